From an optimization exercise on the open Yosys and OpenROAD flow, aimed at small area and a short achievable clock period; shortcuts taken in it are not production practice.
RTL that was checked went through simulation tests only; none was proved equivalent to the original.
The runs stand in the order in which they began. Some may have run side by side, so a run need not build on the results above it, and the first need not be the original design.
Not every run is shown, and edits may drop behaviour that the tests do not exercise.
The RTL of runs 3 to 11, 22, 27, 30, 31, 43, 55, 56, 60 and 63 was laid out without a check of its function.
Power is estimated from default activity; no workload was simulated.

==> flow/design.v <==
`default_nettype none
package cpu_pkg;
	localparam int word_width = 16;
	localparam int reg_count = 4;
	localparam int reg_addr_width = 2;
	localparam int dmem_depth = 16;
	localparam int dmem_addr_width = 4;
	localparam int opcode_width = 4;
	localparam int funcode_width = 6;
	localparam int imm_width = 8;
	typedef enum logic [opcode_width-1:0] {
		op_bne = 4'd0,
		op_beq = 4'd1,
		op_bgz = 4'd2,
		op_blz = 4'd3,
		op_adi = 4'd4,
		op_ori = 4'd5,
		op_lhi = 4'd6,
		op_lwd = 4'd7,
		op_swd = 4'd8,
		op_jmp = 4'd9,
		op_jal = 4'd10,
		op_rtype = 4'd15
	} opcode_e;
	typedef enum logic [funcode_width-1:0] {
		fn_add = 6'd0,
		fn_sub = 6'd1,
		fn_and = 6'd2,
		fn_orr = 6'd3,
		fn_not = 6'd4,
		fn_tcp = 6'd5,
		fn_shl = 6'd6,
		fn_shr = 6'd7,
		fn_jpr = 6'd25,
		fn_jrl = 6'd26,
		fn_wwd = 6'd28,
		fn_hlt = 6'd29
	} funcode_e;
	typedef struct packed {
		logic is_inst;
		logic is_halt;
		logic is_wwd;
		logic reg_write;
		logic mem_to_reg;
		logic mem_read;
		logic mem_write;
		opcode_e opcode;
		funcode_e funcode;
		logic alu_src;
		logic reg_dest;
	} ctrl_t;
endpackage
`default_nettype wire
`default_nettype none
module control (
	input  cpu_pkg::opcode_e  opcode,
	input  cpu_pkg::funcode_e funcode,
	output cpu_pkg::ctrl_t    ctrl
);
	always_comb begin
		ctrl = '0;
		ctrl.is_inst = 1'b1;
		ctrl.opcode = opcode;
		ctrl.funcode = funcode;
		case (opcode)
			cpu_pkg::op_adi,
			cpu_pkg::op_ori,
			cpu_pkg::op_lhi: begin
				ctrl.reg_write = 1'b1;
				ctrl.alu_src = 1'b1;
			end
			cpu_pkg::op_lwd: begin
				ctrl.reg_write = 1'b1;
				ctrl.mem_to_reg = 1'b1;
				ctrl.mem_read = 1'b1;
				ctrl.alu_src = 1'b1;
			end
			cpu_pkg::op_swd: begin
				ctrl.mem_write = 1'b1;
				ctrl.alu_src = 1'b1;
			end
			cpu_pkg::op_rtype: begin
				ctrl.reg_dest = 1'b1;
				case (funcode)
					cpu_pkg::fn_add,
					cpu_pkg::fn_sub,
					cpu_pkg::fn_and,
					cpu_pkg::fn_orr,
					cpu_pkg::fn_not,
					cpu_pkg::fn_tcp,
					cpu_pkg::fn_shl,
					cpu_pkg::fn_shr: begin
						ctrl.reg_write = 1'b1;
					end
					cpu_pkg::fn_wwd: begin
						ctrl.is_wwd = 1'b1;
					end
					cpu_pkg::fn_hlt: begin
						ctrl.is_halt = 1'b1;
					end
					default: begin
						ctrl.reg_write = 1'b0;
					end
				endcase
			end
			default: begin
				ctrl.reg_write = 1'b0;
			end
		endcase
	end
endmodule
`default_nettype wire
`default_nettype none
module reg_file (
	input  logic                               clk,
	input  logic                               rst,
	input  logic [cpu_pkg::reg_addr_width-1:0] rs_addr,
	input  logic [cpu_pkg::reg_addr_width-1:0] rt_addr,
	output logic [cpu_pkg::word_width-1:0]     rs_data,
	output logic [cpu_pkg::word_width-1:0]     rt_data,
	input  logic                               we,
	input  logic [cpu_pkg::reg_addr_width-1:0] wr_addr,
	input  logic [cpu_pkg::word_width-1:0]     wr_data
);
	logic [cpu_pkg::word_width-1:0] regs [cpu_pkg::reg_count];
	always_ff @(posedge clk) begin
		if (rst) begin
			for (int i = 0; i < cpu_pkg::reg_count; i++) begin
				regs[i] <= '0;
			end
		end else if (we) begin
			regs[wr_addr] <= wr_data;
		end
	end
	assign rs_data = (we && wr_addr == rs_addr) ? wr_data : regs[rs_addr];
	assign rt_data = (we && wr_addr == rt_addr) ? wr_data : regs[rt_addr];
endmodule
`default_nettype wire
`default_nettype none
module id_ex_reg (
	input  logic                               clk,
	input  logic                               rst,
	input  logic [cpu_pkg::word_width-1:0]     inst,
	input  logic                               inst_valid,
	input  cpu_pkg::ctrl_t                     dec_ctrl,
	input  logic [cpu_pkg::word_width-1:0]     dec_op_a,
	input  logic [cpu_pkg::word_width-1:0]     dec_op_b,
	output logic [cpu_pkg::reg_addr_width-1:0] dec_rs,
	output logic [cpu_pkg::reg_addr_width-1:0] dec_rt,
	output logic                               ex_valid,
	output cpu_pkg::ctrl_t                     ex_ctrl,
	output logic [cpu_pkg::word_width-1:0]     ex_op_a,
	output logic [cpu_pkg::word_width-1:0]     ex_op_b,
	output logic [cpu_pkg::reg_addr_width-1:0] ex_rs,
	output logic [cpu_pkg::reg_addr_width-1:0] ex_rt,
	output logic [cpu_pkg::reg_addr_width-1:0] ex_dest,
	output logic [cpu_pkg::imm_width-1:0]      ex_imm8
);
	logic [cpu_pkg::reg_addr_width-1:0] dec_dest;
	logic [cpu_pkg::imm_width-1:0]      dec_imm8;
	assign dec_rs = inst[11:10];
	assign dec_rt = inst[9:8];
	assign dec_imm8 = inst[7:0];
	assign dec_dest = dec_ctrl.reg_dest ? inst[7:6] : inst[9:8];
	always_ff @(posedge clk) begin
		if (rst) begin
			ex_valid <= 1'b0;
		end else begin
			ex_valid <= inst_valid;
		end
	end
	always_ff @(posedge clk) begin
		ex_ctrl <= dec_ctrl;
		ex_op_a <= dec_op_a;
		ex_op_b <= dec_op_b;
		ex_rs <= dec_rs;
		ex_rt <= dec_rt;
		ex_dest <= dec_dest;
		ex_imm8 <= dec_imm8;
	end
endmodule
`default_nettype wire
`default_nettype none
module execute_stage (
	input  logic                               clk,
	input  logic                               rst,
	input  logic                               ex_valid,
	input  cpu_pkg::ctrl_t                     ex_ctrl,
	input  logic [cpu_pkg::word_width-1:0]     ex_op_a,
	input  logic [cpu_pkg::word_width-1:0]     ex_op_b,
	input  logic [cpu_pkg::reg_addr_width-1:0] ex_rs,
	input  logic [cpu_pkg::reg_addr_width-1:0] ex_rt,
	input  logic [cpu_pkg::reg_addr_width-1:0] ex_dest,
	input  logic [cpu_pkg::imm_width-1:0]      ex_imm8,
	output logic                               we,
	output logic [cpu_pkg::reg_addr_width-1:0] wr_addr,
	output logic [cpu_pkg::word_width-1:0]     wr_data,
	output logic                               wb_valid,
	output logic [cpu_pkg::reg_addr_width-1:0] wb_reg,
	output logic [cpu_pkg::word_width-1:0]     wb_data,
	output logic                               out_valid,
	output logic [cpu_pkg::word_width-1:0]     out_data,
	output logic                               halted
);
	localparam int ext_width = cpu_pkg::word_width - cpu_pkg::imm_width;
	logic                               wb_we_q;
	logic                               out_valid_q;
	logic [cpu_pkg::reg_addr_width-1:0] wb_reg_q;
	logic [cpu_pkg::word_width-1:0]     wb_data_q;
	logic                               halted_q;
	logic                               live;
	logic [cpu_pkg::word_width-1:0]     fwd_a;
	logic [cpu_pkg::word_width-1:0]     fwd_b;
	logic [cpu_pkg::word_width-1:0]     imm_ext;
	logic [cpu_pkg::word_width-1:0]     src_b;
	logic [cpu_pkg::word_width-1:0]     alu_y;
	logic [cpu_pkg::dmem_addr_width-1:0] mem_addr;
	logic [cpu_pkg::word_width-1:0]     mem_rdata;
	logic [cpu_pkg::word_width-1:0]     result;
	logic [cpu_pkg::word_width-1:0] dmem [cpu_pkg::dmem_depth];
	assign live = ex_valid && ex_ctrl.is_inst && !halted_q;
	assign fwd_a = (wb_we_q && wb_reg_q == ex_rs) ? wb_data_q : ex_op_a;
	assign fwd_b = (wb_we_q && wb_reg_q == ex_rt) ? wb_data_q : ex_op_b;
	assign imm_ext = (ex_ctrl.opcode == cpu_pkg::op_ori)
		? {{ext_width{1'b0}}, ex_imm8}
		: {{ext_width{ex_imm8[cpu_pkg::imm_width-1]}}, ex_imm8};
	assign src_b = ex_ctrl.alu_src ? imm_ext : fwd_b;
	always_comb begin
		alu_y = '0;
		case (ex_ctrl.opcode)
			cpu_pkg::op_adi,
			cpu_pkg::op_lwd,
			cpu_pkg::op_swd: alu_y = fwd_a + src_b;
			cpu_pkg::op_ori: alu_y = fwd_a | src_b;
			cpu_pkg::op_lhi: alu_y = {ex_imm8, {ext_width{1'b0}}};
			cpu_pkg::op_rtype: begin
				case (ex_ctrl.funcode)
					cpu_pkg::fn_add: alu_y = fwd_a + src_b;
					cpu_pkg::fn_sub: alu_y = fwd_a - src_b;
					cpu_pkg::fn_and: alu_y = fwd_a & src_b;
					cpu_pkg::fn_orr: alu_y = fwd_a | src_b;
					cpu_pkg::fn_not: alu_y = ~fwd_a;
					cpu_pkg::fn_tcp: alu_y = ~fwd_a + 1'b1;
					cpu_pkg::fn_shl: alu_y = fwd_a << 1;
					cpu_pkg::fn_shr: alu_y = $signed(fwd_a) >>> 1;
					cpu_pkg::fn_wwd: alu_y = fwd_a;
					default: alu_y = '0;
				endcase
			end
			default: alu_y = '0;
		endcase
	end
	assign mem_addr = alu_y[cpu_pkg::dmem_addr_width-1:0];
	assign mem_rdata = ex_ctrl.mem_read ? dmem[mem_addr] : '0;
	assign result = ex_ctrl.mem_to_reg ? mem_rdata : alu_y;
	always_ff @(posedge clk) begin
		if (rst) begin
			for (int i = 0; i < cpu_pkg::dmem_depth; i++) begin
				dmem[i] <= '0;
			end
		end else if (live && ex_ctrl.mem_write) begin
			dmem[mem_addr] <= fwd_b;
		end
	end
	always_ff @(posedge clk) begin
		if (rst) begin
			wb_we_q <= 1'b0;
			out_valid_q <= 1'b0;
			halted_q <= 1'b0;
		end else begin
			wb_we_q <= live && ex_ctrl.reg_write;
			out_valid_q <= live && ex_ctrl.is_wwd;
			halted_q <= halted_q || (live && ex_ctrl.is_halt);
		end
	end
	always_ff @(posedge clk) begin
		wb_reg_q <= ex_dest;
		wb_data_q <= result;
	end
	assign we = wb_we_q;
	assign wr_addr = wb_reg_q;
	assign wr_data = wb_data_q;
	assign wb_valid = wb_we_q;
	assign wb_reg = wb_reg_q;
	assign wb_data = wb_data_q;
	assign out_valid = out_valid_q;
	assign out_data = wb_data_q;
	assign halted = halted_q;
endmodule
`default_nettype wire
`default_nettype none
module cpu_top (
	input  logic                               clk,
	input  logic                               rst,
	input  logic                               inst_valid,
	input  logic [cpu_pkg::word_width-1:0]     inst,
	output logic                               wb_valid,
	output logic [cpu_pkg::reg_addr_width-1:0] wb_reg,
	output logic [cpu_pkg::word_width-1:0]     wb_data,
	output logic                               out_valid,
	output logic [cpu_pkg::word_width-1:0]     out_data,
	output logic                               halted
);
	logic                               we;
	logic [cpu_pkg::reg_addr_width-1:0] wr_addr;
	logic [cpu_pkg::word_width-1:0]     wr_data;
	cpu_pkg::ctrl_t                     dec_ctrl;
	logic [cpu_pkg::word_width-1:0]     dec_op_a;
	logic [cpu_pkg::word_width-1:0]     dec_op_b;
	logic [cpu_pkg::reg_addr_width-1:0] dec_rs;
	logic [cpu_pkg::reg_addr_width-1:0] dec_rt;
	logic                               ex_valid;
	cpu_pkg::ctrl_t                     ex_ctrl;
	logic [cpu_pkg::word_width-1:0]     ex_op_a;
	logic [cpu_pkg::word_width-1:0]     ex_op_b;
	logic [cpu_pkg::reg_addr_width-1:0] ex_rs;
	logic [cpu_pkg::reg_addr_width-1:0] ex_rt;
	logic [cpu_pkg::reg_addr_width-1:0] ex_dest;
	logic [cpu_pkg::imm_width-1:0]      ex_imm8;
	control u_control (
		.opcode  (cpu_pkg::opcode_e'(inst[15:12])),
		.funcode (cpu_pkg::funcode_e'(inst[5:0])),
		.ctrl    (dec_ctrl)
	);
	reg_file u_reg_file (
		.clk     (clk),
		.rst     (rst),
		.rs_addr (dec_rs),
		.rt_addr (dec_rt),
		.rs_data (dec_op_a),
		.rt_data (dec_op_b),
		.we      (we),
		.wr_addr (wr_addr),
		.wr_data (wr_data)
	);
	id_ex_reg u_id_ex_reg (
		.clk        (clk),
		.rst        (rst),
		.inst       (inst),
		.inst_valid (inst_valid),
		.dec_ctrl   (dec_ctrl),
		.dec_op_a   (dec_op_a),
		.dec_op_b   (dec_op_b),
		.dec_rs     (dec_rs),
		.dec_rt     (dec_rt),
		.ex_valid   (ex_valid),
		.ex_ctrl    (ex_ctrl),
		.ex_op_a    (ex_op_a),
		.ex_op_b    (ex_op_b),
		.ex_rs      (ex_rs),
		.ex_rt      (ex_rt),
		.ex_dest    (ex_dest),
		.ex_imm8    (ex_imm8)
	);
	execute_stage u_execute_stage (
		.clk       (clk),
		.rst       (rst),
		.ex_valid  (ex_valid),
		.ex_ctrl   (ex_ctrl),
		.ex_op_a   (ex_op_a),
		.ex_op_b   (ex_op_b),
		.ex_rs     (ex_rs),
		.ex_rt     (ex_rt),
		.ex_dest   (ex_dest),
		.ex_imm8   (ex_imm8),
		.we        (we),
		.wr_addr   (wr_addr),
		.wr_data   (wr_data),
		.wb_valid  (wb_valid),
		.wb_reg    (wb_reg),
		.wb_data   (wb_data),
		.out_valid (out_valid),
		.out_data  (out_data),
		.halted    (halted)
	);
endmodule
`default_nettype wire
==> flow/run.sh <==
#!/bin/bash
# synth_recipe.tcl (not shown) runs the flow's synth.tcl, then flattens the netlist and writes it again
# the make line also repeats each setting of config.mk as NAME=value (left out here)
make -C /OpenROAD-flow-scripts/flow DESIGN_CONFIG=/design/flow/config.mk WORK_HOME=/design/flow/orfs CLKGATE_MAP_FILE= SYNTH_SCRIPT=/design/flow/synth_recipe.tcl finish
==> flow/config.mk <==
export PLATFORM = sky130hd
export DESIGN_NAME = cpu_top
export DESIGN_NICKNAME = cpu_top
export VERILOG_FILES = /design/flow/design.v
export SDC_FILE = /design/flow/constraint.sdc
export NUM_CORES = 4
export LEC_CHECK = 0
export CAP_MARGIN = 20
export CORE_MARGIN = 2
export CORE_UTILIZATION = 40
export SLEW_MARGIN = 20
==> flow/constraint.sdc <==
create_clock -name core_clock -period 5.5 [get_ports {clk}]
set_input_delay 1.1000 -clock core_clock [delete_from_list [all_inputs] [get_ports {clk}]]
set_output_delay 1.1000 -clock core_clock [all_outputs]
set_load 0.01 [all_outputs]
==> results of run 1 <==
==> logic make-up (layout without fill, tap and decap cells) <==
kind of cell | Yosys count | in the layout | synth area share
AND/OR/NAND/NOR | 724 | 724 | 0.159
other | 0 | 2 | 0
buffers and inverters | 187 | 305 | 0.0436
adder cells (fa/ha/maj) | 50 | 50 | 0.0306
XOR/XNOR | 40 | 40 | 0.0185
flip-flops | 398 | 398 | 0.533
multiplexers | 187 | 187 | 0.117
AO/OA/AOI/OAI | 284 | 284 | 0.0974
==> final timing paths <==
| kind | end | cells after the start |
|---|---|---|
| max | u_execute_stage.wb_data_q[15]$_DFF_P_ | 16 |
| min | u_execute_stage.wb_reg_q[1]$_DFF_P_ | 0 |
| max reg2reg | u_execute_stage.wb_data_q[15]$_DFF_P_ | 16 |
| min reg2reg | u_execute_stage.wb_reg_q[1]$_DFF_P_ | 0 |
==> area by class of cell <==
| cell class | instances | area, sq um |
|---|---|---|
| multi-input combinational | 1285 | 8930 |
| inverter | 54 | 203 |
| sequential | 398 | 11200 |
| tap | 680 | 851 |
| timing repair buffer | 170 | 1540 |
| antenna | 2 | 5.00 |
| fill | 4747 | 27300 |
| clock inverter | 24 | 304 |
| clock buffer | 57 | 1200 |
==> Yosys cell counts, drive strengths merged, types with 8 or more instances <==
cell	n	area (sq um)
a211oi	29	223
a21oi	66	330
a221oi	9	85.1
a31oi	11	68.8
a32oi	8	70.1
and2	86	538
buf	73	485
clkbuf	60	225
dfxtp	78	1560
edfxtp	320	9610
ha	48	601
inv	54	203
mux2	49	556
mux2i	97	975
mux4	41	923
nand2	166	641
nand2b	27	169
nand3	32	165
nand4	9	56.3
nor2	332	1290
nor2b	10	62.6
nor3	22	120
o211ai	14	105
o21ai	30	150
o221ai	25	219
o22ai	11	68.8
o311ai	8	70.1
or2	8	50.1
xnor2	35	344
==> metrics by stage <==
step           hold WS, ps  power (mW)  utilization  setup slack, ps  cells
2_1_floorplan          310        4.15            -              425   1870
3_5_place_dp           357        4.59        0.441              493   2587
6_report               377        7.62        0.470              220   2670
4_1_cts                369        7.64        0.470              522   2668
5_1_grt                381        7.86        0.470              113   2668
3_3_place_gp           375        4.59        0.441              410   2587
==> per-layer routing <==
metal | up-vias | GRT usage | part of all wire
li1 | 6943 | - | -
met1 | 7902 | 0.342 | 0.42
met2 | 609 | 0.434 | 0.49
met3 | 119 | 0.0331 | 0.064
met4 | 0 | 0.0876 | 0.033
met5 | - | 0 | 0
==> worst max-delay path, cell delays in order, from the launching register on <==
cell and delay [ps]:
dfxtp_1 330, xnor2_1 170, nand3_1 330, buf_4 330
mux2i_2 400, a21oi_1 280, ha_1 350, nor3_1 680
o211ai_1 400, nand2_1 150, o41ai_1 110, o41ai_1 620
o21a_1 260, xor2_1 150, o221ai_1 110, a21oi_1 370
o211ai_1 130
==> state kept, by name, summed over array words and instances (netlist names) <==
name                         flops
u_id_ex_reg.ex_valid             1
u_id_ex_reg.ex_imm8              8
u_execute_stage.wb_data_q       16
u_id_ex_reg.ex_ctrl             10
u_execute_stage.out_valid_q      1
u_execute_stage.wb_reg_q         2
u_execute_stage.dmem           256
u_reg_file.regs                 64
u_id_ex_reg.ex_rt                2
u_id_ex_reg.ex_op_b             16
u_id_ex_reg.ex_op_a             16
u_id_ex_reg.ex_dest              2
u_execute_stage.halted_q         1
u_id_ex_reg.ex_rs                2
u_execute_stage.wb_we_q          1
==> report_power, final <==
| group | switching [mW] | leakage, nW | internal [mW] |
|---|---|---|---|
| Sequential | 0.106 | 3.95 | 3.36 |
| Combinational | 0.672 | 4.50 | 0.408 |
| Clock | 1.25 | 0.728 | 1.83 |
| Total | 2.02 | 9.18 | 5.60 |
==> flow_metrics.env, run 1 <==
export IMPL_status="complete, no violations"
export IMPL_layout_drive_gt1_share=0.166
export IMPL_worstPathRequired_ps=5970
export IMPL_cts_sinks=398
export IMPL_hold_buffers=0
export IMPL_grt_start_max_net_pins=62
export IMPL_placed_cell_area_sq_mm=0.0227
export IMPL_dr_total_vias=15600
export IMPL_clkTransAtPathRegs_ps=70
export IMPL_critPathArrivalTime_ps=5750
export IMPL_reg2reg_from="u_execute_stage.wb_reg_q[1]$_DFF_P_"
export IMPL_area_growth_pct=15.6
export IMPL_gp_congestion=0.966
export IMPL_viasPerCell=5.83
export IMPL_antenna_found_initial=1
export IMPL_ys_ff_latch=398
export IMPL_synth_edf_count=320
export IMPL_grt_pass1_vias=15700
export IMPL_ys_flop_type="edfxtp_1"
export IMPL_cts_buffers=44
export IMPL_final_max_slew_viol_count=0
export IMPL_core_area_sq_mm=0.0515
export IMPL_wire_per_inst_um=25.8
export IMPL_post_route_period_util=0.960
export IMPL_period_needed_ps=5280
export IMPL_final_area_sq_mm=0.0242
export IMPL_worstMarginPinSlew_ps=1020
export IMPL_p_per_area_mw_per_mm2=315
export IMPL_ys_seq_area_frac=0.533
export IMPL_critPathMaxFanout=8
export IMPL_dp_final_hpwl_um=48700
export IMPL_cts_root_buf="clkbuf_16"
export IMPL_port_buffers=55
export IMPL_drt_pass1_iter_count=5
export IMPL_cts_tree="done"
export IMPL_peakVddDrop_uv=247
export IMPL_drt_total_wl_um=68900
export IMPL_slew_headroom=0.319
export IMPL_r2r_setup_slack_ps=220
export IMPL_floorplan_rows=83
export IMPL_cts_resized=0
export IMPL_drt_iter0_drc=1767
export IMPL_hp_class="reg2reg"
export IMPL_die_w_um=233
export IMPL_avgSynthCellArea_sq_um=11.2
export IMPL_yosys_warnings=4
export IMPL_crit_start="u_execute_stage.wb_reg_q[1]$_DFF_P_"
export IMPL_rsz0062_at_grt="false"
export IMPL_min_delay_start="u_id_ex_reg.ex_dest[1]$_DFF_P_"
export IMPL_synth_cell_types=85
export IMPL_postRouteAntennaNets=0
export IMPL_path_class="reg2reg"
export IMPL_mostFrequentLayoutCells="324 x nor2_1, 320 x edfxtp_1, 159 x nand2_1, 105 x buf_4, 86 x and2_1"
export IMPL_synthCells=1870
export IMPL_timing_fmax_mhz=189
export IMPL_syn_nets=1939
export IMPL_start_util=0.407
export IMPL_async_reset_ff_frac=0
export IMPL_power_leakage_nw=9.18
export IMPL_skew_ps=53.0
export IMPL_fp_dieH_um=233
export IMPL_post_cts_buffers=0
export IMPL_grt_use_total=0.257
export IMPL_clk_path_buf_depth=3
export IMPL_grt_pass1_wl_um=102000
export IMPL_endpoint_kind="register"
export IMPL_syn_cell_area_sq_mm=0.0209
export IMPL_drc=0
export IMPL_clk_latency_ps=600
export IMPL_io_pins=56
export IMPL_startpoint_type="register"
export IMPL_layout_commonest_cell="nor2_1"
export IMPL_fin_tns_setup_ps=0
export IMPL_overflow=0
export IMPL_die_area_sq_mm=0.0542
export IMPL_cap_violations=0
export IMPL_finalHoldViolations=0
export IMPL_htreeDepth=2
export IMPL_num_nets_final=2022
export IMPL_finalSetupViolCount=0
==> inputs of run 2 (changes only) <==
==> flow/design.v (replaced) <==
`default_nettype none
package cpu_pkg;
	localparam int word_width = 16;
	localparam int reg_count = 4;
	localparam int reg_addr_width = 2;
	localparam int dmem_depth = 16;
	localparam int dmem_addr_width = 4;
	localparam logic [3:0] op_adi = 4'd4;
	localparam logic [3:0] op_ori = 4'd5;
	localparam logic [3:0] op_lhi = 4'd6;
	localparam logic [3:0] op_lwd = 4'd7;
	localparam logic [3:0] op_swd = 4'd8;
	localparam logic [3:0] op_rtype = 4'd15;
	localparam logic [5:0] fn_add = 6'd0;
	localparam logic [5:0] fn_sub = 6'd1;
	localparam logic [5:0] fn_and = 6'd2;
	localparam logic [5:0] fn_orr = 6'd3;
	localparam logic [5:0] fn_not = 6'd4;
	localparam logic [5:0] fn_tcp = 6'd5;
	localparam logic [5:0] fn_shl = 6'd6;
	localparam logic [5:0] fn_shr = 6'd7;
	localparam logic [5:0] fn_wwd = 6'd28;
	localparam logic [5:0] fn_hlt = 6'd29;
	localparam logic [3:0] c_nop = 4'd0;
	localparam logic [3:0] c_adi = 4'd1;
	localparam logic [3:0] c_ori = 4'd2;
	localparam logic [3:0] c_lhi = 4'd3;
	localparam logic [3:0] c_lwd = 4'd4;
	localparam logic [3:0] c_swd = 4'd5;
	localparam logic [3:0] c_wwd = 4'd6;
	localparam logic [3:0] c_hlt = 4'd7;
	localparam logic [3:0] c_add = 4'd8;
	localparam logic [3:0] c_sub = 4'd9;
	localparam logic [3:0] c_and = 4'd10;
	localparam logic [3:0] c_orr = 4'd11;
	localparam logic [3:0] c_not = 4'd12;
	localparam logic [3:0] c_tcp = 4'd13;
	localparam logic [3:0] c_shl = 4'd14;
	localparam logic [3:0] c_shr = 4'd15;
endpackage
`default_nettype wire
`default_nettype none
module control (
	input  logic [15:0] inst,
	output logic [3:0]  cls,
	output logic [1:0]  dest
);
	always_comb begin
		cls = cpu_pkg::c_nop;
		case (inst[15:12])
			cpu_pkg::op_adi: cls = cpu_pkg::c_adi;
			cpu_pkg::op_ori: cls = cpu_pkg::c_ori;
			cpu_pkg::op_lhi: cls = cpu_pkg::c_lhi;
			cpu_pkg::op_lwd: cls = cpu_pkg::c_lwd;
			cpu_pkg::op_swd: cls = cpu_pkg::c_swd;
			cpu_pkg::op_rtype: begin
				case (inst[5:0])
					cpu_pkg::fn_add: cls = cpu_pkg::c_add;
					cpu_pkg::fn_sub: cls = cpu_pkg::c_sub;
					cpu_pkg::fn_and: cls = cpu_pkg::c_and;
					cpu_pkg::fn_orr: cls = cpu_pkg::c_orr;
					cpu_pkg::fn_not: cls = cpu_pkg::c_not;
					cpu_pkg::fn_tcp: cls = cpu_pkg::c_tcp;
					cpu_pkg::fn_shl: cls = cpu_pkg::c_shl;
					cpu_pkg::fn_shr: cls = cpu_pkg::c_shr;
					cpu_pkg::fn_wwd: cls = cpu_pkg::c_wwd;
					cpu_pkg::fn_hlt: cls = cpu_pkg::c_hlt;
					default: cls = cpu_pkg::c_nop;
				endcase
			end
			default: cls = cpu_pkg::c_nop;
		endcase
	end
	assign dest = (inst[15:12] == cpu_pkg::op_rtype) ? inst[7:6] : inst[9:8];
endmodule
`default_nettype wire
`default_nettype none
module reg_file (
	input  logic        clk,
	input  logic        rst,
	input  logic [3:0]  rs_oh,
	input  logic [3:0]  rt_oh,
	output logic [15:0] rs_data,
	output logic [15:0] rt_data,
	input  logic [3:0]  we_oh,
	input  logic [15:0] wr_data
);
	logic [15:0] regs [4];
	always_ff @(posedge clk) begin
		for (int i = 0; i < 4; i++) begin
			if (rst || we_oh[i]) begin
				regs[i] <= wr_data;
			end
		end
	end
	always_comb begin
		rs_data = '0;
		rt_data = '0;
		for (int i = 0; i < 4; i++) begin
			rs_data = rs_data | ({16{rs_oh[i]}} & regs[i]);
			rt_data = rt_data | ({16{rt_oh[i]}} & regs[i]);
		end
	end
endmodule
`default_nettype wire
`default_nettype none
module id_ex_reg (
	input  logic        clk,
	input  logic        rst,
	input  logic        inst_valid,
	input  logic [15:0] inst,
	input  logic [3:0]  dec_cls,
	input  logic [1:0]  dec_dest,
	output logic [3:0]  ex_cls,
	output logic [3:0]  ex_rs_oh,
	output logic [3:0]  ex_rt_oh,
	output logic [1:0]  ex_dest,
	output logic [7:0]  ex_imm8
);
	always_ff @(posedge clk) begin
		if (rst || !inst_valid) begin
			ex_cls <= cpu_pkg::c_nop;
		end else begin
			ex_cls <= dec_cls;
		end
	end
	always_ff @(posedge clk) begin
		ex_rs_oh <= 4'b0001 << inst[11:10];
		ex_rt_oh <= 4'b0001 << inst[9:8];
		ex_dest <= dec_dest;
		ex_imm8 <= inst[7:0];
	end
endmodule
`default_nettype wire
`default_nettype none
module execute_stage (
	input  logic        clk,
	input  logic        rst,
	input  logic [3:0]  ex_cls,
	input  logic [1:0]  ex_dest,
	input  logic [7:0]  ex_imm8,
	input  logic [15:0] a,
	input  logic [15:0] b,
	output logic [3:0]  we_oh,
	output logic [15:0] result,
	output logic        wb_valid,
	output logic [1:0]  wb_reg,
	output logic [15:0] wb_data,
	output logic        out_valid,
	output logic [15:0] out_data,
	output logic        halted
);
	logic        halted_q;
	logic        wb_valid_q;
	logic        out_valid_q;
	logic [1:0]  wb_reg_q;
	logic [15:0] wb_data_q;
	logic        live;
	logic        reg_write;
	logic [15:0] sext;
	logic [15:0] add_b;
	logic        add_c;
	logic [15:0] sum;
	logic [3:0]  mem_addr;
	logic [15:0] mem_rdata;
	logic [15:0] alu_y;
	logic [15:0] dmem [16];
	assign live = !halted_q;
	assign sext = {{8{ex_imm8[7]}}, ex_imm8};
	always_comb begin
		add_b = b;
		add_c = 1'b0;
		case (ex_cls)
			cpu_pkg::c_adi: add_b = sext;
			cpu_pkg::c_sub: begin
				add_b = ~b;
				add_c = 1'b1;
			end
			default: ;
		endcase
	end
	assign sum = a + add_b + {15'd0, add_c};
	assign mem_addr = a[3:0] + ex_imm8[3:0];
	assign mem_rdata = dmem[mem_addr];
	always_comb begin
		alu_y = '0;
		case (ex_cls)
			cpu_pkg::c_adi,
			cpu_pkg::c_add,
			cpu_pkg::c_sub: alu_y = sum;
			cpu_pkg::c_ori: alu_y = a | {8'd0, ex_imm8};
			cpu_pkg::c_lhi: alu_y = {ex_imm8, 8'd0};
			cpu_pkg::c_lwd: alu_y = mem_rdata;
			cpu_pkg::c_and: alu_y = a & b;
			cpu_pkg::c_orr: alu_y = a | b;
			cpu_pkg::c_not: alu_y = ~a;
			cpu_pkg::c_tcp: alu_y = -a;
			cpu_pkg::c_shl: alu_y = {a[14:0], 1'b0};
			cpu_pkg::c_shr: alu_y = {a[15], a[15:1]};
			cpu_pkg::c_wwd: alu_y = a;
			default: alu_y = '0;
		endcase
	end
	assign result = rst ? '0 : alu_y;
	always_comb begin
		case (ex_cls)
			cpu_pkg::c_adi, cpu_pkg::c_ori, cpu_pkg::c_lhi, cpu_pkg::c_lwd,
			cpu_pkg::c_add, cpu_pkg::c_sub, cpu_pkg::c_and, cpu_pkg::c_orr,
			cpu_pkg::c_not, cpu_pkg::c_tcp, cpu_pkg::c_shl, cpu_pkg::c_shr:
				reg_write = live;
			default: reg_write = 1'b0;
		endcase
	end
	assign we_oh = reg_write ? (4'b0001 << ex_dest) : 4'b0000;
	always_ff @(posedge clk) begin
		for (int i = 0; i < 16; i++) begin
			if (rst || (live && ex_cls == cpu_pkg::c_swd && mem_addr == 4'(i))) begin
				dmem[i] <= rst ? '0 : b;
			end
		end
	end
	always_ff @(posedge clk) begin
		if (rst) begin
			wb_valid_q <= 1'b0;
			out_valid_q <= 1'b0;
			halted_q <= 1'b0;
		end else begin
			wb_valid_q <= reg_write;
			out_valid_q <= live && ex_cls == cpu_pkg::c_wwd;
			halted_q <= halted_q || (live && ex_cls == cpu_pkg::c_hlt);
		end
	end
	always_ff @(posedge clk) begin
		wb_reg_q <= ex_dest;
		wb_data_q <= alu_y;
	end
	assign wb_valid = wb_valid_q;
	assign wb_reg = wb_reg_q;
	assign wb_data = wb_data_q;
	assign out_valid = out_valid_q;
	assign out_data = wb_data_q;
	assign halted = halted_q;
endmodule
`default_nettype wire
`default_nettype none
module cpu_top (
	input  logic                               clk,
	input  logic                               rst,
	input  logic                               inst_valid,
	input  logic [cpu_pkg::word_width-1:0]     inst,
	output logic                               wb_valid,
	output logic [cpu_pkg::reg_addr_width-1:0] wb_reg,
	output logic [cpu_pkg::word_width-1:0]     wb_data,
	output logic                               out_valid,
	output logic [cpu_pkg::word_width-1:0]     out_data,
	output logic                               halted
);
	logic [3:0]  dec_cls;
	logic [1:0]  dec_dest;
	logic [3:0]  ex_cls;
	logic [3:0]  ex_rs_oh;
	logic [3:0]  ex_rt_oh;
	logic [1:0]  ex_dest;
	logic [7:0]  ex_imm8;
	logic [15:0] a;
	logic [15:0] b;
	logic [3:0]  we_oh;
	logic [15:0] result;
	control u_control (
		.inst (inst),
		.cls  (dec_cls),
		.dest (dec_dest)
	);
	id_ex_reg u_id_ex_reg (
		.clk        (clk),
		.rst        (rst),
		.inst_valid (inst_valid),
		.inst       (inst),
		.dec_cls    (dec_cls),
		.dec_dest   (dec_dest),
		.ex_cls     (ex_cls),
		.ex_rs_oh   (ex_rs_oh),
		.ex_rt_oh   (ex_rt_oh),
		.ex_dest    (ex_dest),
		.ex_imm8    (ex_imm8)
	);
	reg_file u_reg_file (
		.clk     (clk),
		.rst     (rst),
		.rs_oh   (ex_rs_oh),
		.rt_oh   (ex_rt_oh),
		.rs_data (a),
		.rt_data (b),
		.we_oh   (we_oh),
		.wr_data (result)
	);
	execute_stage u_execute_stage (
		.clk       (clk),
		.rst       (rst),
		.ex_cls    (ex_cls),
		.ex_dest   (ex_dest),
		.ex_imm8   (ex_imm8),
		.a         (a),
		.b         (b),
		.we_oh     (we_oh),
		.result    (result),
		.wb_valid  (wb_valid),
		.wb_reg    (wb_reg),
		.wb_data   (wb_data),
		.out_valid (out_valid),
		.out_data  (out_data),
		.halted    (halted)
	);
endmodule
`default_nettype wire
==> run 2 against run 1 <==
Net effect:
- total power shrank 5.6%
- synthesized cell count fell by 28%
- clock skew fell by 12 ps
- count of clock-buffer cells in the layout shrank 12
- utilization grew 0.33 points
- critical endpoint is now u_reg_file.regs[2][4]$_DFFE_PP_
- largest cell class unchanged
==> flow_metrics.env, run 2 <==
export IMPL_post_route_period_util=0.904
export IMPL_top_regs="u_execute_stage.dmem: 256 flops, u_reg_file.regs: 64 flops, u_execute_stage.wb_data_q: 16 flops"
export IMPL_yosysTopAreaCellShare=0.573
export IMPL_overflow=0
export IMPL_fp_dieH_um=209
export IMPL_dr_total_vias=12500
export IMPL_top_register="u_execute_stage.dmem"
export IMPL_status="complete, no violations"
export IMPL_num_nets_final=1470
export IMPL_hold_buffers=0
export IMPL_cap_violations=0
export IMPL_synth_edf_count=320
export IMPL_dp_final_hpwl_um=38500
export IMPL_antenna_found_initial=1
export IMPL_critPathArrivalTime_ps=5190
export IMPL_yosys_cell_count_top_type="edfxtp_1"
export IMPL_reg2reg_from="u_reg_file.regs[0][0]$_DFFE_PP_"
export IMPL_core_area_sq_mm=0.0417
export IMPL_clk_latency_ps=600
export IMPL_crit_slowest_cell="a221oi_1"
export IMPL_reg2reg_depth=14
export IMPL_worstHoldEndpoint="u_execute_stage.wb_reg_q[1]$_DFF_P_"
export IMPL_slew_headroom=0.274
export IMPL_met3_usage=0.0497
export IMPL_clk_path_buf_depth=3
export IMPL_finalSetupViolCount=0
export IMPL_die_w_um=209
export IMPL_cts_buffers=40
export IMPL_worstPathRequired_ps=5720
export IMPL_largest_register_ffs=256
export IMPL_drt_iter0_drc=1547
export IMPL_synth_cell_types=83
export IMPL_ys_flop_type="edfxtp_1"
export IMPL_worstMarginPinSlew_ps=1090
export IMPL_hold_path_depth=0
export IMPL_grt_util_met1=0.331
export IMPL_r2r_setup_slack_ps=530
export IMPL_startpoint_type="register"
export IMPL_floorplan_rows=75
export IMPL_critPathMaxFanout=5
export IMPL_crit_start="u_reg_file.regs[0][0]$_DFFE_PP_"
export IMPL_fin_tns_setup_ps=0
export IMPL_r2r_end="u_reg_file.regs[2][4]$_DFFE_PP_"
export IMPL_hp_class="reg2reg"
export IMPL_slowest_delay_ps=770
export IMPL_top_usage_layer="met2"
export IMPL_timing_fmax_mhz=201
export IMPL_layout_commonest_cell="edfxtp_1"
export IMPL_synthCells=1349
export IMPL_async_reset_ff_frac=0
export IMPL_rsz0062_at_grt="false"
export IMPL_power_leakage_nw=7.02
export IMPL_postRouteAntennaNets=0
export IMPL_crit_path_end="u_reg_file.regs[2][4]$_DFFE_PP_"
export IMPL_grt_start_max_net_pins=51
export IMPL_cp_top_family="compound AO/OA/AOI/OAI gates"
export IMPL_path_cells="a22o_1 -> a221oi_1 -> nand2_1 -> o21ai_0 -> o21ai_0 -> fa_1 -> fa_1 -> nor2b_1 -> o21a_1 -> nor2_1 -> xnor2_1 -> a221o_1 -> a221oi_1 -> a21oi_1"
export IMPL_ys_seq_area_frac=0.625
export IMPL_grt_use_total=0.254
export IMPL_syn_nets=1393
export IMPL_clkTransAtPathRegs_ps=60
export IMPL_cts_root_buf="clkbuf_16"
export IMPL_post_cts_buffers=0
export IMPL_io_pins=56
export IMPL_cts_tree="done"
export IMPL_mostFrequentLayoutCells="320 x edfxtp_1, 110 x nand2_1, 79 x buf_4, 66 x a22oi_1, 60 x a21oi_1"
export IMPL_yosys_top_cells_area="edfxtp_1 57%, dfxtp_1 5.1%, a22oi_1 3.0%, nand2_1 2.5%, a221oi_1 1.8%"
export IMPL_critPathBufInv=0
export IMPL_final_max_slew_viol_count=0
export IMPL_path_class="reg2reg"
export IMPL_gp_congestion=0.989
run 2: changes by cell type after synthesis, sizes merged, moves of 25 or more:
cell    change
a221oi     +26
a22o       +25
a22oi      +62
and2       -66
buf        -27
dfxtp      -35
ha         -26
inv        -26
mux2       -43
mux2i      -75
mux4       -40
nand2      -55
nor2      -271
run 2: area by class of cell:
cell class	instances	area [sq um]
sequential	363	10500
tap	539	674
timing repair buffer	140	1270
fill	3740	21900
clock inverter	26	343
clock buffer	45	1030
multi-input combinational	852	5820
inverter	29	109
run 2: metrics by stage:
step	utilization	worst slack [ps]	hold slack [ps]	power [mW]	cells
2_1_floorplan	-	1250	373	3.94	1349
3_3_place_gp	0.439	566	404	4.44	1921
3_5_place_dp	0.439	584	408	4.45	1922
4_1_cts	0.472	556	419	7.21	1993
5_1_grt	0.473	259	436	7.41	1994
6_report	0.473	529	416	7.20	1994
run 2: layer usage:
| metal | vias to the layer above | routed length (um) |
|---|---|---|
| met5 | - | 0 |
| met4 | 0 | 2860 |
| met3 | 150 | 3930 |
| met2 | 624 | 25900 |
| met1 | 6206 | 22800 |
| li1 | 5501 | - |
run 2: cells by family after synthesis:
logic type,share of synthesized area
AO/OA/AOI/OAI,0.180
XOR/XNOR,0.0130
adder cells (fa/ha/maj),0.0212
buffers and inverters,0.0363
flip-flops,0.625
multiplexers,0.0185
AND/OR/NAND/NOR,0.107
run 2: report_power, final:
| group | internal (mW) | switching [mW] |
|---|---|---|
| Sequential | 3.19 | 0.0705 |
| Combinational | 0.391 | 0.774 |
| Clock | 1.65 | 1.13 |
==> inputs of run 3 (changes only) <==
--- a/flow/design.v
+++ b/flow/design.v
@@ -43,27 +43,56 @@
 module control (
 	input  logic [15:0] inst,
 	output logic [3:0]  cls,
-	output logic [1:0]  dest
+	output logic [1:0]  dest,
+	output logic [3:0]  rs_oh,
+	output logic [3:0]  rt_oh
 );
+	logic [3:0] rs_dec;
+	logic [3:0] rt_dec;
+	assign rs_dec = 4'b0001 << inst[11:10];
+	assign rt_dec = 4'b0001 << inst[9:8];
 	always_comb begin
 		cls = cpu_pkg::c_nop;
+		rs_oh = rs_dec;
+		rt_oh = 4'b0000;
 		case (inst[15:12])
 			cpu_pkg::op_adi: cls = cpu_pkg::c_adi;
 			cpu_pkg::op_ori: cls = cpu_pkg::c_ori;
-			cpu_pkg::op_lhi: cls = cpu_pkg::c_lhi;
+			cpu_pkg::op_lhi: begin
+				cls = cpu_pkg::c_lhi;
+				rs_oh = 4'b0000;
+			end
 			cpu_pkg::op_lwd: cls = cpu_pkg::c_lwd;
-			cpu_pkg::op_swd: cls = cpu_pkg::c_swd;
+			cpu_pkg::op_swd: begin
+				cls = cpu_pkg::c_swd;
+				rt_oh = rt_dec;
+			end
 			cpu_pkg::op_rtype: begin
+				rt_oh = rt_dec;
 				case (inst[5:0])
 					cpu_pkg::fn_add: cls = cpu_pkg::c_add;
 					cpu_pkg::fn_sub: cls = cpu_pkg::c_sub;
 					cpu_pkg::fn_and: cls = cpu_pkg::c_and;
 					cpu_pkg::fn_orr: cls = cpu_pkg::c_orr;
-					cpu_pkg::fn_not: cls = cpu_pkg::c_not;
-					cpu_pkg::fn_tcp: cls = cpu_pkg::c_tcp;
-					cpu_pkg::fn_shl: cls = cpu_pkg::c_shl;
+					cpu_pkg::fn_not: begin
+						cls = cpu_pkg::c_not;
+						rs_oh = 4'b0000;
+						rt_oh = rs_dec;
+					end
+					cpu_pkg::fn_tcp: begin
+						cls = cpu_pkg::c_tcp;
+						rs_oh = 4'b0000;
+						rt_oh = rs_dec;
+					end
+					cpu_pkg::fn_shl: begin
+						cls = cpu_pkg::c_shl;
+						rt_oh = rs_dec;
+					end
 					cpu_pkg::fn_shr: cls = cpu_pkg::c_shr;
-					cpu_pkg::fn_wwd: cls = cpu_pkg::c_wwd;
+					cpu_pkg::fn_wwd: begin
+						cls = cpu_pkg::c_wwd;
+						rt_oh = 4'b0000;
+					end
 					cpu_pkg::fn_hlt: cls = cpu_pkg::c_hlt;
 					default: cls = cpu_pkg::c_nop;
 				endcase
@@ -80,6 +109,7 @@
 	input  logic        rst,
 	input  logic [3:0]  rs_oh,
 	input  logic [3:0]  rt_oh,
+	input  logic [15:0] imm,
 	output logic [15:0] rs_data,
 	output logic [15:0] rt_data,
 	input  logic [3:0]  we_oh,
@@ -95,7 +125,7 @@
 	end
 	always_comb begin
 		rs_data = '0;
-		rt_data = '0;
+		rt_data = imm;
 		for (int i = 0; i < 4; i++) begin
 			rs_data = rs_data | ({16{rs_oh[i]}} & regs[i]);
 			rt_data = rt_data | ({16{rt_oh[i]}} & regs[i]);
@@ -111,6 +141,8 @@
 	input  logic [15:0] inst,
 	input  logic [3:0]  dec_cls,
 	input  logic [1:0]  dec_dest,
+	input  logic [3:0]  dec_rs_oh,
+	input  logic [3:0]  dec_rt_oh,
 	output logic [3:0]  ex_cls,
 	output logic [3:0]  ex_rs_oh,
 	output logic [3:0]  ex_rt_oh,
@@ -125,8 +157,8 @@
 		end
 	end
 	always_ff @(posedge clk) begin
-		ex_rs_oh <= 4'b0001 << inst[11:10];
-		ex_rt_oh <= 4'b0001 << inst[9:8];
+		ex_rs_oh <= dec_rs_oh;
+		ex_rt_oh <= dec_rt_oh;
 		ex_dest <= dec_dest;
 		ex_imm8 <= inst[7:0];
 	end
@@ -141,6 +173,7 @@
 	input  logic [7:0]  ex_imm8,
 	input  logic [15:0] a,
 	input  logic [15:0] b,
+	output logic [15:0] imm,
 	output logic [3:0]  we_oh,
 	output logic [15:0] result,
 	output logic        wb_valid,
@@ -157,51 +190,60 @@
 	logic [15:0] wb_data_q;
 	logic        live;
 	logic        reg_write;
-	logic [15:0] sext;
-	logic [15:0] add_b;
-	logic        add_c;
+	logic        inv;
+	logic [15:0] bx;
 	logic [15:0] sum;
 	logic [3:0]  mem_addr;
 	logic [15:0] mem_rdata;
-	logic [15:0] alu_y;
+	logic        sel_sum;
+	logic        sel_or;
+	logic        sel_and;
+	logic        sel_shr;
+	logic        sel_mem;
 	logic [15:0] dmem [16];
 	assign live = !halted_q;
-	assign sext = {{8{ex_imm8[7]}}, ex_imm8};
 	always_comb begin
-		add_b = b;
-		add_c = 1'b0;
 		case (ex_cls)
-			cpu_pkg::c_adi: add_b = sext;
-			cpu_pkg::c_sub: begin
-				add_b = ~b;
-				add_c = 1'b1;
-			end
-			default: ;
+			cpu_pkg::c_adi: imm = {{8{ex_imm8[7]}}, ex_imm8};
+			cpu_pkg::c_ori: imm = {8'd0, ex_imm8};
+			cpu_pkg::c_lhi: imm = {ex_imm8, 8'd0};
+			default: imm = '0;
 		endcase
 	end
-	assign sum = a + add_b + {15'd0, add_c};
+	assign inv = (ex_cls == cpu_pkg::c_sub) || (ex_cls == cpu_pkg::c_tcp) ||
+		(ex_cls == cpu_pkg::c_not);
+	assign bx = inv ? ~b : b;
+	assign sum = a + bx + {15'd0, inv};
 	assign mem_addr = a[3:0] + ex_imm8[3:0];
 	assign mem_rdata = dmem[mem_addr];
 	always_comb begin
-		alu_y = '0;
+		sel_sum = 1'b0;
+		sel_or = 1'b0;
+		sel_and = 1'b0;
+		sel_shr = 1'b0;
+		sel_mem = 1'b0;
 		case (ex_cls)
-			cpu_pkg::c_adi,
-			cpu_pkg::c_add,
-			cpu_pkg::c_sub: alu_y = sum;
-			cpu_pkg::c_ori: alu_y = a | {8'd0, ex_imm8};
-			cpu_pkg::c_lhi: alu_y = {ex_imm8, 8'd0};
-			cpu_pkg::c_lwd: alu_y = mem_rdata;
-			cpu_pkg::c_and: alu_y = a & b;
-			cpu_pkg::c_orr: alu_y = a | b;
-			cpu_pkg::c_not: alu_y = ~a;
-			cpu_pkg::c_tcp: alu_y = -a;
-			cpu_pkg::c_shl: alu_y = {a[14:0], 1'b0};
-			cpu_pkg::c_shr: alu_y = {a[15], a[15:1]};
-			cpu_pkg::c_wwd: alu_y = a;
-			default: alu_y = '0;
+			cpu_pkg::c_adi, cpu_pkg::c_lhi, cpu_pkg::c_add, cpu_pkg::c_sub,
+			cpu_pkg::c_tcp, cpu_pkg::c_shl, cpu_pkg::c_wwd: sel_sum = 1'b1;
+			cpu_pkg::c_ori, cpu_pkg::c_orr, cpu_pkg::c_not: sel_or = 1'b1;
+			cpu_pkg::c_and: sel_and = 1'b1;
+			cpu_pkg::c_shr: sel_shr = 1'b1;
+			cpu_pkg::c_lwd: sel_mem = 1'b1;
+			default: ;
 		endcase
+		if (rst) begin
+			sel_sum = 1'b0;
+			sel_or = 1'b0;
+			sel_and = 1'b0;
+			sel_shr = 1'b0;
+			sel_mem = 1'b0;
+		end
 	end
-	assign result = rst ? '0 : alu_y;
+	assign result = ({16{sel_sum}} & sum) |
+		({16{sel_or}} & (a | bx)) |
+		({16{sel_and}} & (a & b)) |
+		({16{sel_shr}} & {a[15], a[15:1]}) |
+		({16{sel_mem}} & mem_rdata);
 	always_comb begin
 		case (ex_cls)
 			cpu_pkg::c_adi, cpu_pkg::c_ori, cpu_pkg::c_lhi, cpu_pkg::c_lwd,
@@ -232,7 +274,7 @@
 	end
 	always_ff @(posedge clk) begin
 		wb_reg_q <= ex_dest;
-		wb_data_q <= alu_y;
+		wb_data_q <= result;
 	end
 	assign wb_valid = wb_valid_q;
 	assign wb_reg = wb_reg_q;
@@ -266,10 +308,15 @@
 	logic [15:0] b;
 	logic [3:0]  we_oh;
 	logic [15:0] result;
+	logic [15:0] imm;
+	logic [3:0]  dec_rs_oh;
+	logic [3:0]  dec_rt_oh;
 	control u_control (
 		.inst (inst),
 		.cls  (dec_cls),
-		.dest (dec_dest)
+		.dest (dec_dest),
+		.rs_oh (dec_rs_oh),
+		.rt_oh (dec_rt_oh)
 	);
 	id_ex_reg u_id_ex_reg (
 		.clk        (clk),
@@ -278,6 +325,8 @@
 		.inst       (inst),
 		.dec_cls    (dec_cls),
 		.dec_dest   (dec_dest),
+		.dec_rs_oh  (dec_rs_oh),
+		.dec_rt_oh  (dec_rt_oh),
 		.ex_cls     (ex_cls),
 		.ex_rs_oh   (ex_rs_oh),
 		.ex_rt_oh   (ex_rt_oh),
@@ -289,6 +338,7 @@
 		.rst     (rst),
 		.rs_oh   (ex_rs_oh),
 		.rt_oh   (ex_rt_oh),
+		.imm     (imm),
 		.rs_data (a),
 		.rt_data (b),
 		.we_oh   (we_oh),
@@ -302,6 +352,7 @@
 		.ex_imm8   (ex_imm8),
 		.a         (a),
 		.b         (b),
+		.imm       (imm),
 		.we_oh     (we_oh),
 		.result    (result),
 		.wb_valid  (wb_valid),
--- a/flow/config.mk
+++ b/flow/config.mk
@@ -5,7 +5,9 @@
 export SDC_FILE = /design/flow/constraint.sdc
 export NUM_CORES = 4
 export LEC_CHECK = 0
+export ABC_CLOCK_PERIOD_IN_PS = 3000
 export CAP_MARGIN = 20
 export CORE_MARGIN = 2
 export CORE_UTILIZATION = 40
+export SETUP_SLACK_MARGIN = 2.5
 export SLEW_MARGIN = 20
==> run 3 against run 2 <==
Net effect:
- utilization rose by 7.7 points
- area after synthesis is 2.7% lower
- still clean
- synthesized cell count is 7.9% lower
- die area decreased by 2.7%
- maximum frequency increased by 34%
- setup slack improved by 1300 ps
- largest cell class unchanged
- wire length shrank 5.8%
- sequential share of layout area shrank 4.9 points
==> flow_metrics.env, run 3 <==
export IMPL_status="complete, no violations"
export IMPL_fp_dieH_um=206
export IMPL_synth_edf_count=320
export IMPL_postRouteAntennaNets=0
export IMPL_async_reset_ff_frac=0
export IMPL_cts_tree="done"
export IMPL_post_route_period_util=0.675
export IMPL_overflow=0
export IMPL_clk_path_buf_depth=3
export IMPL_critPathMaxFanout=6
export IMPL_cap_violations=0
export IMPL_finalSetupViolCount=0
export IMPL_hold_path_depth=0
export IMPL_timing_fmax_mhz=269
export IMPL_clk_latency_ps=550
export IMPL_ys_flop_type="edfxtp_1"
export IMPL_hold_slack_ps=372
export IMPL_io_pins=56
export IMPL_worstMarginPinSlew_ps=1080
export IMPL_startpoint_type="register"
export IMPL_yosys_top_cells_area="edfxtp_1 59%, dfxtp_1 5.9%, ha_1 2.8%, nand2_1 2.8%, a22oi_1 2.6%"
export IMPL_path_class="reg2reg"
export IMPL_critPathArrivalTime_ps=3970
export IMPL_yosys_cell_count_top_type="edfxtp_1"
export IMPL_dr_total_vias=11900
export IMPL_cts_root_buf="clkbuf_16"
export IMPL_gp_congestion=0.877
export IMPL_rsz0062_at_grt="true"
export IMPL_num_nets_final=1494
export IMPL_cts_buffers=38
export IMPL_drt_iter0_drc=1390
export IMPL_dp_cells=1759
export IMPL_yosysTopAreaCellShare=0.589
export IMPL_grt_start_max_net_pins=51
export IMPL_r2r_end="u_reg_file.regs[1][15]$_DFFE_PP_"
export IMPL_top_register="u_execute_stage.dmem"
export IMPL_dp_final_hpwl_um=29500
export IMPL_floorplan_rows=73
export IMPL_hp_class="reg2reg"
export IMPL_hold_buffers=0
export IMPL_layout_commonest_cell="edfxtp_1"
export IMPL_reg2reg_depth=15
export IMPL_syn_nets=1300
export IMPL_crit_path_end="u_reg_file.regs[1][15]$_DFFE_PP_"
export IMPL_power_leakage_nw=8.13
export IMPL_fin_tns_setup_ps=0
export IMPL_ys_seq_area_frac=0.648
export IMPL_place_ws_ps=877
export IMPL_worstHoldEndpoint="u_execute_stage.wb_reg_q[1]$_DFF_P_"
export IMPL_layoutNonFillerInstCount=1989
export IMPL_largest_register_ffs=256
export IMPL_worstPathRequired_ps=5750
export IMPL_design_power_total_mw=7.50
export IMPL_avgSynthCellArea_sq_um=13.1
export IMPL_antenna_found_initial=0
export IMPL_reg2reg_from="u_reg_file.regs[0][0]$_DFFE_PP_"
export IMPL_synth_cell_types=70
export IMPL_layout_setup_ws_ps=1790
export IMPL_r2r_setup_slack_ps=1790
export IMPL_slew_headroom=0.280
export IMPL_synthCells=1243
export IMPL_die_w_um=206
export IMPL_crit_start="u_reg_file.regs[0][0]$_DFFE_PP_"
export IMPL_fin_util=0.550
export IMPL_core_area_sq_mm=0.0400
export IMPL_ys_top_cells_by_count="320 x edfxtp_1, 120 x nand2_1, 63 x a21oi_1"
export IMPL_mostFrequentLayoutCells="320 x edfxtp_1, 101 x nand2_1, 84 x buf_4, 54 x a22oi_1, 46 x clkdlybuf4s50_1"
export IMPL_grt_use_total=0.242
export IMPL_top_regs="u_execute_stage.dmem: 256 flops, u_reg_file.regs: 64 flops, u_execute_stage.wb_data_q: 16 flops"
export IMPL_final_max_slew_viol_count=0
export IMPL_clkTransAtPathRegs_ps=60
[run 3: cell types whose count changed after synthesis, sizes merged, moves of 10 or more]
cell    change
a211oi     -24
o21bai     +19
a221oi     -17
a22o       -17
mux4       +17
and2       -15
inv        +15
a222oi     -14
ha         +14
a22oi      -11
buf        -11
nand4      -10
[run 3: logic make-up (layout without fill, tap and decap cells)]
family / after synthesis / count (layout) / synth area share
AOI/OAI and AO/OA: 327 / 327 / 0.139
and+or+nand+nor: 296 / 296 / 0.0835
xor gates and xnor gates: 31 / 31 / 0.0176
DFF: 368 / 368 / 0.648
adders and majority gates: 38 / 38 / 0.0301
buffers and inverters: 130 / 351 / 0.0352
muxes: 53 / 53 / 0.0467
[run 3: worst max-delay path, stage by stage, from the launching register on]
cell	delay, ps
edfxtp_1	400
a22o_1	250
a221oi_4	280
inv_2	80
ha_4	170
inv_2	60
fa_2	250
xor2_4	360
buf_6	170
nor3_4	40
buf_6	140
a221o_1	330
mux2i_2	190
o221ai_2	150
a221oi_2	330
o311ai_4	190
[run 3: where the power goes]
part	internal [mW]	switching (mW)
registers	3.16	0.0591
logic	0.802	0.970
clock network	1.43	1.09
total	5.39	2.12
[run 3: cell type report]
cell class	instances	area (sq um)
Inverter	43	169
Tap cell	525	657
Timing Repair inverter	1	6.26
Sequential cell	368	10600
Multi-Input combinational cell	745	6430
Timing Repair Buffer	240	2940
Clock buffer	48	1030
Clock inverter	19	161
Fill cell	3153	18000
[run 3: repair_timing]
action                                  4_1_cts  5_1_grt
pin swaps                                    70       59
setup buffers                               113       36
endpoints found under the setup margin      338      339
gates cloned                                 12        2
gates resized for setup                     178      109
[run 3: routing by layer]
layer,part of all wire,global-route usage,up-vias
met5,0,0,-
met3,0.079,0.0375,163
li1,-,-,5169
met4,0.053,0.120,0
met2,0.47,0.397,661
met1,0.39,0.312,5948
==> inputs of run 4 (changes only) <==
==> flow/config.mk (replaced) <==
export PLATFORM = sky130hd
export DESIGN_NAME = cpu_top
export DESIGN_NICKNAME = cpu_top
export VERILOG_FILES = /design/flow/design.v
export SDC_FILE = /design/flow/constraint.sdc
export NUM_CORES = 4
export LEC_CHECK = 0
export CAP_MARGIN = 20
export CORE_MARGIN = 2
export CORE_UTILIZATION = 40
export SLEW_MARGIN = 20
==> run 4 against run 3 <==
Net effect:
- still clean
- global-route usage down 2.5 points
- sequential share of layout area up 7.6 points
- first-iteration DRC count down 27%
- via count down 8.5%
- total power down 9.1%
- die area unchanged
- clock power up 4%
- maximum frequency down 16%
- critical path type unchanged
==> flow_metrics.env, run 4 <==
export IMPL_status="complete, no violations"
export IMPL_top_regs="u_execute_stage.dmem: 256 flops, u_reg_file.regs: 64 flops, u_execute_stage.wb_data_q: 16 flops"
export IMPL_synth_cell_types=70
export IMPL_reg2reg_depth=14
export IMPL_largest_register_ffs=256
export IMPL_drt_iter0_drc=1011
export IMPL_synth_simple_area_share=0.0835
export IMPL_worstHoldEndpoint="u_execute_stage.wb_reg_q[1]$_DFF_P_"
export IMPL_cts_resized=0
export IMPL_crit_start="u_reg_file.regs[0][0]$_DFFE_PP_"
export IMPL_crit_top_cell="inv_1"
export IMPL_worstMarginPinSlew_ps=1090
export IMPL_overflow=0
export IMPL_fin_tns_setup_ps=0
export IMPL_crit_slowest_cell="a221oi_1"
export IMPL_worstPathRequired_ps=5650
export IMPL_critPathArrivalTime_ps=4580
export IMPL_yosys_top_cells_area="edfxtp_1 59%, dfxtp_1 5.9%, ha_1 2.8%, nand2_1 2.8%, a22oi_1 2.6%"
export IMPL_startpoint_type="register"
export IMPL_clkTransAtPathRegs_ps=60
export IMPL_num_nets_final=1358
export IMPL_ys_flop_type="edfxtp_1"
export IMPL_hp_class="reg2reg"
export IMPL_timing_fmax_mhz=225
export IMPL_cts_tree="done"
export IMPL_power_leakage_nw=6.83
export IMPL_ys_top_cells_by_count="320 x edfxtp_1, 120 x nand2_1, 63 x a21oi_1"
export IMPL_cp_top_family="compound AO/OA/AOI/OAI gates"
export IMPL_synth_comb_area_leader="compound AO/OA/AOI/OAI gates"
export IMPL_dr_total_vias=10900
export IMPL_reg2reg_from="u_reg_file.regs[0][0]$_DFFE_PP_"
export IMPL_layout_commonest_cell="edfxtp_1"
export IMPL_clk_path_buf_depth=3
export IMPL_postRouteAntennaNets=0
export IMPL_post_route_period_util=0.806
export IMPL_ys_seq_area_frac=0.648
export IMPL_async_reset_ff_frac=0
export IMPL_post_cts_buffers=0
export IMPL_gr_usage_met2=0.350
export IMPL_synth_adder_area_share=0.0301
export IMPL_avgSynthCellArea_sq_um=13.1
export IMPL_hold_slack_ps=377
export IMPL_syn_nets=1300
export IMPL_r2r_end="u_reg_file.regs[0][0]$_DFFE_PP_"
export IMPL_rsz0062_at_grt="false"
export IMPL_cap_violations=0
export IMPL_synth_compound_area_share=0.139
export IMPL_design_power_total_mw=6.82
export IMPL_cts_root_buf="clkbuf_16"
run 4: cell counts after synthesis:
No cell type changed its count.
run 4: cell families (layout without fill, tap and decap cells):
logic type / count (synthesis) / in the layout
fa+ha+maj: 38 / 38
xor+xnor: 31 / 31
buf+inv: 130 / 216
other cells: 0 / 1
mux: 53 / 53
flops: 368 / 368
compound gates: 327 / 327
simple gates: 296 / 296
run 4: cell type report:
cell class	instances	area, sq um
fill	3496	21100
sequential	368	10600
multi-input combinational	745	5280
clock buffer	41	993
timing repair buffer	104	993
tap	525	657
clock inverter	28	264
inverter	43	161
antenna	1	2.50
run 4: worst register-to-register path, cell delays in order (launching register included):
cell      delay, ps
edfxtp_1        390
a22o_1          250
a221oi_1        520
inv_1           140
ha_2            210
inv_1            80
fa_2            470
inv_1           470
buf_4           290
a21oi_1          70
a31oi_1         170
nor2_1           80
a221o_1         260
o211ai_1        240
o311ai_0        410
run 4: power by group:
part | internal (mW) | switching, mW | total, mW
logic | 0.343 | 0.653 | 0.996
registers | 3.16 | 0.0508 | 3.21
clock network | 1.51 | 1.10 | 2.61
run 4: how the worst max path moves through the flow:
stage | end | slack (ps) | cells after the start
final | u_reg_file.regs[0][0]$_DFFE_PP_ | 1060 | 14
after global routing | u_reg_file.regs[2][12]$_DFFE_PP_ | 700 | 13
after CTS | u_reg_file.regs[0][0]$_DFFE_PP_ | 1120 | 14
after detailed placement | u_reg_file.regs[0][0]$_DFFE_PP_ | 1160 | 14
after global placement | u_execute_stage.dmem[3][12]$_DFFE_PP_ | 1220 | 10
after floorplan | u_execute_stage.dmem[13][0]$_DFFE_PP_ | 1220 | 12
run 4: per-stage QoR:
step	instances	utilization	cell area, sq um
global route	1854	0.473	18900
CTS	1854	0.472	18900
floorplan	1243	-	16300
finish	1855	0.473	18900
detailed placement	1785	0.441	17600
global placement	1785	0.441	17600
==> inputs of run 5 (changes only) <==
--- a/flow/design.v
+++ b/flow/design.v
@@ -42,33 +42,43 @@
 `default_nettype none
 module control (
 	input  logic [15:0] inst,
+	input  logic        ex_wr,
+	input  logic [1:0]  ex_dest,
 	output logic [3:0]  cls,
 	output logic [1:0]  dest,
 	output logic [3:0]  rs_oh,
-	output logic [3:0]  rt_oh
+	output logic [3:0]  rt_oh,
+	output logic        fwd_a,
+	output logic        fwd_b
 );
-	logic [3:0] rs_dec;
-	logic [3:0] rt_dec;
-	assign rs_dec = 4'b0001 << inst[11:10];
-	assign rt_dec = 4'b0001 << inst[9:8];
+	logic [1:0] rs;
+	logic [1:0] rt;
+	logic       a_use;
+	logic       b_use;
+	logic [1:0] b_reg;
+	logic       a_hit;
+	logic       b_hit;
+	assign rs = inst[11:10];
+	assign rt = inst[9:8];
 	always_comb begin
 		cls = cpu_pkg::c_nop;
-		rs_oh = rs_dec;
-		rt_oh = 4'b0000;
+		a_use = 1'b1;
+		b_use = 1'b0;
+		b_reg = rt;
 		case (inst[15:12])
 			cpu_pkg::op_adi: cls = cpu_pkg::c_adi;
 			cpu_pkg::op_ori: cls = cpu_pkg::c_ori;
 			cpu_pkg::op_lhi: begin
 				cls = cpu_pkg::c_lhi;
-				rs_oh = 4'b0000;
+				a_use = 1'b0;
 			end
 			cpu_pkg::op_lwd: cls = cpu_pkg::c_lwd;
 			cpu_pkg::op_swd: begin
 				cls = cpu_pkg::c_swd;
-				rt_oh = rt_dec;
+				b_use = 1'b1;
 			end
 			cpu_pkg::op_rtype: begin
-				rt_oh = rt_dec;
+				b_use = 1'b1;
 				case (inst[5:0])
 					cpu_pkg::fn_add: cls = cpu_pkg::c_add;
 					cpu_pkg::fn_sub: cls = cpu_pkg::c_sub;
@@ -76,22 +86,22 @@
 					cpu_pkg::fn_orr: cls = cpu_pkg::c_orr;
 					cpu_pkg::fn_not: begin
 						cls = cpu_pkg::c_not;
-						rs_oh = 4'b0000;
-						rt_oh = rs_dec;
+						a_use = 1'b0;
+						b_reg = rs;
 					end
 					cpu_pkg::fn_tcp: begin
 						cls = cpu_pkg::c_tcp;
-						rs_oh = 4'b0000;
-						rt_oh = rs_dec;
+						a_use = 1'b0;
+						b_reg = rs;
 					end
 					cpu_pkg::fn_shl: begin
 						cls = cpu_pkg::c_shl;
-						rt_oh = rs_dec;
+						b_reg = rs;
 					end
 					cpu_pkg::fn_shr: cls = cpu_pkg::c_shr;
 					cpu_pkg::fn_wwd: begin
 						cls = cpu_pkg::c_wwd;
-						rt_oh = 4'b0000;
+						b_use = 1'b0;
 					end
 					cpu_pkg::fn_hlt: cls = cpu_pkg::c_hlt;
 					default: cls = cpu_pkg::c_nop;
@@ -100,6 +110,12 @@
 			default: cls = cpu_pkg::c_nop;
 		endcase
 	end
+	assign a_hit = ex_wr && ex_dest == rs;
+	assign b_hit = ex_wr && ex_dest == b_reg;
+	assign fwd_a = a_use && a_hit;
+	assign fwd_b = b_use && b_hit;
+	assign rs_oh = (a_use && !a_hit) ? (4'b0001 << rs) : 4'b0000;
+	assign rt_oh = (b_use && !b_hit) ? (4'b0001 << b_reg) : 4'b0000;
 	assign dest = (inst[15:12] == cpu_pkg::op_rtype) ? inst[7:6] : inst[9:8];
 endmodule
 `default_nettype wire
@@ -109,23 +125,26 @@
 	input  logic        rst,
 	input  logic [3:0]  rs_oh,
 	input  logic [3:0]  rt_oh,
+	input  logic        fwd_a,
+	input  logic        fwd_b,
 	input  logic [15:0] imm,
 	output logic [15:0] rs_data,
 	output logic [15:0] rt_data,
-	input  logic [3:0]  we_oh,
+	input  logic        we,
+	input  logic [1:0]  wr_addr,
 	input  logic [15:0] wr_data
 );
 	logic [15:0] regs [4];
 	always_ff @(posedge clk) begin
 		for (int i = 0; i < 4; i++) begin
-			if (rst || we_oh[i]) begin
-				regs[i] <= wr_data;
+			if (rst || (we && wr_addr == 2'(i))) begin
+				regs[i] <= rst ? '0 : wr_data;
 			end
 		end
 	end
 	always_comb begin
-		rs_data = '0;
-		rt_data = imm;
+		rs_data = {16{fwd_a}} & wr_data;
+		rt_data = ({16{fwd_b}} & wr_data) | imm;
 		for (int i = 0; i < 4; i++) begin
 			rs_data = rs_data | ({16{rs_oh[i]}} & regs[i]);
 			rt_data = rt_data | ({16{rt_oh[i]}} & regs[i]);
@@ -143,9 +162,13 @@
 	input  logic [1:0]  dec_dest,
 	input  logic [3:0]  dec_rs_oh,
 	input  logic [3:0]  dec_rt_oh,
+	input  logic        dec_fwd_a,
+	input  logic        dec_fwd_b,
 	output logic [3:0]  ex_cls,
 	output logic [3:0]  ex_rs_oh,
 	output logic [3:0]  ex_rt_oh,
+	output logic        ex_fwd_a,
+	output logic        ex_fwd_b,
 	output logic [1:0]  ex_dest,
 	output logic [7:0]  ex_imm8
 );
@@ -159,6 +182,8 @@
 	always_ff @(posedge clk) begin
 		ex_rs_oh <= dec_rs_oh;
 		ex_rt_oh <= dec_rt_oh;
+		ex_fwd_a <= dec_fwd_a;
+		ex_fwd_b <= dec_fwd_b;
 		ex_dest <= dec_dest;
 		ex_imm8 <= inst[7:0];
 	end
@@ -174,8 +199,7 @@
 	input  logic [15:0] a,
 	input  logic [15:0] b,
 	output logic [15:0] imm,
-	output logic [3:0]  we_oh,
-	output logic [15:0] result,
+	output logic        ex_wr,
 	output logic        wb_valid,
 	output logic [1:0]  wb_reg,
 	output logic [15:0] wb_data,
@@ -190,6 +214,8 @@
 	logic [15:0] wb_data_q;
 	logic        live;
 	logic        reg_write;
+	logic [15:0] result;
+	logic [16:0] sum_c;
 	logic        inv;
 	logic [15:0] bx;
 	logic [15:0] sum;
@@ -213,7 +239,8 @@
 	assign inv = (ex_cls == cpu_pkg::c_sub) || (ex_cls == cpu_pkg::c_tcp) ||
 		(ex_cls == cpu_pkg::c_not);
 	assign bx = inv ? ~b : b;
-	assign sum = a + bx + {15'd0, inv};
+	assign sum_c = {a, 1'b1} + {bx, inv};
+	assign sum = sum_c[16:1];
 	assign mem_addr = a[3:0] + ex_imm8[3:0];
 	assign mem_rdata = dmem[mem_addr];
 	always_comb begin
@@ -231,13 +258,6 @@
 			cpu_pkg::c_lwd: sel_mem = 1'b1;
 			default: ;
 		endcase
-		if (rst) begin
-			sel_sum = 1'b0;
-			sel_or = 1'b0;
-			sel_and = 1'b0;
-			sel_shr = 1'b0;
-			sel_mem = 1'b0;
-		end
 	end
 	assign result = ({16{sel_sum}} & sum) |
 		({16{sel_or}} & (a | bx)) |
@@ -253,7 +273,7 @@
 			default: reg_write = 1'b0;
 		endcase
 	end
-	assign we_oh = reg_write ? (4'b0001 << ex_dest) : 4'b0000;
+	assign ex_wr = reg_write;
 	always_ff @(posedge clk) begin
 		for (int i = 0; i < 16; i++) begin
 			if (rst || (live && ex_cls == cpu_pkg::c_swd && mem_addr == 4'(i))) begin
@@ -306,13 +326,20 @@
 	logic [7:0]  ex_imm8;
 	logic [15:0] a;
 	logic [15:0] b;
-	logic [3:0]  we_oh;
-	logic [15:0] result;
+	logic        ex_wr;
+	logic        dec_fwd_a;
+	logic        dec_fwd_b;
+	logic        ex_fwd_a;
+	logic        ex_fwd_b;
 	logic [15:0] imm;
 	logic [3:0]  dec_rs_oh;
 	logic [3:0]  dec_rt_oh;
 	control u_control (
 		.inst (inst),
+		.ex_wr (ex_wr),
+		.ex_dest (ex_dest),
+		.fwd_a (dec_fwd_a),
+		.fwd_b (dec_fwd_b),
 		.cls  (dec_cls),
 		.dest (dec_dest),
 		.rs_oh (dec_rs_oh),
@@ -327,6 +354,10 @@
 		.dec_dest   (dec_dest),
 		.dec_rs_oh  (dec_rs_oh),
 		.dec_rt_oh  (dec_rt_oh),
+		.dec_fwd_a  (dec_fwd_a),
+		.dec_fwd_b  (dec_fwd_b),
+		.ex_fwd_a   (ex_fwd_a),
+		.ex_fwd_b   (ex_fwd_b),
 		.ex_cls     (ex_cls),
 		.ex_rs_oh   (ex_rs_oh),
 		.ex_rt_oh   (ex_rt_oh),
@@ -339,10 +370,13 @@
 		.rs_oh   (ex_rs_oh),
 		.rt_oh   (ex_rt_oh),
 		.imm     (imm),
+		.fwd_a   (ex_fwd_a),
+		.fwd_b   (ex_fwd_b),
 		.rs_data (a),
 		.rt_data (b),
-		.we_oh   (we_oh),
-		.wr_data (result)
+		.we      (wb_valid),
+		.wr_addr (wb_reg),
+		.wr_data (wb_data)
 	);
 	execute_stage u_execute_stage (
 		.clk       (clk),
@@ -353,8 +387,7 @@
 		.a         (a),
 		.b         (b),
 		.imm       (imm),
-		.we_oh     (we_oh),
-		.result    (result),
+		.ex_wr     (ex_wr),
 		.wb_valid  (wb_valid),
 		.wb_reg    (wb_reg),
 		.wb_data   (wb_data),
==> run 5 against run 4 <==
Net effect:
- clock skew is 3.1 ps lower
- highest routed layer unchanged
- critical path depth is 2 lower
- utilization is 1.2 points lower
- cell count is 5.7% higher
- combinational power is 2% lower
- sequential power hardly changed
- worst hold slack better by 79 ps
- largest cell class unchanged
- sequential share of layout area is 1.2 points lower
- area after synthesis is 5.0% higher
- critical path type unchanged
- die area is 4.9% higher
==> flow_metrics.env, run 5 <==
export IMPL_port_buffers=55
export IMPL_dr_total_vias=12100
export IMPL_overflow=0
export IMPL_critPathArrivalTime_ps=4800
export IMPL_hold_slack_ps=456
export IMPL_clk_path_buf_depth=3
export IMPL_top_usage_layer="met2"
export IMPL_postRouteAntennaNets=0
export IMPL_yosysTopAreaCellShare=0.561
export IMPL_fillCellCount=3671
export IMPL_gr_usage_met2=0.353
export IMPL_layoutNonFillerInstCount=1961
export IMPL_insertedDiodeCount=0
export IMPL_critPathBufInv=2
export IMPL_mostFrequentLayoutCells="320 x edfxtp_1, 130 x nand2_1, 64 x a21oi_1, 54 x clkdlybuf4s50_1, 53 x nor2_1"
export IMPL_num_nets_final=1449
export IMPL_cts_resized=0
export IMPL_top_regs="u_execute_stage.dmem: 256 flops, u_reg_file.regs: 64 flops, u_execute_stage.wb_data_q: 16 flops"
export IMPL_fin_util=0.461
export IMPL_cap_violations=0
export IMPL_startpoint_type="register"
export IMPL_fin_tns_setup_ps=0
export IMPL_yosys_top_cells_area="edfxtp_1 56%, dfxtp_1 5.8%, nand2_1 2.8%, ha_1 2.7%, mux2i_1 1.9%"
export IMPL_post_route_period_util=0.806
export IMPL_htreeDepth=2
export IMPL_async_reset_ff_frac=0
export IMPL_cp_top_family="compound AO/OA/AOI/OAI gates"
export IMPL_layout_setup_ws_ps=1070
export IMPL_hp_class="reg2reg"
export IMPL_min_delay_start="u_id_ex_reg.ex_dest[0]$_DFF_P_"
export IMPL_endpoint_kind="register"
export IMPL_clkTransAtPathRegs_ps=60
export IMPL_placed_cell_area_sq_mm=0.0182
export IMPL_avgSynthCellArea_sq_um=12.6
export IMPL_start_util=0.406
export IMPL_reg2reg_from="u_id_ex_reg.ex_rs_oh[2]$_SDFF_PN0_"
export IMPL_die_area_sq_mm=0.0445
export IMPL_ys_flop_type="edfxtp_1"
export IMPL_post_cts_buffers=0
export IMPL_layout_commonest_cell="edfxtp_1"
export IMPL_viasPerCell=6.15
export IMPL_slew_headroom=0.273
export IMPL_synth_cell_types=88
export IMPL_final_max_slew_viol_count=0
export IMPL_drt_iter0_drc=1446
export IMPL_rsz0062_at_grt="false"
export IMPL_finalSetupViolCount=0
export IMPL_worstPathRequired_ps=5870
export IMPL_synthCells=1361
export IMPL_crit_slowest_cell="dfxtp_1"
export IMPL_dp_cells=1890
export IMPL_grt_start_max_net_pins=41
export IMPL_place_ws_ps=1150
export IMPL_worstMarginPinSlew_ps=1090
export IMPL_syn_cell_area_sq_mm=0.0171
export IMPL_syn_nets=1418
export IMPL_critPathMaxFanout=40
export IMPL_die_w_um=211
export IMPL_timing_fmax_mhz=226
export IMPL_drt_pass1_iter_count=9
export IMPL_cts_root_buf="clkbuf_16"
export IMPL_crit_start="u_id_ex_reg.ex_rs_oh[2]$_SDFF_PN0_"
export IMPL_status="complete, no violations"
export IMPL_design_power_total_mw=6.75
export IMPL_power_leakage_nw=6.85
export IMPL_final_area_sq_mm=0.0194
export IMPL_dp_final_hpwl_um=33200
export IMPL_ys_seq_area_frac=0.620
export IMPL_cts_tree="done"
export IMPL_ys_top_cells_by_count="320 x edfxtp_1, 130 x nand2_1, 64 x a21oi_1"
export IMPL_largest_register_ffs=256
[run 5: changes by cell type after synthesis, sizes merged, moves of 11 or more]
cell    before  now
nand3       25   48
mux2         5   17
a222oi       2   32
a31oi       17   38
nor2b       17   34
o21bai      21    6
nand2      120  131
a21o         7   18
a22oi       57   38
[run 5: cell families (layout without fill, tap and decap cells)]
family | Yosys count | after routing | share of synthesized area
simple gates | 356 | 356 | 0.102
fa+ha+maj | 38 | 38 | 0.0282
flops | 370 | 370 | 0.620
buf+inv | 144 | 205 | 0.0395
compound gates | 362 | 362 | 0.149
xor+xnor | 29 | 29 | 0.0153
mux | 62 | 62 | 0.0467
[run 5: report_power, final]
group	internal [mW]	total [mW]	leakage, nW	switching [mW]
clock	1.46	2.54	0.582	1.08
combinational	0.326	0.978	2.56	0.652
sequential	3.17	3.24	3.71	0.0654
total	4.95	6.75	6.85	1.80
[run 5: routing by layer]
metal | share of wire | vias to the layer above
met5 | 0 | -
met4 | 0.036 | 0
met3 | 0.084 | 90
met2 | 0.47 | 606
met1 | 0.42 | 6028
li1 | - | 5336
[run 5: cell type report]
cell class | instances | area [sq um] | share of cell area
Tap cell | 539 | 674 | 0.0347
Multi-Input combinational cell | 847 | 5930 | 0.305
Sequential cell | 370 | 10600 | 0.546
Clock inverter | 17 | 158 | 0.00812
Inverter | 50 | 188 | 0.00966
Clock buffer | 54 | 1060 | 0.0548
Timing Repair Buffer | 84 | 801 | 0.0412
[run 5: path summary, 6_finish.rpt]
| check | endpoint | cells after the start |
|---|---|---|
| worst max-delay path | u_execute_stage.wb_data_q[14]$_DFF_P_ | 12 |
| worst min-delay path | u_execute_stage.wb_reg_q[0]$_DFF_P_ | 0 |
| worst min register to register | u_execute_stage.wb_reg_q[0]$_DFF_P_ | 0 |
| worst max register to register | u_execute_stage.wb_data_q[14]$_DFF_P_ | 12 |
==> inputs of run 6 (changes only) <==
==> flow/flow/run.sh (new file) <==
#!/bin/bash
bash standard.sh ADDER_MAP_FILE= finish > standard.log 2>&1
==> flow/standard.sh (new file) <==
#!/bin/bash
# synth_recipe.tcl (not shown) runs the flow's synth.tcl, then flattens the netlist and writes it again
# the make line also repeats each setting of config.mk as NAME=value (left out here)
make -C /OpenROAD-flow-scripts/flow DESIGN_CONFIG=/design/flow/config.mk WORK_HOME=/design/flow/orfs CLKGATE_MAP_FILE= SYNTH_SCRIPT=/design/flow/synth_recipe.tcl "${@:-finish}"
--- a/flow/config.mk
+++ b/flow/config.mk
@@ -5,7 +5,9 @@
 export SDC_FILE = /design/flow/constraint.sdc
 export NUM_CORES = 4
 export LEC_CHECK = 0
+export ABC_CLOCK_PERIOD_IN_PS = 2500
 export CAP_MARGIN = 20
 export CORE_MARGIN = 2
 export CORE_UTILIZATION = 40
+export SETUP_SLACK_MARGIN = 2.2
 export SLEW_MARGIN = 20
removed: flow/run.sh
==> run 6 against run 5 <==
Net effect:
- register-to-register slack improved by 680 ps
- setup slack improved by 680 ps
- global-route usage rose by 0.12 points
==> flow_metrics.env, run 6 <==
export IMPL_status="complete, no violations"
export IMPL_synth_cell_types=85
export IMPL_hold_path_depth=0
export IMPL_min_delay_start="u_id_ex_reg.ex_dest[0]$_DFF_P_"
export IMPL_final_max_slew_viol_count=0
export IMPL_largest_register_ffs=256
export IMPL_area_growth_pct=23.3
export IMPL_gp_congestion=0.874
export IMPL_rsz0062_at_grt="true"
export IMPL_hp_class="reg2reg"
export IMPL_post_cts_buffers=66
export IMPL_insertedDiodeCount=0
export IMPL_power_leakage_nw=7.01
export IMPL_ys_seq_area_frac=0.656
export IMPL_viasPerCell=6.20
export IMPL_crit_start="u_reg_file.regs[0][1]$_DFFE_PP_"
export IMPL_drt_pass1_iter_count=7
export IMPL_async_reset_ff_frac=0
export IMPL_cts_root_buf="clkbuf_16"
export IMPL_yosys_top_cells_area="edfxtp_1 59%, dfxtp_1 6.2%, a22oi_1 3.8%, a222oi_1 2.8%, nand2_1 2.3%"
export IMPL_yosysTopAreaCellShare=0.594
export IMPL_finalSetupViolCount=0
export IMPL_synthCells=1219
export IMPL_layout_setup_ws_ps=1750
export IMPL_port_buffers=55
export IMPL_die_w_um=205
export IMPL_startpoint_type="register"
export IMPL_drt_iter0_drc=1615
export IMPL_avgSynthCellArea_sq_um=13.3
export IMPL_worstPathRequired_ps=5930
export IMPL_clkTransAtPathRegs_ps=60
export IMPL_syn_cell_area_sq_mm=0.0162
export IMPL_timing_fmax_mhz=267
export IMPL_overflow=0
export IMPL_dr_total_vias=11800
export IMPL_design_power_total_mw=6.50
export IMPL_critPathArrivalTime_ps=4170
export IMPL_r2r_end="u_execute_stage.wb_data_q[2]$_DFF_P_"
export IMPL_dp_final_hpwl_um=29600
export IMPL_reg2reg_depth=13
export IMPL_htreeDepth=2
export IMPL_cts_tree="done"
export IMPL_fillCellCount=3468
export IMPL_placed_cell_area_sq_mm=0.0172
export IMPL_top_regs="u_execute_stage.dmem: 256 flops, u_reg_file.regs: 64 flops, u_execute_stage.wb_data_q: 16 flops"
export IMPL_final_area_sq_mm=0.0200
export IMPL_cts_sinks=370
export IMPL_fin_util=0.501
export IMPL_clk_path_buf_depth=3
export IMPL_start_util=0.406
export IMPL_critPathMaxFanout=6
export IMPL_worstMarginPinSlew_ps=1100
export IMPL_cts_resized=123
export IMPL_worstHoldEndpoint="u_execute_stage.wb_reg_q[0]$_DFF_P_"
export IMPL_place_ws_ps=910
export IMPL_hold_slack_ps=440
export IMPL_mostFrequentLayoutCells="320 x edfxtp_1, 100 x nand2_1, 97 x buf_4, 75 x a22oi_1, 54 x clkdlybuf4s50_1"
export IMPL_grt_start_max_net_pins=31
export IMPL_die_area_sq_mm=0.0421
export IMPL_layout_commonest_cell="edfxtp_1"
export IMPL_dp_cells=1736
export IMPL_layoutNonFillerInstCount=1910
export IMPL_cap_violations=0
export IMPL_slew_headroom=0.268
export IMPL_post_route_period_util=0.681
export IMPL_ys_flop_type="edfxtp_1"
export IMPL_postRouteAntennaNets=0
export IMPL_fin_tns_setup_ps=0
export IMPL_num_nets_final=1373
export IMPL_syn_nets=1238
export IMPL_ys_top_cells_by_count="320 x edfxtp_1, 100 x nand2_1, 81 x a22oi_1"
==> run 6: report_power, final <==
| group | switching, mW | internal [mW] |
|---|---|---|
| Combinational | 0.431 | 0.279 |
| Sequential | 0.0620 | 3.16 |
| Clock | 1.15 | 1.42 |
| Total | 1.64 | 4.86 |
==> run 6: cells by family after synthesis <==
group	Yosys count	synth area share
buffers and inverters	101	0.0298
xor gates and xnor gates	49	0.0274
muxes	9	0.00580
AOI/OAI and AO/OA	350	0.173
DFF	370	0.656
and+or+nand+nor	332	0.104
adders and majority gates	8	0.00510
==> run 6: worst max-delay path, cell delays in order (launching register included) <==
cell and delay (ps):
edfxtp_1 400, a222oi_1 380, nand3_1 230, maj3_2 420, buf_6 140, mux2i_1 130
a22o_2 270, nor2b_4 160, buf_4 200, a221oi_2 280, nand4_1 150, a221oi_2 300
a31oi_1 180, or3_1 380
==> run 6: worst max-delay path by stage <==
stage,endpoint,cells after the start
5_1_grt,u_execute_stage.wb_data_q[6]$_DFF_P_,13
2_1_floorplan,u_execute_stage.dmem[1][0]$_DFFE_PP_,10
3_3_place_gp,u_execute_stage.wb_data_q[12]$_DFF_P_,12
3_5_place_dp,u_execute_stage.wb_data_q[12]$_DFF_P_,12
4_1_cts,u_execute_stage.wb_data_q[6]$_DFF_P_,13
6_report,u_execute_stage.wb_data_q[2]$_DFF_P_,13
==> run 6: layout make-up <==
type	count	area, sq um	area share
sequential	370	10600	0.533
tap	525	657	0.0329
timing repair buffer	176	1620	0.0810
clock buffer	54	1050	0.0528
inverter	11	41.3	0.00207
multi-input combinational	755	5770	0.289
clock inverter	19	179	0.00897
==> run 6: layer usage <==
layer  global-route usage  part of all wire  vias to the layer above
li1                     -                 -                     5155
met1                0.311              0.42                     5996
met2                0.366              0.47                      592
met3               0.0318             0.074                       91
met4               0.0701             0.027                        0
met5                    0                 0                        -
==> inputs of run 7 (changes only) <==
==> flow/run.sh (new file) <==
#!/bin/bash
# synth_recipe.tcl (not shown) runs the flow's synth.tcl, then flattens the netlist and writes it again
# the make line also repeats each setting of config.mk as NAME=value (left out here)
make -C /OpenROAD-flow-scripts/flow DESIGN_CONFIG=/design/flow/config.mk WORK_HOME=/design/flow/orfs CLKGATE_MAP_FILE= SYNTH_SCRIPT=/design/flow/synth_recipe.tcl finish
removed: flow/flow/run.sh
removed: flow/standard.sh
==> run 7 against run 6 <==
Net effect:
- clock power is 2% lower
- critical path depth shrank 3
- sequential power hardly changed
- cell count grew 10%
- maximum frequency is 13% higher
- still clean on timing, DRC and antenna
- via count up 10%
- wire length rose by 11%
- largest power group unchanged
==> flow_metrics.env, run 7 <==
export IMPL_ys_seq_area_frac=0.620
export IMPL_worstPathRequired_ps=5930
export IMPL_cts_root_buf="clkbuf_16"
export IMPL_finalSetupViolCount=0
export IMPL_regArea_sq_mm=0.0107
export IMPL_mostFrequentLayoutCells="320 x edfxtp_1, 124 x nand2_1, 118 x buf_4, 54 x clkdlybuf4s50_1, 46 x inv_1"
export IMPL_place_ws_ps=1040
export IMPL_synth_cell_types=88
export IMPL_gp_congestion=0.907
export IMPL_drt_pass1_iter_count=10
export IMPL_num_nets_final=1595
export IMPL_hp_class="reg2reg"
export IMPL_grt_pass1_wl_um=79100
export IMPL_avgSynthCellArea_sq_um=12.6
export IMPL_cap_violations=0
export IMPL_r2r_end="u_execute_stage.wb_data_q[7]$_DFF_P_"
export IMPL_drt_total_wl_um=54400
export IMPL_crit_slowest_cell="fa_2"
export IMPL_postRouteAntennaNets=0
export IMPL_top_regs="u_execute_stage.dmem: 256 flops, u_reg_file.regs: 64 flops, u_execute_stage.wb_data_q: 16 flops"
export IMPL_layout_setup_ws_ps=2190
export IMPL_worstHoldEndpoint="u_execute_stage.wb_reg_q[0]$_DFF_P_"
export IMPL_syn_cell_area_sq_mm=0.0171
export IMPL_overflow=0
export IMPL_status="complete, no violations"
export IMPL_die_w_um=211
export IMPL_start_util=0.406
export IMPL_reg2reg_depth=10
export IMPL_path_cells="a222oi_1 -> nand3_1 -> ha_4 -> inv_2 -> fa_2 -> buf_12 -> mux4_2 -> mux4_2 -> a21oi_2 -> o211ai_1"
export IMPL_slew_headroom=0.171
export IMPL_largest_register_ffs=256
export IMPL_ys_flop_type="edfxtp_1"
export IMPL_rsz0062_at_grt="true"
export IMPL_syn_nets=1418
export IMPL_die_area_sq_mm=0.0445
export IMPL_timing_fmax_mhz=303
export IMPL_yosysTopAreaCellShare=0.561
export IMPL_power_leakage_nw=7.97
export IMPL_hold_path_depth=0
export IMPL_worstMarginPinSlew_ps=1240
export IMPL_fin_tns_setup_ps=0
export IMPL_critPathMaxFanout=12
export IMPL_p_per_area_mw_per_mm2=330
export IMPL_slowest_delay_ps=570
export IMPL_fillCellCount=3457
export IMPL_synthCells=1361
export IMPL_async_reset_ff_frac=0
export IMPL_crit_top_cell="mux4_2"
export IMPL_yosys_top_cells_area="edfxtp_1 56%, dfxtp_1 5.8%, nand2_1 2.8%, ha_1 2.7%, mux2i_1 1.9%"
export IMPL_layout_commonest_cell="edfxtp_1"
export IMPL_crit_path_end="u_execute_stage.wb_data_q[7]$_DFF_P_"
export IMPL_dr_total_vias=13000
export IMPL_ys_top_cells_by_count="320 x edfxtp_1, 130 x nand2_1, 64 x a21oi_1"
export IMPL_ys_ff_latch=370
export IMPL_drt_iter0_drc=1891
export IMPL_post_route_period_util=0.601
export IMPL_crit_start="u_execute_stage.wb_data_q[0]$_DFF_P_"
export IMPL_final_max_slew_viol_count=0
export IMPL_critPathArrivalTime_ps=3730
export IMPL_port_buffers=55
export IMPL_clk_path_buf_depth=3
export IMPL_hold_slack_ps=454
export IMPL_multi_input_area_sq_mm=0.00675
export IMPL_area_growth_pct=27.8
export IMPL_grt_start_max_net_pins=55
export IMPL_clkTransAtPathRegs_ps=60
export IMPL_cts_tree="done"
export IMPL_cts_sinks=370
export IMPL_layout_drive_gt1_share=0.270
export IMPL_startpoint_type="register"
export IMPL_insertedDiodeCount=0
run 7: metrics by stage:
stage	utilization	cells	cell area, sq um	power, mW
after floorplan	-	1361	17200	3.90
after global placement	0.432	1889	18200	4.24
after detailed placement	0.432	1889	18200	4.25
after CTS	0.495	2049	20900	7.00
after global routing	0.520	2106	21900	7.42
final	0.520	2106	21900	7.22
run 7: report_power, final:
part	switching, mW	internal [mW]	total [mW]
clock	1.08	1.43	2.51
sequential	0.0594	3.17	3.22
combinational	0.837	0.646	1.48
run 7: per-layer routing:
layer,global-route usage,vias to the layer above,wire (um)
met5,0,-,0
met2,0.380,778,25100
met1,0.334,6437,22200
li1,-,5651,-
met3,0.0358,151,4990
met4,0.0806,0,2200
run 7: worst max-delay path: cells and delay by family (launching register included):
family                     cells  cell delay [ps]
AOI/OAI and AO/OA              3              590
adders and majority gates      2              810
buffers and inverters          2              270
DFF                            1              350
muxes                          2              930
and+or+nand+nor                1              240
run 7: cell type report:
type / instances / share of cell area
clock buffers: 53 / 0.0493
repair buffers: 223 / 0.110
clock inverters: 18 / 0.00572
well taps: 539 / 0.0308
flip-flops and latches: 370 / 0.487
multi-input cells: 853 / 0.308
inverters: 50 / 0.00880
run 7: cells by family after synthesis:
group           share of synthesized area
xor+xnor                           0.0153
compound gates                      0.149
simple gates                        0.102
buf+inv                            0.0395
flops                               0.620
fa+ha+maj                          0.0282
mux                                0.0467
run 7: repair_timing:
item                                    CTS  global route
gates cloned                              8             5
endpoints found under the setup margin  272           225
pin swaps                                32            73
setup buffers                            81            52
gates resized for setup                 103           118
hold endpoints to repair                  0             0
==> inputs of run 8 (changes only) <==
==> flow/design.v (replaced) <==
`default_nettype none
package cpu_pkg;
	localparam int word_width = 16;
	localparam int reg_count = 4;
	localparam int reg_addr_width = 2;
	localparam int dmem_depth = 16;
	localparam int dmem_addr_width = 4;
	localparam logic [3:0] op_adi = 4'd4;
	localparam logic [3:0] op_ori = 4'd5;
	localparam logic [3:0] op_lhi = 4'd6;
	localparam logic [3:0] op_lwd = 4'd7;
	localparam logic [3:0] op_swd = 4'd8;
	localparam logic [3:0] op_rtype = 4'd15;
	localparam logic [5:0] fn_add = 6'd0;
	localparam logic [5:0] fn_sub = 6'd1;
	localparam logic [5:0] fn_and = 6'd2;
	localparam logic [5:0] fn_orr = 6'd3;
	localparam logic [5:0] fn_not = 6'd4;
	localparam logic [5:0] fn_tcp = 6'd5;
	localparam logic [5:0] fn_shl = 6'd6;
	localparam logic [5:0] fn_shr = 6'd7;
	localparam logic [5:0] fn_wwd = 6'd28;
	localparam logic [5:0] fn_hlt = 6'd29;
	typedef struct packed {
		logic inv;
		logic imm_lo;
		logic imm_sx;
		logic imm_hi;
		logic s_sum;
		logic s_or;
		logic s_and;
		logic s_shr;
		logic s_mem;
		logic wr;
		logic sw;
		logic wwd;
		logic hlt;
	} ctrl_t;
endpackage
`default_nettype wire
`default_nettype none
module control (
	input  logic              [15:0] inst,
	input  logic                     ex_wr,
	input  logic              [1:0]  ex_dest,
	output cpu_pkg::ctrl_t           ctrl,
	output logic              [1:0]  dest,
	output logic              [3:0]  rs_oh,
	output logic              [3:0]  rt_oh,
	output logic                     fwd_a,
	output logic                     fwd_b
);
	logic [1:0] rs;
	logic [1:0] rt;
	logic       a_use;
	logic       b_use;
	logic [1:0] b_reg;
	logic       a_hit;
	logic       b_hit;
	assign rs = inst[11:10];
	assign rt = inst[9:8];
	always_comb begin
		ctrl = '0;
		a_use = 1'b1;
		b_use = 1'b0;
		b_reg = rt;
		case (inst[15:12])
			cpu_pkg::op_adi: begin
				ctrl.imm_lo = 1'b1;
				ctrl.imm_sx = 1'b1;
				ctrl.s_sum = 1'b1;
				ctrl.wr = 1'b1;
			end
			cpu_pkg::op_ori: begin
				ctrl.imm_lo = 1'b1;
				ctrl.s_or = 1'b1;
				ctrl.wr = 1'b1;
			end
			cpu_pkg::op_lhi: begin
				ctrl.imm_hi = 1'b1;
				ctrl.s_sum = 1'b1;
				ctrl.wr = 1'b1;
				a_use = 1'b0;
			end
			cpu_pkg::op_lwd: begin
				ctrl.s_mem = 1'b1;
				ctrl.wr = 1'b1;
			end
			cpu_pkg::op_swd: begin
				ctrl.sw = 1'b1;
				b_use = 1'b1;
			end
			cpu_pkg::op_rtype: begin
				b_use = 1'b1;
				ctrl.wr = 1'b1;
				case (inst[5:0])
					cpu_pkg::fn_add: ctrl.s_sum = 1'b1;
					cpu_pkg::fn_sub: begin
						ctrl.inv = 1'b1;
						ctrl.s_sum = 1'b1;
					end
					cpu_pkg::fn_and: ctrl.s_and = 1'b1;
					cpu_pkg::fn_orr: ctrl.s_or = 1'b1;
					cpu_pkg::fn_not: begin
						ctrl.inv = 1'b1;
						ctrl.s_or = 1'b1;
						a_use = 1'b0;
						b_reg = rs;
					end
					cpu_pkg::fn_tcp: begin
						ctrl.inv = 1'b1;
						ctrl.s_sum = 1'b1;
						a_use = 1'b0;
						b_reg = rs;
					end
					cpu_pkg::fn_shl: begin
						ctrl.s_sum = 1'b1;
						b_reg = rs;
					end
					cpu_pkg::fn_shr: ctrl.s_shr = 1'b1;
					cpu_pkg::fn_wwd: begin
						ctrl.wr = 1'b0;
						ctrl.wwd = 1'b1;
						ctrl.s_sum = 1'b1;
						b_use = 1'b0;
					end
					cpu_pkg::fn_hlt: begin
						ctrl.wr = 1'b0;
						ctrl.hlt = 1'b1;
						a_use = 1'b0;
						b_use = 1'b0;
					end
					default: begin
						ctrl.wr = 1'b0;
						a_use = 1'b0;
						b_use = 1'b0;
					end
				endcase
			end
			default: begin
				a_use = 1'b0;
			end
		endcase
	end
	assign a_hit = ex_wr && ex_dest == rs;
	assign b_hit = ex_wr && ex_dest == b_reg;
	assign fwd_a = a_use && a_hit;
	assign fwd_b = b_use && b_hit;
	assign rs_oh = (a_use && !a_hit) ? (4'b0001 << rs) : 4'b0000;
	assign rt_oh = (b_use && !b_hit) ? (4'b0001 << b_reg) : 4'b0000;
	assign dest = (inst[15:12] == cpu_pkg::op_rtype) ? inst[7:6] : inst[9:8];
endmodule
`default_nettype wire
`default_nettype none
module reg_file (
	input  logic        clk,
	input  logic        rst,
	input  logic [3:0]  rs_oh,
	input  logic [3:0]  rt_oh,
	input  logic        fwd_a,
	input  logic        fwd_b,
	input  logic [15:0] imm,
	input  logic [3:0]  off,
	output logic [15:0] rs_data,
	output logic [15:0] rt_data,
	output logic [3:0]  addr,
	input  logic        we,
	input  logic [1:0]  wr_addr,
	input  logic [15:0] wr_data
);
	logic [15:0] regs [4];
	always_ff @(posedge clk) begin
		for (int i = 0; i < 4; i++) begin
			if (rst || (we && wr_addr == 2'(i))) begin
				regs[i] <= rst ? '0 : wr_data;
			end
		end
	end
	logic [3:0] cand [4];
	logic [3:0] cand_fwd;
	assign cand_fwd = wr_data[3:0] + off;
	always_comb begin
		addr = {4{fwd_a}} & cand_fwd;
		for (int i = 0; i < 4; i++) begin
			cand[i] = regs[i][3:0] + off;
			addr = addr | ({4{rs_oh[i]}} & cand[i]);
		end
	end
	always_comb begin
		rs_data = {16{fwd_a}} & wr_data;
		rt_data = ({16{fwd_b}} & wr_data) | imm;
		for (int i = 0; i < 4; i++) begin
			rs_data = rs_data | ({16{rs_oh[i]}} & regs[i]);
			rt_data = rt_data | ({16{rt_oh[i]}} & regs[i]);
		end
	end
endmodule
`default_nettype wire
`default_nettype none
module id_ex_reg (
	input  logic                     clk,
	input  logic                     rst,
	input  logic                     inst_valid,
	input  logic              [15:0] inst,
	input  cpu_pkg::ctrl_t           dec_ctrl,
	input  logic              [1:0]  dec_dest,
	input  logic              [3:0]  dec_rs_oh,
	input  logic              [3:0]  dec_rt_oh,
	input  logic                     dec_fwd_a,
	input  logic                     dec_fwd_b,
	output cpu_pkg::ctrl_t           ex_ctrl,
	output logic              [3:0]  ex_rs_oh,
	output logic              [3:0]  ex_rt_oh,
	output logic                     ex_fwd_a,
	output logic                     ex_fwd_b,
	output logic              [1:0]  ex_dest,
	output logic              [7:0]  ex_imm8
);
	always_ff @(posedge clk) begin
		if (rst || !inst_valid) begin
			ex_ctrl <= '0;
		end else begin
			ex_ctrl <= dec_ctrl;
		end
	end
	always_ff @(posedge clk) begin
		ex_rs_oh <= dec_rs_oh;
		ex_rt_oh <= dec_rt_oh;
		ex_fwd_a <= dec_fwd_a;
		ex_fwd_b <= dec_fwd_b;
		ex_dest <= dec_dest;
		ex_imm8 <= inst[7:0];
	end
endmodule
`default_nettype wire
`default_nettype none
module execute_stage (
	input  logic                     clk,
	input  logic                     rst,
	input  cpu_pkg::ctrl_t           ex_ctrl,
	input  logic              [1:0]  ex_dest,
	input  logic              [7:0]  ex_imm8,
	input  logic              [15:0] a,
	input  logic              [15:0] b,
	input  logic              [3:0]  mem_addr,
	output logic              [15:0] imm,
	output logic                     ex_wr,
	output logic                     wb_valid,
	output logic              [1:0]  wb_reg,
	output logic              [15:0] wb_data,
	output logic                     out_valid,
	output logic              [15:0] out_data,
	output logic                     halted
);
	logic        halted_q;
	logic        wb_valid_q;
	logic        out_valid_q;
	logic [1:0]  wb_reg_q;
	logic [15:0] wb_data_q;
	logic        live;
	logic [15:0] bx;
	logic [16:0] sum_c;
	logic [15:0] sum;
	logic [15:0] mem_rdata;
	logic [15:0] result;
	logic [15:0] dmem [16];
	assign live = !halted_q;
	assign imm[7:0] = ex_ctrl.imm_lo ? ex_imm8 : 8'd0;
	assign imm[15:8] = ex_ctrl.imm_hi ? ex_imm8 : {8{ex_ctrl.imm_sx && ex_imm8[7]}};
	assign bx = ex_ctrl.inv ? ~b : b;
	assign sum_c = {a, 1'b1} + {bx, ex_ctrl.inv};
	assign sum = sum_c[16:1];
	assign mem_rdata = dmem[mem_addr];
	assign result = ({16{ex_ctrl.s_sum}} & sum) |
		({16{ex_ctrl.s_or}} & (a | bx)) |
		({16{ex_ctrl.s_and}} & (a & b)) |
		({16{ex_ctrl.s_shr}} & {a[15], a[15:1]}) |
		({16{ex_ctrl.s_mem}} & mem_rdata);
	assign ex_wr = live && ex_ctrl.wr;
	always_ff @(posedge clk) begin
		for (int i = 0; i < 16; i++) begin
			if (rst || (live && ex_ctrl.sw && mem_addr == 4'(i))) begin
				dmem[i] <= rst ? '0 : b;
			end
		end
	end
	always_ff @(posedge clk) begin
		if (rst) begin
			wb_valid_q <= 1'b0;
			out_valid_q <= 1'b0;
			halted_q <= 1'b0;
		end else begin
			wb_valid_q <= ex_wr;
			out_valid_q <= live && ex_ctrl.wwd;
			halted_q <= halted_q || (live && ex_ctrl.hlt);
		end
	end
	always_ff @(posedge clk) begin
		wb_reg_q <= ex_dest;
		wb_data_q <= result;
	end
	assign wb_valid = wb_valid_q;
	assign wb_reg = wb_reg_q;
	assign wb_data = wb_data_q;
	assign out_valid = out_valid_q;
	assign out_data = wb_data_q;
	assign halted = halted_q;
endmodule
`default_nettype wire
`default_nettype none
module cpu_top (
	input  logic                               clk,
	input  logic                               rst,
	input  logic                               inst_valid,
	input  logic [cpu_pkg::word_width-1:0]     inst,
	output logic                               wb_valid,
	output logic [cpu_pkg::reg_addr_width-1:0] wb_reg,
	output logic [cpu_pkg::word_width-1:0]     wb_data,
	output logic                               out_valid,
	output logic [cpu_pkg::word_width-1:0]     out_data,
	output logic                               halted
);
	cpu_pkg::ctrl_t dec_ctrl;
	logic [1:0]  dec_dest;
	cpu_pkg::ctrl_t ex_ctrl;
	logic [3:0]  ex_rs_oh;
	logic [3:0]  ex_rt_oh;
	logic [1:0]  ex_dest;
	logic [7:0]  ex_imm8;
	logic [15:0] a;
	logic [15:0] b;
	logic        ex_wr;
	logic [3:0]  mem_addr;
	logic        dec_fwd_a;
	logic        dec_fwd_b;
	logic        ex_fwd_a;
	logic        ex_fwd_b;
	logic [15:0] imm;
	logic [3:0]  dec_rs_oh;
	logic [3:0]  dec_rt_oh;
	control u_control (
		.inst (inst),
		.ex_wr (ex_wr),
		.ex_dest (ex_dest),
		.fwd_a (dec_fwd_a),
		.fwd_b (dec_fwd_b),
		.ctrl (dec_ctrl),
		.dest (dec_dest),
		.rs_oh (dec_rs_oh),
		.rt_oh (dec_rt_oh)
	);
	id_ex_reg u_id_ex_reg (
		.clk        (clk),
		.rst        (rst),
		.inst_valid (inst_valid),
		.inst       (inst),
		.dec_ctrl   (dec_ctrl),
		.dec_dest   (dec_dest),
		.dec_rs_oh  (dec_rs_oh),
		.dec_rt_oh  (dec_rt_oh),
		.dec_fwd_a  (dec_fwd_a),
		.dec_fwd_b  (dec_fwd_b),
		.ex_fwd_a   (ex_fwd_a),
		.ex_fwd_b   (ex_fwd_b),
		.ex_ctrl    (ex_ctrl),
		.ex_rs_oh   (ex_rs_oh),
		.ex_rt_oh   (ex_rt_oh),
		.ex_dest    (ex_dest),
		.ex_imm8    (ex_imm8)
	);
	reg_file u_reg_file (
		.clk     (clk),
		.rst     (rst),
		.rs_oh   (ex_rs_oh),
		.rt_oh   (ex_rt_oh),
		.imm     (imm),
		.off     (ex_imm8[3:0]),
		.addr    (mem_addr),
		.fwd_a   (ex_fwd_a),
		.fwd_b   (ex_fwd_b),
		.rs_data (a),
		.rt_data (b),
		.we      (wb_valid),
		.wr_addr (wb_reg),
		.wr_data (wb_data)
	);
	execute_stage u_execute_stage (
		.clk       (clk),
		.rst       (rst),
		.ex_ctrl   (ex_ctrl),
		.ex_dest   (ex_dest),
		.ex_imm8   (ex_imm8),
		.a         (a),
		.b         (b),
		.mem_addr  (mem_addr),
		.imm       (imm),
		.ex_wr     (ex_wr),
		.wb_valid  (wb_valid),
		.wb_reg    (wb_reg),
		.wb_data   (wb_data),
		.out_valid (out_valid),
		.out_data  (out_data),
		.halted    (halted)
	);
endmodule
`default_nettype wire
==> flow/flow/run.sh (new file) <==
#!/bin/bash
bash standard.sh ADDER_MAP_FILE= finish > standard.log 2>&1
==> flow/standard.sh (new file) <==
#!/bin/bash
# synth_recipe.tcl (not shown) runs the flow's synth.tcl, then flattens the netlist and writes it again
# the make line also repeats each setting of config.mk as NAME=value (left out here)
make -C /OpenROAD-flow-scripts/flow DESIGN_CONFIG=/design/flow/config.mk WORK_HOME=/design/flow/orfs CLKGATE_MAP_FILE= SYNTH_SCRIPT=/design/flow/synth_recipe.tcl "${@:-finish}"
--- a/flow/config.mk
+++ b/flow/config.mk
@@ -5,7 +5,6 @@
 export SDC_FILE = /design/flow/constraint.sdc
 export NUM_CORES = 4
 export LEC_CHECK = 0
-export ABC_CLOCK_PERIOD_IN_PS = 2500
 export CAP_MARGIN = 20
 export CORE_MARGIN = 2
 export CORE_UTILIZATION = 40
removed: flow/run.sh
==> run 8 against run 7 <==
Net effect:
- utilization down 2.8 points
- worst hold slack worse by 9.0 ps
- area after synthesis down 1.5%
- global-route usage up 0.36 points
- setup slack worse by 97 ps
- largest cell class unchanged
- synthesized cell count down 1.1%
- clock skew down 2.2 ps
- combinational power down 57%
- non-clock buffer count down 51
- design area down 6.1%
- wire length down 0.90%
- count of clock-buffer cells in the layout down 4
==> flow_metrics.env, run 8 <==
export IMPL_status="complete, no violations"
export IMPL_clkPwrFrac=0.398
export IMPL_dr_total_vias=12800
export IMPL_ys_flop_type="edfxtp_1"
export IMPL_synthCells=1346
export IMPL_reg2reg_depth=11
export IMPL_r2r_end="u_execute_stage.wb_data_q[12]$_DFF_P_"
export IMPL_die_w_um=209
export IMPL_final_max_slew_viol_count=0
export IMPL_pwr_share_comb=0.098
export IMPL_critPathMaxFanout=15
export IMPL_top_usage_layer="met2"
export IMPL_ys_top_cells_by_count="320 x edfxtp_1, 115 x nand2_1, 92 x a22oi_1"
export IMPL_gp_congestion=0.938
export IMPL_timing_fmax_mhz=294
export IMPL_p_seq_frac=0.504
export IMPL_largest_register_ffs=256
export IMPL_p_clk_mw=2.58
export IMPL_syn_nets=1365
export IMPL_fin_util=0.492
export IMPL_gr_usage_met2=0.375
export IMPL_power_leakage_nw=7.33
export IMPL_met1_length_um=22600
export IMPL_ys_ff_latch=374
export IMPL_clkTransAtPathRegs_ps=60
export IMPL_grt_util_met1=0.348
export IMPL_avgSynthCellArea_sq_um=12.5
export IMPL_yosysTopAreaCellShare=0.570
export IMPL_area_growth_pct=21.8
export IMPL_hp_class="reg2reg"
export IMPL_top_regs="u_execute_stage.dmem: 256 flops, u_reg_file.regs: 64 flops, u_execute_stage.wb_data_q: 16 flops"
export IMPL_top_layer="met4"
export IMPL_rsz0062_at_grt="true"
export IMPL_internal_power_mw=4.87
export IMPL_cap_violations=0
export IMPL_cts_sinks=374
export IMPL_drt_iter0_drc=1498
export IMPL_wl_met3_um=5270
export IMPL_post_route_period_util=0.619
export IMPL_die_area_sq_mm=0.0438
export IMPL_cts_root_buf="clkbuf_16"
export IMPL_cts_tree="done"
export IMPL_path_depth=11
export IMPL_worstHoldEndpoint="u_execute_stage.halted_q$_SDFF_PP0_"
export IMPL_p_seq_mw=3.26
export IMPL_switching_power_mw=1.60
export IMPL_async_reset_ff_frac=0
export IMPL_switching_share=0.248
export IMPL_crit_path_end="u_execute_stage.wb_data_q[12]$_DFF_P_"
export IMPL_final_area_sq_mm=0.0205
export IMPL_critPathArrivalTime_ps=3810
export IMPL_met3_usage=0.0462
export IMPL_num_nets_final=1481
export IMPL_wl_met2_um=24600
export IMPL_worstPathRequired_ps=5900
export IMPL_slowest_delay_ps=470
export IMPL_crit_slowest_cell="dfxtp_2"
export IMPL_clk_path_buf_depth=3
export IMPL_fin_tns_setup_ps=0
export IMPL_yosys_top_cells_area="edfxtp_1 57%, dfxtp_1 6.4%, a22oi_1 4.1%, xnor2_1 3.2%, nand2_1 2.6%"
export IMPL_overflow=0
export IMPL_fillCellCount=3624
export IMPL_placed_cell_area_sq_mm=0.0181
export IMPL_cp_top_family="compound AO/OA/AOI/OAI gates"
export IMPL_startpoint_type="register"
export IMPL_port_buffers=55
export IMPL_path_cells="a21oi_1 -> o31ai_1 -> xnor2_1 -> a22oi_1 -> and4_4 -> buf_4 -> nor3_4 -> a222oi_1 -> o21ai_0 -> nor3_1 -> o22ai_1"
export IMPL_dp_cells=1897
export IMPL_drt_total_wl_um=54000
export IMPL_layout_drive_gt1_share=0.216
export IMPL_hold_path_depth=2
run 8: changes by cell type after synthesis, sizes merged, moves of 14 or more:
| cell | before | now |
|---|---|---|
| ha | 37 | 0 |
| xnor2 | 26 | 61 |
| mux2 | 17 | 3 |
| a31oi | 38 | 19 |
| inv | 48 | 17 |
| nor2 | 54 | 69 |
| a221oi | 8 | 28 |
| xor2 | 3 | 18 |
| a22oi | 38 | 92 |
| a21oi | 65 | 50 |
run 8: cell type report:
cell class / instances / area (sq um) / area share
flip-flops and latches: 374 / 10700 / 0.522
multi-input cells: 857 / 6290 / 0.306
clock buffers: 49 / 1120 / 0.0544
repair buffers: 172 / 1540 / 0.0750
inverters: 17 / 63.8 / 0.00311
clock inverters: 23 / 130 / 0.00633
well taps: 539 / 674 / 0.0328
run 8: timing repair:
action | 4_1_cts | 5_1_grt
setup buffers | 28 | 34
pin swaps | 22 | 40
hold endpoints to repair | 0 | 0
gates resized for setup | 103 | 79
endpoints found under the setup margin | 272 | 175
run 8: worst reg2reg max path, cell delays in order, from the launching register on:
cell and delay [ps]:
dfxtp_2 470, a21oi_1 150, o31ai_1 290, xnor2_1 110, a22oi_1 320, and4_4 330, buf_4 280, nor3_4 140
a222oi_1 310, o21ai_0 270, nor3_1 450, o22ai_1 130
run 8: through the flow:
stage          worst slack [ps]  hold slack [ps]
2_1_floorplan              2450              408
3_3_place_gp               1270              422
3_5_place_dp               1230              431
4_1_cts                    2180              447
5_1_grt                    1990              466
6_report                   2100              445
run 8: kinds of logic (layout without fill, tap and decap cells):
group	after synthesis	count (layout)	share of synthesized area
AOI/OAI and AO/OA	388	388	0.168
xor gates and xnor gates	79	79	0.0410
muxes	25	25	0.0151
adders and majority gates	3	3	0.00208
DFF	374	374	0.634
and+or+nand+nor	362	362	0.107
buffers and inverters	115	261	0.0332
==> inputs of run 9 (changes only) <==
--- a/flow/design.v
+++ b/flow/design.v
@@ -160,10 +160,8 @@
 	input  logic        fwd_a,
 	input  logic        fwd_b,
 	input  logic [15:0] imm,
-	input  logic [3:0]  off,
 	output logic [15:0] rs_data,
 	output logic [15:0] rt_data,
-	output logic [3:0]  addr,
 	input  logic        we,
 	input  logic [1:0]  wr_addr,
 	input  logic [15:0] wr_data
@@ -176,16 +174,6 @@
 			end
 		end
 	end
-	logic [3:0] cand [4];
-	logic [3:0] cand_fwd;
-	assign cand_fwd = wr_data[3:0] + off;
-	always_comb begin
-		addr = {4{fwd_a}} & cand_fwd;
-		for (int i = 0; i < 4; i++) begin
-			cand[i] = regs[i][3:0] + off;
-			addr = addr | ({4{rs_oh[i]}} & cand[i]);
-		end
-	end
 	always_comb begin
 		rs_data = {16{fwd_a}} & wr_data;
 		rt_data = ({16{fwd_b}} & wr_data) | imm;
@@ -242,7 +230,6 @@
 	input  logic              [7:0]  ex_imm8,
 	input  logic              [15:0] a,
 	input  logic              [15:0] b,
-	input  logic              [3:0]  mem_addr,
 	output logic              [15:0] imm,
 	output logic                     ex_wr,
 	output logic                     wb_valid,
@@ -261,6 +248,7 @@
 	logic [15:0] bx;
 	logic [16:0] sum_c;
 	logic [15:0] sum;
+	logic [3:0]  mem_addr;
 	logic [15:0] mem_rdata;
 	logic [15:0] result;
 	logic [15:0] dmem [16];
@@ -270,6 +258,7 @@
 	assign bx = ex_ctrl.inv ? ~b : b;
 	assign sum_c = {a, 1'b1} + {bx, ex_ctrl.inv};
 	assign sum = sum_c[16:1];
+	assign mem_addr = a[3:0] + ex_imm8[3:0];
 	assign mem_rdata = dmem[mem_addr];
 	assign result = ({16{ex_ctrl.s_sum}} & sum) |
 		({16{ex_ctrl.s_or}} & (a | bx)) |
@@ -330,7 +319,6 @@
 	logic [15:0] a;
 	logic [15:0] b;
 	logic        ex_wr;
-	logic [3:0]  mem_addr;
 	logic        dec_fwd_a;
 	logic        dec_fwd_b;
 	logic        ex_fwd_a;
@@ -374,8 +362,6 @@
 		.rs_oh   (ex_rs_oh),
 		.rt_oh   (ex_rt_oh),
 		.imm     (imm),
-		.off     (ex_imm8[3:0]),
-		.addr    (mem_addr),
 		.fwd_a   (ex_fwd_a),
 		.fwd_b   (ex_fwd_b),
 		.rs_data (a),
@@ -392,7 +378,6 @@
 		.ex_imm8   (ex_imm8),
 		.a         (a),
 		.b         (b),
-		.mem_addr  (mem_addr),
 		.imm       (imm),
 		.ex_wr     (ex_wr),
 		.wb_valid  (wb_valid),
==> run 9 against run 8 <==
Net effect:
- maximum frequency shrank 11%
- largest power group unchanged
- setup slack lost 410 ps
- flip-flop and latch count unchanged
- wire length decreased by 11%
- highest routed layer unchanged
- via count fell by 11%
- clock skew up 6.9 ps
- area after synthesis is 5.1% lower
==> flow_metrics.env, run 9 <==
export IMPL_ys_top_cells_by_count="320 x edfxtp_1, 101 x a22oi_1, 89 x nand2_1"
export IMPL_insertedDiodeCount=0
export IMPL_hold_path_depth=2
export IMPL_top_regs="u_execute_stage.dmem: 256 flops, u_reg_file.regs: 64 flops, u_execute_stage.wb_data_q: 16 flops"
export IMPL_place_ws_ps=1140
export IMPL_yosys_top_cells_area="edfxtp_1 60%, dfxtp_1 6.7%, a22oi_1 4.7%, xnor2_1 2.3%, a222oi_1 2.2%"
export IMPL_gr_usage_met2=0.360
export IMPL_multi_input_area_share=0.280
export IMPL_reg2reg_depth=12
export IMPL_die_w_um=204
export IMPL_ys_ff_latch=374
export IMPL_clkbuf_count=53
export IMPL_wl_met2_um=22300
export IMPL_met3_usage=0.0327
export IMPL_layout_setup_ws_ps=1680
export IMPL_hold_slack_ps=439
export IMPL_top_layer="met4"
export IMPL_fin_util=0.494
export IMPL_fin_tns_setup_ps=0
export IMPL_cap_violations=0
export IMPL_wl_met3_um=3710
export IMPL_clkTransAtPathRegs_ps=60
export IMPL_design_seq_count=374
export IMPL_timing_fmax_mhz=262
export IMPL_grt_util_met1=0.325
export IMPL_syn_nets=1201
export IMPL_final_area_sq_mm=0.0196
export IMPL_gp_congestion=0.843
export IMPL_async_reset_ff_frac=0
export IMPL_layout_drive_gt1_share=0.218
export IMPL_status="complete, no violations"
export IMPL_hp_class="reg2reg"
export IMPL_dp_cells=1700
export IMPL_rsz0062_at_grt="true"
export IMPL_clock_area_frac=0.0613
export IMPL_critPathMaxFanout=9
export IMPL_ys_flop_type="edfxtp_1"
export IMPL_synthCells=1182
export IMPL_multi_input_area_sq_mm=0.00550
export IMPL_power_leakage_nw=6.78
export IMPL_die_area_sq_mm=0.0417
export IMPL_drt_total_wl_um=48000
export IMPL_port_buffers=55
export IMPL_cts_tree="done"
export IMPL_tap_cells=525
export IMPL_startpoint_type="register"
export IMPL_largest_class="sequential cells"
export IMPL_final_max_slew_viol_count=0
export IMPL_worstPathRequired_ps=5920
export IMPL_non_clock_buffer_area_share=0.0748
export IMPL_path_depth=12
export IMPL_n_all_inverters=16
export IMPL_postRouteAntennaNets=0
export IMPL_dr_total_vias=11400
export IMPL_grt_pass1_wl_um=71400
export IMPL_clk_path_buf_depth=3
export IMPL_n_all_buffers=157
export IMPL_avgSynthCellArea_sq_um=13.6
export IMPL_area_growth_pct=22.3
export IMPL_cp_top_family="compound AO/OA/AOI/OAI gates"
export IMPL_cts_sinks=374
export IMPL_num_nets_final=1312
export IMPL_slowest_delay_ps=570
export IMPL_largest_register_ffs=256
export IMPL_path_cells="a222oi_1 -> a31oi_2 -> maj3_4 -> buf_4 -> mux2i_4 -> buf_6 -> a21oi_4 -> buf_4 -> a222oi_1 -> nand4_1 -> o221ai_2 -> nand3_1"
export IMPL_fillCellCount=3385
export IMPL_sh_seq_area=0.547
export IMPL_post_route_period_util=0.694
export IMPL_cts_root_buf="clkbuf_16"
export IMPL_critPathArrivalTime_ps=4230
export IMPL_multi_input_gates=705
## run 9: cell count changes after synthesis, moves of 9 or more
cell and delta:
a21oi_1 -29, nand2_1 -26, o21ai_0 -25, nor2_1 -22
xnor2_1 -19, mux2i_1 -16, xor2_1 -15, a222oi_1 +14
buf_2 -14, a31oi_1 -12, nand3_1 -12, a21oi_2 +11
a221o_1 +11, a22oi_1 +9
## run 9: where the power goes
group	internal, mW	switching, mW
clock	1.38	1.10
sequential	3.19	0.0632
combinational	0.187	0.319
## run 9: final timing paths
kind | from | to
max reg2reg | u_reg_file.regs[1][0]$_DFFE_PP_ | u_execute_stage.wb_data_q[5]$_DFF_P_
min | u_id_ex_reg.ex_ctrl[0]$_SDFF_PP0_ | u_execute_stage.halted_q$_SDFF_PP0_
max | u_reg_file.regs[1][0]$_DFFE_PP_ | u_execute_stage.wb_data_q[5]$_DFF_P_
min reg2reg | u_id_ex_reg.ex_ctrl[0]$_SDFF_PP0_ | u_execute_stage.halted_q$_SDFF_PP0_
## run 9: timing repair
| item | CTS | global route |
|---|---|---|
| setup buffers | 57 | 18 |
| resized for setup | 116 | 33 |
| gates cloned | 1 | 1 |
| pin swaps | 62 | 30 |
| setup endpoints to repair | 270 | 258 |
## run 9: worst reg2reg max path, delay by kind of cell (launching register included)
kind / cells / cell delay, ps
adder cells (fa/ha/maj): 1 / 440
AND/OR/NAND/NOR: 2 / 390
AO/OA/AOI/OAI: 5 / 1650
multiplexers: 1 / 240
buffers and inverters: 3 / 550
flip-flops: 1 / 420
## run 9: kinds of logic after synthesis
kind of cell / after synthesis / share of synthesized area
buf+inv: 105 / 0.0306
compound gates: 347 / 0.171
fa+ha+maj: 10 / 0.00633
xor+xnor: 45 / 0.0246
simple gates: 286 / 0.0892
mux: 15 / 0.0112
flops: 374 / 0.667
==> inputs of run 10 (changes only) <==
==> flow/design.v: back to that of run 5 <==
==> flow/flow/run.sh (replaced) <==
#!/bin/bash
bash standard.sh "BUFFER_PORTS_ARGS=-buffer_cell sky130_fd_sc_hd__buf_4" finish > standard.log 2>&1
==> run 10 against run 9 <==
Net effect:
- sequential share of layout area down 6.3 points
- critical path type unchanged
- still clean
- critical path depth up 6
- total power up 19%
==> flow_metrics.env, run 10 <==
export IMPL_status="complete, no violations"
export IMPL_syn_nets=1418
export IMPL_post_cts_buffers=70
export IMPL_timing_fmax_mhz=291
export IMPL_grt_pass1_wl_um=80300
export IMPL_cts_root_buf="clkbuf_16"
export IMPL_die_w_um=211
export IMPL_largest_register_ffs=256
export IMPL_final_max_slew_viol_count=0
export IMPL_wl_met2_um=25500
export IMPL_hold_slack_ps=470
export IMPL_critPathArrivalTime_ps=3850
export IMPL_layout_setup_ws_ps=2060
export IMPL_drt_total_wl_um=56100
export IMPL_met3_usage=0.0373
export IMPL_dr_total_vias=13100
export IMPL_path_depth=18
export IMPL_comb_cell_power_mw=1.57
export IMPL_rsz0062_at_grt="true"
export IMPL_r2r_end="u_execute_stage.wb_data_q[3]$_DFF_P_"
export IMPL_gp_congestion=0.912
export IMPL_layout_commonest_cell="edfxtp_1"
export IMPL_insertedDiodeCount=0
export IMPL_ys_ff_latch=370
export IMPL_p_clk_mw=2.62
export IMPL_hp_class="reg2reg"
export IMPL_post_route_period_util=0.626
export IMPL_switching_share=0.273
export IMPL_postRouteAntennaNets=0
export IMPL_slowest_delay_ps=520
export IMPL_synthCells=1361
export IMPL_cts_sinks=370
export IMPL_path_cells="a222oi_1 -> nand3_1 -> buf_4 -> buf_6 -> buf_6 -> buf_6 -> buf_4 -> buf_4 -> buf_4 -> buf_4 -> buf_4 -> buf_4 -> buf_6 -> buf_6 -> buf_6 -> a31oi_4 -> o311a_4 -> o211ai_1"
export IMPL_num_nets_final=1592
export IMPL_clkPwrFrac=0.353
export IMPL_power_leakage_nw=8.09
export IMPL_fin_util=0.522
export IMPL_pwr_share_comb=0.211
export IMPL_grt_util_met1=0.340
export IMPL_reg2reg_from="u_id_ex_reg.ex_fwd_b$_DFF_P_"
export IMPL_clk_latency_ps=550
export IMPL_dp_cells=1889
export IMPL_die_area_sq_mm=0.0445
export IMPL_startpoint_type="register"
export IMPL_clkTransAtPathRegs_ps=60
export IMPL_port_buffers=55
export IMPL_ys_flop_type="edfxtp_1"
export IMPL_internal_power_mw=5.39
export IMPL_crit_start="u_id_ex_reg.ex_fwd_b$_DFF_P_"
export IMPL_p_seq_frac=0.435
export IMPL_reg2reg_depth=18
export IMPL_gr_usage_met2=0.372
export IMPL_worstPathRequired_ps=5900
export IMPL_wl_met3_um=5420
export IMPL_top_layer="met4"
export IMPL_clk_path_buf_depth=3
export IMPL_async_reset_ff_frac=0
export IMPL_final_area_sq_mm=0.0220
export IMPL_fin_tns_setup_ps=0
export IMPL_ys_top_cells_by_count="320 x edfxtp_1, 130 x nand2_1, 64 x a21oi_1"
export IMPL_crit_path_end="u_execute_stage.wb_data_q[3]$_DFF_P_"
export IMPL_cts_tree="done"
export IMPL_avgSynthCellArea_sq_um=12.6
export IMPL_cap_violations=0
export IMPL_cp_top_family="buffers and inverters"
export IMPL_area_growth_pct=28.5
export IMPL_yosys_top_cells_area="edfxtp_1 56%, dfxtp_1 5.8%, nand2_1 2.8%, ha_1 2.7%, mux2i_1 1.9%"
export IMPL_place_ws_ps=975
export IMPL_switching_power_mw=2.02
export IMPL_cts_resized=128
export IMPL_top_regs="u_execute_stage.dmem: 256 flops, u_reg_file.regs: 64 flops, u_execute_stage.wb_data_q: 16 flops"
[run 10: layout make-up]
class | count | area, sq um
Inverter | 50 | 194
Timing Repair Buffer | 221 | 2340
Multi-Input combinational cell | 855 | 6910
Clock inverter | 21 | 269
Fill cell | 3408 | 20100
Sequential cell | 370 | 10700
Clock buffer | 43 | 970
Tap cell | 539 | 674
[run 10: how the worst min path moves through the flow]
stage	from	end	slack, ps	cells after the start
6_report	u_id_ex_reg.ex_dest[1]$_DFF_P_	u_execute_stage.wb_reg_q[1]$_DFF_P_	470	0
5_1_grt	u_id_ex_reg.ex_dest[1]$_DFF_P_	u_execute_stage.wb_reg_q[1]$_DFF_P_	480	0
4_1_cts	u_id_ex_reg.ex_dest[1]$_DFF_P_	u_execute_stage.wb_reg_q[1]$_DFF_P_	460	0
3_5_place_dp	u_id_ex_reg.ex_dest[1]$_DFF_P_	u_execute_stage.wb_reg_q[1]$_DFF_P_	450	0
3_3_place_gp	u_id_ex_reg.ex_dest[1]$_DFF_P_	u_execute_stage.wb_reg_q[1]$_DFF_P_	460	0
2_1_floorplan	u_id_ex_reg.ex_dest[1]$_DFF_P_	u_execute_stage.wb_reg_q[1]$_DFF_P_	410	0
[run 10: worst reg2reg max path, delay by kind of cell (launching register included)]
kind / cells / cell delay, ps
AO/OA/AOI/OAI: 4 / 1070
buffers and inverters: 13 / 1600
flip-flops: 1 / 380
AND/OR/NAND/NOR: 1 / 250
[run 10: kinds of logic (layout without fill, tap and decap cells)]
kind of cell | after synthesis | in the layout | synth area share
XOR/XNOR | 29 | 29 | 0.0153
flip-flops | 370 | 370 | 0.620
AND/OR/NAND/NOR | 356 | 357 | 0.102
multiplexers | 62 | 62 | 0.0467
adder cells (fa/ha/maj) | 38 | 38 | 0.0282
AO/OA/AOI/OAI | 362 | 369 | 0.149
buffers and inverters | 144 | 335 | 0.0395
==> inputs of run 11 (changes only) <==
==> flow/design.v: back to that of run 8 <==
==> flow/flow/run.sh (replaced) <==
#!/bin/bash
bash standard.sh ADDER_MAP_FILE= "BUFFER_PORTS_ARGS=-buffer_cell sky130_fd_sc_hd__buf_4" finish > standard.log 2>&1
==> run 11 against run 10 <==
Net effect:
- setup slack improved by 78 ps
- flip-flop and latch count increased by 4
- sequential share of layout area grew 3.8 points
- first-iteration DRC count fell by 12%
- area after synthesis down 1.5%
- count of clock-buffer cells in the layout rose by 3
- non-clock buffer count fell by 54
- still clean on timing, DRC and antenna
- synthesized cell count decreased by 1.1%
- die area down 1.5%
- sequential power is essentially flat
- critical endpoint is now u_execute_stage.wb_data_q[2]$_DFF_P_
- global-route usage down 0.17 points
- maximum frequency increased by 2.3%
==> flow_metrics.env, run 11 <==
export IMPL_timing_fmax_mhz=297
export IMPL_die_w_um=209
export IMPL_layoutNonFillerInstCount=2027
export IMPL_final_area_sq_mm=0.0206
export IMPL_rsz0062_at_grt="true"
export IMPL_yosys_cell_count_top_type="edfxtp_1"
export IMPL_async_reset_ff_frac=0
export IMPL_status="complete, no violations"
export IMPL_num_nets_final=1477
export IMPL_syn_nets=1365
export IMPL_hp_class="reg2reg"
export IMPL_min_delay_start="u_id_ex_reg.ex_ctrl[0]$_SDFF_PP0_"
export IMPL_cp_top_family="compound AO/OA/AOI/OAI gates"
export IMPL_cts_root_buf="clkbuf_16"
export IMPL_grt_pass1_wl_um=78800
export IMPL_cap_violations=0
export IMPL_ys_flop_type="edfxtp_1"
export IMPL_path_cells="buf_6 -> a21oi_2 -> nor2_1 -> xnor2_1 -> a221o_1 -> nor2b_4 -> buf_12 -> mux2_2 -> a32o_2 -> a221oi_4 -> nand4_1 -> o221ai_2 -> o2111ai_2"
export IMPL_power_leakage_nw=7.45
export IMPL_startpoint_type="register"
export IMPL_cts_resized=106
export IMPL_cts_sinks=374
export IMPL_mostFrequentLayoutCells="320 x edfxtp_1, 142 x buf_4, 109 x nand2_1, 85 x a22oi_1, 63 x nor2_1"
export IMPL_port_buffers=55
export IMPL_ys_ff_latch=374
export IMPL_fin_tns_setup_ps=0
export IMPL_ys_top_cells_by_count="320 x edfxtp_1, 115 x nand2_1, 92 x a22oi_1"
export IMPL_dr_total_vias=12800
export IMPL_drt_pass1_iter_count=8
export IMPL_reg2reg_from="u_reg_file.regs[2][1]$_DFFE_PP_"
export IMPL_post_cts_buffers=33
export IMPL_core_area_sq_mm=0.0418
export IMPL_area_growth_pct=22.0
export IMPL_post_route_period_util=0.612
export IMPL_insertedDiodeCount=0
export IMPL_multi_input_area_sq_mm=0.00636
export IMPL_clk_latency_ps=550
export IMPL_critPathBufInv=2
export IMPL_cts_tree="done"
export IMPL_top_regs="u_execute_stage.dmem: 256 flops, u_reg_file.regs: 64 flops, u_execute_stage.wb_data_q: 16 flops"
export IMPL_clk_path_buf_depth=3
export IMPL_dp_cells=1884
export IMPL_critPathArrivalTime_ps=3770
export IMPL_synthCells=1346
export IMPL_final_max_slew_viol_count=0
export IMPL_yosys_top_cells_area="edfxtp_1 57%, dfxtp_1 6.4%, a22oi_1 4.1%, xnor2_1 3.2%, nand2_1 2.6%"
export IMPL_postRouteAntennaNets=0
export IMPL_clkTransAtPathRegs_ps=60
export IMPL_slowest_delay_ps=490
[run 11: changes by cell type after synthesis, sizes merged, moves of 15 or more]
cell,change
inv,-31
a21oi,-15
a31oi,-19
nor2,+15
ha,-37
a22oi,+54
xor2,+15
a221oi,+20
xnor2,+35
[run 11: through the flow]
stage	utilization	setup slack, ps
detailed placement	0.427	774
floorplan	-	2450
global placement	0.427	817
CTS	0.474	2060
global route	0.493	2070
finish	0.493	2140
[run 11: path summary, 6_finish.rpt]
path                                     endpoint  slack [ps]  cells past startpoint
max          u_execute_stage.wb_data_q[2]$_DFF_P_        2140                     13
min           u_execute_stage.halted_q$_SDFF_PP0_         440                      2
max reg2reg  u_execute_stage.wb_data_q[2]$_DFF_P_        2140                     13
min reg2reg   u_execute_stage.halted_q$_SDFF_PP0_         440                      2
[run 11: cells by family after synthesis]
group,Yosys count,share of synthesized area
compound gates,388,0.168
flops,374,0.634
fa+ha+maj,3,0.00208
xor+xnor,79,0.0410
mux,25,0.0151
simple gates,362,0.107
buf+inv,115,0.0332
[run 11: area by class of cell]
| cell class | count | share of cell area |
|---|---|---|
| Tap cell | 539 | 0.0328 |
| Clock inverter | 26 | 0.0102 |
| Clock buffer | 46 | 0.0518 |
| Sequential cell | 374 | 0.522 |
| Inverter | 17 | 0.00310 |
| Timing Repair Buffer | 167 | 0.0708 |
| Multi-Input combinational cell | 858 | 0.309 |
[run 11: power by group]
group	total, mW	internal, mW	switching [mW]
sequential	3.25	3.18	0.0689
combinational	0.642	0.235	0.408
clock	2.62	1.49	1.13
[run 11: layer usage]
metal	share of wire	track usage	up-vias
li1	-	-	5505
met1	0.42	0.341	6421
met2	0.47	0.381	747
met3	0.082	0.0292	101
met4	0.034	0.0884	0
met5	0	0	-
==> inputs of run 12 (changes only) <==
--- a/flow/design.v
+++ b/flow/design.v
@@ -160,10 +160,11 @@
 	input  logic        fwd_a,
 	input  logic        fwd_b,
 	input  logic [15:0] imm,
-	input  logic [3:0]  off,
+	input  logic [1:0]  dec_rs,
+	input  logic [3:0]  dec_off,
+	output logic [3:0]  dec_addr,
 	output logic [15:0] rs_data,
 	output logic [15:0] rt_data,
-	output logic [3:0]  addr,
 	input  logic        we,
 	input  logic [1:0]  wr_addr,
 	input  logic [15:0] wr_data
@@ -176,16 +177,9 @@
 			end
 		end
 	end
-	logic [3:0] cand [4];
-	logic [3:0] cand_fwd;
-	assign cand_fwd = wr_data[3:0] + off;
-	always_comb begin
-		addr = {4{fwd_a}} & cand_fwd;
-		for (int i = 0; i < 4; i++) begin
-			cand[i] = regs[i][3:0] + off;
-			addr = addr | ({4{rs_oh[i]}} & cand[i]);
-		end
-	end
+	logic [3:0] dec_rs_low;
+	assign dec_rs_low = (we && wr_addr == dec_rs) ? wr_data[3:0] : regs[dec_rs][3:0];
+	assign dec_addr = dec_rs_low + dec_off;
 	always_comb begin
 		rs_data = {16{fwd_a}} & wr_data;
 		rt_data = ({16{fwd_b}} & wr_data) | imm;
@@ -208,13 +202,15 @@
 	input  logic              [3:0]  dec_rt_oh,
 	input  logic                     dec_fwd_a,
 	input  logic                     dec_fwd_b,
+	input  logic              [3:0]  dec_addr,
 	output cpu_pkg::ctrl_t           ex_ctrl,
 	output logic              [3:0]  ex_rs_oh,
 	output logic              [3:0]  ex_rt_oh,
 	output logic                     ex_fwd_a,
 	output logic                     ex_fwd_b,
 	output logic              [1:0]  ex_dest,
-	output logic              [7:0]  ex_imm8
+	output logic              [7:0]  ex_imm8,
+	output logic              [3:0]  ex_addr
 );
 	always_ff @(posedge clk) begin
 		if (rst || !inst_valid) begin
@@ -230,6 +226,7 @@
 		ex_fwd_b <= dec_fwd_b;
 		ex_dest <= dec_dest;
 		ex_imm8 <= inst[7:0];
+		ex_addr <= dec_addr;
 	end
 endmodule
 `default_nettype wire
@@ -242,7 +239,8 @@
 	input  logic              [7:0]  ex_imm8,
 	input  logic              [15:0] a,
 	input  logic              [15:0] b,
-	input  logic              [3:0]  mem_addr,
+	input  logic                     fwd_a,
+	input  logic              [3:0]  ex_addr,
 	output logic              [15:0] imm,
 	output logic                     ex_wr,
 	output logic                     wb_valid,
@@ -261,6 +259,7 @@
 	logic [15:0] bx;
 	logic [16:0] sum_c;
 	logic [15:0] sum;
+	logic [3:0]  mem_addr;
 	logic [15:0] mem_rdata;
 	logic [15:0] result;
 	logic [15:0] dmem [16];
@@ -270,6 +269,7 @@
 	assign bx = ex_ctrl.inv ? ~b : b;
 	assign sum_c = {a, 1'b1} + {bx, ex_ctrl.inv};
 	assign sum = sum_c[16:1];
+	assign mem_addr = fwd_a ? (wb_data_q[3:0] + ex_imm8[3:0]) : ex_addr;
 	assign mem_rdata = dmem[mem_addr];
 	assign result = ({16{ex_ctrl.s_sum}} & sum) |
 		({16{ex_ctrl.s_or}} & (a | bx)) |
@@ -330,7 +330,8 @@
 	logic [15:0] a;
 	logic [15:0] b;
 	logic        ex_wr;
-	logic [3:0]  mem_addr;
+	logic [3:0]  dec_addr;
+	logic [3:0]  ex_addr;
 	logic        dec_fwd_a;
 	logic        dec_fwd_b;
 	logic        ex_fwd_a;
@@ -360,6 +361,8 @@
 		.dec_rt_oh  (dec_rt_oh),
 		.dec_fwd_a  (dec_fwd_a),
 		.dec_fwd_b  (dec_fwd_b),
+		.dec_addr   (dec_addr),
+		.ex_addr    (ex_addr),
 		.ex_fwd_a   (ex_fwd_a),
 		.ex_fwd_b   (ex_fwd_b),
 		.ex_ctrl    (ex_ctrl),
@@ -374,8 +377,9 @@
 		.rs_oh   (ex_rs_oh),
 		.rt_oh   (ex_rt_oh),
 		.imm     (imm),
-		.off     (ex_imm8[3:0]),
-		.addr    (mem_addr),
+		.dec_rs  (inst[11:10]),
+		.dec_off (inst[3:0]),
+		.dec_addr (dec_addr),
 		.fwd_a   (ex_fwd_a),
 		.fwd_b   (ex_fwd_b),
 		.rs_data (a),
@@ -392,7 +396,8 @@
 		.ex_imm8   (ex_imm8),
 		.a         (a),
 		.b         (b),
-		.mem_addr  (mem_addr),
+		.fwd_a     (ex_fwd_a),
+		.ex_addr   (ex_addr),
 		.imm       (imm),
 		.ex_wr     (ex_wr),
 		.wb_valid  (wb_valid),
==> run 12 against run 11 <==
Net effect:
- cell count rose by 1.6%
- non-clock buffer count down 60
- utilization shrank 2.5 points
- critical path depth down 3
- first-iteration DRC count grew 22%
- design area is 2.5% lower
- global-route usage up 1.2 points
- critical endpoint is now u_execute_stage.wb_data_q[14]$_DFF_P_
- sequential share of layout area up 1.6 points
- clock skew increased by 7.4 ps
- via count grew 1.3%
==> flow_metrics.env, run 12 <==
export IMPL_status="complete, no violations"
export IMPL_cts_root_buf="clkbuf_16"
export IMPL_cts_resized=34
export IMPL_worstHoldEndpoint="u_execute_stage.halted_q$_SDFF_PP0_"
export IMPL_num_nets_final=1464
export IMPL_rsz0062_at_grt="true"
export IMPL_r2r_setup_slack_ps=2230
export IMPL_viasPerCell=6.28
export IMPL_met3_usage=0.0456
export IMPL_startpoint_type="register"
export IMPL_power_leakage_nw=7.06
export IMPL_finalHoldViolations=0
export IMPL_synthCells=1400
export IMPL_critPathArrivalTime_ps=3720
export IMPL_postRouteAntennaNets=0
export IMPL_die_w_um=212
export IMPL_cts_sinks=378
export IMPL_design_power_total_mw=6.92
export IMPL_cts_tree="done"
export IMPL_grt_pass1_wl_um=82900
export IMPL_layout_setup_ws_ps=2230
export IMPL_top_regs="u_execute_stage.dmem: 256 flops, u_reg_file.regs: 64 flops, u_execute_stage.wb_data_q: 16 flops"
export IMPL_r2r_end="u_execute_stage.wb_data_q[14]$_DFF_P_"
export IMPL_clkTransAtPathRegs_ps=70
export IMPL_avgSynthCellArea_sq_um=12.4
export IMPL_ys_top_cells_by_count="320 x edfxtp_1, 133 x nand2_1, 76 x a22oi_1"
export IMPL_final_max_slew_viol_count=0
export IMPL_crit_path_end="u_execute_stage.wb_data_q[14]$_DFF_P_"
export IMPL_io_pins=56
export IMPL_grt_start_max_net_pins=58
export IMPL_clk_path_buf_depth=3
export IMPL_wl_met3_um=5750
export IMPL_ys_flop_type="edfxtp_1"
export IMPL_gp_congestion=0.921
export IMPL_yosys_top_cells_area="edfxtp_1 55%, dfxtp_1 6.7%, a22oi_1 3.3%, nand2_1 2.9%, xnor2_1 2.1%"
export IMPL_area_growth_pct=15.6
export IMPL_yosys_cell_count_top_type="edfxtp_1"
export IMPL_fin_tns_setup_ps=0
export IMPL_place_ws_ps=1510
export IMPL_core_area_sq_mm=0.0429
export IMPL_async_reset_ff_frac=0
export IMPL_ys_ff_latch=378
export IMPL_hold_path_depth=2
export IMPL_post_route_period_util=0.595
export IMPL_skew_ps=20.1
export IMPL_top_layer="met4"
export IMPL_dp_final_hpwl_um=37700
export IMPL_top_usage_layer="met2"
export IMPL_dp_cells=1968
export IMPL_endpoint_kind="register"
export IMPL_clk_latency_ps=570
export IMPL_reg2reg_from="u_execute_stage.wb_data_q[0]$_DFF_P_"
export IMPL_insertedDiodeCount=0
export IMPL_mostFrequentLayoutCells="320 x edfxtp_1, 132 x nand2_1, 103 x buf_4, 75 x a22oi_1, 64 x nor2_1"
export IMPL_drt_pass1_iter_count=8
export IMPL_min_delay_start="u_id_ex_reg.ex_ctrl[0]$_SDFF_PP0_"
export IMPL_dr_total_vias=12900
export IMPL_cap_violations=0
export IMPL_timing_fmax_mhz=305
export IMPL_port_buffers=55
export IMPL_worstMarginPinSlew_ps=1150
export IMPL_gr_usage_met2=0.400
export IMPL_reg2reg_depth=10
export IMPL_layoutNonFillerInstCount=2060
export IMPL_grt_util_met1=0.347
export IMPL_synth_cell_types=82
export IMPL_syn_nets=1419
export IMPL_met1_length_um=23100
export IMPL_wl_met2_um=26400
export IMPL_post_cts_buffers=3
export IMPL_hp_class="reg2reg"
[run 12: cell count changes after synthesis, moves of 6 or more]
cell | before | now
xnor2_1 | 61 | 42
nand2_1 | 115 | 133
a22oi_1 | 92 | 76
clkbuf_1 | 40 | 56
mux2_2 | 3 | 17
a221oi_1 | 28 | 18
maj3_1 | 1 | 10
and3_1 | 15 | 23
nor3_1 | 20 | 28
inv_1 | 16 | 9
buf_2 | 30 | 24
nor3_2 | 6 | 0
o21a_1 | 3 | 9
[run 12: worst max-delay path, cell delays in order, from the launching register on]
cell,delay [ps]
dfxtp_4,430
a31oi_4,140
a2bb2oi_1,180
or4_4,600
and3_4,310
buf_4,170
mux2_2,260
a222oi_1,400
nand4_1,210
a21o_1,230
a31o_1,220
[run 12: logic make-up (layout without fill, tap and decap cells)]
| logic type | count (synthesis) | after routing | synth area share |
|---|---|---|---|
| AOI/OAI and AO/OA | 403 | 404 | 0.171 |
| xor gates and xnor gates | 55 | 55 | 0.0278 |
| adders and majority gates | 10 | 10 | 0.00577 |
| buffers and inverters | 119 | 191 | 0.0318 |
| DFF | 378 | 378 | 0.621 |
| muxes | 46 | 46 | 0.0310 |
| and+or+nand+nor | 389 | 391 | 0.111 |
[run 12: layout make-up]
type / count / area (sq um)
fillers: 3815 / 22800
flip-flops and latches: 378 / 10800
multi-input cells: 906 / 6310
clock buffers: 53 / 1100
repair buffers: 107 / 836
well taps: 585 / 732
clock inverters: 20 / 218
inverters: 11 / 45.0
[run 12: through the flow]
step | cell area (sq um) | util
after detailed placement | 18300 | 0.427
after floorplan | 17300 | -
after CTS | 19800 | 0.461
after global placement | 18300 | 0.427
after global routing | 20100 | 0.468
final | 20100 | 0.468
[run 12: report_power, final]
part           switching, mW  internal, mW  total, mW
Clock                   1.16          1.57       2.73
Combinational          0.605         0.288      0.893
Sequential            0.0764          3.22       3.30
==> inputs of run 13 (changes only) <==
--- a/flow/config.mk
+++ b/flow/config.mk
@@ -8,5 +8,6 @@
 export CAP_MARGIN = 20
 export CORE_MARGIN = 2
 export CORE_UTILIZATION = 40
+export CTS_BUF_LIST = sky130_fd_sc_hd__clkbuf_4 sky130_fd_sc_hd__clkbuf_8
 export SETUP_SLACK_MARGIN = 2.2
 export SLEW_MARGIN = 20
==> run 13 against run 12 <==
Net effect:
- critical path depth fell by 4
- die area did not move
- highest routed layer unchanged
- worst hold slack got worse by 9.8 ps
- cell count rose by 1.9%
- total power fell by 4.2%
- flip-flop and latch count did not move
- synthesized cell count did not move
- non-clock buffer count rose by 1
- sequential share of layout area rose by 0.20 points
- sequential power barely moved
- largest power group unchanged
- setup slack got worse by 15 ps
==> flow_metrics.env, run 13 <==
export IMPL_dp_cells=1968
export IMPL_grt_start_max_net_pins=58
export IMPL_yosys_cell_count_top_type="edfxtp_1"
export IMPL_power_leakage_nw=7.10
export IMPL_status="complete, no violations"
export IMPL_critPathArrivalTime_ps=3550
export IMPL_skew_ps=38.3
export IMPL_top_layer="met4"
export IMPL_design_power_total_mw=6.63
export IMPL_grt_pass1_wl_um=84000
export IMPL_endpoint_kind="register"
export IMPL_switching_power_mw=1.83
export IMPL_core_area_sq_mm=0.0429
export IMPL_port_buffers=55
export IMPL_place_ws_ps=1510
export IMPL_p_seq_frac=0.498
export IMPL_mostFrequentLayoutCells="320 x edfxtp_1, 131 x nand2_1, 104 x buf_4, 76 x a22oi_1"
export IMPL_cp_top_family="compound AO/OA/AOI/OAI gates"
export IMPL_cts_root_buf="clkbuf_8"
export IMPL_clk_latency_ps=670
export IMPL_layout_setup_ws_ps=2210
export IMPL_hp_class="reg2reg"
export IMPL_top_regs="u_execute_stage.dmem: 256 flops, u_reg_file.regs: 64 flops, u_execute_stage.wb_data_q: 16 flops"
export IMPL_path_cells="a31oi_4 -> o21a_2 -> o31a_4 -> a311oi_2 -> buf_4 -> a21o_1"
export IMPL_io_pins=56
export IMPL_wl_met3_um=5670
export IMPL_cts_tree="done"
export IMPL_die_w_um=212
export IMPL_drt_pass1_iter_count=9
export IMPL_yosys_top_cells_area="edfxtp_1 55%, dfxtp_1 6.7%, a22oi_1 3.3%, nand2_1 2.9%, xnor2_1 2.1%"
export IMPL_switching_share=0.277
export IMPL_final_max_slew_viol_count=0
export IMPL_synthCells=1400
export IMPL_antenna_found_initial=0
export IMPL_dp_final_hpwl_um=37700
export IMPL_crit_slowest_cell="a21o_1"
export IMPL_met1_length_um=23300
export IMPL_finalHoldViolations=0
export IMPL_met3_usage=0.0470
export IMPL_fillCellCount=3859
export IMPL_clk_path_buf_depth=3
export IMPL_placed_cell_area_sq_mm=0.0183
export IMPL_postRouteAntennaNets=0
export IMPL_fin_util=0.466
export IMPL_slowest_delay_ps=850
export IMPL_wl_met2_um=26700
export IMPL_startpoint_type="register"
export IMPL_timing_fmax_mhz=304
export IMPL_gr_usage_met2=0.404
export IMPL_top_usage_layer="met2"
export IMPL_clkPwrFrac=0.367
export IMPL_avgSynthCellArea_sq_um=12.4
export IMPL_grt_util_met1=0.349
export IMPL_post_route_period_util=0.598
export IMPL_cts_sinks=378
export IMPL_synth_cell_types=82
export IMPL_pwr_share_comb=0.135
export IMPL_layoutNonFillerInstCount=2100
export IMPL_cap_violations=0
export IMPL_rsz0062_at_grt="true"
export IMPL_num_nets_final=1485
export IMPL_final_area_sq_mm=0.0200
export IMPL_insertedDiodeCount=0
export IMPL_internal_power_mw=4.79
export IMPL_viasPerCell=6.26
export IMPL_ys_top_cells_by_count="320 x edfxtp_1, 133 x nand2_1, 76 x a22oi_1"
export IMPL_fin_tns_setup_ps=0
export IMPL_async_reset_ff_frac=0
export IMPL_dr_total_vias=13100
export IMPL_gp_congestion=0.921
export IMPL_critPathBufInv=1
## run 13: cell counts after synthesis
No cell type changed its count.
## run 13: worst paths after layout
path | start | cells after the start | endpoint | slack [ps]
setup / recovery | u_id_ex_reg.ex_imm8[0]$_DFF_P_ | 6 | u_execute_stage.dmem[14][14]$_DFFE_PP_ | 2210
hold / removal | u_id_ex_reg.ex_ctrl[0]$_SDFF_PP0_ | 2 | u_execute_stage.halted_q$_SDFF_PP0_ | 430
setup reg to reg | u_id_ex_reg.ex_imm8[0]$_DFF_P_ | 6 | u_execute_stage.dmem[14][14]$_DFFE_PP_ | 2210
hold reg to reg | u_id_ex_reg.ex_ctrl[0]$_SDFF_PP0_ | 2 | u_execute_stage.halted_q$_SDFF_PP0_ | 430
## run 13: kinds of logic after synthesis
kind of cell / Yosys count / synth area share
compound gates: 403 / 0.171
flops: 378 / 0.621
fa+ha+maj: 10 / 0.00577
buf+inv: 119 / 0.0318
simple gates: 389 / 0.111
mux: 46 / 0.0310
xor+xnor: 55 / 0.0278
## run 13: power by group through the flow
stage | logic, mW | registers [mW] | clock network (mW)
after floorplan | 0.509 | 3.32 | 0
after global placement | 0.800 | 3.36 | 0
after detailed placement | 0.808 | 3.36 | 0
after CTS | 0.837 | 3.30 | 2.47
after global routing | 0.937 | 3.31 | 2.58
final | 0.893 | 3.30 | 2.43
## run 13: repair_timing
action / 4_1_cts / 5_1_grt
hold buffers: 0 / 0
setup buffers: 3 / 13
gates cloned: 2 / 1
setup endpoints to repair: 250 / 91
pin swaps: 3 / 6
resized for setup: 34 / 40
## run 13: area by class of cell
class,instances,area [sq um],area share
Multi-Input combinational cell,906,6350,0.318
Timing Repair Buffer,108,838,0.0420
Inverter,11,45.0,0.00225
Clock buffer,81,1000,0.0502
Tap cell,585,732,0.0366
Sequential cell,378,10800,0.541
Clock inverter,31,205,0.0103
==> inputs of run 14 (changes only) <==
--- a/flow/config.mk
+++ b/flow/config.mk
@@ -8,6 +8,8 @@
 export CAP_MARGIN = 20
 export CORE_MARGIN = 2
 export CORE_UTILIZATION = 40
-export CTS_BUF_LIST = sky130_fd_sc_hd__clkbuf_4 sky130_fd_sc_hd__clkbuf_8
+export CTS_BUF_LIST = sky130_fd_sc_hd__clkbuf_8
+export CTS_CLUSTER_DIAMETER = 50
+export CTS_CLUSTER_SIZE = 20
 export SETUP_SLACK_MARGIN = 2.2
 export SLEW_MARGIN = 20
==> run 14 against run 13 <==
Net effect:
- still clean
- register-to-register slack lost 20 ps
- area after synthesis unchanged
- synthesized cell count did not move
- non-clock buffer count is 5 higher
- design area shrank 1.5%
- sequential share of layout area is 0.80 points higher
- count of clock-buffer cells in the layout is 42 lower
- clock skew rose by 12 ps
- via count down 0.59%
- maximum frequency fell by 0.58%
- first-iteration DRC count up 3.1%
- critical endpoint is now u_execute_stage.dmem[10][15]$_DFFE_PP_
- largest cell class unchanged
- largest power group unchanged
- highest routed layer unchanged
==> flow_metrics.env, run 14 <==
export IMPL_dr_total_vias=13100
export IMPL_power_leakage_nw=6.94
export IMPL_cap_violations=0
export IMPL_clkbuf_count=39
export IMPL_crit_start="u_execute_stage.wb_data_q[0]$_DFF_P_"
export IMPL_multi_input_gates=906
export IMPL_port_buffers=55
export IMPL_clk_latency_ps=640
export IMPL_postRouteAntennaNets=0
export IMPL_top_usage_layer="met2"
export IMPL_final_max_slew_viol_count=0
export IMPL_synthCells=1400
export IMPL_reg2reg_from="u_execute_stage.wb_data_q[0]$_DFF_P_"
export IMPL_cts_root_buf="clkbuf_8"
export IMPL_slowest_delay_ps=650
export IMPL_power_group_top="registers"
export IMPL_tap_cells=585
export IMPL_gp_congestion=0.921
export IMPL_gr_usage_met2=0.397
export IMPL_hold_path_depth=2
export IMPL_viasPerCell=6.34
export IMPL_synth_cell_types=82
export IMPL_n_all_inverters=11
export IMPL_top_layer="met4"
export IMPL_p_seq_mw=3.29
export IMPL_p_clk_mw=2.02
export IMPL_skew_ps=50.4
export IMPL_regArea_sq_mm=0.0108
export IMPL_die_w_um=212
export IMPL_core_area_sq_mm=0.0429
export IMPL_layoutNonFillerInstCount=2061
export IMPL_mostFrequentLayoutCells="320 x edfxtp_1, 132 x nand2_1, 107 x buf_4, 75 x a22oi_1, 64 x nor2_1"
export IMPL_largest_class="sequential cells"
export IMPL_wl_met2_um=26400
export IMPL_reg2reg_depth=7
export IMPL_async_reset_ff_frac=0
export IMPL_grt_pass1_wl_um=82700
export IMPL_timing_fmax_mhz=302
export IMPL_status="complete, no violations"
export IMPL_clk_path_buf_depth=3
export IMPL_grt_util_met1=0.345
export IMPL_design_seq_count=378
export IMPL_cts_tree="done"
export IMPL_hold_buffers=0
export IMPL_yosys_cell_count_top_type="edfxtp_1"
export IMPL_dp_cells=1968
export IMPL_design_power_total_mw=6.22
export IMPL_num_nets_final=1466
export IMPL_startpoint_type="register"
export IMPL_fin_tns_setup_ps=0
export IMPL_r2r_setup_slack_ps=2190
export IMPL_r2r_end="u_execute_stage.dmem[10][15]$_DFFE_PP_"
export IMPL_pwr_share_comb=0.146
export IMPL_internal_power_mw=4.39
export IMPL_clock_area_frac=0.0445
export IMPL_crit_path_end="u_execute_stage.dmem[10][15]$_DFFE_PP_"
export IMPL_cts_sinks=378
export IMPL_switching_power_mw=1.83
export IMPL_top_regs="u_execute_stage.dmem: 256 flops, u_reg_file.regs: 64 flops, u_execute_stage.wb_data_q: 16 flops"
export IMPL_met1_length_um=22900
export IMPL_grt_start_max_net_pins=58
export IMPL_endpoint_kind="register"
export IMPL_met3_usage=0.0449
export IMPL_p_seq_frac=0.530
export IMPL_sh_seq_area=0.549
export IMPL_post_route_period_util=0.601
export IMPL_avgSynthCellArea_sq_um=12.4
export IMPL_drt_pass1_iter_count=7
export IMPL_cts_resized=37
export IMPL_crit_slowest_cell="or4_4"
export IMPL_ys_top_cells_by_count="320 x edfxtp_1, 133 x nand2_1, 76 x a22oi_1"
run 14: cells by family after synthesis:
group           Yosys count  share of synthesized area
compound gates          403                      0.171
xor+xnor                 55                     0.0278
fa+ha+maj                10                    0.00577
buf+inv                 119                     0.0318
flops                   378                      0.621
mux                      46                     0.0310
simple gates            389                      0.111
run 14: through the flow:
step / hold slack (ps) / utilization / cell area, sq um / setup WS, ps
after floorplan: 411 / - / 17300 / 2260
after global placement: 422 / 0.427 / 18300 / 1640
after detailed placement: 424 / 0.427 / 18300 / 1510
after CTS: 448 / 0.451 / 19300 / 2180
after global routing: 462 / 0.459 / 19700 / 2150
final: 446 / 0.459 / 19700 / 2190
run 14: critical path, delay by kind of cell (launching register included):
kind	cells	cell delay, ps
simple gates	3	1500
compound gates	3	840
buf+inv	1	170
flops	1	440
run 14: worst min path at each step:
| stage | start | end | slack, ps |
|---|---|---|---|
| 4_1_cts | u_id_ex_reg.ex_ctrl[0]$_SDFF_PP0_ | u_execute_stage.halted_q$_SDFF_PP0_ | 450 |
| 5_1_grt | u_id_ex_reg.ex_dest[1]$_DFF_P_ | u_execute_stage.wb_reg_q[1]$_DFF_P_ | 460 |
| 3_3_place_gp | u_id_ex_reg.ex_ctrl[0]$_SDFF_PP0_ | u_execute_stage.halted_q$_SDFF_PP0_ | 420 |
| 2_1_floorplan | u_id_ex_reg.ex_ctrl[0]$_SDFF_PP0_ | u_execute_stage.halted_q$_SDFF_PP0_ | 410 |
| 6_report | u_id_ex_reg.ex_ctrl[0]$_SDFF_PP0_ | u_execute_stage.halted_q$_SDFF_PP0_ | 450 |
| 3_5_place_dp | u_id_ex_reg.ex_ctrl[0]$_SDFF_PP0_ | u_execute_stage.halted_q$_SDFF_PP0_ | 420 |
==> inputs of run 15 (changes only) <==
--- a/flow/config.mk
+++ b/flow/config.mk
@@ -8,8 +8,6 @@
 export CAP_MARGIN = 20
 export CORE_MARGIN = 2
 export CORE_UTILIZATION = 40
-export CTS_BUF_LIST = sky130_fd_sc_hd__clkbuf_8
-export CTS_CLUSTER_DIAMETER = 50
-export CTS_CLUSTER_SIZE = 20
-export SETUP_SLACK_MARGIN = 2.2
+export CTS_BUF_LIST = sky130_fd_sc_hd__clkbuf_4 sky130_fd_sc_hd__clkbuf_8
+export SETUP_SLACK_MARGIN = 2.6
 export SLEW_MARGIN = 20
==> run 15 against run 14 <==
Net effect:
- sequential share of layout area down 3.8 points
- setup slack better by 230 ps
- synthesized cell count unchanged
- global-route usage up 1.1 points
- design area up 7.7%
- clock skew down 14 ps
- via count up 3.8%
- clock power up 25%
- flip-flop and latch count unchanged
- critical endpoint is now u_execute_stage.wb_data_q[6]$_DFF_P_
- largest cell class unchanged
==> flow_metrics.env, run 15 <==
export IMPL_top_register="u_execute_stage.dmem"
export IMPL_n_all_inverters=11
export IMPL_grt_pass1_wl_um=86000
export IMPL_grt_start_max_net_pins=58
export IMPL_timing_fmax_mhz=325
export IMPL_grt_util_met1=0.348
export IMPL_cts_root_buf="clkbuf_8"
export IMPL_hold_slack_ps=445
export IMPL_final_area_sq_mm=0.0212
export IMPL_pwr_share_comb=0.156
export IMPL_gp_congestion=0.892
export IMPL_viasPerCell=6.25
export IMPL_post_route_period_util=0.559
export IMPL_gr_usage_met2=0.423
export IMPL_p_seq_frac=0.477
export IMPL_clkbuf_count=94
export IMPL_avgSynthCellArea_sq_um=12.4
export IMPL_clock_area_frac=0.0602
export IMPL_dr_total_vias=13600
export IMPL_top_usage_layer="met2"
export IMPL_port_buffers=55
export IMPL_yosys_warnings=6
export IMPL_fin_tns_setup_ps=0
export IMPL_die_area_sq_mm=0.0450
export IMPL_ys_ff_latch=378
export IMPL_skew_ps=36.0
export IMPL_internal_power_mw=4.99
export IMPL_critPathBufInv=3
export IMPL_cp_top_family="compound AO/OA/AOI/OAI gates"
export IMPL_mostFrequentLayoutCells="320 x edfxtp_1, 156 x buf_4, 125 x nand2_1, 73 x a22oi_1, 70 x clkbuf_8"
export IMPL_cap_violations=0
export IMPL_switching_power_mw=1.90
export IMPL_num_nets_final=1558
export IMPL_design_seq_count=378
export IMPL_layoutNonFillerInstCount=2172
export IMPL_multi_input_gates=909
export IMPL_dp_final_hpwl_um=36400
export IMPL_crit_slowest_cell="or4_4"
export IMPL_wl_met2_um=27700
export IMPL_synth_cell_types=82
export IMPL_hold_buffers=0
export IMPL_ys_top_cells_by_count="320 x edfxtp_1, 133 x nand2_1, 76 x a22oi_1"
export IMPL_status="complete, no violations"
export IMPL_placed_cell_area_sq_mm=0.0183
export IMPL_largest_class="sequential cells"
export IMPL_met3_usage=0.0483
export IMPL_core_area_sq_mm=0.0429
export IMPL_sh_seq_area=0.511
export IMPL_place_ws_ps=1400
export IMPL_tap_cells=585
export IMPL_layout_setup_ws_ps=2430
export IMPL_startpoint_type="register"
export IMPL_cts_tree="done"
export IMPL_yosys_cell_count_top_type="edfxtp_1"
export IMPL_synthCells=1400
export IMPL_clk_path_buf_depth=3
export IMPL_drt_pass1_iter_count=6
export IMPL_die_w_um=212
export IMPL_fillCellCount=3733
export IMPL_top_regs="u_execute_stage.dmem: 256 flops, u_reg_file.regs: 64 flops, u_execute_stage.wb_data_q: 16 flops"
export IMPL_fin_util=0.494
export IMPL_final_max_slew_viol_count=0
export IMPL_met1_length_um=23100
export IMPL_design_power_total_mw=6.89
export IMPL_clk_latency_ps=630
export IMPL_dp_cells=1963
export IMPL_top_layer="met4"
export IMPL_slowest_delay_ps=620
export IMPL_postRouteAntennaNets=0
export IMPL_endpoint_kind="register"
export IMPL_cts_sinks=378
-- run 15: cell count changes in the layout (fill, tap and decap cells not counted), sizes merged, moves of 2 or more --
cell | before | now
clkbuf | 39 | 97
bufinv | 3 | 1
and3 | 24 | 27
clkinv | 13 | 19
inv | 22 | 11
buf | 113 | 169
-- run 15: path summary, 6_finish.rpt --
kind                                     startpoint                                    to  slack (ps)  depth (start not counted)
setup / recovery       u_id_ex_reg.ex_fwd_a$_DFF_P_  u_execute_stage.wb_data_q[6]$_DFF_P_        2430                         10
hold / removal    u_id_ex_reg.ex_ctrl[0]$_SDFF_PP0_   u_execute_stage.halted_q$_SDFF_PP0_         450                          2
setup reg to reg       u_id_ex_reg.ex_fwd_a$_DFF_P_  u_execute_stage.wb_data_q[6]$_DFF_P_        2430                         10
hold reg to reg   u_id_ex_reg.ex_ctrl[0]$_SDFF_PP0_   u_execute_stage.halted_q$_SDFF_PP0_         450                          2
-- run 15: cells by family (layout without fill, tap and decap cells) --
logic type	Yosys count	after routing	synth area share
AOI/OAI and AO/OA	403	404	0.171
xor gates and xnor gates	55	55	0.0278
adders and majority gates	10	10	0.00577
buffers and inverters	119	300	0.0318
DFF	378	378	0.621
muxes	46	46	0.0310
and+or+nand+nor	389	394	0.111
-- run 15: repair_timing --
| item | 4_1_cts | 5_1_grt |
|---|---|---|
| pin swaps | 29 | 49 |
| resized for setup | 113 | 83 |
| cloned | 6 | 3 |
| setup endpoints to repair | 272 | 91 |
| setup buffers | 42 | 42 |
-- run 15: power groups by stage --
stage	clock network (mW)	registers, mW	logic [mW]
3_5_place_dp	0	3.35	0.819
4_1_cts	2.56	3.29	0.969
2_1_floorplan	0	3.32	0.511
6_report	2.53	3.29	1.07
3_3_place_gp	0	3.35	0.814
5_1_grt	2.69	3.30	1.11
==> inputs of run 16 (changes only) <==
--- a/flow/config.mk
+++ b/flow/config.mk
@@ -8,6 +8,8 @@
 export CAP_MARGIN = 20
 export CORE_MARGIN = 2
 export CORE_UTILIZATION = 40
-export CTS_BUF_LIST = sky130_fd_sc_hd__clkbuf_4 sky130_fd_sc_hd__clkbuf_8
-export SETUP_SLACK_MARGIN = 2.6
+export CTS_BUF_LIST = sky130_fd_sc_hd__clkbuf_8
+export CTS_CLUSTER_DIAMETER = 40
+export CTS_CLUSTER_SIZE = 16
+export SETUP_SLACK_MARGIN = 2.2
 export SLEW_MARGIN = 20
==> run 16 against run 15 <==
Net effect:
- wire length is 4.2% lower
- flip-flop and latch count stayed put
- cell count is 4.0% lower
- count of clock-buffer cells in the layout is 40 lower
- utilization is 2.9 points lower
- total power is 2.4% lower
==> flow_metrics.env, run 16 <==
export IMPL_status="complete, no violations"
export IMPL_num_nets_final=1477
export IMPL_grt_start_max_net_pins=58
export IMPL_synthCells=1400
export IMPL_cap_violations=0
export IMPL_synth_cell_types=82
export IMPL_layout_commonest_cell="edfxtp_1"
export IMPL_p_seq_frac=0.490
export IMPL_cts_sinks=378
export IMPL_critPathBufInv=1
export IMPL_cts_root_buf="clkbuf_8"
export IMPL_p_clk_mw=2.54
export IMPL_synth_xor_area_frac=0.0278
export IMPL_fin_tns_setup_ps=0
export IMPL_min_delay_start="u_id_ex_reg.ex_ctrl[0]$_SDFF_PP0_"
export IMPL_clkTransAtPathRegs_ps=70
export IMPL_crit_slowest_cell="or4_4"
export IMPL_die_area_sq_mm=0.0450
export IMPL_design_power_total_mw=6.73
export IMPL_grt_pass1_vias=12600
export IMPL_gp_congestion=0.921
export IMPL_endpoint_kind="register"
export IMPL_worstHoldEndpoint="u_execute_stage.halted_q$_SDFF_PP0_"
export IMPL_startpoint_type="register"
export IMPL_muxShareOfSynthArea=0.0310
export IMPL_drt_iter0_drc=1834
export IMPL_drt_pass1_iter_count=6
export IMPL_r2r_setup_slack_ps=2200
export IMPL_clk_path_buf_depth=3
export IMPL_hold_path_depth=2
export IMPL_grt_pass1_wl_um=83100
export IMPL_placed_cell_area_sq_mm=0.0183
export IMPL_dp_final_hpwl_um=37700
export IMPL_switching_power_mw=1.91
export IMPL_clk_latency_ps=660
export IMPL_port_buffers=55
export IMPL_synth_adder_area_share=0.00577
export IMPL_p_seq_mw=3.29
export IMPL_skew_ps=49.1
export IMPL_reg2reg_from="u_execute_stage.wb_data_q[0]$_DFF_P_"
export IMPL_synth_comb_area_leader="compound AO/OA/AOI/OAI gates"
export IMPL_finalHoldViolations=0
export IMPL_synth_simple_area_share=0.111
export IMPL_hold_slack_ps=442
export IMPL_ys_ff_latch=378
export IMPL_reg2reg_depth=10
export IMPL_postRouteAntennaNets=0
export IMPL_cts_tree="done"
export IMPL_slowest_delay_ps=650
export IMPL_die_w_um=212
export IMPL_dr_total_vias=13100
export IMPL_internal_power_mw=4.82
export IMPL_mostFrequentLayoutCells="320 x edfxtp_1, 132 x nand2_1, 107 x buf_4, 76 x a22oi_1, 64 x nor2_1"
export IMPL_core_area_sq_mm=0.0429
export IMPL_yosys_warnings=6
export IMPL_pwr_share_comb=0.132
export IMPL_r2r_end="u_execute_stage.wb_data_q[14]$_DFF_P_"
export IMPL_final_max_slew_viol_count=0
export IMPL_post_route_period_util=0.599
export IMPL_crit_start="u_execute_stage.wb_data_q[0]$_DFF_P_"
export IMPL_avgSynthCellArea_sq_um=12.4
export IMPL_top_regs="u_execute_stage.dmem: 256 flops, u_reg_file.regs: 64 flops, u_execute_stage.wb_data_q: 16 flops"
export IMPL_timing_fmax_mhz=303
export IMPL_final_area_sq_mm=0.0200
export IMPL_start_util=0.404
export IMPL_cp_top_family="compound AO/OA/AOI/OAI gates"
export IMPL_comb_cell_power_uw=892
export IMPL_ys_top_cells_by_count="320 x edfxtp_1, 133 x nand2_1, 76 x a22oi_1"
export IMPL_hold_buffers=0
export IMPL_power_group_top="registers"
export IMPL_yosys_cell_count_top_type="edfxtp_1"
-- run 16: cell types whose count changed in the layout (fill, tap and decap cells not counted), sizes merged, moves of 2 or more --
cell	previous run	this run
buf	169	110
and3	27	24
clkinvlp	2	4
bufinv	1	7
inv	11	35
clkinv	19	8
clkbuf	97	54
-- run 16: timing repair --
item / in CTS / in global routing
setup endpoints to repair: 231 / 95
resized for setup: 34 / 37
cloned: 2 / 0
pin swaps: 3 / 7
setup buffers: 3 / 15
-- run 16: worst max path at each step --
stage | slack [ps] | cells after the start | to
after floorplan | 2260 | 6 | u_id_ex_reg.ex_addr[3]$_DFF_P_
after global placement | 1640 | 7 | u_execute_stage.dmem[1][12]$_DFFE_PP_
after detailed placement | 1510 | 6 | u_execute_stage.dmem[3][0]$_DFFE_PP_
after CTS | 2190 | 10 | u_execute_stage.wb_data_q[2]$_DFF_P_
after global routing | 2180 | 10 | u_execute_stage.wb_data_q[8]$_DFF_P_
final | 2200 | 10 | u_execute_stage.wb_data_q[14]$_DFF_P_
-- run 16: through the flow --
| stage | util | setup slack, ps | std cells |
|---|---|---|---|
| after floorplan | - | 2260 | 1400 |
| after global placement | 0.427 | 1640 | 1966 |
| after detailed placement | 0.427 | 1510 | 1968 |
| after CTS | 0.459 | 2190 | 2070 |
| after global routing | 0.466 | 2180 | 2086 |
| final | 0.466 | 2200 | 2086 |
-- run 16: layout make-up --
class                      count  area [sq um]
tap                          585           732
fill                        3855         22900
timing repair buffer         110           846
multi-input combinational    905          6320
clock inverter                43           475
clock buffer                  54           743
sequential                   378         10800
inverter                      11          45.0
-- run 16: metal layers --
layer  wire length, um  part of all wire  vias to the layer above  track usage
li1                  -                 -                     5645            -
met1             22800              0.40                     6472        0.340
met2             26200              0.46                      847        0.397
met3              5840              0.10                      148       0.0523
met4              2290             0.040                        0        0.108
met5                 0                 0                        -            0
==> inputs of run 17 (changes only) <==
==> flow/flow/run.sh (replaced) <==
#!/bin/bash
export CUSTOM_ABC_SCRIPT=$PWD/flow/abc.script
bash standard.sh ADDER_MAP_FILE= "BUFFER_PORTS_ARGS=-buffer_cell sky130_fd_sc_hd__buf_4" SYNTH_SCRIPT=$PWD/flow/synth_custom.tcl finish > standard.log 2>&1
==> flow/flow/abc.script (new file) <==
strash
&get -n
&fraig -x
&put
scorr
dc2
strash
&get -n
&dch -f
&nf {D}
&put
buffer -c
topo
stime -c
upsize -c {D}
dnsize -c {D}
==> flow/flow/synth_custom.tcl (new file) <==
# The standard synthesis script (synth_recipe.tcl), with one change:
# the ABC mapping step uses flow/abc.script in place of ORFS's speed script.
# Registers are mapped before ABC runs, so they are the same as the
# standard synthesis's.
proc synth {args} { yosys synth -nofsm -noshare {*}$args }
proc abc {args} {
  set i [lsearch -exact $args -script]
  if {$i >= 0} { lset args [expr {$i + 1}] $::env(CUSTOM_ABC_SCRIPT) }
  yosys abc {*}$args
}
source $::env(SCRIPTS_DIR)/synth.tcl
# left out here: clear keep_hierarchy, flatten, clean up, hide names made inside functions, write 1_2_yosys.v
--- a/flow/config.mk
+++ b/flow/config.mk
@@ -8,8 +8,6 @@
 export CAP_MARGIN = 20
 export CORE_MARGIN = 2
 export CORE_UTILIZATION = 40
-export CTS_BUF_LIST = sky130_fd_sc_hd__clkbuf_8
-export CTS_CLUSTER_DIAMETER = 40
-export CTS_CLUSTER_SIZE = 16
+export CTS_BUF_LIST = sky130_fd_sc_hd__clkbuf_4 sky130_fd_sc_hd__clkbuf_8
 export SETUP_SLACK_MARGIN = 2.2
 export SLEW_MARGIN = 20
==> run 17 against run 16 <==
Net effect:
- setup slack worse by 470 ps
- still clean on timing, DRC and antenna
- synthesized cell count down 22%
- flip-flop and latch count unchanged
- global-route usage down 2.7 points
- sequential share of layout area up 4.7 points
- sequential power about the same
- register-to-register slack worse by 470 ps
- area after synthesis down 11%
- cell count down 15%
- clock power up 2%
- total power down 3.6%
- critical path type unchanged
==> flow_metrics.env, run 17 <==
export IMPL_status="complete, no violations"
export IMPL_die_area_sq_mm=0.0401
export IMPL_core_area_sq_mm=0.0378
export IMPL_clk_latency_ps=620
export IMPL_clkTransAtPathRegs_ps=60
export IMPL_fillCellCount=3277
export IMPL_skew_ps=33.6
export IMPL_post_cts_buffers=18
export IMPL_worstHoldEndpoint="u_execute_stage.wb_reg_q[1]$_DFF_P_"
export IMPL_cts_tree="done"
export IMPL_comb_cell_power_uw=606
export IMPL_top_usage_layer="met2"
export IMPL_startpoint_type="register"
export IMPL_switching_power_mw=1.65
export IMPL_place_ws_ps=1420
export IMPL_ys_ff_latch=378
export IMPL_drt_iter0_drc=1801
export IMPL_grt_pass1_vias=10600
export IMPL_synth_adder_area_share=0.00195
export IMPL_layout_commonest_cell="edfxtp_1"
export IMPL_finalHoldViolations=0
export IMPL_internal_power_mw=4.83
export IMPL_dp_final_hpwl_um=28600
export IMPL_met3_usage=0.0447
export IMPL_power_group_top="registers"
export IMPL_top_regs="u_execute_stage.dmem: 256 flops, u_reg_file.regs: 64 flops, u_execute_stage.wb_data_q: 16 flops"
export IMPL_syn_cell_area_sq_mm=0.0154
export IMPL_p_seq_mw=3.29
export IMPL_min_delay_start="u_id_ex_reg.ex_dest[1]$_DFF_P_"
export IMPL_synthCells=1093
export IMPL_avgSynthCellArea_sq_um=14.1
export IMPL_hold_path_depth=0
export IMPL_cts_root_buf="clkbuf_8"
export IMPL_synth_xor_area_frac=0.0233
export IMPL_met1_length_um=18800
export IMPL_synth_cell_types=58
export IMPL_grt_start_max_net_pins=57
export IMPL_drt_pass1_iter_count=9
export IMPL_mostFrequentLayoutCells="320 x edfxtp_1, 121 x buf_4, 104 x a222oi_1, 99 x nand2_1, 67 x clkbuf_8"
export IMPL_dr_total_vias=11100
export IMPL_multi_input_area_sq_mm=0.00452
export IMPL_timing_fmax_mhz=266
export IMPL_grt_pass1_wl_um=67900
export IMPL_p_clk_mw=2.59
export IMPL_wl_met2_um=22000
export IMPL_synth_comb_area_leader="compound AO/OA/AOI/OAI gates"
export IMPL_slowest_delay_ps=470
export IMPL_die_w_um=200
export IMPL_hold_buffers=0
export IMPL_pwr_share_comb=0.093
export IMPL_wl_met3_um=4260
export IMPL_reg2reg_depth=14
export IMPL_top_layer="met4"
export IMPL_design_power_total_mw=6.49
export IMPL_port_buffers=55
export IMPL_start_util=0.408
export IMPL_crit_slowest_cell="a222oi_1"
export IMPL_ys_top_cells_by_count="320 x edfxtp_1, 104 x a222oi_1, 103 x nand2_1"
export IMPL_final_max_slew_viol_count=0
export IMPL_clk_path_buf_depth=3
export IMPL_num_nets_final=1240
export IMPL_endpoint_kind="register"
export IMPL_cp_top_family="compound AO/OA/AOI/OAI gates"
export IMPL_fin_tns_setup_ps=0
export IMPL_layout_setup_ws_ps=1730
export IMPL_r2r_end="u_execute_stage.wb_data_q[15]$_DFF_P_"
export IMPL_yosys_warnings=6
export IMPL_cap_violations=0
export IMPL_regArea_sq_mm=0.0108
export IMPL_gr_usage_met2=0.362
export IMPL_muxShareOfSynthArea=0.00479
## run 17: cell count changes in the layout (fill, tap and decap cells not counted), sizes merged, moves of 20 or more
cell | before | now
a21oi | 55 | 16
a222oi | 24 | 104
buf | 110 | 133
clkbuf | 54 | 88
inv | 35 | 15
mux2i | 24 | 4
nand2 | 133 | 103
nor2 | 71 | 48
nor3 | 29 | 6
## run 17: how the worst max path moves through the flow
stage | cells after the start | endpoint | start
6_report | 14 | u_execute_stage.wb_data_q[15]$_DFF_P_ | u_reg_file.regs[0][0]$_DFFE_PP_
5_1_grt | 14 | u_execute_stage.wb_data_q[15]$_DFF_P_ | u_reg_file.regs[0][0]$_DFFE_PP_
4_1_cts | 13 | u_execute_stage.wb_data_q[14]$_DFF_P_ | u_reg_file.regs[0][0]$_DFFE_PP_
3_5_place_dp | 13 | u_execute_stage.wb_data_q[14]$_DFF_P_ | u_id_ex_reg.ex_rt_oh[0]$_SDFF_PP0_
3_3_place_gp | 13 | u_execute_stage.wb_data_q[14]$_DFF_P_ | u_id_ex_reg.ex_rt_oh[0]$_SDFF_PP0_
2_1_floorplan | 14 | u_execute_stage.wb_data_q[14]$_DFF_P_ | u_id_ex_reg.ex_rt_oh[2]$_SDFF_PN0_
## run 17: area by class of cell
cell class / instances / share of cell area
tap: 511 / 0.0348
clock buffer: 88 / 0.0588
inverter: 10 / 0.00211
multi-input combinational: 632 / 0.246
clock inverter: 27 / 0.0126
sequential: 378 / 0.588
timing repair buffer: 133 / 0.0573
## run 17: through the flow
stage                util  instance area, sq um  hold slack [ps]  instances
floorplan               -                 15400              374       1093
global placement    0.434                 16400              392       1619
detailed placement  0.434                 16400              389       1619
CTS                 0.476                 18000              398       1752
global route        0.486                 18400              405       1779
finish              0.486                 18400              397       1779
==> inputs of run 18 (changes only) <==
==> flow/flow/run.sh (replaced) <==
#!/bin/bash
bash standard.sh ADDER_MAP_FILE= "BUFFER_PORTS_ARGS=-buffer_cell sky130_fd_sc_hd__buf_4" finish > standard.log 2>&1
--- a/flow/config.mk
+++ b/flow/config.mk
@@ -7,7 +7,8 @@
 export LEC_CHECK = 0
 export CAP_MARGIN = 20
 export CORE_MARGIN = 2
-export CORE_UTILIZATION = 40
+export CORE_UTILIZATION = 65
 export CTS_BUF_LIST = sky130_fd_sc_hd__clkbuf_4 sky130_fd_sc_hd__clkbuf_8
+export PLACE_DENSITY = 0.75
 export SETUP_SLACK_MARGIN = 2.2
 export SLEW_MARGIN = 20
removed: flow/flow/abc.script
removed: flow/flow/synth_custom.tcl
==> run 18 against run 17 <==
Net effect:
- design area up 5.8%
- cell count up 2.6%
- sequential power about the same
- area after synthesis up 13%
- wire length up 13%
- critical endpoint is now u_execute_stage.dmem[13][7]$_DFFE_PP_
- largest power group unchanged
- synthesized cell count up 28%
==> flow_metrics.env, run 18 <==
export IMPL_ys_ff_latch=378
export IMPL_clk_path_buf_depth=3
export IMPL_grt_start_max_net_pins=58
export IMPL_top_layer="met4"
export IMPL_peakVddDrop_uv=334
export IMPL_yosys_cell_count_top_type="edfxtp_1"
export IMPL_top_usage_layer="met2"
export IMPL_hold_buffers=0
export IMPL_die_area_sq_mm=0.0280
export IMPL_clk_latency_ps=630
export IMPL_drt_iter0_drc=2513
export IMPL_num_nets_final=1461
export IMPL_synth_adder_area_share=0.00577
export IMPL_synth_cell_types=82
export IMPL_p_clk_mw=2.34
export IMPL_met1_length_um=19600
export IMPL_cp_top_family="compound AO/OA/AOI/OAI gates"
export IMPL_grt_pass1_vias=12600
export IMPL_min_delay_start="u_id_ex_reg.ex_dest[1]$_DFF_P_"
export IMPL_fillCellCount=1750
export IMPL_fin_tns_setup_ps=0
export IMPL_io_pins=56
export IMPL_muxShareOfSynthArea=0.0310
export IMPL_cap_violations=0
export IMPL_switching_power_mw=1.76
export IMPL_top_regs="u_execute_stage.dmem: 256 flops, u_reg_file.regs: 64 flops, u_execute_stage.wb_data_q: 16 flops"
export IMPL_internal_power_mw=4.74
export IMPL_yosys_warnings=6
export IMPL_grt_pass1_wl_um=78500
export IMPL_core_area_sq_mm=0.0261
export IMPL_syn_cell_area_sq_mm=0.0173
export IMPL_finalSetupViolCount=0
export IMPL_crit_slowest_cell="a21o_1"
export IMPL_ys_top_cells_by_count="320 x edfxtp_1, 133 x nand2_1, 76 x a22oi_1"
export IMPL_synth_top_area_cell="edfxtp_1"
export IMPL_slowest_delay_ps=800
export IMPL_die_w_um=167
export IMPL_drt_pass1_iter_count=18
export IMPL_grt_util_met1=0.512
export IMPL_gr_usage_met2=0.583
export IMPL_avgSynthCellArea_sq_um=12.4
export IMPL_layout_commonest_cell="edfxtp_1"
export IMPL_finalHoldViolations=0
export IMPL_cts_tree="done"
export IMPL_status="complete, no violations"
export IMPL_hold_slack_ps=456
export IMPL_comb_cell_power_uw=871
export IMPL_path_depth=7
export IMPL_final_max_slew_viol_count=0
export IMPL_postRouteAntennaNets=0
export IMPL_hold_path_depth=0
export IMPL_viasPerCell=7.25
export IMPL_worstHoldEndpoint="u_execute_stage.wb_reg_q[1]$_DFF_P_"
export IMPL_timing_fmax_mhz=308
export IMPL_dp_final_hpwl_um=33800
export IMPL_wl_met2_um=23900
export IMPL_clkTransAtPathRegs_ps=60
export IMPL_synth_xor_area_frac=0.0278
export IMPL_endpoint_kind="register"
export IMPL_reg2reg_depth=7
export IMPL_synthCells=1400
export IMPL_start_util=0.664
export IMPL_met3_usage=0.0721
export IMPL_port_buffers=55
export IMPL_p_seq_mw=3.30
export IMPL_mostFrequentLayoutCells="320 x edfxtp_1, 132 x nand2_1, 82 x buf_4, 76 x a22oi_1, 64 x clkbuf_8"
export IMPL_skew_ps=30.1
export IMPL_dr_total_vias=13200
export IMPL_power_group_top="registers"
export IMPL_cts_root_buf="clkbuf_8"
export IMPL_startpoint_type="register"
-- run 18: area by class of cell --
type / count / area, sq um / share of cell area
Clock inverter: 20 / 115 / 0.00593
Multi-Input combinational cell: 906 / 6300 / 0.324
Antenna cell: 1 / 2.50 / 0.000129
Clock buffer: 88 / 1060 / 0.0546
Inverter: 11 / 46.3 / 0.00238
Sequential cell: 378 / 10800 / 0.556
Timing Repair Buffer: 87 / 682 / 0.0351
Tap cell: 335 / 419 / 0.0216
-- run 18: worst max-delay path by stage --
stage	slack, ps	endpoint	from
finish	2250	u_execute_stage.dmem[13][7]$_DFFE_PP_	u_execute_stage.wb_data_q[0]$_DFF_P_
global route	2140	u_execute_stage.wb_data_q[11]$_DFF_P_	u_execute_stage.wb_data_q[0]$_DFF_P_
CTS	2200	u_execute_stage.wb_data_q[5]$_DFF_P_	u_id_ex_reg.ex_imm8[0]$_DFF_P_
detailed placement	1390	u_execute_stage.dmem[6][15]$_DFFE_PP_	u_execute_stage.wb_data_q[0]$_DFF_P_
global placement	1600	u_execute_stage.dmem[14][10]$_DFFE_PP_	u_id_ex_reg.ex_fwd_a$_DFF_P_
floorplan	2260	u_id_ex_reg.ex_addr[3]$_DFF_P_	inst[10]
-- run 18: through the flow --
step	cells	area, sq um	worst slack (ps)	util	power [mW]
after detailed placement	1701	17900	1390	0.685	4.14
after global routing	1825	19400	2140	0.743	6.68
after CTS	1817	19200	2200	0.735	6.46
final	1826	19400	2250	0.743	6.51
after floorplan	1400	17300	2260	-	3.83
after global placement	1701	17900	1600	0.684	4.13
-- run 18: repair_timing --
| action | CTS | global route |
|---|---|---|
| pin swaps | 4 | 6 |
| endpoints found under the setup margin | 258 | 135 |
| setup buffers | 5 | 8 |
| gates cloned | 3 | 0 |
| gates resized for setup | 33 | 27 |
==> inputs of run 19 (changes only) <==
--- a/flow/config.mk
+++ b/flow/config.mk
@@ -7,8 +7,8 @@
 export LEC_CHECK = 0
 export CAP_MARGIN = 20
 export CORE_MARGIN = 2
-export CORE_UTILIZATION = 65
+export CORE_UTILIZATION = 75
 export CTS_BUF_LIST = sky130_fd_sc_hd__clkbuf_4 sky130_fd_sc_hd__clkbuf_8
-export PLACE_DENSITY = 0.75
+export PLACE_DENSITY = 0.85
 export SETUP_SLACK_MARGIN = 2.2
 export SLEW_MARGIN = 20
==> run 19 against run 18 <==
Net effect:
- still clean
- register-to-register slack worse by 60 ps
- count of clock-buffer cells in the layout down 4
- clock skew up 13 ps
- area after synthesis unchanged
- flip-flop and latch count unchanged
- worst hold slack worse by 11 ps
- cell count down 3.2%
- design area down 0.84%
- first-iteration DRC count up 3.9%
- combinational power up 1%
- setup slack worse by 64 ps
- critical path depth up 2
==> flow_metrics.env, run 19 <==
export IMPL_status="complete, no violations"
export IMPL_timing_fmax_mhz=302
export IMPL_dr_total_vias=13500
export IMPL_wl_met2_um=23300
export IMPL_grt_pass1_wl_um=76600
export IMPL_n_all_buffers=87
export IMPL_fillCellCount=1150
export IMPL_synthCells=1400
export IMPL_drt_pass1_iter_count=6
export IMPL_cts_root_buf="clkbuf_8"
export IMPL_final_area_sq_mm=0.0193
export IMPL_insertedDiodeCount=0
export IMPL_design_power_total_mw=6.44
export IMPL_ys_top_cells_by_count="320 x edfxtp_1, 133 x nand2_1, 76 x a22oi_1"
export IMPL_placed_cell_area_sq_mm=0.0178
export IMPL_clkTransAtPathRegs_ps=70
export IMPL_multi_input_gates=905
export IMPL_dp_cells=1654
export IMPL_port_buffers=55
export IMPL_start_util=0.766
export IMPL_synth_cell_types=82
export IMPL_slowest_delay_ps=650
export IMPL_path_depth=9
export IMPL_cp_top_family="compound AO/OA/AOI/OAI gates"
export IMPL_tap_cells=285
export IMPL_layout_commonest_cell="edfxtp_1"
export IMPL_hold_buffers=0
export IMPL_regArea_sq_mm=0.0108
export IMPL_num_nets_final=1458
export IMPL_n_all_inverters=11
export IMPL_drt_iter0_drc=2610
export IMPL_hold_slack_ps=445
export IMPL_place_ws_ps=1340
export IMPL_mostFrequentLayoutCells="320 x edfxtp_1, 131 x nand2_1, 82 x buf_4, 75 x a22oi_1, 60 x nor2_1"
export IMPL_cap_violations=0
export IMPL_die_area_sq_mm=0.0244
export IMPL_fin_util=0.851
export IMPL_peakVddDrop_uv=314
export IMPL_dp_final_hpwl_um=32700
export IMPL_reg2reg_depth=9
export IMPL_clock_area_frac=0.0573
export IMPL_finalSetupViolCount=0
export IMPL_top_layer="met4"
export IMPL_cts_tree="done"
export IMPL_ys_ff_latch=378
export IMPL_fin_tns_setup_ps=0
export IMPL_multi_input_area_share=0.326
export IMPL_core_area_sq_mm=0.0226
export IMPL_yosys_cell_count_top_type="edfxtp_1"
export IMPL_design_seq_count=378
export IMPL_final_max_slew_viol_count=0
export IMPL_yosys_warnings=6
export IMPL_multi_input_area_sq_mm=0.00627
export IMPL_clk_path_buf_depth=3
export IMPL_finalHoldViolations=0
export IMPL_clk_latency_ps=640
export IMPL_largest_class="sequential cells"
export IMPL_postRouteAntennaNets=0
export IMPL_io_pins=56
export IMPL_layoutNonFillerInstCount=1768
export IMPL_top_regs="u_execute_stage.dmem: 256 flops, u_reg_file.regs: 64 flops, u_execute_stage.wb_data_q: 16 flops"
export IMPL_grt_pass1_vias=12700
export IMPL_sh_seq_area=0.561
export IMPL_synth_top_area_cell="edfxtp_1"
export IMPL_clkbuf_count=84
export IMPL_skew_ps=43.2
export IMPL_layout_setup_ws_ps=2190
export IMPL_non_clock_buffer_area_share=0.0357
export IMPL_met1_length_um=17000
export IMPL_endpoint_kind="register"
export IMPL_viasPerCell=7.64
run 19: changes by cell type in the layout (fill, tap and decap cells not counted), moves of 2 or more:
cell / delta
clkinv_1: +5
clkbuf_8: -5
o21bai_4: -2
a21oi_2: +2
a31oi_2: +2
clkinv_2: -7
nor2_2: -2
nor2_1: +2
o21bai_1: +3
run 19: worst paths after layout:
check	endpoint	start
worst max-delay path	u_execute_stage.wb_data_q[7]$_DFF_P_	u_execute_stage.wb_data_q[1]$_DFF_P_
worst min-delay path	u_execute_stage.halted_q$_SDFF_PP0_	u_id_ex_reg.ex_ctrl[0]$_SDFF_PP0_
worst max register to register	u_execute_stage.wb_data_q[7]$_DFF_P_	u_execute_stage.wb_data_q[1]$_DFF_P_
worst min register to register	u_execute_stage.halted_q$_SDFF_PP0_	u_id_ex_reg.ex_ctrl[0]$_SDFF_PP0_
run 19: repair_timing:
action | in CTS | in global routing
resized for setup | 35 | 30
cloned | 2 | 0
setup buffers | 6 | 4
endpoints found under the hold margin | 0 | 0
pin swaps | 3 | 3
endpoints found under the setup margin | 255 | 74
run 19: metal layers:
layer	vias to the layer above	GRT usage
li1	5611	-
met1	6277	0.555
met2	1338	0.655
met3	281	0.109
met4	0	0.272
met5	-	0
run 19: cell families after synthesis:
logic type / Yosys count / synth area share
AND/OR/NAND/NOR: 389 / 0.111
adder cells (fa/ha/maj): 10 / 0.00577
flip-flops: 378 / 0.621
AO/OA/AOI/OAI: 403 / 0.171
multiplexers: 46 / 0.0310
XOR/XNOR: 55 / 0.0278
buffers and inverters: 119 / 0.0318
run 19: power breakdown:
group | leakage (nW) | switching [mW] | internal (mW)
logic | 2.54 | 0.608 | 0.276
clock network | 0.589 | 1.08 | 1.17
registers | 3.78 | 0.0745 | 3.22
total | 6.91 | 1.77 | 4.67
==> inputs of run 20 (changes only) <==
==> flow/flow/run.sh (replaced) <==
#!/bin/bash
export CUSTOM_ABC_SCRIPT=$PWD/flow/abc.script
bash standard.sh ADDER_MAP_FILE= "BUFFER_PORTS_ARGS=-buffer_cell sky130_fd_sc_hd__buf_4" SYNTH_SCRIPT=$PWD/flow/synth_custom.tcl finish > standard.log 2>&1
==> flow/flow/abc.script (new file) <==
&get -n
&st
&dch
&nf
&put
buffer -c
topo
stime -c
upsize -c
dnsize -c
==> flow/flow/synth_custom.tcl (new file) <==
# The standard synthesis script (synth_recipe.tcl), with one change:
# the ABC mapping step uses flow/abc.script in place of ORFS's speed script.
# Registers are mapped before ABC runs, so they are the same as the
# standard synthesis's.
proc synth {args} { yosys synth -nofsm -noshare {*}$args }
proc abc {args} {
  set i [lsearch -exact $args -script]
  if {$i >= 0} { lset args [expr {$i + 1}] $::env(CUSTOM_ABC_SCRIPT) }
  yosys abc {*}$args
}
source $::env(SCRIPTS_DIR)/synth.tcl
# left out here: clear keep_hierarchy, flatten, clean up, hide names made inside functions, write 1_2_yosys.v
--- a/flow/config.mk
+++ b/flow/config.mk
@@ -7,8 +7,8 @@
 export LEC_CHECK = 0
 export CAP_MARGIN = 20
 export CORE_MARGIN = 2
-export CORE_UTILIZATION = 75
+export CORE_UTILIZATION = 65
 export CTS_BUF_LIST = sky130_fd_sc_hd__clkbuf_4 sky130_fd_sc_hd__clkbuf_8
-export PLACE_DENSITY = 0.85
+export PLACE_DENSITY = 0.75
 export SETUP_SLACK_MARGIN = 2.2
 export SLEW_MARGIN = 20
==> run 20 against run 19 <==
Net effect:
- critical path depth unchanged
- sequential power about the same
- design area down 6.4%
- synthesized cell count down 15%
- utilization down 11 points
- clock power up 8.9%
- non-clock buffer count down 17
- combinational power down 35%
- sequential share of layout area up 3.8 points
- highest routed layer unchanged
==> flow_metrics.env, run 20 <==
export IMPL_reg2reg_from="u_id_ex_reg.ex_imm8[0]$_DFF_P_"
export IMPL_final_area_sq_mm=0.0180
export IMPL_final_max_slew_viol_count=0
export IMPL_postRouteAntennaNets=0
export IMPL_drt_iter0_drc=2254
export IMPL_peakVddDrop_uv=310
export IMPL_top_regs="u_execute_stage.dmem: 256 flops, u_reg_file.regs: 64 flops, u_execute_stage.wb_data_q: 16 flops"
export IMPL_place_ws_ps=1780
export IMPL_top_usage_layer="met2"
export IMPL_grt_util_met1=0.499
export IMPL_gr_usage_met2=0.514
export IMPL_timing_fmax_mhz=307
export IMPL_path_class="reg2reg"
export IMPL_synth_comb_area_leader="compound AO/OA/AOI/OAI gates"
export IMPL_layout_commonest_cell="edfxtp_1"
export IMPL_dp_cells=1489
export IMPL_cp_top_family="compound AO/OA/AOI/OAI gates"
export IMPL_cts_tree="done"
export IMPL_hold_slack_ps=392
export IMPL_synth_adder_area_share=0.00374
export IMPL_fin_util=0.741
export IMPL_ys_seq_area_frac=0.670
export IMPL_endpoint_kind="register"
export IMPL_ys_top_cells_by_count="320 x edfxtp_1, 102 x nand2_1, 86 x a22oi_1"
export IMPL_synth_cell_types=71
export IMPL_design_power_total_mw=6.32
export IMPL_layoutNonFillerInstCount=1607
export IMPL_start_util=0.661
export IMPL_grt_pass1_wl_um=64600
export IMPL_rsz0062_at_grt="true"
export IMPL_yosys_cell_count_top_type="edfxtp_1"
export IMPL_period_needed_ps=3260
export IMPL_fin_tns_setup_ps=0
export IMPL_crit_start="u_id_ex_reg.ex_imm8[0]$_DFF_P_"
export IMPL_met3_usage=0.0678
export IMPL_core_area_sq_mm=0.0243
export IMPL_layout_setup_ws_ps=2240
export IMPL_dr_total_vias=11400
export IMPL_finalSetupViolCount=0
export IMPL_finalHoldViolations=0
export IMPL_fp_dieH_um=161
export IMPL_synth_top_area_cell="edfxtp_1"
export IMPL_clkTransAtPathRegs_ps=60
export IMPL_slowest_delay_ps=590
export IMPL_hp_class="reg2reg"
export IMPL_io_pins=56
export IMPL_die_w_um=161
export IMPL_muxShareOfSynthArea=0.00732
export IMPL_die_area_sq_mm=0.0260
export IMPL_synthCells=1187
export IMPL_placed_cell_area_sq_mm=0.0166
export IMPL_dp_final_hpwl_um=28700
export IMPL_status="complete, no violations"
export IMPL_synth_compound_area_share=0.152
export IMPL_yosys_warnings=6
export IMPL_port_buffers=55
export IMPL_skew_ps=22.1
export IMPL_min_delay_start="u_id_ex_reg.ex_dest[1]$_DFF_P_"
export IMPL_drt_pass1_iter_count=8
export IMPL_critPathMaxFanout=17
export IMPL_cap_violations=0
export IMPL_viasPerCell=7.08
export IMPL_insertedDiodeCount=0
export IMPL_crit_slowest_cell="a222oi_1"
export IMPL_clk_path_buf_depth=3
export IMPL_synth_xor_area_frac=0.0322
export IMPL_cts_root_buf="clkbuf_8"
export IMPL_mostFrequentLayoutCells="320 x edfxtp_1, 102 x nand2_1, 86 x a22oi_1, 70 x buf_4, 66 x a222oi_1"
export IMPL_synth_simple_area_share=0.105
export IMPL_clk_latency_ps=610
export IMPL_num_nets_final=1252
[run 20: final timing paths]
check	end	slack (ps)	cells after the start
hold reg to reg	u_execute_stage.wb_reg_q[1]$_DFF_P_	390	0
hold / removal	u_execute_stage.wb_reg_q[1]$_DFF_P_	390	0
setup reg to reg	u_execute_stage.wb_data_q[9]$_DFF_P_	2240	9
setup / recovery	u_execute_stage.wb_data_q[9]$_DFF_P_	2240	9
[run 20: power breakdown]
group / leakage, nW / total, mW / switching (mW) / internal (mW)
Clock: 0.648 / 2.45 / 1.09 / 1.36
Combinational: 2.07 / 0.572 / 0.395 / 0.177
Sequential: 3.78 / 3.30 / 0.0707 / 3.22
Total: 6.50 / 6.32 / 1.56 / 4.76
[run 20: routing by layer]
metal	vias to the layer above	wire length [um]	part of all wire
met2	842	20200	0.46
met1	5532	17000	0.38
met5	-	0	0
met4	0	1650	0.037
met3	136	5540	0.12
li1	4860	-	-
[run 20: layout make-up]
| class | count | area, sq um |
|---|---|---|
| multi-input cells | 711 | 5010 |
| fillers | 1585 | 6290 |
| well taps | 324 | 405 |
| inverters | 14 | 52.6 |
| clock buffers | 79 | 987 |
| clock inverters | 31 | 255 |
| flip-flops and latches | 378 | 10800 |
| repair buffers | 70 | 526 |
[run 20: timing repair]
| action | CTS | global route |
|---|---|---|
| setup endpoints to repair | 176 | 68 |
| hold endpoints to repair | 0 | 0 |
| cloned | 0 | 0 |
| hold buffers | 0 | 0 |
| gates resized for setup | 16 | 22 |
| setup buffers | 3 | 5 |
| pin swaps | 5 | 10 |
==> inputs of run 21 (changes only) <==
--- a/flow/config.mk
+++ b/flow/config.mk
@@ -7,8 +7,7 @@
 export LEC_CHECK = 0
 export CAP_MARGIN = 20
 export CORE_MARGIN = 2
-export CORE_UTILIZATION = 65
+export CORE_UTILIZATION = 40
 export CTS_BUF_LIST = sky130_fd_sc_hd__clkbuf_4 sky130_fd_sc_hd__clkbuf_8
-export PLACE_DENSITY = 0.75
 export SETUP_SLACK_MARGIN = 2.2
 export SLEW_MARGIN = 20
==> run 21 against run 20 <==
Net effect:
- count of clock-buffer cells in the layout grew 3
- first-iteration DRC count decreased by 22%
- combinational power is 4.0% higher
- sequential share of layout area down 1.5 points
- sequential power about the same
- design area is 2.5% higher
- global-route usage fell by 11 points
- die area increased by 61%
- area after synthesis stayed put
- largest cell class unchanged
==> flow_metrics.env, run 21 <==
export IMPL_comb_cell_power_uw=595
export IMPL_wl_met2_um=22200
export IMPL_hp_class="reg2reg"
export IMPL_dr_total_vias=11200
export IMPL_internal_power_mw=4.78
export IMPL_p_seq_mw=3.29
export IMPL_critPathMaxFanout=17
export IMPL_ys_top_cells_by_count="320 x edfxtp_1, 102 x nand2_1, 86 x a22oi_1"
export IMPL_path_cells="xor2_1 -> xnor2_1 -> mux2_2 -> nor2_1 -> and3_4 -> a222oi_1 -> nand3_1 -> o31ai_4 -> nand3_1 -> a21o_1"
export IMPL_yosys_warnings=6
export IMPL_floorplan_rows=73
export IMPL_fin_tns_setup_ps=0
export IMPL_crit_slowest_cell="a222oi_1"
export IMPL_yosys_cell_count_top_type="edfxtp_1"
export IMPL_pwr_share_comb=0.093
export IMPL_num_nets_final=1269
export IMPL_cts_tree="done"
export IMPL_mostFrequentLayoutCells="320 x edfxtp_1, 102 x nand2_1, 86 x a22oi_1, 83 x buf_4"
export IMPL_regArea_sq_mm=0.0108
export IMPL_p_clk_mw=2.53
export IMPL_layout_commonest_cell="edfxtp_1"
export IMPL_viasPerCell=6.13
export IMPL_clkPwrFrac=0.394
export IMPL_final_max_slew_viol_count=0
export IMPL_clk_path_buf_depth=3
export IMPL_dp_final_hpwl_um=31100
export IMPL_ys_seq_area_frac=0.670
export IMPL_drt_iter0_drc=1765
export IMPL_drt_pass1_iter_count=7
export IMPL_hold_slack_ps=380
export IMPL_rsz0062_at_grt="false"
export IMPL_cts_resized=20
export IMPL_top_regs="u_execute_stage.dmem: 256 flops, u_reg_file.regs: 64 flops, u_execute_stage.wb_data_q: 16 flops"
export IMPL_die_w_um=204
export IMPL_p_seq_frac=0.513
export IMPL_final_area_sq_mm=0.0185
export IMPL_peakVddDrop_uv=198
export IMPL_multi_input_area_sq_mm=0.00507
export IMPL_synth_top_area_cell="edfxtp_1"
export IMPL_synthCells=1187
export IMPL_wl_met3_um=4310
export IMPL_port_buffers=55
export IMPL_period_needed_ps=3230
export IMPL_yosysTopAreaCellShare=0.598
export IMPL_dp_cells=1694
export IMPL_status="complete, no violations"
export IMPL_io_pins=56
export IMPL_cap_violations=0
export IMPL_endpoint_kind="register"
export IMPL_finalHoldViolations=0
export IMPL_placed_cell_area_sq_mm=0.0169
export IMPL_grt_pass1_wl_um=70800
export IMPL_skew_ps=51.5
export IMPL_core_area_sq_mm=0.0397
export IMPL_finalSetupViolCount=0
export IMPL_cts_root_buf="clkbuf_8"
export IMPL_slowest_delay_ps=710
export IMPL_top_layer="met4"
export IMPL_timing_fmax_mhz=310
export IMPL_postRouteAntennaNets=0
export IMPL_met1_length_um=20400
export IMPL_synth_cell_types=71
export IMPL_clkTransAtPathRegs_ps=60
export IMPL_clk_latency_ps=680
export IMPL_switching_share=0.255
export IMPL_die_area_sq_mm=0.0418
export IMPL_fp_dieH_um=204
export IMPL_start_util=0.405
export IMPL_hold_buffers=0
export IMPL_path_class="reg2reg"
export IMPL_post_cts_buffers=4
## run 21: logic make-up (layout without fill, tap and decap cells)
| logic type | count (synthesis) | after routing | synth area share |
|---|---|---|---|
| compound gates | 314 | 314 | 0.152 |
| xor+xnor | 51 | 51 | 0.0322 |
| fa+ha+maj | 6 | 6 | 0.00374 |
| buf+inv | 98 | 213 | 0.0292 |
| flops | 378 | 378 | 0.670 |
| mux | 11 | 11 | 0.00732 |
| other cells | 0 | 1 | 0 |
| simple gates | 329 | 329 | 0.105 |
## run 21: stage by stage
stage	setup WS [ps]	power, mW
6_report	2270	6.42
5_1_grt	2210	6.63
4_1_cts	2200	6.43
3_5_place_dp	1600	3.91
3_3_place_gp	1600	3.90
2_1_floorplan	2500	3.67
## run 21: final cells by class
cell class                 instances  area share
tap                              525      0.0355
clock buffer                      82      0.0556
multi-input combinational        711       0.274
timing repair buffer              84      0.0343
inverter                          14     0.00284
antenna                            1    0.000135
sequential                       378       0.583
clock inverter                    33      0.0140
## run 21: per-layer routing
metal,GRT usage,vias to the layer above
li1,-,4892
met1,0.322,5640
met2,0.358,594
met3,0.0466,73
met4,0.0771,0
met5,0,-
## run 21: path summary, 6_finish.rpt
check                                      start                               endpoint  slack, ps  cells after the start
setup / recovery  u_id_ex_reg.ex_imm8[1]$_DFF_P_  u_execute_stage.wb_data_q[10]$_DFF_P_       2270                     10
hold / removal    u_id_ex_reg.ex_dest[0]$_DFF_P_    u_execute_stage.wb_reg_q[0]$_DFF_P_        380                      0
setup reg to reg  u_id_ex_reg.ex_imm8[1]$_DFF_P_  u_execute_stage.wb_data_q[10]$_DFF_P_       2270                     10
hold reg to reg   u_id_ex_reg.ex_dest[0]$_DFF_P_    u_execute_stage.wb_reg_q[0]$_DFF_P_        380                      0
==> inputs of run 22 (changes only) <==
--- a/flow/design.v
+++ b/flow/design.v
@@ -162,7 +162,8 @@
 	input  logic [15:0] imm,
 	input  logic [1:0]  dec_rs,
 	input  logic [3:0]  dec_off,
-	output logic [3:0]  dec_addr,
+	input  logic        dec_fwd_a,
+	output logic [15:0] dec_line,
 	output logic [15:0] rs_data,
 	output logic [15:0] rt_data,
 	input  logic        we,
@@ -178,8 +179,10 @@
 		end
 	end
 	logic [3:0] dec_rs_low;
+	logic [3:0] dec_addr;
 	assign dec_rs_low = (we && wr_addr == dec_rs) ? wr_data[3:0] : regs[dec_rs][3:0];
 	assign dec_addr = dec_rs_low + dec_off;
+	assign dec_line = dec_fwd_a ? 16'd0 : (16'd1 << dec_addr);
 	always_comb begin
 		rs_data = {16{fwd_a}} & wr_data;
 		rt_data = ({16{fwd_b}} & wr_data) | imm;
@@ -202,7 +205,7 @@
 	input  logic              [3:0]  dec_rt_oh,
 	input  logic                     dec_fwd_a,
 	input  logic                     dec_fwd_b,
-	input  logic              [3:0]  dec_addr,
+	input  logic              [15:0] dec_line,
 	output cpu_pkg::ctrl_t           ex_ctrl,
 	output logic              [3:0]  ex_rs_oh,
 	output logic              [3:0]  ex_rt_oh,
@@ -210,7 +213,7 @@
 	output logic                     ex_fwd_b,
 	output logic              [1:0]  ex_dest,
 	output logic              [7:0]  ex_imm8,
-	output logic              [3:0]  ex_addr
+	output logic              [15:0] ex_line
 );
 	always_ff @(posedge clk) begin
 		if (rst || !inst_valid) begin
@@ -226,7 +229,7 @@
 		ex_fwd_b <= dec_fwd_b;
 		ex_dest <= dec_dest;
 		ex_imm8 <= inst[7:0];
-		ex_addr <= dec_addr;
+		ex_line <= dec_line;
 	end
 endmodule
 `default_nettype wire
@@ -240,7 +243,7 @@
 	input  logic              [15:0] a,
 	input  logic              [15:0] b,
 	input  logic                     fwd_a,
-	input  logic              [3:0]  ex_addr,
+	input  logic              [15:0] ex_line,
 	output logic              [15:0] imm,
 	output logic                     ex_wr,
 	output logic                     wb_valid,
@@ -259,8 +262,9 @@
 	logic [15:0] bx;
 	logic [16:0] sum_c;
 	logic [15:0] sum;
-	logic [3:0]  mem_addr;
 	logic [15:0] mem_rdata;
+	logic [3:0]  fwd_addr;
+	logic [15:0] line;
 	logic [15:0] result;
 	logic [15:0] dmem [16];
 	assign live = !halted_q;
@@ -269,8 +273,14 @@
 	assign bx = ex_ctrl.inv ? ~b : b;
 	assign sum_c = {a, 1'b1} + {bx, ex_ctrl.inv};
 	assign sum = sum_c[16:1];
-	assign mem_addr = fwd_a ? (wb_data_q[3:0] + ex_imm8[3:0]) : ex_addr;
-	assign mem_rdata = dmem[mem_addr];
+	assign fwd_addr = wb_data_q[3:0] + ex_imm8[3:0];
+	assign line = ex_line | (fwd_a ? (16'd1 << fwd_addr) : 16'd0);
+	always_comb begin
+		mem_rdata = '0;
+		for (int i = 0; i < 16; i++) begin
+			mem_rdata = mem_rdata | ({16{line[i]}} & dmem[i]);
+		end
+	end
 	assign result = ({16{ex_ctrl.s_sum}} & sum) |
 		({16{ex_ctrl.s_or}} & (a | bx)) |
 		({16{ex_ctrl.s_and}} & (a & b)) |
@@ -279,7 +289,7 @@
 	assign ex_wr = live && ex_ctrl.wr;
 	always_ff @(posedge clk) begin
 		for (int i = 0; i < 16; i++) begin
-			if (rst || (live && ex_ctrl.sw && mem_addr == 4'(i))) begin
+			if (rst || (live && ex_ctrl.sw && line[i])) begin
 				dmem[i] <= rst ? '0 : b;
 			end
 		end
@@ -330,8 +340,8 @@
 	logic [15:0] a;
 	logic [15:0] b;
 	logic        ex_wr;
-	logic [3:0]  dec_addr;
-	logic [3:0]  ex_addr;
+	logic [15:0] dec_line;
+	logic [15:0] ex_line;
 	logic        dec_fwd_a;
 	logic        dec_fwd_b;
 	logic        ex_fwd_a;
@@ -361,8 +371,8 @@
 		.dec_rt_oh  (dec_rt_oh),
 		.dec_fwd_a  (dec_fwd_a),
 		.dec_fwd_b  (dec_fwd_b),
-		.dec_addr   (dec_addr),
-		.ex_addr    (ex_addr),
+		.dec_line   (dec_line),
+		.ex_line    (ex_line),
 		.ex_fwd_a   (ex_fwd_a),
 		.ex_fwd_b   (ex_fwd_b),
 		.ex_ctrl    (ex_ctrl),
@@ -379,7 +389,8 @@
 		.imm     (imm),
 		.dec_rs  (inst[11:10]),
 		.dec_off (inst[3:0]),
-		.dec_addr (dec_addr),
+		.dec_fwd_a (dec_fwd_a),
+		.dec_line (dec_line),
 		.fwd_a   (ex_fwd_a),
 		.fwd_b   (ex_fwd_b),
 		.rs_data (a),
@@ -397,7 +408,7 @@
 		.a         (a),
 		.b         (b),
 		.fwd_a     (ex_fwd_a),
-		.ex_addr   (ex_addr),
+		.ex_line   (ex_line),
 		.imm       (imm),
 		.ex_wr     (ex_wr),
 		.wb_valid  (wb_valid),
--- a/flow/config.mk
+++ b/flow/config.mk
@@ -7,7 +7,8 @@
 export LEC_CHECK = 0
 export CAP_MARGIN = 20
 export CORE_MARGIN = 2
-export CORE_UTILIZATION = 40
+export CORE_UTILIZATION = 65
 export CTS_BUF_LIST = sky130_fd_sc_hd__clkbuf_4 sky130_fd_sc_hd__clkbuf_8
+export PLACE_DENSITY = 0.75
 export SETUP_SLACK_MARGIN = 2.2
 export SLEW_MARGIN = 20
==> run 22 against run 21 <==
Net effect:
- non-clock buffer count fell by 7
- highest routed layer unchanged
- total power fell by 1.0%
- still clean
- critical path depth is the same
- critical endpoint is now u_execute_stage.wb_data_q[0]$_DFF_P_
- maximum frequency shrank 1.8%
==> flow_metrics.env, run 22 <==
export IMPL_status="complete, no violations"
export IMPL_grt_pass1_wl_um=64700
export IMPL_finalSetupViolCount=0
export IMPL_synth_simple_area_share=0.0993
export IMPL_io_pins=56
export IMPL_yosysTopAreaCellShare=0.590
export IMPL_synth_edf_count=320
export IMPL_ys_seq_area_frac=0.677
export IMPL_num_nets_final=1272
export IMPL_slew_headroom=0.303
export IMPL_yosys_cell_count_top_type="edfxtp_1"
export IMPL_drt_iter0_drc=2098
export IMPL_sh_seq_area=0.604
export IMPL_die_w_um=162
export IMPL_hp_class="reg2reg"
export IMPL_top_regs="u_execute_stage.dmem: 256 flops, u_reg_file.regs: 64 flops"
export IMPL_start_util=0.665
export IMPL_peakVddDrop_uv=247
export IMPL_clk_path_buf_depth=3
export IMPL_multi_input_gates=713
export IMPL_non_clock_buffer_area_share=0.0317
export IMPL_multi_input_area_sq_mm=0.00495
export IMPL_slowest_delay_ps=450
export IMPL_regArea_sq_mm=0.0110
export IMPL_port_buffers=55
export IMPL_critPathMaxFanout=17
export IMPL_drt_pass1_iter_count=7
export IMPL_post_cts_buffers=5
export IMPL_fp_dieH_um=162
export IMPL_insertedDiodeCount=0
export IMPL_clock_area_frac=0.0685
export IMPL_overflow=0
export IMPL_rsz0062_at_grt="true"
export IMPL_ys_top_cells_by_count="320 x edfxtp_1, 103 x nand2_1, 90 x a222oi_1"
export IMPL_cts_resized=27
export IMPL_period_needed_ps=3280
export IMPL_muxShareOfSynthArea=0.00523
export IMPL_core_area_sq_mm=0.0245
export IMPL_clk_latency_ps=610
export IMPL_dp_cells=1503
export IMPL_skew_ps=35.3
export IMPL_layout_commonest_cell="edfxtp_1"
export IMPL_dr_total_vias=11300
export IMPL_die_area_sq_mm=0.0263
export IMPL_synthCells=1200
export IMPL_hold_buffers=0
export IMPL_n_all_buffers=77
export IMPL_largest_class="sequential cells"
export IMPL_timing_fmax_mhz=305
export IMPL_clkbuf_count=87
export IMPL_synth_compound_area_share=0.158
export IMPL_yosys_warnings=6
export IMPL_crit_slowest_cell="a31o_2"
export IMPL_tap_cells=324
export IMPL_hold_slack_ps=403
export IMPL_synth_adder_area_share=0.00261
export IMPL_viasPerCell=6.99
export IMPL_path_class="reg2reg"
export IMPL_synth_comb_area_leader="compound AO/OA/AOI/OAI gates"
export IMPL_cts_root_buf="clkbuf_8"
export IMPL_design_seq_count=390
export IMPL_n_all_inverters=12
export IMPL_endpoint_kind="register"
export IMPL_floorplan_rows=57
export IMPL_clkTransAtPathRegs_ps=70
export IMPL_layout_setup_ws_ps=2220
export IMPL_path_cells="xnor2_2 -> o21ai_2 -> maj3_2 -> xnor2_2 -> a31o_2 -> a22o_1 -> a221oi_1 -> nand4_1 -> o21ai_0 -> nand4_1"
export IMPL_mostFrequentLayoutCells="320 x edfxtp_1, 103 x nand2_1, 90 x a222oi_1, 77 x buf_4, 70 x clkbuf_8"
export IMPL_postRouteAntennaNets=0
export IMPL_cts_tree="done"
export IMPL_synth_top_area_cell="edfxtp_1"
run 22: changes by cell type after synthesis, sizes merged, moves of 10 or more:
cell    previous run  this run
nor2              51        73
a222oi            66        90
a31o               7        24
nor3              19         9
dfxtp             58        70
a22oi             86        65
run 22: final timing paths:
| path | from | to | slack (ps) | cells after the start |
|---|---|---|---|---|
| hold reg to reg | u_id_ex_reg.ex_dest[1]$_DFF_P_ | u_execute_stage.wb_reg_q[1]$_DFF_P_ | 400 | 0 |
| hold / removal | u_id_ex_reg.ex_dest[1]$_DFF_P_ | u_execute_stage.wb_reg_q[1]$_DFF_P_ | 400 | 0 |
| setup reg to reg | u_execute_stage.wb_data_q[1]$_DFF_P_ | u_execute_stage.wb_data_q[0]$_DFF_P_ | 2220 | 10 |
| setup / recovery | u_execute_stage.wb_data_q[1]$_DFF_P_ | u_execute_stage.wb_data_q[0]$_DFF_P_ | 2220 | 10 |
run 22: per-layer routing:
| metal | vias to the layer above | share of wire | track usage |
|---|---|---|---|
| li1 | 4928 | - | - |
| met1 | 5486 | 0.39 | 0.465 |
| met2 | 811 | 0.45 | 0.489 |
| met3 | 116 | 0.13 | 0.0843 |
| met4 | 0 | 0.037 | 0.140 |
| met5 | - | 0 | 0 |
run 22: worst register-to-register path, cell delays in order (launching register included):
cell,delay (ps)
dfxtp_2,380
xnor2_2,260
o21ai_2,120
maj3_2,370
xnor2_2,260
a31o_2,450
a22o_1,250
a221oi_1,290
nand4_1,260
o21ai_0,370
nand4_1,130
run 22: power breakdown:
group	switching (mW)	internal, mW	total (mW)
combinational	0.341	0.156	0.497
clock	1.09	1.37	2.46
sequential	0.0711	3.32	3.39
run 22: through the flow:
step	total power, mW	instance area [sq um]
floorplan	3.73	16300
global placement	3.90	16800
detailed placement	3.92	16800
CTS	6.35	18100
global route	6.53	18300
finish	6.35	18300
==> inputs of run 23 (changes only) <==
==> flow/design.v: back to that of run 12 <==
--- a/flow/config.mk
+++ b/flow/config.mk
@@ -8,7 +8,9 @@
 export CAP_MARGIN = 20
 export CORE_MARGIN = 2
 export CORE_UTILIZATION = 65
-export CTS_BUF_LIST = sky130_fd_sc_hd__clkbuf_4 sky130_fd_sc_hd__clkbuf_8
+export CTS_BUF_LIST = sky130_fd_sc_hd__clkbuf_8
+export CTS_CLUSTER_DIAMETER = 50
+export CTS_CLUSTER_SIZE = 20
 export PLACE_DENSITY = 0.75
 export SETUP_SLACK_MARGIN = 2.2
 export SLEW_MARGIN = 20
==> run 23 against run 22 <==
Net effect:
- still clean
- non-clock buffer count fell by 4
- combinational power rose by 15%
- utilization fell by 2.7 points
- global-route usage grew 0.29 points
==> flow_metrics.env, run 23 <==
export IMPL_status="complete, no violations"
export IMPL_slew_headroom=0.237
export IMPL_final_area_sq_mm=0.0175
export IMPL_clk_latency_ps=660
export IMPL_synthCells=1187
export IMPL_fillCellCount=1656
export IMPL_wl_met2_um=20100
export IMPL_critPathMaxFanout=17
export IMPL_overflow=0
export IMPL_hp_class="reg2reg"
export IMPL_ys_seq_area_frac=0.670
export IMPL_clk_path_buf_depth=3
export IMPL_core_area_sq_mm=0.0243
export IMPL_layout_setup_ws_ps=2170
export IMPL_mostFrequentLayoutCells="320 x edfxtp_1, 102 x nand2_1, 86 x a22oi_1, 73 x buf_4, 66 x a222oi_1"
export IMPL_yosys_warnings=6
export IMPL_worstPathRequired_ps=5990
export IMPL_ys_top_cells_by_count="320 x edfxtp_1, 102 x nand2_1, 86 x a22oi_1"
export IMPL_num_nets_final=1228
export IMPL_top_usage_layer="met2"
export IMPL_grt_pass1_wl_um=63500
export IMPL_drt_total_wl_um=43600
export IMPL_period_needed_ps=3330
export IMPL_rsz0062_at_grt="true"
export IMPL_fp_dieH_um=161
export IMPL_io_pins=56
export IMPL_top_layer="met4"
export IMPL_insertedDiodeCount=0
export IMPL_hold_slack_ps=397
export IMPL_slowest_delay_ps=630
export IMPL_die_area_sq_mm=0.0260
export IMPL_finalSetupViolCount=0
export IMPL_met1_length_um=16900
export IMPL_viasPerCell=7.16
export IMPL_drt_pass1_iter_count=9
export IMPL_endpoint_kind="register"
export IMPL_path_cells="nand2_1 -> o211ai_1 -> a31oi_1 -> a22o_2 -> and3_4 -> a222oi_1 -> nand4_1 -> o221ai_1 -> o2111ai_1"
export IMPL_finalHoldViolations=0
export IMPL_peakVddDrop_uv=269
export IMPL_drt_iter0_drc=2337
export IMPL_wl_met3_um=5260
export IMPL_clkTransAtPathRegs_ps=110
export IMPL_crit_slowest_cell="a222oi_1"
export IMPL_timing_fmax_mhz=300
export IMPL_grt_use_total=0.331
export IMPL_postRouteAntennaNets=0
export IMPL_fin_tns_setup_ps=0
export IMPL_post_cts_buffers=4
export IMPL_cts_tree="done"
export IMPL_port_buffers=55
export IMPL_grt_util_met1=0.502
export IMPL_met3_usage=0.0534
export IMPL_design_power_total_mw=5.56
export IMPL_top_regs="u_execute_stage.dmem: 256 flops, u_reg_file.regs: 64 flops, u_execute_stage.wb_data_q: 16 flops"
export IMPL_layout_commonest_cell="edfxtp_1"
export IMPL_cts_resized=16
export IMPL_synth_edf_count=320
export IMPL_dp_cells=1489
export IMPL_start_util=0.661
export IMPL_cap_violations=0
export IMPL_path_class="reg2reg"
export IMPL_cts_root_buf="clkbuf_8"
export IMPL_synth_top_area_cell="edfxtp_1"
export IMPL_dr_total_vias=11200
export IMPL_gr_usage_met2=0.508
export IMPL_yosysTopAreaCellShare=0.598
export IMPL_yosys_cell_count_top_type="edfxtp_1"
export IMPL_dp_final_hpwl_um=28700
export IMPL_hold_buffers=0
export IMPL_skew_ps=42.9
export IMPL_die_w_um=161
==> run 23: cell count changes in the layout (fill, tap and decap cells not counted), sizes merged, moves of 9 or more <==
cell,delta
a22oi,+21
a211o,+9
nor3,+10
dfxtp,-12
inv,+13
clkbuf,-56
a31o,-17
a222oi,-24
nor2,-22
==> run 23: worst paths after layout <==
check,endpoint,start,cells after the start,slack [ps]
setup reg to reg,u_execute_stage.wb_data_q[9]$_DFF_P_,u_execute_stage.wb_data_q[0]$_DFF_P_,9,2170
setup / recovery,u_execute_stage.wb_data_q[9]$_DFF_P_,u_execute_stage.wb_data_q[0]$_DFF_P_,9,2170
hold reg to reg,u_execute_stage.wb_reg_q[1]$_DFF_P_,u_id_ex_reg.ex_dest[1]$_DFF_P_,0,400
hold / removal,u_execute_stage.wb_reg_q[1]$_DFF_P_,u_id_ex_reg.ex_dest[1]$_DFF_P_,0,400
==> run 23: cells by family (layout without fill, tap and decap cells) <==
logic type      after synthesis  after routing  synth area share
flops                       378            378             0.670
simple gates                329            329             0.105
compound gates              314            314             0.152
buf+inv                      98            145            0.0292
xor+xnor                     51             51            0.0322
mux                          11             11           0.00732
fa+ha+maj                     6              6           0.00374
==> run 23: power breakdown <==
part           switching [mW]  leakage, nW  total [mW]  internal [mW]
Sequential             0.0700         3.78        3.29           3.22
Clock                    1.04        0.357        1.69          0.652
Combinational           0.395         2.08       0.571          0.176
==> run 23: area by class of cell <==
class / count / area [sq um] / share of cell area
Inverter: 14 / 52.6 / 0.00300
Sequential cell: 378 / 10800 / 0.616
Clock buffer: 31 / 427 / 0.0244
Multi-Input combinational cell: 711 / 5000 / 0.286
Timing Repair Buffer: 73 / 548 / 0.0313
Clock inverter: 27 / 279 / 0.0159
Tap cell: 324 / 405 / 0.0232
==> inputs of run 24 (changes only) <==
==> flow/flow/abc.script (replaced) <==
&get -n
&st
&dch
&nf -R 20
&put
buffer -c
topo
stime -c
upsize -c
dnsize -c
--- a/flow/config.mk
+++ b/flow/config.mk
@@ -8,9 +8,7 @@
 export CAP_MARGIN = 20
 export CORE_MARGIN = 2
 export CORE_UTILIZATION = 65
-export CTS_BUF_LIST = sky130_fd_sc_hd__clkbuf_8
-export CTS_CLUSTER_DIAMETER = 50
-export CTS_CLUSTER_SIZE = 20
+export CTS_BUF_LIST = sky130_fd_sc_hd__clkbuf_4 sky130_fd_sc_hd__clkbuf_8
 export PLACE_DENSITY = 0.75
 export SETUP_SLACK_MARGIN = 2.2
 export SLEW_MARGIN = 20
==> run 24 against run 23 <==
Net effect:
- global-route usage shrank 2.3 points
- largest power group unchanged
- sequential power is essentially flat
- worst hold slack lost 5.1 ps
- first-iteration DRC count decreased by 16%
- count of clock-buffer cells in the layout is 49 higher
- area after synthesis down 1.9%
==> flow_metrics.env, run 24 <==
export IMPL_mostFrequentLayoutCells="320 x edfxtp_1, 107 x nand2_1, 85 x a22oi_1, 84 x buf_4, 68 x a222oi_1"
export IMPL_dp_final_hpwl_um=26200
export IMPL_design_power_total_mw=6.05
export IMPL_cts_root_buf="clkbuf_8"
export IMPL_reg2reg_depth=13
export IMPL_worstHoldEndpoint="u_execute_stage.wb_reg_q[1]$_DFF_P_"
export IMPL_ys_top_cells_by_count="320 x edfxtp_1, 107 x nand2_1, 85 x a22oi_1"
export IMPL_r2r_end="u_execute_stage.wb_data_q[4]$_DFF_P_"
export IMPL_top_regs="u_execute_stage.dmem: 256 flops, u_reg_file.regs: 64 flops, u_execute_stage.wb_data_q: 16 flops"
export IMPL_hold_buffers=0
export IMPL_gr_usage_met2=0.462
export IMPL_met3_usage=0.0590
export IMPL_yosys_cell_count_top_type="edfxtp_1"
export IMPL_viasPerCell=6.85
export IMPL_dr_total_vias=11000
export IMPL_rsz0062_at_grt="true"
export IMPL_r2r_setup_slack_ps=2260
export IMPL_insertedDiodeCount=0
export IMPL_final_area_sq_mm=0.0176
export IMPL_ys_seq_area_frac=0.683
export IMPL_num_nets_final=1251
export IMPL_drt_total_wl_um=40200
export IMPL_cap_violations=0
export IMPL_start_util=0.654
export IMPL_fin_util=0.731
export IMPL_path_class="reg2reg"
export IMPL_post_cts_buffers=1
export IMPL_die_area_sq_mm=0.0255
export IMPL_hold_path_depth=0
export IMPL_overflow=0
export IMPL_grt_util_met1=0.463
export IMPL_clk_latency_ps=610
export IMPL_die_w_um=160
export IMPL_critPathMaxFanout=17
export IMPL_cts_tree="done"
export IMPL_dp_cells=1487
export IMPL_clkTransAtPathRegs_ps=60
export IMPL_multi_input_area_sq_mm=0.00463
export IMPL_hp_class="reg2reg"
export IMPL_timing_fmax_mhz=309
export IMPL_layoutNonFillerInstCount=1599
export IMPL_min_delay_start="u_id_ex_reg.ex_dest[1]$_DFF_P_"
export IMPL_postRouteAntennaNets=0
export IMPL_worstPathRequired_ps=5980
export IMPL_status="complete, no violations"
export IMPL_period_needed_ps=3240
export IMPL_io_pins=56
export IMPL_slew_headroom=0.442
export IMPL_peakVddDrop_uv=331
export IMPL_avgSynthCellArea_sq_um=13.5
export IMPL_yosysTopAreaCellShare=0.609
export IMPL_grt_use_total=0.309
export IMPL_reg2reg_from="u_id_ex_reg.ex_imm8[2]$_DFF_P_"
export IMPL_skew_ps=25.7
export IMPL_cts_resized=11
export IMPL_synthCells=1168
export IMPL_fp_dieH_um=160
export IMPL_grt_pass1_wl_um=60100
export IMPL_drt_iter0_drc=1972
export IMPL_port_buffers=55
export IMPL_fillCellCount=1625
export IMPL_regArea_sq_mm=0.0108
export IMPL_crit_start="u_id_ex_reg.ex_imm8[2]$_DFF_P_"
export IMPL_yosys_warnings=6
export IMPL_synth_edf_count=320
export IMPL_endpoint_kind="register"
export IMPL_top_usage_layer="met1"
export IMPL_finalHoldViolations=0
export IMPL_clk_path_buf_depth=3
export IMPL_crit_path_end="u_execute_stage.wb_data_q[4]$_DFF_P_"
export IMPL_layout_commonest_cell="edfxtp_1"
==> run 24: cell count changes after synthesis, moves of 8 or more <==
cell,change
nor2_1,+14
or2_2,+11
a21o_1,-8
nand3_1,-8
nand4_1,-8
nor3_1,-8
==> run 24: worst max-delay path: stages, from the launching register on <==
cell	delay, ps
dfxtp_1	400
or2_2	360
nand2_1	80
xnor2_1	60
mux2i_1	290
nand2b_1	230
nor2_1	60
buf_4	220
a222oi_1	590
nand3_1	130
a21oi_1	210
a31oi_1	130
a211oi_1	220
o21ai_0	110
==> run 24: power breakdown <==
group	switching, mW	leakage, nW	internal, mW	total (mW)
registers	0.0654	3.78	3.23	3.29
clock network	1.05	0.590	1.19	2.24
logic	0.353	2.03	0.166	0.519
==> run 24: metal layers <==
metal  part of all wire  vias to the layer above
met1               0.40                     5325
met2               0.45                      769
met3               0.13                       88
met5                  0                        -
li1                   -                     4774
met4              0.026                        0
==> run 24: area by class of cell <==
type | instances | area share
Timing Repair Buffer | 84 | 0.0358
Clock buffer | 80 | 0.0553
Inverter | 16 | 0.00362
Tap cell | 324 | 0.0230
Clock inverter | 23 | 0.00773
Sequential cell | 378 | 0.612
Multi-Input combinational cell | 694 | 0.263
==> run 24: kinds of logic after synthesis <==
group	count (synthesis)	share of synthesized area
flip-flops	378	0.683
AND/OR/NAND/NOR	320	0.0981
AO/OA/AOI/OAI	313	0.153
buffers and inverters	96	0.0290
XOR/XNOR	50	0.0299
multiplexers	7	0.00468
adder cells (fa/ha/maj)	4	0.00254
==> run 24: through the flow <==
| step | hold WS [ps] | setup WS [ps] |
|---|---|---|
| 2_1_floorplan | 374 | 2500 |
| 3_3_place_gp | 383 | 1770 |
| 3_5_place_dp | 385 | 1760 |
| 4_1_cts | 394 | 2210 |
| 5_1_grt | 398 | 2140 |
| 6_report | 392 | 2260 |
==> inputs of run 25 (changes only) <==
==> flow/flow/abc.script (replaced) <==
&get -n
&st
&dch
&nf
&put
buffer -c
topo
stime -c
upsize -c
dnsize -c
--- a/flow/config.mk
+++ b/flow/config.mk
@@ -8,7 +8,9 @@
 export CAP_MARGIN = 20
 export CORE_MARGIN = 2
 export CORE_UTILIZATION = 65
-export CTS_BUF_LIST = sky130_fd_sc_hd__clkbuf_4 sky130_fd_sc_hd__clkbuf_8
+export CTS_BUF_LIST = sky130_fd_sc_hd__clkbuf_8
+export CTS_CLUSTER_DIAMETER = 50
+export CTS_CLUSTER_SIZE = 20
 export PLACE_DENSITY = 0.75
-export SETUP_SLACK_MARGIN = 2.2
+export SETUP_SLACK_MARGIN = 2.5
 export SLEW_MARGIN = 20
==> run 25 against run 24 <==
Net effect:
- worst hold slack better by 5.1 ps
- cell count grew 1.1%
- wire length up 13%
- die area rose by 1.8%
- sequential share of layout area shrank 1.6 points
- clock power decreased by 24%
- combinational power grew 26%
- maximum frequency is 3.0% higher
- non-clock buffer count grew 47
- register-to-register slack improved by 90 ps
- largest power group unchanged
- highest routed layer is now met5
==> flow_metrics.env, run 25 <==
export IMPL_status="complete, no violations"
export IMPL_ys_top_cells_by_count="320 x edfxtp_1, 102 x nand2_1, 86 x a22oi_1"
export IMPL_die_area_sq_mm=0.0260
export IMPL_timing_fmax_mhz=318
export IMPL_path_depth=9
export IMPL_peakVddDrop_uv=268
export IMPL_critPathMaxFanout=7
export IMPL_synth_compound_area_share=0.152
export IMPL_synth_xor_area_frac=0.0322
export IMPL_final_max_slew_viol_count=0
export IMPL_io_pins=56
export IMPL_path_cells="xor2_1 -> a31oi_1 -> a22o_4 -> clkbuf_4 -> and3_4 -> a222oi_1 -> nand4_1 -> o221ai_2 -> o2111ai_1"
export IMPL_viasPerCell=7.19
export IMPL_reg2reg_from="u_execute_stage.wb_data_q[3]$_DFF_P_"
export IMPL_endpoint_kind="register"
export IMPL_start_util=0.661
export IMPL_power_leakage_nw=6.56
export IMPL_clk_latency_ps=670
export IMPL_area_growth_pct=13.1
export IMPL_cp_top_family="compound AO/OA/AOI/OAI gates"
export IMPL_yosys_warnings=6
export IMPL_ys_seq_area_frac=0.670
export IMPL_async_reset_ff_frac=0
export IMPL_drt_iter0_drc=2258
export IMPL_clkTransAtPathRegs_ps=110
export IMPL_yosysTopAreaCellShare=0.598
export IMPL_hp_class="reg2reg"
export IMPL_synth_comb_area_leader="compound AO/OA/AOI/OAI gates"
export IMPL_reg2reg_depth=9
export IMPL_synth_edf_count=320
export IMPL_port_buffers=55
export IMPL_yosys_cell_count_top_type="edfxtp_1"
export IMPL_cts_root_buf="clkbuf_8"
export IMPL_grt_pass1_wl_um=63800
export IMPL_num_nets_final=1287
export IMPL_worstPathRequired_ps=6000
export IMPL_avgSynthCellArea_sq_um=13.5
export IMPL_slew_headroom=0.231
export IMPL_dp_cells=1489
export IMPL_skew_ps=48.5
export IMPL_top_regs="u_execute_stage.dmem: 256 flops, u_reg_file.regs: 64 flops, u_execute_stage.wb_data_q: 16 flops"
export IMPL_hold_path_depth=0
export IMPL_drt_total_wl_um=45500
export IMPL_crit_path_end="u_execute_stage.wb_data_q[9]$_DFF_P_"
export IMPL_wire_per_inst_um=28.1
export IMPL_muxShareOfSynthArea=0.00732
export IMPL_r2r_end="u_execute_stage.wb_data_q[9]$_DFF_P_"
export IMPL_mostFrequentLayoutCells="320 x edfxtp_1, 127 x buf_4, 101 x nand2_1, 81 x a22oi_1, 66 x a222oi_1"
export IMPL_dp_final_hpwl_um=28700
export IMPL_finalHoldViolations=0
export IMPL_die_w_um=161
export IMPL_synth_adder_area_share=0.00374
export IMPL_postRouteAntennaNets=0
export IMPL_crit_start="u_execute_stage.wb_data_q[3]$_DFF_P_"
export IMPL_r2r_setup_slack_ps=2350
export IMPL_grt_use_total=0.333
export IMPL_crit_slowest_cell="a222oi_1"
export IMPL_period_needed_ps=3150
export IMPL_rsz0062_at_grt="true"
export IMPL_worstMarginPinSlew_ps=1150
export IMPL_layout_commonest_cell="edfxtp_1"
export IMPL_overflow=0
export IMPL_worstHoldEndpoint="u_execute_stage.wb_reg_q[1]$_DFF_P_"
export IMPL_clk_path_buf_depth=3
export IMPL_layoutNonFillerInstCount=1617
export IMPL_dr_total_vias=11600
export IMPL_fin_util=0.748
export IMPL_min_delay_start="u_id_ex_reg.ex_dest[1]$_DFF_P_"
export IMPL_critPathBufInv=1
export IMPL_cts_tree="done"
export IMPL_insertedDiodeCount=0
## run 25: area by class of cell
cell class	count	area [sq um]	area share
inverter	14	52.6	0.00289
sequential	378	10800	0.596
clock inverter	27	279	0.0153
tap	324	405	0.0223
timing repair buffer	131	991	0.0545
multi-input combinational	712	5200	0.286
clock buffer	31	427	0.0235
## run 25: cell families (layout without fill, tap and decap cells)
| kind of cell | after synthesis | after routing |
|---|---|---|
| muxes | 11 | 12 |
| and+or+nand+nor | 329 | 329 |
| xor gates and xnor gates | 51 | 51 |
| buffers and inverters | 98 | 203 |
| AOI/OAI and AO/OA | 314 | 314 |
| adders and majority gates | 6 | 6 |
| DFF | 378 | 378 |
## run 25: power by group
part / total, mW / switching [mW] / leakage [nW] / internal (mW)
sequential: 3.29 / 0.0703 / 3.79 / 3.21
combinational: 0.656 / 0.429 / 2.42 / 0.228
clock: 1.70 / 1.05 / 0.357 / 0.652
## run 25: what timing repair did
item,CTS,global route
pin swaps,19,48
endpoints found under the setup margin,272,61
gates resized for setup,55,41
gates cloned,0,1
setup buffers,15,54
## run 25: per-layer routing
metal | vias to the layer above | GRT usage | share of wire
met3 | 120 | 0.0478 | 0.12
met2 | 921 | 0.515 | 0.46
met1 | 5662 | 0.507 | 0.38
met4 | 2 | 0.0897 | 0.032
li1 | 4919 | - | -
met5 | - | 0 | 0.00029
## run 25: per-stage QoR
stage / area (sq um) / setup slack (ps) / hold WS, ps / power, mW
after floorplan: 16100 / 2500 / 374 / 3.67
after global placement: 16600 / 1880 / 384 / 3.87
after detailed placement: 16600 / 1780 / 386 / 3.89
after CTS: 17600 / 2470 / 400 / 5.55
after global routing: 18200 / 2320 / 404 / 5.78
final: 18200 / 2350 / 397 / 5.64
==> inputs of run 26 (changes only) <==
==> flow/flow/abc.script (replaced) <==
&get -n
&st
&dch
&nf -R 20
&put
buffer -c
topo
stime -c
upsize -c
dnsize -c
--- a/flow/config.mk
+++ b/flow/config.mk
@@ -12,5 +12,5 @@
 export CTS_CLUSTER_DIAMETER = 50
 export CTS_CLUSTER_SIZE = 20
 export PLACE_DENSITY = 0.75
-export SETUP_SLACK_MARGIN = 2.5
+export SETUP_SLACK_MARGIN = 2.2
 export SLEW_MARGIN = 20
==> run 26 against run 25 <==
Net effect:
- flip-flop and latch count stayed put
- area after synthesis is 1.9% lower
- sequential power hardly changed
- first-iteration DRC count fell by 9.5%
- cell count fell by 3.3%
- global-route usage shrank 2.5 points
- design area fell by 4.3%
- utilization fell by 2.6 points
- clock power rose by 13%
- maximum frequency decreased by 3.8%
- via count decreased by 7.0%
- critical endpoint is now u_execute_stage.wb_data_q[14]$_DFF_P_
- highest routed layer is now met4
==> flow_metrics.env, run 26 <==
export IMPL_post_cts_buffers=7
export IMPL_r2r_end="u_execute_stage.wb_data_q[14]$_DFF_P_"
export IMPL_viasPerCell=6.92
export IMPL_die_w_um=160
export IMPL_endpoint_kind="register"
export IMPL_placed_cell_area_sq_mm=0.0164
export IMPL_final_max_slew_viol_count=0
export IMPL_top_usage_layer="met1"
export IMPL_skew_ps=45.1
export IMPL_insertedDiodeCount=0
export IMPL_yosys_warnings=6
export IMPL_ys_top_cells_by_count="320 x edfxtp_1, 107 x nand2_1, 85 x a22oi_1"
export IMPL_met3_usage=0.0527
export IMPL_area_growth_pct=10.2
export IMPL_cts_tree="done"
export IMPL_muxShareOfSynthArea=0.00468
export IMPL_period_needed_ps=3270
export IMPL_wl_met2_um=18000
export IMPL_worstMarginPinSlew_ps=1090
export IMPL_min_delay_start="u_id_ex_reg.ex_dest[1]$_DFF_P_"
export IMPL_layout_setup_ws_ps=2230
export IMPL_final_area_sq_mm=0.0174
export IMPL_io_pins=56
export IMPL_floorplan_rows=57
export IMPL_avgSynthCellArea_sq_um=13.5
export IMPL_dr_total_vias=10800
export IMPL_wl_met3_um=4680
export IMPL_top_regs="u_execute_stage.dmem: 256 flops, u_reg_file.regs: 64 flops, u_execute_stage.wb_data_q: 16 flops"
export IMPL_synth_adder_area_share=0.00254
export IMPL_grt_use_total=0.309
export IMPL_overflow=0
export IMPL_hold_slack_ps=398
export IMPL_mostFrequentLayoutCells="320 x edfxtp_1, 107 x nand2_1, 88 x buf_4, 85 x a22oi_1, 68 x a222oi_1"
export IMPL_synth_compound_area_share=0.153
export IMPL_drt_iter0_drc=2043
export IMPL_peakVddDrop_uv=315
export IMPL_worstHoldEndpoint="u_execute_stage.wb_reg_q[1]$_DFF_P_"
export IMPL_wire_per_inst_um=25.5
export IMPL_slew_headroom=0.271
export IMPL_design_power_total_mw=5.73
export IMPL_multi_input_area_sq_mm=0.00463
export IMPL_synth_edf_count=320
export IMPL_async_reset_ff_frac=0
export IMPL_cts_resized=10
export IMPL_status="complete, no violations"
export IMPL_worstPathRequired_ps=5910
export IMPL_yosysTopAreaCellShare=0.609
export IMPL_dp_final_hpwl_um=26200
export IMPL_critPathMaxFanout=16
export IMPL_cts_root_buf="clkbuf_8"
export IMPL_regArea_sq_mm=0.0108
export IMPL_hold_path_depth=0
export IMPL_clk_latency_ps=570
export IMPL_timing_fmax_mhz=306
export IMPL_r2r_setup_slack_ps=2230
export IMPL_synth_comb_area_leader="compound AO/OA/AOI/OAI gates"
export IMPL_yosys_cell_count_top_type="edfxtp_1"
export IMPL_hold_buffers=0
export IMPL_clk_path_buf_depth=3
export IMPL_layout_commonest_cell="edfxtp_1"
export IMPL_top_layer="met4"
export IMPL_rsz0062_at_grt="true"
export IMPL_fin_util=0.722
export IMPL_start_util=0.654
export IMPL_power_leakage_nw=6.26
export IMPL_finalHoldViolations=0
export IMPL_ys_seq_area_frac=0.683
export IMPL_reg2reg_depth=13
export IMPL_port_buffers=55
export IMPL_dp_cells=1487
export IMPL_clkTransAtPathRegs_ps=100
run 26: report_power, final:
group          switching (mW)  total (mW)  internal (mW)
combinational           0.352       0.522          0.171
clock                    1.04        1.92          0.885
sequential             0.0655        3.28           3.22
run 26: worst max-delay path by stage:
stage	endpoint	start	depth (start not counted)	slack, ps
after floorplan	u_id_ex_reg.ex_rt_oh[3]$_SDFF_PN0_	inst[12]	8	2500
after global placement	u_execute_stage.dmem[10][15]$_DFFE_PP_	u_id_ex_reg.ex_fwd_a$_DFF_P_	6	1770
after detailed placement	u_execute_stage.wb_data_q[7]$_DFF_P_	u_id_ex_reg.ex_fwd_a$_DFF_P_	11	1760
after CTS	u_execute_stage.wb_data_q[10]$_DFF_P_	u_id_ex_reg.ex_imm8[1]$_DFF_P_	12	2210
after global routing	u_execute_stage.wb_data_q[14]$_DFF_P_	u_id_ex_reg.ex_rt_oh[1]$_SDFF_PP0_	13	2070
final	u_execute_stage.wb_data_q[14]$_DFF_P_	u_id_ex_reg.ex_rt_oh[3]$_SDFF_PN0_	13	2230
run 26: critical path, cell delays in order, from the launching register on:
cell      delay, ps
dfxtp_2         610
a222oi_1        160
buf_4           190
and3_1          210
o21a_1          200
maj3_1          380
o21bai_2        230
a31oi_1         200
or2_1           190
o21a_1          210
nor3_1           90
nor2_1          150
xor2_1          230
o21ai_1          80
run 26: cell families after synthesis:
family | after synthesis
DFF | 378
and+or+nand+nor | 320
AOI/OAI and AO/OA | 313
buffers and inverters | 96
xor gates and xnor gates | 50
muxes | 7
adders and majority gates | 4
run 26: area by class of cell:
type                       count  area share
inverter                      16     0.00367
timing repair buffer          88      0.0380
clock inverter                25      0.0181
clock buffer                  38      0.0301
multi-input combinational    694       0.266
tap                          324      0.0233
sequential                   378       0.621
==> inputs of run 27 (changes only) <==
==> flow/design.v: back to that of run 22 <==
--- a/flow/config.mk
+++ b/flow/config.mk
@@ -12,5 +12,5 @@
 export CTS_CLUSTER_DIAMETER = 50
 export CTS_CLUSTER_SIZE = 20
 export PLACE_DENSITY = 0.75
-export SETUP_SLACK_MARGIN = 2.2
+export SETUP_SLACK_MARGIN = 2.5
 export SLEW_MARGIN = 20
==> run 27 against run 26 <==
Net effect:
- clock skew down 17 ps
- critical path depth decreased by 3
- total power increased by 0.61%
- worst hold slack is essentially flat
- wire length is 13% higher
- area after synthesis grew 2.0%
- first-iteration DRC count is 22% higher
- synthesized cell count up 0.77%
- register-to-register slack better by 110 ps
- flip-flop and latch count grew 12
- setup slack better by 110 ps
- sequential power grew 3%
- critical path type unchanged
==> flow_metrics.env, run 27 <==
export IMPL_period_needed_ps=3160
export IMPL_synth_edf_count=320
export IMPL_clock_area_frac=0.0411
export IMPL_muxShareOfSynthArea=0.00404
export IMPL_clk_path_buf_depth=3
export IMPL_sh_seq_area=0.601
export IMPL_die_w_um=161
export IMPL_multi_input_area_share=0.277
export IMPL_dp_cells=1480
export IMPL_start_util=0.662
export IMPL_cts_root_buf="clkbuf_8"
export IMPL_yosys_warnings=6
export IMPL_cts_tree="done"
export IMPL_layout_setup_ws_ps=2340
export IMPL_wire_per_inst_um=27.9
export IMPL_clk_latency_ps=570
export IMPL_syn_cell_area_sq_mm=0.0161
export IMPL_overflow=0
export IMPL_grt_use_total=0.337
export IMPL_worstMarginPinSlew_ps=1150
export IMPL_synth_compound_area_share=0.150
export IMPL_hold_slack_ps=398
export IMPL_antenna_found_initial=1
export IMPL_power_leakage_nw=6.79
export IMPL_design_power_total_mw=5.76
export IMPL_critPathMaxFanout=17
export IMPL_ys_seq_area_frac=0.684
export IMPL_yosys_cell_count_top_type="edfxtp_1"
export IMPL_io_pins=56
export IMPL_skew_ps=28.3
export IMPL_finalHoldViolations=0
export IMPL_floorplan_rows=57
export IMPL_ys_flop_type="edfxtp_1"
export IMPL_clkbuf_count=37
export IMPL_synth_adder_area_share=0.00187
export IMPL_n_all_buffers=131
export IMPL_placed_cell_area_sq_mm=0.0166
export IMPL_hold_path_depth=0
export IMPL_multi_input_area_sq_mm=0.00509
export IMPL_dp_final_hpwl_um=28300
export IMPL_yosysTopAreaCellShare=0.597
export IMPL_peakVddDrop_uv=289
export IMPL_mostFrequentLayoutCells="320 x edfxtp_1, 126 x buf_4, 116 x nand2_1, 92 x a222oi_1, 67 x nor2_1"
export IMPL_ys_top_cells_by_count="320 x edfxtp_1, 118 x nand2_1, 92 x a222oi_1"
export IMPL_tap_cells=324
export IMPL_n_all_inverters=15
export IMPL_status="complete, no violations"
export IMPL_area_growth_pct=14.4
export IMPL_viasPerCell=7.13
export IMPL_insertedDiodeCount=0
export IMPL_design_seq_count=390
export IMPL_port_buffers=55
export IMPL_regArea_sq_mm=0.0111
export IMPL_finalSetupViolCount=0
export IMPL_avgSynthCellArea_sq_um=13.7
export IMPL_non_clock_buffer_area_share=0.0563
export IMPL_fin_util=0.757
export IMPL_worstPathRequired_ps=5930
export IMPL_dr_total_vias=11500
export IMPL_num_nets_final=1283
export IMPL_drt_iter0_drc=2498
export IMPL_endpoint_kind="register"
export IMPL_clkTransAtPathRegs_ps=100
export IMPL_largest_class="sequential cells"
export IMPL_layout_commonest_cell="edfxtp_1"
export IMPL_slew_headroom=0.234
export IMPL_async_reset_ff_frac=0
export IMPL_top_regs="u_execute_stage.dmem: 256 flops, u_reg_file.regs: 64 flops"
export IMPL_rsz0062_at_grt="true"
export IMPL_reg2reg_depth=10
export IMPL_final_max_slew_viol_count=0
[run 27: worst max-delay path, stage by stage (launching register included)]
cell      delay [ps]
dfxtp_4          380
xnor2_4          200
o21ai_4           80
maj3_2           330
xnor2_2          190
nor2b_2          130
a21o_4           300
a222oi_1         850
nand4_1          230
o21ai_1          200
nand4b_1         140
[run 27: path summary, 6_finish.rpt]
path | start | end | slack (ps)
worst max register to register | u_execute_stage.wb_data_q[1]$_DFF_P_ | u_execute_stage.wb_data_q[15]$_DFF_P_ | 2340
worst min-delay path | u_id_ex_reg.ex_dest[1]$_DFF_P_ | u_execute_stage.wb_reg_q[1]$_DFF_P_ | 400
worst min register to register | u_id_ex_reg.ex_dest[1]$_DFF_P_ | u_execute_stage.wb_reg_q[1]$_DFF_P_ | 400
worst max-delay path | u_execute_stage.wb_data_q[1]$_DFF_P_ | u_execute_stage.wb_data_q[15]$_DFF_P_ | 2340
[run 27: per-layer routing]
| layer | share of wire | global-route usage | vias up | wire length [um] |
|---|---|---|---|---|
| li1 | - | - | 4827 | - |
| met1 | 0.38 | 0.489 | 5636 | 17000 |
| met2 | 0.45 | 0.517 | 927 | 20500 |
| met3 | 0.14 | 0.0799 | 121 | 6170 |
| met4 | 0.032 | 0.0994 | 0 | 1430 |
| met5 | 0 | 0 | - | 0 |
[run 27: timing repair]
item                                    4_1_cts  5_1_grt
setup buffers                                25       46
endpoints found under the setup margin      272       46
gates resized for setup                      92       42
pin swaps                                    25       58
[run 27: report_power, final]
part | leakage (nW) | total (mW) | switching (mW) | internal [mW]
Sequential | 3.88 | 3.38 | 0.0702 | 3.31
Combinational | 2.53 | 0.580 | 0.385 | 0.194
Clock | 0.380 | 1.81 | 1.07 | 0.736
Total | 6.79 | 5.76 | 1.52 | 4.24
==> inputs of run 28 (changes only) <==
--- a/flow/design.v
+++ b/flow/design.v
@@ -162,7 +162,9 @@
 	input  logic [15:0] imm,
 	input  logic [1:0]  dec_rs,
 	input  logic [3:0]  dec_off,
-	input  logic        dec_fwd_a,
+	input  logic        we_next,
+	input  logic [1:0]  wr_addr_next,
+	input  logic [15:0] ex_result,
 	output logic [15:0] dec_line,
 	output logic [15:0] rs_data,
 	output logic [15:0] rt_data,
@@ -179,10 +181,14 @@
 		end
 	end
 	logic [3:0] dec_rs_low;
+	logic [3:0] reg_addr;
+	logic [3:0] fwd_addr;
 	logic [3:0] dec_addr;
 	assign dec_rs_low = (we && wr_addr == dec_rs) ? wr_data[3:0] : regs[dec_rs][3:0];
-	assign dec_addr = dec_rs_low + dec_off;
-	assign dec_line = dec_fwd_a ? 16'd0 : (16'd1 << dec_addr);
+	assign reg_addr = dec_rs_low + dec_off;
+	assign fwd_addr = ex_result[3:0] + dec_off;
+	assign dec_addr = (we_next && wr_addr_next == dec_rs) ? fwd_addr : reg_addr;
+	assign dec_line = 16'd1 << dec_addr;
 	always_comb begin
 		rs_data = {16{fwd_a}} & wr_data;
 		rt_data = ({16{fwd_b}} & wr_data) | imm;
@@ -242,10 +248,10 @@
 	input  logic              [7:0]  ex_imm8,
 	input  logic              [15:0] a,
 	input  logic              [15:0] b,
-	input  logic                     fwd_a,
 	input  logic              [15:0] ex_line,
 	output logic              [15:0] imm,
 	output logic                     ex_wr,
+	output logic              [15:0] ex_result,
 	output logic                     wb_valid,
 	output logic              [1:0]  wb_reg,
 	output logic              [15:0] wb_data,
@@ -263,7 +269,6 @@
 	logic [16:0] sum_c;
 	logic [15:0] sum;
 	logic [15:0] mem_rdata;
-	logic [3:0]  fwd_addr;
 	logic [15:0] line;
 	logic [15:0] result;
 	logic [15:0] dmem [16];
@@ -273,8 +278,7 @@
 	assign bx = ex_ctrl.inv ? ~b : b;
 	assign sum_c = {a, 1'b1} + {bx, ex_ctrl.inv};
 	assign sum = sum_c[16:1];
-	assign fwd_addr = wb_data_q[3:0] + ex_imm8[3:0];
-	assign line = ex_line | (fwd_a ? (16'd1 << fwd_addr) : 16'd0);
+	assign line = ex_line;
 	always_comb begin
 		mem_rdata = '0;
 		for (int i = 0; i < 16; i++) begin
@@ -287,6 +291,7 @@
 		({16{ex_ctrl.s_shr}} & {a[15], a[15:1]}) |
 		({16{ex_ctrl.s_mem}} & mem_rdata);
 	assign ex_wr = live && ex_ctrl.wr;
+	assign ex_result = result;
 	always_ff @(posedge clk) begin
 		for (int i = 0; i < 16; i++) begin
 			if (rst || (live && ex_ctrl.sw && line[i])) begin
@@ -341,6 +346,7 @@
 	logic [15:0] b;
 	logic        ex_wr;
 	logic [15:0] dec_line;
+	logic [15:0] ex_result;
 	logic [15:0] ex_line;
 	logic        dec_fwd_a;
 	logic        dec_fwd_b;
@@ -389,7 +395,9 @@
 		.imm     (imm),
 		.dec_rs  (inst[11:10]),
 		.dec_off (inst[3:0]),
-		.dec_fwd_a (dec_fwd_a),
+		.we_next  (ex_wr),
+		.wr_addr_next (ex_dest),
+		.ex_result (ex_result),
 		.dec_line (dec_line),
 		.fwd_a   (ex_fwd_a),
 		.fwd_b   (ex_fwd_b),
@@ -407,10 +415,10 @@
 		.ex_imm8   (ex_imm8),
 		.a         (a),
 		.b         (b),
-		.fwd_a     (ex_fwd_a),
 		.ex_line   (ex_line),
 		.imm       (imm),
 		.ex_wr     (ex_wr),
+		.ex_result (ex_result),
 		.wb_valid  (wb_valid),
 		.wb_reg    (wb_reg),
 		.wb_data   (wb_data),
--- a/flow/config.mk
+++ b/flow/config.mk
@@ -9,8 +9,8 @@
 export CORE_MARGIN = 2
 export CORE_UTILIZATION = 65
 export CTS_BUF_LIST = sky130_fd_sc_hd__clkbuf_8
-export CTS_CLUSTER_DIAMETER = 50
-export CTS_CLUSTER_SIZE = 20
+export CTS_CLUSTER_DIAMETER = 40
+export CTS_CLUSTER_SIZE = 16
 export PLACE_DENSITY = 0.75
-export SETUP_SLACK_MARGIN = 2.5
+export SETUP_SLACK_MARGIN = 2.8
 export SLEW_MARGIN = 20
==> run 28 against run 27 <==
Net effect:
- worst hold slack gained 7.3 ps
- total power grew 4.7%
- clock power increased by 17%
- clock skew up 6.2 ps
- die area down 1.6%
- still clean
==> flow_metrics.env, run 28 <==
export IMPL_fin_util=0.757
export IMPL_placed_cell_area_sq_mm=0.0164
export IMPL_clkTransAtPathRegs_ps=80
export IMPL_top_usage_layer="met2"
export IMPL_r2r_setup_slack_ps=2280
export IMPL_top_regs="u_execute_stage.dmem: 256 flops, u_reg_file.regs: 64 flops"
export IMPL_ys_seq_area_frac=0.696
export IMPL_rsz0062_at_grt="true"
export IMPL_peakVddDrop_uv=275
export IMPL_synth_compound_area_share=0.146
export IMPL_clk_latency_ps=570
export IMPL_port_buffers=55
export IMPL_endpoint_kind="register"
export IMPL_synth_edf_count=320
export IMPL_crit_path_end="u_id_ex_reg.ex_line[4]$_SDFF_PP0_"
export IMPL_met3_usage=0.0639
export IMPL_insertedDiodeCount=0
export IMPL_drt_iter0_drc=2060
export IMPL_top_layer="met4"
export IMPL_switching_share=0.246
export IMPL_slew_headroom=0.329
export IMPL_io_pins=56
export IMPL_timing_fmax_mhz=311
export IMPL_ys_top_cells_by_count="320 x edfxtp_1, 103 x nand2_1, 91 x a222oi_1"
export IMPL_layout_commonest_cell="edfxtp_1"
export IMPL_worstPathRequired_ps=5940
export IMPL_wl_met2_um=19200
export IMPL_hold_slack_ps=405
export IMPL_final_max_slew_viol_count=0
export IMPL_cts_tree="done"
export IMPL_area_growth_pct=15.2
export IMPL_grt_use_total=0.310
export IMPL_finalSetupViolCount=0
export IMPL_yosys_warnings=6
export IMPL_floorplan_rows=57
export IMPL_wl_met3_um=4740
export IMPL_clkPwrFrac=0.350
export IMPL_overflow=0
export IMPL_avgSynthCellArea_sq_um=13.7
export IMPL_viasPerCell=6.93
export IMPL_synth_adder_area_share=0.00142
export IMPL_skew_ps=34.6
export IMPL_status="complete, no violations"
export IMPL_post_cts_buffers=33
export IMPL_syn_cell_area_sq_mm=0.0158
export IMPL_reg2reg_depth=12
export IMPL_finalHoldViolations=0
export IMPL_grt_util_met1=0.438
export IMPL_yosysTopAreaCellShare=0.607
export IMPL_clk_path_buf_depth=3
export IMPL_met1_length_um=15600
export IMPL_worstMarginPinSlew_ps=1000
export IMPL_muxShareOfSynthArea=0.00340
export IMPL_num_nets_final=1249
export IMPL_start_util=0.657
export IMPL_ys_flop_type="edfxtp_1"
export IMPL_r2r_end="u_id_ex_reg.ex_line[4]$_SDFF_PP0_"
export IMPL_internal_power_mw=4.55
export IMPL_critPathMaxFanout=16
export IMPL_period_needed_ps=3220
export IMPL_design_power_total_mw=6.04
export IMPL_postRouteAntennaNets=0
export IMPL_switching_power_mw=1.48
export IMPL_reg2reg_from="u_id_ex_reg.ex_rt_oh[2]$_SDFF_PN0_"
export IMPL_gr_usage_met2=0.491
export IMPL_synth_xor_area_frac=0.0292
export IMPL_dp_final_hpwl_um=24900
export IMPL_antenna_found_initial=0
export IMPL_crit_start="u_id_ex_reg.ex_rt_oh[2]$_SDFF_PN0_"
export IMPL_mostFrequentLayoutCells="320 x edfxtp_1, 108 x buf_4, 101 x nand2_1, 91 x a222oi_1, 61 x a22oi_1"
export IMPL_die_w_um=160
## run 28: how the worst min path moves through the flow
stage | startpoint | to | slack, ps | depth (start not counted)
final | u_id_ex_reg.ex_dest[1]$_DFF_P_ | u_execute_stage.wb_reg_q[1]$_DFF_P_ | 410 | 0
after floorplan | u_id_ex_reg.ex_dest[1]$_DFF_P_ | u_execute_stage.wb_reg_q[1]$_DFF_P_ | 370 | 0
after global routing | u_id_ex_reg.ex_dest[0]$_DFF_P_ | u_execute_stage.wb_reg_q[0]$_DFF_P_ | 420 | 0
after CTS | u_id_ex_reg.ex_dest[1]$_DFF_P_ | u_execute_stage.wb_reg_q[1]$_DFF_P_ | 410 | 0
after detailed placement | u_id_ex_reg.ex_dest[0]$_DFF_P_ | u_execute_stage.wb_reg_q[0]$_DFF_P_ | 400 | 0
after global placement | u_id_ex_reg.ex_dest[0]$_DFF_P_ | u_execute_stage.wb_reg_q[0]$_DFF_P_ | 400 | 0
## run 28: cell type report
cell class / instances / area, sq um
tap: 324 / 405
multi-input combinational: 662 / 4770
sequential: 390 / 11100
timing repair buffer: 124 / 998
inverter: 10 / 40.0
fill: 1525 / 5870
clock inverter: 27 / 280
clock buffer: 50 / 688
## run 28: critical path, stage by stage (launching register included)
cell	delay, ps
dfxtp_4	500
a22oi_2	150
and4_1	250
or3_4	430
and2_4	180
o21ai_1	150
nand3_1	130
nor2_1	130
a21oi_2	60
maj3_2	330
maj3_2	400
xor2_4	300
nor3_1	80
## run 28: power by group through the flow
stage	combinational [mW]	sequential (mW)	clock, mW
after floorplan	0.335	3.41	0
final	0.504	3.42	2.11
after global routing	0.539	3.43	2.24
after global placement	0.442	3.48	0
after CTS	0.483	3.42	2.13
after detailed placement	0.453	3.48	0
==> inputs of run 29 (changes only) <==
==> flow/design.v: back to that of run 12 <==
--- a/flow/config.mk
+++ b/flow/config.mk
@@ -12,5 +12,5 @@
 export CTS_CLUSTER_DIAMETER = 40
 export CTS_CLUSTER_SIZE = 16
 export PLACE_DENSITY = 0.75
-export SETUP_SLACK_MARGIN = 2.8
+export SETUP_SLACK_MARGIN = 2.5
 export SLEW_MARGIN = 20
==> run 29 against run 28 <==
Net effect:
- still clean on timing, DRC and antenna
- setup slack gained 140 ps
- total power shrank 1.5%
- flip-flop and latch count shrank 12
- critical path depth shrank 1
- wire length is essentially flat
- area after synthesis shrank 0.33%
- critical endpoint is now u_execute_stage.wb_data_q[10]$_DFF_P_
==> flow_metrics.env, run 29 <==
export IMPL_status="complete, no violations"
export IMPL_met3_usage=0.0634
export IMPL_multi_input_area_sq_mm=0.00485
export IMPL_clk_latency_ps=570
export IMPL_wl_met3_um=5050
export IMPL_grt_util_met1=0.472
export IMPL_cp_top_family="compound AO/OA/AOI/OAI gates"
export IMPL_internal_power_mw=4.46
export IMPL_slew_headroom=0.268
export IMPL_fillCellCount=1561
export IMPL_layout_commonest_cell="edfxtp_1"
export IMPL_insertedDiodeCount=0
export IMPL_floorplan_rows=57
export IMPL_critPathBufInv=2
export IMPL_worstMarginPinSlew_ps=1090
export IMPL_ys_top_cells_by_count="320 x edfxtp_1, 107 x nand2_1, 85 x a22oi_1"
export IMPL_clkPwrFrac=0.350
export IMPL_yosysTopAreaCellShare=0.609
export IMPL_gr_usage_met2=0.468
export IMPL_cts_tree="done"
export IMPL_design_power_total_mw=5.95
export IMPL_yosys_warnings=6
export IMPL_antenna_found_initial=0
export IMPL_hold_slack_ps=395
export IMPL_finalHoldViolations=0
export IMPL_met1_length_um=16300
export IMPL_drt_iter0_drc=2002
export IMPL_regArea_sq_mm=0.0108
export IMPL_top_usage_layer="met1"
export IMPL_syn_nets=1187
export IMPL_crit_slowest_cell="dfxtp_4"
export IMPL_port_buffers=55
export IMPL_placed_cell_area_sq_mm=0.0164
export IMPL_dp_final_hpwl_um=26200
export IMPL_clk_path_buf_depth=3
export IMPL_die_w_um=160
export IMPL_finalSetupViolCount=0
export IMPL_avgSynthCellArea_sq_um=13.5
export IMPL_ys_flop_type="edfxtp_1"
export IMPL_final_max_slew_viol_count=0
export IMPL_path_cells="inv_1 -> a31o_2 -> o2bb2ai_4 -> nand2b_4 -> nor2_2 -> buf_4 -> a22oi_1 -> nand4_1 -> a211o_1 -> a222oi_1 -> nand3_1"
export IMPL_synth_top_area_cell="edfxtp_1"
export IMPL_critPathMaxFanout=21
export IMPL_top_layer="met4"
export IMPL_io_pins=56
export IMPL_overflow=0
export IMPL_mostFrequentLayoutCells="320 x edfxtp_1, 108 x buf_4, 103 x nand2_1, 85 x a22oi_1, 68 x a222oi_1"
export IMPL_fp_dieH_um=160
export IMPL_timing_fmax_mhz=325
export IMPL_syn_cell_area_sq_mm=0.0158
export IMPL_start_util=0.654
export IMPL_slowest_delay_ps=560
export IMPL_drc=0
export IMPL_switching_share=0.250
export IMPL_endpoint_kind="register"
export IMPL_skew_ps=23.0
export IMPL_worstPathRequired_ps=5950
export IMPL_post_route_period_util=0.559
export IMPL_viasPerCell=6.95
export IMPL_fin_util=0.748
export IMPL_grt_use_total=0.312
export IMPL_area_growth_pct=14.3
export IMPL_period_needed_ps=3080
export IMPL_wl_met2_um=18400
export IMPL_postRouteAntennaNets=0
export IMPL_switching_power_mw=1.49
export IMPL_clkTransAtPathRegs_ps=80
export IMPL_ys_seq_area_frac=0.683
export IMPL_peakVddDrop_uv=259
export IMPL_synth_edf_count=320
export IMPL_top_regs="u_execute_stage.dmem: 256 flops, u_reg_file.regs: 64 flops, u_execute_stage.wb_data_q: 16 flops"
run 29: power groups by stage:
stage	clock, mW	combinational, mW	sequential (mW)
after floorplan	0	0.330	3.32
after global placement	0	0.490	3.34
after detailed placement	0	0.498	3.35
after CTS	2.09	0.531	3.28
after global routing	2.21	0.614	3.29
final	2.08	0.583	3.28
run 29: worst register-to-register path, cell delays in order, from the launching register on:
cell and delay, ps:
dfxtp_4 560, inv_1 180, a31o_2 270, o2bb2ai_4 240
nand2b_4 240, nor2_2 110, buf_4 220, a22oi_1 270
nand4_1 180, a211o_1 310, a222oi_1 290, nand3_1 110
run 29: layout make-up:
cell class,count,area share
flip-flops and latches,378,0.600
multi-input cells,694,0.269
repair buffers,117,0.0520
clock buffers,46,0.0351
well taps,324,0.0225
clock inverters,30,0.0176
inverters,16,0.00354
run 29: kinds of logic after synthesis:
group,count (synthesis),share of synthesized area
buffers and inverters,96,0.0290
xor gates and xnor gates,50,0.0299
muxes,7,0.00468
adders and majority gates,4,0.00254
and+or+nand+nor,320,0.0981
DFF,378,0.683
AOI/OAI and AO/OA,313,0.153
run 29: timing repair:
action	in CTS	in global routing
endpoints found under the setup margin	272	122
setup buffers	11	31
resized for setup	48	54
hold buffers	0	0
pin swaps	10	44
run 29: final timing paths:
check	cells after the start	slack (ps)	startpoint	end
max	11	2420	u_id_ex_reg.ex_fwd_a$_DFF_P_	u_execute_stage.wb_data_q[10]$_DFF_P_
min	0	390	u_id_ex_reg.ex_dest[1]$_DFF_P_	u_execute_stage.wb_reg_q[1]$_DFF_P_
max reg2reg	11	2420	u_id_ex_reg.ex_fwd_a$_DFF_P_	u_execute_stage.wb_data_q[10]$_DFF_P_
min reg2reg	0	390	u_id_ex_reg.ex_dest[1]$_DFF_P_	u_execute_stage.wb_reg_q[1]$_DFF_P_
==> inputs of run 30 (changes only) <==
--- a/flow/design.v
+++ b/flow/design.v
@@ -162,7 +162,10 @@
 	input  logic [15:0] imm,
 	input  logic [1:0]  dec_rs,
 	input  logic [3:0]  dec_off,
-	output logic [3:0]  dec_addr,
+	input  logic        we_next,
+	input  logic [1:0]  wr_addr_next,
+	input  logic [15:0] ex_result,
+	output logic [15:0] dec_line,
 	output logic [15:0] rs_data,
 	output logic [15:0] rt_data,
 	input  logic        we,
@@ -177,9 +180,21 @@
 			end
 		end
 	end
-	logic [3:0] dec_rs_low;
-	assign dec_rs_low = (we && wr_addr == dec_rs) ? wr_data[3:0] : regs[dec_rs][3:0];
-	assign dec_addr = dec_rs_low + dec_off;
+	logic [3:0] reg_addr;
+	logic [3:0] fwd_addr;
+	logic [3:0] dec_addr;
+	logic [3:0] cand [4];
+	logic [3:0] cand_wr;
+	assign cand_wr = wr_data[3:0] + dec_off;
+	always_comb begin
+		for (int i = 0; i < 4; i++) begin
+			cand[i] = regs[i][3:0] + dec_off;
+		end
+	end
+	assign reg_addr = (we && wr_addr == dec_rs) ? cand_wr : cand[dec_rs];
+	assign fwd_addr = ex_result[3:0] + dec_off;
+	assign dec_addr = (we_next && wr_addr_next == dec_rs) ? fwd_addr : reg_addr;
+	assign dec_line = 16'd1 << dec_addr;
 	always_comb begin
 		rs_data = {16{fwd_a}} & wr_data;
 		rt_data = ({16{fwd_b}} & wr_data) | imm;
@@ -202,7 +217,7 @@
 	input  logic              [3:0]  dec_rt_oh,
 	input  logic                     dec_fwd_a,
 	input  logic                     dec_fwd_b,
-	input  logic              [3:0]  dec_addr,
+	input  logic              [15:0] dec_line,
 	output cpu_pkg::ctrl_t           ex_ctrl,
 	output logic              [3:0]  ex_rs_oh,
 	output logic              [3:0]  ex_rt_oh,
@@ -210,7 +225,7 @@
 	output logic                     ex_fwd_b,
 	output logic              [1:0]  ex_dest,
 	output logic              [7:0]  ex_imm8,
-	output logic              [3:0]  ex_addr
+	output logic              [15:0] ex_line
 );
 	always_ff @(posedge clk) begin
 		if (rst || !inst_valid) begin
@@ -226,7 +241,7 @@
 		ex_fwd_b <= dec_fwd_b;
 		ex_dest <= dec_dest;
 		ex_imm8 <= inst[7:0];
-		ex_addr <= dec_addr;
+		ex_line <= dec_line;
 	end
 endmodule
 `default_nettype wire
@@ -239,10 +254,10 @@
 	input  logic              [7:0]  ex_imm8,
 	input  logic              [15:0] a,
 	input  logic              [15:0] b,
-	input  logic                     fwd_a,
-	input  logic              [3:0]  ex_addr,
+	input  logic              [15:0] ex_line,
 	output logic              [15:0] imm,
 	output logic                     ex_wr,
+	output logic              [15:0] ex_result,
 	output logic                     wb_valid,
 	output logic              [1:0]  wb_reg,
 	output logic              [15:0] wb_data,
@@ -259,8 +274,8 @@
 	logic [15:0] bx;
 	logic [16:0] sum_c;
 	logic [15:0] sum;
-	logic [3:0]  mem_addr;
 	logic [15:0] mem_rdata;
+	logic [15:0] line;
 	logic [15:0] result;
 	logic [15:0] dmem [16];
 	assign live = !halted_q;
@@ -269,17 +284,23 @@
 	assign bx = ex_ctrl.inv ? ~b : b;
 	assign sum_c = {a, 1'b1} + {bx, ex_ctrl.inv};
 	assign sum = sum_c[16:1];
-	assign mem_addr = fwd_a ? (wb_data_q[3:0] + ex_imm8[3:0]) : ex_addr;
-	assign mem_rdata = dmem[mem_addr];
+	assign line = ex_line;
+	always_comb begin
+		mem_rdata = '0;
+		for (int i = 0; i < 16; i++) begin
+			mem_rdata = mem_rdata | ({16{line[i]}} & dmem[i]);
+		end
+	end
 	assign result = ({16{ex_ctrl.s_sum}} & sum) |
 		({16{ex_ctrl.s_or}} & (a | bx)) |
 		({16{ex_ctrl.s_and}} & (a & b)) |
 		({16{ex_ctrl.s_shr}} & {a[15], a[15:1]}) |
 		({16{ex_ctrl.s_mem}} & mem_rdata);
 	assign ex_wr = live && ex_ctrl.wr;
+	assign ex_result = result;
 	always_ff @(posedge clk) begin
 		for (int i = 0; i < 16; i++) begin
-			if (rst || (live && ex_ctrl.sw && mem_addr == 4'(i))) begin
+			if (rst || (live && ex_ctrl.sw && line[i])) begin
 				dmem[i] <= rst ? '0 : b;
 			end
 		end
@@ -330,8 +351,9 @@
 	logic [15:0] a;
 	logic [15:0] b;
 	logic        ex_wr;
-	logic [3:0]  dec_addr;
-	logic [3:0]  ex_addr;
+	logic [15:0] dec_line;
+	logic [15:0] ex_result;
+	logic [15:0] ex_line;
 	logic        dec_fwd_a;
 	logic        dec_fwd_b;
 	logic        ex_fwd_a;
@@ -361,8 +383,8 @@
 		.dec_rt_oh  (dec_rt_oh),
 		.dec_fwd_a  (dec_fwd_a),
 		.dec_fwd_b  (dec_fwd_b),
-		.dec_addr   (dec_addr),
-		.ex_addr    (ex_addr),
+		.dec_line   (dec_line),
+		.ex_line    (ex_line),
 		.ex_fwd_a   (ex_fwd_a),
 		.ex_fwd_b   (ex_fwd_b),
 		.ex_ctrl    (ex_ctrl),
@@ -379,7 +401,10 @@
 		.imm     (imm),
 		.dec_rs  (inst[11:10]),
 		.dec_off (inst[3:0]),
-		.dec_addr (dec_addr),
+		.we_next  (ex_wr),
+		.wr_addr_next (ex_dest),
+		.ex_result (ex_result),
+		.dec_line (dec_line),
 		.fwd_a   (ex_fwd_a),
 		.fwd_b   (ex_fwd_b),
 		.rs_data (a),
@@ -396,10 +421,10 @@
 		.ex_imm8   (ex_imm8),
 		.a         (a),
 		.b         (b),
-		.fwd_a     (ex_fwd_a),
-		.ex_addr   (ex_addr),
+		.ex_line   (ex_line),
 		.imm       (imm),
 		.ex_wr     (ex_wr),
+		.ex_result (ex_result),
 		.wb_valid  (wb_valid),
 		.wb_reg    (wb_reg),
 		.wb_data   (wb_data),
--- a/flow/config.mk
+++ b/flow/config.mk
@@ -9,8 +9,8 @@
 export CORE_MARGIN = 2
 export CORE_UTILIZATION = 65
 export CTS_BUF_LIST = sky130_fd_sc_hd__clkbuf_8
-export CTS_CLUSTER_DIAMETER = 40
-export CTS_CLUSTER_SIZE = 16
+export CTS_CLUSTER_DIAMETER = 50
+export CTS_CLUSTER_SIZE = 20
 export PLACE_DENSITY = 0.75
-export SETUP_SLACK_MARGIN = 2.5
+export SETUP_SLACK_MARGIN = 2.6
 export SLEW_MARGIN = 20
==> run 30 against run 29 <==
Net effect:
- still clean
- first-iteration DRC count increased by 19%
- cell count increased by 0.81%
- critical path depth increased by 4
- combinational power decreased by 14%
- maximum frequency decreased by 4.3%
- wire length increased by 6.6%
- worst hold slack improved by 7.1 ps
- utilization increased by 1.8 points
- sequential power increased by 5%
- global-route usage increased by 1.4 points
- critical path type unchanged
- largest power group unchanged
==> flow_metrics.env, run 30 <==
export IMPL_ys_flop_type="edfxtp_1"
export IMPL_hold_path_depth=0
export IMPL_postRouteAntennaNets=0
export IMPL_status="complete, no violations"
export IMPL_mostFrequentLayoutCells="320 x edfxtp_1, 131 x buf_4, 111 x nand2_1, 85 x a222oi_1, 61 x a22oi_1"
export IMPL_crit_path_end="u_id_ex_reg.ex_line[1]$_SDFF_PP0_"
export IMPL_die_w_um=160
export IMPL_port_buffers=55
export IMPL_worstHoldEndpoint="u_execute_stage.wb_reg_q[1]$_DFF_P_"
export IMPL_layout_commonest_cell="edfxtp_1"
export IMPL_viasPerCell=7.14
export IMPL_drc=0
export IMPL_path_depth=15
export IMPL_overflow=0
export IMPL_post_route_period_util=0.584
export IMPL_cts_tree="done"
export IMPL_peakVddDrop_uv=302
export IMPL_syn_nets=1180
export IMPL_reg2reg_from="u_id_ex_reg.ex_fwd_b$_DFF_P_"
export IMPL_ys_top_cells_by_count="320 x edfxtp_1, 114 x nand2_1, 85 x a222oi_1"
export IMPL_insertedDiodeCount=0
export IMPL_synth_top_area_cell="edfxtp_1"
export IMPL_area_growth_pct=16.5
export IMPL_critPathBufInv=3
export IMPL_synth_edf_count=320
export IMPL_slowest_delay_ps=460
export IMPL_floorplan_rows=57
export IMPL_fin_util=0.766
export IMPL_start_util=0.658
export IMPL_worstMarginPinSlew_ps=1040
export IMPL_dp_final_hpwl_um=24900
export IMPL_crit_slowest_cell="a222oi_1"
export IMPL_io_pins=56
export IMPL_finalSetupViolCount=0
export IMPL_r2r_setup_slack_ps=2290
export IMPL_met3_usage=0.0723
export IMPL_path_cells="buf_8 -> a222oi_1 -> nand2_1 -> xnor2_2 -> buf_4 -> o21ai_0 -> nand3_1 -> a31oi_1 -> o21ai_2 -> nor2_1 -> a21oi_2 -> xor2_2 -> buf_12 -> xnor2_4 -> nor2_1"
export IMPL_period_needed_ps=3210
export IMPL_design_power_total_mw=5.86
export IMPL_yosys_warnings=7
export IMPL_clk_path_buf_depth=3
export IMPL_drt_iter0_drc=2376
export IMPL_clk_latency_ps=580
export IMPL_placed_cell_area_sq_mm=0.0164
export IMPL_final_max_slew_viol_count=0
export IMPL_critPathMaxFanout=8
export IMPL_slew_headroom=0.308
export IMPL_antenna_found_initial=1
export IMPL_clkTransAtPathRegs_ps=110
==> run 30: logic make-up (layout without fill, tap and decap cells) <==
| logic type | Yosys count | in the layout | share of synthesized area |
|---|---|---|---|
| AND/OR/NAND/NOR | 311 | 311 | 0.0939 |
| AO/OA/AOI/OAI | 300 | 300 | 0.147 |
| buffers and inverters | 100 | 233 | 0.0275 |
| XOR/XNOR | 51 | 51 | 0.0335 |
| multiplexers | 6 | 6 | 0.00409 |
| adder cells (fa/ha/maj) | 3 | 3 | 0.00205 |
| flip-flops | 390 | 390 | 0.692 |
==> run 30: final cells by class <==
cell class | count | area [sq um]
Clock buffer | 38 | 523
Inverter | 13 | 48.8
Clock inverter | 25 | 305
Fill cell | 1418 | 5660
Tap cell | 324 | 405
Multi-Input combinational cell | 671 | 4840
Sequential cell | 390 | 11100
Timing Repair Buffer | 157 | 1320
==> run 30: through the flow <==
| stage | instances | worst slack (ps) |
|---|---|---|
| detailed placement | 1459 | 1830 |
| global route | 1618 | 2050 |
| global placement | 1459 | 1880 |
| floorplan | 1161 | 2480 |
| CTS | 1584 | 2370 |
| finish | 1618 | 2290 |
==> run 30: per-layer routing <==
metal | part of all wire | up-vias | wire length [um]
met4 | 0.043 | 2 | 1860
met1 | 0.36 | 5557 | 15800
met3 | 0.13 | 179 | 5690
li1 | - | 4835 | -
met2 | 0.46 | 972 | 20000
met5 | 0.00097 | - | 42
==> run 30: power breakdown <==
part	leakage, nW	switching, mW	internal [mW]	total (mW)
Combinational	2.52	0.310	0.189	0.499
Sequential	3.89	0.140	3.31	3.45
Clock	0.426	1.09	0.818	1.91
Total	6.83	1.54	4.32	5.86
==> run 30: timing repair <==
action	in CTS	in global routing
resized for setup	78	59
setup endpoints to repair	27	27
pin swaps	53	38
endpoints found under the hold margin	0	0
setup buffers	62	34
hold buffers	0	0
cloned	0	0
==> inputs of run 31 (changes only) <==
--- a/flow/config.mk
+++ b/flow/config.mk
@@ -9,8 +9,8 @@
 export CORE_MARGIN = 2
 export CORE_UTILIZATION = 65
 export CTS_BUF_LIST = sky130_fd_sc_hd__clkbuf_8
-export CTS_CLUSTER_DIAMETER = 50
-export CTS_CLUSTER_SIZE = 20
+export CTS_CLUSTER_DIAMETER = 40
+export CTS_CLUSTER_SIZE = 16
 export PLACE_DENSITY = 0.75
-export SETUP_SLACK_MARGIN = 2.6
+export SETUP_SLACK_MARGIN = 2.5
 export SLEW_MARGIN = 20
==> run 31 against run 30 <==
Net effect:
- still clean
- synthesized cell count unchanged
- worst hold slack worse by 5.2 ps
- area after synthesis unchanged
- sequential power about the same
- critical path type unchanged
- critical endpoint is now u_id_ex_reg.ex_line[14]$_SDFF_PN0_
- highest routed layer is now met4
==> flow_metrics.env, run 31 <==
export IMPL_critPathMaxFanout=8
export IMPL_crit_slowest_cell="a222oi_1"
export IMPL_mostFrequentLayoutCells="320 x edfxtp_1, 113 x nand2_1, 111 x buf_4, 85 x a222oi_1, 61 x nor2_1"
export IMPL_clkbuf_count=45
export IMPL_synth_xor_area_frac=0.0335
export IMPL_layoutNonFillerInstCount=1599
export IMPL_muxShareOfSynthArea=0.00409
export IMPL_layout_commonest_cell="edfxtp_1"
export IMPL_cts_tree="done"
export IMPL_slew_headroom=0.272
export IMPL_non_clock_buffer_area_share=0.0532
export IMPL_tap_cells=324
export IMPL_p_seq_frac=0.551
export IMPL_peakVddDrop_uv=307
export IMPL_placed_cell_area_sq_mm=0.0164
export IMPL_fillCellCount=1468
export IMPL_multi_input_area_share=0.259
export IMPL_yosys_top_cells_area="edfxtp_1 60%, dfxtp_1 8.8%, a222oi_1 5.4%, a22oi_1 3.0%, nand2_1 2.7%"
export IMPL_critPathBufInv=1
export IMPL_ys_top_cells_by_count="320 x edfxtp_1, 114 x nand2_1, 85 x a222oi_1"
export IMPL_n_all_inverters=13
export IMPL_largest_class="sequential cells"
export IMPL_pwr_share_comb=0.085
export IMPL_multi_input_area_sq_mm=0.00472
export IMPL_switching_power_mw=1.58
export IMPL_synth_simple_area_share=0.0939
export IMPL_overflow=0
export IMPL_drc=0
export IMPL_multi_input_gates=671
export IMPL_postRouteAntennaNets=0
export IMPL_layout_setup_ws_ps=2280
export IMPL_finalSetupViolCount=0
export IMPL_num_nets_final=1259
export IMPL_synth_adder_area_share=0.00205
export IMPL_fin_util=0.756
export IMPL_synth_edf_count=320
export IMPL_path_cells="a222oi_1 -> and3_4 -> o21ai_2 -> a31oi_1 -> o31ai_2 -> xor2_1 -> o21ai_2 -> nor2_1 -> a21oi_2 -> xor2_2 -> buf_12 -> xor2_4 -> nor2_1"
export IMPL_clkTransAtPathRegs_ps=80
export IMPL_yosys_warnings=7
export IMPL_internal_power_mw=4.62
export IMPL_drt_iter0_drc=2023
export IMPL_place_ws_ps=1910
export IMPL_area_growth_pct=14.9
export IMPL_switching_share=0.255
export IMPL_hold_buffers=0
export IMPL_regArea_sq_mm=0.0111
export IMPL_syn_nets=1180
export IMPL_dp_cells=1466
export IMPL_port_buffers=55
export IMPL_synth_comb_area_leader="compound AO/OA/AOI/OAI gates"
export IMPL_post_route_period_util=0.585
export IMPL_cts_sinks=390
export IMPL_clkPwrFrac=0.365
export IMPL_io_pins=56
export IMPL_clk_path_buf_depth=3
export IMPL_insertedDiodeCount=0
export IMPL_ys_flop_type="edfxtp_1"
export IMPL_viasPerCell=6.93
export IMPL_fp_dieH_um=160
export IMPL_start_util=0.658
export IMPL_slowest_delay_ps=500
export IMPL_clock_area_frac=0.0576
export IMPL_design_seq_count=390
export IMPL_dp_final_hpwl_um=25000
export IMPL_status="complete, no violations"
export IMPL_synth_compound_area_share=0.147
export IMPL_die_w_um=160
export IMPL_layout_drive_gt1_share=0.229
export IMPL_synth_top_area_cell="edfxtp_1"
export IMPL_final_max_slew_viol_count=0
export IMPL_period_needed_ps=3220
-- run 31: worst paths after layout --
kind	from	end	slack, ps	depth (start not counted)
worst max-delay path	u_reg_file.regs[2][2]$_DFFE_PP_	u_id_ex_reg.ex_line[14]$_SDFF_PN0_	2280	13
worst min register to register	u_id_ex_reg.ex_dest[0]$_DFF_P_	u_execute_stage.wb_reg_q[0]$_DFF_P_	400	0
worst max register to register	u_reg_file.regs[2][2]$_DFFE_PP_	u_id_ex_reg.ex_line[14]$_SDFF_PN0_	2280	13
worst min-delay path	u_id_ex_reg.ex_dest[0]$_DFF_P_	u_execute_stage.wb_reg_q[0]$_DFF_P_	400	0
-- run 31: routing by layer --
layer,vias up,wire length (um),GRT usage
met4,0,1100,0.104
met2,788,19400,0.492
met3,116,5170,0.0713
li1,4767,-,-
met1,5408,15800,0.458
met5,-,0,0
-- run 31: worst register-to-register path: stages, from the launching register on --
cell      delay, ps
edfxtp_1        420
a222oi_1        500
and3_4          300
o21ai_2          90
a31oi_1         350
o31ai_2         160
xor2_1          190
o21ai_2         190
nor2_1           80
a21oi_2         160
xor2_2          200
buf_12          150
xor2_4          240
nor2_1           80
-- run 31: what timing repair did --
action                     4_1_cts  5_1_grt
setup buffers                   37       13
setup endpoints to repair       26       27
pin swaps                       55       24
gates resized for setup         66       24
-- run 31: power groups by stage --
| stage | Clock, mW | Sequential [mW] | Combinational, mW |
|---|---|---|---|
| floorplan | 0 | 3.41 | 0.331 |
| global placement | 0 | 3.48 | 0.455 |
| detailed placement | 0 | 3.48 | 0.460 |
| CTS | 2.27 | 3.41 | 0.507 |
| global route | 2.40 | 3.43 | 0.559 |
| finish | 2.26 | 3.42 | 0.525 |
==> inputs of run 32 (changes only) <==
--- a/flow/design.v
+++ b/flow/design.v
@@ -180,18 +180,12 @@
 			end
 		end
 	end
+	logic [3:0] dec_rs_low;
 	logic [3:0] reg_addr;
 	logic [3:0] fwd_addr;
 	logic [3:0] dec_addr;
-	logic [3:0] cand [4];
-	logic [3:0] cand_wr;
-	assign cand_wr = wr_data[3:0] + dec_off;
-	always_comb begin
-		for (int i = 0; i < 4; i++) begin
-			cand[i] = regs[i][3:0] + dec_off;
-		end
-	end
-	assign reg_addr = (we && wr_addr == dec_rs) ? cand_wr : cand[dec_rs];
+	assign dec_rs_low = (we && wr_addr == dec_rs) ? wr_data[3:0] : regs[dec_rs][3:0];
+	assign reg_addr = dec_rs_low + dec_off;
 	assign fwd_addr = ex_result[3:0] + dec_off;
 	assign dec_addr = (we_next && wr_addr_next == dec_rs) ? fwd_addr : reg_addr;
 	assign dec_line = 16'd1 << dec_addr;
--- a/flow/config.mk
+++ b/flow/config.mk
@@ -9,8 +9,8 @@
 export CORE_MARGIN = 2
 export CORE_UTILIZATION = 65
 export CTS_BUF_LIST = sky130_fd_sc_hd__clkbuf_8
-export CTS_CLUSTER_DIAMETER = 40
-export CTS_CLUSTER_SIZE = 16
+export CTS_CLUSTER_DIAMETER = 50
+export CTS_CLUSTER_SIZE = 20
 export PLACE_DENSITY = 0.75
-export SETUP_SLACK_MARGIN = 2.5
+export SETUP_SLACK_MARGIN = 2.6
 export SLEW_MARGIN = 20
==> run 32 against run 31 <==
Net effect:
- utilization down 2.5 points
- worst hold slack better by 15 ps
- clock skew up 2.3 ps
- flip-flop and latch count stayed put
==> flow_metrics.env, run 32 <==
export IMPL_status="complete, no violations"
export IMPL_slew_headroom=0.340
export IMPL_final_max_slew_viol_count=0
export IMPL_switching_power_mw=1.43
export IMPL_insertedDiodeCount=0
export IMPL_comb_cell_power_uw=470
export IMPL_synth_top_area_cell="edfxtp_1"
export IMPL_top_regs="u_execute_stage.dmem: 256 flops, u_reg_file.regs: 64 flops"
export IMPL_cts_resized=63
export IMPL_min_delay_start="u_id_ex_reg.ex_dest[1]$_DFF_P_"
export IMPL_syn_nets=1173
export IMPL_die_w_um=160
export IMPL_period_needed_ps=3150
export IMPL_io_pins=56
export IMPL_yosys_top_cells_area="edfxtp_1 61%, dfxtp_1 8.9%, a222oi_1 5.8%, a22oi_1 3.1%, nand2_1 2.4%"
export IMPL_largest_register_ffs=256
export IMPL_ys_seq_area_frac=0.696
export IMPL_endpoint_kind="register"
export IMPL_clk_path_buf_depth=3
export IMPL_internal_power_mw=4.36
export IMPL_p_seq_mw=3.43
export IMPL_cts_tree="done"
export IMPL_crit_start="u_reg_file.regs[2][1]$_DFFE_PP_"
export IMPL_synth_edf_count=320
export IMPL_layout_drive_gt1_share=0.190
export IMPL_hp_class="reg2reg"
export IMPL_slowest_delay_ps=470
export IMPL_reg2reg_from="u_reg_file.regs[2][1]$_DFFE_PP_"
export IMPL_power_group_top="registers"
export IMPL_p_seq_frac=0.592
export IMPL_path_cells="a22oi_2 -> a31oi_1 -> or3_4 -> a21bo_2 -> a31o_4 -> xor2_1 -> o21ai_2 -> o21a_1 -> maj3_2 -> xnor2_4 -> nor3_1"
export IMPL_cts_sinks=390
export IMPL_layout_commonest_cell="edfxtp_1"
export IMPL_drt_pass1_iter_count=11
export IMPL_pwr_share_comb=0.081
export IMPL_port_buffers=55
export IMPL_start_util=0.657
export IMPL_hold_buffers=0
export IMPL_p_clk_mw=1.89
export IMPL_clkTransAtPathRegs_ps=90
export IMPL_fp_dieH_um=160
export IMPL_critPathBufInv=0
export IMPL_clk_latency_ps=570
export IMPL_num_nets_final=1202
export IMPL_worstPathRequired_ps=5920
export IMPL_mostFrequentLayoutCells="320 x edfxtp_1, 102 x nand2_1, 91 x a222oi_1, 82 x buf_4, 62 x a22oi_1"
export IMPL_yosys_warnings=6
export IMPL_overflow=0
export IMPL_clkPwrFrac=0.327
export IMPL_yosys_cell_count_top_type="edfxtp_1"
export IMPL_post_route_period_util=0.574
export IMPL_peakVddDrop_uv=281
export IMPL_drc=0
export IMPL_hold_slack_ps=411
export IMPL_ys_flop_type="edfxtp_1"
export IMPL_finalSetupViolCount=0
export IMPL_critPathMaxFanout=8
export IMPL_syn_cell_area_sq_mm=0.0158
export IMPL_cts_buffers=34
export IMPL_drt_iter0_drc=1774
export IMPL_r2r_setup_slack_ps=2350
export IMPL_crit_slowest_cell="edfxtp_1"
export IMPL_area_growth_pct=11.2
export IMPL_gp_congestion=0.956
export IMPL_postRouteAntennaNets=0
export IMPL_switching_share=0.247
export IMPL_viasPerCell=6.88
export IMPL_dp_final_hpwl_um=24800
export IMPL_post_cts_buffers=9
export IMPL_ys_top_cells_by_count="320 x edfxtp_1, 103 x nand2_1, 91 x a222oi_1"
export IMPL_htreeDepth=2
## run 32: cell count changes after synthesis, sizes merged, moves of 4 or more
cell    change
nand2      -11
clkbuf      +6
nor3       +12
nand3       +5
and3        +4
a222oi      +6
nor2       -12
a21oi       -5
nand4       -4
## run 32: cells by family after synthesis
kind of cell               share of synthesized area
AOI/OAI and AO/OA                              0.146
buffers and inverters                         0.0282
and+or+nand+nor                               0.0959
xor gates and xnor gates                      0.0292
muxes                                        0.00340
adders and majority gates                    0.00142
DFF                                            0.696
## run 32: path summary, 6_finish.rpt
| kind | endpoint | cells after the start |
|---|---|---|
| worst min-delay path | u_execute_stage.wb_reg_q[1]$_DFF_P_ | 0 |
| worst max-delay path | u_id_ex_reg.ex_line[12]$_SDFF_PN0_ | 11 |
| worst max register to register | u_id_ex_reg.ex_line[12]$_SDFF_PN0_ | 11 |
| worst min register to register | u_execute_stage.wb_reg_q[1]$_DFF_P_ | 0 |
## run 32: routing by layer
metal	up-vias	wire (um)	track usage
met5	-	0	0
met4	0	988	0.0905
met1	5124	15200	0.444
met3	93	4460	0.0538
li1	4647	-	-
met2	682	18300	0.470
## run 32: final cells by class
| class | instances | area, sq um |
|---|---|---|
| timing repair buffer | 85 | 658 |
| clock inverter | 23 | 263 |
| inverter | 10 | 37.5 |
| fill | 1625 | 6500 |
| sequential | 390 | 11100 |
| clock buffer | 39 | 537 |
| multi-input combinational | 662 | 4650 |
| tap | 324 | 405 |
## run 32: through the flow
step	power [mW]	utilization	cells	area (sq um)	setup slack (ps)
final	5.79	0.730	1533	17600	2350
after global placement	3.92	0.679	1452	16400	1910
after CTS	5.79	0.724	1523	17400	2400
after global routing	5.95	0.730	1533	17600	2210
after floorplan	3.74	-	1154	15900	2290
after detailed placement	3.93	0.679	1452	16400	1850
==> inputs of run 33 (changes only) <==
--- a/flow/config.mk
+++ b/flow/config.mk
@@ -14,3 +14,4 @@
 export PLACE_DENSITY = 0.75
 export SETUP_SLACK_MARGIN = 2.6
 export SLEW_MARGIN = 20
+export TNS_END_PERCENT = 20
==> run 33 against run 32 <==
Net effect:
- still clean on timing, DRC and antenna
- sequential power about the same
- synthesized cell count unchanged
- design area fell by 0.17%
- worst hold slack about the same
- cell count is 0.26% lower
- clock skew is 2.7 ps lower
- critical path depth unchanged
- clock power down 3%
- global-route usage is 0.45 points higher
- area after synthesis is the same
- sequential share of layout area increased by 0.10 points
==> flow_metrics.env, run 33 <==
export IMPL_cts_resized=45
export IMPL_synth_compound_area_share=0.146
export IMPL_fp_dieH_um=160
export IMPL_area_growth_pct=11.1
export IMPL_dp_final_hpwl_um=24900
export IMPL_ys_top_cells_by_count="320 x edfxtp_1, 103 x nand2_1, 91 x a222oi_1"
export IMPL_finalSetupViolCount=0
export IMPL_synth_top_area_cell="edfxtp_1"
export IMPL_muxShareOfSynthArea=0.00340
export IMPL_p_seq_mw=3.43
export IMPL_slew_headroom=0.312
export IMPL_final_max_slew_viol_count=0
export IMPL_path_cells="a22oi_1 -> a31oi_1 -> o21a_1 -> a21bo_2 -> a31o_4 -> xor2_1 -> o21ai_2 -> o21a_2 -> maj3_2 -> xor2_4 -> nor3_1"
export IMPL_pwr_share_comb=0.084
export IMPL_post_cts_buffers=9
export IMPL_syn_cell_area_sq_mm=0.0158
export IMPL_clkPwrFrac=0.320
export IMPL_grt_pass1_wl_um=59400
export IMPL_critPathBufInv=0
export IMPL_viasPerCell=6.95
export IMPL_clk_latency_ps=570
export IMPL_reg2reg_depth=11
export IMPL_io_pins=56
export IMPL_internal_power_mw=4.32
export IMPL_power_group_top="registers"
export IMPL_cts_tree="done"
export IMPL_gp_congestion=0.965
export IMPL_r2r_end="u_id_ex_reg.ex_line[0]$_SDFF_PP0_"
export IMPL_ys_seq_area_frac=0.696
export IMPL_switching_power_mw=1.43
export IMPL_yosys_warnings=6
export IMPL_hold_path_depth=0
export IMPL_synth_xor_area_frac=0.0292
export IMPL_syn_nets=1173
export IMPL_hp_class="reg2reg"
export IMPL_postRouteAntennaNets=0
export IMPL_cts_sinks=390
export IMPL_yosys_cell_count_top_type="edfxtp_1"
export IMPL_largest_register_ffs=256
export IMPL_period_needed_ps=3240
export IMPL_start_util=0.657
export IMPL_insertedDiodeCount=0
export IMPL_synth_simple_area_share=0.0959
export IMPL_drc=0
export IMPL_grt_use_total=0.306
export IMPL_clkTransAtPathRegs_ps=120
export IMPL_peakVddDrop_uv=252
export IMPL_port_buffers=55
export IMPL_htreeDepth=2
export IMPL_yosys_top_cells_area="edfxtp_1 61%, dfxtp_1 8.9%, a222oi_1 5.8%, a22oi_1 3.1%, nand2_1 2.4%"
export IMPL_die_w_um=160
export IMPL_cts_buffers=34
export IMPL_r2r_setup_slack_ps=2260
export IMPL_p_clk_mw=1.84
export IMPL_drt_iter0_drc=1850
export IMPL_post_route_period_util=0.590
export IMPL_worstHoldEndpoint="u_execute_stage.wb_reg_q[0]$_DFF_P_"
export IMPL_num_nets_final=1198
export IMPL_crit_slowest_cell="a22oi_1"
export IMPL_ys_flop_type="edfxtp_1"
export IMPL_comb_cell_power_uw=481
export IMPL_synth_comb_area_leader="compound AO/OA/AOI/OAI gates"
export IMPL_path_depth=11
export IMPL_endpoint_kind="register"
export IMPL_mostFrequentLayoutCells="320 x edfxtp_1, 102 x nand2_1, 91 x a222oi_1, 80 x buf_4, 62 x a22oi_1"
export IMPL_overflow=0
export IMPL_slowest_delay_ps=500
export IMPL_min_delay_start="u_id_ex_reg.ex_dest[0]$_DFF_P_"
export IMPL_layout_drive_gt1_share=0.193
export IMPL_synth_edf_count=320
export IMPL_status="complete, no violations"
## run 33: worst max path at each step
stage,from,end,slack (ps)
after floorplan,inst[11],u_id_ex_reg.ex_line[12]$_SDFF_PN0_,2290
after global placement,u_id_ex_reg.ex_rt_oh[2]$_SDFF_PN0_,u_id_ex_reg.ex_line[4]$_SDFF_PP0_,1910
after detailed placement,u_id_ex_reg.ex_rt_oh[2]$_SDFF_PN0_,u_id_ex_reg.ex_line[2]$_SDFF_PP0_,1830
after CTS,u_reg_file.regs[0][1]$_DFFE_PP_,u_id_ex_reg.ex_line[13]$_SDFF_PN0_,2360
after global routing,u_id_ex_reg.ex_line[0]$_SDFF_PP0_,u_id_ex_reg.ex_line[7]$_SDFF_PP0_,2150
final,u_reg_file.regs[2][0]$_DFFE_PP_,u_id_ex_reg.ex_line[0]$_SDFF_PP0_,2260
## run 33: final cells by class
cell class	count	area, sq um
multi-input cells	662	4690
clock buffers	39	537
repair buffers	81	616
clock inverters	23	240
inverters	10	37.5
flip-flops and latches	390	11100
well taps	324	405
fillers	1619	6530
## run 33: per-stage QoR
| stage | worst slack (ps) | utilization | instance area [sq um] | std cells | total power, mW |
|---|---|---|---|---|---|
| CTS | 2360 | 0.719 | 17300 | 1523 | 5.73 |
| global placement | 1910 | 0.679 | 16400 | 1452 | 3.92 |
| global route | 2150 | 0.729 | 17600 | 1529 | 5.92 |
| finish | 2260 | 0.729 | 17600 | 1529 | 5.75 |
| detailed placement | 1830 | 0.679 | 16400 | 1452 | 3.93 |
| floorplan | 2290 | - | 15900 | 1154 | 3.74 |
## run 33: layer usage
| metal | global-route usage | wire [um] |
|---|---|---|
| met3 | 0.0470 | 4090 |
| met5 | 0 | 0 |
| met2 | 0.470 | 18500 |
| met4 | 0.0971 | 1110 |
| met1 | 0.459 | 15700 |
==> inputs of run 34 (changes only) <==
==> flow/flow/run.sh (replaced) <==
#!/bin/bash
export CUSTOM_ABC_SCRIPT=$PWD/flow/abc.script
bash standard.sh ADDER_MAP_FILE= "BUFFER_PORTS_ARGS=-buffer_cell sky130_fd_sc_hd__buf_4" "CTS_ARGS=-sink_clustering_enable -repair_clock_nets -buf_list sky130_fd_sc_hd__clkbuf_8 -sink_clustering_size 20 -sink_clustering_max_diameter 50 -dont_use_dummy_load" SYNTH_SCRIPT=$PWD/flow/synth_custom.tcl finish > standard.log 2>&1
==> flow/flow/abc.script (replaced) <==
&get -n
&st
&dch
&nf
&put
buffer -c
topo
stime -c
upsize -c
dnsize -c
--- a/flow/config.mk
+++ b/flow/config.mk
@@ -14,4 +14,3 @@
 export PLACE_DENSITY = 0.75
 export SETUP_SLACK_MARGIN = 2.6
 export SLEW_MARGIN = 20
-export TNS_END_PERCENT = 20
==> run 34 against run 33 <==
Net effect:
- flip-flop and latch count stayed put
- die area is 0.49% higher
- first-iteration DRC count is 25% higher
- largest power group unchanged
- setup slack worse by 35 ps
- register-to-register slack worse by 30 ps
- count of clock-buffer cells in the layout is 3 lower
- cell count is 0.33% lower
- highest routed layer unchanged
- via count is 3.0% higher
- design area is 0.33% higher
- combinational power is 4.2% lower
==> flow_metrics.env, run 34 <==
export IMPL_layout_drive_gt1_share=0.200
export IMPL_crit_path_end="u_id_ex_reg.ex_line[8]$_SDFF_PN0_"
export IMPL_htreeDepth=2
export IMPL_crit_slowest_cell="edfxtp_1"
export IMPL_io_pins=56
export IMPL_drc=0
export IMPL_wl_met3_um=4920
export IMPL_hp_class="reg2reg"
export IMPL_crit_start="u_reg_file.regs[0][1]$_DFFE_PP_"
export IMPL_critPathMaxFanout=8
export IMPL_port_buffers=55
export IMPL_overflow=0
export IMPL_viasPerCell=7.18
export IMPL_post_route_period_util=0.596
export IMPL_endpoint_kind="register"
export IMPL_fp_dieH_um=160
export IMPL_die_w_um=160
export IMPL_status="complete, no violations"
export IMPL_yosys_top_cells_area="edfxtp_1 60%, dfxtp_1 8.8%, a222oi_1 5.7%, a22oi_1 3.0%, nand2_1 2.0%"
export IMPL_dp_final_hpwl_um=25600
export IMPL_wl_met2_um=19400
export IMPL_path_depth=11
export IMPL_postRouteAntennaNets=0
export IMPL_synth_edf_count=320
export IMPL_synth_top_area_cell="edfxtp_1"
export IMPL_clkTransAtPathRegs_ps=100
export IMPL_mostFrequentLayoutCells="320 x edfxtp_1, 100 x buf_4, 91 x a222oi_1, 84 x nand2_1, 59 x a22oi_1"
export IMPL_finalSetupViolCount=0
export IMPL_path_cells="a222oi_1 -> nand2_1 -> buf_4 -> o21ai_1 -> o31ai_2 -> or3_1 -> a31o_1 -> o21a_1 -> maj3_2 -> xnor2_4 -> nor3_1"
export IMPL_grt_pass1_wl_um=61400
export IMPL_reg2reg_depth=11
export IMPL_switching_power_mw=1.31
export IMPL_internal_power_mw=4.07
export IMPL_met1_length_um=15700
export IMPL_place_ws_ps=1930
export IMPL_fin_util=0.729
export IMPL_area_growth_pct=10.9
export IMPL_clk_latency_ps=570
export IMPL_drt_iter0_drc=2313
export IMPL_ys_seq_area_frac=0.692
export IMPL_met3_usage=0.0622
export IMPL_grt_util_met1=0.454
export IMPL_slowest_delay_ps=480
export IMPL_ys_flop_type="edfxtp_1"
export IMPL_yosys_warnings=6
export IMPL_cts_buffers=36
export IMPL_cts_sinks=390
export IMPL_pwr_share_comb=0.086
export IMPL_switching_share=0.243
export IMPL_peakVddDrop_uv=265
export IMPL_insertedDiodeCount=0
export IMPL_yosys_cell_count_top_type="edfxtp_1"
export IMPL_critPathBufInv=1
export IMPL_dp_cells=1446
export IMPL_final_max_slew_viol_count=0
export IMPL_min_delay_start="u_id_ex_reg.ex_dest[1]$_DFF_P_"
export IMPL_worstHoldEndpoint="u_execute_stage.wb_reg_q[1]$_DFF_P_"
export IMPL_cts_tree="done"
export IMPL_grt_use_total=0.316
export IMPL_r2r_setup_slack_ps=2220
export IMPL_syn_cell_area_sq_mm=0.0159
export IMPL_top_layer="met4"
export IMPL_clkPwrFrac=0.271
export IMPL_num_nets_final=1221
export IMPL_period_needed_ps=3280
export IMPL_layoutNonFillerInstCount=1524
export IMPL_hold_path_depth=0
export IMPL_syn_nets=1172
export IMPL_r2r_end="u_id_ex_reg.ex_line[8]$_SDFF_PN0_"
export IMPL_slew_headroom=0.289
export IMPL_top_usage_layer="met2"
## run 34: cell count changes after synthesis, moves of 5 or more
cell	delta
nand2_1	-18
nor3_1	+6
a21o_1	+6
xnor2_1	-7
and4_1	+7
o21ai_0	-6
a31oi_1	-5
nand3_1	+6
nand4_1	-8
## run 34: repair_timing
action,CTS,global route
hold buffers,0,0
gates resized for setup,72,34
setup buffers,21,21
pin swaps,18,27
setup endpoints to repair,25,24
## run 34: kinds of logic (layout without fill, tap and decap cells)
| kind of cell | Yosys count | after routing | share of synthesized area |
|---|---|---|---|
| flip-flops | 390 | 390 | 0.692 |
| AO/OA/AOI/OAI | 306 | 306 | 0.152 |
| AND/OR/NAND/NOR | 301 | 301 | 0.0959 |
| buffers and inverters | 103 | 150 | 0.0285 |
| XOR/XNOR | 44 | 44 | 0.0256 |
| multiplexers | 5 | 5 | 0.00338 |
| adder cells (fa/ha/maj) | 4 | 4 | 0.00267 |
## run 34: layout make-up
cell class,instances,area (sq um)
Clock buffer,36,495
Multi-Input combinational cell,660,4860
Sequential cell,390,11100
Tap cell,324,405
Inverter,13,52.6
Fill cell,1555,6540
Timing Repair Buffer,101,762
## run 34: power by group through the flow
| stage | Clock (mW) | Combinational [mW] | Sequential [mW] |
|---|---|---|---|
| detailed placement | 0 | 0.418 | 3.52 |
| finish | 1.46 | 0.461 | 3.46 |
| global route | 1.58 | 0.492 | 3.47 |
| floorplan | 0 | 0.326 | 3.41 |
| global placement | 0 | 0.411 | 3.51 |
| CTS | 1.46 | 0.439 | 3.45 |
## run 34: through the flow
stage,power [mW],hold WS (ps),cell area [sq um]
2_1_floorplan,3.74,374,15900
3_3_place_gp,3.92,399,16400
3_5_place_dp,3.93,391,16400
4_1_cts,5.35,384,17300
5_1_grt,5.53,392,17600
6_report,5.37,376,17600
==> inputs of run 35 (changes only) <==
==> flow/flow/run.sh (replaced) <==
#!/bin/bash
export CUSTOM_ABC_SCRIPT=$PWD/flow/abc.script
bash standard.sh ADDER_MAP_FILE= "BUFFER_PORTS_ARGS=-buffer_cell sky130_fd_sc_hd__buf_2" "CTS_ARGS=-sink_clustering_enable -repair_clock_nets -buf_list sky130_fd_sc_hd__clkbuf_8 -sink_clustering_size 20 -sink_clustering_max_diameter 50 -dont_use_dummy_load" SYNTH_SCRIPT=$PWD/flow/synth_custom.tcl finish > standard.log 2>&1
==> flow/flow/abc.script (replaced) <==
&get -n
&st
&dch
&nf -R 20
&put
buffer -c
topo
stime -c
upsize -c
dnsize -c
==> run 35 against run 34 <==
Net effect:
- combinational power up 7.4%
- critical endpoint is now u_id_ex_reg.ex_line[15]$_SDFF_PN0_
- clock skew up 1.1 ps
- still clean
- die area is 0.49% lower
- design area fell by 0.92%
- highest routed layer unchanged
- area after synthesis is 0.50% lower
==> flow_metrics.env, run 35 <==
export IMPL_status="complete, no violations"
export IMPL_overflow=0
export IMPL_crit_path_end="u_id_ex_reg.ex_line[15]$_SDFF_PN0_"
export IMPL_critPathMaxFanout=8
export IMPL_ys_flop_type="edfxtp_1"
export IMPL_yosys_cell_count_top_type="edfxtp_1"
export IMPL_crit_start="u_reg_file.regs[0][1]$_DFFE_PP_"
export IMPL_syn_nets=1173
export IMPL_fillCellCount=1599
export IMPL_num_nets_final=1234
export IMPL_r2r_end="u_id_ex_reg.ex_line[15]$_SDFF_PN0_"
export IMPL_area_growth_pct=10.4
export IMPL_synth_top_area_cell="edfxtp_1"
export IMPL_hold_buffers=0
export IMPL_placed_cell_area_sq_mm=0.0162
export IMPL_io_pins=56
export IMPL_hold_slack_ps=409
export IMPL_period_needed_ps=3270
export IMPL_endpoint_kind="register"
export IMPL_yosys_top_cells_area="edfxtp_1 61%, dfxtp_1 8.9%, a222oi_1 5.8%, a22oi_1 3.1%, nand2_1 2.4%"
export IMPL_hp_class="reg2reg"
export IMPL_grt_start_max_net_pins=33
export IMPL_min_delay_start="u_id_ex_reg.ex_dest[1]$_DFF_P_"
export IMPL_die_w_um=160
export IMPL_final_area_sq_mm=0.0175
export IMPL_clkTransAtPathRegs_ps=90
export IMPL_gp_congestion=0.971
export IMPL_r2r_setup_slack_ps=2230
export IMPL_grt_pass1_wl_um=58900
export IMPL_path_class="reg2reg"
export IMPL_cts_sinks=390
export IMPL_port_buffers=55
export IMPL_postRouteAntennaNets=0
export IMPL_crit_slowest_cell="edfxtp_1"
export IMPL_path_cells="a222oi_1 -> nand2_1 -> or3_4 -> a21bo_2 -> a31o_2 -> xor2_2 -> o21ai_2 -> o21a_2 -> maj3_2 -> xnor2_4 -> nor3_1"
export IMPL_drt_pass1_iter_count=9
export IMPL_reg2reg_from="u_reg_file.regs[0][1]$_DFFE_PP_"
export IMPL_ys_seq_area_frac=0.696
export IMPL_startpoint_type="register"
export IMPL_fin_tns_setup_ps=0
export IMPL_synth_edf_count=320
export IMPL_slowest_delay_ps=480
export IMPL_drc=0
export IMPL_htreeDepth=2
export IMPL_design_power_total_mw=5.35
export IMPL_yosys_warnings=6
export IMPL_peakVddDrop_uv=247
export IMPL_mostFrequentLayoutCells="320 x edfxtp_1, 101 x nand2_1, 91 x a222oi_1, 61 x a22oi_1, 55 x buf_2"
export IMPL_syn_cell_area_sq_mm=0.0158
export IMPL_cts_buffers=34
export IMPL_dp_cells=1453
export IMPL_hold_path_depth=0
export IMPL_post_route_period_util=0.595
export IMPL_reg2reg_depth=11
export IMPL_clk_latency_ps=560
export IMPL_cts_tree="done"
export IMPL_finalSetupViolCount=0
export IMPL_dp_final_hpwl_um=24800
export IMPL_layout_drive_gt1_share=0.199
export IMPL_place_ws_ps=1760
export IMPL_layoutNonFillerInstCount=1537
export IMPL_drt_iter0_drc=1882
export IMPL_viasPerCell=6.98
export IMPL_insertedDiodeCount=0
export IMPL_final_max_slew_viol_count=0
export IMPL_fp_dieH_um=160
export IMPL_grt_use_total=0.303
export IMPL_slew_headroom=0.324
export IMPL_worstHoldEndpoint="u_execute_stage.wb_reg_q[1]$_DFF_P_"
export IMPL_fin_util=0.725
export IMPL_critPathArrivalTime_ps=3670
==> run 35: cell types whose count changed after synthesis, moves of 7 or more <==
cell	before	now
and4_1	9	2
nand4_1	17	25
nand2_1	85	103
xnor2_1	26	33
==> run 35: logic make-up (layout without fill, tap and decap cells) <==
family | count (synthesis) | count (layout) | share of synthesized area
XOR/XNOR | 51 | 51 | 0.0292
buffers and inverters | 102 | 161 | 0.0282
flip-flops | 390 | 390 | 0.696
AO/OA/AOI/OAI | 296 | 296 | 0.146
adder cells (fa/ha/maj) | 2 | 2 | 0.00142
multiplexers | 5 | 5 | 0.00340
AND/OR/NAND/NOR | 308 | 308 | 0.0959
==> run 35: report_power, final <==
part	leakage (nW)	switching [mW]	internal, mW	total, mW
Sequential	3.89	0.114	3.31	3.43
Clock	0.244	0.872	0.556	1.43
Combinational	2.17	0.312	0.182	0.495
==> run 35: timing repair <==
| action | in CTS | in global routing |
|---|---|---|
| gates resized for setup | 65 | 40 |
| cloned | 0 | 0 |
| setup endpoints to repair | 28 | 29 |
| setup buffers | 40 | 10 |
| pin swaps | 27 | 15 |
==> run 35: layout make-up <==
cell class / instances / area (sq um) / area share
Sequential cell: 390 / 11100 / 0.633
Inverter: 10 / 37.5 / 0.00215
Multi-Input combinational cell: 662 / 4650 / 0.266
Tap cell: 324 / 405 / 0.0232
Clock buffer: 34 / 468 / 0.0268
Timing Repair Buffer: 117 / 852 / 0.0488
==> run 35: critical path, delay by kind of cell, from the launching register on <==
kind            cells  cell delay, ps
xor+xnor            2             470
compound gates      5            1160
simple gates        3             600
flops               1             480
fa+ha+maj           1             400
==> run 35: routing by layer <==
metal,track usage,part of all wire,vias up
met3,0.0621,0.11,78
met5,0,0,-
met2,0.474,0.47,695
met1,0.437,0.40,5287
li1,-,-,4672
met4,0.0889,0.023,0
==> inputs of run 36 (changes only) <==
==> flow/flow/run.sh (replaced) <==
#!/bin/bash
export CUSTOM_ABC_SCRIPT=$PWD/flow/abc.script
bash standard.sh ADDER_MAP_FILE= "BUFFER_PORTS_ARGS=-buffer_cell sky130_fd_sc_hd__buf_4" "CTS_ARGS=-sink_clustering_enable -repair_clock_nets -buf_list sky130_fd_sc_hd__clkbuf_8 -sink_clustering_size 20 -sink_clustering_max_diameter 50 -dont_use_dummy_load" SYNTH_SCRIPT=$PWD/flow/synth_custom.tcl finish > standard.log 2>&1
==> flow/flow/abc.script (replaced) <==
&get -n
&st
&dch
&nf -R 30
&put
buffer -c
topo
stime -c
upsize -c
dnsize -c
==> run 36 against run 35 <==
Net effect:
- still clean
- cell count shrank 2.6%
- first-iteration DRC count decreased by 7.1%
- worst hold slack got worse by 9.6 ps
- register-to-register slack improved by 150 ps
- critical path depth increased by 2
- largest power group unchanged
==> flow_metrics.env, run 36 <==
export IMPL_startpoint_type="register"
export IMPL_cts_sinks=390
export IMPL_cts_tree="done"
export IMPL_grt_use_total=0.300
export IMPL_hold_buffers=0
export IMPL_internal_power_mw=4.07
export IMPL_clkPwrFrac=0.272
export IMPL_grt_util_met1=0.432
export IMPL_p_seq_frac=0.640
export IMPL_hp_class="reg2reg"
export IMPL_switching_share=0.241
export IMPL_final_area_sq_mm=0.0172
export IMPL_top_usage_layer="met2"
export IMPL_num_nets_final=1194
export IMPL_peakVddDrop_uv=211
export IMPL_viasPerCell=6.96
export IMPL_critPathArrivalTime_ps=3580
export IMPL_yosys_warnings=6
export IMPL_gr_usage_met2=0.462
export IMPL_synth_adder_area_share=0.000711
export IMPL_ys_flop_type="edfxtp_1"
export IMPL_overflow=0
export IMPL_final_max_slew_viol_count=0
export IMPL_layout_drive_gt1_share=0.177
export IMPL_grt_pass1_wl_um=58300
export IMPL_p_clk_mw=1.46
export IMPL_dp_final_hpwl_um=25100
export IMPL_syn_nets=1166
export IMPL_finalSetupViolCount=0
export IMPL_area_growth_pct=8.77
export IMPL_grt_start_max_net_pins=57
export IMPL_yosys_top_cells_area="edfxtp_1 61%, dfxtp_1 8.9%, a222oi_1 5.8%, a22oi_1 3.1%, nand2_1 2.4%"
export IMPL_status="complete, no violations"
export IMPL_p_seq_mw=3.43
export IMPL_pwr_share_comb=0.088
export IMPL_ys_seq_area_frac=0.696
export IMPL_io_pins=56
export IMPL_synth_top_area_cell="edfxtp_1"
export IMPL_fp_dieH_um=160
export IMPL_drc=0
export IMPL_gp_congestion=0.934
export IMPL_synth_simple_area_share=0.0938
export IMPL_drt_pass1_iter_count=8
export IMPL_fin_tns_setup_ps=0
export IMPL_comb_cell_power_uw=470
export IMPL_synth_compound_area_share=0.146
export IMPL_yosys_cell_count_top_type="edfxtp_1"
export IMPL_critPathMaxFanout=8
export IMPL_clk_latency_ps=570
export IMPL_synth_xor_area_frac=0.0311
export IMPL_power_group_top="registers"
export IMPL_post_route_period_util=0.567
export IMPL_insertedDiodeCount=0
export IMPL_synth_comb_area_leader="compound AO/OA/AOI/OAI gates"
export IMPL_hold_slack_ps=399
export IMPL_postRouteAntennaNets=0
export IMPL_syn_cell_area_sq_mm=0.0158
export IMPL_clkTransAtPathRegs_ps=110
export IMPL_fillCellCount=1644
export IMPL_port_buffers=55
export IMPL_met1_length_um=15400
export IMPL_fin_util=0.714
export IMPL_slew_headroom=0.301
export IMPL_synth_edf_count=320
export IMPL_placed_cell_area_sq_mm=0.0164
export IMPL_met3_usage=0.0618
export IMPL_muxShareOfSynthArea=0.00435
export IMPL_switching_power_mw=1.29
export IMPL_design_power_total_mw=5.36
export IMPL_cts_buffers=36
export IMPL_endpoint_kind="register"
==> run 36: cell count changes after synthesis, moves of 5 or more <==
cell      previous run  this run
xor2_1              16        21
clkbuf_1            69        63
a31oi_1             13         8
a21oi_1             22        28
xnor2_1             33        26
==> run 36: worst max-delay path: stages (launching register included) <==
cell	delay, ps
edfxtp_1	470
a222oi_1	300
buf_4	180
nand3_4	120
xor2_1	260
nand3_1	130
nand3_2	110
xnor2_1	90
a22oi_2	120
nand4_1	140
o21a_2	260
maj3_2	400
xor2_4	320
nor3_1	90
==> run 36: worst paths after layout <==
check | start | endpoint | slack [ps] | cells past startpoint
min reg2reg | u_id_ex_reg.ex_dest[1]$_DFF_P_ | u_execute_stage.wb_reg_q[1]$_DFF_P_ | 400 | 0
max reg2reg | u_reg_file.regs[0][0]$_DFFE_PP_ | u_id_ex_reg.ex_line[2]$_SDFF_PP0_ | 2380 | 13
max | u_reg_file.regs[0][0]$_DFFE_PP_ | u_id_ex_reg.ex_line[2]$_SDFF_PP0_ | 2380 | 13
min | u_id_ex_reg.ex_dest[1]$_DFF_P_ | u_execute_stage.wb_reg_q[1]$_DFF_P_ | 400 | 0
==> run 36: final cells by class <==
| class | instances | area [sq um] | share of cell area |
|---|---|---|---|
| clock buffers | 36 | 495 | 0.0288 |
| inverters | 12 | 45.0 | 0.00262 |
| repair buffers | 81 | 624 | 0.0363 |
| well taps | 324 | 405 | 0.0235 |
| flip-flops and latches | 390 | 11100 | 0.642 |
| multi-input cells | 654 | 4590 | 0.267 |
==> run 36: timing repair <==
action,CTS,global route
pin swaps,16,8
gates resized for setup,41,25
setup buffers,7,8
endpoints found under the setup margin,21,24
==> run 36: per-stage QoR <==
stage	setup WS [ps]	cells
floorplan	2500	1147
global placement	2130	1445
detailed placement	2010	1446
CTS	2400	1489
global route	2190	1497
finish	2380	1497
==> inputs of run 37 (changes only) <==
==> flow/flow/abc.script (replaced) <==
&get -n
&st
&dch
&nf -R 20
&put
buffer -c
topo
stime -c
upsize -c
dnsize -c
==> run 37 against run 36 <==
Net effect:
- combinational power increased by 1%
- sequential share of layout area decreased by 0.42 points
- count of clock-buffer cells in the layout decreased by 2
- area after synthesis about the same
- total power decreased by 0.60%
- sequential power about the same
- clock power decreased by 3%
- global-route usage about the same
- setup slack got worse by 15 ps
- critical path type unchanged
- highest routed layer unchanged
==> flow_metrics.env, run 37 <==
export IMPL_status="complete, no violations"
export IMPL_floorplan_rows=57
export IMPL_placed_cell_area_sq_mm=0.0164
export IMPL_top_regs="u_execute_stage.dmem: 256 flops, u_reg_file.regs: 64 flops"
export IMPL_yosys_warnings=6
export IMPL_postRouteAntennaNets=0
export IMPL_layout_setup_ws_ps=2370
export IMPL_dp_final_hpwl_um=24800
export IMPL_grt_start_max_net_pins=57
export IMPL_place_ws_ps=1850
export IMPL_largest_register_ffs=256
export IMPL_met3_usage=0.0499
export IMPL_fillCellCount=1659
export IMPL_switching_power_mw=1.28
export IMPL_cts_buffers=34
export IMPL_design_power_total_mw=5.32
export IMPL_mostFrequentLayoutCells="320 x edfxtp_1, 101 x nand2_1, 91 x a222oi_1, 82 x buf_4, 61 x a22oi_1"
export IMPL_p_seq_mw=3.43
export IMPL_overflow=0
export IMPL_ys_seq_area_frac=0.696
export IMPL_post_route_period_util=0.570
export IMPL_final_max_slew_viol_count=0
export IMPL_port_buffers=55
export IMPL_yosys_top_cells_area="edfxtp_1 61%, dfxtp_1 8.9%, a222oi_1 5.8%, a22oi_1 3.1%, nand2_1 2.4%"
export IMPL_layout_drive_gt1_share=0.180
export IMPL_fp_dieH_um=160
export IMPL_synth_edf_count=320
export IMPL_dr_total_vias=10500
export IMPL_yosys_cell_count_top_type="edfxtp_1"
export IMPL_syn_cell_area_sq_mm=0.0158
export IMPL_critPathArrivalTime_ps=3540
export IMPL_start_util=0.657
export IMPL_final_area_sq_mm=0.0173
export IMPL_grt_pass1_wl_um=58100
export IMPL_yosysTopAreaCellShare=0.607
export IMPL_comb_cell_power_uw=476
export IMPL_gr_usage_met2=0.471
export IMPL_cap_violations=0
export IMPL_finalSetupViolCount=0
export IMPL_fin_util=0.719
export IMPL_top_usage_layer="met2"
export IMPL_hold_slack_ps=398
export IMPL_drc=0
export IMPL_grt_use_total=0.299
export IMPL_top_layer="met4"
export IMPL_drt_pass1_iter_count=8
export IMPL_syn_nets=1173
export IMPL_p_clk_mw=1.42
export IMPL_fin_tns_setup_ps=0
export IMPL_hp_class="reg2reg"
export IMPL_grt_pass1_vias=9930
export IMPL_num_nets_final=1202
export IMPL_p_seq_frac=0.643
export IMPL_io_pins=56
export IMPL_endpoint_kind="register"
export IMPL_layoutNonFillerInstCount=1506
export IMPL_gp_congestion=0.956
export IMPL_clk_latency_ps=570
export IMPL_met1_length_um=15500
export IMPL_power_group_top="registers"
export IMPL_viasPerCell=6.94
export IMPL_r2r_setup_slack_ps=2370
export IMPL_cts_sinks=390
export IMPL_slew_headroom=0.335
export IMPL_switching_share=0.241
export IMPL_synth_top_area_cell="edfxtp_1"
export IMPL_dp_cells=1452
export IMPL_startpoint_type="register"
export IMPL_cts_tree="done"
export IMPL_pwr_share_comb=0.089
export IMPL_critPathMaxFanout=8
[run 37: kinds of logic (layout without fill, tap and decap cells)]
family | count (synthesis) | after routing | share of synthesized area
compound gates | 296 | 296 | 0.146
xor+xnor | 51 | 51 | 0.0292
fa+ha+maj | 2 | 2 | 0.00142
buf+inv | 102 | 129 | 0.0282
flops | 390 | 390 | 0.696
mux | 5 | 5 | 0.00340
other cells | 0 | 1 | 0
simple gates | 308 | 308 | 0.0959
[run 37: timing repair]
item                                    in CTS  in global routing
hold buffers                                 0                  0
pin swaps                                   25                 16
resized for setup                           63                 23
endpoints found under the setup margin      27                 26
setup buffers                               11                  8
[run 37: worst paths after layout]
check	start	end	cells past startpoint
max	u_reg_file.regs[2][1]$_DFFE_PP_	u_id_ex_reg.ex_line[14]$_SDFF_PN0_	11
min	u_id_ex_reg.ex_dest[1]$_DFF_P_	u_execute_stage.wb_reg_q[1]$_DFF_P_	0
max reg2reg	u_reg_file.regs[2][1]$_DFFE_PP_	u_id_ex_reg.ex_line[14]$_SDFF_PN0_	11
min reg2reg	u_id_ex_reg.ex_dest[1]$_DFF_P_	u_execute_stage.wb_reg_q[1]$_DFF_P_	0
[run 37: cell type report]
cell class              instances  area (sq um)  share of cell area
well taps                     324           405              0.0234
flip-flops and latches        390         11100               0.638
diodes                          1          2.50            0.000144
clock buffers                  34           468              0.0270
multi-input cells             662          4700               0.271
repair buffers                 85           658              0.0380
inverters                      10          37.5             0.00217
[run 37: critical path: stages (launching register included)]
cell	delay, ps
edfxtp_1	470
a22oi_2	260
a31oi_1	170
or3_4	410
a21bo_2	210
a31o_4	220
xor2_2	170
o21ai_2	80
o21a_2	260
maj3_2	410
xnor2_4	260
nor3_1	70
==> inputs of run 38 (changes only) <==
==> flow/flow/abc.script (replaced) <==
&get -n
&st
&dch
&nf -R 30
&put
buffer -c
topo
stime -c
upsize -c
dnsize -c
--- a/flow/config.mk
+++ b/flow/config.mk
@@ -7,10 +7,10 @@
 export LEC_CHECK = 0
 export CAP_MARGIN = 20
 export CORE_MARGIN = 2
-export CORE_UTILIZATION = 65
+export CORE_UTILIZATION = 72
 export CTS_BUF_LIST = sky130_fd_sc_hd__clkbuf_8
 export CTS_CLUSTER_DIAMETER = 50
 export CTS_CLUSTER_SIZE = 20
-export PLACE_DENSITY = 0.75
+export PLACE_DENSITY = 0.8
 export SETUP_SLACK_MARGIN = 2.6
 export SLEW_MARGIN = 20
==> run 38 against run 37 <==
Net effect:
- still clean on timing, DRC and antenna
- flip-flop and latch count unchanged
- clock skew rose by 16 ps
- die area fell by 9.5%
- count of clock-buffer cells in the layout is 2 higher
- cell count shrank 2.3%
- design area grew 1.0%
- area after synthesis hardly changed
- maximum frequency down 3.3%
- setup slack worse by 110 ps
- total power increased by 1.1%
- sequential share of layout area shrank 0.71 points
- non-clock buffer count rose by 14
- critical endpoint is now u_id_ex_reg.ex_line[4]$_SDFF_PP0_
- largest cell class unchanged
- highest routed layer unchanged
==> flow_metrics.env, run 38 <==
export IMPL_status="complete, no violations"
export IMPL_post_route_period_util=0.589
export IMPL_cts_buffers=36
export IMPL_final_area_sq_mm=0.0175
export IMPL_final_max_slew_viol_count=0
export IMPL_reg2reg_depth=13
export IMPL_layoutNonFillerInstCount=1471
export IMPL_min_delay_start="u_id_ex_reg.ex_dest[1]$_DFF_P_"
export IMPL_r2r_setup_slack_ps=2260
export IMPL_fillCellCount=1172
export IMPL_port_buffers=55
export IMPL_dp_final_hpwl_um=25400
export IMPL_mostFrequentLayoutCells="320 x edfxtp_1, 98 x nand2_1, 94 x buf_4, 91 x a222oi_1, 62 x a22oi_1"
export IMPL_yosys_cell_count_top_type="edfxtp_1"
export IMPL_gp_congestion=0.964
export IMPL_hold_path_depth=0
export IMPL_startpoint_type="register"
export IMPL_floorplan_rows=54
export IMPL_timing_fmax_mhz=309
export IMPL_fp_dieH_um=152
export IMPL_fin_tns_setup_ps=0
export IMPL_synth_compound_area_share=0.146
export IMPL_dp_cells=1400
export IMPL_slew_headroom=0.274
export IMPL_multi_input_area_sq_mm=0.00478
export IMPL_muxShareOfSynthArea=0.00435
export IMPL_cts_tree="done"
export IMPL_synth_top_area_cell="edfxtp_1"
export IMPL_postRouteAntennaNets=0
export IMPL_synth_adder_area_share=0.000711
export IMPL_clk_latency_ps=570
export IMPL_place_ws_ps=1910
export IMPL_power_leakage_nw=6.32
export IMPL_cap_violations=0
export IMPL_grt_pass1_wl_um=59700
export IMPL_syn_cell_area_sq_mm=0.0158
export IMPL_overflow=0
export IMPL_hold_slack_ps=366
export IMPL_hp_class="reg2reg"
export IMPL_worstHoldEndpoint="u_execute_stage.wb_reg_q[1]$_DFF_P_"
export IMPL_grt_use_total=0.335
export IMPL_grt_pass1_vias=10400
export IMPL_num_nets_final=1212
export IMPL_critPathMaxFanout=8
export IMPL_hold_buffers=0
export IMPL_yosysTopAreaCellShare=0.607
export IMPL_drt_pass1_iter_count=12
export IMPL_insertedDiodeCount=0
export IMPL_dr_total_vias=11000
export IMPL_viasPerCell=7.44
export IMPL_synth_comb_area_leader="compound AO/OA/AOI/OAI gates"
export IMPL_synth_xor_area_frac=0.0311
export IMPL_fin_util=0.807
export IMPL_yosys_warnings=6
export IMPL_placed_cell_area_sq_mm=0.0163
export IMPL_critPathArrivalTime_ps=3680
export IMPL_post_cts_buffers=20
export IMPL_drc=0
export IMPL_yosys_top_cells_area="edfxtp_1 61%, dfxtp_1 8.9%, a222oi_1 5.8%, a22oi_1 3.1%, nand2_1 2.4%"
export IMPL_r2r_end="u_id_ex_reg.ex_line[4]$_SDFF_PP0_"
export IMPL_layout_drive_gt1_share=0.213
export IMPL_cts_resized=64
export IMPL_start_util=0.730
export IMPL_cts_sinks=390
export IMPL_io_pins=56
export IMPL_top_regs="u_execute_stage.dmem: 256 flops, u_reg_file.regs: 64 flops"
export IMPL_ys_seq_area_frac=0.696
export IMPL_synth_simple_area_share=0.0938
export IMPL_crit_start="u_id_ex_reg.ex_line[4]$_SDFF_PP0_"
export IMPL_finalSetupViolCount=0
export IMPL_layout_setup_ws_ps=2260
[run 38: cell types whose count changed in the layout (fill, tap and decap cells not counted), moves of 6 or more]
cell / delta
xor2_2: +7
buf_4: +12
and3_1: -6
a31oi_1: -6
o21ai_2: -7
a21oi_1: +6
dfxtp_2: +8
nor2_1: -6
[run 38: per-layer routing]
metal | vias to the layer above | wire (um) | track usage
li1 | 4604 | - | -
met1 | 5286 | 14800 | 0.489
met2 | 925 | 19200 | 0.518
met3 | 135 | 5280 | 0.0671
met4 | 0 | 1360 | 0.110
met5 | - | 0 | 0
[run 38: worst max-delay path, stage by stage, from the launching register on]
cell and delay (ps):
dfxtp_2 360, buf_12 130, a222oi_1 450, nand4_1 190, a221oi_2 260, nand4_1 150
a32oi_1 180, nand3_1 160, a21oi_2 200, nand2b_4 170, o21ai_4 60, maj3_2 400
xor2_4 310, nor3_1 80
[run 38: how the worst max path moves through the flow]
stage,cells after the start,end
detailed placement,13,u_id_ex_reg.ex_line[9]$_SDFF_PN0_
CTS,13,u_id_ex_reg.ex_line[4]$_SDFF_PP0_
finish,13,u_id_ex_reg.ex_line[4]$_SDFF_PP0_
floorplan,10,u_id_ex_reg.ex_line[12]$_SDFF_PN0_
global route,13,u_id_ex_reg.ex_line[13]$_SDFF_PN0_
global placement,13,u_id_ex_reg.ex_line[0]$_SDFF_PP0_
[run 38: cell type report]
cell class / instances / area share
sequential: 390 / 0.631
clock buffer: 36 / 0.0283
timing repair buffer: 99 / 0.0450
inverter: 12 / 0.00272
multi-input combinational: 654 / 0.273
tap: 280 / 0.0200
[run 38: where the power goes]
group          internal [mW]  total, mW  leakage [nW]  switching, mW
sequential              3.32       3.44          3.89          0.122
clock                  0.587       1.45         0.259          0.865
combinational          0.177      0.490          2.17          0.313
total                   4.08       5.38          6.32           1.30
==> inputs of run 39 (changes only) <==
==> flow/flow/run.sh (replaced) <==
#!/bin/bash
export CUSTOM_ABC_SCRIPT=$PWD/flow/abc.script
bash standard.sh ADDER_MAP_FILE= "BUFFER_PORTS_ARGS=-buffer_cell sky130_fd_sc_hd__buf_4" "CTS_ARGS=-sink_clustering_enable -repair_clock_nets -buf_list sky130_fd_sc_hd__clkbuf_16 -sink_clustering_size 30 -sink_clustering_max_diameter 60 -dont_use_dummy_load" SYNTH_SCRIPT=$PWD/flow/synth_custom.tcl finish > standard.log 2>&1
==> flow/config.mk (replaced) <==
export PLATFORM = sky130hd
export DESIGN_NAME = cpu_top
export DESIGN_NICKNAME = cpu_top
export VERILOG_FILES = /design/flow/design.v
export SDC_FILE = /design/flow/constraint.sdc
export NUM_CORES = 4
export LEC_CHECK = 0
export CAP_MARGIN = 20
export CORE_MARGIN = 2
export CORE_UTILIZATION = 65
export PLACE_DENSITY = 0.75
export SETUP_SLACK_MARGIN = 2.6
export SLEW_MARGIN = 20
==> run 39 against run 38 <==
Net effect:
- largest power group unchanged
- setup slack improved by 17 ps
- clock skew is 13 ps higher
- critical endpoint is now u_id_ex_reg.ex_line[5]$_SDFF_PP0_
- critical path type unchanged
- largest cell class unchanged
- design area shrank 0.47%
==> flow_metrics.env, run 39 <==
export IMPL_dp_cells=1446
export IMPL_place_ws_ps=2010
export IMPL_fin_tns_setup_ps=0
export IMPL_clock_area_frac=0.0373
export IMPL_gp_congestion=0.934
export IMPL_clkTransAtPathRegs_ps=70
export IMPL_fin_util=0.723
export IMPL_mostFrequentLayoutCells="320 x edfxtp_1, 103 x nand2_1, 91 x a222oi_1, 87 x buf_4, 62 x a22oi_1"
export IMPL_yosys_warnings=6
export IMPL_non_clock_buffer_area_share=0.0394
export IMPL_largest_class="sequential cells"
export IMPL_syn_cell_area_sq_mm=0.0158
export IMPL_critPathArrivalTime_ps=3630
export IMPL_slew_headroom=0.309
export IMPL_start_util=0.657
export IMPL_internal_power_mw=4.32
export IMPL_final_area_sq_mm=0.0174
export IMPL_overflow=0
export IMPL_n_all_inverters=12
export IMPL_cts_resized=47
export IMPL_post_route_period_util=0.586
export IMPL_synth_top_area_cell="edfxtp_1"
export IMPL_layout_setup_ws_ps=2280
export IMPL_floorplan_rows=57
export IMPL_p_seq_frac=0.611
export IMPL_hold_buffers=0
export IMPL_cts_tree="done"
export IMPL_placed_cell_area_sq_mm=0.0164
export IMPL_tap_cells=324
export IMPL_power_leakage_nw=6.25
export IMPL_top_regs="u_execute_stage.dmem: 256 flops, u_reg_file.regs: 64 flops"
export IMPL_final_max_slew_viol_count=0
export IMPL_clk_latency_ps=580
export IMPL_regArea_sq_mm=0.0111
export IMPL_drt_pass1_iter_count=9
export IMPL_n_all_buffers=90
export IMPL_dp_final_hpwl_um=25100
export IMPL_drc=0
export IMPL_cts_sinks=390
export IMPL_grt_pass1_vias=10000
export IMPL_clkbuf_count=26
export IMPL_design_seq_count=390
export IMPL_status="complete, no violations"
export IMPL_postRouteAntennaNets=0
export IMPL_pwr_share_comb=0.084
export IMPL_grt_pass1_wl_um=59100
export IMPL_sh_seq_area=0.634
export IMPL_post_cts_buffers=15
export IMPL_hold_path_depth=0
export IMPL_multi_input_area_sq_mm=0.00458
export IMPL_hold_slack_ps=377
export IMPL_cts_buffers=26
export IMPL_reg2reg_depth=13
export IMPL_fillCellCount=1612
export IMPL_yosysTopAreaCellShare=0.607
export IMPL_cap_violations=0
export IMPL_async_reset_ff_frac=0
export IMPL_num_nets_final=1193
export IMPL_yosys_cell_count_top_type="edfxtp_1"
export IMPL_io_pins=56
export IMPL_top_register="u_execute_stage.dmem"
export IMPL_insertedDiodeCount=0
export IMPL_layout_drive_gt1_share=0.177
export IMPL_grt_use_total=0.301
export IMPL_ys_seq_area_frac=0.696
export IMPL_switching_power_mw=1.30
export IMPL_multi_input_area_share=0.263
export IMPL_finalSetupViolCount=0
export IMPL_viasPerCell=6.95
export IMPL_hp_class="reg2reg"
export IMPL_multi_input_gates=654
run 39: cell counts after synthesis:
Identical to the previous run, type by type.
run 39: metal layers:
layer | routed length (um) | share of wire | GRT usage
met1 | 15500 | 0.40 | 0.448
met3 | 4030 | 0.10 | 0.0491
met4 | 931 | 0.024 | 0.0868
met5 | 0 | 0 | 0
met2 | 18300 | 0.47 | 0.468
run 39: path summary, 6_finish.rpt:
kind,startpoint,to,slack [ps]
worst min-delay path,u_id_ex_reg.ex_dest[0]$_DFF_P_,u_execute_stage.wb_reg_q[0]$_DFF_P_,380
worst min register to register,u_id_ex_reg.ex_dest[0]$_DFF_P_,u_execute_stage.wb_reg_q[0]$_DFF_P_,380
worst max register to register,u_reg_file.regs[0][0]$_DFFE_PP_,u_id_ex_reg.ex_line[5]$_SDFF_PP0_,2280
worst max-delay path,u_reg_file.regs[0][0]$_DFFE_PP_,u_id_ex_reg.ex_line[5]$_SDFF_PP0_,2280
run 39: power groups by stage:
stage	logic, mW	clock network [mW]	registers, mW
3_5_place_dp	0.433	0	3.49
5_1_grt	0.508	1.82	3.44
6_report	0.471	1.72	3.43
3_3_place_gp	0.424	0	3.49
4_1_cts	0.455	1.72	3.43
2_1_floorplan	0.330	0	3.41
run 39: cells by family (layout without fill, tap and decap cells):
logic type,Yosys count,in the layout,share of synthesized area
xor+xnor,52,52,0.0311
mux,6,6,0.00435
buf+inv,103,128,0.0287
flops,390,390,0.696
simple gates,302,302,0.0938
compound gates,293,293,0.146
fa+ha+maj,1,1,0.000711
run 39: critical path: stages (launching register included):
cell and delay (ps):
edfxtp_1 440, buf_4 180, a222oi_1 300, nand2_1 240, buf_4 210, nand3_1 90
nand3_2 100, xnor2_1 150, a22oi_2 110, nand4_1 130, o21a_2 280, maj3_2 410
xor2_4 340, nor3_1 80
==> inputs of run 40 (changes only) <==
==> flow/flow/run.sh (replaced) <==
#!/bin/bash
export CUSTOM_ABC_SCRIPT=$PWD/flow/abc.script
bash standard.sh ADDER_MAP_FILE= "BUFFER_PORTS_ARGS=-buffer_cell sky130_fd_sc_hd__buf_4" "CTS_ARGS=-sink_clustering_enable -repair_clock_nets -buf_list sky130_fd_sc_hd__clkbuf_8 -sink_clustering_size 20 -sink_clustering_max_diameter 50 -dont_use_dummy_load" SYNTH_SCRIPT=$PWD/flow/synth_custom.tcl finish > standard.log 2>&1
--- a/flow/config.mk
+++ b/flow/config.mk
@@ -8,6 +8,9 @@
 export CAP_MARGIN = 20
 export CORE_MARGIN = 2
 export CORE_UTILIZATION = 65
+export CTS_BUF_LIST = sky130_fd_sc_hd__clkbuf_8
+export CTS_CLUSTER_DIAMETER = 50
+export CTS_CLUSTER_SIZE = 20
 export PLACE_DENSITY = 0.75
-export SETUP_SLACK_MARGIN = 2.6
+export SETUP_SLACK_MARGIN = 2.45
 export SLEW_MARGIN = 20
==> run 40 against run 39 <==
Net effect:
- worst hold slack better by 11 ps
- global-route usage is 0.054 points lower
- total power is 3.5% lower
- setup slack worse by 86 ps
- highest routed layer unchanged
==> flow_metrics.env, run 40 <==
export IMPL_p_per_area_mw_per_mm2=309
export IMPL_clkTransAtPathRegs_ps=90
export IMPL_yosys_warnings=6
export IMPL_grt_pass1_wl_um=58700
export IMPL_hp_class="reg2reg"
export IMPL_place_ws_ps=1970
export IMPL_cts_tree="done"
export IMPL_synth_xor_area_frac=0.0311
export IMPL_top_usage_layer="met2"
export IMPL_grt_use_total=0.301
export IMPL_finalSetupViolCount=0
export IMPL_hold_path_depth=0
export IMPL_finalHoldViolations=0
export IMPL_hold_slack_ps=388
export IMPL_cts_sinks=390
export IMPL_io_pins=56
export IMPL_fin_tns_setup_ps=0
export IMPL_final_max_slew_viol_count=0
export IMPL_grt_pass1_vias=10200
export IMPL_postRouteAntennaNets=0
export IMPL_fin_util=0.727
export IMPL_cap_violations=0
export IMPL_start_util=0.657
export IMPL_slew_headroom=0.319
export IMPL_dp_cells=1449
export IMPL_final_area_sq_mm=0.0175
export IMPL_period_needed_ps=3310
export IMPL_synth_edf_count=320
export IMPL_regArea_sq_mm=0.0110
export IMPL_top_regs="u_execute_stage.dmem: 256 flops, u_reg_file.regs: 64 flops"
export IMPL_path_cells="a22oi_2 -> nand3_2 -> xor2_4 -> xor2_2 -> nand3_2 -> nand3_4 -> xnor2_2 -> a22oi_2 -> nand4_1 -> o21a_2 -> maj3_2 -> xor2_4 -> buf_6 -> nor3_2"
export IMPL_synth_top_area_cell="edfxtp_1"
export IMPL_synth_comb_area_leader="compound AO/OA/AOI/OAI gates"
export IMPL_drc=0
export IMPL_reg2reg_depth=14
export IMPL_met3_usage=0.0626
export IMPL_fillCellCount=1644
export IMPL_slowest_delay_ps=460
export IMPL_clk_latency_ps=560
export IMPL_status="complete, no violations"
export IMPL_floorplan_rows=57
export IMPL_num_nets_final=1211
export IMPL_gr_usage_met2=0.477
export IMPL_layout_drive_gt1_share=0.203
export IMPL_synth_adder_area_share=0.000711
export IMPL_mostFrequentLayoutCells="320 x edfxtp_1, 102 x nand2_1, 91 x a222oi_1, 89 x buf_4, 62 x a22oi_1"
export IMPL_top_register="u_execute_stage.dmem"
export IMPL_drt_pass1_iter_count=10
export IMPL_syn_cell_area_sq_mm=0.0158
export IMPL_synthCells=1147
export IMPL_dr_total_vias=10600
export IMPL_synth_compound_area_share=0.146
export IMPL_design_power_total_mw=5.42
export IMPL_layout_setup_ws_ps=2190
export IMPL_post_route_period_util=0.602
export IMPL_insertedDiodeCount=0
export IMPL_critPathArrivalTime_ps=3760
export IMPL_power_leakage_nw=6.31
export IMPL_placed_cell_area_sq_mm=0.0164
export IMPL_hold_buffers=0
export IMPL_viasPerCell=6.99
export IMPL_grt_util_met1=0.428
export IMPL_async_reset_ff_frac=0
export IMPL_crit_slowest_cell="edfxtp_1"
export IMPL_dp_final_hpwl_um=25500
export IMPL_ys_seq_area_frac=0.696
export IMPL_cts_buffers=36
export IMPL_synth_simple_area_share=0.0938
export IMPL_yosys_cell_count_top_type="edfxtp_1"
export IMPL_overflow=0
export IMPL_yosysTopAreaCellShare=0.607
## run 40: cell counts after synthesis
Identical to the previous run, type by type.
## run 40: report_power, final
part	internal, mW	switching (mW)	total (mW)	leakage [nW]
clock network	0.586	0.865	1.45	0.259
registers	3.31	0.0970	3.41	3.88
logic	0.206	0.355	0.560	2.16
total	4.11	1.32	5.42	6.31
## run 40: area by class of cell
cell class                 count  share of cell area
sequential                   390               0.630
multi-input combinational    654               0.270
timing repair buffer          98              0.0454
clock buffer                  36              0.0283
tap                          324              0.0231
inverter                      12             0.00257
## run 40: path summary, 6_finish.rpt
check	startpoint	endpoint	slack, ps
max	u_reg_file.regs[2][1]$_DFFE_PP_	u_id_ex_reg.ex_line[3]$_SDFF_PP0_	2190
min reg2reg	u_id_ex_reg.ex_dest[1]$_DFF_P_	u_execute_stage.wb_reg_q[1]$_DFF_P_	390
max reg2reg	u_reg_file.regs[2][1]$_DFFE_PP_	u_id_ex_reg.ex_line[3]$_SDFF_PP0_	2190
min	u_id_ex_reg.ex_dest[1]$_DFF_P_	u_execute_stage.wb_reg_q[1]$_DFF_P_	390
## run 40: metal layers
layer	routed length [um]	part of all wire
met1	15400	0.39
met2	19200	0.48
met5	0	0
met4	1040	0.026
met3	4280	0.11
## run 40: what timing repair did
item                                    in CTS  in global routing
resized for setup                           34                 59
pin swaps                                   18                 34
setup buffers                                8                 21
endpoints found under the setup margin      21                 22
## run 40: critical path: cells and delay by family (launching register included)
kind | cells | cell delay (ps)
AOI/OAI and AO/OA | 3 | 660
and+or+nand+nor | 5 | 780
buffers and inverters | 1 | 130
xor gates and xnor gates | 4 | 770
adders and majority gates | 1 | 400
DFF | 1 | 460
==> inputs of run 41 (changes only) <==
==> flow/flow/abc.script (replaced) <==
&get -n
&st
&dch
&nf -R 40
&put
buffer -c
topo
stime -c
upsize -c
dnsize -c
--- a/flow/config.mk
+++ b/flow/config.mk
@@ -12,5 +12,5 @@
 export CTS_CLUSTER_DIAMETER = 50
 export CTS_CLUSTER_SIZE = 20
 export PLACE_DENSITY = 0.75
-export SETUP_SLACK_MARGIN = 2.45
+export SETUP_SLACK_MARGIN = 2.6
 export SLEW_MARGIN = 20
==> run 41 against run 40 <==
Net effect:
- still clean on timing, DRC and antenna
- combinational power decreased by 13%
- utilization decreased by 0.26 points
- sequential share of layout area increased by 0.28 points
- clock skew increased by 10 ps
- critical path type unchanged
- highest routed layer unchanged
==> flow_metrics.env, run 41 <==
export IMPL_start_util=0.655
export IMPL_finalHoldViolations=0
export IMPL_async_reset_ff_frac=0
export IMPL_placed_cell_area_sq_mm=0.0163
export IMPL_viasPerCell=6.97
export IMPL_reg2reg_depth=13
export IMPL_clkPwrFrac=0.267
export IMPL_grt_pass1_vias=10100
export IMPL_cap_violations=0
export IMPL_dp_final_hpwl_um=25500
export IMPL_min_delay_start="u_id_ex_reg.ex_ctrl[0]$_SDFF_PP0_"
export IMPL_syn_cell_area_sq_mm=0.0158
export IMPL_slowest_delay_ps=400
export IMPL_top_register="u_execute_stage.dmem"
export IMPL_yosys_warnings=6
export IMPL_p_seq_frac=0.642
export IMPL_power_leakage_nw=6.30
export IMPL_critPathBufInv=1
export IMPL_cp_top_family="compound AO/OA/AOI/OAI gates"
export IMPL_synth_compound_area_share=0.143
export IMPL_finalSetupViolCount=0
export IMPL_synthCells=1144
export IMPL_clkTransAtPathRegs_ps=100
export IMPL_synth_xor_area_frac=0.0293
export IMPL_path_cells="a222oi_1 -> nand4_1 -> a221oi_2 -> nand4_1 -> a222oi_1 -> o211ai_1 -> a21oi_2 -> nand2b_4 -> inv_2 -> maj3_2 -> maj3_2 -> xnor2_4 -> nor3_1"
export IMPL_internal_power_mw=4.04
export IMPL_crit_slowest_cell="a222oi_1"
export IMPL_overflow=0
export IMPL_switching_share=0.243
export IMPL_grt_start_max_net_pins=57
export IMPL_crit_path_end="u_id_ex_reg.ex_line[9]$_SDFF_PN0_"
export IMPL_layout_drive_gt1_share=0.201
export IMPL_ys_seq_area_frac=0.698
export IMPL_synth_simple_area_share=0.0938
export IMPL_synth_top_area_cell="edfxtp_1"
export IMPL_cts_buffers=34
export IMPL_yosysTopAreaCellShare=0.609
export IMPL_final_area_sq_mm=0.0175
export IMPL_drc=0
export IMPL_critPathMaxFanout=8
export IMPL_ys_top_cells_by_count="320 x edfxtp_1, 112 x nand2_1, 93 x a222oi_1"
export IMPL_crit_start="u_execute_stage.dmem[0][0]$_DFFE_PP_"
export IMPL_fin_tns_setup_ps=0
export IMPL_path_depth=13
export IMPL_period_needed_ps=3420
export IMPL_io_pins=56
export IMPL_status="complete, no violations"
export IMPL_dr_total_vias=10600
export IMPL_fin_util=0.724
export IMPL_p_per_area_mw_per_mm2=306
export IMPL_r2r_setup_slack_ps=2080
export IMPL_synth_comb_area_leader="compound AO/OA/AOI/OAI gates"
export IMPL_largest_register_ffs=256
export IMPL_synth_edf_count=320
export IMPL_floorplan_rows=57
export IMPL_cts_sinks=390
export IMPL_grt_pass1_wl_um=59500
export IMPL_pwr_share_comb=0.091
export IMPL_hold_buffers=0
export IMPL_post_route_period_util=0.621
export IMPL_slew_headroom=0.335
export IMPL_num_nets_final=1222
export IMPL_grt_use_total=0.307
export IMPL_switching_power_mw=1.29
export IMPL_synth_adder_area_share=0.00143
export IMPL_drt_pass1_iter_count=8
export IMPL_yosys_cell_count_top_type="edfxtp_1"
export IMPL_worstHoldEndpoint="u_execute_stage.halted_q$_SDFF_PP0_"
export IMPL_critPathArrivalTime_ps=3870
export IMPL_r2r_end="u_id_ex_reg.ex_line[9]$_SDFF_PN0_"
export IMPL_hold_path_depth=2
[run 41: changes by cell type in the layout (fill, tap and decap cells not counted), sizes merged, moves of 3 or more]
cell | previous run | this run
nor2b | 19 | 22
nor2 | 47 | 43
nand2 | 104 | 112
and2 | 7 | 3
xnor2 | 28 | 31
inv | 12 | 15
buf | 98 | 113
a22oi | 66 | 62
xor2 | 24 | 20
[run 41: metal layers]
layer  vias to the layer above  routed length (um)  GRT usage
li1                       4620                   -          -
met1                      5207               15700      0.443
met2                       707               18600      0.477
met3                       108                4360     0.0595
met4                         0                1460      0.102
met5                         -                   0          0
[run 41: through the flow]
| stage | setup WS (ps) | power (mW) | hold slack, ps | cells |
|---|---|---|---|---|
| after floorplan | 2270 | 3.74 | 374 | 1144 |
| after global placement | 1920 | 3.91 | 406 | 1442 |
| after detailed placement | 1820 | 3.93 | 401 | 1442 |
| after CTS | 2080 | 5.32 | 408 | 1503 |
| after global routing | 1870 | 5.49 | 429 | 1525 |
| final | 2080 | 5.33 | 390 | 1526 |
[run 41: power groups by stage]
stage	sequential [mW]	clock, mW	combinational, mW
6_report	3.42	1.43	0.485
5_1_grt	3.43	1.54	0.519
4_1_cts	3.42	1.43	0.465
3_5_place_dp	3.49	0	0.434
3_3_place_gp	3.49	0	0.426
2_1_floorplan	3.41	0	0.330
[run 41: layout make-up]
class	count	area (sq um)
Fill cell	1624	6640
Multi-Input combinational cell	648	4580
Sequential cell	390	11100
Timing Repair Buffer	114	891
Antenna cell	1	2.50
Clock buffer	34	468
Tap cell	324	405
Inverter	15	58.8
[run 41: what timing repair did]
item | in CTS | in global routing
resized for setup | 45 | 41
setup buffers | 27 | 20
pin swaps | 25 | 22
endpoints found under the setup margin | 24 | 25
==> run 42: too many edits to list; what changed since run 41 <==
flow/design.v: 430 -> 427 lines; modules unchanged: 0
  control: edited, 111 -> 120 lines
  reg_file: edited, 46 -> 41 lines
  id_ex_reg: edited, 38 -> 35 lines
  execute_stage: edited, 81 -> 81 lines, not shown
  cpu_top: edited, 104 -> 103 lines, shown in part
  code outside the modules changed too, not shown
==> module control, changes in run 42 <==
@@ -4,8 +4,10 @@
 	input  logic              [1:0]  ex_dest,
 	output cpu_pkg::ctrl_t           ctrl,
 	output logic              [1:0]  dest,
-	output logic              [3:0]  rs_oh,
-	output logic              [3:0]  rt_oh,
+	output logic              [1:0]  b_reg,
+	output logic                     a_rd,
+	output logic                     b_rd,
+	output logic              [15:0] imm,
 	output logic                     fwd_a,
 	output logic                     fwd_b
 );
@@ -13,9 +15,11 @@
 	logic [1:0] rt;
 	logic       a_use;
 	logic       b_use;
-	logic [1:0] b_reg;
 	logic       a_hit;
 	logic       b_hit;
+	logic       imm_lo;
+	logic       imm_sx;
+	logic       imm_hi;
 	assign rs = inst[11:10];
 	assign rt = inst[9:8];
 	always_comb begin
@@ -23,20 +27,23 @@
 		a_use = 1'b1;
 		b_use = 1'b0;
 		b_reg = rt;
+		imm_lo = 1'b0;
+		imm_sx = 1'b0;
+		imm_hi = 1'b0;
 		case (inst[15:12])
 			cpu_pkg::op_adi: begin
-				ctrl.imm_lo = 1'b1;
-				ctrl.imm_sx = 1'b1;
+				imm_lo = 1'b1;
+				imm_sx = 1'b1;
 				ctrl.s_sum = 1'b1;
 				ctrl.wr = 1'b1;
 			end
 			cpu_pkg::op_ori: begin
-				ctrl.imm_lo = 1'b1;
+				imm_lo = 1'b1;
 				ctrl.s_or = 1'b1;
 				ctrl.wr = 1'b1;
 			end
 			cpu_pkg::op_lhi: begin
-				ctrl.imm_hi = 1'b1;
+				imm_hi = 1'b1;
 				ctrl.s_sum = 1'b1;
 				ctrl.wr = 1'b1;
 				a_use = 1'b0;
@@ -101,11 +108,13 @@
 			end
 		endcase
 	end
+	assign imm[7:0] = imm_lo ? inst[7:0] : 8'd0;
+	assign imm[15:8] = imm_hi ? inst[7:0] : {8{imm_sx && inst[7]}};
 	assign a_hit = ex_wr && ex_dest == rs;
 	assign b_hit = ex_wr && ex_dest == b_reg;
 	assign fwd_a = a_use && a_hit;
 	assign fwd_b = b_use && b_hit;
-	assign rs_oh = (a_use && !a_hit) ? (4'b0001 << rs) : 4'b0000;
-	assign rt_oh = (b_use && !b_hit) ? (4'b0001 << b_reg) : 4'b0000;
+	assign a_rd = a_use && !a_hit;
+	assign b_rd = b_use && !b_hit;
 	assign dest = (inst[15:12] == cpu_pkg::op_rtype) ? inst[7:6] : inst[9:8];
 endmodule
==> module reg_file as of run 42 <==
module reg_file (
	input  logic        clk,
	input  logic        rst,
	input  logic [1:0]  rs,
	input  logic [1:0]  b_reg,
	input  logic        a_rd,
	input  logic        b_rd,
	input  logic [15:0] imm,
	output logic [15:0] rs_data,
	output logic [15:0] rt_data,
	input  logic [3:0]  off,
	input  logic        we_next,
	input  logic [1:0]  wr_addr_next,
	input  logic [15:0] ex_result,
	output logic [15:0] line,
	input  logic        we,
	input  logic [1:0]  wr_addr,
	input  logic [15:0] wr_data
);
	logic [15:0] regs [4];
	logic [15:0] rd_a;
	logic [15:0] rd_b;
	logic [3:0]  reg_addr;
	logic [3:0]  fwd_addr;
	logic [3:0]  addr;
	always_ff @(posedge clk) begin
		for (int i = 0; i < 4; i++) begin
			if (rst || (we && wr_addr == 2'(i))) begin
				regs[i] <= rst ? '0 : wr_data;
			end
		end
	end
	assign rd_a = (we && wr_addr == rs) ? wr_data : regs[rs];
	assign rd_b = (we && wr_addr == b_reg) ? wr_data : regs[b_reg];
	assign rs_data = a_rd ? rd_a : '0;
	assign rt_data = b_rd ? rd_b : imm;
	assign reg_addr = rd_a[3:0] + off;
	assign fwd_addr = ex_result[3:0] + off;
	assign addr = (we_next && wr_addr_next == rs) ? fwd_addr : reg_addr;
	assign line = 16'd1 << addr;
endmodule
==> module id_ex_reg as of run 42 <==
module id_ex_reg (
	input  logic                     clk,
	input  logic                     rst,
	input  logic                     inst_valid,
	input  cpu_pkg::ctrl_t           dec_ctrl,
	input  logic              [1:0]  dec_dest,
	input  logic              [15:0] dec_op_a,
	input  logic              [15:0] dec_op_b,
	input  logic                     dec_fwd_a,
	input  logic                     dec_fwd_b,
	input  logic              [15:0] dec_line,
	output cpu_pkg::ctrl_t           ex_ctrl,
	output logic              [15:0] ex_op_a,
	output logic              [15:0] ex_op_b,
	output logic                     ex_fwd_a,
	output logic                     ex_fwd_b,
	output logic              [1:0]  ex_dest,
	output logic              [15:0] ex_line
);
	always_ff @(posedge clk) begin
		if (rst || !inst_valid) begin
			ex_ctrl <= '0;
		end else begin
			ex_ctrl <= dec_ctrl;
		end
	end
	always_ff @(posedge clk) begin
		ex_op_a <= dec_op_a;
		ex_op_b <= dec_op_b;
		ex_fwd_a <= dec_fwd_a;
		ex_fwd_b <= dec_fwd_b;
		ex_dest <= dec_dest;
		ex_line <= dec_line;
	end
endmodule
==> module cpu_top, changes in run 42, first 73 of 141 lines <==
@@ -11,87 +11,86 @@
 	output logic                               halted
 );
 	cpu_pkg::ctrl_t dec_ctrl;
+	cpu_pkg::ctrl_t ex_ctrl;
 	logic [1:0]  dec_dest;
-	cpu_pkg::ctrl_t ex_ctrl;
-	logic [3:0]  ex_rs_oh;
-	logic [3:0]  ex_rt_oh;
-	logic [1:0]  ex_dest;
-	logic [7:0]  ex_imm8;
-	logic [15:0] a;
-	logic [15:0] b;
-	logic        ex_wr;
-	logic [15:0] dec_line;
-	logic [15:0] ex_result;
-	logic [15:0] ex_line;
+	logic [1:0]  dec_b_reg;
+	logic        dec_a_rd;
+	logic        dec_b_rd;
+	logic [15:0] dec_imm;
 	logic        dec_fwd_a;
 	logic        dec_fwd_b;
+	logic [15:0] dec_op_a;
+	logic [15:0] dec_op_b;
+	logic [15:0] dec_line;
+	logic [15:0] ex_op_a;
+	logic [15:0] ex_op_b;
 	logic        ex_fwd_a;
 	logic        ex_fwd_b;
-	logic [15:0] imm;
-	logic [3:0]  dec_rs_oh;
-	logic [3:0]  dec_rt_oh;
+	logic [1:0]  ex_dest;
+	logic [15:0] ex_line;
+	logic        ex_wr;
+	logic [15:0] ex_result;
 	control u_control (
-		.inst (inst),
-		.ex_wr (ex_wr),
+		.inst    (inst),
+		.ex_wr   (ex_wr),
 		.ex_dest (ex_dest),
-		.fwd_a (dec_fwd_a),
-		.fwd_b (dec_fwd_b),
-		.ctrl (dec_ctrl),
-		.dest (dec_dest),
-		.rs_oh (dec_rs_oh),
-		.rt_oh (dec_rt_oh)
+		.ctrl    (dec_ctrl),
+		.dest    (dec_dest),
+		.b_reg   (dec_b_reg),
+		.a_rd    (dec_a_rd),
+		.b_rd    (dec_b_rd),
+		.imm     (dec_imm),
+		.fwd_a   (dec_fwd_a),
+		.fwd_b   (dec_fwd_b)
+	);
+	reg_file u_reg_file (
+		.clk          (clk),
+		.rst          (rst),
+		.rs           (inst[11:10]),
+		.b_reg        (dec_b_reg),
+		.a_rd         (dec_a_rd),
+		.b_rd         (dec_b_rd),
+		.imm          (dec_imm),
+		.rs_data      (dec_op_a),
+		.rt_data      (dec_op_b),
+		.off          (inst[3:0]),
+		.we_next      (ex_wr),
+		.wr_addr_next (ex_dest),
+		.ex_result    (ex_result),
+		.line         (dec_line),
==> flow/flow/abc.script (replaced) <==
&get -n
&st
&dch
&nf -R 30
&put
buffer -c
topo
stime -c
upsize -c
dnsize -c
==> run 42 against run 41 <==
Net effect:
- still clean on timing, DRC and antenna
- first-iteration DRC count shrank 6.3%
- flip-flop and latch count grew 13
- design area is 5.7% higher
- via count rose by 6.7%
- sequential power increased by 4%
- cell count grew 9.0%
- utilization grew 1.3 points
- critical path type is now in2reg
- critical endpoint is now u_id_ex_reg.ex_op_b[12]$_DFF_P_
==> flow_metrics.env, run 42 <==
export IMPL_pwr_share_comb=0.110
export IMPL_hold_buffers=0
export IMPL_dp_final_hpwl_um=25500
export IMPL_r2r_setup_slack_ps=2530
export IMPL_n_all_buffers=123
export IMPL_critPathMaxFanout=8
export IMPL_design_power_total_mw=5.62
export IMPL_crit_slowest_cell="nor4_4"
export IMPL_largest_register_ffs=256
export IMPL_ys_top_cells_by_count="320 x edfxtp_1, 143 x nand2_1, 89 x nor2_1"
export IMPL_power_leakage_nw=6.73
export IMPL_grt_pass1_wl_um=62500
export IMPL_top_register="u_execute_stage.dmem"
export IMPL_status="complete, no violations"
export IMPL_ys_ff_latch=403
export IMPL_grt_pass1_vias=10900
export IMPL_internal_power_mw=4.23
export IMPL_finalHoldViolations=0
export IMPL_viasPerCell=6.82
export IMPL_fin_util=0.738
export IMPL_finalSetupViolCount=0
export IMPL_p_per_area_mw_per_mm2=304
export IMPL_drt_pass1_iter_count=8
export IMPL_die_w_um=163
export IMPL_clock_area_frac=0.0261
export IMPL_post_route_period_util=0.542
export IMPL_switching_power_mw=1.39
export IMPL_floorplan_rows=58
export IMPL_cp_top_family="simple AND/OR/NAND/NOR gates"
export IMPL_synth_edf_count=320
export IMPL_critPathArrivalTime_ps=3360
export IMPL_synth_top_area_cell="edfxtp_1"
export IMPL_fillCellCount=1631
export IMPL_switching_share=0.248
export IMPL_slowest_delay_ps=420
export IMPL_clkPwrFrac=0.259
export IMPL_async_reset_ff_frac=0
export IMPL_multi_input_area_sq_mm=0.00520
export IMPL_non_clock_buffer_area_share=0.0560
export IMPL_multi_input_gates=766
export IMPL_wl_met2_um=21200
export IMPL_yosys_warnings=6
export IMPL_fin_tns_setup_ps=0
export IMPL_dr_total_vias=11400
export IMPL_insertedDiodeCount=0
export IMPL_p_seq_frac=0.631
export IMPL_grt_use_total=0.313
export IMPL_cts_buffers=35
export IMPL_path_cells="buf_8 -> nand4_1 -> nor4_4 -> nand3_2 -> mux2i_4 -> xnor2_2 -> and3_4 -> a31oi_1 -> a21oi_1 -> o21ai_2"
export IMPL_hold_slack_ps=369
export IMPL_place_ws_ps=1360
export IMPL_ys_seq_area_frac=0.683
export IMPL_period_needed_ps=2980
export IMPL_cts_sinks=403
export IMPL_layout_drive_gt1_share=0.206
export IMPL_top_layer="met4"
export IMPL_design_seq_count=403
export IMPL_clkbuf_count=35
export IMPL_layout_setup_ws_ps=2520
export IMPL_critPathBufInv=1
export IMPL_clkTransAtPathRegs_ps=80
export IMPL_largest_class="sequential cells"
export IMPL_drc=0
export IMPL_yosys_cell_count_top_type="edfxtp_1"
export IMPL_synthCells=1272
export IMPL_grt_start_max_net_pins=58
export IMPL_start_util=0.659
export IMPL_io_pins=56
export IMPL_regArea_sq_mm=0.0113
export IMPL_met1_length_um=15900
export IMPL_n_all_inverters=7
## run 42: worst paths after layout
path / startpoint / endpoint / cells after the start
hold / removal: u_id_ex_reg.ex_dest[1]$_DFF_P_ / u_execute_stage.wb_reg_q[1]$_DFF_P_ / 0
setup / recovery: inst[13] / u_id_ex_reg.ex_op_b[12]$_DFF_P_ / 10
hold reg to reg: u_id_ex_reg.ex_dest[1]$_DFF_P_ / u_execute_stage.wb_reg_q[1]$_DFF_P_ / 0
setup reg to reg: u_id_ex_reg.ex_line[2]$_SDFF_PP0_ / u_id_ex_reg.ex_line[13]$_SDFF_PN0_ / 12
## run 42: power groups by stage
stage	Clock [mW]	Combinational (mW)	Sequential, mW
after floorplan	0	0.390	3.53
after global placement	0	0.505	3.61
after detailed placement	0	0.515	3.61
after CTS	1.47	0.544	3.54
after global routing	1.57	0.655	3.55
final	1.46	0.615	3.54
## run 42: cells by family (layout without fill, tap and decap cells)
| kind of cell | after synthesis | after routing | share of synthesized area |
|---|---|---|---|
| AO/OA/AOI/OAI | 345 | 345 | 0.153 |
| XOR/XNOR | 50 | 50 | 0.0299 |
| AND/OR/NAND/NOR | 362 | 365 | 0.101 |
| flip-flops | 403 | 403 | 0.683 |
| adder cells (fa/ha/maj) | 1 | 1 | 0.000834 |
| multiplexers | 5 | 5 | 0.00364 |
| buffers and inverters | 106 | 165 | 0.0286 |
## run 42: stage by stage
step                      area [sq um]  cells
final                            18500   1664
after detailed placement         17000   1571
after global routing             18500   1664
after floorplan                  16600   1272
after global placement           17000   1571
after CTS                        17800   1626
## run 42: per-layer routing
layer,vias up,GRT usage
met3,149,0.0434
met5,-,0
li1,4972,-
met2,713,0.533
met4,0,0.137
met1,5520,0.406
## run 42: timing repair
item,CTS,global route
setup buffers,20,33
setup endpoints to repair,41,37
cloned,0,4
gates resized for setup,44,82
pin swaps,13,39
==> inputs of run 43 (changes only) <==
--- a/flow/design.v
+++ b/flow/design.v
@@ -42,9 +42,9 @@
 	input  logic              [1:0]  ex_dest,
 	output cpu_pkg::ctrl_t           ctrl,
 	output logic              [1:0]  dest,
-	output logic              [1:0]  b_reg,
 	output logic                     a_rd,
-	output logic                     b_rd,
+	output logic                     b_rd_rt,
+	output logic                     b_rd_rs,
 	output logic              [15:0] imm,
 	output logic                     fwd_a,
 	output logic                     fwd_b
@@ -53,8 +53,9 @@
 	logic [1:0] rt;
 	logic       a_use;
 	logic       b_use;
+	logic       b_swap;
 	logic       a_hit;
-	logic       b_hit;
+	logic       t_hit;
 	logic       imm_lo;
 	logic       imm_sx;
 	logic       imm_hi;
@@ -64,7 +65,7 @@
 		ctrl = '0;
 		a_use = 1'b1;
 		b_use = 1'b0;
-		b_reg = rt;
+		b_swap = 1'b0;
 		imm_lo = 1'b0;
 		imm_sx = 1'b0;
 		imm_hi = 1'b0;
@@ -109,17 +110,17 @@
 						ctrl.inv = 1'b1;
 						ctrl.s_or = 1'b1;
 						a_use = 1'b0;
-						b_reg = rs;
+						b_swap = 1'b1;
 					end
 					cpu_pkg::fn_tcp: begin
 						ctrl.inv = 1'b1;
 						ctrl.s_sum = 1'b1;
 						a_use = 1'b0;
-						b_reg = rs;
+						b_swap = 1'b1;
 					end
 					cpu_pkg::fn_shl: begin
 						ctrl.s_sum = 1'b1;
-						b_reg = rs;
+						b_swap = 1'b1;
 					end
 					cpu_pkg::fn_shr: ctrl.s_shr = 1'b1;
 					cpu_pkg::fn_wwd: begin
@@ -149,11 +150,12 @@
 	assign imm[7:0] = imm_lo ? inst[7:0] : 8'd0;
 	assign imm[15:8] = imm_hi ? inst[7:0] : {8{imm_sx && inst[7]}};
 	assign a_hit = ex_wr && ex_dest == rs;
-	assign b_hit = ex_wr && ex_dest == b_reg;
+	assign t_hit = ex_wr && ex_dest == rt;
 	assign fwd_a = a_use && a_hit;
-	assign fwd_b = b_use && b_hit;
+	assign fwd_b = b_use && (b_swap ? a_hit : t_hit);
 	assign a_rd = a_use && !a_hit;
-	assign b_rd = b_use && !b_hit;
+	assign b_rd_rt = b_use && !b_swap && !t_hit;
+	assign b_rd_rs = b_use && b_swap && !a_hit;
 	assign dest = (inst[15:12] == cpu_pkg::op_rtype) ? inst[7:6] : inst[9:8];
 endmodule
 `default_nettype wire
@@ -162,9 +164,10 @@
 	input  logic        clk,
 	input  logic        rst,
 	input  logic [1:0]  rs,
-	input  logic [1:0]  b_reg,
+	input  logic [1:0]  rt,
 	input  logic        a_rd,
-	input  logic        b_rd,
+	input  logic        b_rd_rt,
+	input  logic        b_rd_rs,
 	input  logic [15:0] imm,
 	output logic [15:0] rs_data,
 	output logic [15:0] rt_data,
@@ -191,9 +194,9 @@
 		end
 	end
 	assign rd_a = (we && wr_addr == rs) ? wr_data : regs[rs];
-	assign rd_b = (we && wr_addr == b_reg) ? wr_data : regs[b_reg];
-	assign rs_data = a_rd ? rd_a : '0;
-	assign rt_data = b_rd ? rd_b : imm;
+	assign rd_b = (we && wr_addr == rt) ? wr_data : regs[rt];
+	assign rs_data = {16{a_rd}} & rd_a;
+	assign rt_data = ({16{b_rd_rt}} & rd_b) | ({16{b_rd_rs}} & rd_a) | imm;
 	assign reg_addr = rd_a[3:0] + off;
 	assign fwd_addr = ex_result[3:0] + off;
 	assign addr = (we_next && wr_addr_next == rs) ? fwd_addr : reg_addr;
@@ -336,9 +339,9 @@
 	cpu_pkg::ctrl_t dec_ctrl;
 	cpu_pkg::ctrl_t ex_ctrl;
 	logic [1:0]  dec_dest;
-	logic [1:0]  dec_b_reg;
 	logic        dec_a_rd;
-	logic        dec_b_rd;
+	logic        dec_b_rd_rt;
+	logic        dec_b_rd_rs;
 	logic [15:0] dec_imm;
 	logic        dec_fwd_a;
 	logic        dec_fwd_b;
@@ -359,9 +362,9 @@
 		.ex_dest (ex_dest),
 		.ctrl    (dec_ctrl),
 		.dest    (dec_dest),
-		.b_reg   (dec_b_reg),
 		.a_rd    (dec_a_rd),
-		.b_rd    (dec_b_rd),
+		.b_rd_rt (dec_b_rd_rt),
+		.b_rd_rs (dec_b_rd_rs),
 		.imm     (dec_imm),
 		.fwd_a   (dec_fwd_a),
 		.fwd_b   (dec_fwd_b)
@@ -370,9 +373,10 @@
 		.clk          (clk),
 		.rst          (rst),
 		.rs           (inst[11:10]),
-		.b_reg        (dec_b_reg),
+		.rt           (inst[9:8]),
 		.a_rd         (dec_a_rd),
-		.b_rd         (dec_b_rd),
+		.b_rd_rt      (dec_b_rd_rt),
+		.b_rd_rs      (dec_b_rd_rs),
 		.imm          (dec_imm),
 		.rs_data      (dec_op_a),
 		.rt_data      (dec_op_b),
==> run 43 against run 42 <==
Net effect:
- clock power about the same
- synthesized cell count decreased by 1.1%
- clock skew decreased by 8.6 ps
- critical path depth increased by 1
- via count decreased by 0.64%
- first-iteration DRC count decreased by 9.8%
- area after synthesis unchanged
- wire length decreased by 4.2%
- total power increased by 0.84%
- still clean on timing, DRC and antenna
- global-route usage decreased by 1.1 points
==> flow_metrics.env, run 43 <==
export IMPL_fillCellCount=1609
export IMPL_pwr_share_comb=0.118
export IMPL_hold_slack_ps=378
export IMPL_dr_total_vias=11300
export IMPL_critPathBufInv=1
export IMPL_start_util=0.659
export IMPL_p_clk_mw=1.47
export IMPL_wl_met3_um=3420
export IMPL_wire_per_inst_um=24.9
export IMPL_p_seq_mw=3.52
export IMPL_floorplan_rows=58
export IMPL_slowest_delay_ps=520
export IMPL_clkTransAtPathRegs_ps=80
export IMPL_min_delay_start="u_id_ex_reg.ex_dest[1]$_DFF_P_"
export IMPL_path_cells="buf_12 -> xnor3_1 -> or4_1 -> a311o_1 -> nand3_2 -> a31oi_4 -> o31a_1 -> o41ai_2 -> xnor2_1 -> a22oi_2 -> o2111ai_2"
export IMPL_synth_top_area_cell="edfxtp_1"
export IMPL_synth_edf_count=320
export IMPL_layout_setup_ws_ps=2330
export IMPL_top_usage_layer="met2"
export IMPL_status="complete, no violations"
export IMPL_reg2reg_from="u_id_ex_reg.ex_ctrl[9]$_SDFF_PP0_"
export IMPL_dp_final_hpwl_um=25800
export IMPL_crit_slowest_cell="or4_1"
export IMPL_finalSetupViolCount=0
export IMPL_p_per_area_mw_per_mm2=305
export IMPL_r2r_end="u_execute_stage.wb_data_q[15]$_DFF_P_"
export IMPL_die_w_um=163
export IMPL_clkPwrFrac=0.260
export IMPL_hold_buffers=0
export IMPL_p_seq_frac=0.621
export IMPL_r2r_setup_slack_ps=2330
export IMPL_ys_ff_latch=403
export IMPL_worstMarginPinSlew_ps=1060
export IMPL_fin_tns_setup_ps=0
export IMPL_io_pins=56
export IMPL_final_area_sq_mm=0.0186
export IMPL_wl_met2_um=20100
export IMPL_synthCells=1258
export IMPL_grt_use_total=0.302
export IMPL_multi_input_area_sq_mm=0.00521
export IMPL_top_layer="met4"
export IMPL_critPathArrivalTime_ps=3570
export IMPL_grt_util_met1=0.414
export IMPL_met1_length_um=16400
export IMPL_switching_power_mw=1.39
export IMPL_finalHoldViolations=0
export IMPL_cts_resized=36
export IMPL_design_power_total_mw=5.66
export IMPL_ys_seq_area_frac=0.683
export IMPL_layoutNonFillerInstCount=1655
export IMPL_fin_util=0.741
export IMPL_place_ws_ps=1590
export IMPL_met3_usage=0.0414
export IMPL_largest_register_ffs=256
export IMPL_reg2reg_depth=11
export IMPL_post_route_period_util=0.575
export IMPL_syn_cell_area_sq_mm=0.0165
export IMPL_grt_pass1_vias=10600
export IMPL_switching_share=0.246
export IMPL_regArea_sq_mm=0.0113
export IMPL_layout_drive_gt1_share=0.198
export IMPL_placed_cell_area_sq_mm=0.0171
export IMPL_internal_power_mw=4.27
export IMPL_period_needed_ps=3170
export IMPL_power_group_top="registers"
export IMPL_grt_pass1_wl_um=60900
export IMPL_yosys_warnings=6
export IMPL_viasPerCell=6.82
export IMPL_yosys_cell_count_top_type="edfxtp_1"
export IMPL_power_leakage_nw=6.79
export IMPL_worstHoldEndpoint="u_execute_stage.wb_reg_q[1]$_DFF_P_"
## run 43: cell count changes after synthesis, sizes merged, moves of 5 or more
| cell | change |
|---|---|
| buf | -6 |
| a21o | +6 |
| clkbuf | +6 |
| a31oi | -16 |
| a21oi | -9 |
| o221ai | +8 |
| nand2 | -38 |
| nor3 | +24 |
| a221o | +5 |
| nand4 | +11 |
| nor2 | -14 |
| a311oi | +9 |
## run 43: layout make-up
type | count | area share
Inverter | 9 | 0.00182
Sequential cell | 403 | 0.610
Timing Repair Buffer | 130 | 0.0581
Multi-Input combinational cell | 747 | 0.281
Clock buffer | 36 | 0.0267
Tap cell | 330 | 0.0223
## run 43: cells by family (layout without fill, tap and decap cells)
logic type | count (synthesis) | after routing | synth area share
xor gates and xnor gates | 54 | 54 | 0.0329
adders and majority gates | 2 | 2 | 0.00121
and+or+nand+nor | 339 | 339 | 0.0982
buffers and inverters | 108 | 175 | 0.0284
DFF | 403 | 403 | 0.683
AOI/OAI and AO/OA | 349 | 349 | 0.154
muxes | 3 | 3 | 0.00197
## run 43: worst max-delay path by stage
stage	start	endpoint	cells after the start	slack (ps)
2_1_floorplan	inst[11]	u_id_ex_reg.ex_line[0]$_SDFF_PP0_	12	2340
6_report	u_id_ex_reg.ex_ctrl[9]$_SDFF_PP0_	u_execute_stage.wb_data_q[15]$_DFF_P_	11	2330
3_3_place_gp	inst[10]	u_id_ex_reg.ex_line[7]$_SDFF_PP0_	10	1740
4_1_cts	u_id_ex_reg.ex_fwd_b$_DFF_P_	u_execute_stage.wb_data_q[15]$_DFF_P_	11	2370
3_5_place_dp	inst[11]	u_id_ex_reg.ex_line[7]$_SDFF_PP0_	10	1590
5_1_grt	u_execute_stage.wb_data_q[5]$_DFF_P_	u_execute_stage.wb_data_q[15]$_DFF_P_	11	2220
==> inputs of run 44 (changes only) <==
==> flow/design.v: back to that of run 42 <==
--- a/flow/config.mk
+++ b/flow/config.mk
@@ -12,5 +12,5 @@
 export CTS_CLUSTER_DIAMETER = 50
 export CTS_CLUSTER_SIZE = 20
 export PLACE_DENSITY = 0.75
-export SETUP_SLACK_MARGIN = 2.6
+export SETUP_SLACK_MARGIN = 2.9
 export SLEW_MARGIN = 20
==> run 44 against run 43 <==
Net effect:
- still clean on timing, DRC and antenna
- design area increased by 1.6%
- clock skew decreased by 13 ps
- flip-flop and latch count unchanged
- first-iteration DRC count increased by 4.3%
- worst hold slack improved by 14 ps
- critical path type unchanged
- critical endpoint is now u_id_ex_reg.ex_line[4]$_SDFF_PP0_
- largest cell class unchanged
==> flow_metrics.env, run 44 <==
export IMPL_critPathBufInv=1
export IMPL_synth_simple_area_share=0.101
export IMPL_switching_power_mw=1.38
export IMPL_switching_share=0.246
export IMPL_synthCells=1272
export IMPL_wl_met2_um=21400
export IMPL_slowest_delay_ps=480
export IMPL_synth_comb_area_leader="compound AO/OA/AOI/OAI gates"
export IMPL_crit_slowest_cell="a222oi_1"
export IMPL_pwr_share_comb=0.111
export IMPL_synth_xor_area_frac=0.0299
export IMPL_wire_per_inst_um=25.8
export IMPL_yosys_top_cells_area="edfxtp_1 58%, dfxtp_1 10%, a222oi_1 4.1%, nand2_1 3.3%, a22oi_1 2.7%"
export IMPL_synth_edf_count=320
export IMPL_grt_use_total=0.316
export IMPL_antenna_found_initial=0
export IMPL_die_w_um=163
export IMPL_clkPwrFrac=0.259
export IMPL_overflow=0
export IMPL_io_pins=56
export IMPL_grt_pass1_vias=10700
export IMPL_finalHoldViolations=0
export IMPL_yosys_cell_count_top_type="edfxtp_1"
export IMPL_yosys_warnings=6
export IMPL_largest_register_ffs=256
export IMPL_layout_drive_gt1_share=0.228
export IMPL_period_needed_ps=2860
export IMPL_htreeDepth=2
export IMPL_startpoint_type="register"
export IMPL_hold_buffers=0
export IMPL_dp_final_hpwl_um=25300
export IMPL_met1_length_um=16300
export IMPL_worstMarginPinSlew_ps=1100
export IMPL_power_leakage_nw=6.90
export IMPL_layoutNonFillerInstCount=1682
export IMPL_comb_cell_power_uw=621
export IMPL_path_cells="a222oi_1 -> nand4_1 -> o21ai_2 -> nand4_1 -> o21ai_2 -> xnor2_2 -> inv_2 -> o21ai_4 -> maj3_4 -> xor2_4 -> nor2_1"
export IMPL_clk_latency_ps=560
export IMPL_p_seq_frac=0.631
export IMPL_top_layer="met4"
export IMPL_start_util=0.659
export IMPL_grt_pass1_wl_um=62500
export IMPL_ys_ff_latch=403
export IMPL_cts_resized=102
export IMPL_finalSetupViolCount=0
export IMPL_fin_util=0.753
export IMPL_p_clk_mw=1.45
export IMPL_synth_compound_area_share=0.153
export IMPL_path_class="reg2reg"
export IMPL_muxShareOfSynthArea=0.00364
export IMPL_critPathArrivalTime_ps=3280
export IMPL_post_route_period_util=0.521
export IMPL_layout_setup_ws_ps=2640
export IMPL_p_seq_mw=3.54
export IMPL_clk_path_buf_depth=3
export IMPL_drt_total_wl_um=43300
export IMPL_wl_met3_um=3740
export IMPL_viasPerCell=6.78
export IMPL_synth_top_area_cell="edfxtp_1"
export IMPL_status="complete, no violations"
export IMPL_dr_total_vias=11400
export IMPL_internal_power_mw=4.24
export IMPL_syn_nets=1291
export IMPL_power_group_top="registers"
export IMPL_drc=0
export IMPL_ys_seq_area_frac=0.683
export IMPL_fin_tns_setup_ps=0
export IMPL_synth_adder_area_share=0.000834
export IMPL_clkTransAtPathRegs_ps=90
export IMPL_p_per_area_mw_per_mm2=298
export IMPL_syn_cell_area_sq_mm=0.0165
[run 44: changes by cell type in the layout (fill, tap and decap cells not counted), moves of 9 or more]
cell,before,now
a22oi_2,2,11
nor3_1,13,2
nor2_1,72,84
o21ai_1,3,23
nand2_1,105,137
xnor2_1,33,23
o21ai_0,66,40
buf_6,3,19
a31oi_1,3,15
nand4_1,36,25
a311oi_1,9,0
nor3_2,13,1
[run 44: worst reg2reg max path, stage by stage (launching register included)]
cell	delay (ps)
edfxtp_1	370
a222oi_1	480
nand4_1	250
o21ai_2	240
nand4_1	180
o21ai_2	240
xnor2_2	150
inv_2	70
o21ai_4	160
maj3_4	260
xor2_4	250
nor2_1	70
[run 44: layout make-up]
class,count,area [sq um]
inverters,7,26.3
repair buffers,141,1260
multi-input cells,766,5350
clock buffers,35,482
fillers,1581,6190
well taps,330,413
flip-flops and latches,403,11300
[run 44: worst paths after layout]
check,startpoint,end,slack [ps],cells past startpoint
worst min-delay path,u_id_ex_reg.ex_dest[0]$_DFF_P_,u_execute_stage.wb_reg_q[0]$_DFF_P_,390,0
worst max-delay path,u_execute_stage.dmem[0][1]$_DFFE_PP_,u_id_ex_reg.ex_line[4]$_SDFF_PP0_,2640,11
worst max register to register,u_execute_stage.dmem[0][1]$_DFFE_PP_,u_id_ex_reg.ex_line[4]$_SDFF_PP0_,2640,11
worst min register to register,u_id_ex_reg.ex_dest[0]$_DFF_P_,u_execute_stage.wb_reg_q[0]$_DFF_P_,390,0
[run 44: per-stage QoR]
step | hold slack [ps] | instance area, sq um
after floorplan | 373 | 16600
after global placement | 387 | 17000
after detailed placement | 386 | 17000
after CTS | 397 | 18300
after global routing | 405 | 18800
final | 392 | 18800
[run 44: per-layer routing]
metal,vias to the layer above,GRT usage
met4,0,0.130
li1,5009,-
met3,142,0.0434
met5,-,0
met1,5552,0.408
met2,699,0.542
==> inputs of run 45 (changes only) <==
==> flow/flow/abc.script (replaced) <==
&get -n
&st
&dch
&nf -R 20
&put
buffer -c
topo
stime -c
upsize -c
dnsize -c
==> run 45 against run 44 <==
Net effect:
- critical path depth decreased by 1
- first-iteration DRC count shrank 7.2%
- clock power rose by 3%
- setup slack better by 8.6 ps
- combinational power decreased by 4.0%
- die area increased by 0.61%
- register-to-register slack barely moved
- sequential power hardly changed
- worst hold slack improved by 17 ps
- sequential share of layout area increased by 0.37 points
- area after synthesis grew 0.63%
- synthesized cell count grew 0.47%
- largest cell class unchanged
- largest power group unchanged
==> flow_metrics.env, run 45 <==
export IMPL_power_leakage_nw=6.84
export IMPL_regArea_sq_mm=0.0113
export IMPL_startpoint_type="register"
export IMPL_crit_slowest_cell="a222oi_1"
export IMPL_p_seq_frac=0.631
export IMPL_dp_final_hpwl_um=25600
export IMPL_synthCells=1278
export IMPL_synth_compound_area_share=0.154
export IMPL_reg2reg_depth=10
export IMPL_slowest_delay_ps=500
export IMPL_clkTransAtPathRegs_ps=70
export IMPL_hold_path_depth=0
export IMPL_p_per_area_mw_per_mm2=302
export IMPL_critPathBufInv=0
export IMPL_fillCellCount=1608
export IMPL_syn_nets=1297
export IMPL_final_area_sq_mm=0.0187
export IMPL_clk_path_buf_depth=3
export IMPL_r2r_setup_slack_ps=2640
export IMPL_internal_power_mw=4.25
export IMPL_critPathArrivalTime_ps=3280
export IMPL_status="complete, no violations"
export IMPL_period_needed_ps=2860
export IMPL_viasPerCell=6.79
export IMPL_finalSetupViolCount=0
export IMPL_worstHoldEndpoint="u_execute_stage.wb_reg_q[0]$_DFF_P_"
export IMPL_synth_xor_area_frac=0.0343
export IMPL_antenna_found_initial=0
export IMPL_muxShareOfSynthArea=0.00301
export IMPL_pwr_share_comb=0.106
export IMPL_grt_pass1_wl_um=63500
export IMPL_fin_util=0.746
export IMPL_yosys_top_cells_area="edfxtp_1 58%, dfxtp_1 10%, a222oi_1 4.0%, nand2_1 3.2%, a22oi_1 2.8%"
export IMPL_reg2reg_from="u_id_ex_reg.ex_line[2]$_SDFF_PP0_"
export IMPL_path_cells="a222oi_1 -> nand4_1 -> o21ai_2 -> nand4_2 -> o21ai_2 -> xnor2_2 -> o21ai_4 -> maj3_4 -> xor2_4 -> nor2_1"
export IMPL_yosys_warnings=6
export IMPL_layout_drive_gt1_share=0.213
export IMPL_path_class="reg2reg"
export IMPL_die_w_um=164
export IMPL_ys_seq_area_frac=0.679
export IMPL_switching_share=0.248
export IMPL_drt_total_wl_um=43200
export IMPL_layoutNonFillerInstCount=1670
export IMPL_multi_input_area_sq_mm=0.00541
export IMPL_fin_tns_setup_ps=0
export IMPL_synth_simple_area_share=0.0987
export IMPL_min_delay_start="u_id_ex_reg.ex_dest[0]$_DFF_P_"
export IMPL_placed_cell_area_sq_mm=0.0170
export IMPL_largest_register_ffs=256
export IMPL_hold_buffers=0
export IMPL_post_route_period_util=0.519
export IMPL_yosys_cell_count_top_type="edfxtp_1"
export IMPL_drc=0
export IMPL_synth_edf_count=320
export IMPL_syn_cell_area_sq_mm=0.0166
export IMPL_switching_power_mw=1.40
export IMPL_clk_latency_ps=570
export IMPL_area_growth_pct=12.7
export IMPL_grt_use_total=0.320
export IMPL_layout_setup_ws_ps=2640
export IMPL_dr_total_vias=11300
export IMPL_grt_pass1_vias=10800
export IMPL_synth_comb_area_leader="compound AO/OA/AOI/OAI gates"
export IMPL_overflow=0
export IMPL_worstMarginPinSlew_ps=1020
export IMPL_io_pins=56
export IMPL_synth_top_area_cell="edfxtp_1"
export IMPL_r2r_end="u_id_ex_reg.ex_line[1]$_SDFF_PP0_"
export IMPL_synth_adder_area_share=0.000829
export IMPL_wire_per_inst_um=25.8
export IMPL_hold_slack_ps=409
==> run 45: routing by layer <==
layer / GRT usage / vias to the layer above / wire, um
li1: - / 4992 / -
met1: 0.425 / 5476 / 16600
met2: 0.524 / 716 / 20700
met3: 0.0586 / 155 / 3880
met4: 0.138 / 0 / 1980
met5: 0 / - / 0
==> run 45: repair_timing <==
action	CTS	global route
endpoints found under the setup margin	43	52
hold endpoints to repair	0	0
setup buffers	25	26
cloned	7	0
pin swaps	24	59
resized for setup	106	79
==> run 45: worst max-delay path by stage <==
stage	startpoint	end	slack [ps]	depth (start not counted)
final	u_id_ex_reg.ex_line[2]$_SDFF_PP0_	u_id_ex_reg.ex_line[1]$_SDFF_PP0_	2640	10
after global routing	u_execute_stage.dmem[0][1]$_DFFE_PP_	u_id_ex_reg.ex_line[4]$_SDFF_PP0_	2520	10
after CTS	u_execute_stage.dmem[0][1]$_DFFE_PP_	u_id_ex_reg.ex_line[5]$_SDFF_PP0_	2630	10
after detailed placement	inst[13]	u_id_ex_reg.ex_op_b[12]$_DFF_P_	1630	10
after global placement	inst[10]	u_id_ex_reg.ex_line[3]$_SDFF_PP0_	1770	12
after floorplan	inst[11]	u_id_ex_reg.ex_line[10]$_SDFF_PN0_	2400	11
==> run 45: final cells by class <==
class / count / share of cell area
flip-flops and latches: 403 / 0.604
multi-input cells: 770 / 0.289
repair buffers: 122 / 0.0566
clock buffers: 36 / 0.0265
well taps: 330 / 0.0221
inverters: 9 / 0.00180
==> run 45: power by group through the flow <==
stage / logic [mW] / clock network (mW) / registers [mW]
final: 0.596 / 1.49 / 3.56
after global routing: 0.639 / 1.59 / 3.58
after CTS: 0.548 / 1.49 / 3.56
after detailed placement: 0.484 / 0 / 3.63
after global placement: 0.473 / 0 / 3.63
after floorplan: 0.386 / 0 / 3.53
==> inputs of run 46 (changes only) <==
==> flow/flow/abc.script (replaced) <==
&get -n
&st
&dch
&nf -R 30
&put
buffer -c
topo
stime -c
upsize -c
dnsize -c
--- a/flow/config.mk
+++ b/flow/config.mk
@@ -12,5 +12,5 @@
 export CTS_CLUSTER_DIAMETER = 50
 export CTS_CLUSTER_SIZE = 20
 export PLACE_DENSITY = 0.75
-export SETUP_SLACK_MARGIN = 2.9
+export SETUP_SLACK_MARGIN = 3.1
 export SLEW_MARGIN = 20
==> run 46 against run 45 <==
Net effect:
- still clean on timing, DRC and antenna
- via count grew 1.8%
- area after synthesis shrank 0.63%
- clock power is essentially flat
- synthesized cell count shrank 0.47%
- die area shrank 0.61%
- design area grew 0.96%
- utilization grew 0.93 points
- non-clock buffer count grew 23
- sequential power is essentially flat
==> flow_metrics.env, run 46 <==
export IMPL_status="complete, no violations"
export IMPL_antenna_found_initial=1
export IMPL_p_per_area_mw_per_mm2=300
export IMPL_synth_top_area_cell="edfxtp_1"
export IMPL_slowest_delay_ps=590
export IMPL_finalSetupViolCount=0
export IMPL_io_pins=56
export IMPL_critPathBufInv=1
export IMPL_synth_compound_area_share=0.153
export IMPL_yosys_top_cells_area="edfxtp_1 58%, dfxtp_1 10%, a222oi_1 4.1%, nand2_1 3.3%, a22oi_1 2.7%"
export IMPL_cts_buffers=37
export IMPL_r2r_end="u_id_ex_reg.ex_line[11]$_SDFF_PN0_"
export IMPL_yosys_warnings=6
export IMPL_fin_util=0.755
export IMPL_synth_xor_area_frac=0.0299
export IMPL_grt_use_total=0.325
export IMPL_num_nets_final=1380
export IMPL_ys_seq_area_frac=0.683
export IMPL_crit_start="u_execute_stage.dmem[0][1]$_DFFE_PP_"
export IMPL_worstHoldEndpoint="u_execute_stage.wb_reg_q[0]$_DFF_P_"
export IMPL_overflow=0
export IMPL_cts_root_buf="clkbuf_8"
export IMPL_grt_pass1_vias=10900
export IMPL_dr_total_vias=11500
export IMPL_min_delay_start="u_id_ex_reg.ex_dest[0]$_DFF_P_"
export IMPL_r2r_setup_slack_ps=2610
export IMPL_synth_cell_types=67
export IMPL_period_needed_ps=2890
export IMPL_avgSynthCellArea_sq_um=13.0
export IMPL_synthCells=1272
export IMPL_worstPathRequired_ps=5930
export IMPL_viasPerCell=6.83
export IMPL_clkTransAtPathRegs_ps=90
export IMPL_top_regs="u_execute_stage.dmem: 256 flops, u_reg_file.regs: 64 flops"
export IMPL_area_growth_pct=14.5
export IMPL_synth_edf_count=320
export IMPL_path_class="reg2reg"
export IMPL_drt_total_wl_um=43400
export IMPL_hold_path_depth=0
export IMPL_synth_simple_area_share=0.101
export IMPL_syn_cell_area_sq_mm=0.0165
export IMPL_power_leakage_nw=6.87
export IMPL_drt_pass1_iter_count=7
export IMPL_syn_nets=1291
export IMPL_muxShareOfSynthArea=0.00364
export IMPL_grt_pass1_wl_um=64300
export IMPL_port_buffers=55
export IMPL_die_w_um=163
export IMPL_fin_tns_setup_ps=0
export IMPL_path_depth=11
export IMPL_post_route_period_util=0.525
export IMPL_finalHoldViolations=0
export IMPL_wire_per_inst_um=25.7
export IMPL_dp_final_hpwl_um=25600
export IMPL_layout_drive_gt1_share=0.243
export IMPL_reg2reg_depth=11
export IMPL_path_cells="a222oi_1 -> nand4_1 -> o21ai_2 -> nand4_1 -> o21ai_2 -> xnor2_2 -> inv_2 -> o21ai_4 -> maj3_4 -> xnor2_4 -> nor2_1"
export IMPL_drc=0
export IMPL_start_util=0.659
export IMPL_critPathArrivalTime_ps=3320
export IMPL_clk_latency_ps=600
export IMPL_startpoint_type="register"
export IMPL_clk_path_buf_depth=3
export IMPL_crit_slowest_cell="a222oi_1"
export IMPL_reg2reg_from="u_execute_stage.dmem[0][1]$_DFFE_PP_"
export IMPL_synth_adder_area_share=0.000834
export IMPL_synth_comb_area_leader="compound AO/OA/AOI/OAI gates"
export IMPL_crit_path_end="u_id_ex_reg.ex_line[11]$_SDFF_PN0_"
export IMPL_yosys_cell_count_top_type="edfxtp_1"
export IMPL_largest_register_ffs=256
export IMPL_worstMarginPinSlew_ps=1070
run 46: cell count changes after synthesis, sizes merged, moves of 4 or more:
cell    before  now
buf         34   30
clkbuf      65   69
xnor2       38   34
or2          3    8
nor2        93   89
and2         6   10
run 46: timing repair:
action | CTS | global route
setup buffers | 54 | 24
gates cloned | 5 | 2
pin swaps | 47 | 41
hold buffers | 0 | 0
gates resized for setup | 103 | 44
setup endpoints to repair | 45 | 59
endpoints found under the hold margin | 0 | 0
run 46: logic make-up after synthesis:
family / Yosys count
AOI/OAI and AO/OA: 345
xor gates and xnor gates: 50
adders and majority gates: 1
buffers and inverters: 106
DFF: 403
muxes: 5
and+or+nand+nor: 362
run 46: report_power, final:
group	switching [mW]	internal, mW	total (mW)
clock network	0.902	0.602	1.50
registers	0.117	3.43	3.55
logic	0.386	0.238	0.624
total	1.40	4.27	5.68
run 46: layout make-up:
type | instances | area (sq um)
clock buffers | 37 | 509
fillers | 1557 | 6130
inverters | 7 | 26.3
multi-input cells | 767 | 5360
flip-flops and latches | 403 | 11300
well taps | 330 | 413
repair buffers | 145 | 1260
run 46: routing by layer:
metal / routed length [um] / track usage
met3: 4120 / 0.0477
met5: 0 / 0
met1: 16400 / 0.441
met2: 20700 / 0.528
met4: 2240 / 0.145
run 46: metrics by stage:
stage	total power [mW]	std cells	area, sq um	hold WS, ps	setup WS (ps)
2_1_floorplan	3.93	1272	16800	373	2370
3_3_place_gp	4.11	1567	17100	390	1590
3_5_place_dp	4.12	1567	17100	385	1440
4_1_cts	5.62	1663	18500	393	2480
5_1_grt	5.82	1689	18900	410	2520
6_report	5.68	1689	18900	397	2610
==> inputs of run 47 (changes only) <==
==> flow/design.v: back to that of run 28 <==
==> flow/flow/run.sh (replaced) <==
#!/bin/bash
# Layout flow: the standard ORFS layout (standard.sh), with these changes:
#  - synthesis maps the combinational logic with flow/abc.script, through
#    flow/synth_custom.tcl; registers are mapped before ABC runs, so they are
#    the standard synthesis's registers
#  - no full/half-adder cell extraction (ADDER_MAP_FILE empty); ABC maps adders
#  - port buffers are buf_4
#  - clock tree of clkbuf_8, clusters of at most 20 sinks within 50 um, and no
#    dummy clock loads
# ORFS writes each step's full tool log under orfs/logs/; make's own output
# goes to standard.log here.
export CUSTOM_ABC_SCRIPT=$PWD/flow/abc.script
bash standard.sh ADDER_MAP_FILE= \
	"BUFFER_PORTS_ARGS=-buffer_cell sky130_fd_sc_hd__buf_4" \
	"CTS_ARGS=-sink_clustering_enable -repair_clock_nets -buf_list sky130_fd_sc_hd__clkbuf_8 -sink_clustering_size 20 -sink_clustering_max_diameter 50 -dont_use_dummy_load" \
	SYNTH_SCRIPT=$PWD/flow/synth_custom.tcl \
	finish > standard.log 2>&1
--- a/flow/config.mk
+++ b/flow/config.mk
@@ -12,5 +12,5 @@
 export CTS_CLUSTER_DIAMETER = 50
 export CTS_CLUSTER_SIZE = 20
 export PLACE_DENSITY = 0.75
-export SETUP_SLACK_MARGIN = 3.1
+export SETUP_SLACK_MARGIN = 2.6
 export SLEW_MARGIN = 20
==> run 47 against run 46 <==
Net effect:
- critical path type unchanged
- highest routed layer unchanged
- setup slack got worse by 230 ps
- die area fell by 4.0%
- area after synthesis fell by 4.1%
- largest power group unchanged
- cell count fell by 11%
- via count fell by 9.7%
- worst hold slack improved by 2.2 ps
- combinational power fell by 25%
- maximum frequency fell by 7.3%
- critical endpoint is now u_id_ex_reg.ex_line[2]$_SDFF_PP0_
==> flow_metrics.env, run 47 <==
export IMPL_syn_nets=1166
export IMPL_wl_met3_um=4190
export IMPL_ys_seq_area_frac=0.696
export IMPL_worstPathRequired_ps=5960
export IMPL_grt_pass1_wl_um=58300
export IMPL_hold_slack_ps=399
export IMPL_wire_per_inst_um=25.8
export IMPL_r2r_setup_slack_ps=2380
export IMPL_path_class="reg2reg"
export IMPL_fin_util=0.714
export IMPL_placed_cell_area_sq_mm=0.0164
export IMPL_switching_power_mw=1.29
export IMPL_grt_pass1_vias=10000
export IMPL_power_group_top="registers"
export IMPL_p_seq_mw=3.43
export IMPL_hold_buffers=0
export IMPL_critPathArrivalTime_ps=3580
export IMPL_reg2reg_from="u_reg_file.regs[0][0]$_DFFE_PP_"
export IMPL_start_util=0.657
export IMPL_syn_cell_area_sq_mm=0.0158
export IMPL_design_power_total_mw=5.36
export IMPL_min_delay_start="u_id_ex_reg.ex_dest[1]$_DFF_P_"
export IMPL_p_clk_mw=1.46
export IMPL_worstHoldEndpoint="u_execute_stage.wb_reg_q[1]$_DFF_P_"
export IMPL_top_layer="met4"
export IMPL_synth_comb_area_leader="compound AO/OA/AOI/OAI gates"
export IMPL_startpoint_type="register"
export IMPL_grt_util_met1=0.432
export IMPL_reg2reg_depth=13
export IMPL_muxShareOfSynthArea=0.00435
export IMPL_status="complete, no violations"
export IMPL_power_leakage_nw=6.16
export IMPL_die_w_um=160
export IMPL_layoutNonFillerInstCount=1497
export IMPL_gr_usage_met2=0.462
export IMPL_hold_path_depth=0
export IMPL_cts_buffers=36
export IMPL_layout_drive_gt1_share=0.177
export IMPL_met3_usage=0.0618
export IMPL_synth_edf_count=320
export IMPL_clkTransAtPathRegs_ps=110
export IMPL_top_regs="u_execute_stage.dmem: 256 flops, u_reg_file.regs: 64 flops"
export IMPL_dp_final_hpwl_um=25100
export IMPL_p_seq_frac=0.640
export IMPL_yosys_cell_count_top_type="edfxtp_1"
export IMPL_area_growth_pct=8.77
export IMPL_layout_setup_ws_ps=2380
export IMPL_drt_total_wl_um=38600
export IMPL_dp_cells=1446
export IMPL_pwr_share_comb=0.088
export IMPL_synth_adder_area_share=0.000711
export IMPL_cts_root_buf="clkbuf_8"
export IMPL_synth_simple_area_share=0.0938
export IMPL_synth_top_area_cell="edfxtp_1"
export IMPL_place_ws_ps=2010
export IMPL_grt_use_total=0.300
export IMPL_dr_total_vias=10400
export IMPL_finalSetupViolCount=0
export IMPL_drt_pass1_iter_count=8
export IMPL_switching_share=0.241
export IMPL_num_nets_final=1194
export IMPL_met1_length_um=15400
export IMPL_internal_power_mw=4.07
export IMPL_synthCells=1147
export IMPL_antenna_found_initial=0
export IMPL_period_needed_ps=3120
export IMPL_clkPwrFrac=0.272
export IMPL_post_route_period_util=0.567
export IMPL_avgSynthCellArea_sq_um=13.8
export IMPL_io_pins=56
export IMPL_clk_latency_ps=570
run 47: cell count changes after synthesis, sizes merged, moves of 13 or more:
| cell | delta |
|---|---|
| a222oi | +23 |
| nand2 | -39 |
| nor2 | -42 |
| dfxtp | -13 |
| a21o | -13 |
| nor3 | +23 |
| a21oi | -31 |
| o21ai | -34 |
run 47: area by class of cell:
cell class                 instances  area, sq um
timing repair buffer              81          624
clock buffer                      36          495
sequential                       390        11100
tap                              324          405
multi-input combinational        654         4590
inverter                          12         45.0
fill                            1644         6890
run 47: worst max-delay path by stage:
stage,start,end,slack [ps],cells after the start
floorplan,inst[11],u_id_ex_reg.ex_line[12]$_SDFF_PN0_,2500,10
global placement,u_id_ex_reg.ex_rt_oh[2]$_SDFF_PN0_,u_id_ex_reg.ex_line[0]$_SDFF_PP0_,2130,13
detailed placement,u_id_ex_reg.ex_rt_oh[2]$_SDFF_PN0_,u_id_ex_reg.ex_line[0]$_SDFF_PP0_,2010,13
CTS,u_reg_file.regs[0][0]$_DFFE_PP_,u_id_ex_reg.ex_line[0]$_SDFF_PP0_,2400,13
global route,u_reg_file.regs[0][0]$_DFFE_PP_,u_id_ex_reg.ex_line[2]$_SDFF_PP0_,2190,13
finish,u_reg_file.regs[0][0]$_DFFE_PP_,u_id_ex_reg.ex_line[2]$_SDFF_PP0_,2380,13
run 47: worst max-delay path, cell delays in order, from the launching register on:
cell and delay [ps]:
edfxtp_1 470, a222oi_1 300, buf_4 180, nand3_4 120, xor2_1 260, nand3_1 130
nand3_2 110, xnor2_1 90, a22oi_2 120, nand4_1 140, o21a_2 260, maj3_2 400
xor2_4 320, nor3_1 90
run 47: what timing repair did:
| item | in CTS | in global routing |
|---|---|---|
| endpoints found under the setup margin | 21 | 24 |
| pin swaps | 16 | 8 |
| gates resized for setup | 41 | 25 |
| setup buffers | 7 | 8 |
==> inputs of run 48 (changes only) <==
==> flow/design.v: back to that of run 42 <==
==> flow/flow/run.sh (replaced) <==
#!/bin/bash
export CUSTOM_ABC_SCRIPT=$PWD/flow/abc.script
bash standard.sh ADDER_MAP_FILE= "BUFFER_PORTS_ARGS=-buffer_cell sky130_fd_sc_hd__buf_4" "CTS_ARGS=-sink_clustering_enable -repair_clock_nets -buf_list sky130_fd_sc_hd__clkbuf_8 -sink_clustering_size 20 -sink_clustering_max_diameter 50 -dont_use_dummy_load" SYNTH_SCRIPT=$PWD/flow/synth_custom.tcl finish > standard.log 2>&1
==> flow/flow/abc.script (replaced) <==
&get -n
&st
&dch
&nf -R 20
&put
buffer -c
topo
stime -c
upsize -c
dnsize -c
==> flow/config.mk (replaced) <==
export PLATFORM = sky130hd
export DESIGN_NAME = cpu_top
export DESIGN_NICKNAME = cpu_top
export VERILOG_FILES = /design/flow/design.v
export SDC_FILE = /design/flow/constraint.sdc
export NUM_CORES = 4
export LEC_CHECK = 0
export CAP_MARGIN = 20
export CORE_MARGIN = 2
export CORE_UTILIZATION = 60
export PLACE_DENSITY = 0.7
export SETUP_SLACK_MARGIN = 2.9
export SLEW_MARGIN = 20
==> run 48 against run 47 <==
Net effect:
- die area up 13%
- critical path depth unchanged
- cell count up 15%
- design area up 9.5%
- sequential share of layout area down 4.3 points
- maximum frequency up 7.9%
- utilization down 1.8 points
- non-clock buffer count up 58
- register-to-register slack better by 230 ps
==> flow_metrics.env, run 48 <==
export IMPL_clkbuf_count=36
export IMPL_cts_buffers=36
export IMPL_multi_input_gates=770
export IMPL_drt_total_wl_um=44400
export IMPL_avgSynthCellArea_sq_um=13.0
export IMPL_placed_cell_area_sq_mm=0.0172
export IMPL_drt_pass1_iter_count=12
export IMPL_dp_cells=1624
export IMPL_startpoint_type="register"
export IMPL_fp_dieH_um=170
export IMPL_layout_setup_ws_ps=2610
export IMPL_critPathBufInv=2
export IMPL_floorplan_rows=60
export IMPL_dp_final_hpwl_um=25900
export IMPL_cts_root_buf="clkbuf_8"
export IMPL_timing_fmax_mhz=346
export IMPL_met1_length_um=17300
export IMPL_non_clock_buffer_area_share=0.0654
export IMPL_largest_class="sequential cells"
export IMPL_skew_ps=104
export IMPL_finalSetupViolCount=0
export IMPL_clkTransAtPathRegs_ps=70
export IMPL_post_route_period_util=0.526
export IMPL_regArea_sq_mm=0.0113
export IMPL_synth_top_area_cell="edfxtp_1"
export IMPL_syn_nets=1297
export IMPL_multi_input_area_share=0.283
export IMPL_yosys_cell_count_top_type="edfxtp_1"
export IMPL_top_regs="u_execute_stage.dmem: 256 flops, u_reg_file.regs: 64 flops"
export IMPL_worstPathRequired_ps=5900
export IMPL_cp_top_family="XOR/XNOR gates"
export IMPL_design_seq_count=403
export IMPL_power_leakage_nw=6.92
export IMPL_place_ws_ps=1590
export IMPL_hold_buffers=0
export IMPL_clk_latency_ps=590
export IMPL_layoutNonFillerInstCount=1729
export IMPL_fin_util=0.696
export IMPL_rsz0062_at_grt="true"
export IMPL_n_all_buffers=139
export IMPL_io_pins=56
export IMPL_slowest_delay_ps=330
export IMPL_num_nets_final=1378
export IMPL_hold_slack_ps=393
export IMPL_fillCellCount=1873
export IMPL_grt_use_total=0.302
export IMPL_crit_slowest_cell="dfxtp_1"
export IMPL_grt_start_max_net_pins=58
export IMPL_design_power_total_mw=5.66
export IMPL_clock_area_frac=0.0263
export IMPL_grt_pass1_vias=10900
export IMPL_grt_pass1_wl_um=65600
export IMPL_ys_seq_area_frac=0.679
export IMPL_top_layer="met4"
export IMPL_layout_drive_gt1_share=0.214
export IMPL_multi_input_area_sq_mm=0.00533
export IMPL_post_cts_buffers=39
export IMPL_dr_total_vias=11500
export IMPL_n_all_inverters=9
export IMPL_area_growth_pct=13.6
export IMPL_status="complete, no violations"
export IMPL_syn_cell_area_sq_mm=0.0166
export IMPL_tap_cells=372
export IMPL_die_w_um=170
export IMPL_wl_met3_um=3690
export IMPL_sh_seq_area=0.599
export IMPL_cts_resized=90
export IMPL_antenna_found_initial=0
export IMPL_path_class="reg2reg"
export IMPL_synth_edf_count=320
export IMPL_period_needed_ps=2890
-- run 48: cell types whose count changed in the layout (fill, tap and decap cells not counted), moves of 11 or more --
cell / delta
o21ai_0: +12
a21o_1: +16
buf_6: +21
nand2_1: +31
nor3_1: -20
dfxtp_1: +25
a222oi_1: -24
o21ai_1: +18
buf_4: +26
a21oi_1: +19
a221oi_1: -11
dfxtp_2: -11
nor2_1: +45
and3_1: -11
-- run 48: worst paths after layout --
kind,startpoint,end,slack (ps),depth (start not counted)
max,u_id_ex_reg.ex_ctrl[9]$_SDFF_PP0_,u_id_ex_reg.ex_line[4]$_SDFF_PP0_,2610,13
min,u_id_ex_reg.ex_dest[0]$_DFF_P_,u_execute_stage.wb_reg_q[0]$_DFF_P_,390,0
max reg2reg,u_id_ex_reg.ex_ctrl[9]$_SDFF_PP0_,u_id_ex_reg.ex_line[4]$_SDFF_PP0_,2610,13
min reg2reg,u_id_ex_reg.ex_dest[0]$_DFF_P_,u_execute_stage.wb_reg_q[0]$_DFF_P_,390,0
-- run 48: kinds of logic (layout without fill, tap and decap cells) --
kind of cell             after synthesis  in the layout  synth area share
multiplexers                           4              4           0.00301
AND/OR/NAND/NOR                      357            360            0.0987
buffers and inverters                108            184            0.0301
flip-flops                           403            403             0.679
AO/OA/AOI/OAI                        349            349             0.154
XOR/XNOR                              56             56            0.0343
adder cells (fa/ha/maj)                1              1          0.000829
-- run 48: power by group --
| group | internal [mW] | leakage, nW | switching (mW) |
|---|---|---|---|
| registers | 3.43 | 3.98 | 0.101 |
| logic | 0.241 | 2.67 | 0.404 |
| clock network | 0.587 | 0.259 | 0.898 |
-- run 48: routing by layer --
layer,vias up,GRT usage
li1,5034,-
met1,5680,0.408
met2,711,0.501
met3,116,0.0428
met4,0,0.117
met5,-,0
==> inputs of run 49 (changes only) <==
--- a/flow/config.mk
+++ b/flow/config.mk
@@ -7,7 +7,7 @@
 export LEC_CHECK = 0
 export CAP_MARGIN = 20
 export CORE_MARGIN = 2
-export CORE_UTILIZATION = 60
-export PLACE_DENSITY = 0.7
-export SETUP_SLACK_MARGIN = 2.9
+export CORE_UTILIZATION = 65
+export PLACE_DENSITY = 0.75
+export SETUP_SLACK_MARGIN = 2.75
 export SLEW_MARGIN = 20
==> run 49 against run 48 <==
Net effect:
- combinational power shrank 4.0%
- die area fell by 7.5%
- maximum frequency grew 2.7%
- design area shrank 1.3%
- sequential power about the same
- clock power hardly changed
- worst hold slack better by 5.8 ps
- utilization is 4.5 points higher
- count of clock-buffer cells in the layout rose by 1
==> flow_metrics.env, run 49 <==
export IMPL_ys_ff_latch=403
export IMPL_p_seq_mw=3.54
export IMPL_place_ws_ps=1580
export IMPL_pwr_share_comb=0.110
export IMPL_status="complete, no violations"
export IMPL_skew_ps=73.6
export IMPL_hold_buffers=0
export IMPL_final_max_slew_viol_count=0
export IMPL_design_power_total_mw=5.65
export IMPL_cts_buffers=37
export IMPL_min_delay_start="u_id_ex_reg.ex_dest[0]$_DFF_P_"
export IMPL_grt_use_total=0.314
export IMPL_io_pins=56
export IMPL_synth_edf_count=320
export IMPL_post_cts_buffers=26
export IMPL_path_class="in2reg"
export IMPL_slowest_delay_ps=250
export IMPL_worstPathRequired_ps=5960
export IMPL_hold_slack_ps=398
export IMPL_clkPwrFrac=0.264
export IMPL_startpoint_type="primary input"
export IMPL_clk_latency_ps=570
export IMPL_layout_drive_gt1_share=0.209
export IMPL_layout_setup_ws_ps=2680
export IMPL_power_group_top="registers"
export IMPL_syn_nets=1297
export IMPL_antenna_found_initial=0
export IMPL_num_nets_final=1362
export IMPL_floorplan_rows=58
export IMPL_p_seq_frac=0.627
export IMPL_p_clk_mw=1.49
export IMPL_grt_start_max_net_pins=58
export IMPL_regArea_sq_mm=0.0113
export IMPL_cts_root_buf="clkbuf_8"
export IMPL_switching_share=0.246
export IMPL_syn_cell_area_sq_mm=0.0166
export IMPL_comb_cell_power_uw=619
export IMPL_rsz0062_at_grt="true"
export IMPL_r2r_setup_slack_ps=2710
export IMPL_fp_dieH_um=164
export IMPL_cts_resized=77
export IMPL_critPathBufInv=3
export IMPL_reg2reg_from="u_id_ex_reg.ex_line[1]$_SDFF_PP0_"
export IMPL_grt_pass1_vias=10600
export IMPL_clkTransAtPathRegs_ps=70
export IMPL_dr_total_vias=11300
export IMPL_multi_input_area_sq_mm=0.00534
export IMPL_internal_power_mw=4.26
export IMPL_power_leakage_nw=6.84
export IMPL_worstHoldEndpoint="u_execute_stage.wb_reg_q[0]$_DFF_P_"
export IMPL_post_route_period_util=0.512
export IMPL_fillCellCount=1634
export IMPL_grt_pass1_wl_um=62400
export IMPL_largest_register_ffs=256
export IMPL_yosys_cell_count_top_type="edfxtp_1"
export IMPL_period_needed_ps=2820
export IMPL_synth_top_area_cell="edfxtp_1"
export IMPL_timing_fmax_mhz=355
export IMPL_yosysTopAreaCellShare=0.579
export IMPL_avgSynthCellArea_sq_um=13.0
export IMPL_drt_pass1_iter_count=6
export IMPL_r2r_end="u_id_ex_reg.ex_line[15]$_SDFF_PN0_"
export IMPL_reg2reg_depth=11
export IMPL_drt_total_wl_um=43000
export IMPL_hold_path_depth=0
export IMPL_ys_seq_area_frac=0.679
export IMPL_die_w_um=164
export IMPL_fin_util=0.741
export IMPL_top_regs="u_execute_stage.dmem: 256 flops, u_reg_file.regs: 64 flops"
export IMPL_layout_commonest_cell="edfxtp_1"
export IMPL_crit_slowest_cell="buf_6"
-- run 49: cell type report --
type	instances	area share
well taps	330	0.0222
clock buffers	37	0.0274
flip-flops and latches	403	0.608
multi-input cells	770	0.287
repair buffers	122	0.0531
inverters	9	0.00182
-- run 49: cells by family after synthesis --
| group | count (synthesis) | share of synthesized area |
|---|---|---|
| compound gates | 349 | 0.154 |
| fa+ha+maj | 1 | 0.000829 |
| mux | 4 | 0.00301 |
| simple gates | 357 | 0.0987 |
| buf+inv | 108 | 0.0301 |
| xor+xnor | 56 | 0.0343 |
| flops | 403 | 0.679 |
-- run 49: worst max path at each step --
| stage | start | end | slack, ps | cells after the start |
|---|---|---|---|---|
| 2_1_floorplan | inst[3] | u_id_ex_reg.ex_op_b[1]$_DFF_P_ | 2390 | 11 |
| 3_3_place_gp | inst[10] | u_id_ex_reg.ex_line[8]$_SDFF_PN0_ | 1730 | 12 |
| 3_5_place_dp | inst[13] | u_id_ex_reg.ex_op_b[12]$_DFF_P_ | 1580 | 10 |
| 4_1_cts | u_id_ex_reg.ex_fwd_b$_DFF_P_ | u_execute_stage.wb_data_q[15]$_DFF_P_ | 2660 | 14 |
| 5_1_grt | u_execute_stage.dmem[4][2]$_DFFE_PP_ | u_id_ex_reg.ex_line[15]$_SDFF_PN0_ | 2590 | 10 |
| 6_report | inst[10] | u_id_ex_reg.ex_line[15]$_SDFF_PN0_ | 2680 | 13 |
-- run 49: per-stage QoR --
step / std cells / cell area, sq um
2_1_floorplan: 1278 / 16600
3_3_place_gp: 1577 / 17100
3_5_place_dp: 1577 / 17100
4_1_cts: 1642 / 18100
5_1_grt: 1671 / 18600
6_report: 1671 / 18600
-- run 49: routing by layer --
metal	GRT usage	part of all wire
met1	0.426	0.40
met2	0.525	0.49
met3	0.0402	0.082
met4	0.116	0.037
met5	0	0
==> inputs of run 50 (changes only) <==
==> flow/flow/run.sh (replaced) <==
#!/bin/bash
export CUSTOM_ABC_SCRIPT=$PWD/flow/abc.script
bash standard.sh ADDER_MAP_FILE= "BUFFER_PORTS_ARGS=-buffer_cell sky130_fd_sc_hd__buf_4" "CORE_UTILIZATION=65" "PLACE_DENSITY=0.75" "CTS_ARGS=-sink_clustering_enable -repair_clock_nets -buf_list sky130_fd_sc_hd__clkbuf_8 -sink_clustering_size 20 -sink_clustering_max_diameter 50 -dont_use_dummy_load" SYNTH_SCRIPT=$PWD/flow/synth_custom.tcl finish > standard.log 2>&1
==> flow/flow/abc.script (replaced) <==
&get -n
&st
&dch
&nf
&put
buffer -c
topo
stime -c
upsize -c
dnsize -c
--- a/flow/config.mk
+++ b/flow/config.mk
@@ -7,7 +7,6 @@
 export LEC_CHECK = 0
 export CAP_MARGIN = 20
 export CORE_MARGIN = 2
-export CORE_UTILIZATION = 65
-export PLACE_DENSITY = 0.75
-export SETUP_SLACK_MARGIN = 2.75
+export CORE_UTILIZATION = 40
+export SETUP_SLACK_MARGIN = 2.9
 export SLEW_MARGIN = 20
==> run 50 against run 49 <==
Net effect:
- still clean on timing, DRC and antenna
- area after synthesis is 0.57% higher
- non-clock buffer count is 18 higher
- largest cell class unchanged
- first-iteration DRC count is 19% higher
==> flow_metrics.env, run 50 <==
export IMPL_power_leakage_nw=6.95
export IMPL_status="complete, no violations"
export IMPL_hold_slack_ps=417
export IMPL_drt_pass1_iter_count=7
export IMPL_skew_ps=61.9
export IMPL_dp_cells=1569
export IMPL_yosys_cell_count_top_type="edfxtp_1"
export IMPL_switching_power_mw=1.40
export IMPL_synth_top_area_cell="edfxtp_1"
export IMPL_avgSynthCellArea_sq_um=13.1
export IMPL_grt_start_max_net_pins=58
export IMPL_grt_use_total=0.318
export IMPL_htreeDepth=2
export IMPL_clkTransAtPathRegs_ps=70
export IMPL_grt_pass1_vias=10800
export IMPL_cts_buffers=37
export IMPL_largest_register_ffs=256
export IMPL_placed_cell_area_sq_mm=0.0172
export IMPL_syn_nets=1290
export IMPL_layout_drive_gt1_share=0.230
export IMPL_period_needed_ps=2810
export IMPL_synth_edf_count=320
export IMPL_p_seq_mw=3.53
export IMPL_grt_pass1_wl_um=63500
export IMPL_synth_comb_area_leader="compound AO/OA/AOI/OAI gates"
export IMPL_mostFrequentLayoutCells="320 x edfxtp_1, 125 x nand2_1, 114 x buf_4, 92 x nor2_1, 67 x a222oi_1"
export IMPL_port_buffers=55
export IMPL_final_max_slew_viol_count=0
export IMPL_layout_commonest_cell="edfxtp_1"
export IMPL_fin_util=0.752
export IMPL_antenna_found_initial=1
export IMPL_hold_buffers=0
export IMPL_finalSetupViolCount=0
export IMPL_floorplan_rows=58
export IMPL_slowest_delay_ps=400
export IMPL_final_area_sq_mm=0.0189
export IMPL_clkPwrFrac=0.265
export IMPL_synth_simple_area_share=0.0952
export IMPL_comb_cell_power_uw=640
export IMPL_internal_power_mw=4.27
export IMPL_multi_input_area_sq_mm=0.00541
export IMPL_dr_total_vias=11600
export IMPL_p_seq_frac=0.622
export IMPL_drt_total_wl_um=43700
export IMPL_regArea_sq_mm=0.0113
export IMPL_power_group_top="registers"
export IMPL_ys_ff_latch=403
export IMPL_clk_latency_ps=570
export IMPL_synth_xor_area_frac=0.0381
export IMPL_timing_fmax_mhz=356
export IMPL_top_regs="u_execute_stage.dmem: 256 flops, u_reg_file.regs: 64 flops"
export IMPL_muxShareOfSynthArea=0.00427
export IMPL_fillCellCount=1559
export IMPL_hp_class="reg2reg"
export IMPL_layoutNonFillerInstCount=1681
export IMPL_rsz0062_at_grt="true"
export IMPL_pwr_share_comb=0.113
export IMPL_synth_compound_area_share=0.156
export IMPL_worstPathRequired_ps=5910
export IMPL_design_power_total_mw=5.67
export IMPL_wire_per_inst_um=26.0
export IMPL_die_w_um=164
export IMPL_switching_share=0.246
export IMPL_crit_slowest_cell="maj3_2"
export IMPL_startpoint_type="primary input"
export IMPL_io_pins=56
export IMPL_post_route_period_util=0.511
export IMPL_ys_seq_area_frac=0.675
export IMPL_synth_adder_area_share=0.00195
export IMPL_yosysTopAreaCellShare=0.575
export IMPL_place_ws_ps=1570
==> run 50: cell types whose count changed in the layout (fill, tap and decap cells not counted), sizes merged, moves of 3 or more <==
cell / change
and3: +3
nand2: -16
xor2: -8
buf: +16
o211a: +3
xnor2: +4
o21ai: -4
xnor3: +5
nand3: -3
a31o: +6
==> run 50: worst paths after layout <==
path	startpoint	end	slack [ps]	cells after the start
max	inst[10]	u_id_ex_reg.ex_line[10]$_SDFF_PN0_	2690	12
min	u_id_ex_reg.ex_dest[1]$_DFF_P_	u_execute_stage.wb_reg_q[1]$_DFF_P_	420	0
max reg2reg	u_execute_stage.wb_data_q[1]$_DFF_P_	u_id_ex_reg.ex_line[10]$_SDFF_PN0_	2690	9
min reg2reg	u_id_ex_reg.ex_dest[1]$_DFF_P_	u_execute_stage.wb_reg_q[1]$_DFF_P_	420	0
==> run 50: worst register-to-register path, stage by stage, from the launching register on <==
cell	delay [ps]
dfxtp_2	400
a21o_4	260
xnor3_2	410
o21ai_1	170
nand4_1	150
a21o_1	190
maj3_2	320
maj3_2	400
xnor2_4	280
nor2_1	110
==> run 50: layer usage <==
metal | global-route usage | part of all wire | vias up
li1 | - | - | 5038
met1 | 0.464 | 0.39 | 5631
met2 | 0.489 | 0.46 | 803
met3 | 0.0654 | 0.13 | 120
met4 | 0.0981 | 0.029 | 0
met5 | 0 | 0 | -
==> run 50: final cells by class <==
class | instances | area share
flip-flops and latches | 403 | 0.599
multi-input cells | 763 | 0.286
repair buffers | 140 | 0.0655
clock buffers | 37 | 0.0269
well taps | 330 | 0.0218
inverters | 7 | 0.00139
diodes | 1 | 0.000132
==> run 50: repair_timing <==
item,CTS,global route
setup endpoints to repair,44,44
cloned,3,2
setup buffers,46,23
pin swaps,42,29
gates resized for setup,121,49
==> inputs of run 51 (changes only) <==
==> flow/flow/run.sh (replaced) <==
#!/bin/bash
# Layout flow: the standard ORFS layout (standard.sh), with these changes:
#  - synthesis maps the combinational logic with flow/abc.script, through
#    flow/synth_custom.tcl; registers are mapped before ABC runs, so they are
#    the standard synthesis's registers
#  - no full/half-adder cell extraction (ADDER_MAP_FILE empty); ABC maps adders
#  - port buffers are buf_4
#  - clock tree of clkbuf_8, clusters of at most 20 sinks within 50 um, and no
#    dummy clock loads
# ORFS writes each step's full tool log under orfs/logs/; make's own output
# goes to standard.log here.
export CUSTOM_ABC_SCRIPT=$PWD/flow/abc.script
bash standard.sh ADDER_MAP_FILE= \
	"BUFFER_PORTS_ARGS=-buffer_cell sky130_fd_sc_hd__buf_4" \
	"CTS_ARGS=-sink_clustering_enable -repair_clock_nets -buf_list sky130_fd_sc_hd__clkbuf_8 -sink_clustering_size 20 -sink_clustering_max_diameter 50 -dont_use_dummy_load" \
	SYNTH_SCRIPT=$PWD/flow/synth_custom.tcl \
	finish > standard.log 2>&1
==> flow/flow/abc.script (replaced) <==
&get -n
&st
&dch
&nf -R 20
&put
buffer -c
topo
stime -c
upsize -c
dnsize -c
--- a/flow/config.mk
+++ b/flow/config.mk
@@ -7,6 +7,7 @@
 export LEC_CHECK = 0
 export CAP_MARGIN = 20
 export CORE_MARGIN = 2
-export CORE_UTILIZATION = 40
-export SETUP_SLACK_MARGIN = 2.9
+export CORE_UTILIZATION = 65
+export PLACE_DENSITY = 0.75
+export SETUP_SLACK_MARGIN = 2.75
 export SLEW_MARGIN = 20
==> run 51 against run 50 <==
Net effect:
- area after synthesis decreased by 0.57%
- count of clock-buffer cells in the layout stayed put
- critical path depth grew 1
- non-clock buffer count shrank 18
==> flow_metrics.env, run 51 <==
export IMPL_grt_util_met1=0.426
export IMPL_grt_pass1_wl_um=62400
export IMPL_crit_start="inst[10]"
export IMPL_ys_seq_area_frac=0.679
export IMPL_cts_buffers=37
export IMPL_r2r_end="u_id_ex_reg.ex_line[15]$_SDFF_PN0_"
export IMPL_layout_drive_gt1_share=0.209
export IMPL_final_max_slew_viol_count=0
export IMPL_top_regs="u_execute_stage.dmem: 256 flops, u_reg_file.regs: 64 flops"
export IMPL_io_pins=56
export IMPL_startpoint_type="primary input"
export IMPL_reg2reg_from="u_id_ex_reg.ex_line[1]$_SDFF_PP0_"
export IMPL_layout_commonest_cell="edfxtp_1"
export IMPL_internal_power_mw=4.26
export IMPL_grt_use_total=0.314
export IMPL_switching_power_mw=1.39
export IMPL_peakVddDrop_uv=267
export IMPL_power_leakage_nw=6.84
export IMPL_dr_total_vias=11300
export IMPL_min_delay_start="u_id_ex_reg.ex_dest[0]$_DFF_P_"
export IMPL_die_w_um=164
export IMPL_largest_register_ffs=256
export IMPL_gr_usage_met2=0.525
export IMPL_post_route_period_util=0.512
export IMPL_async_reset_ff_frac=0
export IMPL_power_group_top="registers"
export IMPL_hp_class="reg2reg"
export IMPL_floorplan_rows=58
export IMPL_critPathArrivalTime_ps=3270
export IMPL_grt_pass1_vias=10600
export IMPL_htreeDepth=2
export IMPL_ys_ff_latch=403
export IMPL_yosys_cell_count_top_type="edfxtp_1"
export IMPL_design_power_total_mw=5.65
export IMPL_insertedDiodeCount=0
export IMPL_drt_total_wl_um=43000
export IMPL_synth_edf_count=320
export IMPL_p_seq_mw=3.54
export IMPL_yosysTopAreaCellShare=0.579
export IMPL_clkPwrFrac=0.264
export IMPL_timing_fmax_mhz=355
export IMPL_top_usage_layer="met2"
export IMPL_wire_per_inst_um=25.8
export IMPL_avgSynthCellArea_sq_um=13.0
export IMPL_hold_path_depth=0
export IMPL_port_buffers=55
export IMPL_status="complete, no violations"
export IMPL_reg2reg_depth=11
export IMPL_pwr_share_comb=0.110
export IMPL_finalSetupViolCount=0
export IMPL_p_seq_frac=0.627
export IMPL_drt_pass1_iter_count=6
export IMPL_synth_top_area_cell="edfxtp_1"
export IMPL_switching_share=0.246
export IMPL_skew_ps=73.6
export IMPL_hold_buffers=0
export IMPL_layoutNonFillerInstCount=1671
export IMPL_worstPathRequired_ps=5960
export IMPL_grt_start_max_net_pins=58
export IMPL_fin_util=0.741
export IMPL_crit_path_end="u_id_ex_reg.ex_line[15]$_SDFF_PN0_"
export IMPL_rsz0062_at_grt="true"
export IMPL_period_needed_ps=2820
export IMPL_r2r_setup_slack_ps=2710
export IMPL_slowest_delay_ps=250
export IMPL_mostFrequentLayoutCells="320 x edfxtp_1, 135 x nand2_1, 108 x buf_4, 89 x nor2_1, 67 x a222oi_1"
export IMPL_clk_latency_ps=570
export IMPL_place_ws_ps=1580
export IMPL_clkTransAtPathRegs_ps=70
export IMPL_antenna_found_initial=0
export IMPL_comb_cell_power_uw=619
## run 51: cell types whose count changed after synthesis, moves of 4 or more
cell	before	now
and3_1	9	5
o21ai_0	54	69
a31o_2	9	5
nand2_1	127	143
xnor3_1	5	0
xor2_1	9	16
o21ai_1	17	3
## run 51: logic make-up (layout without fill, tap and decap cells)
logic type	after synthesis	after routing	synth area share
DFF	403	403	0.679
buffers and inverters	108	168	0.0301
AOI/OAI and AO/OA	349	349	0.154
and+or+nand+nor	357	360	0.0987
muxes	4	4	0.00301
xor gates and xnor gates	56	56	0.0343
adders and majority gates	1	1	0.000829
## run 51: per-stage QoR
| step | hold WS [ps] | area, sq um |
|---|---|---|
| 2_1_floorplan | 373 | 16600 |
| 3_3_place_gp | 388 | 17100 |
| 3_5_place_dp | 383 | 17100 |
| 4_1_cts | 392 | 18100 |
| 5_1_grt | 403 | 18600 |
| 6_report | 398 | 18600 |
## run 51: cell type report
| type | count | area (sq um) |
|---|---|---|
| clock buffers | 37 | 509 |
| inverters | 9 | 33.8 |
| well taps | 330 | 413 |
| flip-flops and latches | 403 | 11300 |
| multi-input cells | 770 | 5340 |
| fillers | 1634 | 6500 |
| repair buffers | 122 | 988 |
## run 51: layer usage
metal | routed length (um) | vias up
li1 | - | 4990
met1 | 17000 | 5577
met2 | 20900 | 660
met3 | 3540 | 122
met4 | 1580 | 0
met5 | 0 | -
## run 51: repair_timing
| action | 4_1_cts | 5_1_grt |
|---|---|---|
| endpoints found under the setup margin | 43 | 38 |
| setup buffers | 26 | 26 |
| pin swaps | 21 | 36 |
| gates cloned | 2 | 2 |
| resized for setup | 77 | 67 |
## run 51: worst max-delay path: cells and delay by family
kind	cells	cell delay [ps]
simple gates	5	620
buf+inv	3	570
xor+xnor	3	640
compound gates	2	340
==> inputs of run 52 (changes only) <==
==> flow/flow/run.sh (replaced) <==
#!/bin/bash
export CUSTOM_ABC_SCRIPT=$PWD/flow/abc.script
bash standard.sh ADDER_MAP_FILE= "BUFFER_PORTS_ARGS=-buffer_cell sky130_fd_sc_hd__buf_4" "CTS_ARGS=-sink_clustering_enable -repair_clock_nets -buf_list sky130_fd_sc_hd__clkbuf_8 -sink_clustering_size 20 -sink_clustering_max_diameter 50 -dont_use_dummy_load" SYNTH_SCRIPT=$PWD/flow/synth_custom.tcl finish > standard.log 2>&1
--- a/flow/config.mk
+++ b/flow/config.mk
@@ -9,5 +9,5 @@
 export CORE_MARGIN = 2
 export CORE_UTILIZATION = 65
 export PLACE_DENSITY = 0.75
-export SETUP_SLACK_MARGIN = 2.75
+export SETUP_SLACK_MARGIN = 2.6
 export SLEW_MARGIN = 20
==> run 52 against run 51 <==
Net effect:
- non-clock buffer count shrank 32
- sequential power is essentially flat
- total power shrank 1.5%
- via count shrank 2.8%
- clock power is essentially flat
- register-to-register slack lost 60 ps
- setup slack lost 65 ps
- combinational power shrank 7.4%
- flip-flop and latch count is the same
- first-iteration DRC count shrank 12%
==> flow_metrics.env, run 52 <==
export IMPL_async_reset_ff_frac=0
export IMPL_clk_latency_ps=570
export IMPL_top_regs="u_execute_stage.dmem: 256 flops, u_reg_file.regs: 64 flops"
export IMPL_p_per_area_mw_per_mm2=309
export IMPL_timing_fmax_mhz=347
export IMPL_min_delay_start="u_id_ex_reg.ex_dest[0]$_DFF_P_"
export IMPL_grt_pass1_wl_um=60600
export IMPL_final_max_slew_viol_count=0
export IMPL_top_layer="met4"
export IMPL_die_w_um=164
export IMPL_hp_class="reg2reg"
export IMPL_p_seq_frac=0.635
export IMPL_gp_congestion=0.909
export IMPL_largest_register_ffs=256
export IMPL_clkPwrFrac=0.262
export IMPL_grt_use_total=0.305
export IMPL_rsz0062_at_grt="true"
export IMPL_reg2reg_from="u_id_ex_reg.ex_line[2]$_SDFF_PP0_"
export IMPL_switching_power_mw=1.36
export IMPL_critPathArrivalTime_ps=3300
export IMPL_cts_buffers=35
export IMPL_wl_met3_um=3560
export IMPL_top_usage_layer="met2"
export IMPL_ys_seq_area_frac=0.679
export IMPL_hold_slack_ps=411
export IMPL_comb_cell_power_uw=573
export IMPL_power_group_top="registers"
export IMPL_hold_path_depth=0
export IMPL_placed_cell_area_sq_mm=0.0171
export IMPL_pwr_share_comb=0.103
export IMPL_fin_util=0.718
export IMPL_floorplan_rows=58
export IMPL_final_area_sq_mm=0.0180
export IMPL_slowest_delay_ps=400
export IMPL_wl_met2_um=20100
export IMPL_yosys_cell_count_top_type="edfxtp_1"
export IMPL_worstPathRequired_ps=5920
export IMPL_r2r_end="u_id_ex_reg.ex_line[14]$_SDFF_PN0_"
export IMPL_fillCellCount=1707
export IMPL_dr_total_vias=11000
export IMPL_port_buffers=55
export IMPL_synth_cell_types=63
export IMPL_finalSetupViolCount=0
export IMPL_place_ws_ps=1610
export IMPL_antenna_found_initial=0
export IMPL_skew_ps=71.8
export IMPL_gr_usage_met2=0.513
export IMPL_ys_ff_latch=403
export IMPL_status="complete, no violations"
export IMPL_clkTransAtPathRegs_ps=70
export IMPL_switching_share=0.245
export IMPL_layout_drive_gt1_share=0.160
export IMPL_power_leakage_nw=6.52
export IMPL_reg2reg_depth=11
export IMPL_layout_commonest_cell="edfxtp_1"
export IMPL_synth_edf_count=320
export IMPL_avgSynthCellArea_sq_um=13.0
export IMPL_design_power_total_mw=5.57
export IMPL_layoutNonFillerInstCount=1634
export IMPL_hold_buffers=0
export IMPL_internal_power_mw=4.20
export IMPL_cp_top_family="XOR/XNOR gates"
export IMPL_wire_per_inst_um=25.1
export IMPL_yosysTopAreaCellShare=0.579
export IMPL_synth_top_area_cell="edfxtp_1"
export IMPL_peakVddDrop_uv=286
export IMPL_grt_util_met1=0.406
export IMPL_path_depth=12
export IMPL_grt_start_max_net_pins=58
export IMPL_drt_pass1_iter_count=8
export IMPL_insertedDiodeCount=0
==> run 52: cell counts after synthesis <==
Identical to the previous run, type by type.
==> run 52: repair_timing <==
item                                    4_1_cts  5_1_grt
pin swaps                                     5       18
gates resized for setup                      33       46
gates cloned                                  0        1
setup buffers                                 1       21
endpoints found under the setup margin       41       36
==> run 52: cells by family (layout without fill, tap and decap cells) <==
logic type,count (synthesis),count (layout),share of synthesized area
AOI/OAI and AO/OA,349,349,0.154
and+or+nand+nor,357,357,0.0987
adders and majority gates,1,1,0.000829
muxes,4,4,0.00301
xor gates and xnor gates,56,56,0.0343
DFF,403,403,0.679
buffers and inverters,108,134,0.0301
==> run 52: how the worst max path moves through the flow <==
| stage | startpoint | endpoint | slack (ps) |
|---|---|---|---|
| 2_1_floorplan | inst[3] | u_id_ex_reg.ex_op_b[1]$_DFF_P_ | 2390 |
| 5_1_grt | inst[10] | u_id_ex_reg.ex_line[12]$_SDFF_PN0_ | 2510 |
| 3_5_place_dp | inst[13] | u_id_ex_reg.ex_op_b[9]$_DFF_P_ | 1610 |
| 4_1_cts | u_execute_stage.wb_data_q[1]$_DFF_P_ | u_id_ex_reg.ex_line[7]$_SDFF_PP0_ | 2560 |
| 3_3_place_gp | inst[10] | u_id_ex_reg.ex_line[8]$_SDFF_PN0_ | 1750 |
| 6_report | inst[11] | u_id_ex_reg.ex_line[14]$_SDFF_PN0_ | 2620 |
==> run 52: area by class of cell <==
class | count | area share
Timing Repair Buffer | 90 | 0.0402
Multi-Input combinational cell | 767 | 0.280
Inverter | 9 | 0.00187
Sequential cell | 403 | 0.629
Clock buffer | 35 | 0.0267
Tap cell | 330 | 0.0229
==> inputs of run 53 (changes only) <==
==> flow/flow/run.sh (replaced) <==
#!/bin/bash
# Layout flow: the standard ORFS layout (standard.sh), with these changes:
#  - synthesis maps the combinational logic with flow/abc.script, through
#    flow/synth_custom.tcl; registers are mapped before ABC runs, so they are
#    the standard synthesis's registers
#  - no full/half-adder cell extraction (ADDER_MAP_FILE empty); ABC maps adders
#  - port buffers are buf_4
#  - clock tree of clkbuf_8, clusters of at most 20 sinks within 50 um, and no
#    dummy clock loads
# ORFS writes each step's full tool log under orfs/logs/; make's own output
# goes to standard.log here.
export CUSTOM_ABC_SCRIPT=$PWD/flow/abc.script
bash standard.sh ADDER_MAP_FILE= \
	"BUFFER_PORTS_ARGS=-buffer_cell sky130_fd_sc_hd__buf_4" \
	"CTS_ARGS=-sink_clustering_enable -repair_clock_nets -buf_list sky130_fd_sc_hd__clkbuf_8 -sink_clustering_size 20 -sink_clustering_max_diameter 50 -dont_use_dummy_load" \
	SYNTH_SCRIPT=$PWD/flow/synth_custom.tcl \
	finish > standard.log 2>&1
==> run 53 against run 52 <==
Net effect:
- wire length did not move
- sequential share of layout area is the same
- critical path depth unchanged
- sequential power about the same
- register-to-register slack about the same
- worst hold slack is the same
- clock skew did not move
- via count unchanged
- synthesized cell count stayed put
- global-route usage is the same
- combinational power about the same
- setup slack unchanged
==> flow_metrics.env, run 53 <==
export IMPL_status="complete, no violations"
export IMPL_hold_path_depth=0
export IMPL_clkPwrFrac=0.262
export IMPL_synth_top_area_cell="edfxtp_1"
export IMPL_grt_use_total=0.305
export IMPL_reg2reg_depth=11
export IMPL_synth_cell_types=63
export IMPL_drt_iter0_drc=1636
export IMPL_p_seq_frac=0.635
export IMPL_crit_start="inst[11]"
export IMPL_reg2reg_from="u_id_ex_reg.ex_line[2]$_SDFF_PP0_"
export IMPL_critPathArrivalTime_ps=3300
export IMPL_switching_share=0.245
export IMPL_floorplan_rows=58
export IMPL_post_cts_buffers=1
export IMPL_slew_headroom=0.278
export IMPL_gp_congestion=0.909
export IMPL_wire_per_inst_um=25.1
export IMPL_critPathMaxFanout=16
export IMPL_yosysTopAreaCellShare=0.579
export IMPL_layout_commonest_cell="edfxtp_1"
export IMPL_fin_util=0.718
export IMPL_final_max_slew_viol_count=0
export IMPL_cts_resized=33
export IMPL_internal_power_mw=4.20
export IMPL_ys_ff_latch=403
export IMPL_layout_drive_gt1_share=0.160
export IMPL_peakVddDrop_uv=286
export IMPL_slowest_delay_ps=400
export IMPL_timing_fmax_mhz=347
export IMPL_grt_start_max_net_pins=58
export IMPL_synthCells=1278
export IMPL_drt_pass1_iter_count=8
export IMPL_cts_buffers=35
export IMPL_hold_buffers=0
export IMPL_die_w_um=164
export IMPL_hp_class="reg2reg"
export IMPL_cp_top_family="XOR/XNOR gates"
export IMPL_worstPathRequired_ps=5920
export IMPL_crit_path_end="u_id_ex_reg.ex_line[14]$_SDFF_PN0_"
export IMPL_yosys_cell_count_top_type="edfxtp_1"
export IMPL_final_area_sq_mm=0.0180
export IMPL_min_delay_start="u_id_ex_reg.ex_dest[0]$_DFF_P_"
export IMPL_insertedDiodeCount=0
export IMPL_ys_seq_area_frac=0.679
export IMPL_antenna_found_initial=0
export IMPL_switching_power_mw=1.36
export IMPL_post_route_period_util=0.524
export IMPL_pwr_share_comb=0.103
export IMPL_grt_pass1_wl_um=60600
export IMPL_clkTransAtPathRegs_ps=70
export IMPL_power_leakage_nw=6.52
export IMPL_cts_root_buf="clkbuf_8"
export IMPL_path_depth=12
export IMPL_skew_ps=71.8
export IMPL_rsz0062_at_grt="true"
export IMPL_dr_total_vias=11000
export IMPL_fillCellCount=1707
export IMPL_largest_register_ffs=256
export IMPL_port_buffers=55
export IMPL_clk_latency_ps=570
export IMPL_avgSynthCellArea_sq_um=13.0
export IMPL_top_regs="u_execute_stage.dmem: 256 flops, u_reg_file.regs: 64 flops"
export IMPL_num_nets_final=1325
export IMPL_p_per_area_mw_per_mm2=309
export IMPL_syn_cell_area_sq_mm=0.0166
export IMPL_finalSetupViolCount=0
export IMPL_synth_edf_count=320
export IMPL_async_reset_ff_frac=0
export IMPL_placed_cell_area_sq_mm=0.0171
export IMPL_r2r_end="u_id_ex_reg.ex_line[14]$_SDFF_PN0_"
==> run 53: cell counts in the layout (fill, tap and decap cells not counted) <==
Identical to the previous run, type by type.
==> run 53: power groups by stage <==
stage	combinational [mW]	sequential (mW)	clock (mW)
after floorplan	0.385	3.53	0
after global placement	0.480	3.62	0
after detailed placement	0.488	3.63	0
after CTS	0.498	3.57	1.47
after global routing	0.615	3.55	1.56
final	0.573	3.53	1.46
==> run 53: layout make-up <==
type                       instances  area share
timing repair buffer              90      0.0402
inverter                           9     0.00187
tap                              330      0.0229
multi-input combinational        767       0.280
clock buffer                      35      0.0267
sequential                       403       0.629
==> run 53: metrics by stage <==
stage	total power, mW	instances	hold WS (ps)	worst slack, ps
3_3_place_gp	4.10	1575	388	1750
5_1_grt	5.73	1634	417	2510
2_1_floorplan	3.92	1278	373	2390
4_1_cts	5.53	1611	395	2560
3_5_place_dp	4.12	1575	387	1610
6_report	5.57	1634	411	2620
==> run 53: cells by family (layout without fill, tap and decap cells) <==
kind of cell | count (synthesis) | count (layout) | synth area share
and+or+nand+nor | 357 | 357 | 0.0987
xor gates and xnor gates | 56 | 56 | 0.0343
AOI/OAI and AO/OA | 349 | 349 | 0.154
DFF | 403 | 403 | 0.679
buffers and inverters | 108 | 134 | 0.0301
adders and majority gates | 1 | 1 | 0.000829
muxes | 4 | 4 | 0.00301
==> run 53: layer usage <==
layer | part of all wire | vias to the layer above | GRT usage
met1 | 0.39 | 5390 | 0.406
met2 | 0.49 | 638 | 0.513
met3 | 0.087 | 94 | 0.0460
met5 | 0 | - | 0
li1 | - | 4909 | -
met4 | 0.032 | 0 | 0.114
==> inputs of run 54 (changes only) <==
==> flow/flow/run.sh (replaced) <==
#!/bin/bash
export CUSTOM_ABC_SCRIPT=$PWD/flow/abc.script
bash standard.sh ADDER_MAP_FILE= "BUFFER_PORTS_ARGS=-buffer_cell sky130_fd_sc_hd__buf_4" "CTS_ARGS=-sink_clustering_enable -repair_clock_nets -buf_list sky130_fd_sc_hd__clkbuf_8 -sink_clustering_size 20 -sink_clustering_max_diameter 50 -dont_use_dummy_load" SYNTH_SCRIPT=$PWD/flow/synth_custom.tcl finish > standard.log 2>&1
--- a/flow/config.mk
+++ b/flow/config.mk
@@ -9,5 +9,5 @@
 export CORE_MARGIN = 2
 export CORE_UTILIZATION = 65
 export PLACE_DENSITY = 0.75
-export SETUP_SLACK_MARGIN = 2.6
+export SETUP_SLACK_MARGIN = 2.45
 export SLEW_MARGIN = 20
==> run 54 against run 53 <==
Net effect:
- non-clock buffer count fell by 9
- sequential share of layout area increased by 0.55 points
- via count decreased by 0.58%
- design area down 1.1%
- clock power is essentially flat
- register-to-register slack got worse by 190 ps
- cell count fell by 0.49%
- setup slack got worse by 170 ps
- critical path depth increased by 2
- largest cell class unchanged
- clock skew is 21 ps higher
==> flow_metrics.env, run 54 <==
export IMPL_grt_start_max_net_pins=58
export IMPL_port_buffers=55
export IMPL_avgSynthCellArea_sq_um=13.0
export IMPL_finalSetupViolCount=0
export IMPL_clkTransAtPathRegs_ps=90
export IMPL_synth_compound_area_share=0.154
export IMPL_cts_buffers=36
export IMPL_post_route_period_util=0.554
export IMPL_layoutNonFillerInstCount=1626
export IMPL_ys_seq_area_frac=0.679
export IMPL_cts_root_buf="clkbuf_8"
export IMPL_switching_power_mw=1.36
export IMPL_synthCells=1278
export IMPL_clkPwrFrac=0.264
export IMPL_synth_xor_area_frac=0.0343
export IMPL_timing_fmax_mhz=328
export IMPL_syn_cell_area_sq_mm=0.0166
export IMPL_drc=0
export IMPL_switching_share=0.244
export IMPL_dp_cells=1575
export IMPL_gp_congestion=0.933
export IMPL_worstPathRequired_ps=5950
export IMPL_status="complete, no violations"
export IMPL_p_per_area_mw_per_mm2=313
export IMPL_cp_top_family="compound AO/OA/AOI/OAI gates"
export IMPL_antenna_found_initial=1
export IMPL_die_w_um=164
export IMPL_rsz0062_at_grt="true"
export IMPL_grt_use_total=0.303
export IMPL_insertedDiodeCount=0
export IMPL_wire_per_inst_um=25.2
export IMPL_power_leakage_nw=6.43
export IMPL_yosys_cell_count_top_type="edfxtp_1"
export IMPL_num_nets_final=1317
export IMPL_p_clk_mw=1.47
export IMPL_largest_register_ffs=256
export IMPL_hold_buffers=0
export IMPL_synth_simple_area_share=0.0987
export IMPL_pwr_share_comb=0.098
export IMPL_drt_pass1_iter_count=9
export IMPL_grt_pass1_wl_um=60400
export IMPL_ys_ff_latch=403
export IMPL_slew_headroom=0.262
export IMPL_internal_power_mw=4.21
export IMPL_layout_drive_gt1_share=0.147
export IMPL_top_regs="u_execute_stage.dmem: 256 flops, u_reg_file.regs: 64 flops"
export IMPL_critPathMaxFanout=16
export IMPL_drt_iter0_drc=1524
export IMPL_synth_adder_area_share=0.000829
export IMPL_comb_cell_power_uw=544
export IMPL_final_max_slew_viol_count=0
export IMPL_top_register="u_execute_stage.dmem"
export IMPL_muxShareOfSynthArea=0.00301
export IMPL_dr_total_vias=11000
export IMPL_critPathArrivalTime_ps=3500
export IMPL_hp_class="reg2reg"
export IMPL_fp_dieH_um=164
export IMPL_floorplan_rows=58
export IMPL_grt_pass1_vias=10200
export IMPL_synth_top_area_cell="edfxtp_1"
export IMPL_skew_ps=92.9
export IMPL_cts_resized=20
export IMPL_p_seq_frac=0.638
export IMPL_yosysTopAreaCellShare=0.579
export IMPL_post_cts_buffers=3
export IMPL_layout_commonest_cell="edfxtp_1"
export IMPL_fillCellCount=1720
export IMPL_peakVddDrop_uv=255
export IMPL_synth_comb_area_leader="compound AO/OA/AOI/OAI gates"
export IMPL_power_group_top="registers"
export IMPL_synth_edf_count=320
==> run 54: cell counts after synthesis <==
No cell type changed its count.
==> run 54: worst paths after layout <==
kind         slack, ps  cells past startpoint                            startpoint                             endpoint
min reg2reg        390                      0        u_id_ex_reg.ex_dest[0]$_DFF_P_  u_execute_stage.wb_reg_q[0]$_DFF_P_
max               2450                     14                              inst[11]   u_id_ex_reg.ex_line[13]$_SDFF_PN0_
min                390                      0        u_id_ex_reg.ex_dest[0]$_DFF_P_  u_execute_stage.wb_reg_q[0]$_DFF_P_
max reg2reg       2460                     11  u_execute_stage.dmem[0][1]$_DFFE_PP_   u_id_ex_reg.ex_line[13]$_SDFF_PN0_
==> run 54: area by class of cell <==
cell class / instances / area (sq um) / share of cell area
clock buffers: 36 / 495 / 0.0278
inverters: 9 / 33.8 / 0.00190
multi-input cells: 767 / 4950 / 0.278
flip-flops and latches: 403 / 11300 / 0.634
well taps: 330 / 413 / 0.0232
repair buffers: 81 / 624 / 0.0350
==> run 54: routing by layer <==
layer  global-route usage  up-vias  wire [um]
met5                    0        -          0
met4                0.114        0       1540
met3               0.0462      108       3310
met2                0.506      557      20000
met1                0.406     5417      16200
li1                     -     4885          -
==> run 54: stage by stage <==
| stage | util | hold slack [ps] | setup WS (ps) | total power, mW | instance area (sq um) |
|---|---|---|---|---|---|
| 3_3_place_gp | 0.679 | 386 | 1730 | 4.10 | 17100 |
| 3_5_place_dp | 0.679 | 383 | 1660 | 4.12 | 17100 |
| 5_1_grt | 0.710 | 404 | 2330 | 5.74 | 17800 |
| 2_1_floorplan | - | 373 | 2390 | 3.92 | 16600 |
| 4_1_cts | 0.701 | 395 | 2460 | 5.55 | 17600 |
| 6_report | 0.710 | 394 | 2450 | 5.57 | 17800 |
==> inputs of run 55 (changes only) <==
--- a/flow/design.v
+++ b/flow/design.v
@@ -172,7 +172,7 @@
 	input  logic        we_next,
 	input  logic [1:0]  wr_addr_next,
 	input  logic [15:0] ex_result,
-	output logic [15:0] line,
+	output logic [3:0]  addr,
 	input  logic        we,
 	input  logic [1:0]  wr_addr,
 	input  logic [15:0] wr_data
@@ -182,7 +182,6 @@
 	logic [15:0] rd_b;
 	logic [3:0]  reg_addr;
 	logic [3:0]  fwd_addr;
-	logic [3:0]  addr;
 	always_ff @(posedge clk) begin
 		for (int i = 0; i < 4; i++) begin
 			if (rst || (we && wr_addr == 2'(i))) begin
@@ -197,7 +196,6 @@
 	assign reg_addr = rd_a[3:0] + off;
 	assign fwd_addr = ex_result[3:0] + off;
 	assign addr = (we_next && wr_addr_next == rs) ? fwd_addr : reg_addr;
-	assign line = 16'd1 << addr;
 endmodule
 `default_nettype wire
 `default_nettype none
@@ -211,14 +209,14 @@
 	input  logic              [15:0] dec_op_b,
 	input  logic                     dec_fwd_a,
 	input  logic                     dec_fwd_b,
-	input  logic              [15:0] dec_line,
+	input  logic              [3:0]  dec_addr,
 	output cpu_pkg::ctrl_t           ex_ctrl,
 	output logic              [15:0] ex_op_a,
 	output logic              [15:0] ex_op_b,
 	output logic                     ex_fwd_a,
 	output logic                     ex_fwd_b,
 	output logic              [1:0]  ex_dest,
-	output logic              [15:0] ex_line
+	output logic              [3:0]  ex_addr
 );
 	always_ff @(posedge clk) begin
 		if (rst || !inst_valid) begin
@@ -233,7 +231,7 @@
 		ex_fwd_a <= dec_fwd_a;
 		ex_fwd_b <= dec_fwd_b;
 		ex_dest <= dec_dest;
-		ex_line <= dec_line;
+		ex_addr <= dec_addr;
 	end
 endmodule
 `default_nettype wire
@@ -247,7 +245,7 @@
 	input  logic              [15:0] ex_op_b,
 	input  logic                     ex_fwd_a,
 	input  logic                     ex_fwd_b,
-	input  logic              [15:0] ex_line,
+	input  logic              [3:0]  ex_addr,
 	output logic                     ex_wr,
 	output logic              [15:0] ex_result,
 	output logic                     wb_valid,
@@ -277,10 +275,12 @@
 	assign bx = ex_ctrl.inv ? ~b : b;
 	assign sum_c = {a, 1'b1} + {bx, ex_ctrl.inv};
 	assign sum = sum_c[16:1];
+	logic [15:0] line;
+	assign line = 16'd1 << ex_addr;
 	always_comb begin
 		mem_rdata = '0;
 		for (int i = 0; i < 16; i++) begin
-			mem_rdata = mem_rdata | ({16{ex_line[i]}} & dmem[i]);
+			mem_rdata = mem_rdata | ({16{line[i]}} & dmem[i]);
 		end
 	end
 	assign result = ({16{ex_ctrl.s_sum}} & sum) |
@@ -292,7 +292,7 @@
 	assign ex_result = result;
 	always_ff @(posedge clk) begin
 		for (int i = 0; i < 16; i++) begin
-			if (rst || (live && ex_ctrl.sw && ex_line[i])) begin
+			if (rst || (live && ex_ctrl.sw && line[i])) begin
 				dmem[i] <= rst ? '0 : b;
 			end
 		end
@@ -344,13 +344,13 @@
 	logic        dec_fwd_b;
 	logic [15:0] dec_op_a;
 	logic [15:0] dec_op_b;
-	logic [15:0] dec_line;
+	logic [3:0]  dec_addr;
 	logic [15:0] ex_op_a;
 	logic [15:0] ex_op_b;
 	logic        ex_fwd_a;
 	logic        ex_fwd_b;
 	logic [1:0]  ex_dest;
-	logic [15:0] ex_line;
+	logic [3:0]  ex_addr;
 	logic        ex_wr;
 	logic [15:0] ex_result;
 	control u_control (
@@ -380,7 +380,7 @@
 		.we_next      (ex_wr),
 		.wr_addr_next (ex_dest),
 		.ex_result    (ex_result),
-		.line         (dec_line),
+		.addr         (dec_addr),
 		.we           (wb_valid),
 		.wr_addr      (wb_reg),
 		.wr_data      (wb_data)
@@ -395,14 +395,14 @@
 		.dec_op_b   (dec_op_b),
 		.dec_fwd_a  (dec_fwd_a),
 		.dec_fwd_b  (dec_fwd_b),
-		.dec_line   (dec_line),
+		.dec_addr   (dec_addr),
 		.ex_ctrl    (ex_ctrl),
 		.ex_op_a    (ex_op_a),
 		.ex_op_b    (ex_op_b),
 		.ex_fwd_a   (ex_fwd_a),
 		.ex_fwd_b   (ex_fwd_b),
 		.ex_dest    (ex_dest),
-		.ex_line    (ex_line)
+		.ex_addr    (ex_addr)
 	);
 	execute_stage u_execute_stage (
 		.clk       (clk),
@@ -413,7 +413,7 @@
 		.ex_op_b   (ex_op_b),
 		.ex_fwd_a  (ex_fwd_a),
 		.ex_fwd_b  (ex_fwd_b),
-		.ex_line   (ex_line),
+		.ex_addr   (ex_addr),
 		.ex_wr     (ex_wr),
 		.ex_result (ex_result),
 		.wb_valid  (wb_valid),
--- a/flow/config.mk
+++ b/flow/config.mk
@@ -9,5 +9,5 @@
 export CORE_MARGIN = 2
 export CORE_UTILIZATION = 65
 export PLACE_DENSITY = 0.75
-export SETUP_SLACK_MARGIN = 2.45
+export SETUP_SLACK_MARGIN = 2.6
 export SLEW_MARGIN = 20
==> run 55 against run 54 <==
Net effect:
- total power fell by 0.19%
- sequential power fell by 4%
- sequential share of layout area fell by 2.5 points
- non-clock buffer count rose by 47
- critical path type is now reg2reg
- combinational power rose by 31%
- die area fell by 2.2%
- flip-flop and latch count fell by 12
- first-iteration DRC count rose by 9.3%
- maximum frequency fell by 2.2%
- via count rose by 1.1%
- register-to-register slack got worse by 80 ps
- design area rose by 1.8%
==> flow_metrics.env, run 55 <==
export IMPL_path_depth=14
export IMPL_antenna_found_initial=0
export IMPL_muxShareOfSynthArea=0.00185
export IMPL_cts_root_buf="clkbuf_8"
export IMPL_fp_dieH_um=162
export IMPL_hold_path_depth=0
export IMPL_internal_power_mw=4.20
export IMPL_synth_adder_area_share=0.00123
export IMPL_reg2reg_from="u_id_ex_reg.ex_addr[0]$_DFF_P_"
export IMPL_met3_usage=0.0365
export IMPL_synth_comb_area_leader="compound AO/OA/AOI/OAI gates"
export IMPL_synth_top_area_cell="edfxtp_1"
export IMPL_synth_simple_area_share=0.105
export IMPL_layout_commonest_cell="edfxtp_1"
export IMPL_drt_pass1_iter_count=6
export IMPL_power_leakage_nw=6.64
export IMPL_pwr_share_comb=0.128
export IMPL_gp_congestion=0.873
export IMPL_gr_usage_met2=0.508
export IMPL_insertedDiodeCount=0
export IMPL_hp_class="reg2reg"
export IMPL_finalSetupViolCount=0
export IMPL_min_delay_start="u_id_ex_reg.ex_dest[0]$_DFF_P_"
export IMPL_multi_input_area_sq_mm=0.00508
export IMPL_wire_per_inst_um=24.7
export IMPL_r2r_setup_slack_ps=2380
export IMPL_timing_fmax_mhz=321
export IMPL_placed_cell_area_sq_mm=0.0170
export IMPL_post_route_period_util=0.567
export IMPL_synth_edf_count=320
export IMPL_clk_latency_ps=570
export IMPL_yosysTopAreaCellShare=0.592
export IMPL_dp_cells=1560
export IMPL_slew_headroom=0.276
export IMPL_peakVddDrop_uv=301
export IMPL_syn_cell_area_sq_mm=0.0162
export IMPL_regArea_sq_mm=0.0111
export IMPL_top_usage_layer="met2"
export IMPL_crit_path_end="u_id_ex_reg.ex_addr[3]$_DFF_P_"
export IMPL_largest_register_ffs=256
export IMPL_floorplan_rows=57
export IMPL_yosys_cell_count_top_type="edfxtp_1"
export IMPL_drc=0
export IMPL_worstPathRequired_ps=5920
export IMPL_skew_ps=95.7
export IMPL_synth_xor_area_frac=0.0267
export IMPL_grt_pass1_wl_um=60700
export IMPL_synthCells=1250
export IMPL_die_w_um=162
export IMPL_layoutNonFillerInstCount=1645
export IMPL_drt_iter0_drc=1665
export IMPL_dr_total_vias=11100
export IMPL_hold_slack_ps=405
export IMPL_r2r_end="u_id_ex_reg.ex_addr[3]$_DFF_P_"
export IMPL_fin_util=0.744
export IMPL_hold_buffers=0
export IMPL_layout_drive_gt1_share=0.182
export IMPL_p_seq_frac=0.615
export IMPL_p_per_area_mw_per_mm2=307
export IMPL_ys_seq_area_frac=0.679
export IMPL_grt_use_total=0.306
export IMPL_top_register="u_execute_stage.dmem"
export IMPL_final_area_sq_mm=0.0181
export IMPL_status="complete, no violations"
export IMPL_ys_ff_latch=391
export IMPL_synth_compound_area_share=0.157
export IMPL_critPathArrivalTime_ps=3540
export IMPL_grt_start_max_net_pins=58
export IMPL_switching_power_mw=1.36
export IMPL_clkTransAtPathRegs_ps=90
export IMPL_crit_start="u_id_ex_reg.ex_addr[0]$_DFF_P_"
-- run 55: cell count changes after synthesis, sizes merged, moves of 4 or more --
| cell | delta |
|---|---|
| buf | -4 |
| xor2 | -10 |
| a221oi | +5 |
| nand3 | +7 |
| nand4 | -5 |
| a222oi | -8 |
| nor4b | +7 |
| a221o | +13 |
| nand2b | -6 |
| a22oi | -9 |
| nor2 | -18 |
| or2 | +5 |
| dfxtp | -12 |
-- run 55: area by class of cell --
class,instances,share of cell area
inverter,10,0.00214
clock buffer,35,0.0266
multi-input combinational,757,0.280
sequential,391,0.609
tap,324,0.0223
timing repair buffer,128,0.0594
-- run 55: per-stage QoR --
step / total power [mW] / worst slack (ps)
after global routing: 5.73 / 2290
final: 5.56 / 2380
after CTS: 5.53 / 2520
after global placement: 4.05 / 1840
after floorplan: 3.84 / 2500
after detailed placement: 4.07 / 1740
-- run 55: timing repair --
action                                  in CTS  in global routing
endpoints found under the setup margin      42                 26
setup buffers                               38                 11
pin swaps                                   24                 13
gates cloned                                 1                  0
gates resized for setup                     45                 19
-- run 55: power groups by stage --
stage | Clock [mW] | Sequential, mW | Combinational (mW)
final | 1.43 | 3.42 | 0.713
after global routing | 1.54 | 3.43 | 0.756
after CTS | 1.44 | 3.41 | 0.684
after detailed placement | 0 | 3.49 | 0.581
after global placement | 0 | 3.48 | 0.571
after floorplan | 0 | 3.44 | 0.403
-- run 55: metal layers --
layer | up-vias | wire length (um) | part of all wire
met1 | 5429 | 16300 | 0.40
met5 | - | 0 | 0
li1 | 4957 | - | -
met2 | 608 | 19800 | 0.49
met4 | 0 | 1400 | 0.035
met3 | 96 | 3030 | 0.075
==> inputs of run 56 (changes only) <==
--- a/flow/config.mk
+++ b/flow/config.mk
@@ -9,5 +9,5 @@
 export CORE_MARGIN = 2
 export CORE_UTILIZATION = 65
 export PLACE_DENSITY = 0.75
-export SETUP_SLACK_MARGIN = 2.6
+export SETUP_SLACK_MARGIN = 2.75
 export SLEW_MARGIN = 20
==> run 56 against run 55 <==
Net effect:
- maximum frequency decreased by 0.73%
- setup slack got worse by 23 ps
- die area unchanged
- utilization increased by 1.3 points
- critical path type unchanged
- critical endpoint is now u_execute_stage.wb_data_q[10]$_DFF_P_
==> flow_metrics.env, run 56 <==
export IMPL_drc=0
export IMPL_hold_buffers=0
export IMPL_synth_edf_count=320
export IMPL_floorplan_rows=57
export IMPL_hold_path_depth=0
export IMPL_reg2reg_from="u_id_ex_reg.ex_addr[0]$_DFF_P_"
export IMPL_path_depth=11
export IMPL_crit_start="u_id_ex_reg.ex_addr[0]$_DFF_P_"
export IMPL_worstPathRequired_ps=5890
export IMPL_r2r_end="u_execute_stage.wb_data_q[10]$_DFF_P_"
export IMPL_critPathArrivalTime_ps=3530
export IMPL_min_delay_start="u_id_ex_reg.ex_dest[0]$_DFF_P_"
export IMPL_r2r_setup_slack_ps=2360
export IMPL_insertedDiodeCount=0
export IMPL_clkTransAtPathRegs_ps=80
export IMPL_fp_dieH_um=162
export IMPL_crit_top_cell="a221o_1"
export IMPL_power_leakage_nw=6.81
export IMPL_die_w_um=162
export IMPL_clk_latency_ps=580
export IMPL_ys_ff_latch=391
export IMPL_drt_iter0_drc=1661
export IMPL_status="complete, no violations"
export IMPL_endpoint_kind="register"
export IMPL_grt_pass1_wl_um=61100
export IMPL_wire_per_inst_um=25.3
export IMPL_hold_slack_ps=401
export IMPL_post_route_period_util=0.571
export IMPL_peakVddDrop_uv=269
export IMPL_internal_power_mw=4.19
export IMPL_cts_root_buf="clkbuf_8"
export IMPL_path_class="reg2reg"
export IMPL_synth_top_area_cell="edfxtp_1"
export IMPL_finalHoldViolations=0
export IMPL_pwr_share_comb=0.132
export IMPL_p_per_area_mw_per_mm2=303
export IMPL_yosys_cell_count_top_type="edfxtp_1"
export IMPL_layoutNonFillerInstCount=1660
export IMPL_grt_use_total=0.309
export IMPL_dr_total_vias=11200
export IMPL_drt_pass1_iter_count=6
export IMPL_reg2reg_depth=11
export IMPL_yosysTopAreaCellShare=0.592
export IMPL_gp_congestion=0.891
export IMPL_timing_fmax_mhz=318
export IMPL_antenna_found_initial=0
export IMPL_layout_commonest_cell="edfxtp_1"
export IMPL_power_group_top="registers"
export IMPL_comb_cell_power_uw=736
export IMPL_crit_path_end="u_execute_stage.wb_data_q[10]$_DFF_P_"
export IMPL_switching_power_mw=1.40
export IMPL_slew_headroom=0.259
export IMPL_skew_ps=83.4
export IMPL_cts_sinks=391
export IMPL_synthCells=1250
export IMPL_top_register="u_execute_stage.dmem"
export IMPL_layout_drive_gt1_share=0.213
export IMPL_rsz0062_at_grt="true"
export IMPL_dp_cells=1558
export IMPL_ys_seq_area_frac=0.679
export IMPL_largest_register_ffs=256
export IMPL_p_seq_frac=0.611
export IMPL_finalSetupViolCount=0
export IMPL_grt_start_max_net_pins=58
export IMPL_critPathMaxFanout=5
export IMPL_grt_pass1_vias=10700
export IMPL_hp_class="reg2reg"
export IMPL_syn_cell_area_sq_mm=0.0162
export IMPL_p_seq_mw=3.41
export IMPL_clk_path_buf_depth=3
export IMPL_p_clk_mw=1.44
-- run 56: through the flow --
| stage | util | setup slack, ps | cell area (sq um) | power, mW |
|---|---|---|---|---|
| 2_1_floorplan | - | 2500 | 16500 | 3.85 |
| 3_3_place_gp | 0.698 | 1830 | 17000 | 4.05 |
| 3_5_place_dp | 0.698 | 1680 | 17000 | 4.07 |
| 4_1_cts | 0.738 | 2510 | 18000 | 5.53 |
| 5_1_grt | 0.757 | 2270 | 18500 | 5.74 |
| 6_report | 0.757 | 2360 | 18500 | 5.59 |
-- run 56: layer usage --
| layer | track usage | share of wire | wire [um] |
|---|---|---|---|
| met1 | 0.405 | 0.39 | 16500 |
| met2 | 0.521 | 0.49 | 20700 |
| met3 | 0.0501 | 0.076 | 3180 |
| met4 | 0.127 | 0.039 | 1620 |
| met5 | 0 | 0 | 0 |
-- run 56: kinds of logic after synthesis --
| family | count (synthesis) | synth area share |
|---|---|---|
| AOI/OAI and AO/OA | 348 | 0.157 |
| xor gates and xnor gates | 48 | 0.0267 |
| adders and majority gates | 2 | 0.00123 |
| buffers and inverters | 102 | 0.0285 |
| DFF | 391 | 0.679 |
| muxes | 3 | 0.00185 |
| and+or+nand+nor | 356 | 0.105 |
-- run 56: cell type report --
class	instances	area, sq um
fillers	1604	5930
inverters	10	38.8
repair buffers	142	1210
multi-input cells	759	5280
flip-flops and latches	391	11100
well taps	324	405
clock buffers	34	468
-- run 56: repair_timing --
action,4_1_cts,5_1_grt
endpoints found under the setup margin,122,27
gates cloned,0,3
resized for setup,46,46
endpoints found under the hold margin,0,0
setup buffers,43,21
pin swaps,31,21
==> inputs of run 57 (changes only) <==
==> flow/design.v: back to that of run 42 <==
==> flow/flow/abc.script (replaced) <==
&get -n
&st
&dch
&nf -R 30
&put
buffer -c
topo
stime -c
upsize -c
dnsize -c
--- a/flow/config.mk
+++ b/flow/config.mk
@@ -9,5 +9,5 @@
 export CORE_MARGIN = 2
 export CORE_UTILIZATION = 65
 export PLACE_DENSITY = 0.75
-export SETUP_SLACK_MARGIN = 2.75
+export SETUP_SLACK_MARGIN = 2.6
 export SLEW_MARGIN = 20
==> run 57 against run 56 <==
Net effect:
- count of clock-buffer cells in the layout grew 1
- clock power is essentially flat
- area after synthesis grew 1.6%
- setup slack gained 160 ps
- via count grew 1.3%
- synthesized cell count grew 1.8%
- wire length grew 2.5%
- largest cell class unchanged
- flip-flop and latch count grew 12
- sequential power grew 4%
- sequential share of layout area grew 1.3 points
- utilization shrank 1.9 points
==> flow_metrics.env, run 57 <==
export IMPL_antenna_found_initial=1
export IMPL_synthCells=1272
export IMPL_layout_drive_gt1_share=0.206
export IMPL_fillCellCount=1631
export IMPL_layoutNonFillerInstCount=1664
export IMPL_ys_ff_latch=403
export IMPL_place_ws_ps=1360
export IMPL_clkTransAtPathRegs_ps=80
export IMPL_cts_root_buf="clkbuf_8"
export IMPL_layout_setup_ws_ps=2520
export IMPL_synth_edf_count=320
export IMPL_clk_path_buf_depth=3
export IMPL_wire_per_inst_um=25.9
export IMPL_post_cts_buffers=20
export IMPL_comb_cell_power_uw=615
export IMPL_yosys_cell_count_top_type="edfxtp_1"
export IMPL_floorplan_rows=58
export IMPL_status="complete, no violations"
export IMPL_r2r_setup_slack_ps=2530
export IMPL_grt_pass1_wl_um=62500
export IMPL_crit_start="inst[13]"
export IMPL_power_leakage_nw=6.73
export IMPL_cts_sinks=403
export IMPL_final_area_sq_mm=0.0185
export IMPL_p_seq_mw=3.54
export IMPL_yosysTopAreaCellShare=0.582
export IMPL_timing_fmax_mhz=336
export IMPL_switching_share=0.248
export IMPL_top_register="u_execute_stage.dmem"
export IMPL_skew_ps=92.9
export IMPL_die_w_um=163
export IMPL_min_delay_start="u_id_ex_reg.ex_dest[1]$_DFF_P_"
export IMPL_fin_util=0.738
export IMPL_gp_congestion=0.873
export IMPL_p_per_area_mw_per_mm2=304
export IMPL_insertedDiodeCount=0
export IMPL_grt_start_max_net_pins=58
export IMPL_hold_path_depth=0
export IMPL_rsz0062_at_grt="true"
export IMPL_post_route_period_util=0.542
export IMPL_hold_slack_ps=369
export IMPL_finalHoldViolations=0
export IMPL_grt_pass1_vias=10900
export IMPL_placed_cell_area_sq_mm=0.0170
export IMPL_p_seq_frac=0.631
export IMPL_synth_top_area_cell="edfxtp_1"
export IMPL_drc=0
export IMPL_p_clk_mw=1.46
export IMPL_power_group_top="registers"
export IMPL_grt_use_total=0.313
export IMPL_drt_pass1_iter_count=8
export IMPL_syn_cell_area_sq_mm=0.0165
export IMPL_reg2reg_depth=12
export IMPL_layout_commonest_cell="edfxtp_1"
export IMPL_slew_headroom=0.299
export IMPL_pwr_share_comb=0.110
export IMPL_internal_power_mw=4.23
export IMPL_worstPathRequired_ps=5880
export IMPL_switching_power_mw=1.39
export IMPL_r2r_end="u_id_ex_reg.ex_line[13]$_SDFF_PN0_"
export IMPL_clkPwrFrac=0.259
export IMPL_dp_cells=1571
export IMPL_hp_class="reg2reg"
export IMPL_hold_buffers=0
export IMPL_clk_latency_ps=590
export IMPL_largest_register_ffs=256
export IMPL_critPathArrivalTime_ps=3360
export IMPL_reg2reg_from="u_id_ex_reg.ex_line[2]$_SDFF_PP0_"
export IMPL_ys_seq_area_frac=0.683
export IMPL_path_class="in2reg"
export IMPL_design_power_total_mw=5.62
==> run 57: changes by cell type in the layout (fill, tap and decap cells not counted), sizes merged, moves of 6 or more <==
cell,delta
a221o,-14
dfxtp,+12
nand3,-6
nor4b,-7
nor2,+14
a22oi,+6
buf,-17
a222oi,+9
nand2b,+6
xor2,+7
==> run 57: cell families (layout without fill, tap and decap cells) <==
group	count (synthesis)	in the layout	synth area share
compound gates	345	345	0.153
xor+xnor	50	50	0.0299
fa+ha+maj	1	1	0.000834
buf+inv	106	165	0.0286
flops	403	403	0.683
mux	5	5	0.00364
simple gates	362	365	0.101
==> run 57: how the worst max path moves through the flow <==
| stage | end |
|---|---|
| after floorplan | u_id_ex_reg.ex_line[0]$_SDFF_PP0_ |
| after global placement | u_id_ex_reg.ex_op_b[12]$_DFF_P_ |
| after global routing | u_id_ex_reg.ex_op_b[12]$_DFF_P_ |
| final | u_id_ex_reg.ex_op_b[12]$_DFF_P_ |
| after detailed placement | u_id_ex_reg.ex_op_b[8]$_DFF_P_ |
| after CTS | u_execute_stage.wb_data_q[15]$_DFF_P_ |
==> run 57: layout make-up <==
class	instances	area (sq um)	area share
flip-flops and latches	403	11300	0.612
inverters	7	26.3	0.00142
well taps	330	413	0.0224
clock buffers	35	482	0.0261
repair buffers	123	1030	0.0560
multi-input cells	766	5200	0.282
==> run 57: worst max-delay path: stages <==
cell	delay, ps
buf_8	80
nand4_1	190
nor4_4	420
nand3_2	210
mux2i_4	280
xnor2_2	410
and3_4	350
a31oi_1	60
a21oi_1	160
o21ai_2	80
==> run 57: routing by layer <==
metal  up-vias  wire length, um  global-route usage
met3       149             3910              0.0434
met1      5520            15900               0.406
met2       713            21200               0.533
li1       4972                -                   -
met5         -                0                   0
met4         0             2020               0.137
==> inputs of run 58 (changes only) <==
==> flow/flow/run.sh (replaced) <==
#!/bin/bash
export CUSTOM_ABC_SCRIPT=$PWD/flow/abc.script
bash standard.sh ADDER_MAP_FILE= "BUFFER_PORTS_ARGS=-buffer_cell sky130_fd_sc_hd__buf_4" "CTS_ARGS=-sink_clustering_enable -repair_clock_nets -buf_list sky130_fd_sc_hd__clkbuf_8 -sink_clustering_size 16 -sink_clustering_max_diameter 40 -dont_use_dummy_load" SYNTH_SCRIPT=$PWD/flow/synth_custom.tcl finish > standard.log 2>&1
==> flow/flow/abc.script (replaced) <==
&get -n
&st
&dch
&nf -R 20
&put
buffer -c
topo
stime -c
upsize -c
dnsize -c
==> run 58 against run 57 <==
Net effect:
- wire length decreased by 4.9%
- largest cell class unchanged
- sequential share of layout area increased by 1.3 points
- maximum frequency increased by 4.2%
- cell count decreased by 1.3%
- synthesized cell count increased by 0.47%
- via count decreased by 3.2%
- utilization decreased by 1.6 points
- worst hold slack improved by 23 ps
- sequential power about the same
- flip-flop and latch count unchanged
- total power increased by 2.3%
==> flow_metrics.env, run 58 <==
export IMPL_status="complete, no violations"
export IMPL_top_register="u_execute_stage.dmem"
export IMPL_drc=0
export IMPL_synth_simple_area_share=0.0987
export IMPL_clkPwrFrac=0.284
export IMPL_layout_commonest_cell="edfxtp_1"
export IMPL_clk_latency_ps=590
export IMPL_gr_usage_met2=0.515
export IMPL_yosys_cell_count_top_type="edfxtp_1"
export IMPL_yosysTopAreaCellShare=0.579
export IMPL_hold_slack_ps=392
export IMPL_top_usage_layer="met2"
export IMPL_crit_slowest_cell="or3_1"
export IMPL_synth_comb_area_leader="compound AO/OA/AOI/OAI gates"
export IMPL_post_route_period_util=0.520
export IMPL_num_nets_final=1334
export IMPL_muxShareOfSynthArea=0.00301
export IMPL_path_class="in2reg"
export IMPL_layout_drive_gt1_share=0.165
export IMPL_syn_cell_area_sq_mm=0.0166
export IMPL_synth_adder_area_share=0.000829
export IMPL_crit_top_cell="o21ai_4"
export IMPL_timing_fmax_mhz=350
export IMPL_clk_path_buf_depth=3
export IMPL_switching_share=0.244
export IMPL_grt_util_met1=0.410
export IMPL_synth_top_area_cell="edfxtp_1"
export IMPL_p_seq_frac=0.615
export IMPL_grt_pass1_vias=10500
export IMPL_layout_setup_ws_ps=2640
export IMPL_wire_per_inst_um=24.9
export IMPL_floorplan_rows=58
export IMPL_final_area_sq_mm=0.0181
export IMPL_cts_buffers=44
export IMPL_ys_ff_latch=403
export IMPL_ys_seq_area_frac=0.679
export IMPL_place_ws_ps=1610
export IMPL_clkTransAtPathRegs_ps=60
export IMPL_layoutNonFillerInstCount=1643
export IMPL_grt_pass1_wl_um=61000
export IMPL_placed_cell_area_sq_mm=0.0171
export IMPL_internal_power_mw=4.35
export IMPL_met3_usage=0.0437
export IMPL_slowest_delay_ps=570
export IMPL_cp_top_family="simple AND/OR/NAND/NOR gates"
export IMPL_grt_start_max_net_pins=58
export IMPL_grt_use_total=0.306
export IMPL_p_per_area_mw_per_mm2=317
export IMPL_gp_congestion=0.909
export IMPL_design_power_total_mw=5.75
export IMPL_die_w_um=164
export IMPL_critPathBufInv=1
export IMPL_path_cells="buf_4 -> xor2_1 -> or3_1 -> nand2_2 -> o21ai_4 -> xnor2_4 -> o21ai_4 -> maj3_4 -> xor2_4 -> nor2_1"
export IMPL_synth_edf_count=320
export IMPL_power_leakage_nw=6.58
export IMPL_insertedDiodeCount=0
export IMPL_fin_util=0.721
export IMPL_drt_pass1_iter_count=7
export IMPL_antenna_found_initial=0
export IMPL_skew_ps=84.0
export IMPL_worstPathRequired_ps=5930
export IMPL_rsz0062_at_grt="true"
export IMPL_cts_root_buf="clkbuf_8"
export IMPL_switching_power_mw=1.40
export IMPL_cts_sinks=403
export IMPL_hold_buffers=0
export IMPL_synthCells=1278
export IMPL_critPathArrivalTime_ps=3290
export IMPL_dp_cells=1575
export IMPL_slew_headroom=0.291
export IMPL_largest_register_ffs=256
## run 58: changes by cell type after synthesis, moves of 4 or more
cell / change
o21ai_0: +19
clkbuf_1: -6
inv_1: +4
a21oi_1: -5
a21o_1: +4
or2_2: -4
o21ai_1: -17
and2_1: -4
nor2_1: +4
## run 58: metal layers
layer / up-vias / wire length (um) / share of wire
met5: - / 0 / 0
met3: 95 / 3340 / 0.082
met2: 593 / 20100 / 0.49
met1: 5377 / 16200 / 0.39
met4: 0 / 1350 / 0.033
li1: 4925 / - / -
## run 58: path summary, 6_finish.rpt
kind                                      start                                   to  slack [ps]  cells after the start
min reg2reg      u_id_ex_reg.ex_dest[0]$_DFF_P_  u_execute_stage.wb_reg_q[0]$_DFF_P_         390                      0
max reg2reg  u_id_ex_reg.ex_line[12]$_SDFF_PN0_    u_id_ex_reg.ex_line[7]$_SDFF_PP0_        2670                     10
min              u_id_ex_reg.ex_dest[0]$_DFF_P_  u_execute_stage.wb_reg_q[0]$_DFF_P_         390                      0
max                                    inst[11]    u_id_ex_reg.ex_line[7]$_SDFF_PP0_        2640                     10
## run 58: power by group through the flow
stage	sequential (mW)	clock [mW]	combinational, mW
2_1_floorplan	3.53	0	0.385
3_3_place_gp	3.62	0	0.480
3_5_place_dp	3.63	0	0.488
4_1_cts	3.57	1.65	0.498
5_1_grt	3.55	1.75	0.617
6_report	3.54	1.63	0.576
## run 58: layout make-up
| class | count | area, sq um |
|---|---|---|
| clock buffer | 44 | 606 |
| fill | 1713 | 7000 |
| inverter | 9 | 33.8 |
| multi-input combinational | 767 | 5030 |
| sequential | 403 | 11300 |
| tap | 330 | 413 |
| timing repair buffer | 90 | 703 |
## run 58: what timing repair did
action / in CTS / in global routing
pin swaps: 4 / 23
setup buffers: 1 / 22
gates resized for setup: 30 / 46
cloned: 0 / 0
setup endpoints to repair: 41 / 36
==> inputs of run 59 (changes only) <==
==> flow/flow/run.sh (replaced) <==
#!/bin/bash
export CUSTOM_ABC_SCRIPT=$PWD/flow/abc.script
bash standard.sh ADDER_MAP_FILE= "BUFFER_PORTS_ARGS=-buffer_cell sky130_fd_sc_hd__buf_4" "CTS_ARGS=-sink_clustering_enable -repair_clock_nets -buf_list sky130_fd_sc_hd__clkbuf_8 -sink_clustering_size 20 -sink_clustering_max_diameter 50 -dont_use_dummy_load" SYNTH_SCRIPT=$PWD/flow/synth_custom.tcl finish > standard.log 2>&1
--- a/flow/config.mk
+++ b/flow/config.mk
@@ -7,7 +7,7 @@
 export LEC_CHECK = 0
 export CAP_MARGIN = 20
 export CORE_MARGIN = 2
-export CORE_UTILIZATION = 65
-export PLACE_DENSITY = 0.75
+export CORE_UTILIZATION = 60
+export PLACE_DENSITY = 0.7
 export SETUP_SLACK_MARGIN = 2.6
 export SLEW_MARGIN = 20
==> run 59 against run 58 <==
Net effect:
- cell count grew 2.8%
- clock power shrank 9%
- register-to-register slack is essentially flat
- die area grew 8.1%
- flip-flop and latch count is the same
- maximum frequency grew 1.2%
- count of clock-buffer cells in the layout shrank 8
==> flow_metrics.env, run 59 <==
export IMPL_crit_top_cell="o21ai_4"
export IMPL_path_cells="a222oi_1 -> nand4_1 -> o21ai_2 -> nand4_2 -> o21ai_4 -> xnor2_2 -> o21ai_4 -> maj3_4 -> xnor2_4 -> nor2_1"
export IMPL_crit_start="u_execute_stage.dmem[1][1]$_DFFE_PP_"
export IMPL_synth_edf_count=320
export IMPL_grt_pass1_wl_um=62000
export IMPL_yosysTopAreaCellShare=0.579
export IMPL_worstHoldEndpoint="u_execute_stage.wb_reg_q[0]$_DFF_P_"
export IMPL_start_util=0.613
export IMPL_final_area_sq_mm=0.0182
export IMPL_dp_final_hpwl_um=25700
export IMPL_grt_use_total=0.287
export IMPL_cts_root_buf="clkbuf_8"
export IMPL_reg2reg_from="u_execute_stage.dmem[1][1]$_DFFE_PP_"
export IMPL_worstPathRequired_ps=5930
export IMPL_clkTransAtPathRegs_ps=90
export IMPL_layout_commonest_cell="edfxtp_1"
export IMPL_r2r_setup_slack_ps=2670
export IMPL_num_nets_final=1338
export IMPL_clk_latency_ps=580
export IMPL_hold_buffers=0
export IMPL_ys_ff_latch=403
export IMPL_gp_congestion=0.917
export IMPL_path_class="reg2reg"
export IMPL_crit_slowest_cell="a222oi_1"
export IMPL_wire_per_inst_um=24.6
export IMPL_antenna_found_initial=0
export IMPL_top_usage_layer="met2"
export IMPL_drc=0
export IMPL_period_needed_ps=2830
export IMPL_insertedDiodeCount=0
export IMPL_grt_pass1_vias=10600
export IMPL_clk_path_buf_depth=3
export IMPL_regArea_sq_mm=0.0113
export IMPL_min_delay_start="u_id_ex_reg.ex_dest[0]$_DFF_P_"
export IMPL_post_route_period_util=0.514
export IMPL_status="complete, no violations"
export IMPL_slew_headroom=0.300
export IMPL_cts_buffers=36
export IMPL_slowest_delay_ps=480
export IMPL_critPathArrivalTime_ps=3250
export IMPL_yosys_top_cells_area="edfxtp_1 58%, dfxtp_1 10%, a222oi_1 4.0%, nand2_1 3.2%, a22oi_1 2.8%"
export IMPL_timing_fmax_mhz=354
export IMPL_power_leakage_nw=6.60
export IMPL_placed_cell_area_sq_mm=0.0171
export IMPL_grt_start_max_net_pins=58
export IMPL_multi_input_area_sq_mm=0.00511
export IMPL_drt_pass1_iter_count=8
export IMPL_met3_usage=0.0335
export IMPL_finalSetupViolCount=0
export IMPL_rsz0062_at_grt="true"
export IMPL_reg2reg_depth=10
export IMPL_gr_usage_met2=0.472
export IMPL_crit_path_end="u_id_ex_reg.ex_line[9]$_SDFF_PN0_"
export IMPL_ys_top_cells_by_count="320 x edfxtp_1, 143 x nand2_1, 93 x nor2_1"
export IMPL_ys_seq_area_frac=0.679
export IMPL_synthCells=1278
export IMPL_syn_cell_area_sq_mm=0.0166
export IMPL_floorplan_rows=60
export IMPL_r2r_end="u_id_ex_reg.ex_line[9]$_SDFF_PN0_"
export IMPL_grt_util_met1=0.395
export IMPL_fillCellCount=1947
export IMPL_layout_drive_gt1_share=0.173
export IMPL_cts_sinks=403
export IMPL_p_per_area_mw_per_mm2=308
export IMPL_yosys_cell_count_top_type="edfxtp_1"
export IMPL_synth_top_area_cell="edfxtp_1"
export IMPL_top_register="u_execute_stage.dmem"
export IMPL_skew_ps=58.6
export IMPL_largest_register_ffs=256
export IMPL_port_buffers=55
export IMPL_die_w_um=170
## run 59: routing by layer
metal | vias up | routed length (um)
li1 | 4939 | -
met1 | 5425 | 17200
met2 | 527 | 19800
met3 | 100 | 2910
met4 | 0 | 1610
met5 | - | 0
## run 59: cells by family after synthesis
family	after synthesis	synth area share
adder cells (fa/ha/maj)	1	0.000829
AND/OR/NAND/NOR	357	0.0987
AO/OA/AOI/OAI	349	0.154
buffers and inverters	108	0.0301
XOR/XNOR	56	0.0343
flip-flops	403	0.679
multiplexers	4	0.00301
## run 59: stage by stage
step                      worst slack [ps]  hold WS [ps]  utilization  power (mW)  instances
final                                 2670           394        0.672        5.61       1689
after global routing                  2540           409        0.672        5.79       1689
after CTS                             2600           396        0.656        5.58       1664
after detailed placement              1630           386        0.632        4.12       1619
after global placement                1710           386        0.632        4.11       1619
after floorplan                       2390           373            -        3.92       1278
## run 59: power breakdown
| part | internal [mW] | switching, mW |
|---|---|---|
| sequential | 3.43 | 0.103 |
| clock | 0.587 | 0.907 |
| combinational | 0.210 | 0.375 |
## run 59: final cells by class
class,instances,area share
well taps,372,0.0255
flip-flops and latches,403,0.621
repair buffers,102,0.0437
multi-input cells,767,0.281
clock buffers,36,0.0272
inverters,9,0.00185
## run 59: worst max-delay path, delay by kind of cell, from the launching register on
| family | cells | cell delay [ps] |
|---|---|---|
| XOR/XNOR | 2 | 420 |
| flip-flops | 1 | 370 |
| AO/OA/AOI/OAI | 4 | 1040 |
| AND/OR/NAND/NOR | 3 | 480 |
| adder cells (fa/ha/maj) | 1 | 390 |
## run 59: timing repair
action / in CTS / in global routing
setup endpoints to repair: 42 / 37
setup buffers: 9 / 23
pin swaps: 10 / 25
hold endpoints to repair: 0 / 0
gates resized for setup: 34 / 49
==> inputs of run 60 (changes only) <==
--- a/flow/design.v
+++ b/flow/design.v
@@ -266,7 +266,6 @@
 	logic [15:0] a;
 	logic [15:0] b;
 	logic [15:0] bx;
-	logic [16:0] sum_c;
 	logic [15:0] sum;
 	logic [15:0] mem_rdata;
 	logic [15:0] result;
@@ -274,9 +273,31 @@
 	assign live = !halted_q;
 	assign a = ({16{ex_fwd_a}} & wb_data_q) | ex_op_a;
 	assign b = ({16{ex_fwd_b}} & wb_data_q) | ex_op_b;
+	logic [15:0] pg_g;
+	logic [15:0] pg_p;
+	logic [15:0] cg [5];
+	logic [15:0] cp [5];
+	logic [15:0] carry;
 	assign bx = ex_ctrl.inv ? ~b : b;
-	assign sum_c = {a, 1'b1} + {bx, ex_ctrl.inv};
-	assign sum = sum_c[16:1];
+	assign pg_g = a & bx;
+	assign pg_p = a ^ bx;
+	always_comb begin
+		cg[0] = pg_g;
+		cp[0] = pg_p;
+		cg[0][0] = pg_g[0] | (pg_p[0] & ex_ctrl.inv);
+		for (int l = 0; l < 4; l++) begin
+			cg[l + 1] = cg[l];
+			cp[l + 1] = cp[l];
+			for (int i = 0; i < 16; i++) begin
+				if (((i >> l) & 1) == 1) begin
+					cg[l + 1][i] = cg[l][i] | (cp[l][i] & cg[l][((i >> l) << l) - 1]);
+					cp[l + 1][i] = cp[l][i] & cp[l][((i >> l) << l) - 1];
+				end
+			end
+		end
+	end
+	assign carry = {cg[4][14:0], ex_ctrl.inv};
+	assign sum = pg_p ^ carry;
 	always_comb begin
 		mem_rdata = '0;
 		for (int i = 0; i < 16; i++) begin
==> run 60 against run 59 <==
Net effect:
- count of clock-buffer cells in the layout rose by 1
- cell count fell by 3.6%
- setup slack got worse by 210 ps
- clock skew up 20 ps
- global-route usage decreased by 0.58 points
- wire length down 1.2%
- non-clock buffer count decreased by 8
- via count fell by 1.2%
- register-to-register slack worse by 210 ps
- combinational power increased by 4.3%
- largest cell class unchanged
- largest power group unchanged
==> flow_metrics.env, run 60 <==
export IMPL_crit_start="u_id_ex_reg.ex_line[4]$_SDFF_PP0_"
export IMPL_drc=0
export IMPL_r2r_end="u_id_ex_reg.ex_line[6]$_SDFF_PP0_"
export IMPL_comb_cell_power_uw=610
export IMPL_min_delay_start="u_id_ex_reg.ex_dest[0]$_DFF_P_"
export IMPL_top_register="u_execute_stage.dmem"
export IMPL_syn_cell_area_sq_mm=0.0164
export IMPL_p_seq_frac=0.623
export IMPL_finalSetupViolCount=0
export IMPL_start_util=0.611
export IMPL_p_per_area_mw_per_mm2=314
export IMPL_floorplan_rows=60
export IMPL_grt_start_max_net_pins=58
export IMPL_synth_top_area_cell="edfxtp_1"
export IMPL_crit_top_cell="maj3_2"
export IMPL_layout_commonest_cell="edfxtp_1"
export IMPL_layout_drive_gt1_share=0.150
export IMPL_num_nets_final=1308
export IMPL_grt_pass1_wl_um=60400
export IMPL_timing_fmax_mhz=330
export IMPL_switching_power_mw=1.38
export IMPL_port_buffers=55
export IMPL_path_class="reg2reg"
export IMPL_p_clk_mw=1.51
export IMPL_grt_use_total=0.281
export IMPL_hold_slack_ps=404
export IMPL_cts_sinks=403
export IMPL_hold_buffers=0
export IMPL_die_w_um=169
export IMPL_switching_share=0.245
export IMPL_dp_final_hpwl_um=25300
export IMPL_post_route_period_util=0.551
export IMPL_internal_power_mw=4.23
export IMPL_critPathArrivalTime_ps=3450
export IMPL_cts_buffers=37
export IMPL_period_needed_ps=3030
export IMPL_p_seq_mw=3.50
export IMPL_clk_path_buf_depth=3
export IMPL_largest_register_ffs=256
export IMPL_final_area_sq_mm=0.0179
export IMPL_yosys_top_cells_area="edfxtp_1 59%, dfxtp_1 10%, a222oi_1 4.0%, nand2_1 3.1%, a22oi_1 2.7%"
export IMPL_power_leakage_nw=6.35
export IMPL_placed_cell_area_sq_mm=0.0170
export IMPL_ys_top_cells_by_count="320 x edfxtp_1, 137 x nand2_1, 96 x nor2_1"
export IMPL_worstHoldEndpoint="u_execute_stage.wb_reg_q[0]$_DFF_P_"
export IMPL_path_cells="buf_12 -> a222oi_1 -> nand4_1 -> o21ai_2 -> o221ai_2 -> a211oi_2 -> mux2i_2 -> maj3_2 -> maj3_2 -> xor2_4 -> nor2_1"
export IMPL_pwr_share_comb=0.109
export IMPL_r2r_setup_slack_ps=2470
export IMPL_clk_latency_ps=580
export IMPL_crit_path_end="u_id_ex_reg.ex_line[6]$_SDFF_PP0_"
export IMPL_skew_ps=78.7
export IMPL_yosys_cell_count_top_type="edfxtp_1"
export IMPL_async_reset_ff_frac=0
export IMPL_status="complete, no violations"
export IMPL_clkPwrFrac=0.268
export IMPL_cts_root_buf="clkbuf_8"
export IMPL_top_layer="met4"
export IMPL_drt_pass1_iter_count=8
export IMPL_grt_pass1_vias=10200
export IMPL_slew_headroom=0.297
export IMPL_power_group_top="registers"
export IMPL_design_power_total_mw=5.61
export IMPL_antenna_found_initial=0
export IMPL_crit_slowest_cell="maj3_2"
export IMPL_met1_length_um=16800
export IMPL_ys_seq_area_frac=0.687
export IMPL_yosysTopAreaCellShare=0.586
export IMPL_rsz0062_at_grt="true"
export IMPL_reg2reg_from="u_id_ex_reg.ex_line[4]$_SDFF_PP0_"
export IMPL_insertedDiodeCount=0
export IMPL_clkTransAtPathRegs_ps=80
## run 60: changes by cell type after synthesis, moves of 6 or more
cell	before	now
a311oi_1	0	11
a221oi_1	3	10
nand3_1	33	26
a21oi_1	50	59
buf_2	7	13
nand2_1	143	137
o21ai_1	3	23
o21ai_0	69	32
xor2_1	16	7
## run 60: area by class of cell
| cell class | instances | area (sq um) |
|---|---|---|
| flip-flops and latches | 403 | 11300 |
| fillers | 1973 | 9010 |
| multi-input cells | 743 | 4820 |
| repair buffers | 94 | 776 |
| clock buffers | 37 | 509 |
| well taps | 341 | 427 |
| inverters | 10 | 37.5 |
## run 60: what timing repair did
item                       4_1_cts  5_1_grt
setup buffers                    6        8
setup endpoints to repair       42       57
pin swaps                       11       17
gates cloned                     0        1
resized for setup               22       27
## run 60: kinds of logic after synthesis
logic type | after synthesis | synth area share
simple gates | 348 | 0.0968
compound gates | 337 | 0.151
mux | 8 | 0.00518
fa+ha+maj | 3 | 0.00198
flops | 403 | 0.687
xor+xnor | 47 | 0.0280
buf+inv | 106 | 0.0298
## run 60: layer usage
metal,track usage,up-vias
met2,0.442,584
li1,-,4853
met3,0.0459,70
met1,0.410,5357
met4,0.0806,0
met5,0,-
## run 60: critical path, delay by kind of cell, from the launching register on
kind / cells / cell delay (ps)
compound gates: 4 / 970
fa+ha+maj: 2 / 740
simple gates: 2 / 350
flops: 1 / 330
xor+xnor: 1 / 270
mux: 1 / 130
buf+inv: 1 / 120
## run 60: through the flow
stage | setup WS (ps) | utilization
after floorplan | 2300 | -
after global placement | 1840 | 0.634
after detailed placement | 1750 | 0.634
after CTS | 2380 | 0.657
after global routing | 2340 | 0.665
final | 2470 | 0.665
==> inputs of run 61 (changes only) <==
--- a/flow/design.v
+++ b/flow/design.v
@@ -266,6 +266,7 @@
 	logic [15:0] a;
 	logic [15:0] b;
 	logic [15:0] bx;
+	logic [16:0] sum_c;
 	logic [15:0] sum;
 	logic [15:0] mem_rdata;
 	logic [15:0] result;
@@ -273,31 +274,9 @@
 	assign live = !halted_q;
 	assign a = ({16{ex_fwd_a}} & wb_data_q) | ex_op_a;
 	assign b = ({16{ex_fwd_b}} & wb_data_q) | ex_op_b;
-	logic [15:0] pg_g;
-	logic [15:0] pg_p;
-	logic [15:0] cg [5];
-	logic [15:0] cp [5];
-	logic [15:0] carry;
 	assign bx = ex_ctrl.inv ? ~b : b;
-	assign pg_g = a & bx;
-	assign pg_p = a ^ bx;
-	always_comb begin
-		cg[0] = pg_g;
-		cp[0] = pg_p;
-		cg[0][0] = pg_g[0] | (pg_p[0] & ex_ctrl.inv);
-		for (int l = 0; l < 4; l++) begin
-			cg[l + 1] = cg[l];
-			cp[l + 1] = cp[l];
-			for (int i = 0; i < 16; i++) begin
-				if (((i >> l) & 1) == 1) begin
-					cg[l + 1][i] = cg[l][i] | (cp[l][i] & cg[l][((i >> l) << l) - 1]);
-					cp[l + 1][i] = cp[l][i] & cp[l][((i >> l) << l) - 1];
-				end
-			end
-		end
-	end
-	assign carry = {cg[4][14:0], ex_ctrl.inv};
-	assign sum = pg_p ^ carry;
+	assign sum_c = {a, 1'b1} + {bx, ex_ctrl.inv};
+	assign sum = sum_c[16:1];
 	always_comb begin
 		mem_rdata = '0;
 		for (int i = 0; i < 16; i++) begin
==> flow/flow/run.sh (replaced) <==
#!/bin/bash
export CUSTOM_ABC_SCRIPT=$PWD/flow/abc.script
bash standard.sh ADDER_MAP_FILE= "BUFFER_PORTS_ARGS=-buffer_cell sky130_fd_sc_hd__buf_4" "CTS_ARGS=-sink_clustering_enable -repair_clock_nets -buf_list sky130_fd_sc_hd__clkbuf_8 -sink_clustering_size 16 -sink_clustering_max_diameter 40 -dont_use_dummy_load" SYNTH_SCRIPT=$PWD/flow/synth_custom.tcl finish > standard.log 2>&1
==> run 61 against run 60 <==
Net effect:
- flip-flop and latch count stayed put
- die area increased by 1.2%
- synthesized cell count grew 2.1%
- first-iteration DRC count rose by 3.9%
- sequential power rose by 1%
- clock skew increased by 8.6 ps
- clock power rose by 9%
- wire length increased by 1.4%
- cell count up 4.3%
- sequential share of layout area is 1.4 points lower
- via count grew 1.7%
- largest cell class unchanged
- largest power group unchanged
==> flow_metrics.env, run 61 <==
export IMPL_ys_top_cells_by_count="320 x edfxtp_1, 143 x nand2_1, 93 x nor2_1"
export IMPL_cts_sinks=403
export IMPL_drc=0
export IMPL_path_cells="buf_4 -> xor2_1 -> or3_1 -> nand2_2 -> o21ai_4 -> xnor2_2 -> o21ai_4 -> maj3_4 -> xnor2_4 -> nor2_1"
export IMPL_crit_top_cell="o21ai_4"
export IMPL_ys_seq_area_frac=0.679
export IMPL_insertedDiodeCount=0
export IMPL_grt_pass1_vias=10700
export IMPL_crit_slowest_cell="or3_1"
export IMPL_skew_ps=87.3
export IMPL_top_usage_layer="met2"
export IMPL_synth_xor_area_frac=0.0343
export IMPL_rsz0062_at_grt="true"
export IMPL_start_util=0.613
export IMPL_async_reset_ff_frac=0
export IMPL_synth_adder_area_share=0.000829
export IMPL_design_power_total_mw=5.76
export IMPL_p_per_area_mw_per_mm2=315
export IMPL_slew_headroom=0.306
export IMPL_status="complete, no violations"
export IMPL_muxShareOfSynthArea=0.00301
export IMPL_reg2reg_depth=10
export IMPL_top_register="u_execute_stage.dmem"
export IMPL_die_w_um=170
export IMPL_layout_commonest_cell="edfxtp_1"
export IMPL_largest_register_ffs=256
export IMPL_layout_setup_ws_ps=2620
export IMPL_path_depth=10
export IMPL_yosys_top_cells_area="edfxtp_1 58%, dfxtp_1 10%, a222oi_1 4.0%, nand2_1 3.2%, a22oi_1 2.8%"
export IMPL_startpoint_type="primary input"
export IMPL_power_leakage_nw=6.66
export IMPL_yosysTopAreaCellShare=0.579
export IMPL_cp_top_family="simple AND/OR/NAND/NOR gates"
export IMPL_floorplan_rows=60
export IMPL_fin_tns_setup_ps=0
export IMPL_endpoint_kind="register"
export IMPL_reg2reg_from="u_id_ex_reg.ex_line[0]$_SDFF_PP0_"
export IMPL_met1_length_um=17000
export IMPL_antenna_found_initial=1
export IMPL_syn_nets=1297
export IMPL_drt_pass1_iter_count=6
export IMPL_r2r_end="u_id_ex_reg.ex_line[10]$_SDFF_PN0_"
export IMPL_grt_use_total=0.289
export IMPL_cts_root_buf="clkbuf_8"
export IMPL_fp_dieH_um=170
export IMPL_num_nets_final=1347
export IMPL_critPathBufInv=1
export IMPL_met3_usage=0.0384
export IMPL_port_buffers=55
export IMPL_path_class="in2reg"
export IMPL_timing_fmax_mhz=348
export IMPL_clk_latency_ps=580
export IMPL_synth_simple_area_share=0.0987
export IMPL_final_area_sq_mm=0.0183
export IMPL_critPathArrivalTime_ps=3290
export IMPL_clk_path_buf_depth=3
export IMPL_grt_util_met1=0.391
export IMPL_period_needed_ps=2880
export IMPL_synth_compound_area_share=0.154
export IMPL_r2r_setup_slack_ps=2640
export IMPL_grt_start_max_net_pins=58
export IMPL_place_ws_ps=1630
export IMPL_synth_top_area_cell="edfxtp_1"
export IMPL_syn_cell_area_sq_mm=0.0166
export IMPL_synth_comb_area_leader="compound AO/OA/AOI/OAI gates"
export IMPL_grt_pass1_wl_um=62400
export IMPL_crit_start="inst[11]"
export IMPL_layout_drive_gt1_share=0.176
export IMPL_cts_buffers=45
export IMPL_post_route_period_util=0.523
export IMPL_dp_final_hpwl_um=25700
run 61: cell count changes after synthesis, moves of 6 or more:
cell and delta:
xor2_1 +9, a221oi_1 -7, o21ai_1 -20, o21ai_0 +37, nand2_1 +6, a311oi_1 -11, nand3_1 +7, a21oi_1 -9
buf_2 -6
run 61: worst min path at each step:
stage          slack [ps]  cells after the start                                  end
4_1_cts               400                      0  u_execute_stage.wb_reg_q[0]$_DFF_P_
3_3_place_gp          390                      0  u_execute_stage.wb_reg_q[0]$_DFF_P_
2_1_floorplan         370                      0  u_execute_stage.wb_reg_q[0]$_DFF_P_
5_1_grt               420                      0  u_execute_stage.wb_reg_q[0]$_DFF_P_
3_5_place_dp          390                      0  u_execute_stage.wb_reg_q[1]$_DFF_P_
6_report              400                      0  u_execute_stage.wb_reg_q[1]$_DFF_P_
run 61: final cells by class:
class	instances	area, sq um
timing repair buffer	102	773
inverter	9	33.8
sequential	403	11300
multi-input combinational	767	5090
clock buffer	45	619
tap	372	465
fill	1943	8800
run 61: power by group:
part           internal (mW)  switching [mW]
sequential              3.43           0.103
clock                  0.725           0.923
combinational          0.206           0.373
run 61: per-stage QoR:
step / utilization / hold slack [ps]
final: 0.675 / 397
after global placement: 0.632 / 386
after floorplan: - / 373
after CTS: 0.659 / 396
after global routing: 0.675 / 417
after detailed placement: 0.632 / 386
run 61: cell families (layout without fill, tap and decap cells):
| logic type | after synthesis | in the layout |
|---|---|---|
| flops | 403 | 403 |
| xor+xnor | 56 | 56 |
| simple gates | 357 | 357 |
| compound gates | 349 | 349 |
| fa+ha+maj | 1 | 1 |
| buf+inv | 108 | 156 |
| mux | 4 | 4 |
run 61: timing repair:
action,CTS,global route
endpoints found under the setup margin,42,36
hold buffers,0,0
gates cloned,0,0
pin swaps,9,20
gates resized for setup,32,41
setup buffers,5,27
==> inputs of run 62 (changes only) <==
==> flow/flow/run.sh (replaced) <==
#!/bin/bash
# Layout flow: the standard ORFS layout (standard.sh), with these changes:
#  - synthesis maps the combinational logic with flow/abc.script, through
#    flow/synth_custom.tcl; registers are mapped before ABC runs, so they are
#    the standard synthesis's registers
#  - no full/half-adder cell extraction (ADDER_MAP_FILE empty); ABC maps adders
#  - port buffers are buf_4
#  - clock tree of clkbuf_8, clusters of at most 20 sinks within 50 um, and no
#    dummy clock loads
# ORFS writes each step's full tool log under orfs/logs/; make's own output
# goes to standard.log here.
export CUSTOM_ABC_SCRIPT=$PWD/flow/abc.script
bash standard.sh ADDER_MAP_FILE= \
	"BUFFER_PORTS_ARGS=-buffer_cell sky130_fd_sc_hd__buf_4" \
	"CTS_ARGS=-sink_clustering_enable -repair_clock_nets -buf_list sky130_fd_sc_hd__clkbuf_8 -sink_clustering_size 20 -sink_clustering_max_diameter 50 -dont_use_dummy_load" \
	SYNTH_SCRIPT=$PWD/flow/synth_custom.tcl \
	finish > standard.log 2>&1
==> run 62 against run 61 <==
Net effect:
- still clean
- via count decreased by 0.51%
- combinational power grew 1%
- worst hold slack worse by 3.1 ps
- largest cell class unchanged
- largest power group unchanged
==> flow_metrics.env, run 62 <==
export IMPL_period_needed_ps=2830
export IMPL_ys_seq_area_frac=0.679
export IMPL_peakVddDrop_uv=271
export IMPL_startpoint_type="register"
export IMPL_yosysTopAreaCellShare=0.579
export IMPL_status="complete, no violations"
export IMPL_start_util=0.613
export IMPL_critPathBufInv=0
export IMPL_pwr_share_comb=0.104
export IMPL_cts_root_buf="clkbuf_8"
export IMPL_switching_power_mw=1.39
export IMPL_critPathArrivalTime_ps=3250
export IMPL_top_usage_layer="met2"
export IMPL_layout_drive_gt1_share=0.173
export IMPL_post_route_period_util=0.514
export IMPL_insertedDiodeCount=0
export IMPL_wl_met3_um=2910
export IMPL_met3_usage=0.0335
export IMPL_port_buffers=55
export IMPL_switching_share=0.247
export IMPL_endpoint_kind="register"
export IMPL_grt_use_total=0.287
export IMPL_synth_simple_area_share=0.0987
export IMPL_design_power_total_mw=5.61
export IMPL_fp_dieH_um=170
export IMPL_grt_pass1_vias=10600
export IMPL_async_reset_ff_frac=0
export IMPL_power_leakage_nw=6.60
export IMPL_drt_pass1_iter_count=8
export IMPL_crit_slowest_cell="a222oi_1"
export IMPL_rsz0062_at_grt="true"
export IMPL_cts_sinks=403
export IMPL_skew_ps=58.6
export IMPL_floorplan_rows=60
export IMPL_timing_fmax_mhz=354
export IMPL_grt_util_met1=0.395
export IMPL_clk_path_buf_depth=3
export IMPL_path_class="reg2reg"
export IMPL_grt_start_max_net_pins=58
export IMPL_met1_length_um=17200
export IMPL_slew_headroom=0.300
export IMPL_synth_adder_area_share=0.000829
export IMPL_cp_top_family="compound AO/OA/AOI/OAI gates"
export IMPL_synth_top_area_cell="edfxtp_1"
export IMPL_layout_commonest_cell="edfxtp_1"
export IMPL_fin_tns_setup_ps=0
export IMPL_grt_pass1_wl_um=62000
export IMPL_internal_power_mw=4.23
export IMPL_dp_final_hpwl_um=25700
export IMPL_die_w_um=170
export IMPL_synth_comb_area_leader="compound AO/OA/AOI/OAI gates"
export IMPL_clk_latency_ps=580
export IMPL_largest_register_ffs=256
export IMPL_synth_xor_area_frac=0.0343
export IMPL_hold_slack_ps=394
export IMPL_syn_nets=1297
export IMPL_antenna_found_initial=0
export IMPL_yosys_top_cells_area="edfxtp_1 58%, dfxtp_1 10%, a222oi_1 4.0%, nand2_1 3.2%, a22oi_1 2.8%"
export IMPL_muxShareOfSynthArea=0.00301
export IMPL_top_register="u_execute_stage.dmem"
export IMPL_ys_top_cells_by_count="320 x edfxtp_1, 143 x nand2_1, 93 x nor2_1"
export IMPL_crit_top_cell="o21ai_4"
export IMPL_drt_iter0_drc=1559
export IMPL_cts_buffers=36
export IMPL_clkPwrFrac=0.266
export IMPL_syn_cell_area_sq_mm=0.0166
export IMPL_synth_compound_area_share=0.154
export IMPL_num_nets_final=1338
export IMPL_drc=0
export IMPL_path_cells="a222oi_1 -> nand4_1 -> o21ai_2 -> nand4_2 -> o21ai_4 -> xnor2_2 -> o21ai_4 -> maj3_4 -> xnor2_4 -> nor2_1"
export IMPL_p_per_area_mw_per_mm2=308
==> run 62: repair_timing <==
| action | CTS | global route |
|---|---|---|
| gates resized for setup | 34 | 49 |
| setup buffers | 9 | 23 |
| hold buffers | 0 | 0 |
| endpoints found under the setup margin | 42 | 37 |
| pin swaps | 10 | 25 |
==> run 62: per-stage QoR <==
stage	setup slack, ps	utilization	cell area (sq um)
floorplan	2390	-	16600
global placement	1710	0.632	17100
detailed placement	1630	0.632	17100
CTS	2600	0.656	17800
global route	2540	0.672	18200
finish	2670	0.672	18200
==> run 62: worst paths after layout <==
check,start,endpoint,slack [ps],cells past startpoint
max,u_execute_stage.dmem[1][1]$_DFFE_PP_,u_id_ex_reg.ex_line[9]$_SDFF_PN0_,2670,10
min reg2reg,u_id_ex_reg.ex_dest[0]$_DFF_P_,u_execute_stage.wb_reg_q[0]$_DFF_P_,390,0
max reg2reg,u_execute_stage.dmem[1][1]$_DFFE_PP_,u_id_ex_reg.ex_line[9]$_SDFF_PN0_,2670,10
min,u_id_ex_reg.ex_dest[0]$_DFF_P_,u_execute_stage.wb_reg_q[0]$_DFF_P_,390,0
==> run 62: power groups by stage <==
stage	logic [mW]	registers, mW	clock network (mW)
finish	0.585	3.53	1.49
global placement	0.498	3.61	0
detailed placement	0.504	3.62	0
CTS	0.529	3.54	1.51
floorplan	0.385	3.53	0
global route	0.629	3.55	1.61
==> run 62: logic make-up after synthesis <==
family | count (synthesis)
flops | 403
simple gates | 357
compound gates | 349
buf+inv | 108
xor+xnor | 56
mux | 4
fa+ha+maj | 1
==> run 62: layout make-up <==
class	instances	area (sq um)
Fill cell	1947	8880
Clock buffer	36	495
Tap cell	372	465
Multi-Input combinational cell	767	5110
Timing Repair Buffer	102	797
Inverter	9	33.8
Sequential cell	403	11300
==> inputs of run 63 (changes only) <==
--- a/flow/design.v
+++ b/flow/design.v
@@ -180,9 +180,6 @@
 	logic [15:0] regs [4];
 	logic [15:0] rd_a;
 	logic [15:0] rd_b;
-	logic [3:0]  reg_addr;
-	logic [3:0]  fwd_addr;
-	logic [3:0]  addr;
 	always_ff @(posedge clk) begin
 		for (int i = 0; i < 4; i++) begin
 			if (rst || (we && wr_addr == 2'(i))) begin
@@ -194,10 +191,23 @@
 	assign rd_b = (we && wr_addr == b_reg) ? wr_data : regs[b_reg];
 	assign rs_data = a_rd ? rd_a : '0;
 	assign rt_data = b_rd ? rd_b : imm;
-	assign reg_addr = rd_a[3:0] + off;
-	assign fwd_addr = ex_result[3:0] + off;
-	assign addr = (we_next && wr_addr_next == rs) ? fwd_addr : reg_addr;
-	assign line = 16'd1 << addr;
+	logic [3:0] x;
+	logic [2:0] lo_sum;
+	logic [1:0] hi_sum;
+	logic [3:0] lo_oh;
+	logic [3:0] hi_oh0;
+	logic [3:0] hi_oh;
+	assign x = (we_next && wr_addr_next == rs) ? ex_result[3:0] : rd_a[3:0];
+	assign lo_sum = {1'b0, x[1:0]} + {1'b0, off[1:0]};
+	assign hi_sum = x[3:2] + off[3:2];
+	assign lo_oh = 4'b0001 << lo_sum[1:0];
+	assign hi_oh0 = 4'b0001 << hi_sum;
+	assign hi_oh = lo_sum[2] ? {hi_oh0[2:0], hi_oh0[3]} : hi_oh0;
+	always_comb begin
+		for (int i = 0; i < 16; i++) begin
+			line[i] = hi_oh[i / 4] && lo_oh[i % 4];
+		end
+	end
 endmodule
 `default_nettype wire
 `default_nettype none
==> flow/flow/run.sh (replaced) <==
#!/bin/bash
export CUSTOM_ABC_SCRIPT=$PWD/flow/abc.script
bash standard.sh ADDER_MAP_FILE= "BUFFER_PORTS_ARGS=-buffer_cell sky130_fd_sc_hd__buf_4" "CTS_ARGS=-sink_clustering_enable -repair_clock_nets -buf_list sky130_fd_sc_hd__clkbuf_8 -sink_clustering_size 20 -sink_clustering_max_diameter 50 -dont_use_dummy_load" SYNTH_SCRIPT=$PWD/flow/synth_custom.tcl finish > standard.log 2>&1
==> run 63 against run 62 <==
Net effect:
- via count grew 3.7%
- critical path depth grew 2
- setup slack lost 150 ps
- highest routed layer unchanged
- still clean
- cell count grew 2.2%
- maximum frequency shrank 5.1%
- wire length grew 5.8%
==> flow_metrics.env, run 63 <==
export IMPL_peakVddDrop_uv=255
export IMPL_insertedDiodeCount=0
export IMPL_grt_pass1_vias=10900
export IMPL_worstHoldEndpoint="u_execute_stage.wb_reg_q[1]$_DFF_P_"
export IMPL_synth_adder_area_share=0.000599
export IMPL_pwr_share_comb=0.102
export IMPL_cts_buffers=38
export IMPL_async_reset_ff_frac=0
export IMPL_status="complete, no violations"
export IMPL_crit_top_cell="buf_12"
export IMPL_path_class="in2reg"
export IMPL_grt_pass1_wl_um=64200
export IMPL_multi_input_area_sq_mm=0.00546
export IMPL_grt_use_total=0.294
export IMPL_fin_tns_setup_ps=0
export IMPL_layout_drive_gt1_share=0.197
export IMPL_fp_dieH_um=171
export IMPL_clkPwrFrac=0.270
export IMPL_cts_root_buf="clkbuf_8"
export IMPL_r2r_setup_slack_ps=2570
export IMPL_hold_buffers=0
export IMPL_p_seq_mw=3.52
export IMPL_start_util=0.605
export IMPL_reg2reg_depth=11
export IMPL_switching_share=0.240
export IMPL_num_nets_final=1369
export IMPL_syn_cell_area_sq_mm=0.0167
export IMPL_top_register="u_execute_stage.dmem"
export IMPL_die_area_sq_mm=0.0292
export IMPL_path_cells="buf_8 -> or4b_4 -> a21oi_4 -> nand3_4 -> mux2i_4 -> buf_12 -> xnor2_4 -> buf_12 -> and3_4 -> buf_12 -> a21oi_2 -> o21ai_1"
export IMPL_dp_final_hpwl_um=26400
export IMPL_switching_power_mw=1.34
export IMPL_critPathArrivalTime_ps=3420
export IMPL_floorplan_rows=61
export IMPL_synth_top_area_cell="edfxtp_1"
export IMPL_ys_top_cells_by_count="320 x edfxtp_1, 141 x nand2_1, 87 x nor2_1"
export IMPL_die_w_um=171
export IMPL_drt_iter0_drc=1720
export IMPL_r2r_end="u_id_ex_reg.ex_line[9]$_DFF_P_"
export IMPL_grt_start_max_net_pins=58
export IMPL_power_leakage_nw=6.77
export IMPL_yosysTopAreaCellShare=0.575
export IMPL_internal_power_mw=4.25
export IMPL_clk_path_buf_depth=3
export IMPL_fin_util=0.682
export IMPL_cts_sinks=403
export IMPL_syn_nets=1317
export IMPL_p_per_area_mw_per_mm2=297
export IMPL_synth_compound_area_share=0.155
export IMPL_layout_commonest_cell="edfxtp_1"
export IMPL_skew_ps=83.0
export IMPL_rsz0062_at_grt="true"
export IMPL_post_route_period_util=0.542
export IMPL_drc=0
export IMPL_regArea_sq_mm=0.0113
export IMPL_p_clk_mw=1.51
export IMPL_synth_xor_area_frac=0.0346
export IMPL_min_delay_start="u_id_ex_reg.ex_dest[1]$_DFF_P_"
export IMPL_synth_simple_area_share=0.0996
export IMPL_power_group_top="registers"
export IMPL_endpoint_kind="register"
export IMPL_critPathBufInv=4
export IMPL_reg2reg_from="u_id_ex_reg.ex_line[4]$_DFF_P_"
export IMPL_fillCellCount=2008
export IMPL_yosys_top_cells_area="edfxtp_1 57%, dfxtp_1 9.9%, a222oi_1 3.8%, nand2_1 3.2%, a22oi_1 2.8%"
export IMPL_drt_pass1_iter_count=6
export IMPL_crit_slowest_cell="or4b_4"
export IMPL_hold_slack_ps=414
export IMPL_port_buffers=55
export IMPL_ys_seq_area_frac=0.674
export IMPL_hold_path_depth=0
==> run 63: layout make-up <==
| class | count | area share |
|---|---|---|
| flip-flops and latches | 403 | 0.600 |
| clock buffers | 38 | 0.0278 |
| repair buffers | 111 | 0.0558 |
| inverters | 7 | 0.00139 |
| well taps | 378 | 0.0251 |
| multi-input cells | 789 | 0.290 |
==> run 63: metrics by stage <==
stage          worst slack, ps  cell area, sq um  power [mW]
2_1_floorplan             2260             16900        3.87
3_3_place_gp              1520             17300        4.05
3_5_place_dp              1400             17300        4.06
4_1_cts                   2570             18200        5.55
5_1_grt                   2380             18800        5.78
6_report                  2520             18800        5.60
==> run 63: timing repair <==
item	4_1_cts	5_1_grt
cloned	2	4
setup buffers	12	24
gates resized for setup	60	81
pin swaps	15	47
setup endpoints to repair	42	39
==> run 63: how the worst max path moves through the flow <==
stage,startpoint,endpoint,slack [ps],cells past startpoint
finish,inst[5],u_id_ex_reg.ex_op_b[12]$_DFF_P_,2520,12
global route,u_id_ex_reg.ex_line[12]$_DFF_P_,u_id_ex_reg.ex_line[11]$_DFF_P_,2380,11
CTS,u_id_ex_reg.ex_line[4]$_DFF_P_,u_id_ex_reg.ex_line[13]$_DFF_P_,2570,11
detailed placement,inst[3],u_id_ex_reg.ex_op_b[11]$_DFF_P_,1400,10
global placement,inst[3],u_id_ex_reg.ex_op_b[0]$_DFF_P_,1520,10
floorplan,inst[3],u_id_ex_reg.ex_op_b[13]$_DFF_P_,2260,11
==> run 63: routing by layer <==
| metal | global-route usage | vias up | share of wire |
|---|---|---|---|
| met2 | 0.499 | 596 | 0.48 |
| met1 | 0.397 | 5618 | 0.41 |
| met4 | 0.100 | 0 | 0.040 |
| met5 | 0 | - | 0 |
| li1 | - | 5072 | - |
| met3 | 0.0368 | 117 | 0.071 |
==> inputs of run 64 (changes only) <==
--- a/flow/design.v
+++ b/flow/design.v
@@ -180,6 +180,9 @@
 	logic [15:0] regs [4];
 	logic [15:0] rd_a;
 	logic [15:0] rd_b;
+	logic [3:0]  reg_addr;
+	logic [3:0]  fwd_addr;
+	logic [3:0]  addr;
 	always_ff @(posedge clk) begin
 		for (int i = 0; i < 4; i++) begin
 			if (rst || (we && wr_addr == 2'(i))) begin
@@ -191,23 +194,10 @@
 	assign rd_b = (we && wr_addr == b_reg) ? wr_data : regs[b_reg];
 	assign rs_data = a_rd ? rd_a : '0;
 	assign rt_data = b_rd ? rd_b : imm;
-	logic [3:0] x;
-	logic [2:0] lo_sum;
-	logic [1:0] hi_sum;
-	logic [3:0] lo_oh;
-	logic [3:0] hi_oh0;
-	logic [3:0] hi_oh;
-	assign x = (we_next && wr_addr_next == rs) ? ex_result[3:0] : rd_a[3:0];
-	assign lo_sum = {1'b0, x[1:0]} + {1'b0, off[1:0]};
-	assign hi_sum = x[3:2] + off[3:2];
-	assign lo_oh = 4'b0001 << lo_sum[1:0];
-	assign hi_oh0 = 4'b0001 << hi_sum;
-	assign hi_oh = lo_sum[2] ? {hi_oh0[2:0], hi_oh0[3]} : hi_oh0;
-	always_comb begin
-		for (int i = 0; i < 16; i++) begin
-			line[i] = hi_oh[i / 4] && lo_oh[i % 4];
-		end
-	end
+	assign reg_addr = rd_a[3:0] + off;
+	assign fwd_addr = ex_result[3:0] + off;
+	assign addr = (we_next && wr_addr_next == rs) ? fwd_addr : reg_addr;
+	assign line = 16'd1 << addr;
 endmodule
 `default_nettype wire
 `default_nettype none
--- a/flow/config.mk
+++ b/flow/config.mk
@@ -5,9 +5,9 @@
 export SDC_FILE = /design/flow/constraint.sdc
 export NUM_CORES = 4
 export LEC_CHECK = 0
-export CAP_MARGIN = 20
+export CAP_MARGIN = 5
 export CORE_MARGIN = 2
 export CORE_UTILIZATION = 60
 export PLACE_DENSITY = 0.7
 export SETUP_SLACK_MARGIN = 2.6
-export SLEW_MARGIN = 20
+export SLEW_MARGIN = 5
==> run 64 against run 63 <==
Net effect:
- still clean
- count of clock-buffer cells in the layout shrank 2
- first-iteration DRC count shrank 8.4%
- total power increased by 0.13%
- worst hold slack worse by 20 ps
- non-clock buffer count down 11
- global-route usage is 0.77 points lower
- critical path type is now reg2reg
- critical endpoint is now u_id_ex_reg.ex_line[9]$_SDFF_PN0_
- largest cell class unchanged
- largest power group unchanged
==> flow_metrics.env, run 64 <==
export IMPL_multi_input_area_share=0.281
export IMPL_grt_use_total=0.287
export IMPL_top_usage_layer="met2"
export IMPL_final_area_sq_mm=0.0182
export IMPL_wl_met2_um=19800
export IMPL_post_route_period_util=0.514
export IMPL_synth_top_area_cell="edfxtp_1"
export IMPL_clock_area_frac=0.0272
export IMPL_syn_nets=1297
export IMPL_met1_length_um=17000
export IMPL_post_cts_buffers=9
export IMPL_clkbuf_count=36
export IMPL_num_nets_final=1336
export IMPL_regArea_sq_mm=0.0113
export IMPL_async_reset_ff_frac=0
export IMPL_pwr_share_comb=0.104
export IMPL_power_group_top="registers"
export IMPL_die_w_um=170
export IMPL_place_ws_ps=1630
export IMPL_skew_ps=56.9
export IMPL_port_buffers=55
export IMPL_p_clk_mw=1.49
export IMPL_top_layer="met4"
export IMPL_rsz0062_at_grt="true"
export IMPL_multi_input_area_sq_mm=0.00511
export IMPL_fin_tns_setup_ps=0
export IMPL_non_clock_buffer_area_share=0.0430
export IMPL_drt_pass1_iter_count=6
export IMPL_floorplan_rows=60
export IMPL_largest_class="sequential cells"
export IMPL_ys_seq_area_frac=0.679
export IMPL_layout_commonest_cell="edfxtp_1"
export IMPL_critPathArrivalTime_ps=3250
export IMPL_wl_met3_um=2920
export IMPL_hold_buffers=0
export IMPL_placed_cell_area_sq_mm=0.0171
export IMPL_die_area_sq_mm=0.0290
export IMPL_grt_start_max_net_pins=58
export IMPL_design_seq_count=403
export IMPL_top_register="u_execute_stage.dmem"
export IMPL_switching_share=0.245
export IMPL_grt_util_met1=0.395
export IMPL_status="complete, no violations"
export IMPL_yosys_top_cells_area="edfxtp_1 58%, dfxtp_1 10%, a222oi_1 4.0%, nand2_1 3.2%, a22oi_1 2.8%"
export IMPL_fp_dieH_um=170
export IMPL_design_power_total_mw=5.60
export IMPL_internal_power_mw=4.23
export IMPL_sh_seq_area=0.622
export IMPL_grt_pass1_vias=10600
export IMPL_power_leakage_nw=6.59
export IMPL_syn_cell_area_sq_mm=0.0166
export IMPL_peakVddDrop_uv=269
export IMPL_met3_usage=0.0335
export IMPL_insertedDiodeCount=0
export IMPL_n_all_buffers=100
export IMPL_hold_slack_ps=394
export IMPL_p_seq_mw=3.53
export IMPL_tap_cells=372
export IMPL_fillCellCount=1948
export IMPL_grt_pass1_wl_um=62000
export IMPL_switching_power_mw=1.38
export IMPL_drt_iter0_drc=1576
export IMPL_cts_buffers=36
export IMPL_n_all_inverters=9
export IMPL_cts_resized=34
export IMPL_endpoint_kind="register"
export IMPL_ys_top_cells_by_count="320 x edfxtp_1, 143 x nand2_1, 93 x nor2_1"
export IMPL_dp_final_hpwl_um=25700
export IMPL_path_class="reg2reg"
export IMPL_layout_drive_gt1_share=0.170
export IMPL_layout_setup_ws_ps=2670
==> run 64: cell count changes after synthesis, moves of 5 or more <==
cell     change
o21ai_1     -15
buf_2        -7
o21ai_0     +13
xnor3_1      -7
nor3_1       -6
a21oi_1     -12
nor2_1       +6
xor2_1       +5
==> run 64: worst paths after layout <==
check / start / to / slack, ps / depth (start not counted)
worst min-delay path: u_id_ex_reg.ex_dest[0]$_DFF_P_ / u_execute_stage.wb_reg_q[0]$_DFF_P_ / 390 / 0
worst min register to register: u_id_ex_reg.ex_dest[0]$_DFF_P_ / u_execute_stage.wb_reg_q[0]$_DFF_P_ / 390 / 0
worst max register to register: u_id_ex_reg.ex_fwd_b$_DFF_P_ / u_id_ex_reg.ex_line[9]$_SDFF_PN0_ / 2670 / 12
worst max-delay path: u_id_ex_reg.ex_fwd_b$_DFF_P_ / u_id_ex_reg.ex_line[9]$_SDFF_PN0_ / 2670 / 12
==> run 64: critical path, cell delays in order (launching register included) <==
cell      delay [ps]
dfxtp_4          400
buf_6            170
a21oi_4          230
xnor2_1          170
nor2_1            70
a221o_1          250
nand3b_1         200
o21ai_2          210
nand2b_4         180
o21ai_4           80
maj3_4           390
xnor2_4          260
nor2_1           100
==> run 64: through the flow <==
step           utilization  instances
3_5_place_dp         0.632       1619
6_report             0.672       1687
4_1_cts              0.656       1664
2_1_floorplan            -       1278
3_3_place_gp         0.632       1619
5_1_grt              0.672       1687
==> run 64: cells by family (layout without fill, tap and decap cells) <==
logic type                 Yosys count  after routing  synth area share
AOI/OAI and AO/OA                  349            349             0.154
xor gates and xnor gates            56             56            0.0343
adders and majority gates            1              1          0.000829
buffers and inverters              108            145            0.0301
DFF                                403            403             0.679
muxes                                4              4           0.00301
and+or+nand+nor                    357            357            0.0987
==> inputs of run 65 (changes only) <==
==> flow/config.mk (replaced) <==
export PLATFORM = sky130hd
export DESIGN_NAME = cpu_top
export DESIGN_NICKNAME = cpu_top
export VERILOG_FILES = /design/flow/design.v
export SDC_FILE = /design/flow/constraint.sdc
export NUM_CORES = 4
export LEC_CHECK = 0
export CAP_MARGIN = 20
export CORE_MARGIN = 2
export CORE_UTILIZATION = 60
export PLACE_DENSITY = 0.7
export SETUP_SLACK_MARGIN = 2.7
export SLEW_MARGIN = 20
==> run 65 against run 64 <==
Net effect:
- sequential power is essentially flat
- largest cell class unchanged
- sequential share of layout area shrank 0.075 points
- critical path depth shrank 1
- area after synthesis is the same
- non-clock buffer count shrank 3
- design area grew 0.11%
- first-iteration DRC count grew 0.76%
- setup slack lost 42 ps
- largest power group unchanged
==> flow_metrics.env, run 65 <==
export IMPL_die_w_um=170
export IMPL_core_area_sq_mm=0.0271
export IMPL_r2r_end="u_id_ex_reg.ex_line[5]$_SDFF_PP0_"
export IMPL_hold_buffers=0
export IMPL_synth_top_area_cell="edfxtp_1"
export IMPL_crit_path_end="u_id_ex_reg.ex_line[5]$_SDFF_PP0_"
export IMPL_fin_tns_setup_ps=0
export IMPL_fillCellCount=1984
export IMPL_die_area_sq_mm=0.0290
export IMPL_syn_cell_area_sq_mm=0.0166
export IMPL_grt_start_max_net_pins=58
export IMPL_crit_top_cell="o21ai_2"
export IMPL_cts_root_buf="clkbuf_8"
export IMPL_dp_final_hpwl_um=25600
export IMPL_path_cells="buf_8 -> a222oi_1 -> nand4_1 -> o21ai_2 -> nand4_2 -> o21ai_2 -> xnor2_2 -> o21ai_4 -> maj3_4 -> xor2_4 -> nor2_1"
export IMPL_grt_pass1_vias=10600
export IMPL_cp_top_family="compound AO/OA/AOI/OAI gates"
export IMPL_layout_drive_gt1_share=0.176
export IMPL_floorplan_rows=60
export IMPL_path_class="reg2reg"
export IMPL_status="complete, no violations"
export IMPL_grt_pass1_wl_um=61900
export IMPL_insertedDiodeCount=0
export IMPL_cts_buffers=38
export IMPL_top_register="u_execute_stage.dmem"
export IMPL_hold_path_depth=0
export IMPL_hp_class="reg2reg"
export IMPL_endpoint_kind="register"
export IMPL_layoutNonFillerInstCount=1686
export IMPL_path_depth=11
export IMPL_drt_iter0_drc=1588
export IMPL_period_needed_ps=2870
export IMPL_layout_commonest_cell="edfxtp_1"
export IMPL_ys_seq_area_frac=0.679
export IMPL_grt_use_total=0.286
export IMPL_design_power_total_mw=5.64
export IMPL_top_regs="u_execute_stage.dmem: 256 flops, u_reg_file.regs: 64 flops"
export IMPL_fin_util=0.672
export IMPL_skew_ps=80.9
export IMPL_port_buffers=55
export IMPL_finalSetupViolCount=0
export IMPL_ys_flop_type="edfxtp_1"
export IMPL_async_reset_ff_frac=0
export IMPL_avgSynthCellArea_sq_um=13.0
export IMPL_peakVddDrop_uv=286
export IMPL_num_nets_final=1335
export IMPL_dp_cells=1619
export IMPL_crit_slowest_cell="a222oi_1"
export IMPL_critPathBufInv=1
export IMPL_post_route_period_util=0.522
export IMPL_yosys_top_cells_area="edfxtp_1 58%, dfxtp_1 10%, a222oi_1 4.0%, nand2_1 3.2%, a22oi_1 2.8%"
export IMPL_fp_dieH_um=170
export IMPL_placed_cell_area_sq_mm=0.0171
export IMPL_slowest_delay_ps=490
export IMPL_dr_total_vias=10900
export IMPL_cap_violations=0
export IMPL_crit_start="u_id_ex_reg.ex_line[0]$_SDFF_PP0_"
export IMPL_r2r_setup_slack_ps=2630
export IMPL_power_leakage_nw=6.60
export IMPL_critPathArrivalTime_ps=3310
export IMPL_reg2reg_depth=11
export IMPL_gp_congestion=0.890
export IMPL_reg2reg_from="u_id_ex_reg.ex_line[0]$_SDFF_PP0_"
export IMPL_min_delay_start="u_id_ex_reg.ex_dest[0]$_DFF_P_"
export IMPL_synthCells=1278
export IMPL_worstHoldEndpoint="u_execute_stage.wb_reg_q[0]$_DFF_P_"
export IMPL_final_area_sq_mm=0.0182
export IMPL_rsz0062_at_grt="true"
export IMPL_drt_pass1_iter_count=9
export IMPL_ys_top_cells_by_count="320 x edfxtp_1, 143 x nand2_1, 93 x nor2_1"
export IMPL_syn_nets=1297
run 65: worst register-to-register path: stages (launching register included):
cell and delay, ps:
dfxtp_2 340, buf_8 120, a222oi_1 490, nand4_1 240, o21ai_2 240, nand4_2 130, o21ai_2 200, xnor2_2 160
o21ai_4 80, maj3_4 400, xor2_4 290, nor2_1 70
run 65: cells by family (layout without fill, tap and decap cells):
group,after synthesis,count (layout),share of synthesized area
flip-flops,403,403,0.679
AND/OR/NAND/NOR,357,357,0.0987
multiplexers,4,4,0.00301
buffers and inverters,108,144,0.0301
XOR/XNOR,56,56,0.0343
AO/OA/AOI/OAI,349,349,0.154
adder cells (fa/ha/maj),1,1,0.000829
run 65: area by class of cell:
type	instances	area (sq um)	area share
clock buffers	38	523	0.0287
flip-flops and latches	403	11300	0.621
inverters	9	33.8	0.00185
repair buffers	97	774	0.0425
multi-input cells	767	5110	0.280
well taps	372	465	0.0255
run 65: through the flow:
stage	setup slack [ps]	hold WS (ps)
after floorplan	2390	373
after global placement	1730	393
after detailed placement	1680	394
after CTS	2620	402
after global routing	2510	407
final	2630	398
run 65: metal layers:
layer,up-vias,GRT usage,share of wire
met5,-,0,0
met4,0,0.117,0.035
met3,96,0.0419,0.080
met2,582,0.473,0.48
met1,5279,0.382,0.40
li1,4926,-,-
run 65: where the power goes:
group | switching (mW) | internal (mW) | leakage, nW
Clock | 0.908 | 0.618 | 0.273
Combinational | 0.356 | 0.202 | 2.34
Sequential | 0.124 | 3.43 | 3.99
Total | 1.39 | 4.25 | 6.60
run 65: repair_timing:
item,4_1_cts,5_1_grt
gates resized for setup,47,42
hold endpoints to repair,0,0
endpoints found under the setup margin,43,34
pin swaps,19,28
setup buffers,10,19

separate check: timing with driven ports:
The flow's constraints put no driver on any port. The routed layouts listed below were extracted and timed again, unchanged, in two steps.
Step 1 (the two cells are an assumption about what drives the block):
set clk [get_ports {clk}]
set_driving_cell -lib_cell sky130_fd_sc_hd__clkbuf_16 $clk
set_driving_cell -lib_cell sky130_fd_sc_hd__buf_2 [delete_from_list [all_inputs] $clk]
Step 2 moves the port delays by t, midway between the first and last clock arrival at a register: inputs arrive t later, outputs are due t later. That takes back most of the time a late clock gives input paths.
Slacks: no drivers / after step 1 / after step 2; pairs: no drivers / after step 1.
| run | t, ns | setup slack, ns | hold slack, ns |
|---|---|---|---|
| run 1 | 0.625 | 0.220 / 0.220 / 0.220 | 0.377 / 0.377 / 0.377 |
| run 2 | 0.635 | 0.529 / 0.529 / 0.529 | 0.416 / 0.416 / 0.416 |
| run 3 | 0.597 | 1.785 / 1.785 / 1.785 | 0.372 / 0.372 / 0.372 |
| run 4 | 0.593 | 1.064 / 1.064 / 1.064 | 0.377 / 0.377 / 0.377 |
| run 5 | 0.593 | 1.069 / 1.069 / 1.069 | 0.456 / 0.456 / 0.456 |
| run 6 | 0.611 | 1.752 / 1.752 / 1.752 | 0.440 / 0.440 / 0.440 |
| run 7 | 0.597 | 2.195 / 2.195 / 1.939 | 0.454 / 0.454 / 0.454 |
| run 8 | 0.599 | 2.098 / 2.098 / 1.823 | 0.445 / 0.445 / 0.445 |
| run 9 | 0.599 | 1.685 / 1.685 / 1.685 | 0.439 / 0.439 / 0.439 |
| run 10 | 0.588 | 2.058 / 2.058 / 2.058 | 0.470 / 0.470 / 0.470 |
| run 11 | 0.599 | 2.136 / 2.136 / 2.136 | 0.436 / 0.436 / 0.436 |
| run 12 | 0.616 | 2.226 / 2.226 / 2.187 | 0.439 / 0.439 / 0.439 |
| run 13 | 0.700 | 2.211 / 2.211 / 2.185 | 0.429 / 0.429 / 0.429 |
| run 14 | 0.666 | 2.192 / 2.192 / 2.192 | 0.446 / 0.446 / 0.446 |
| run 15 | 0.655 | 2.425 / 2.425 / 2.305 | 0.445 / 0.445 / 0.445 |
| run 16 | 0.688 | 2.203 / 2.203 / 2.192 | 0.442 / 0.442 / 0.442 |
| run 17 | 0.657 | 1.734 / 1.734 / 1.734 | 0.397 / 0.397 / 0.397 |
| run 18 | 0.659 | 2.255 / 2.255 / 2.126 | 0.456 / 0.456 / 0.456 |
| run 19 | 0.661 | 2.190 / 2.190 / 2.170 | 0.445 / 0.445 / 0.445 |
| run 20 | 0.648 | 2.243 / 2.243 / 2.169 | 0.392 / 0.392 / 0.392 |
| run 21 | 0.704 | 2.275 / 2.275 / 2.152 | 0.380 / 0.380 / 0.380 |
| run 22 | 0.643 | 2.217 / 2.217 / 1.962 | 0.403 / 0.403 / 0.403 |
| run 23 | 0.684 | 2.167 / 2.167 / 2.167 | 0.397 / 0.397 / 0.397 |
| run 24 | 0.644 | 2.260 / 2.260 / 2.174 | 0.392 / 0.392 / 0.392 |
| run 25 | 0.688 | 2.353 / 2.353 / 2.153 | 0.397 / 0.397 / 0.397 |
| run 26 | 0.595 | 2.228 / 2.228 / 2.215 | 0.398 / 0.398 / 0.398 |
| run 27 | 0.605 | 2.342 / 2.342 / 2.025 | 0.398 / 0.398 / 0.398 |
| run 28 | 0.603 | 2.283 / 2.283 / 1.904 | 0.405 / 0.405 / 0.405 |
| run 29 | 0.603 | 2.424 / 2.424 / 2.181 | 0.395 / 0.395 / 0.395 |
| run 30 | 0.611 | 2.288 / 2.288 / 1.975 | 0.402 / 0.402 / 0.402 |
| run 31 | 0.631 | 2.281 / 2.281 / 2.103 | 0.396 / 0.396 / 0.396 |
| run 32 | 0.605 | 2.345 / 2.345 / 1.910 | 0.411 / 0.411 / 0.411 |
| run 33 | 0.599 | 2.255 / 2.255 / 1.876 | 0.411 / 0.411 / 0.411 |
| run 34 | 0.587 | 2.221 / 2.221 / 1.889 | 0.376 / 0.376 / 0.376 |
| run 35 | 0.586 | 2.230 / 2.230 / 1.795 | 0.409 / 0.409 / 0.409 |
| run 36 | 0.579 | 2.381 / 2.381 / 2.152 | 0.399 / 0.399 / 0.399 |
| run 37 | 0.596 | 2.367 / 2.367 / 1.895 | 0.398 / 0.398 / 0.398 |
| run 38 | 0.583 | 2.261 / 2.261 / 2.107 | 0.366 / 0.366 / 0.366 |
| run 39 | 0.591 | 2.277 / 2.277 / 2.090 | 0.377 / 0.377 / 0.377 |
| run 40 | 0.581 | 2.191 / 2.191 / 2.016 | 0.388 / 0.388 / 0.388 |
| run 41 | 0.583 | 2.083 / 2.083 / 1.883 | 0.390 / 0.390 / 0.390 |
| run 42 | 0.584 | 2.520 / 2.496 / 1.912 | 0.369 / 0.369 / 0.369 |
| run 43 | 0.581 | 2.335 / 2.335 / 1.989 | 0.378 / 0.378 / 0.378 |
| run 44 | 0.569 | 2.635 / 2.635 / 2.159 | 0.392 / 0.392 / 0.392 |
| run 45 | 0.574 | 2.644 / 2.644 / 2.117 | 0.409 / 0.409 / 0.409 |
| run 46 | 0.594 | 2.610 / 2.610 / 2.085 | 0.397 / 0.397 / 0.397 |
| run 47 | 0.579 | 2.381 / 2.381 / 2.152 | 0.399 / 0.399 / 0.399 |
| run 48 | 0.581 | 2.609 / 2.609 / 2.062 | 0.393 / 0.393 / 0.393 |
| run 49 | 0.580 | 2.685 / 2.708 / 2.128 | 0.398 / 0.398 / 0.398 |
| run 50 | 0.585 | 2.688 / 2.695 / 2.117 | 0.417 / 0.417 / 0.417 |
| run 51 | 0.580 | 2.685 / 2.708 / 2.128 | 0.398 / 0.398 / 0.398 |
| run 52 | 0.583 | 2.620 / 2.643 / 2.060 | 0.411 / 0.411 / 0.411 |
| run 53 | 0.583 | 2.620 / 2.643 / 2.060 | 0.411 / 0.411 / 0.411 |
| run 54 | 0.575 | 2.451 / 2.456 / 1.898 | 0.394 / 0.394 / 0.394 |
| run 55 | 0.567 | 2.381 / 2.381 / 1.999 | 0.405 / 0.405 / 0.405 |
| run 56 | 0.579 | 2.358 / 2.358 / 1.925 | 0.401 / 0.401 / 0.401 |
| run 57 | 0.584 | 2.520 / 2.496 / 1.912 | 0.369 / 0.369 / 0.369 |
| run 58 | 0.597 | 2.640 / 2.661 / 2.065 | 0.392 / 0.392 / 0.392 |
| run 59 | 0.596 | 2.673 / 2.673 / 2.115 | 0.394 / 0.394 / 0.394 |
| run 60 | 0.593 | 2.467 / 2.467 / 1.913 | 0.404 / 0.404 / 0.404 |
| run 61 | 0.598 | 2.624 / 2.636 / 2.052 | 0.397 / 0.397 / 0.397 |
| run 62 | 0.596 | 2.673 / 2.673 / 2.115 | 0.394 / 0.394 / 0.394 |
| run 63 | 0.573 | 2.520 / 2.527 / 1.954 | 0.414 / 0.414 / 0.414 |
| run 64 | 0.592 | 2.672 / 2.672 / 2.116 | 0.394 / 0.394 / 0.394 |
| run 65 | 0.585 | 2.630 / 2.630 / 2.141 | 0.398 / 0.398 / 0.398 |
After both steps setup and hold are still met in every run listed.
